What follows belongs to an exercise in optimizing a design on an open flow for small area; a production flow would make more cautious choices.
RTL that was checked went through simulation tests only; none was proved equivalent to the original.
Order is by start time. A run may have started before the one above it ended, and the first run may already hold edits.
Not every run is shown, and edits may drop behaviour that the tests do not exercise.
Function not checked in runs 7, 12 and 18: the RTL went through the layout flow alone.

### flow/design.v
package operand_pkg;
  localparam int operand_width = 200;
  localparam int chunk_width = 6;
  localparam int chunk_count = 34;
  typedef logic [operand_width-1:0] operand_t;
  typedef logic [chunk_width-1:0]   chunk_t;    
endpackage
package rns_pkg;
  localparam int mod_a  = 997;
  localparam int mod_b  = 1009;
  localparam int mod_ab = mod_a * mod_b;    
  localparam int inv_a_mod_b = 84;    
  localparam int residue_width  = 11;
  localparam int result_width   = 20;
  localparam int sum_width      = 16;
  localparam int fold_bits      = 10;    
  localparam int crt_prod_width = 17;
  typedef logic [residue_width-1:0]  residue_t;
  typedef logic [residue_width:0]    residue_wide_t;    
  typedef logic [result_width-1:0]   result_t;
  typedef logic [sum_width-1:0]      chunk_sum_t;       
  typedef logic [crt_prod_width-1:0] crt_prod_t;
  function automatic int chunk_weight(input int k, input int modulus);
    int w;
    w = 1 % modulus;
    for (int i = 0; i < k; i++)
    begin
      w = (w * 64) % modulus;
    end
    chunk_weight = w;
  endfunction
  function automatic int fold_weight(input int modulus);
    fold_weight = (2 ** fold_bits) % modulus;
  endfunction
endpackage
`timescale 1ns/10ps
module residue_reducer #(
  parameter int modulus = rns_pkg::mod_a
) (
  input  logic                  clk,
  input  logic                  rst,
  input  operand_pkg::operand_t operand,
  input  logic                  operand_valid,
  output rns_pkg::residue_t     residue,
  output logic                  residue_valid
);
  localparam int lut_bits = (2 ** operand_pkg::chunk_width) * rns_pkg::residue_width;
  function automatic logic [lut_bits-1:0] build_lut(input int k);
    int w;
    w = rns_pkg::chunk_weight(k, modulus);
    build_lut = '0;
    for (int v = 0; v < 2 ** operand_pkg::chunk_width; v++)
    begin
      build_lut[v*rns_pkg::residue_width +: rns_pkg::residue_width] =
        rns_pkg::residue_t'((v * w) % modulus);
    end
  endfunction
  rns_pkg::residue_t   chunk_res_q [operand_pkg::chunk_count];
  rns_pkg::chunk_sum_t sum_d;
  rns_pkg::chunk_sum_t sum_q;
  rns_pkg::chunk_sum_t folded;
  logic                vld_s1;
  logic                vld_s2;
  for (genvar k = 0; k < operand_pkg::chunk_count; k++)
  begin : g_chunk
    localparam logic [lut_bits-1:0] lut = build_lut(k);
    operand_pkg::chunk_t chunk;
    if (k < operand_pkg::chunk_count - 1)
    begin : g_full
      assign chunk = operand[k*operand_pkg::chunk_width +: operand_pkg::chunk_width];
    end
    else
    begin : g_last
      assign chunk = operand_pkg::chunk_t'(
        operand[operand_pkg::operand_width-1:k*operand_pkg::chunk_width]);
    end
    always_ff @(posedge clk)
    begin
      chunk_res_q[k] <= lut[chunk*rns_pkg::residue_width +: rns_pkg::residue_width];
    end
  end
  always_comb
  begin
    sum_d = '0;
    for (int k = 0; k < operand_pkg::chunk_count; k++)
    begin
      sum_d = sum_d + rns_pkg::chunk_sum_t'(chunk_res_q[k]);
    end
  end
  always_ff @(posedge clk)
  begin
    sum_q <= sum_d;
  end
  assign folded = (sum_q >> rns_pkg::fold_bits)
                * rns_pkg::chunk_sum_t'(rns_pkg::fold_weight(modulus))
                + rns_pkg::chunk_sum_t'(sum_q[rns_pkg::fold_bits-1:0]);
  always_ff @(posedge clk)
  begin
    if (folded >= rns_pkg::chunk_sum_t'(modulus))
      residue <= rns_pkg::residue_t'(folded - rns_pkg::chunk_sum_t'(modulus));
    else
      residue <= rns_pkg::residue_t'(folded);
  end
  always_ff @(posedge clk)
  begin
    if (rst)
    begin
      vld_s1        <= 1'b0;
      vld_s2        <= 1'b0;
      residue_valid <= 1'b0;
    end
    else
    begin
      vld_s1        <= operand_valid;
      vld_s2        <= vld_s1;
      residue_valid <= vld_s2;
    end
  end
endmodule
`timescale 1ns/10ps
module crt_combiner (
  input  logic              clk,
  input  logic              rst,
  input  rns_pkg::residue_t residue_a,
  input  rns_pkg::residue_t residue_b,
  input  logic              residue_valid,
  output rns_pkg::result_t  result,
  output logic              result_valid
);
  rns_pkg::residue_wide_t diff_raw;
  rns_pkg::residue_t      diff;
  rns_pkg::crt_prod_t     prod_q;
  rns_pkg::residue_t      res_a_q;
  rns_pkg::residue_wide_t prod_fold;
  rns_pkg::residue_t      t;
  logic                   vld_s1;
  always_comb
  begin
    diff_raw = {1'b0, residue_b} - {1'b0, residue_a};
    if (diff_raw[rns_pkg::residue_width])    
      diff = rns_pkg::residue_t'(diff_raw + rns_pkg::mod_b);
    else
      diff = rns_pkg::residue_t'(diff_raw);
  end
  always_ff @(posedge clk)
  begin
    prod_q  <= rns_pkg::crt_prod_t'(diff) * rns_pkg::crt_prod_t'(rns_pkg::inv_a_mod_b);
    res_a_q <= residue_a;
  end
  always_comb
  begin
    prod_fold = rns_pkg::residue_wide_t'(
                  (prod_q >> rns_pkg::fold_bits) * rns_pkg::fold_weight(rns_pkg::mod_b)
                  + prod_q[rns_pkg::fold_bits-1:0]);
    if (prod_fold >= 2 * rns_pkg::mod_b)
      t = rns_pkg::residue_t'(prod_fold - 2 * rns_pkg::mod_b);
    else if (prod_fold >= rns_pkg::mod_b)
      t = rns_pkg::residue_t'(prod_fold - rns_pkg::mod_b);
    else
      t = rns_pkg::residue_t'(prod_fold);
  end
  always_ff @(posedge clk)
  begin
    result <= rns_pkg::result_t'(res_a_q)
            + rns_pkg::result_t'(rns_pkg::mod_a) * rns_pkg::result_t'(t);    
  end
  always_ff @(posedge clk)
  begin
    if (rst)
    begin
      vld_s1       <= 1'b0;
      result_valid <= 1'b0;
    end
    else
    begin
      vld_s1       <= residue_valid;
      result_valid <= vld_s1;
    end
  end
endmodule
`timescale 1ns/10ps
module mod_reduce_top (
  input  logic                  clk,
  input  logic                  rst,
  input  operand_pkg::operand_t operand,
  input  logic                  operand_valid,
  output rns_pkg::residue_t     residue_a,
  output rns_pkg::residue_t     residue_b,
  output logic                  residue_valid,
  output rns_pkg::result_t      result,
  output logic                  result_valid
);
  residue_reducer #(
    .modulus (rns_pkg::mod_a)
  ) i_reduce_a (
    .clk           (clk),
    .rst           (rst),
    .operand       (operand),
    .operand_valid (operand_valid),
    .residue       (residue_a),
    .residue_valid (residue_valid)
  );
  residue_reducer #(
    .modulus (rns_pkg::mod_b)
  ) i_reduce_b (
    .clk           (clk),
    .rst           (rst),
    .operand       (operand),
    .operand_valid (operand_valid),
    .residue       (residue_b),
    .residue_valid ()
  );
  crt_combiner i_crt (
    .clk           (clk),
    .rst           (rst),
    .residue_a     (residue_a),
    .residue_b     (residue_b),
    .residue_valid (residue_valid),
    .result        (result),
    .result_valid  (result_valid)
  );
endmodule
### flow/run.sh
#!/bin/bash
# synth_recipe.tcl (not shown) runs the flow's synth.tcl, then flattens the netlist and writes it again
# the make line also repeats each setting of config.mk as NAME=value (left out here)
make -C /OpenROAD-flow-scripts/flow DESIGN_CONFIG=/design/flow/config.mk WORK_HOME=/design/flow/orfs CLKGATE_MAP_FILE= SYNTH_SCRIPT=/design/flow/synth_recipe.tcl finish
### flow/config.mk
export PLATFORM = sky130hd
export DESIGN_NAME = mod_reduce_top
export DESIGN_NICKNAME = mod_reduce_top
export VERILOG_FILES = /design/flow/design.v
export SDC_FILE = /design/flow/constraint.sdc
export NUM_CORES = 4
export LEC_CHECK = 0
export CAP_MARGIN = 20
export CORE_MARGIN = 2
export CORE_UTILIZATION = 40
export SLEW_MARGIN = 20
### flow/constraint.sdc
create_clock -name core_clock -period 9.0 [get_ports {clk}]
set_input_delay 1.8000 -clock core_clock [delete_from_list [all_inputs] [get_ports {clk}]]
set_output_delay 1.8000 -clock core_clock [all_outputs]
set_load 0.01 [all_outputs]
==> results.txt, run 1 <==
* Status: finished clean
* Placed inst area at 91970 um^2
* Antenna violations before repair at 56
* Fin crit period at 8.819 ns
* Core area at 220200 um^2
* Total number of vias at 85.86k
* Final setup fails at 0
* Fmax at 113.4 MHz
* Port-buffer cells at 246
* Async SR Flop Fraction at 0
* Number of synthesized flops with an enable pin at 0
* Most common cell on crit path: fa_1
* Class of the worst hold path: reg -> reg
* CTS tree: built
* Crit. End Element: flop
* Slew HR at 0.2580
* Row count at 172
* Maximum number of pins on one net before global-route repair at 105
* Fraction of final layout cells sized beyond drive strength 1 at 0.05090
* Post-synth top cells: o21ai_0, a21oi_1, inv_1
* Synthesized area per cell at 7.419 um^2
* GP Congestion at slightly below 1
* Max clock buf depth at 3
* Synth top area cells: dfxtp_1, fa_1, ha_1, o21ai_0, a21oi_1
* Vias in the first global route at 78.78k
* CTS Root Cell: clkbuf_16
* WL per Instance at 21.06 um
* H-tree depth at 3
* Clk Latency, worst-skew pair at 0.73 ns
* Hold path depth at 1
* CP Data Arrival Time at 9.42 ns
* Hold slack at 0.4544 ns
* Clock transition at path regs at roughly 0.06 ns
* Post-DR vias/cell at 5.905
* Num CTS Buffers at 94
* Yosys cell types at 94
* Final worst path period share at 0.9798
* Critical Path Source: i_crt.prod_q[11]
* Setup crit start kind: flop
* Worst Skew at 0.03015 ns
* R2R setup slack at 0.18 ns
* Final instance area at between 90000 and 100000 um^2
* Max_cap viols at 0
* RSZ-0062 raised after global routing: true
* GR Util All Layers at 0.2616
* Final slew viol count at 0
* Count leader, synth: o21ai_0
* Critical path's slowest cell: fa_2
* Synthesized Nets at 13.47k
* DRC at 0
* Die X at 474.9 um
* ANT nets after route at 0
* Final #Nets at between 10k and 15k
* Worst R2R Start: i_crt.prod_q[11]
* Area added between synthesis and finish at 7.884%
* Worst Reg-to-Reg Cells at 32
* Top-area cell type share of the netlist area at 0.1688
* Synth warnings at 5
* Seq/Total Area, Yosys at 0.1688
* Ys flop type: dfxtp_1
* Crit path kind: reg -> reg
* Hold Buf Count CTS at 0
* Worst R2R End: i_crt.result[19]
* Critical Path Fanout Max at 6
* Global-route wire length before repair at 471300 um
* CTS Sinks at roughly 750
* CP required at about 9.6 ns
* Iteration-0 DRC Markers at ~11k
* Leading area contributor after synthesis: dfxtp_1
* Crit path to: i_crt.result[19]
* Initial Util at 0.4029
* Die height at 474.9 um
* Mapped cell area at 88700 um^2
* First drt pass iteration count at 9
* Mapped Cells at between 10k and 15k
* DP HPWL at approximately 230000 um
* I/O pin total at 247
* Final Hold Viols at 0
* Die footprint at 225500 um^2
* Worst-margin pin slew at roughly 1.1 ns
* Critical path's largest stage delay at 0.60 ns
* Total Wirelength at 306200 um
* Grt ovf at 0
* Synthesized flop and latch total at 748
critical path, delay by kind of cell (launching register included):
kind | cells | cell delay, ns
AO/OA/AOI/OAI | 11 | 2.20
XOR/XNOR | 3 | 0.59
adder cells (fa/ha/maj) | 12 | 4.62
buffers and inverters | 3 | 0.51
flip-flops | 1 | 0.36
AND/OR/NAND/NOR | 3 | 0.42
layout make-up:
cell class / instances / area [um^2]
Fill cell: 22315 / 124500
Multi-Input combinational cell: 8971 / 65460
Sequential cell: 748 / 14980
Inverter: 1253 / 4703
Tap cell: 2958 / 3701
Timing Repair Buffer: 404 / 3388
Clock buffer: 110 / 2492
Clock inverter: 66 / 892.1
Antenna cell: 30 / 75.07
worst min-delay path by stage:
| stage | start | endpoint | slack [ns] |
|---|---|---|---|
| floorplan | i_reduce_a.residue[10] | i_crt.res_a_q[10] | 0.39 |
| global placement | i_crt.vld_s1 | i_crt.result_valid | 0.43 |
| detailed placement | i_reduce_a.vld_s2 | i_reduce_a.residue_valid | 0.45 |
| CTS | i_reduce_a.residue[9] | i_crt.res_a_q[9] | 0.45 |
| global route | i_reduce_a.residue[9] | i_crt.res_a_q[9] | 0.46 |
| finish | i_reduce_a.vld_s1 | i_reduce_a.vld_s2 | 0.45 |
layout by cell type (no fill, tap or decap), drive strengths merged, types with 42 or more instances in the layout:
master and n:
o21ai 1277, a21oi 1235, inv 1235, nand2 1198, nor2 1096, dfxtp 748, fa 709, ha 605
nor3 222, a211oi 220, buf 213, o211ai 212, a31oi 194, clkdlybuf4s50 191, nand3 183, nand2b 133
nor2b 132, xnor2 128, mux2i 119, clkbuf 110, o22ai 98, mux4 88, a311oi 73, xor2 67
o221ai 62, a221oi 62, o311ai 60, a21o 58, o31ai 58, clkinv 53, a22oi 44, o21a 43
and3 42
flip-flops by register name, summed over array words and instances, names as in the netlist:
signal,cells
i_reduce_a.vld_s1,1
i_reduce_b.residue,11
i_reduce_a.residue_valid,1
i_crt.prod_q,15
i_reduce_b.sum_q,16
i_reduce_a.vld_s2,1
i_crt.res_a_q,11
i_crt.vld_s1,1
i_reduce_a.chunk_res_q,315
i_crt.result_valid,1
i_reduce_a.sum_q,16
i_crt.result,20
i_reduce_b.chunk_res_q,328
i_reduce_a.residue,11
layer usage:
metal  up-vias  part of all wire  GRT usage
met1     41160              0.44     0.3785
met2      3790              0.45     0.4038
met3       441             0.080    0.03707
met5         -           0.00089          0
li1      40427                 -          -
met4        42             0.027    0.07206
repair_timing:
action | in CTS | in global routing
endpoints found under the setup margin | 2 | 7
resized for setup | 1 | 31
gates cloned | 0 | 0
pin swaps | 0 | 19
setup buffers | 0 | 13
logic make-up (layout without fill, tap and decap cells):
family | count (synthesis) | count (layout) | share of synthesized area
XOR/XNOR | 196 | 196 | 0.01959
AO/OA/AOI/OAI | 4024 | 4024 | 0.2754
AND/OR/NAND/NOR | 3198 | 3198 | 0.1563
adder cells (fa/ha/maj) | 1322 | 1322 | 0.2463
flip-flops | 748 | 748 | 0.1688
buffers and inverters | 2236 | 1833 | 0.09473
other | 0 | 30 | 0
multiplexers | 231 | 231 | 0.03886
per-stage QoR:
step           TNS [ns]    util  setup WS (ns)  std cells
4_1_cts               0  0.4331       0.005985      14496
3_5_place_dp   -0.03164  0.4177       -0.03164      14320
5_1_grt         -0.3060  0.4345       -0.08932      14527
3_3_place_gp          0  0.4177        0.08605      14320
6_report              0  0.4346         0.1814      14540
2_1_floorplan         0       -         0.4241      11955
Power of run 1 is not shown: default switching activity piles up to over one toggle a cycle in this logic, so the estimate is an artifact.
--- run 2: outline of the changes from run 1 ---
flow/design.v: 222 -> 3330 lines; modules unchanged: 0
  half_adder_n: new, 9 lines
  half_adder: new, 9 lines
  full_adder: new, 10 lines
  mod_reduce_top: edited, 41 -> 3291 lines, shown in part
  removed: residue_reducer, crt_combiner
  code outside the modules changed too, not shown
==> module half_adder_n as of run 2 <==
module half_adder_n (
  input  logic a,
  input  logic b,
  output logic s,
  output logic co
);
  assign s  = a ^ b;
  assign co = ~(a | b);
endmodule
==> module half_adder as of run 2 <==
module half_adder (
  input  logic a,
  input  logic b,
  output logic s,
  output logic co
);
  assign s  = a ^ b;
  assign co = a & b;
endmodule
==> module full_adder as of run 2 <==
module full_adder (
  input  logic a,
  input  logic b,
  input  logic c,
  output logic s,
  output logic co
);
  assign s  = a ^ b ^ c;
  assign co = (a & b) | (a & c) | (b & c);
endmodule
==> module mod_reduce_top, changes in run 2, first 66 of 3330 lines <==
@@ -1,41 +1,3291 @@
 module mod_reduce_top (
-  input  logic                  clk,
-  input  logic                  rst,
-  input  operand_pkg::operand_t operand,
-  input  logic                  operand_valid,
-  output rns_pkg::residue_t     residue_a,
-  output rns_pkg::residue_t     residue_b,
-  output logic                  residue_valid,
-  output rns_pkg::result_t      result,
-  output logic                  result_valid
+  input  logic         clk,
+  input  logic         rst,
+  input  logic [199:0] operand,
+  input  logic         operand_valid,
+  output logic [10:0]  residue_a,
+  output logic [10:0]  residue_b,
+  output logic         residue_valid,
+  output logic [19:0]  result,
+  output logic         result_valid
 );
-  residue_reducer #(
-    .modulus (rns_pkg::mod_a)
-  ) i_reduce_a (
-    .clk           (clk),
-    .rst           (rst),
-    .operand       (operand),
-    .operand_valid (operand_valid),
-    .residue       (residue_a),
-    .residue_valid (residue_valid)
-  );
-  residue_reducer #(
-    .modulus (rns_pkg::mod_b)
-  ) i_reduce_b (
-    .clk           (clk),
-    .rst           (rst),
-    .operand       (operand),
-    .operand_valid (operand_valid),
-    .residue       (residue_b),
-    .residue_valid ()
-  );
-  crt_combiner i_crt (
-    .clk           (clk),
-    .rst           (rst),
-    .residue_a     (residue_a),
-    .residue_b     (residue_b),
-    .residue_valid (residue_valid),
-    .result        (result),
-    .result_valid  (result_valid)
-  );
+  logic l1_s0;
+  logic l1_c1;
+  logic l1_s2;
+  logic l1_c3;
+  logic l1_s4;
+  logic l1_c5;
+  logic l1_s6;
+  logic l1_c7;
+  logic l1_s8;
+  logic l1_c9;
+  logic l1_s10;
+  logic l1_c11;
+  logic l1_s12;
+  logic l1_c13;
+  logic l1_s14;
+  logic l1_c15;
--- a/flow/config.mk
+++ b/flow/config.mk
@@ -8,4 +8,6 @@
 export CAP_MARGIN = 20
 export CORE_MARGIN = 2
-export CORE_UTILIZATION = 40
+export CORE_UTILIZATION = 65
+export GPL_TIMING_DRIVEN = 0
 export SLEW_MARGIN = 20
+export SYNTH_HIERARCHICAL = 1
==> run 2 against run 1 <==
Net effect: still clean; final area is 69% lower; maximum frequency rose by 2.2%; clock-buffer cell count shrank 101; routed wire length decreased by 72%; non-clock buffer count decreased by 147; die area decreased by 81%; area after synthesis decreased by 70%; worst setup slack gained 0.19 ns; first-iteration DRC count fell by 87%; clock skew is 0.020 ns lower; via count fell by 79%.
==> results.txt, run 2 <==
* Status: finished clean (unchanged)
* Antenna violations before repair at 0 (was 56)
* DRC at 0 (unchanged)
* Layout Cells excl Fill at 2840 (was 14.54k)
* Total number of vias at 17.81k (was 85.86k)
* Crit. End Element: flop (unchanged)
* Fraction of final layout cells sized beyond drive strength 1 at 0.01950 (was 0.05090)
* Placed cell count at 2824 (was 14.32k)
* Crit path kind: reg -> reg (unchanged)
* Max_cap viols at 0 (unchanged)
* Worst R2R Start: s1_q[28] (was i_crt.prod_q[11])
* Final worst path period share at 0.9592 (was 0.9798)
* Final setup fails at 0 (unchanged)
* Hold path depth at 1 (unchanged)
* Core area at 40650 um^2 (was 220200 um^2)
* Iteration-0 DRC Markers at 1467 (was 11.07k)
* Synth warnings at 7 (was 5)
* Crit-path leading delay family: adder cells (unchanged)
* Count leader, synth: fa_1 (was o21ai_0)
* Slew HR at 0.4421 (was 0.2580)
* Worst-margin pin slew at 0.8357 ns (was 1.110 ns)
* CTS Root Cell: clkbuf_16 (unchanged)
* Max clock buf depth at 2 (was 3)
* Critical path buffers and inverters at 1 (was 3)
* Initial Util at 0.6553 (was 0.4029)
* GR Util All Layers at 0.4277 (was 0.2616)
* Final WS setup at 0.3674 ns (was 0.1814 ns)
* Synthesized Nets at 3274 (was 13.47k)
* Worst R2R End: ra_q[10] (was i_crt.result[19])
* Clock transition at path regs at 0.08 ns (was 0.06 ns)
* Port-buffer cells at 246 (unchanged)
* Worst Skew at 0.01042 ns (was 0.03015 ns)
* Fin crit period at 8.633 ns (was 8.819 ns)
* Yosys cell types at 74 (was 94)
* Diode count at 0 (was 30)
* First drt pass iteration count at 6 (was 9)
* Global-route wire length before repair at 125800 um (was 471300 um)
* Worst Reg-to-Reg Cells at 24 (was 32)
* Die height at 206.4 um (was 474.9 um)
* Die footprint at 42610 um^2 (was 225500 um^2)
* TNS Setup at 0 ns (unchanged)
* I/O pin total at 247 (unchanged)
* Ys flop type: dfxtp_1 (unchanged)
* Post-synth top cells: fa_1, inv_1, ha_1 (was o21ai_0, a21oi_1, inv_1)
* Leading area contributor after synthesis: fa_1 (was dfxtp_1)
* CP Data Arrival Time at 8.90 ns (was 9.42 ns)
* Hold Buf Count CTS at 0 (unchanged)
* Simple logic cell fraction of the synthesized area at 0.04467 (was 0.1563)
* Compound-Gate Fraction of Synth Area at 0.05562 (was 0.2754)
* WL per Instance at 29.66 um (was 21.06 um)
* Synthesized flop and latch total at 96 (was 748)
* Mux cell area share after synthesis at 0.0007986 (was 0.03886)
* Num CTS Buffers at 9 (was 94)
* Row count at 74 (was 172)
* Final Hold Viols at 0 (unchanged)
* Die X at 206.4 um (was 474.9 um)
* Largest Register: s1_q (was i_reduce_b.chunk_res_q)
* Most common cell after layout, fill and taps aside: fa_1 (was o21ai_0)
* XOR/XNOR share of the synthesized area at 0.04472 (was 0.01959)
* Hold slack at 0.4702 ns (was 0.4544 ns)
* Synth top area cells: fa_1, dfxtp_1, ha_1, inv_1, xnor2_1 (was dfxtp_1, fa_1, ha_1, o21ai_0, a21oi_1)
* Number of synthesized flops with an enable pin at 0 (unchanged)
* Seq/Total Area, Yosys at 0.07215 (was 0.1688)
* Cell breakdown of the critical path: fa_1, fa_1, fa_1, inv_1, fa_1, fa_1, fa_1, fa_1, ha_1, a31o_2, a31o_2, a31oi_1, xor2_2, fa_1, fa_1, fa_1, fa_1, ha_1, nand4_1, o21bai_1, a21oi_1, nor2b_1, o21ai_0, nand2b_1
* Largest family of logic cells by synthesized area: adder cells (was compound AO/OA/AOI/OAI gates)
* Adder-Cell Fraction of Synth Area at 0.7349 (was 0.2463)
* # fillers at 2621 (was 22.32k)
* R2R setup slack at 0.37 ns (was 0.18 ns)
* CTS Sinks at 96 (was 748)
* Setup crit start kind: flop (unchanged)
* Hold endpoint: vld3 (was i_reduce_a.vld_s2)
* Post-DR vias/cell at 6.270 (was 5.905)
* Grt ovf at 0 (unchanged)
* Vias in the first global route at 20.96k (was 78.78k)
* CP required at 9.27 ns (was 9.61 ns)
* Final slew viol count at 0 (unchanged)
* GP Congestion at 1.060 (was 0.9636)
* Most frequent cells in the layout: fa_1, inv_1, clkdlybuf4s50_1 (was o21ai_0, a21oi_1, inv_1)
* DP HPWL at 75730 um (was 229700 um)
* Class of the worst hold path: reg -> reg (unchanged)
* Worst Min Path Start: vld2 (was i_reduce_a.vld_s1)
* Critical path's largest stage delay at 0.87 ns (was 0.60 ns)
* Clk Latency, worst-skew pair at 0.38 ns (was 0.73 ns)
* Mapped Cells at 2046 (was 11.96k)
* Final #Nets at 3531 (was 12.99k)
* RSZ-0062 raised after global routing: false (was true)
* Area of the multi-input gates at 23470 um^2 (was 65460 um^2)
* Async SR Flop Fraction at 0 (unchanged)
* Critical path's slowest cell: dfxtp_1 (was fa_2)
* H-tree depth at 3 (unchanged)
* ANT nets after route at 0 (unchanged)
* Critical Path Fanout Max at 7 (was 6)
* Most common cell on crit path: fa_1 (unchanged)
* CTS tree: built (unchanged)
* Area added between synthesis and finish at 12.94% (was 7.884%)
* Max FFs per register at 50 (was 328)
* Synthesized area per cell at 13.02 um^2 (was 7.419 um^2)
* Pre-CTS setup slack at 0.04770 ns (was -0.03164 ns)
* Maximum number of pins on one net before global-route repair at 21 (was 105)
* Mapped cell area at 26640 um^2 (was 88700 um^2)
* Total Wirelength at 84220 um (was 306200 um)
* Fmax at 115.8 MHz (was 113.4 MHz)
* Top-area cell type share of the netlist area at 0.6757 (was 0.1688)
* Storage cell area at 1926 um^2 (was 14980 um^2)
[run 2: final cells by class]
type                       instances  share of cell area
timing repair buffer             246             0.08186
clock inverter                     7            0.002704
multi-input combinational       1618              0.7801
buffer                            11            0.001705
inverter                         321             0.04005
clock buffer                       9            0.007487
tap                              532             0.02213
sequential                        96             0.06401
[run 2: modules after synthesis (local to each module, per instance)]
module,copies in the design,cells inside,cell area (um^2),flip-flops and latches
mod_reduce_top,1,1124,8441,96
full_adder,894,1,20.02,0
half_adder_n,3,3,20.02,0
half_adder,19,1,12.51,0
[run 2: how the worst max path moves through the flow]
| stage | start | to | slack [ns] | cells past startpoint |
|---|---|---|---|---|
| after CTS | s1_q[24] | ra_q[10] | 0.05 | 26 |
| final | s1_q[28] | ra_q[10] | 0.37 | 24 |
| after global routing | s1_q[29] | ra_q[10] | 0.08 | 26 |
| after floorplan | s1_q[24] | ra_q[10] | 1.05 | 26 |
| after detailed placement | s1_q[24] | ra_q[10] | 0.05 | 26 |
| after global placement | operand[51] | s1_q[40] | 0.27 | 19 |
[run 2: repair_timing]
action,CTS,global route
endpoints found under the setup margin,0,3
gates resized for setup,0,4
setup buffers,0,0
[run 2: cell families (layout without fill, tap and decap cells)]
| group | after synthesis | after routing |
|---|---|---|
| DFF | 96 | 96 |
| muxes | 2 | 2 |
| adders and majority gates | 1025 | 1025 |
| and+or+nand+nor | 238 | 238 |
| buffers and inverters | 332 | 594 |
| xor gates and xnor gates | 136 | 136 |
| AOI/OAI and AO/OA | 217 | 217 |
[run 2: stage by stage]
| stage | util | cell area [um^2] |
|---|---|---|
| 4_1_cts | 0.7398 | 30070 |
| 5_1_grt | 0.7401 | 30080 |
| 3_5_place_dp | 0.7323 | 29760 |
| 6_report | 0.7401 | 30080 |
| 2_1_floorplan | - | 26640 |
| 3_3_place_gp | 0.7323 | 29760 |
[run 2: routing by layer]
| layer | part of all wire | vias up | track usage |
|---|---|---|---|
| met1 | 0.34 | 9370 | 0.5165 |
| met5 | 0 | - | 0 |
| met3 | 0.097 | 378 | 0.1061 |
| met2 | 0.48 | 1162 | 0.6949 |
| met4 | 0.081 | 0 | 0.2684 |
| li1 | - | 6896 | - |
Power of run 2 is left out for the same reason.
==> inputs of run 3 (changes only) <==
==> flow/flow/run.sh (new file) <==
#!/bin/bash
# Standard layout, with plain buf_1 cells as the input and output port buffers.
set -euo pipefail
export BUFFER_PORTS_ARGS="-buffer_cell sky130_fd_sc_hd__buf_1"
bash standard.sh > standard_flow.log 2>&1
==> flow/standard.sh (new file) <==
#!/bin/bash
# synth_recipe.tcl (not shown) runs the flow's synth.tcl, then flattens the netlist and writes it again
# the make line also repeats each setting of config.mk as NAME=value (left out here)
make -C /OpenROAD-flow-scripts/flow DESIGN_CONFIG=/design/flow/config.mk WORK_HOME=/design/flow/orfs CLKGATE_MAP_FILE= SYNTH_SCRIPT=/design/flow/synth_recipe.tcl "${@:-finish}"
removed: flow/run.sh
==> run 3 against run 2 <==
Net effect: final area down 5.1%; clock skew up 0.0060 ns; synthesized cell count unchanged; critical path type unchanged; critical endpoint is now ra_q[9]; largest cell class unchanged; highest routed layer unchanged.
==> results.txt, run 3 <==
* Status: finished clean (unchanged)
* Worst Min Path Start: vld1 (was vld2)
* Most frequent cells in the layout: fa_1, inv_1, buf_1 (was fa_1, inv_1, clkdlybuf4s50_1)
* Global-route wire length before repair at 121200 um (was 125800 um)
* Die footprint at 42610 um^2 (unchanged)
* Max_cap viols at 0 (unchanged)
* Met2 WL at 39270 um (was 40530 um)
* Worst R2R End: ra_q[9] (was ra_q[10])
* Max FFs per register at 50 (unchanged)
* Hold path depth at 1 (unchanged)
* Fmax at 115.9 MHz (was 115.8 MHz)
* Storage cell area at 1922 um^2 (was 1926 um^2)
* Die X at 206.4 um (unchanged)
* Grt ovf at 0 (unchanged)
* Worst Reg-to-Reg Cells at 26 (was 24)
* Critical Path Fanout Max at 8 (was 7)
* Top Metal Used: met4 (unchanged)
* First drt pass iteration count at 5 (was 6)
* Postcts setup bufs at 0 (unchanged)
* Hold slack at 0.4663 ns (was 0.4702 ns)
* Initial Util at 0.6553 (unchanged)
* GP Congestion at 1.094 (was 1.060)
* Async SR Flop Fraction at 0 (unchanged)
* Top-area cell type share of the netlist area at 0.6757 (unchanged)
* Met1 Wirelength at 28250 um (was 28710 um)
* WL per Instance at 28.49 um (was 29.66 um)
* Final slew viol count at 0 (unchanged)
* Post-CTS resize count at 0 (unchanged)
* Total Wirelength at 80920 um (was 84220 um)
* Met3 wire length at 7738 um (was 8161 um)
* Synth top area cells: fa_1, dfxtp_1, ha_1, inv_1, xnor2_1 (unchanged)
* RSZ-0062 raised after global routing: false (unchanged)
* CTS tree: built (unchanged)
* Ys flop type: dfxtp_1 (unchanged)
* Die height at 206.4 um (unchanged)
* Worst R2R Start: s1_q[24] (was s1_q[28])
* Crit. End Element: flop (unchanged)
* Iteration-0 DRC Markers at 1343 (was 1467)
* Post-DR vias/cell at 6.103 (was 6.270)
* Max clock buf depth at 2 (unchanged)
* Vias in the first global route at 20.01k (was 20.96k)
* Area added between synthesis and finish at 7.173% (was 12.94%)
* Leading area contributor after synthesis: fa_1 (unchanged)
* DP HPWL at 73620 um (was 75730 um)
* Mapped cell area at 26640 um^2 (unchanged)
* Largest Register: s1_q (unchanged)
* Maximum number of pins on one net before global-route repair at 19 (was 21)
* GR Util All Layers at 0.4131 (was 0.4277)
* Row count at 74 (unchanged)
* Most common cell after layout, fill and taps aside: fa_1 (unchanged)
* Post-synth top cells: fa_1, inv_1, ha_1 (unchanged)
* CTS Sinks at 96 (unchanged)
* Worst Skew at 0.01639 ns (was 0.01042 ns)
* Synthesized Nets at 3274 (unchanged)
* Hold Buf Count CTS at 0 (unchanged)
* Slew HR at 0.4071 (was 0.4421)
* Seq/Total Area, Yosys at 0.07215 (unchanged)
* CP Data Arrival Time at 8.94 ns (was 8.90 ns)
* Area of the multi-input gates at 23470 um^2 (unchanged)
* Clk Latency, worst-skew pair at 0.38 ns (about the same)
* Total number of vias at 17.33k (was 17.81k)
* Antenna violations before repair at 0 (unchanged)
* R2R setup slack at 0.37 ns (about the same)
* Clock transition at path regs at 0.08 ns (about the same)
* Count leader, synth: fa_1 (unchanged)
* Mapped Cells at 2046 (unchanged)
* I/O pin total at 247 (unchanged)
* Synth warnings at 7 (unchanged)
* Synthesized flop and latch total at 96 (unchanged)
* Crit path kind: reg -> reg (unchanged)
* ANT nets after route at 0 (unchanged)
* Synthesized area per cell at 13.02 um^2 (unchanged)
* Class of the worst hold path: reg -> reg (unchanged)
* Critical Path Source: s1_q[24] (was s1_q[28])
* # fillers at 2913 (was 2621)
* TNS Setup at 0 ns (unchanged)
* Fin crit period at 8.631 ns (was 8.633 ns)
* Final core utilization at 0.7023 (was 0.7401)
* Crit path to: ra_q[9] (was ra_q[10])
* Final Hold Viols at 0 (unchanged)
* Final setup fails at 0 (unchanged)
* Yosys cell types at 74 (unchanged)
* CP required at 9.31 ns (was 9.27 ns)
* Final worst path period share at 0.9591 (was 0.9592)
* Core area at 40650 um^2 (unchanged)
* Port-buffer cells at 246 (unchanged)
* CTS Root Cell: clkbuf_16 (unchanged)
* Worst-margin pin slew at 0.8893 ns (was 0.8357 ns)
* Final #Nets at 3531 (unchanged)
* Fraction of final layout cells sized beyond drive strength 1 at 0.01820 (was 0.01950)
* Setup crit start kind: flop (unchanged)
* Num CTS Buffers at 9 (unchanged)
* H-tree depth at 3 (unchanged)
* DRC at 0 (unchanged)
* Diode count at 0 (unchanged)
* Number of synthesized flops with an enable pin at 0 (unchanged)
## run 3: routing by layer
layer | track usage | up-vias
met3 | 0.09855 | 286
li1 | - | 6899
met5 | 0 | -
met1 | 0.5125 | 9166
met2 | 0.6747 | 982
met4 | 0.2283 | 0
## run 3: per-stage QoR
step,area [um^2],cells,setup slack [ns]
floorplan,26640,2046,1.051
global placement,28220,2824,0.5311
detailed placement,28220,2824,0.2804
CTS,28540,2840,0.2234
global route,28550,2840,0.0003020
finish,28550,2840,0.3685
## run 3: how the worst min path moves through the flow
stage,to,slack (ns)
2_1_floorplan,vld2,0.41
3_3_place_gp,vld2,0.43
3_5_place_dp,vld2,0.45
4_1_cts,vld2,0.46
5_1_grt,vld3,0.48
6_report,vld2,0.47
## run 3: cells by family (layout without fill, tap and decap cells)
| group | count (synthesis) | in the layout | synth area share |
|---|---|---|---|
| DFF | 96 | 96 | 0.07215 |
| muxes | 2 | 2 | 0.0007986 |
| AOI/OAI and AO/OA | 217 | 217 | 0.05562 |
| xor gates and xnor gates | 136 | 136 | 0.04472 |
| buffers and inverters | 332 | 594 | 0.04716 |
| and+or+nand+nor | 238 | 238 | 0.04467 |
| adders and majority gates | 1025 | 1025 | 0.7349 |
## run 3: cell type report
| class | instances | share of cell area |
|---|---|---|
| Buffer | 11 | 0.001797 |
| Clock buffer | 9 | 0.007890 |
| Multi-Input combinational cell | 1618 | 0.8220 |
| Tap cell | 532 | 0.02332 |
| Clock inverter | 7 | 0.003112 |
| Sequential cell | 96 | 0.06732 |
| Inverter | 321 | 0.04221 |
| Timing Repair Buffer | 246 | 0.03235 |
## run 3: per-module statistics from Yosys (local to each module, per instance)
module,cell area (um^2),cells,flops+latches
full_adder,20.02,1,0
half_adder,12.51,1,0
half_adder_n,20.02,3,0
mod_reduce_top,8441,1124,96
## run 3: critical path, cell delays in order (launching register included)
cell	delay [ns]
dfxtp_1	0.79
fa_1	0.55
fa_1	0.39
fa_1	0.40
fa_1	0.51
inv_1	0.05
fa_1	0.47
inv_1	0.05
fa_1	0.40
fa_1	0.37
ha_1	0.21
ha_1	0.32
a31o_2	0.24
a31o_2	0.26
a31oi_1	0.34
xor2_2	0.39
fa_1	0.51
fa_1	0.40
fa_1	0.42
fa_1	0.38
ha_1	0.34
nand4_1	0.11
nor2_1	0.07
o21ai_0	0.19
nand2b_1	0.09
a21oi_1	0.18
xnor2_1	0.14
Power of run 3 is left out for the same reason.
## Run 4: large edit since run 3, in outline
flow/design.v: 3330 -> 3189 lines; modules unchanged: 3
  mod_reduce_top: edited, 3291 -> 3150 lines, shown in part
==> module mod_reduce_top, changes in run 4, first 105 of 5383 lines <==
@@ -55,90 +55,90 @@
   logic l1_s43;
   logic l1_c44;
-  logic l1_n45;
-  logic l1_s46;
-  logic l1_c47;
-  logic l1_s48;
-  logic l1_c49;
-  logic l1_s50;
-  logic l1_c51;
-  logic l1_s52;
-  logic l1_c53;
-  logic l1_n54;
-  logic l1_s55;
-  logic l1_c56;
-  logic l1_s57;
-  logic l1_c58;
-  logic l1_s59;
-  logic l1_c60;
-  logic l1_s61;
-  logic l1_c62;
-  logic l1_s63;
-  logic l1_c64;
-  logic l1_n65;
-  logic l1_s66;
-  logic l1_c67;
-  logic l1_s68;
-  logic l1_c69;
-  logic l1_s70;
-  logic l1_c71;
-  logic l1_s72;
-  logic l1_c73;
-  logic l1_s74;
-  logic l1_c75;
-  logic l1_s76;
-  logic l1_c77;
-  logic l1_s78;
-  logic l1_c79;
-  logic l1_n80;
+  logic l1_s45;
+  logic l1_c46;
+  logic l1_s47;
+  logic l1_c48;
+  logic l1_s49;
+  logic l1_c50;
+  logic l1_s51;
+  logic l1_c52;
+  logic l1_n53;
+  logic l1_s54;
+  logic l1_c55;
+  logic l1_s56;
+  logic l1_c57;
+  logic l1_s58;
+  logic l1_c59;
+  logic l1_s60;
+  logic l1_c61;
+  logic l1_s62;
+  logic l1_c63;
+  logic l1_n64;
+  logic l1_s65;
+  logic l1_c66;
+  logic l1_s67;
+  logic l1_c68;
+  logic l1_s69;
+  logic l1_c70;
+  logic l1_s71;
+  logic l1_c72;
+  logic l1_s73;
+  logic l1_c74;
+  logic l1_s75;
+  logic l1_c76;
+  logic l1_s77;
+  logic l1_c78;
+  logic l1_s79;
+  logic l1_c80;
   logic l1_s81;
   logic l1_c82;
-  logic l1_n83;
-  logic l1_s84;
-  logic l1_c85;
-  logic l1_s86;
-  logic l1_c87;
-  logic l1_s88;
-  logic l1_c89;
-  logic l1_s90;
-  logic l1_c91;
+  logic l1_s83;
+  logic l1_c84;
+  logic l1_s85;
+  logic l1_c86;
+  logic l1_s87;
+  logic l1_c88;
+  logic l1_s89;
+  logic l1_c90;
+  logic l1_n91;
   logic l1_s92;
   logic l1_c93;
-  logic l1_n94;
-  logic l1_s95;
-  logic l1_c96;
-  logic l1_s97;
-  logic l1_c98;
-  logic l1_s99;
-  logic l1_c100;
-  logic l1_s101;
--- a/flow/config.mk
+++ b/flow/config.mk
@@ -9,4 +9,5 @@
 export CORE_MARGIN = 2
 export CORE_UTILIZATION = 65
+export CTS_BUF_LIST = sky130_fd_sc_hd__clkbuf_8
 export GPL_TIMING_DRIVEN = 0
 export SLEW_MARGIN = 20
==> run 4 against run 3 <==
Net effect: register-to-register slack gained 0.09 ns; non-clock buffer count is 5 lower; clock-buffer cell count is the same; hold slack better by 0.021 ns; sequential share of layout area rose by 0.19 points; via count shrank 2.9%; worst setup slack improved by 0.089 ns; highest routed layer is now met5; clock skew is 0.00088 ns lower.
==> results.txt, run 4 <==
* Fin crit period at 8.542 ns (was 8.631 ns)
* Final core utilization at 0.7006 (was 0.7023)
* Iteration-0 DRC Markers at 1316 (was 1343)
* WL per Instance at 28.93 um (was 28.49 um)
* Grt ovf at 0 (unchanged)
* Yosys cell types at 59 (was 74)
* Top-area cell type share of the netlist area at 0.6818 (was 0.6757)
* Total number of vias at 16.82k (was 17.33k)
* Class of the worst hold path: reg -> reg (unchanged)
* Most frequent cells in the layout: fa_1, inv_1, buf_1 (unchanged)
* Clock transition at path regs at 0.11 ns (was 0.08 ns)
* Hold path depth at 1 (unchanged)
* Core area at 39640 um^2 (was 40650 um^2)
* Post-DR vias/cell at 6.120 (was 6.103)
* DP HPWL at 72520 um (was 73620 um)
* Top Metal Used: met5 (was met4)
* Most common cell on crit path: fa_1 (unchanged)
* Fmax at 117.1 MHz (was 115.9 MHz)
* Met1 Wirelength at 28430 um (was 28250 um)
* CTS tree: built (unchanged)
* Status: finished clean (unchanged)
* Critical Path Source: s1_q[24] (unchanged)
* ANT nets after route at 0 (unchanged)
* H-tree depth at 3 (unchanged)
* Worst R2R Start: s1_q[24] (unchanged)
* R2R setup slack at 0.46 ns (was 0.37 ns)
* Crit path kind: reg -> reg (unchanged)
* Most common cell after layout, fill and taps aside: fa_1 (unchanged)
* Worst Reg-to-Reg Cells at 28 (was 26)
* Final #Nets at 3437 (was 3531)
* Die footprint at 41590 um^2 (was 42610 um^2)
* Critical path's largest stage delay at 0.77 ns (was 0.79 ns)
* Critical path's slowest cell: dfxtp_1 (unchanged)
* Mapped cell area at 25990 um^2 (was 26640 um^2)
* Synth top area cells: fa_1, dfxtp_1, ha_1, inv_1, xnor2_1 (unchanged)
* Hold endpoint: vld3 (was vld2)
* Seq/Total Area, Yosys at 0.07396 (was 0.07215)
* Post-synth top cells: fa_1, inv_1, ha_1 (unchanged)
* Met2 WL at 38080 um (was 39270 um)
* Num CTS Buffers at 9 (unchanged)
* Initial Util at 0.6555 (was 0.6553)
* Die X at 203.9 um (was 206.4 um)
* # fillers at 2850 (was 2913)
* CTS Root Cell: clkbuf_8 (was clkbuf_16)
* RSZ-0062 raised after global routing: false (unchanged)
* Layout Cells excl Fill at 2749 (was 2840)
* Postcts setup bufs at 0 (unchanged)
* Port-buffer cells at 246 (unchanged)
* Vias in the first global route at 19.57k (was 20.01k)
* GP Congestion at 1.074 (was 1.094)
* Crit. End Element: flop (unchanged)
* CTS Sinks at 96 (unchanged)
* Final worst path period share at 0.9491 (was 0.9591)
* Hold slack at 0.4877 ns (was 0.4663 ns)
* Worst-margin pin slew at 0.9005 ns (was 0.8893 ns)
* Synth warnings at 7 (unchanged)
* Max_cap viols at 0 (unchanged)
* Clk Latency, worst-skew pair at 0.42 ns (was 0.38 ns)
* Async SR Flop Fraction at 0 (unchanged)
* Maximum number of pins on one net before global-route repair at 21 (was 19)
* Synthesized Nets at 3180 (was 3274)
* I/O pin total at 247 (unchanged)
* Row count at 73 (was 74)
* Setup crit start kind: flop (unchanged)
* Hold Buf Count CTS at 0 (unchanged)
* CP required at 9.28 ns (was 9.31 ns)
* Largest Register: s1_q (unchanged)
* First drt pass iteration count at 5 (unchanged)
* Count leader, synth: fa_1 (unchanged)
* Final slew viol count at 0 (unchanged)
* Synthesized area per cell at 13.26 um^2 (was 13.02 um^2)
* Slew HR at 0.3933 (was 0.4071)
* Worst Skew at 0.01551 ns (was 0.01639 ns)
* DRC at 0 (unchanged)
* Met3 wire length at 7053 um (was 7738 um)
* Final Hold Viols at 0 (unchanged)
* Fraction of final layout cells sized beyond drive strength 1 at 0.01800 (was 0.01820)
* Global-route wire length before repair at 118500 um (was 121200 um)
* Synthesized flop and latch total at 96 (unchanged)
* Final setup fails at 0 (unchanged)
* Mapped Cells at 1960 (was 2046)
* Critical Path Fanout Max at 7 (was 8)
* Worst R2R End: rb_q[10] (was ra_q[9])
* Number of synthesized flops with an enable pin at 0 (unchanged)
* Antenna violations before repair at 4 (was 0)
* Max clock buf depth at 2 (unchanged)
* Ys flop type: dfxtp_1 (unchanged)
* Max FFs per register at 50 (unchanged)
* TNS Setup at 0 ns (unchanged)
* Post-CTS resize count at 0 (unchanged)
* GR Util All Layers at 0.4124 (was 0.4131)
* CP Data Arrival Time at 8.82 ns (was 8.94 ns)
* Area added between synthesis and finish at 6.871% (was 7.173%)
* Die height at 203.9 um (was 206.4 um)
* Total Wirelength at 79520 um (was 80920 um)
* Placed cell count at 2731 (was 2824)
* Worst Min Path Start: vld2 (was vld1)
* Leading area contributor after synthesis: fa_1 (unchanged)
run 4: cells by family after synthesis:
group	synth area share
AOI/OAI and AO/OA	0.05075
xor gates and xnor gates	0.04516
and+or+nand+nor	0.04396
buffers and inverters	0.04001
DFF	0.07396
adders and majority gates	0.7453
muxes	0.0008185
run 4: per-module statistics from Yosys, one instance, submodules excluded:
module	flip-flops and latches	cells	copies in the design	area (um^2)
full_adder	0	1	882	20.02
half_adder	0	1	19	12.51
half_adder_n	0	3	2	20.02
mod_reduce_top	96	1053	1	8051
run 4: worst max-delay path by stage:
stage	endpoint	slack, ns
after floorplan	rb_q[9]	1.46
after global placement	s1_q[48]	0.30
after detailed placement	s1_q[48]	0.25
after CTS	rb_q[9]	0.43
after global routing	rb_q[9]	0.04
final	rb_q[10]	0.46
run 4: metrics by stage:
| step | setup slack [ns] | cell area, um^2 |
|---|---|---|
| after floorplan | 1.462 | 25990 |
| after global placement | 0.2952 | 27570 |
| after detailed placement | 0.2462 | 27570 |
| after CTS | 0.4306 | 27770 |
| after global routing | 0.04469 | 27770 |
| final | 0.4579 | 27770 |
run 4: final cells by class:
| cell class | instances | area (um^2) | share of cell area |
|---|---|---|---|
| antenna | 2 | 5.005 | 0.0001802 |
| buffer | 6 | 26.28 | 0.0009461 |
| clock buffer | 9 | 123.9 | 0.004460 |
| clock inverter | 7 | 76.32 | 0.002748 |
| inverter | 270 | 1013 | 0.03649 |
| multi-input combinational | 1588 | 23020 | 0.8291 |
| sequential | 96 | 1922 | 0.06920 |
| tap | 525 | 656.9 | 0.02365 |
| timing repair buffer | 246 | 923.4 | 0.03325 |
run 4: metal layers:
layer | vias up | global-route usage
li1 | 6657 | -
met1 | 8943 | 0.5117
met2 | 953 | 0.6771
met3 | 267 | 0.09295
met4 | 4 | 0.2332
met5 | - | 0
run 4: worst max-delay path: cells and delay by family, from the launching register on:
kind / cells / cell delay (ns)
fa+ha+maj: 10 / 4.51
compound gates: 9 / 1.69
flops: 1 / 0.77
simple gates: 6 / 0.67
xor+xnor: 1 / 0.65
buf+inv: 2 / 0.10
Power of run 4 is left out for the same reason.
--- run 5: outline of the changes from run 4 ---
flow/design.v: 3189 -> 3673 lines; modules unchanged: 3
  mod_reduce_top: edited, 3150 -> 3634 lines, shown in part
==> module mod_reduce_top, changes in run 5, first 85 of 1319 lines <==
@@ -1761,17 +1761,18 @@
   logic [11:0] da;
   logic [11:0] db;
+  logic [11:0] dd;
   logic crt1_s1744;
   logic crt1_c1745;
-  logic crt1_s1746;
-  logic crt1_c1747;
-  logic crt1_s1748;
-  logic crt1_c1749;
+  logic crt1_n1746;
+  logic crt1_s1747;
+  logic crt1_c1748;
+  logic crt1_n1749;
   logic crt1_s1750;
   logic crt1_c1751;
-  logic crt1_n1752;
-  logic crt1_s1753;
-  logic crt1_c1754;
-  logic crt1_s1755;
-  logic crt1_c1756;
+  logic crt1_s1752;
+  logic crt1_c1753;
+  logic crt1_s1754;
+  logic crt1_c1755;
+  logic crt1_n1756;
   logic crt1_s1757;
   logic crt1_c1758;
@@ -1779,17 +1780,17 @@
   logic crt1_s1760;
   logic crt1_c1761;
-  logic crt1_s1762;
-  logic crt1_c1763;
-  logic crt1_s1764;
-  logic crt1_c1765;
-  logic crt1_n1766;
+  logic crt1_n1762;
+  logic crt1_hs1763;
+  logic crt1_hc1764;
+  logic crt1_s1765;
+  logic crt1_c1766;
   logic crt1_s1767;
   logic crt1_c1768;
   logic crt1_s1769;
   logic crt1_c1770;
-  logic crt1_n1771;
-  logic crt1_s1772;
-  logic crt1_c1773;
-  logic crt1_n1774;
+  logic crt1_s1771;
+  logic crt1_c1772;
+  logic crt1_s1773;
+  logic crt1_c1774;
   logic crt1_s1775;
   logic crt1_c1776;
@@ -1800,227 +1801,142 @@
   logic crt1_s1781;
   logic crt1_c1782;
-  logic crt1_n1783;
-  logic crt1_s1784;
-  logic crt1_c1785;
-  logic crt1_s1786;
-  logic crt1_c1787;
-  logic crt1_s1788;
-  logic crt1_c1789;
-  logic crt1_s1790;
-  logic crt1_c1791;
-  logic crt1_s1792;
-  logic crt1_c1793;
-  logic crt1_s1794;
-  logic crt1_c1795;
+  logic crt1_s1783;
+  logic crt1_c1784;
+  logic crt1_s1785;
+  logic crt1_c1786;
+  logic crt1_s1787;
+  logic crt1_c1788;
+  logic crt1_s1789;
+  logic crt1_c1790;
+  logic crt1_s1791;
+  logic crt1_c1792;
+  logic crt1_s1793;
+  logic crt1_c1794;
+  logic crt1_n1795;
   logic crt1_s1796;
==> run 5 against run 4 <==
Net effect: still clean; critical path depth shrank 2; non-clock buffer count shrank 2; sequential cell count is the same; synthesized cell count shrank 8.4%; area after synthesis shrank 4.0%; final area shrank 3.6%; first-iteration DRC count shrank 19%; die area shrank 4.0%; critical path type unchanged; highest routed layer is now met4.
==> results.txt, run 5 <==
* Die height at 199.9 um (was 203.9 um)
* Post-DR vias/cell at 6.000 (was 6.120)
* Hold slack at 0.4710 ns (was 0.4877 ns)
* Max_cap viols at 0 (unchanged)
* Fin crit period at 8.600 ns (was 8.542 ns)
* Critical Path Fanout Max at 7 (unchanged)
* Yosys cell types at 56 (was 59)
* CTS Root Cell: clkbuf_8 (unchanged)
* CTS tree: built (unchanged)
* Antenna violations before repair at 1 (was 4)
* CTS Sinks at 96 (unchanged)
* Worst Skew at 0.02565 ns (was 0.01551 ns)
* Row count at 71 (was 73)
* Final #Nets at 3270 (was 3437)
* Max clock buf depth at 2 (unchanged)
* Class of the worst hold path: reg -> reg (unchanged)
* Clock transition at path regs at 0.12 ns (was 0.11 ns)
* Total Wirelength at 70740 um (was 79520 um)
* H-tree depth at 3 (unchanged)
* Iteration-0 DRC Markers at 1064 (was 1316)
* DP HPWL at 65260 um (was 72520 um)
* Clk Latency, worst-skew pair at 0.43 ns (was 0.42 ns)
* Core area at 37760 um^2 (was 39640 um^2)
* Synth warnings at 7 (unchanged)
* Slew HR at 0.3378 (was 0.3933)
* Hold path depth at 1 (unchanged)
* Fmax at 116.3 MHz (was 117.1 MHz)
* Final setup fails at 0 (unchanged)
* Worst Reg-to-Reg Cells at 26 (was 28)
* Fraction of final layout cells sized beyond drive strength 1 at 0.02331 (was 0.01800)
* ANT nets after route at 0 (unchanged)
* Status: finished clean (unchanged)
* Grt ovf at 0 (unchanged)
* Ys flop type: dfxtp_1 (unchanged)
* Most common cell after layout, fill and taps aside: fa_1 (unchanged)
* DRC at 0 (unchanged)
* Initial Util at 0.6605 (was 0.6555)
* Synthesized flop and latch total at 96 (unchanged)
* Most frequent cells in the layout: fa_1, inv_1, buf_1 (unchanged)
* Largest Register: s1_q (unchanged)
* GR Util All Layers at 0.3839 (was 0.4124)
* Seq/Total Area, Yosys at 0.07707 (was 0.07396)
* Synthesized Nets at 3011 (was 3180)
* # fillers at 2647 (was 2850)
* Synthesized area per cell at 13.89 um^2 (was 13.26 um^2)
* Area added between synthesis and finish at 7.401% (was 6.871%)
* Num CTS Buffers at 9 (unchanged)
* Final slew viol count at 0 (unchanged)
* Final worst path period share at 0.9556 (was 0.9491)
* Count leader, synth: fa_1 (unchanged)
* Post-synth top cells: fa_1, inv_1, ha_1 (unchanged)
* Vias in the first global route at 17.60k (was 19.57k)
* Crit path kind: reg -> reg (unchanged)
* GP Congestion at 1.080 (was 1.074)
* I/O pin total at 247 (unchanged)
* Leading area contributor after synthesis: fa_1 (unchanged)
* Synth top area cells: fa_1, dfxtp_1, ha_1, inv_1, xnor2_1 (unchanged)
* Global-route wire length before repair at 105000 um (was 118500 um)
* Async SR Flop Fraction at 0 (unchanged)
* CP Data Arrival Time at 8.90 ns (was 8.82 ns)
* Max FFs per register at 50 (unchanged)
* Top-area cell type share of the netlist area at 0.6928 (was 0.6818)
* First drt pass iteration count at 5 (unchanged)
* Total number of vias at 15.43k (was 16.82k)
* Number of synthesized flops with an enable pin at 0 (unchanged)
* Setup crit start kind: flop (unchanged)
* Port-buffer cells at 246 (unchanged)
* WL per Instance at 27.51 um (was 28.93 um)
* Maximum number of pins on one net before global-route repair at 19 (was 21)
* Die X at 199.9 um (was 203.9 um)
* Final Hold Viols at 0 (unchanged)
* Die footprint at 39950 um^2 (was 41590 um^2)
* Layout Cells excl Fill at 2571 (was 2749)
* Worst-margin pin slew at 0.9862 ns (was 0.9005 ns)
* Hold Buf Count CTS at 0 (unchanged)
* Mapped Cells at 1795 (was 1960)
* Placed cell count at 2552 (was 2731)
* Crit. End Element: flop (unchanged)
* Mapped cell area at 24940 um^2 (was 25990 um^2)
* CP required at 9.30 ns (was 9.28 ns)
[run 5: per-layer routing]
metal	vias up	routed length (um)	track usage
li1	6067	-	-
met1	8303	25240	0.4812
met2	841	33850	0.6269
met3	216	6638	0.09073
met4	0	5013	0.2102
met5	-	0	0
[run 5: kinds of logic after synthesis]
kind of cell	Yosys count	share of synthesized area
adders and majority gates	1013	0.7680
buffers and inverters	287	0.04335
and+or+nand+nor	146	0.03055
AOI/OAI and AO/OA	141	0.04164
xor gates and xnor gates	112	0.03934
DFF	96	0.07707
[run 5: critical path, cell delays in order, from the launching register on]
cell and delay [ns]:
dfxtp_1 0.72, fa_1 0.51, fa_1 0.46, fa_1 0.40, fa_1 0.53, inv_1 0.05
fa_1 0.47, inv_1 0.05, fa_1 0.43, ha_1 0.33, nand2_1 0.10, o21bai_1 0.11
a31oi_1 0.28, o21bai_1 0.14, a31o_2 0.26, a21oi_1 0.28, o21bai_1 0.16, xor2_2 0.37
fa_1 0.50, fa_1 0.49, ha_1 0.30, a41o_1 0.19, a21oi_1 0.25, nor2b_1 0.12
a21o_1 0.22, fa_1 0.39, xor2_1 0.35
[run 5: modules after synthesis, one instance, submodules excluded]
module / cell area [um^2] / cells
full_adder: 20.02 / 1
half_adder: 12.51 / 1
half_adder_n: 20.02 / 3
mod_reduce_top: 7736 / 925
[run 5: cell type report]
class / instances / area [um^2] / share of cell area
antenna: 1 / 2.502 / 0.00009343
buffer: 2 / 11.26 / 0.0004204
clock buffer: 10 / 137.6 / 0.005139
clock inverter: 6 / 58.81 / 0.002196
inverter: 285 / 1070 / 0.03994
multi-input combinational: 1412 / 22000 / 0.8215
sequential: 96 / 1923 / 0.07180
tap: 511 / 639.4 / 0.02387
timing repair buffer: 248 / 938.4 / 0.03504
[run 5: path summary, 6_finish.rpt]
check | from | endpoint | slack (ns)
max reg2reg | s1_q[29] | rb_q[9] | 0.40
min reg2reg | vld1 | vld2 | 0.47
min | vld1 | vld2 | 0.47
max | s1_q[29] | rb_q[9] | 0.40
[run 5: repair_timing]
item / CTS / global route
setup buffers: 0 / 2
setup endpoints to repair: 0 / 5
resized for setup: 0 / 12
[run 5: through the flow]
step                instance area (um^2)  utilization  worst slack (ns)  setup TNS [ns]
global placement                   26500       0.7019            0.3826               0
global route                       26780       0.7093          -0.04964        -0.04964
detailed placement                 26500       0.7019            0.1921               0
finish                             26780       0.7094            0.4000               0
CTS                                26700       0.7071            0.1521               0
floorplan                          24940            -             1.122               0
Power of run 5 is left out for the same reason.
--- run 6: outline of the changes from run 5 ---
flow/design.v: 3673 -> 3585 lines; modules unchanged: 3
  mod_reduce_top: edited, 3634 -> 3546 lines, shown in part
==> module mod_reduce_top, changes in run 6, first 104 of 5130 lines <==
@@ -48,31 +48,31 @@
   logic l1_s36;
   logic l1_c37;
-  logic l1_n38;
-  logic l1_s39;
-  logic l1_c40;
-  logic l1_s41;
-  logic l1_c42;
-  logic l1_s43;
-  logic l1_c44;
-  logic l1_s45;
-  logic l1_c46;
-  logic l1_s47;
-  logic l1_c48;
-  logic l1_s49;
-  logic l1_c50;
-  logic l1_s51;
-  logic l1_c52;
-  logic l1_n53;
-  logic l1_s54;
-  logic l1_c55;
-  logic l1_s56;
-  logic l1_c57;
-  logic l1_s58;
-  logic l1_c59;
-  logic l1_s60;
-  logic l1_c61;
-  logic l1_s62;
-  logic l1_c63;
-  logic l1_n64;
+  logic l1_s38;
+  logic l1_c39;
+  logic l1_s40;
+  logic l1_c41;
+  logic l1_s42;
+  logic l1_c43;
+  logic l1_s44;
+  logic l1_c45;
+  logic l1_s46;
+  logic l1_c47;
+  logic l1_s48;
+  logic l1_c49;
+  logic l1_s50;
+  logic l1_c51;
+  logic l1_n52;
+  logic l1_s53;
+  logic l1_c54;
+  logic l1_s55;
+  logic l1_c56;
+  logic l1_s57;
+  logic l1_c58;
+  logic l1_s59;
+  logic l1_c60;
+  logic l1_s61;
+  logic l1_c62;
+  logic l1_s63;
+  logic l1_c64;
   logic l1_s65;
   logic l1_c66;
@@ -89,17 +89,17 @@
   logic l1_s77;
   logic l1_c78;
-  logic l1_s79;
-  logic l1_c80;
-  logic l1_s81;
-  logic l1_c82;
-  logic l1_s83;
-  logic l1_c84;
-  logic l1_s85;
-  logic l1_c86;
-  logic l1_s87;
-  logic l1_c88;
-  logic l1_s89;
-  logic l1_c90;
-  logic l1_n91;
+  logic l1_n79;
+  logic l1_s80;
+  logic l1_c81;
+  logic l1_s82;
+  logic l1_c83;
+  logic l1_s84;
+  logic l1_c85;
+  logic l1_s86;
+  logic l1_c87;
+  logic l1_s88;
+  logic l1_c89;
+  logic l1_s90;
+  logic l1_c91;
   logic l1_s92;
   logic l1_c93;
@@ -118,64 +118,64 @@
   logic l1_s106;
   logic l1_c107;
-  logic l1_n108;
-  logic l1_s109;
-  logic l1_c110;
-  logic l1_s111;
-  logic l1_c112;
-  logic l1_s113;
-  logic l1_c114;
-  logic l1_s115;
-  logic l1_c116;
-  logic l1_s117;
-  logic l1_c118;
--- a/flow/config.mk
+++ b/flow/config.mk
@@ -9,5 +9,4 @@
 export CORE_MARGIN = 2
 export CORE_UTILIZATION = 65
-export CTS_BUF_LIST = sky130_fd_sc_hd__clkbuf_8
 export GPL_TIMING_DRIVEN = 0
 export SLEW_MARGIN = 20
==> run 6 against run 5 <==
Net effect: utilization decreased by 0.084 points; maximum frequency about the same; routed wire length increased by 0.41%; worst setup slack improved by 0.0024 ns; critical path type unchanged; critical endpoint is now ra_q[9]; largest cell class unchanged; highest routed layer unchanged.
==> results.txt, run 6 <==
* Hold Buf Count CTS at 0 (unchanged)
* I/O pin total at 247 (unchanged)
* Antenna violations before repair at 0 (was 1)
* Worst path depth at 23 (was 26)
* Total Wirelength at 71030 um (was 70740 um)
* # fillers at 2656 (was 2647)
* CP Data Arrival Time at 8.85 ns (was 8.90 ns)
* Seq/Total Area, Yosys at 0.07779 (was 0.07707)
* Worst R2R Start: s1_q[24] (was s1_q[29])
* CP required at 9.25 ns (was 9.30 ns)
* Post-DR vias/cell at 6.072 (was 6.000)
* Simple logic cell fraction of the synthesized area at 0.03165 (was 0.03056)
* Critical path buffers and inverters at 0 (was 2)
* Most frequent cells in the layout: fa_1, buf_1, inv_1 (was fa_1, inv_1, buf_1)
* Vias in the first global route at 18.00k (was 17.60k)
* Initial Util at 0.6574 (was 0.6605)
* Fraction of final layout cells sized beyond drive strength 1 at 0.01990 (was 0.02331)
* Crit path to: ra_q[9] (was rb_q[9])
* Post-synth top cells: fa_1, inv_1, ha_1 (unchanged)
* Number of synthesized flops with an enable pin at 0 (unchanged)
* Critical Path Fanout Max at 7 (unchanged)
* Synth top area cells: fa_1, dfxtp_1, ha_1, inv_1, xnor2_1 (unchanged)
* Total number of vias at 15.31k (was 15.43k)
* Fin crit period at 8.598 ns (was 8.600 ns)
* Async SR Flop Fraction at 0 (unchanged)
* Slew HR at 0.3972 (was 0.3378)
* DRC at 0 (unchanged)
* Clk Latency, worst-skew pair at 0.37 ns (was 0.43 ns)
* Core area at 37580 um^2 (was 37760 um^2)
* Die height at 199.0 um (was 199.9 um)
* Largest family of logic cells by synthesized area: adder cells (unchanged)
* Critical path's slowest cell: dfxtp_1 (unchanged)
* Worst Reg-to-Reg Cells at 23 (was 26)
* Synthesized Nets at 2965 (was 3011)
* Clock transition at path regs at 0.08 ns (was 0.12 ns)
* Most common cell on crit path: fa_1 (unchanged)
* XOR/XNOR share of the synthesized area at 0.04112 (was 0.03934)
* Die X at 199.0 um (was 199.9 um)
* Crit-path leading delay family: adder cells (unchanged)
* Num CTS Buffers at 9 (unchanged)
* Maximum number of pins on one net before global-route repair at 17 (was 19)
* Max FFs per register at 50 (unchanged)
* Leading area contributor after synthesis: fa_1 (unchanged)
* Max clock buf depth at 2 (unchanged)
* Final setup fails at 0 (unchanged)
* Mapped cell area at 24700 um^2 (was 24940 um^2)
* Yosys cell types at 56 (unchanged)
* Iteration-0 DRC Markers at 982 (was 1064)
* H-tree depth at 3 (unchanged)
* Worst R2R End: ra_q[9] (was rb_q[9])
* Compound-Gate Fraction of Synth Area at 0.03687 (was 0.04164)
* Status: finished clean (unchanged)
* Mapped Cells at 1748 (was 1795)
* Adder-Cell Fraction of Synth Area at 0.7758 (was 0.7680)
* Grt ovf at 0 (unchanged)
* ANT nets after route at 0 (unchanged)
* Cell breakdown of the critical path: fa_1, fa_1, fa_1, fa_1, fa_1, fa_1, fa_1, ha_1, a31oi_1, o21bai_1, a41o_1, a21oi_1, nor2b_1, nor2_1, xnor2_1, fa_1, fa_1, fa_1, and3_1, a21oi_1, o21bai_1, fa_1, xor2_1
* Area added between synthesis and finish at 7.774% (was 7.401%)
* Synth warnings at 7 (unchanged)
* Mux cell area share after synthesis at 0 (unchanged)
* CTS Sinks at 96 (unchanged)
* First drt pass iteration count at 7 (was 5)
* Worst-margin pin slew at 0.9042 ns (was 0.9862 ns)
* Final slew viol count at 0 (unchanged)
* Final worst path period share at 0.9553 (was 0.9556)
* Largest Register: s1_q (unchanged)
* Class of the worst hold path: reg -> reg (unchanged)
* GP Congestion at 1.131 (was 1.080)
* Ys flop type: dfxtp_1 (unchanged)
* Final #Nets at 3222 (was 3270)
* Max_cap viols at 0 (unchanged)
* GR Util All Layers at 0.3935 (was 0.3839)
* Top-area cell type share of the netlist area at 0.6993 (was 0.6928)
* Diode count at 0 (was 1)
* CTS Root Cell: clkbuf_16 (was clkbuf_8)
* Global-route wire length before repair at 107000 um (was 105000 um)
* Synthesized flop and latch total at 96 (unchanged)
* Setup crit start kind: flop (unchanged)
* Crit path kind: reg -> reg (unchanged)
* Critical Path Source: s1_q[24] (was s1_q[29])
* Critical path's largest stage delay at 0.77 ns (was 0.72 ns)
* Crit. End Element: flop (unchanged)
* Die footprint at 39580 um^2 (was 39950 um^2)
* Final Hold Viols at 0 (unchanged)
* Port-buffer cells at 246 (unchanged)
* Count leader, synth: fa_1 (unchanged)
* WL per Instance at 28.17 um (was 27.51 um)
* R2R setup slack at 0.40 ns (about the same)
* Synthesized area per cell at 14.13 um^2 (was 13.89 um^2)
* Row count at 71 (unchanged)
* DP HPWL at 65000 um (was 65260 um)
* Most common cell after layout, fill and taps aside: fa_1 (unchanged)
* Fmax at 116.3 MHz (about the same)
* Final core utilization at 0.7086 (was 0.7094)
* CTS tree: built (unchanged)
* Worst Skew at 0.01475 ns (was 0.02565 ns)
==> run 6: cell count changes after synthesis, sizes merged, moves of 6 or more <==
cell,before,now
a211oi,7,1
a21oi,29,41
inv,285,239
nand2b,2,8
nor2,33,44
nor2b,17,25
xnor2,65,73
==> run 6: metrics by stage <==
step                cell area, um^2  setup TNS [ns]  hold WS, ns  setup slack [ns]  std cells
floorplan                     24700               0       0.4138             1.084       1748
global placement              26270               0       0.4272            0.3421       2505
detailed placement            26270               0       0.4507            0.1655       2505
CTS                           26570               0       0.4658            0.1509       2521
global route                  26630        -0.09773       0.4759          -0.08528       2521
finish                        26630               0       0.4597            0.4024       2521
==> run 6: worst min-delay path by stage <==
stage	from	end	slack (ns)	cells past startpoint
5_1_grt	vld1	vld2	0.48	1
6_report	vld1	vld2	0.46	1
4_1_cts	vld1	vld2	0.47	1
3_3_place_gp	vld1	vld2	0.43	1
2_1_floorplan	vld1	vld2	0.41	1
3_5_place_dp	vld1	vld2	0.45	1
==> run 6: repair_timing <==
item	in CTS	in global routing
resized for setup	0	10
endpoints found under the setup margin	0	9
setup buffers	0	0
endpoints found under the hold margin	0	0
==> run 6: layout make-up <==
type	count	area (um^2)	share of cell area
multi-input combinational	1411	21920	0.8234
inverter	240	900.9	0.03383
clock inverter	5	63.81	0.002397
buffer	1	7.507	0.0002820
sequential	96	1924	0.07227
tap	511	639.4	0.02401
timing repair buffer	246	923.4	0.03468
clock buffer	11	242.7	0.009117
==> run 6: per-module statistics from Yosys (local to each module, per instance) <==
module          flops+latches  cells inside  copies in the design  area [um^2]
half_adder                  0             1                    19        12.51
mod_reduce_top             96           876                     1         7511
full_adder                  0             1                   844        20.02
half_adder_n                0             3                     3        20.02
==> run 6: metal layers <==
metal | share of wire | track usage | wire, um | vias up
met3 | 0.10 | 0.09105 | 7181 | 290
met5 | 0 | 0 | 0 | -
li1 | - | - | - | 5929
met2 | 0.48 | 0.6349 | 33770 | 970
met4 | 0.079 | 0.2468 | 5614 | 0
met1 | 0.34 | 0.4869 | 24460 | 8118
==> run 6: cells by family after synthesis <==
logic type	after synthesis
DFF	96
and+or+nand+nor	152
buffers and inverters	241
adders and majority gates	1014
xor gates and xnor gates	116
AOI/OAI and AO/OA	129
Power of run 6 is left out for the same reason.
==> run 7: too many edits to list; what changed since run 6 <==
flow/design.v: 3585 -> 3576 lines; modules unchanged: 3
  mod_reduce_top: edited, 3546 -> 3537 lines, shown in part
==> module mod_reduce_top, changes in run 7, first 105 of 4926 lines <==
@@ -38,56 +38,56 @@
   logic l1_s26;
   logic l1_c27;
-  logic l1_s28;
-  logic l1_c29;
-  logic l1_s30;
-  logic l1_c31;
-  logic l1_s32;
-  logic l1_c33;
-  logic l1_s34;
-  logic l1_c35;
-  logic l1_s36;
-  logic l1_c37;
-  logic l1_s38;
-  logic l1_c39;
-  logic l1_s40;
-  logic l1_c41;
-  logic l1_s42;
-  logic l1_c43;
-  logic l1_s44;
-  logic l1_c45;
-  logic l1_s46;
-  logic l1_c47;
-  logic l1_s48;
-  logic l1_c49;
-  logic l1_s50;
-  logic l1_c51;
-  logic l1_n52;
-  logic l1_s53;
-  logic l1_c54;
-  logic l1_s55;
-  logic l1_c56;
-  logic l1_s57;
-  logic l1_c58;
-  logic l1_s59;
-  logic l1_c60;
-  logic l1_s61;
-  logic l1_c62;
-  logic l1_s63;
-  logic l1_c64;
-  logic l1_s65;
-  logic l1_c66;
-  logic l1_s67;
-  logic l1_c68;
-  logic l1_s69;
-  logic l1_c70;
-  logic l1_s71;
-  logic l1_c72;
-  logic l1_s73;
-  logic l1_c74;
-  logic l1_s75;
-  logic l1_c76;
-  logic l1_s77;
-  logic l1_c78;
-  logic l1_n79;
+  logic l1_n28;
+  logic l1_s29;
+  logic l1_c30;
+  logic l1_s31;
+  logic l1_c32;
+  logic l1_s33;
+  logic l1_c34;
+  logic l1_s35;
+  logic l1_c36;
+  logic l1_s37;
+  logic l1_c38;
+  logic l1_s39;
+  logic l1_c40;
+  logic l1_s41;
+  logic l1_c42;
+  logic l1_s43;
+  logic l1_c44;
+  logic l1_s45;
+  logic l1_c46;
+  logic l1_s47;
+  logic l1_c48;
+  logic l1_s49;
+  logic l1_c50;
+  logic l1_n51;
+  logic l1_s52;
+  logic l1_c53;
+  logic l1_s54;
+  logic l1_c55;
+  logic l1_s56;
+  logic l1_c57;
+  logic l1_s58;
+  logic l1_c59;
+  logic l1_s60;
+  logic l1_c61;
+  logic l1_s62;
+  logic l1_c63;
+  logic l1_s64;
+  logic l1_c65;
+  logic l1_s66;
+  logic l1_c67;
+  logic l1_s68;
+  logic l1_c69;
+  logic l1_s70;
+  logic l1_c71;
+  logic l1_s72;
+  logic l1_c73;
+  logic l1_s74;
+  logic l1_c75;
+  logic l1_s76;
+  logic l1_c77;
==> run 7 against run 6 <==
Net effect: clock-buffer cell count shrank 2; still clean on timing, DRC and antenna; first-iteration DRC count grew 16%; sequential cell count is the same; maximum frequency shrank 2.3%.
==> results.txt, run 7 <==
* Most Crowded Layer GR: met2 (unchanged)
* Final setup fails at 0 (unchanged)
* Worst-margin pin slew at 0.9461 ns (was 0.9042 ns)
* Final WS setup at 0.1996 ns (was 0.4024 ns)
* Clock transition at path regs at 0.07 ns (was 0.08 ns)
* Hold Buf Count CTS at 0 (unchanged)
* Slew HR at 0.3693 (was 0.3972)
* Iteration-0 DRC Markers at 1136 (was 982)
* CP Data Arrival Time at 9.10 ns (was 8.85 ns)
* Cell breakdown of the critical path: buf_1, fa_1, fa_1, fa_1, fa_1, fa_1, fa_1, inv_1, fa_1, fa_1, ha_1, and3_1, or4b_4, nor3_2, nand3_1, or3b_1, nand2_2, a31oi_4, or4_1, nand4b_1 (was fa_1, fa_1, fa_1, fa_1, fa_1, fa_1, fa_1, ha_1, a31oi_1, o21bai_1, a41o_1, a21oi_1, nor2b_1, nor2_1, xnor2_1, fa_1, fa_1, fa_1, and3_1, a21oi_1, o21bai_1, fa_1, xor2_1)
* Fin crit period at 8.800 ns (was 8.598 ns)
* Synth top area cells: fa_1, dfxtp_1, ha_1, inv_1, xnor2_1 (unchanged)
* Final Hold Viols at 0 (unchanged)
* Hold path depth at 1 (unchanged)
* Most common cell after layout, fill and taps aside: fa_1 (unchanged)
* Die height at 199.1 um (was 199.0 um)
* Num CTS Buffers at 9 (unchanged)
* Worst Skew at 0.009353 ns (was 0.01475 ns)
* Routing usage on met2 at 0.6425 (was 0.6349)
* Post-synth top cells: fa_1, inv_1, ha_1 (unchanged)
* R2R setup slack at 0.42 ns (was 0.40 ns)
* Max_cap viols at 0 (unchanged)
* Number of synthesized flops with an enable pin at 0 (unchanged)
* Area added between synthesis and finish at 7.878% (was 7.774%)
* Worst R2R Start: s1_q[23] (was s1_q[24])
* WL per Instance at 28.56 um (was 28.17 um)
* Ys flop type: dfxtp_1 (unchanged)
* Status: finished clean (unchanged)
* Vias in the first global route at 18.14k (was 18.00k)
* Critical path's largest stage delay at 0.69 ns (was 0.77 ns)
* Final core utilization at 0.7104 (was 0.7086)
* Count leader, synth: fa_1 (unchanged)
* Leading area contributor after synthesis: fa_1 (unchanged)
* Worst R2R End: rb_q[9] (was ra_q[9])
* Mapped Cells at 1782 (was 1748)
* CTS tree: built (unchanged)
* Global-route wire length before repair at 108400 um (was 107000 um)
* Synthesized area per cell at 13.89 um^2 (was 14.13 um^2)
* Hold endpoint: vld2 (unchanged)
* Met1 track demand over resource at 0.4990 (was 0.4869)
* Core area at 37580 um^2 (unchanged)
* Top-area cell type share of the netlist area at 0.6950 (was 0.6993)
* Largest Register: s1_q (unchanged)
* Final #Nets at 3253 (was 3222)
* Die X at 199.1 um (was 199.0 um)
* Pre-CTS setup slack at -0.09387 ns (was 0.1655 ns)
* Crit. End Element: flop (unchanged)
* Grt met3 use at 0.08878 (was 0.09105)
* Yosys cell types at 52 (was 56)
* Max clock buf depth at 2 (unchanged)
* Mapped cell area at 24740 um^2 (was 24700 um^2)
* Grt ovf at 0 (unchanged)
* First drt pass iteration count at 5 (was 7)
* I/O pin total at 247 (unchanged)
* Area of the multi-input gates at 21940 um^2 (was 21920 um^2)
* GP Congestion at 1.057 (was 1.131)
* Critical path's slowest cell: buf_1 (was dfxtp_1)
* # fillers at 2658 (was 2656)
* CTS Sinks at 96 (unchanged)
* Initial Util at 0.6585 (was 0.6574)
* ANT nets after route at 0 (unchanged)
* Seq/Total Area, Yosys at 0.07767 (was 0.07779)
* GR Util All Layers at 0.3990 (was 0.3935)
* Async SR Flop Fraction at 0 (unchanged)
* Die footprint at 39640 um^2 (was 39580 um^2)
* Total Wirelength at 73040 um (was 71030 um)
* Total number of vias at 15.59k (was 15.31k)
* Worst Min Path Start: vld1 (unchanged)
* Post-DR vias/cell at 6.097 (was 6.072)
* Port-buffer cells at 246 (unchanged)
* DP HPWL at 66810 um (was 65000 um)
* Crit path kind: in -> reg (was reg -> reg)
* Fraction of final layout cells sized beyond drive strength 1 at 0.01810 (was 0.01990)
* DRC at 0 (unchanged)
* CP required at 9.30 ns (was 9.25 ns)
* Final worst path period share at 0.9778 (was 0.9553)
* Storage cell area at 1926 um^2 (was 1924 um^2)
* Most frequent cells in the layout: fa_1, inv_1, buf_1 (was fa_1, buf_1, inv_1)
* Final slew viol count at 0 (unchanged)
* Synthesized flop and latch total at 96 (unchanged)
* H-tree depth at 3 (unchanged)
* Critical Path Fanout Max at 7 (unchanged)
* Row count at 71 (unchanged)
* Setup crit start kind: input pin (was flop)
* Synthesized Nets at 2996 (was 2965)
* Class of the worst hold path: reg -> reg (unchanged)
* Antenna violations before repair at 2 (was 0)
* Max FFs per register at 50 (unchanged)
* CTS Root Cell: clkbuf_16 (unchanged)
* Clk Latency, worst-skew pair at 0.36 ns (was 0.37 ns)
* Fmax at 113.6 MHz (was 116.3 MHz)
* Synth warnings at 7 (unchanged)
* Maximum number of pins on one net before global-route repair at 19 (was 17)
* Worst Reg-to-Reg Cells at 24 (was 23)
* Most common cell on crit path: fa_1 (unchanged)
## run 7: cell types whose count changed after synthesis, moves of 3 or more
cell	before	now
fa_1	863	859
xor2_1	43	40
inv_1	239	249
and2_1	1	6
o21ai_0	13	23
o21bai_1	7	13
and3_1	4	7
nand2_1	29	36
nor2b_1	25	19
and4_1	0	3
a211oi_1	1	4
nand3_1	12	15
o21ai_1	7	2
## run 7: Yosys stat by module (local to each module, per instance)
module          flip-flops and latches  cells  times used  area [um^2]
half_adder_n                         0      3           2        20.02
mod_reduce_top                      96    917           1         7657
half_adder                           0      1          20        12.51
full_adder                           0      1         839        20.02
## run 7: worst max path at each step
stage,from,end,slack [ns],cells past startpoint
after floorplan,ra_q[0],t_q[9],1.05,34
after global placement,operand[65],s1_q[32],-0.1,21
after detailed placement,operand[165],s1_q[43],-0.09,20
after CTS,s1_q[22],rb_q[9],0.08,25
after global routing,s1_q[27],rb_q[9],-0.05,24
final,operand[165],s1_q[43],0.20,20
## run 7: repair_timing
action,4_1_cts,5_1_grt
resized for setup,0,14
setup buffers,0,0
hold endpoints to repair,0,0
endpoints found under the setup margin,0,9
## run 7: layer usage
metal	vias to the layer above	part of all wire
li1	6056	-
met1	8320	0.35
met2	936	0.47
met3	278	0.096
met4	0	0.079
met5	-	0
## run 7: per-stage QoR
step / area [um^2] / hold slack [ns] / TNS, ns / std cells
after global routing: 26690 / 0.4786 / -0.08505 / 2555
after detailed placement: 26310 / 0.4338 / -0.1727 / 2539
final: 26690 / 0.4518 / 0 / 2557
after floorplan: 24740 / 0.4138 / 0 / 1782
after global placement: 26310 / 0.4232 / -0.1127 / 2539
after CTS: 26620 / 0.4509 / 0 / 2555
## run 7: cell type report
| class | count | share of cell area |
|---|---|---|
| diodes | 2 | 0.0001875 |
| plain buffers | 2 | 0.0004219 |
| clock buffers | 9 | 0.008437 |
| clock inverters | 7 | 0.003328 |
| inverters | 249 | 0.03501 |
| multi-input cells | 1435 | 0.8219 |
| flip-flops and latches | 96 | 0.07214 |
| well taps | 511 | 0.02395 |
| repair buffers | 246 | 0.03459 |
## run 7: worst max-delay path, delay by kind of cell
family                   cells  cell delay, ns
adder cells (fa/ha/maj)      9            4.10
AND/OR/NAND/NOR              8            2.31
buffers and inverters        2            0.74
AO/OA/AOI/OAI                1            0.13
## run 7: cells by family (layout without fill, tap and decap cells)
group	Yosys count	count (layout)	share of synthesized area
xor+xnor	111	111	0.03929
compound gates	142	142	0.03767
buf+inv	251	513	0.03823
simple gates	171	171	0.03530
fa+ha+maj	1011	1011	0.7718
flops	96	96	0.07767
other cells	0	2	0
Power of run 7 is left out for the same reason.
--- run 8: outline of the changes from run 7 ---
flow/design.v: 3576 -> 3661 lines; modules unchanged: 3
  mod_reduce_top: edited, 3537 -> 3622 lines, shown in part
==> module mod_reduce_top, changes in run 8, first 81 of 2009 lines <==
@@ -1184,36 +1184,36 @@
   logic ca_l2_s1171;
   logic ca_l2_c1172;
-  logic ca_l2_hs1173;
-  logic ca_l2_hc1174;
-  logic ca_l2_s1175;
-  logic ca_l2_c1176;
-  logic ca_l2_s1177;
-  logic ca_l2_c1178;
-  logic ca_l2_s1179;
-  logic ca_l2_c1180;
-  logic ca_l2_s1181;
-  logic ca_l2_c1182;
-  logic ca_l2_s1183;
-  logic ca_l2_c1184;
-  logic ca_l2_hs1185;
-  logic ca_l2_hc1186;
-  logic ca_l2_s1187;
-  logic ca_l2_c1188;
-  logic ca_l2_s1189;
-  logic ca_l2_c1190;
-  logic ca_l2_s1191;
-  logic ca_l2_c1192;
-  logic ca_l2_s1193;
-  logic ca_l2_c1194;
-  logic ca_l2_s1195;
-  logic ca_l2_c1196;
-  logic ca_l2_s1197;
-  logic ca_l2_c1198;
-  logic ca_l2_s1199;
-  logic ca_l2_c1200;
-  logic ca_l2_s1201;
-  logic ca_l2_c1202;
-  logic ca_l2_s1203;
-  logic ca_l2_c1204;
+  logic ca_l2_n1173;
+  logic ca_l2_s1174;
+  logic ca_l2_c1175;
+  logic ca_l2_s1176;
+  logic ca_l2_c1177;
+  logic ca_l2_s1178;
+  logic ca_l2_c1179;
+  logic ca_l2_s1180;
+  logic ca_l2_c1181;
+  logic ca_l2_s1182;
+  logic ca_l2_c1183;
+  logic ca_l2_n1184;
+  logic ca_l2_s1185;
+  logic ca_l2_c1186;
+  logic ca_l2_n1187;
+  logic ca_l2_s1188;
+  logic ca_l2_c1189;
+  logic ca_l2_s1190;
+  logic ca_l2_c1191;
+  logic ca_l2_s1192;
+  logic ca_l2_c1193;
+  logic ca_l2_s1194;
+  logic ca_l2_c1195;
+  logic ca_l2_s1196;
+  logic ca_l2_c1197;
+  logic ca_l2_s1198;
+  logic ca_l2_c1199;
+  logic ca_l2_s1200;
+  logic ca_l2_c1201;
+  logic ca_l2_s1202;
+  logic ca_l2_c1203;
+  logic ca_l2_n1204;
   logic ca_l2_s1205;
   logic ca_l2_c1206;
@@ -1230,9 +1230,9 @@
   logic ca_l2_s1217;
   logic ca_l2_c1218;
-  logic ca_l2_n1219;
-  logic ca_l2_s1220;
-  logic ca_l2_c1221;
-  logic ca_l2_s1222;
-  logic ca_l2_c1223;
+  logic ca_l2_s1219;
+  logic ca_l2_c1220;
+  logic ca_l2_s1221;
+  logic ca_l2_c1222;
==> run 8 against run 7 <==
Net effect: global-route usage fell by 0.23 points; critical path type is now reg -> reg; final area fell by 1.4%; sequential cell count did not move; largest cell class unchanged; hold slack got worse by 0.0030 ns; via count fell by 4.2%; clock-buffer cell count did not move.
==> results.txt, run 8 <==
* Fraction of final layout cells sized beyond drive strength 1 at 0.02539 (was 0.01810)
* Port-buffer cells at 246 (unchanged)
* Synthesized flop and latch total at 96 (unchanged)
* First drt pass iteration count at 5 (unchanged)
* Placed inst area at 25860 um^2 (was 26310 um^2)
* Leading area contributor after synthesis: fa_1 (unchanged)
* Final instance area at 26310 um^2 (was 26690 um^2)
* Yosys cell types at 53 (was 52)
* DP HPWL at 64930 um (was 66810 um)
* Antenna violations before repair at 0 (was 2)
* Total Wirelength at 71350 um (was 73040 um)
* GP Congestion at 1.048 (was 1.057)
* Diode count at 0 (was 2)
* DRC at 0 (unchanged)
* Largest Register: s1_q (unchanged)
* Placed cell count at 2419 (was 2539)
* Initial Util at 0.6621 (was 0.6585)
* Class of the worst hold path: reg -> reg (unchanged)
* H-tree depth at 3 (unchanged)
* Synthesized area per cell at 14.28 um^2 (was 13.89 um^2)
* Final slew viol count at 0 (unchanged)
* CP required at 9.25 ns (was 9.30 ns)
* Row count at 70 (was 71)
* Clk Latency, worst-skew pair at 0.37 ns (was 0.36 ns)
* Crit path kind: reg -> reg (was in -> reg)
* Final core utilization at 0.7151 (was 0.7104)
* Synth warnings at 7 (unchanged)
* Die X at 197.6 um (was 199.1 um)
* Count leader, synth: fa_1 (unchanged)
* Max FFs per register at 50 (unchanged)
* CP Data Arrival Time at 8.94 ns (was 9.10 ns)
* Number of synthesized flops with an enable pin at 0 (unchanged)
* Fin crit period at 8.695 ns (was 8.800 ns)
* Die height at 197.6 um (was 199.1 um)
* Global-route wire length before repair at 106700 um (was 108400 um)
* Post-DR vias/cell at 6.126 (was 6.097)
* Num CTS Buffers at 9 (unchanged)
* Status: finished clean (unchanged)
* Final Hold Viols at 0 (unchanged)
* GR Util All Layers at 0.3967 (was 0.3990)
* Area added between synthesis and finish at 8.009% (was 7.878%)
* Ys flop type: dfxtp_1 (unchanged)
* Total number of vias at 14.93k (was 15.59k)
* CTS Root Cell: clkbuf_16 (unchanged)
* Post-synth top cells: fa_1, inv_1, ha_1 (unchanged)
* Layout Cells excl Fill at 2437 (was 2557)
* Die footprint at 39040 um^2 (was 39640 um^2)
* Hold Buf Count CTS at 0 (unchanged)
* Worst Skew at 0.01634 ns (was 0.009353 ns)
* Most common cell after layout, fill and taps aside: fa_1 (unchanged)
* Synth top area cells: fa_1, dfxtp_1, ha_1, inv_1, xnor2_1 (unchanged)
* Mapped Cells at 1705 (was 1782)
* Most frequent cells in the layout: fa_1, buf_1, inv_1 (was fa_1, inv_1, buf_1)
* Fmax at 115.0 MHz (was 113.6 MHz)
* Setup crit start kind: flop (was input pin)
* Top-area cell type share of the netlist area at 0.7134 (was 0.6950)
* TNS Setup at 0 ns (unchanged)
* Final worst path period share at 0.9661 (was 0.9778)
* Critical Path Fanout Max at 6 (was 7)
* Worst-margin pin slew at 0.9577 ns (was 0.9461 ns)
* Synthesized Nets at 2902 (was 2996)
* Grt ovf at 0 (unchanged)
* R2R setup slack at 0.30 ns (was 0.42 ns)
* CTS tree: built (unchanged)
* Clock transition at path regs at 0.08 ns (was 0.07 ns)
* Seq/Total Area, Yosys at 0.07891 (was 0.07767)
* CTS Sinks at 96 (unchanged)
* Final setup fails at 0 (unchanged)
* I/O pin total at 247 (unchanged)
* Slew HR at 0.3616 (was 0.3693)
* Iteration-0 DRC Markers at 996 (was 1136)
* WL per Instance at 29.28 um (was 28.56 um)
* Final #Nets at 3161 (was 3253)
* Max_cap viols at 0 (unchanged)
* Crit. End Element: flop (unchanged)
* Max clock buf depth at 2 (unchanged)
* Mapped cell area at 24360 um^2 (was 24740 um^2)
* Vias in the first global route at 17.71k (was 18.14k)
* ANT nets after route at 0 (unchanged)
* Maximum number of pins on one net before global-route repair at 19 (unchanged)
* Async SR Flop Fraction at 0 (unchanged)
* Core area at 36790 um^2 (was 37580 um^2)
==> run 8: cells by family (layout without fill, tap and decap cells) <==
logic type      count (synthesis)  count (layout)  synth area share
fa+ha+maj                     994             994            0.7782
buf+inv                       243             507           0.03760
flops                          96              96           0.07891
simple gates                  138             138           0.02882
xor+xnor                      110             110           0.03956
compound gates                124             124           0.03694
==> run 8: cell type report <==
cell class	count	area [um^2]
fillers	2487	10480
repair buffers	248	938.4
plain buffers	1	7.507
inverters	242	908.4
clock buffers	9	225.2
clock inverters	7	108.9
multi-input cells	1366	21600
well taps	468	585.6
flip-flops and latches	96	1929
==> run 8: metrics by stage <==
step / setup slack, ns / hold slack [ns]
2_1_floorplan: 1.014 / 0.4138
3_3_place_gp: 0.2673 / 0.4264
3_5_place_dp: 0.09797 / 0.4293
4_1_cts: 0.04568 / 0.4544
5_1_grt: -0.1200 / 0.4609
6_report: 0.3047 / 0.4488
==> run 8: metal layers <==
metal	up-vias	global-route usage	share of wire
met4	0	0.2102	0.070
li1	5773	-	-
met1	8102	0.5115	0.36
met5	-	0	0
met2	827	0.6547	0.49
met3	228	0.06915	0.087
==> run 8: Yosys stat by module (local to each module, per instance) <==
| module | flops+latches | cells | copies in the design |
|---|---|---|---|
| mod_reduce_top | 96 | 844 | 1 |
| full_adder | 0 | 1 | 851 |
| half_adder | 0 | 1 | 10 |
==> run 8: what timing repair did <==
action | 4_1_cts | 5_1_grt
gates resized for setup | 0 | 17
setup endpoints to repair | 0 | 10
setup buffers | 0 | 2
==> run 8: final timing paths <==
check | endpoint | start | cells after the start
worst min-delay path | vld2 | vld1 | 1
worst max register to register | rb_q[9] | s1_q[43] | 25
worst max-delay path | rb_q[9] | s1_q[43] | 25
worst min register to register | vld2 | vld1 | 1
==> run 8: worst max-delay path, cell delays in order (launching register included) <==
cell     delay, ns
dfxtp_1       0.48
fa_1          0.46
fa_1          0.39
fa_1          0.40
fa_1          0.41
fa_1          0.47
fa_1          0.43
fa_1          0.40
fa_1          0.40
fa_1          0.38
inv_1         0.07
ha_1          0.25
a31o_2        0.23
a21oi_1       0.28
nor2_1        0.15
a211o_1       0.39
xor2_4        0.29
fa_1          0.48
fa_1          0.55
ha_1          0.25
a21o_1        0.16
a21oi_1       0.22
nor2b_1       0.12
a21o_1        0.21
fa_1          0.38
xor2_1        0.35
Power of run 8 is left out for the same reason.
==> inputs of run 9 (changes only) <==
--- a/flow/design.v
+++ b/flow/design.v
@@ -356,6 +356,6 @@
   logic l1_c305;
   logic l1_n306;
-  logic l1_hs307;
-  logic l1_hc308;
+  logic l1_s307;
+  logic l1_c308;
   logic l1_s309;
   logic l1_c310;
@@ -416,6 +416,6 @@
   logic l1_c365;
   logic l1_n366;
-  logic l1_hs367;
-  logic l1_hc368;
+  logic l1_s367;
+  logic l1_c368;
   logic l1_s369;
   logic l1_c370;
@@ -582,6 +582,6 @@
   logic l1_c531;
   logic l1_n532;
-  logic l1_hs533;
-  logic l1_hc534;
+  logic l1_s533;
+  logic l1_c534;
   logic l1_s535;
   logic l1_c536;
@@ -753,6 +753,6 @@
   logic l1_c702;
   logic l1_n703;
-  logic l1_hs704;
-  logic l1_hc705;
+  logic l1_s704;
+  logic l1_c705;
   logic l1_s706;
   logic l1_c707;
@@ -1043,6 +1043,6 @@
   logic l1_c992;
   logic l1_n993;
-  logic l1_hs994;
-  logic l1_hc995;
+  logic l1_s994;
+  logic l1_c995;
   logic l1_s996;
   logic l1_c997;
@@ -1091,6 +1091,6 @@
   logic l1_c1040;
   logic l1_n1041;
-  logic l1_hs1042;
-  logic l1_hc1043;
+  logic l1_s1042;
+  logic l1_c1043;
   logic l1_s1044;
   logic l1_c1045;
@@ -1168,6 +1168,6 @@
   logic l1_s1117;
   logic l1_c1118;
-  logic l1_hs1119;
-  logic l1_hc1120;
+  logic l1_s1119;
+  logic l1_c1120;
   logic l1_s1121;
   logic l1_c1122;
@@ -1200,6 +1200,6 @@
   logic l1_c1149;
   logic l1_n1150;
-  logic l1_hs1151;
-  logic l1_hc1152;
+  logic l1_s1151;
+  logic l1_c1152;
   logic l1_n1153;
   logic l1_s1154;
@@ -2099,6 +2099,6 @@
   assign l1_n303 = ~l1_s301;
   full_adder u_l1_s304 (.a(l1_c274), .b(l1_s299), .c(l1_n303), .s(l1_s304), .co(l1_c305));
-  assign l1_n306 = ~l1_c279;
-  half_adder u_l1_hs307 (.a(l1_n306), .b(l1_s304), .s(l1_hs307), .co(l1_hc308));
+  assign l1_n306 = ~l1_s304;
+  full_adder u_l1_s307 (.a(l1_c279), .b(l1_n306), .c(l1_c282), .s(l1_s307), .co(l1_c308));
   full_adder u_l1_s309 (.a(operand[53]), .b(operand[67]), .c(operand[70]), .s(l1_s309), .co(l1_c310));
   full_adder u_l1_s311 (.a(operand[12]), .b(operand[63]), .c(operand[113]), .s(l1_s311), .co(l1_c312));
@@ -2113,6 +2113,6 @@
   full_adder u_l1_s329 (.a(l1_c298), .b(l1_s325), .c(l1_c302), .s(l1_s329), .co(l1_c330));
   full_adder u_l1_s331 (.a(l1_c300), .b(l1_s327), .c(l1_c305), .s(l1_s331), .co(l1_c332));
-  assign l1_n333 = ~l1_s329;
-  full_adder u_l1_s334 (.a(l1_n333), .b(l1_hc308), .c(l1_s331), .s(l1_s334), .co(l1_c335));
+  assign l1_n333 = ~l1_s331;
+  full_adder u_l1_s334 (.a(l1_s329), .b(l1_n333), .c(l1_c308), .s(l1_s334), .co(l1_c335));
   full_adder u_l1_s336 (.a(operand[48]), .b(operand[53]), .c(operand[54]), .s(l1_s336), .co(l1_c337));
   full_adder u_l1_s338 (.a(operand[68]), .b(operand[71]), .c(operand[83]), .s(l1_s338), .co(l1_c339));
@@ -2131,6 +2131,6 @@
   assign l1_n363 = ~l1_s361;
   full_adder u_l1_s364 (.a(l1_s358), .b(l1_n363), .c(l1_c330), .s(l1_s364), .co(l1_c365));
-  assign l1_n366 = ~l1_s364;
-  half_adder u_l1_hs367 (.a(l1_c332), .b(l1_n366), .s(l1_hs367), .co(l1_hc368));
+  assign l1_n366 = ~l1_c332;
+  full_adder u_l1_s367 (.a(l1_n366), .b(l1_s364), .c(l1_c335), .s(l1_s367), .co(l1_c368));
   full_adder u_l1_s369 (.a(operand[49]), .b(operand[54]), .c(operand[55]), .s(l1_s369), .co(l1_c370));
   full_adder u_l1_s371 (.a(operand[69]), .b(operand[72]), .c(operand[84]), .s(l1_s371), .co(l1_c372));
@@ -2217,6 +2217,6 @@
   assign l1_n529 = ~l1_s523;
   full_adder u_l1_s530 (.a(l1_n529), .b(l1_s527), .c(l1_c496), .s(l1_s530), .co(l1_c531));
-  assign l1_n532 = ~l1_s530;
-  half_adder u_l1_hs533 (.a(l1_n532), .b(l1_c498), .s(l1_hs533), .co(l1_hc534));
+  assign l1_n532 = ~l1_c498;
+  full_adder u_l1_s533 (.a(l1_s530), .b(l1_n532), .c(l1_c500), .s(l1_s533), .co(l1_c534));
   full_adder u_l1_s535 (.a(operand[19]), .b(operand[70]), .c(operand[71]), .s(l1_s535), .co(l1_c536));
   full_adder u_l1_s537 (.a(operand[59]), .b(operand[60]), .c(operand[63]), .s(l1_s537), .co(l1_c538));
@@ -2235,6 +2235,6 @@
   assign l1_n563 = ~l1_s561;
   full_adder u_l1_s564 (.a(l1_c524), .b(l1_s557), .c(l1_n563), .s(l1_s564), .co(l1_c565));
-  assign l1_n566 = ~l1_c531;
-  full_adder u_l1_s567 (.a(l1_n566), .b(l1_hc534), .c(l1_s564), .s(l1_s567), .co(l1_c568));
+  assign l1_n566 = ~l1_s564;
+  full_adder u_l1_s567 (.a(l1_c531), .b(l1_n566), .c(l1_c534), .s(l1_s567), .co(l1_c568));
   full_adder u_l1_s569 (.a(operand[60]), .b(operand[64]), .c(operand[78]), .s(l1_s569), .co(l1_c570));
   full_adder u_l1_s571 (.a(operand[90]), .b(operand[93]), .c(operand[114]), .s(l1_s571), .co(l1_c572));
@@ -2309,5 +2309,5 @@
   full_adder u_l1_s701 (.a(l1_s696), .b(l1_c673), .c(l1_n700), .s(l1_s701), .co(l1_c702));
   assign l1_n703 = ~l1_s701;
-  half_adder u_l1_hs704 (.a(l1_c676), .b(l1_n703), .s(l1_hs704), .co(l1_hc705));
+  full_adder u_l1_s704 (.a(l1_c676), .b(l1_n703), .c(l1_c679), .s(l1_s704), .co(l1_c705));
   full_adder u_l1_s706 (.a(operand[49]), .b(operand[69]), .c(operand[83]), .s(l1_s706), .co(l1_c707));
   full_adder u_l1_s708 (.a(operand[76]), .b(operand[77]), .c(operand[103]), .s(l1_s708), .co(l1_c709));
@@ -2460,5 +2460,5 @@
   full_adder u_l1_s991 (.a(l1_n990), .b(l1_s988), .c(l1_c966), .s(l1_s991), .co(l1_c992));
   assign l1_n993 = ~l1_c968;
-  half_adder u_l1_hs994 (.a(l1_s991), .b(l1_n993), .s(l1_hs994), .co(l1_hc995));
+  full_adder u_l1_s994 (.a(l1_s991), .b(l1_n993), .c(l1_c971), .s(l1_s994), .co(l1_c995));
   full_adder u_l1_s996 (.a(operand[36]), .b(operand[87]), .c(operand[88]), .s(l1_s996), .co(l1_c997));
   full_adder u_l1_s998 (.a(operand[94]), .b(operand[95]), .c(operand[98]), .s(l1_s998), .co(l1_c999));
@@ -2486,5 +2486,5 @@
   full_adder u_l1_s1039 (.a(l1_n1038), .b(l1_s1036), .c(l1_c1013), .s(l1_s1039), .co(l1_c1040));
   assign l1_n1041 = ~l1_s1039;
-  half_adder u_l1_hs1042 (.a(l1_c1015), .b(l1_n1041), .s(l1_hs1042), .co(l1_hc1043));
+  full_adder u_l1_s1042 (.a(l1_c1015), .b(l1_n1041), .c(l1_c1018), .s(l1_s1042), .co(l1_c1043));
   full_adder u_l1_s1044 (.a(operand[38]), .b(operand[89]), .c(operand[90]), .s(l1_s1044), .co(l1_c1045));
   full_adder u_l1_s1046 (.a(operand[96]), .b(operand[103]), .c(operand[148]), .s(l1_s1046), .co(l1_c1047));
@@ -2528,5 +2528,5 @@
   assign l1_n1116 = ~l1_s1114;
   full_adder u_l1_s1117 (.a(l1_c1099), .b(l1_s1112), .c(l1_n1116), .s(l1_s1117), .co(l1_c1118));
-  half_adder u_l1_hs1119 (.a(l1_c1102), .b(l1_s1117), .s(l1_hs1119), .co(l1_hc1120));
+  full_adder u_l1_s1119 (.a(l1_c1102), .b(l1_s1117), .c(l1_c1105), .s(l1_s1119), .co(l1_c1120));
   full_adder u_l1_s1121 (.a(operand[42]), .b(operand[100]), .c(operand[152]), .s(l1_s1121), .co(l1_c1122));
   full_adder u_l1_s1123 (.a(operand[147]), .b(operand[196]), .c(l1_c1109), .s(l1_s1123), .co(l1_c1124));
@@ -2536,5 +2536,5 @@
   assign l1_n1130 = ~l1_c1115;
   full_adder u_l1_s1131 (.a(l1_c1113), .b(l1_s1128), .c(l1_n1130), .s(l1_s1131), .co(l1_c1132));
-  full_adder u_l1_s1133 (.a(l1_c1118), .b(l1_s1131), .c(l1_hc1120), .s(l1_s1133), .co(l1_c1134));
+  full_adder u_l1_s1133 (.a(l1_c1118), .b(l1_s1131), .c(l1_c1120), .s(l1_s1133), .co(l1_c1134));
   full_adder u_l1_s1135 (.a(operand[43]), .b(operand[101]), .c(operand[179]), .s(l1_s1135), .co(l1_c1136));
   full_adder u_l1_s1137 (.a(l1_c1122), .b(l1_s1135), .c(l1_c1126), .s(l1_s1137), .co(l1_c1138));
@@ -2547,14 +2547,14 @@
   full_adder u_l1_s1148 (.a(l1_n1147), .b(l1_s1145), .c(l1_c1138), .s(l1_s1148), .co(l1_c1149));
   assign l1_n1150 = ~l1_c1141;
-  half_adder u_l1_hs1151 (.a(l1_n1150), .b(l1_s1148), .s(l1_hs1151), .co(l1_hc1152));
+  full_adder u_l1_s1151 (.a(l1_n1150), .b(l1_s1148), .c(l1_c1144), .s(l1_s1151), .co(l1_c1152));
   assign l1_n1153 = ~operand[150];
   full_adder u_l1_s1154 (.a(operand[45]), .b(l1_n1153), .c(l1_c1146), .s(l1_s1154), .co(l1_c1155));
-  full_adder u_l1_s1156 (.a(l1_s1154), .b(l1_c1149), .c(l1_hc1152), .s(l1_s1156), .co(l1_c1157));
+  full_adder u_l1_s1156 (.a(l1_s1154), .b(l1_c1149), .c(l1_c1152), .s(l1_s1156), .co(l1_c1157));
   assign l1_n1158 = ~operand[151];
   full_adder u_l1_s1159 (.a(operand[46]), .b(l1_n1158), .c(l1_c1155), .s(l1_s1159), .co(l1_c1160));
   assign l1_n1161 = ~operand[152];
   half_adder u_l1_hs1162 (.a(operand[47]), .b(l1_n1161), .s(l1_hs1162), .co(l1_hc1163));
-  assign l1_a1164 = {1'b0, l1_hc1163, l1_hs1162, l1_s1159, l1_s1156, l1_hs1151, l1_s1143, l1_s1133, l1_hs1119, l1_s1104, ~l1_s1086, l1_hc1043, l1_hs1042, l1_hc995, l1_hs994, l1_s970, ~l1_s945, ~l1_c899, ~l1_s898, ~l1_s869, ~l1_s837, l1_s811, l1_s782, l1_s755, l1_hc705, l1_hs704, l1_s678, ~l1_s654, ~l1_s629, l1_hs599, l1_s567, l1_hs533, l1_s497, ~l1_s467, ~l1_s434, l1_hc368, l1_hs367, l1_s334, l1_hs307, l1_c256, l1_s255, ~l1_s228, ~l1_s197, l1_s166, l1_s134, l1_s104, ~l1_s74, ~l1_c30, l1_s26, ~l1_s8};
-  assign l1_b1165 = {1'b0, 1'b0, l1_c1160, l1_c1157, 1'b0, l1_c1144, l1_c1134, 1'b0, l1_c1105, ~l1_c1087, 1'b0, ~l1_s1063, l1_c1018, l1_s1017, l1_c971, 1'b0, l1_s947, l1_s925, ~l1_c870, l1_c840, l1_s839, l1_c783, 1'b0, ~l1_c730, ~l1_s729, l1_c679, ~l1_c655, ~l1_c630, 1'b0, l1_c568, 1'b0, ~l1_c500, ~l1_s499, 1'b0, ~l1_c402, ~l1_s401, l1_c335, 1'b0, ~l1_c282, ~l1_s281, ~l1_c229, 1'b0, l1_c167, 1'b0, l1_c105, 1'b0, l1_s76, l1_s52, ~l1_s29, l1_s10};
+  assign l1_a1164 = {1'b0, l1_hc1163, l1_hs1162, l1_s1159, l1_s1156, l1_s1151, l1_s1143, l1_s1133, l1_s1119, l1_s1104, ~l1_s1086, ~l1_s1063, l1_s1042, l1_s1017, l1_s994, l1_s970, ~l1_s945, ~l1_c899, ~l1_s898, ~l1_s869, ~l1_s837, l1_s811, l1_s782, l1_s755, ~l1_s729, l1_s704, l1_s678, ~l1_s654, ~l1_s629, l1_hs599, ~l1_s567, ~l1_s533, l1_s497, ~l1_s467, ~l1_s434, ~l1_s401, ~l1_s367, ~l1_s334, ~l1_s307, l1_c256, l1_s255, ~l1_s228, ~l1_s197, l1_s166, l1_s134, l1_s104, ~l1_s74, ~l1_c30, l1_s26, ~l1_s8};
+  assign l1_b1165 = {1'b0, 1'b0, l1_c1160, l1_c1157, 1'b0, 1'b0, l1_c1134, 1'b0, 1'b0, ~l1_c1087, 1'b0, l1_c1043, 1'b0, l1_c995, 1'b0, 1'b0, l1_s947, l1_s925, ~l1_c870, l1_c840, l1_s839, l1_c783, 1'b0, ~l1_c730, l1_c705, 1'b0, ~l1_c655, ~l1_c630, 1'b0, ~l1_c568, 1'b0, 1'b0, ~l1_s499, 1'b0, ~l1_c402, ~l1_c368, 1'b0, 1'b0, 1'b0, ~l1_s281, ~l1_c229, 1'b0, l1_c167, 1'b0, l1_c105, 1'b0, l1_s76, l1_s52, ~l1_s29, l1_s10};
   logic [49:0] l1_xp, l1_xg;
   assign l1_xp = l1_a1164 ^ l1_b1165;
==> run 9 against run 8 <==
Net effect: highest routed layer unchanged; synthesized cell count down 1.5%; maximum frequency down 0.62%; global-route usage up 0.26 points; sequential share of layout area up 0.054 points; clock skew down 0.0030 ns; hold slack better by 0.0095 ns; clock-buffer cell count up 1.
==> results.txt, run 9 <==
* Mapped cell area at 24220 um^2 (was 24360 um^2)
* Worst-margin pin slew at 0.8694 ns (was 0.9577 ns)
* Diode count at 0 (unchanged)
* Total number of vias at 14.89k (was 14.93k)
* Grt ovf at 0 (unchanged)
* Max_cap viols at 0 (unchanged)
* Yosys cell types at 54 (was 53)
* Critical path's slowest cell: fa_1 (unchanged)
* Cell breakdown of the critical path: buf_1, fa_1, fa_1, fa_1, fa_1, fa_1, fa_1, fa_1, fa_1, fa_1, fa_1, fa_1, inv_1, ha_1, nand2_1, nor4_2, a221o_1, a32oi_2, o21ai_4, nand3_1, nand2_1, fa_1, xor2_1
* Mapped Cells at 1680 (was 1705)
* Status: finished clean (unchanged)
* CTS Root Cell: clkbuf_16 (unchanged)
* GP Congestion at 1.089 (was 1.048)
* Crit-path leading delay family: adder cells (unchanged)
* Critical path buffers and inverters at 2 (was 1)
* H-tree depth at 3 (unchanged)
* Max FFs per register at 50 (unchanged)
* Final #Nets at 3126 (was 3161)
* CTS Sinks at 96 (unchanged)
* Num CTS Buffers at 9 (unchanged)
* Die X at 197.0 um (was 197.6 um)
* Vias in the first global route at 17.46k (was 17.71k)
* Fraction of final layout cells sized beyond drive strength 1 at 0.03091 (was 0.02539)
* Die footprint at 38820 um^2 (was 39040 um^2)
* First drt pass iteration count at 5 (unchanged)
* GR Util All Layers at 0.3993 (was 0.3967)
* Final slew viol count at 0 (unchanged)
* Fmax at 114.3 MHz (was 115.0 MHz)
* Die height at 197.0 um (was 197.6 um)
* Final WS setup at 0.2504 ns (was 0.3047 ns)
* ANT nets after route at 0 (unchanged)
* Max clock buf depth at 2 (unchanged)
* TNS Setup at 0 ns (unchanged)
* Number of synthesized flops with an enable pin at 0 (unchanged)
* Row count at 70 (unchanged)
* Hold slack at 0.4582 ns (was 0.4488 ns)
* Top-area cell type share of the netlist area at 0.7241 (was 0.7134)
* Most common cell after layout, fill and taps aside: fa_1 (unchanged)
* Fin crit period at 8.750 ns (was 8.695 ns)
* Critical Path Fanout Max at 4 (was 6)
* Synthesized Nets at 2869 (was 2902)
* Most frequent cells in the layout: fa_1, buf_1, inv_1 (unchanged)
* Total Wirelength at 71500 um (was 71350 um)
* Synth warnings at 7 (unchanged)
* Area added between synthesis and finish at 7.956% (was 8.009%)
* CTS tree: built (unchanged)
* Post-synth top cells: fa_1, inv_1, ha_1 (unchanged)
* Seq/Total Area, Yosys at 0.07935 (was 0.07891)
* Synth top area cells: fa_1, dfxtp_1, ha_1, inv_1, xnor2_1 (unchanged)
* Port-buffer cells at 246 (unchanged)
* DP HPWL at 65200 um (was 64930 um)
* Final worst path period share at 0.9722 (was 0.9661)
* Leading area contributor after synthesis: fa_1 (unchanged)
* Antenna violations before repair at 0 (unchanged)
* Pre-CTS setup slack at -0.4249 ns (was 0.09797 ns)
* Synthesized flop and latch total at 96 (unchanged)
* Post-DR vias/cell at 6.179 (was 6.126)
* Core area at 36610 um^2 (was 36790 um^2)
* Ys flop type: dfxtp_1 (unchanged)
* CP required at 9.24 ns (was 9.25 ns)
* Clock transition at path regs at 0.08 ns (about the same)
* DRC at 0 (unchanged)
* Crit path kind: in -> reg (was reg -> reg)
* Slew HR at 0.4204 (was 0.3616)
* Critical path's largest stage delay at 0.51 ns (was 0.55 ns)
* Initial Util at 0.6616 (was 0.6621)
* Crit. End Element: flop (unchanged)
* Clk Latency, worst-skew pair at 0.37 ns (about the same)
* Count leader, synth: fa_1 (unchanged)
* Maximum number of pins on one net before global-route repair at 17 (was 19)
* Most common cell on crit path: fa_1 (unchanged)
* WL per Instance at 29.68 um (was 29.28 um)
* Synthesized area per cell at 14.42 um^2 (was 14.28 um^2)
* Worst Skew at 0.01335 ns (was 0.01634 ns)
* Largest Register: s1_q (unchanged)
* Final setup fails at 0 (unchanged)
* Final Hold Viols at 0 (unchanged)
* CP Data Arrival Time at 8.99 ns (was 8.94 ns)
* Async SR Flop Fraction at 0 (unchanged)
* Setup crit start kind: input pin (was flop)
* Global-route wire length before repair at 106300 um (was 106700 um)
* I/O pin total at 247 (unchanged)
* Class of the worst hold path: reg -> reg (unchanged)
* Hold Buf Count CTS at 0 (unchanged)
* Iteration-0 DRC Markers at 1170 (was 996)
[run 9: cell types whose count changed after synthesis, moves of 4 or more]
cell | previous run | this run
fa_1 | 868 | 876
nand4_1 | 9 | 3
nand3_1 | 10 | 15
nand2_1 | 33 | 29
xnor2_1 | 56 | 60
inv_1 | 242 | 235
ha_1 | 126 | 110
o21ai_0 | 15 | 10
a21o_1 | 24 | 20
[run 9: Yosys stat by module, one instance, submodules excluded]
| module | cell area (um^2) | flip-flops and latches |
|---|---|---|
| mod_reduce_top | 6998 | 96 |
| full_adder | 20.02 | 0 |
| half_adder | 12.51 | 0 |
[run 9: layout make-up]
cell class	count	area, um^2
plain buffers	1	7.507
well taps	468	585.6
repair buffers	246	935.9
flip-flops and latches	96	1932
clock inverters	5	65.06
multi-input cells	1348	21500
clock buffers	10	239.0
inverters	235	882.1
fillers	2523	10460
[run 9: worst paths after layout]
| kind | slack (ns) | cells after the start | start | endpoint |
|---|---|---|---|---|
| worst min register to register | 0.46 | 1 | vld1 | vld2 |
| worst min-delay path | 0.46 | 1 | vld1 | vld2 |
| worst max register to register | 0.39 | 24 | s1_q[31] | rb_q[9] |
| worst max-delay path | 0.25 | 23 | operand[55] | s1_q[33] |
[run 9: worst register-to-register path, delay by kind of cell (launching register included)]
family	cells	cell delay (ns)
adders and majority gates	14	5.77
AOI/OAI and AO/OA	5	1.15
xor gates and xnor gates	2	0.80
DFF	1	0.49
and+or+nand+nor	2	0.25
buffers and inverters	1	0.07
[run 9: kinds of logic after synthesis]
kind of cell / after synthesis / synth area share
XOR/XNOR: 112 / 0.04050
flip-flops: 96 / 0.07935
AND/OR/NAND/NOR: 137 / 0.02847
adder cells (fa/ha/maj): 986 / 0.7809
AO/OA/AOI/OAI: 113 / 0.03405
buffers and inverters: 236 / 0.03673
[run 9: per-layer routing]
metal | wire [um] | share of wire | global-route usage | vias to the layer above
met1 | 24900 | 0.35 | 0.4996 | 8099
met2 | 34730 | 0.49 | 0.6537 | 873
met4 | 5261 | 0.074 | 0.2233 | 0
met3 | 6612 | 0.092 | 0.09271 | 255
li1 | - | - | - | 5658
met5 | 0 | 0 | 0 | -
[run 9: timing repair]
item,in CTS,in global routing
endpoints found under the setup margin,6,30
resized for setup,4,26
setup buffers,0,0
[run 9: per-stage QoR]
stage | util | instances | area, um^2
3_5_place_dp | 0.7028 | 2394 | 25730
2_1_floorplan | - | 1680 | 24220
6_report | 0.7142 | 2409 | 26150
4_1_cts | 0.7112 | 2409 | 26040
3_3_place_gp | 0.7028 | 2394 | 25730
5_1_grt | 0.7142 | 2409 | 26150
Power of run 9 is left out for the same reason.
==> inputs of run 10 (changes only) <==
--- a/flow/config.mk
+++ b/flow/config.mk
@@ -9,4 +9,6 @@
 export CORE_MARGIN = 2
 export CORE_UTILIZATION = 65
+export CTS_BUF_LIST = sky130_fd_sc_hd__clkbuf_8
+export CTS_CLUSTER_SIZE = 20
 export GPL_TIMING_DRIVEN = 0
 export SLEW_MARGIN = 20
==> run 10 against run 9 <==
Net effect: non-clock buffer count is the same; synthesized cell count unchanged; critical path type unchanged; final cell count unchanged; worst setup slack gained 0.033 ns; highest routed layer unchanged; sequential cell count unchanged.
==> results.txt, run 10 <==
* Status: finished clean (unchanged)
* Clock transition at path regs at 0.11 ns (was 0.08 ns)
* GP Congestion at 1.089 (unchanged)
* Async SR Flop Fraction at 0 (unchanged)
* Mapped Cells at 1680 (unchanged)
* Hold slack at 0.4627 ns (was 0.4582 ns)
* Diode count at 0 (unchanged)
* Critical path's largest stage delay at 0.51 ns (about the same)
* ANT nets after route at 0 (unchanged)
* DP HPWL at 65200 um (unchanged)
* Synth top area cells: fa_1, dfxtp_1, ha_1, inv_1, xnor2_1 (unchanged)
* Hold Buf Count CTS at 0 (unchanged)
* Fin crit period at 8.717 ns (was 8.750 ns)
* Final slew viol count at 0 (unchanged)
* Die X at 197.0 um (unchanged)
* Vias in the first global route at 17.52k (was 17.46k)
* Post-DR vias/cell at 6.172 (was 6.179)
* Class of the worst hold path: reg -> reg (unchanged)
* Placed inst area at 25730 um^2 (unchanged)
* Post-synth top cells: fa_1, inv_1, ha_1 (unchanged)
* Fraction of final layout cells sized beyond drive strength 1 at 0.03194 (was 0.03091)
* Core area at 36610 um^2 (unchanged)
* CP Data Arrival Time at 9.00 ns (was 8.99 ns)
* Most common cell on crit path: fa_1 (unchanged)
* Synthesized flop and latch total at 96 (unchanged)
* Grt ovf at 0 (unchanged)
* CTS Sinks at 96 (unchanged)
* Final Hold Viols at 0 (unchanged)
* Seq/Total Area, Yosys at 0.07935 (unchanged)
* Initial Util at 0.6616 (unchanged)
* Crit-path leading delay family: adder cells (unchanged)
* Critical path buffers and inverters at 2 (unchanged)
* Row count at 70 (unchanged)
* Num CTS Buffers at 9 (unchanged)
* Final #Nets at 3126 (unchanged)
* Port-buffer cells at 246 (unchanged)
* Final instance area at 26050 um^2 (was 26150 um^2)
* Worst-margin pin slew at 0.8540 ns (was 0.8694 ns)
* Global-route wire length before repair at 106300 um (about the same)
* I/O pin total at 247 (unchanged)
* Yosys cell types at 54 (unchanged)
* Mapped cell area at 24220 um^2 (unchanged)
* Postcts setup bufs at 0 (unchanged)
* Maximum number of pins on one net before global-route repair at 17 (unchanged)
* Most frequent cells in the layout: fa_1, buf_1, inv_1 (unchanged)
* Total number of vias at 14.87k (was 14.89k)
* # fillers at 2533 (was 2523)
* First drt pass iteration count at 5 (unchanged)
* Final worst path period share at 0.9685 (was 0.9722)
* Cell breakdown of the critical path: buf_1, fa_1, fa_1, fa_1, fa_1, fa_1, fa_1, fa_1, fa_1, fa_1, fa_1, fa_1, inv_1, ha_1, nand2_1, nor4_2, a221o_1, a32oi_2, o21ai_4, a21oi_4, o21bai_2, a211oi_1, nor2_1 (was buf_1, fa_1, fa_1, fa_1, fa_1, fa_1, fa_1, fa_1, fa_1, fa_1, fa_1, fa_1, inv_1, ha_1, nand2_1, nor4_2, a221o_1, a32oi_2, o21ai_4, nand3_1, nand2_1, fa_1, xor2_1)
* Synthesized area per cell at 14.42 um^2 (unchanged)
* Storage cell area at 1933 um^2 (was 1932 um^2)
* Synthesized Nets at 2869 (unchanged)
* Setup crit start kind: input pin (unchanged)
* Max clock buf depth at 2 (unchanged)
* WL per Instance at 29.70 um (was 29.68 um)
* Fmax at 114.7 MHz (was 114.3 MHz)
* Number of synthesized flops with an enable pin at 0 (unchanged)
* Max FFs per register at 50 (unchanged)
* Ys flop type: dfxtp_1 (unchanged)
* Worst Skew at 0.01778 ns (was 0.01335 ns)
* TNS Setup at 0 ns (unchanged)
* GR Util All Layers at 0.3992 (was 0.3993)
* Synth warnings at 7 (unchanged)
* Crit. End Element: flop (unchanged)
* Area of the multi-input gates at 21510 um^2 (was 21500 um^2)
* Leading area contributor after synthesis: fa_1 (unchanged)
* Die height at 197.0 um (unchanged)
* Final core utilization at 0.7117 (was 0.7142)
* Iteration-0 DRC Markers at 1059 (was 1170)
* Total Wirelength at 71550 um (was 71500 um)
* H-tree depth at 3 (unchanged)
* Largest Register: s1_q (unchanged)
* CTS tree: built (unchanged)
* Post-CTS resize count at 1 (was 4)
* Critical path's slowest cell: fa_1 (unchanged)
* Count leader, synth: fa_1 (unchanged)
* Area added between synthesis and finish at 7.573% (was 7.956%)
* Clk Latency, worst-skew pair at 0.40 ns (was 0.37 ns)
* Max_cap viols at 0 (unchanged)
* CTS Root Cell: clkbuf_8 (was clkbuf_16)
* Most common cell after layout, fill and taps aside: fa_1 (unchanged)
* Critical Path Fanout Max at 6 (was 4)
* Slew HR at 0.4307 (was 0.4204)
* CP required at 9.28 ns (was 9.24 ns)
* Crit path kind: in -> reg (unchanged)
* Antenna violations before repair at 0 (unchanged)
* Final setup fails at 0 (unchanged)
* RSZ-0062 raised after global routing: false
* DRC at 0 (unchanged)
* Top-area cell type share of the netlist area at 0.7241 (unchanged)
* Die footprint at 38820 um^2 (unchanged)
==> run 10: logic make-up (layout without fill, tap and decap cells) <==
group | after synthesis | count (layout) | synth area share
AOI/OAI and AO/OA | 113 | 113 | 0.03405
adders and majority gates | 986 | 986 | 0.7809
buffers and inverters | 236 | 497 | 0.03673
DFF | 96 | 96 | 0.07935
and+or+nand+nor | 137 | 137 | 0.02847
xor gates and xnor gates | 112 | 112 | 0.04050
==> run 10: path summary, 6_finish.rpt <==
kind	start	endpoint	slack [ns]	cells after the start
setup / recovery	operand[55]	s1_q[41]	0.28	23
hold / removal	vld1	vld2	0.46	1
setup reg to reg	s1_q[32]	rb_q[9]	0.39	25
hold reg to reg	vld1	vld2	0.46	1
==> run 10: worst reg2reg max path, cell delays in order, from the launching register on <==
cell     delay, ns
dfxtp_1       0.48
fa_1          0.48
fa_1          0.39
fa_1          0.40
fa_1          0.42
fa_1          0.41
fa_1          0.42
fa_1          0.39
fa_1          0.40
fa_1          0.37
inv_1         0.07
ha_1          0.26
a31o_2        0.23
a21oi_1       0.32
nor2_1        0.17
a211o_1       0.39
xor2_4        0.26
fa_1          0.47
fa_1          0.56
ha_1          0.25
a21o_1        0.16
a21oi_1       0.23
nor2b_1       0.11
a21o_1        0.22
fa_1          0.38
xor2_1        0.28
==> run 10: final cells by class <==
type                       count  share of cell area
buffer                         1           0.0002881
timing repair buffer         246             0.03592
sequential                    96             0.07420
clock inverter                 5            0.002497
clock buffer                  10            0.005283
inverter                     235             0.03386
tap                          468             0.02248
multi-input combinational   1348              0.8255
==> run 10: per-module statistics from Yosys, one instance, submodules excluded <==
| module | cells | copies in the design |
|---|---|---|
| full_adder | 1 | 859 |
| half_adder | 1 | 2 |
| mod_reduce_top | 819 | 1 |
==> run 10: through the flow <==
stage | std cells | worst slack, ns
finish | 2409 | 0.2834
global route | 2409 | 0.002244
CTS | 2409 | 0.01066
detailed placement | 2394 | -0.4249
global placement | 2394 | -0.3554
floorplan | 1680 | 0.8180
==> run 10: metal layers <==
metal	global-route usage	wire length, um
met5	0	0
met4	0.2222	5253
met3	0.08981	6521
met2	0.6541	34830
met1	0.5016	24940
Power of run 10 is left out for the same reason.
==> inputs of run 11 (changes only) <==
--- a/flow/config.mk
+++ b/flow/config.mk
@@ -14,2 +14,3 @@
 export SLEW_MARGIN = 20
 export SYNTH_HIERARCHICAL = 1
+export TNS_END_PERCENT = 10
==> run 11 against run 10 <==
Net effect: final cell count unchanged; still clean; die area unchanged; routed wire length about the same; worst setup slack unchanged; clock skew unchanged; sequential cell count unchanged; utilization about the same; non-clock buffer count unchanged; highest routed layer unchanged; area after synthesis unchanged; critical path depth unchanged; sequential share of layout area about the same.
==> results.txt, run 11 <==
* Status: finished clean (unchanged)
* First drt pass iteration count at 5 (unchanged)
* Total Wirelength at 71550 um (about the same)
* Final slew viol count at 0 (unchanged)
* Seq/Total Area, Yosys at 0.07935 (unchanged)
* Worst-margin pin slew at 0.8533 ns (was 0.8540 ns)
* Most frequent cells in the layout: fa_1, buf_1, inv_1 (unchanged)
* Final setup fails at 0 (unchanged)
* Total number of vias at 14.86k (was 14.87k)
* GR Util All Layers at 0.3992 (unchanged)
* Crit-path leading delay family: adder cells (unchanged)
* Yosys cell types at 54 (unchanged)
* R2R setup slack at 0.32 ns (was 0.39 ns)
* Core area at 36610 um^2 (unchanged)
* Antenna violations before repair at 0 (unchanged)
* Setup crit start kind: input pin (unchanged)
* Port-buffer cells at 246 (unchanged)
* Slew HR at 0.4311 (was 0.4307)
* Post-synth top cells: fa_1, inv_1, ha_1 (unchanged)
* Worst path depth at 23 (unchanged)
* Most common cell after layout, fill and taps aside: fa_1 (unchanged)
* Iteration-0 DRC Markers at 1062 (was 1059)
* Max FFs per register at 50 (unchanged)
* Mapped Cells at 1680 (unchanged)
* Largest Register: s1_q (unchanged)
* Synthesized flop and latch total at 96 (unchanged)
* Synthesized Nets at 2869 (unchanged)
* Leading area contributor after synthesis: fa_1 (unchanged)
* Mapped cell area at 24220 um^2 (unchanged)
* ANT nets after route at 0 (unchanged)
* Global-route wire length before repair at 106300 um (unchanged)
* Post-DR vias/cell at 6.170 (was 6.172)
* Placed cell count at 2394 (unchanged)
* Synth warnings at 7 (unchanged)
* GP Congestion at 1.089 (unchanged)
* CP required at 9.28 ns (about the same)
* Worst R2R Start: s1_q[31] (was s1_q[32])
* Ys flop type: dfxtp_1 (unchanged)
* Clk Latency, worst-skew pair at 0.40 ns (about the same)
* Grt ovf at 0 (unchanged)
* Worst Skew at 0.01778 ns (unchanged)
* Row count at 70 (unchanged)
* Synthesized area per cell at 14.42 um^2 (unchanged)
* Worst Reg-to-Reg Cells at 25 (unchanged)
* Crit. End Element: flop (unchanged)
* Area added between synthesis and finish at 7.568% (was 7.573%)
* Count leader, synth: fa_1 (unchanged)
* Max clock buf depth at 2 (unchanged)
* Worst R2R End: rb_q[9] (unchanged)
* Num CTS Buffers at 9 (unchanged)
* Initial Util at 0.6616 (unchanged)
* Die height at 197.0 um (unchanged)
* Max_cap viols at 0 (unchanged)
* Final Hold Viols at 0 (unchanged)
* Top-area cell type share of the netlist area at 0.7241 (unchanged)
* Vias in the first global route at 17.52k (unchanged)
* DP HPWL at 65200 um (unchanged)
* Number of synthesized flops with an enable pin at 0 (unchanged)
* Crit path kind: in -> reg (unchanged)
* CTS Root Cell: clkbuf_8 (unchanged)
* Maximum number of pins on one net before global-route repair at 17 (unchanged)
* H-tree depth at 3 (unchanged)
* Final worst path period share at 0.9685 (unchanged)
* Clock transition at path regs at 0.11 ns (about the same)
* Async SR Flop Fraction at 0 (unchanged)
* Layout Cells excl Fill at 2409 (unchanged)
* Die X at 197.0 um (unchanged)
* Critical Path Fanout Max at 6 (unchanged)
* Fraction of final layout cells sized beyond drive strength 1 at 0.03143 (was 0.03194)
* Die footprint at 38820 um^2 (unchanged)
* Crit path to: s1_q[41] (unchanged)
* Most common cell on crit path: fa_1 (unchanged)
* Final #Nets at 3126 (unchanged)
* CTS Sinks at 96 (unchanged)
* Cell breakdown of the critical path: buf_1, fa_1, fa_1, fa_1, fa_1, fa_1, fa_1, fa_1, fa_1, fa_1, fa_1, fa_1, inv_1, ha_1, nand2_1, nor4_2, a221o_1, a32oi_2, o21ai_4, a21oi_4, o21bai_2, a211oi_1, nor2_1 (unchanged)
* Critical path's largest stage delay at 0.51 ns (about the same)
* Fin crit period at 8.717 ns (unchanged)
* RSZ-0062 raised after global routing: true (was false)
* Critical Path Source: operand[55] (unchanged)
* Diode count at 0 (unchanged)
* Critical path buffers and inverters at 2 (unchanged)
* CP Data Arrival Time at 9.00 ns (about the same)
* CTS tree: built (unchanged)
* WL per Instance at 29.70 um (about the same)
* I/O pin total at 247 (unchanged)
* Critical path's slowest cell: fa_1 (unchanged)
* DRC at 0 (unchanged)
* Synth top area cells: fa_1, dfxtp_1, ha_1, inv_1, xnor2_1 (unchanged)
* Class of the worst hold path: reg -> reg (unchanged)
* Fmax at 114.7 MHz (unchanged)
==> run 11: cell types whose count changed in the layout (fill, tap and decap cells not counted) <==
cell and change:
dfxtp_1 +1, dfxtp_2 -1
==> run 11: worst reg2reg max path, delay by kind of cell, from the launching register on <==
family	cells	cell delay [ns]
adder cells (fa/ha/maj)	14	5.64
AO/OA/AOI/OAI	6	1.55
XOR/XNOR	2	0.54
flip-flops	1	0.52
AND/OR/NAND/NOR	2	0.28
buffers and inverters	1	0.07
==> run 11: per-stage QoR <==
step	instance area, um^2	TNS (ns)	util	hold WS (ns)	setup slack [ns]
final	26050	0	0.7116	0.4627	0.2834
after global routing	26050	-0.0003668	0.7116	0.4712	-0.0003668
after CTS	25930	0	0.7083	0.4666	0.01066
after detailed placement	25730	-6.226	0.7028	0.4419	-0.4249
after global placement	25730	-4.649	0.7028	0.4274	-0.3554
after floorplan	24220	0	-	0.4138	0.8180
==> run 11: how the worst min path moves through the flow <==
stage | cells past startpoint | slack [ns] | start | end
5_1_grt | 1 | 0.47 | vld1 | vld2
3_3_place_gp | 1 | 0.43 | vld1 | vld2
4_1_cts | 1 | 0.47 | vld1 | vld2
2_1_floorplan | 1 | 0.41 | vld1 | vld2
6_report | 1 | 0.46 | vld1 | vld2
3_5_place_dp | 1 | 0.44 | vld1 | vld2
==> run 11: area by class of cell <==
type	count	area, um^2
multi-input cells	1348	21510
fillers	2534	10560
flip-flops and latches	96	1932
repair buffers	246	935.9
inverters	235	882.1
well taps	468	585.6
clock buffers	10	137.6
clock inverters	5	65.06
plain buffers	1	7.507
==> run 11: modules after synthesis (local to each module, per instance) <==
module,flip-flops and latches,copies in the design,area [um^2],cells inside
half_adder,0,2,12.51,1
full_adder,0,859,20.02,1
mod_reduce_top,96,1,6998,819
==> run 11: what timing repair did <==
action	in CTS	in global routing
cloned	0	0
setup buffers	0	0
endpoints found under the setup margin	2	31
hold buffers	0	0
resized for setup	1	30
==> run 11: cells by family after synthesis <==
logic type | count (synthesis) | synth area share
adders and majority gates | 986 | 0.7809
buffers and inverters | 236 | 0.03673
and+or+nand+nor | 137 | 0.02847
AOI/OAI and AO/OA | 113 | 0.03405
xor gates and xnor gates | 112 | 0.04050
DFF | 96 | 0.07935
==> run 11: routing by layer <==
| layer | wire length, um | track usage | share of wire | vias to the layer above |
|---|---|---|---|---|
| met1 | 24930 | 0.5016 | 0.35 | 8034 |
| li1 | - | - | - | 5655 |
| met5 | 0 | 0 | 0 | - |
| met3 | 6536 | 0.08981 | 0.091 | 265 |
| met4 | 5253 | 0.2222 | 0.073 | 0 |
| met2 | 34830 | 0.6541 | 0.49 | 910 |
Power of run 11 is left out for the same reason.
==> run 12: too many edits to list; what changed since run 11 <==
flow/design.v: 3661 -> 3605 lines; modules unchanged: 3
  mod_reduce_top: edited, 3622 -> 3566 lines, shown in part
==> module mod_reduce_top, changes in run 12, first 105 of 5387 lines <==
@@ -38,173 +38,173 @@
   logic l1_s26;
   logic l1_c27;
-  logic l1_n28;
-  logic l1_s29;
-  logic l1_c30;
-  logic l1_s31;
-  logic l1_c32;
-  logic l1_s33;
-  logic l1_c34;
-  logic l1_s35;
-  logic l1_c36;
-  logic l1_s37;
-  logic l1_c38;
-  logic l1_s39;
-  logic l1_c40;
-  logic l1_s41;
-  logic l1_c42;
-  logic l1_s43;
-  logic l1_c44;
-  logic l1_s45;
-  logic l1_c46;
-  logic l1_s47;
-  logic l1_c48;
-  logic l1_s49;
-  logic l1_c50;
-  logic l1_n51;
-  logic l1_s52;
-  logic l1_c53;
-  logic l1_s54;
-  logic l1_c55;
-  logic l1_s56;
-  logic l1_c57;
-  logic l1_s58;
-  logic l1_c59;
-  logic l1_s60;
-  logic l1_c61;
-  logic l1_s62;
-  logic l1_c63;
-  logic l1_s64;
-  logic l1_c65;
-  logic l1_s66;
-  logic l1_c67;
-  logic l1_s68;
-  logic l1_c69;
-  logic l1_s70;
-  logic l1_c71;
-  logic l1_s72;
-  logic l1_c73;
-  logic l1_s74;
-  logic l1_c75;
-  logic l1_s76;
-  logic l1_c77;
-  logic l1_s78;
-  logic l1_c79;
-  logic l1_s80;
-  logic l1_c81;
-  logic l1_s82;
-  logic l1_c83;
-  logic l1_s84;
-  logic l1_c85;
-  logic l1_s86;
-  logic l1_c87;
-  logic l1_s88;
-  logic l1_c89;
-  logic l1_s90;
-  logic l1_c91;
-  logic l1_s92;
-  logic l1_c93;
-  logic l1_s94;
-  logic l1_c95;
-  logic l1_s96;
-  logic l1_c97;
-  logic l1_s98;
-  logic l1_c99;
-  logic l1_n100;
+  logic l1_s28;
+  logic l1_c29;
+  logic l1_s30;
+  logic l1_c31;
+  logic l1_s32;
+  logic l1_c33;
+  logic l1_s34;
+  logic l1_c35;
+  logic l1_s36;
+  logic l1_c37;
+  logic l1_s38;
+  logic l1_c39;
+  logic l1_s40;
+  logic l1_c41;
+  logic l1_s42;
+  logic l1_c43;
+  logic l1_s44;
+  logic l1_c45;
+  logic l1_s46;
+  logic l1_c47;
+  logic l1_s48;
+  logic l1_c49;
+  logic l1_s50;
+  logic l1_c51;
+  logic l1_n52;
+  logic l1_s53;
+  logic l1_c54;
+  logic l1_s55;
+  logic l1_c56;
--- a/flow/config.mk
+++ b/flow/config.mk
@@ -14,3 +14,2 @@
 export SLEW_MARGIN = 20
 export SYNTH_HIERARCHICAL = 1
-export TNS_END_PERCENT = 10
==> run 12 against run 11 <==
Net effect: still clean on timing, DRC and antenna; area after synthesis grew 0.59%; clock-buffer cell count grew 1; final cell count grew 2.0%; sequential cell count shrank 1; first-iteration DRC count grew 2.5%; global-route usage shrank 0.29 points; critical path depth grew 3; register-to-register slack gained 0.05 ns; highest routed layer unchanged.
==> results.txt, run 12 <==
* Die footprint at 39040 um^2 (was 38820 um^2)
* Fmax at 115.9 MHz (was 114.7 MHz)
* RSZ-0062 raised after global routing: true (unchanged)
* Crit path kind: reg -> reg (was in -> reg)
* Final slew viol count at 0 (unchanged)
* Synth top area cells: fa_1, dfxtp_1, ha_1, inv_1, xnor2_1 (unchanged)
* Crit. End Element: flop (unchanged)
* Post-DR vias/cell at 6.142 (was 6.170)
* Final #Nets at 3170 (was 3126)
* GP Congestion at 1.092 (was 1.089)
* ANT nets after route at 0 (unchanged)
* Total number of vias at 15.10k (was 14.86k)
* # fillers at 2618 (was 2534)
* Core area at 36790 um^2 (was 36610 um^2)
* Synth warnings at 7 (unchanged)
* Synthesized flop and latch total at 95 (was 96)
* Most frequent cells in the layout: fa_1, buf_1, inv_1 (unchanged)
* Largest Register: s1_q (unchanged)
* Num CTS Buffers at 9 (unchanged)
* Final core utilization at 0.7109 (was 0.7116)
* CP Data Arrival Time at 8.91 ns (was 9.00 ns)
* Antenna violations before repair at 0 (unchanged)
* Die height at 197.6 um (was 197.0 um)
* Critical path buffers and inverters at 2 (unchanged)
* CTS tree: built (unchanged)
* Diode count at 0 (unchanged)
* Max_cap viols at 0 (unchanged)
* CTS Root Cell: clkbuf_8 (unchanged)
* Number of synthesized flops with an enable pin at 0 (unchanged)
* Maximum number of pins on one net before global-route repair at 17 (unchanged)
* Iteration-0 DRC Markers at 1089 (was 1062)
* Initial Util at 0.6623 (was 0.6616)
* Synthesized Nets at 2913 (was 2869)
* Port-buffer cells at 246 (unchanged)
* Critical Path Fanout Max at 6 (unchanged)
* Row count at 70 (unchanged)
* Seq/Total Area, Yosys at 0.07806 (was 0.07935)
* Top-area cell type share of the netlist area at 0.7133 (was 0.7241)
* Slew HR at 0.3776 (was 0.4311)
* Final setup fails at 0 (unchanged)
* CTS Sinks at 95 (was 96)
* Critical path's slowest cell: dfxtp_1 (was fa_1)
* Fin crit period at 8.630 ns (was 8.717 ns)
* Status: finished clean (unchanged)
* CP required at 9.28 ns (about the same)
* Post-synth top cells: fa_1, inv_1, ha_1 (unchanged)
* Synthesized area per cell at 14.10 um^2 (was 14.42 um^2)
* Final worst path period share at 0.9589 (was 0.9685)
* Fraction of final layout cells sized beyond drive strength 1 at 0.02111 (was 0.03143)
* H-tree depth at 3 (unchanged)
* WL per Instance at 28.66 um (was 29.70 um)
* Count leader, synth: fa_1 (unchanged)
* Max FFs per register at 49 (was 50)
* Critical path's largest stage delay at 0.54 ns (was 0.51 ns)
* Worst Skew at 0.01675 ns (was 0.01778 ns)
* I/O pin total at 247 (unchanged)
* Total Wirelength at 70440 um (was 71550 um)
* Max clock buf depth at 2 (unchanged)
* Mapped cell area at 24360 um^2 (was 24220 um^2)
* Clk Latency, worst-skew pair at 0.40 ns (about the same)
* Final Hold Viols at 0 (unchanged)
* First drt pass iteration count at 5 (unchanged)
* Yosys cell types at 58 (was 54)
* Mapped Cells at 1728 (was 1680)
* Setup crit start kind: flop (was input pin)
* DRC at 0 (unchanged)
* Async SR Flop Fraction at 0 (unchanged)
* Most common cell after layout, fill and taps aside: fa_1 (unchanged)
* DP HPWL at 64630 um (was 65200 um)
* Crit-path leading delay family: adder cells (unchanged)
* Global-route wire length before repair at 107200 um (was 106300 um)
* Worst-margin pin slew at 0.9336 ns (was 0.8533 ns)
* Area added between synthesis and finish at 7.334% (was 7.568%)
* Most common cell on crit path: fa_1 (unchanged)
* Ys flop type: dfxtp_1 (unchanged)
* Vias in the first global route at 17.87k (was 17.52k)
* Clock transition at path regs at 0.10 ns (was 0.11 ns)
* GR Util All Layers at 0.3963 (was 0.3992)
* Grt ovf at 0 (unchanged)
* Die X at 197.6 um (was 197.0 um)
* Class of the worst hold path: reg -> reg (unchanged)
* Leading area contributor after synthesis: fa_1 (unchanged)
-- run 12: changes by cell type after synthesis, sizes merged, moves of 4 or more --
cell,delta
a211oi,+4
a31oi,+4
and3,+8
fa,-8
ha,+4
inv,+7
nand2b,+5
nand3,-4
nor2b,+4
nor3,+10
o21a,+4
o21ai,+6
xnor2,-6
xor2,-5
-- run 12: through the flow --
step	hold WS [ns]	instance area, um^2	instances	worst slack (ns)	setup TNS, ns
floorplan	0.4138	24360	1728	1.013	0
global placement	0.4318	25870	2442	0.08111	0
detailed placement	0.4444	25870	2442	-0.05813	-0.1044
CTS	0.4647	26120	2458	0.02235	0
global route	0.4828	26150	2458	-0.02745	-0.02745
finish	0.4654	26150	2458	0.3698	0
-- run 12: worst paths after layout --
| path | startpoint | to | slack [ns] | depth (start not counted) |
|---|---|---|---|---|
| min reg2reg | vld1 | vld2 | 0.47 | 1 |
| max | s1_q[20] | ra_q[9] | 0.37 | 26 |
| min | vld1 | vld2 | 0.47 | 1 |
| max reg2reg | s1_q[20] | ra_q[9] | 0.37 | 26 |
-- run 12: kinds of logic after synthesis --
kind of cell | after synthesis | synth area share
DFF | 95 | 0.07806
AOI/OAI and AO/OA | 134 | 0.03847
and+or+nand+nor | 173 | 0.03775
buffers and inverters | 243 | 0.03759
xor gates and xnor gates | 101 | 0.03631
adders and majority gates | 982 | 0.7718
-- run 12: modules after synthesis, one instance, submodules excluded --
module,cells,flops+latches,cell area (um^2)
mod_reduce_top,877,95,7356
half_adder,1,0,12.51
full_adder,1,0,20.02
-- run 12: layer usage --
metal / GRT usage / share of wire / vias to the layer above
met5: 0 / 0 / -
met4: 0.2515 / 0.082 / 0
met3: 0.08708 / 0.10 / 264
met2: 0.6313 / 0.47 / 944
met1: 0.5007 / 0.35 / 8016
li1: - / - / 5874
-- run 12: area by class of cell --
class / count / area (um^2) / share of cell area
Multi-Input combinational cell: 1390 / 21580 / 0.8253
Timing Repair Buffer: 246 / 923.4 / 0.03531
Sequential cell: 95 / 1904 / 0.07283
Inverter: 242 / 908.4 / 0.03474
Buffer: 1 / 7.507 / 0.0002871
Tap cell: 468 / 585.6 / 0.02239
Clock buffer: 11 / 151.4 / 0.005790
Clock inverter: 5 / 86.33 / 0.003302
-- run 12: repair_timing --
action / CTS / global route
resized for setup: 1 / 7
hold buffers: 0 / 0
cloned: 0 / 0
setup buffers: 0 / 0
endpoints found under the setup margin: 2 / 8
Power of run 12 is left out for the same reason.
==> inputs of run 13 (changes only) <==
--- a/flow/design.v
+++ b/flow/design.v
@@ -637,6 +637,6 @@
   logic l1_c586;
   logic l1_n587;
-  logic l1_hs588;
-  logic l1_hc589;
+  logic l1_s588;
+  logic l1_c589;
   logic l1_s590;
   logic l1_c591;
@@ -670,6 +670,6 @@
   logic l1_c619;
   logic l1_n620;
-  logic l1_s621;
-  logic l1_c622;
+  logic l1_hs621;
+  logic l1_hc622;
   logic l1_s623;
   logic l1_c624;
@@ -1117,6 +1117,6 @@
   logic l1_c1066;
   logic l1_n1067;
-  logic l1_hs1068;
-  logic l1_hc1069;
+  logic l1_s1068;
+  logic l1_c1069;
   logic l1_s1070;
   logic l1_c1071;
@@ -2215,6 +2215,6 @@
   assign l1_n584 = ~l1_s582;
   full_adder u_l1_s585 (.a(l1_c545), .b(l1_s578), .c(l1_n584), .s(l1_s585), .co(l1_c586));
-  assign l1_n587 = ~l1_c552;
-  half_adder u_l1_hs588 (.a(l1_n587), .b(l1_s585), .s(l1_hs588), .co(l1_hc589));
+  assign l1_n587 = ~l1_s585;
+  full_adder u_l1_s588 (.a(l1_c552), .b(l1_n587), .c(l1_c555), .s(l1_s588), .co(l1_c589));
   full_adder u_l1_s590 (.a(operand[20]), .b(operand[71]), .c(operand[72]), .s(l1_s590), .co(l1_c591));
   full_adder u_l1_s592 (.a(operand[60]), .b(operand[64]), .c(operand[78]), .s(l1_s592), .co(l1_c593));
@@ -2234,5 +2234,5 @@
   full_adder u_l1_s618 (.a(l1_s612), .b(l1_c583), .c(l1_n617), .s(l1_s618), .co(l1_c619));
   assign l1_n620 = ~l1_s618;
-  full_adder u_l1_s621 (.a(l1_c586), .b(l1_n620), .c(l1_hc589), .s(l1_s621), .co(l1_c622));
+  half_adder u_l1_hs621 (.a(l1_c586), .b(l1_n620), .s(l1_hs621), .co(l1_hc622));
   full_adder u_l1_s623 (.a(operand[21]), .b(operand[72]), .c(operand[73]), .s(l1_s623), .co(l1_c624));
   full_adder u_l1_s625 (.a(operand[65]), .b(operand[79]), .c(operand[91]), .s(l1_s625), .co(l1_c626));
@@ -2469,6 +2469,6 @@
   assign l1_n1064 = ~l1_s1062;
   full_adder u_l1_s1065 (.a(l1_s1060), .b(l1_n1064), .c(l1_c1041), .s(l1_s1065), .co(l1_c1066));
-  assign l1_n1067 = ~l1_s1065;
-  half_adder u_l1_hs1068 (.a(l1_n1067), .b(l1_c1044), .s(l1_hs1068), .co(l1_hc1069));
+  assign l1_n1067 = ~l1_c1044;
+  full_adder u_l1_s1068 (.a(l1_s1065), .b(l1_n1067), .c(l1_c1047), .s(l1_s1068), .co(l1_c1069));
   full_adder u_l1_s1070 (.a(operand[38]), .b(operand[89]), .c(operand[90]), .s(l1_s1070), .co(l1_c1071));
   full_adder u_l1_s1072 (.a(operand[96]), .b(operand[103]), .c(operand[148]), .s(l1_s1072), .co(l1_c1073));
@@ -2527,6 +2527,6 @@
   full_adder u_l1_s1166 (.a(l1_s1164), .b(l1_c1157), .c(l1_hc1160), .s(l1_s1166), .co(l1_c1167));
   full_adder u_l1_s1168 (.a(operand[45]), .b(l1_c1162), .c(l1_c1165), .s(l1_s1168), .co(l1_c1169));
-  assign l1_a1170 = {1'b0, operand[47], operand[46], l1_s1168, l1_s1166, l1_hs1159, ~l1_s1148, ~l1_s1136, ~l1_c1109, ~l1_s1108, l1_hc1069, l1_hs1068, ~l1_s1046, ~l1_s1023, l1_s1001, ~l1_s978, l1_s951, ~l1_s927, ~l1_s896, l1_c836, l1_s835, l1_s806, l1_s778, l1_s751, l1_s723, ~l1_s698, ~l1_s675, ~l1_s648, l1_s621, l1_hs588, ~l1_s554, l1_s518, ~l1_s488, l1_s455, l1_s419, l1_hs384, ~l1_s350, ~l1_s319, ~l1_s292, l1_s264, ~l1_c205, ~l1_c174, ~l1_s173, l1_s141, l1_s109, ~l1_s77, ~l1_s50, l1_s26, ~l1_s8};
-  assign l1_b1171 = {1'b0, 1'b0, l1_c1169, l1_c1167, 1'b0, ~l1_c1149, 1'b0, 1'b0, ~l1_s1123, ~l1_c1089, ~l1_s1088, ~l1_c1047, 1'b0, l1_c1002, ~l1_c979, 1'b0, ~l1_s953, ~l1_c897, 1'b0, ~l1_s864, l1_c807, l1_c779, 1'b0, 1'b0, ~l1_c699, ~l1_c676, 1'b0, l1_c622, 1'b0, ~l1_c555, 1'b0, ~l1_s520, l1_c456, 1'b0, 1'b0, ~l1_c351, 1'b0, 1'b0, l1_c265, 1'b0, l1_s235, ~l1_s204, l1_c142, 1'b0, 1'b0, l1_s79, l1_s53, ~l1_s28, l1_s10};
+  assign l1_a1170 = {1'b0, operand[47], operand[46], l1_s1168, l1_s1166, l1_hs1159, ~l1_s1148, ~l1_s1136, ~l1_c1109, ~l1_s1108, ~l1_s1088, ~l1_s1068, ~l1_s1046, ~l1_s1023, l1_s1001, ~l1_s978, l1_s951, ~l1_s927, ~l1_s896, l1_c836, l1_s835, l1_s806, l1_s778, l1_s751, l1_s723, ~l1_s698, ~l1_s675, l1_hc622, l1_hs621, ~l1_s588, ~l1_s554, l1_s518, ~l1_s488, l1_s455, l1_s419, l1_hs384, ~l1_s350, ~l1_s319, ~l1_s292, l1_s264, ~l1_c205, ~l1_c174, ~l1_s173, l1_s141, l1_s109, ~l1_s77, ~l1_s50, l1_s26, ~l1_s8};
+  assign l1_b1171 = {1'b0, 1'b0, l1_c1169, l1_c1167, 1'b0, ~l1_c1149, 1'b0, 1'b0, ~l1_s1123, ~l1_c1089, ~l1_c1069, 1'b0, 1'b0, l1_c1002, ~l1_c979, 1'b0, ~l1_s953, ~l1_c897, 1'b0, ~l1_s864, l1_c807, l1_c779, 1'b0, 1'b0, ~l1_c699, ~l1_c676, 1'b0, ~l1_s648, ~l1_c589, 1'b0, 1'b0, ~l1_s520, l1_c456, 1'b0, 1'b0, ~l1_c351, 1'b0, 1'b0, l1_c265, 1'b0, l1_s235, ~l1_s204, l1_c142, 1'b0, 1'b0, l1_s79, l1_s53, ~l1_s28, l1_s10};
   logic [48:0] l1_xp, l1_xg;
   assign l1_xp = l1_a1170 ^ l1_b1171;
==> run 13 against run 12 <==
Net effect: die area shrank 0.96%; area after synthesis decreased by 0.98%; final area decreased by 0.95%; hold slack worse by 0.019 ns; synthesized cell count decreased by 2.5%; clock skew grew 0.0021 ns; worst setup slack got worse by 0.18 ns; sequential share of layout area increased by 0.060 points; first-iteration DRC count is 8.8% lower; register-to-register slack improved by 0.10 ns; critical path type is now in -> reg.
==> results.txt, run 13 <==
* Storage cell area at 1902 um^2 (was 1904 um^2)
* Compound-Gate Fraction of Synth Area at 0.03465 (was 0.03847)
* Most common cell after layout, fill and taps aside: fa_1 (unchanged)
* Status: finished clean (unchanged)
* Die X at 196.6 um (was 197.6 um)
* Adder-Cell Fraction of Synth Area at 0.7793 (was 0.7718)
* Core area at 36610 um^2 (was 36790 um^2)
* Hold Buf Count CTS at 0 (unchanged)
* CP required at 9.27 ns (was 9.28 ns)
* CTS Sinks at 95 (unchanged)
* Mux cell area share after synthesis at 0 (unchanged)
* Yosys cell types at 57 (was 58)
* Final slew viol count at 0 (unchanged)
* Max clock buf depth at 2 (unchanged)
* CTS Root Cell: clkbuf_8 (unchanged)
* Iteration-0 DRC Markers at 993 (was 1089)
* GR Util All Layers at 0.3986 (was 0.3963)
* Class of the worst hold path: reg -> reg (unchanged)
* Final #Nets at 3127 (was 3170)
* DRC at 0 (unchanged)
* Synthesized area per cell at 14.32 um^2 (was 14.10 um^2)
* Number of synthesized flops with an enable pin at 0 (unchanged)
* RSZ-0062 raised after global routing: false (was true)
* WL per Instance at 29.20 um (was 28.66 um)
* Slew HR at 0.3641 (was 0.3776)
* Seq/Total Area, Yosys at 0.07884 (was 0.07806)
* Max FFs per register at 49 (unchanged)
* Async SR Flop Fraction at 0 (unchanged)
* Clock transition at path regs at 0.09 ns (was 0.10 ns)
* Grt ovf at 0 (unchanged)
* # fillers at 2571 (was 2618)
* Worst R2R End: ra_q[9] (unchanged)
* Crit. End Element: flop (unchanged)
* Vias in the first global route at 17.60k (was 17.87k)
* Final worst path period share at 0.9788 (was 0.9589)
* Critical Path Source: operand[125] (was s1_q[20])
* Simple logic cell fraction of the synthesized area at 0.03294 (was 0.03775)
* Die height at 196.6 um (was 197.6 um)
* Post-DR vias/cell at 6.134 (was 6.142)
* Layout Cells excl Fill at 2417 (was 2458)
* Leading area contributor after synthesis: fa_1 (unchanged)
* Final setup fails at 0 (unchanged)
* Area of the multi-input gates at 21400 um^2 (was 21580 um^2)
* Total Wirelength at 70580 um (was 70440 um)
* XOR/XNOR share of the synthesized area at 0.03807 (was 0.03631)
* Top-area cell type share of the netlist area at 0.7212 (was 0.7133)
* Initial Util at 0.6589 (was 0.6623)
* Crit path kind: in -> reg (was reg -> reg)
* Fmax at 113.5 MHz (was 115.9 MHz)
* H-tree depth at 3 (unchanged)
* Ys flop type: dfxtp_1 (unchanged)
* R2R setup slack at 0.47 ns (was 0.37 ns)
* Global-route wire length before repair at 106300 um (was 107200 um)
* ANT nets after route at 0 (unchanged)
* Critical Path Fanout Max at 4 (was 6)
* Port-buffer cells at 246 (unchanged)
* Num CTS Buffers at 9 (unchanged)
* Largest family of logic cells by synthesized area: adder cells (unchanged)
* Post-synth top cells: fa_1, inv_1, ha_1 (unchanged)
* Synth warnings at 7 (unchanged)
* Area added between synthesis and finish at 7.370% (was 7.334%)
* Worst Skew at 0.01890 ns (was 0.01675 ns)
* I/O pin total at 247 (unchanged)
* CTS tree: built (unchanged)
* Placed cell count at 2399 (was 2442)
* Die footprint at 38670 um^2 (was 39040 um^2)
* Largest Register: s1_q (unchanged)
* GP Congestion at 1.056 (was 1.092)
* DP HPWL at 64970 um (was 64630 um)
* Fin crit period at 8.809 ns (was 8.630 ns)
* Worst Reg-to-Reg Cells at 25 (was 26)
* Synthesized flop and latch total at 95 (unchanged)
* Max_cap viols at 0 (unchanged)
* Count leader, synth: fa_1 (unchanged)
* Clk Latency, worst-skew pair at 0.39 ns (was 0.40 ns)
* Mapped Cells at 1685 (was 1728)
* Total number of vias at 14.83k (was 15.10k)
* Final Hold Viols at 0 (unchanged)
* Row count at 70 (unchanged)
* Worst-margin pin slew at 0.9539 ns (was 0.9336 ns)
* Antenna violations before repair at 2 (was 0)
* CP Data Arrival Time at 9.08 ns (was 8.91 ns)
* Fraction of final layout cells sized beyond drive strength 1 at 0.03493 (was 0.02111)
* Crit path to: s1_q[37] (was ra_q[9])
* Maximum number of pins on one net before global-route repair at 16 (was 17)
* Worst R2R Start: s1_q[20] (unchanged)
* Setup crit start kind: input pin (was flop)
* Synth top area cells: fa_1, dfxtp_1, ha_1, inv_1, xnor2_1 (unchanged)
* Mapped cell area at 24120 um^2 (was 24360 um^2)
* First drt pass iteration count at 5 (unchanged)
* Synthesized Nets at 2869 (was 2913)
* Most frequent cells in the layout: fa_1, inv_1, buf_1 (was fa_1, buf_1, inv_1)
## run 13: worst max-delay path, cell delays in order
cell       delay (ns)
buf_1            0.20
fa_1             0.47
fa_1             0.42
fa_1             0.40
fa_1             0.42
fa_1             0.39
fa_1             0.38
fa_1             0.49
inv_1            0.07
fa_1             0.40
fa_1             0.39
fa_1             0.40
fa_2             0.38
inv_1            0.08
ha_1             0.27
nand4bb_1        0.15
nor2_1           0.11
and3_1           0.22
a41oi_4          0.27
a211oi_2         0.14
o21a_4           0.24
or2_4            0.25
a221o_2          0.41
and2b_4          0.19
xnor2_2          0.12
## run 13: layer usage
layer | track usage | routed length, um
met1 | 0.5050 | 24850
met2 | 0.6457 | 33380
met3 | 0.08847 | 6784
met4 | 0.2309 | 5570
met5 | 0 | 0
## run 13: timing repair
action                                  in CTS  in global routing
pin swaps                                    0                  1
endpoints found under the setup margin       1                 15
gates resized for setup                      3                 26
setup buffers                                0                  1
## run 13: worst min-delay path by stage
stage                     from   end  slack, ns  cells past startpoint
after global placement    vld1  vld2       0.43                      1
after floorplan           vld1  vld2       0.41                      1
after detailed placement  vld1  vld2       0.43                      1
after global routing      vld1  vld2       0.47                      1
after CTS                 vld1  vld2       0.45                      1
final                     vld1  vld2       0.45                      1
## run 13: final cells by class
type / instances / area share
Buffer: 2 / 0.0004348
Tap cell: 468 / 0.02261
Timing Repair Buffer: 247 / 0.03691
Clock buffer: 11 / 0.005845
Sequential cell: 95 / 0.07343
Antenna cell: 2 / 0.0001932
Clock inverter: 4 / 0.001159
Multi-Input combinational cell: 1358 / 0.8261
Inverter: 230 / 0.03333
## run 13: cell families after synthesis
logic type,Yosys count
DFF,95
AOI/OAI and AO/OA,117
and+or+nand+nor,156
buffers and inverters,232
adders and majority gates,981
xor gates and xnor gates,104
## run 13: per-module statistics from Yosys (local to each module, per instance)
module          cells  copies in the design  cell area [um^2]
full_adder          1                   848             20.02
mod_reduce_top    834                     1              7109
half_adder          1                     3             12.51
## run 13: stage by stage
stage               instance area, um^2  TNS [ns]  setup WS [ns]  hold WS (ns)    util
finish                            25900         0         0.1912        0.4468  0.7075
global route                      25900         0       0.003479        0.4736  0.7073
CTS                               25830         0        0.01257        0.4522  0.7056
detailed placement                25630    -3.073        -0.4631        0.4293  0.7001
global placement                  25630    -2.105        -0.3839        0.4261  0.7001
floorplan                         24120         0         0.4907        0.4138       -
Power of run 13 is left out for the same reason.
==> inputs of run 14 (changes only) <==
--- a/flow/config.mk
+++ b/flow/config.mk
@@ -10,5 +10,5 @@
 export CORE_UTILIZATION = 65
 export CTS_BUF_LIST = sky130_fd_sc_hd__clkbuf_8
-export CTS_CLUSTER_SIZE = 20
+export CTS_CLUSTER_SIZE = 32
 export GPL_TIMING_DRIVEN = 0
 export SLEW_MARGIN = 20
==> run 14 against run 13 <==
Net effect: still clean on timing, DRC and antenna; sequential cell count stayed put; die area unchanged; critical endpoint unchanged; area after synthesis stayed put; non-clock buffer count stayed put; clock-buffer cell count unchanged.
==> results.txt, run 14 <==
* Fmax at 113.5 MHz (unchanged)
* Seq/Total Area, Yosys at 0.07884 (unchanged)
* Synthesized flop and latch total at 95 (unchanged)
* Leading area contributor after synthesis: fa_1 (unchanged)
* Initial Util at 0.6589 (unchanged)
* Post-synth top cells: fa_1, inv_1, ha_1 (unchanged)
* Final slew viol count at 0 (unchanged)
* Yosys cell types at 57 (unchanged)
* Slew HR at 0.3641 (unchanged)
* Vias in the first global route at 17.60k (unchanged)
* Fraction of final layout cells sized beyond drive strength 1 at 0.03493 (unchanged)
* Crit path kind: in -> reg (unchanged)
* Hold Buf Count CTS at 0 (unchanged)
* Count leader, synth: fa_1 (unchanged)
* Class of the worst hold path: reg -> reg (unchanged)
* Grt ovf at 0 (unchanged)
* Total number of vias at 14.83k (unchanged)
* Max FFs per register at 49 (unchanged)
* GR Util All Layers at 0.3986 (unchanged)
* Most common cell on crit path: fa_1 (unchanged)
* Crit. End Element: flop (unchanged)
* DRC at 0 (unchanged)
* CTS tree: built (unchanged)
* Setup crit start kind: input pin (unchanged)
* Critical path's largest stage delay at 0.49 ns (about the same)
* Final worst path period share at 0.9788 (unchanged)
* Most common cell after layout, fill and taps aside: fa_1 (unchanged)
* Clock transition at path regs at 0.09 ns (about the same)
* Area added between synthesis and finish at 7.370% (unchanged)
* Critical path's slowest cell: fa_1 (unchanged)
* CP Data Arrival Time at 9.08 ns (about the same)
* ANT nets after route at 0 (unchanged)
* Row count at 70 (unchanged)
* Die footprint at 38670 um^2 (unchanged)
* Fin crit period at 8.809 ns (unchanged)
* Hold slack at 0.4468 ns (unchanged)
* Total Wirelength at 70580 um (unchanged)
* Final core utilization at 0.7075 (unchanged)
* Antenna violations before repair at 2 (unchanged)
* Synthesized area per cell at 14.32 um^2 (unchanged)
* Most Crowded Layer GR: met2 (unchanged)
* Number of synthesized flops with an enable pin at 0 (unchanged)
* Async SR Flop Fraction at 0 (unchanged)
* Max clock buf depth at 2 (unchanged)
* Synth warnings at 7 (unchanged)
* Worst-margin pin slew at 0.9539 ns (unchanged)
* Most frequent cells in the layout: fa_1, inv_1, buf_1 (unchanged)
* Iteration-0 DRC Markers at 993 (unchanged)
* Critical path buffers and inverters at 3 (unchanged)
* Final setup fails at 0 (unchanged)
* Routing usage on met2 at 0.6457 (unchanged)
* Top-area cell type share of the netlist area at 0.7212 (unchanged)
* Critical Path Fanout Max at 4 (unchanged)
* Worst Skew at 0.01890 ns (unchanged)
* Synthesized Nets at 2869 (unchanged)
* Largest Register: s1_q (unchanged)
* Num CTS Buffers at 9 (unchanged)
* GP Congestion at 1.056 (unchanged)
* Status: finished clean (unchanged)
* Port-buffer cells at 246 (unchanged)
* Ys flop type: dfxtp_1 (unchanged)
* Final #Nets at 3127 (unchanged)
* First drt pass iteration count at 5 (unchanged)
* Synth top area cells: fa_1, dfxtp_1, ha_1, inv_1, xnor2_1 (unchanged)
* H-tree depth at 3 (unchanged)
* Die height at 196.6 um (unchanged)
* DP HPWL at 64970 um (unchanged)
* WL per Instance at 29.20 um (unchanged)
* CP required at 9.27 ns (about the same)
* Met1 track demand over resource at 0.5050 (unchanged)
* CTS Sinks at 95 (unchanged)
* CTS Root Cell: clkbuf_8 (unchanged)
* I/O pin total at 247 (unchanged)
* Post-DR vias/cell at 6.134 (unchanged)
* Core area at 36610 um^2 (unchanged)
* Global-route wire length before repair at 106300 um (unchanged)
* Mapped cell area at 24120 um^2 (unchanged)
* Max_cap viols at 0 (unchanged)
* Crit-path leading delay family: adder cells (unchanged)
* RSZ-0062 raised after global routing: false (unchanged)
* Die X at 196.6 um (unchanged)
* Maximum number of pins on one net before global-route repair at 16 (unchanged)
* TNS Setup at 0 ns (unchanged)
* Grt met3 use at 0.08847 (unchanged)
* Mapped Cells at 1685 (unchanged)
* Final Hold Viols at 0 (unchanged)
* Clk Latency, worst-skew pair at 0.39 ns (about the same)
==> run 14: cell counts in the layout (fill, tap and decap cells not counted) <==
Identical to the previous run, type by type.
==> run 14: metal layers <==
metal  share of wire  vias to the layer above
met3           0.096                      283
met5               0                        -
li1                -                     5695
met1            0.35                     7938
met4           0.079                        0
met2            0.47                      909
==> run 14: layout make-up <==
cell class | instances | area, um^2
clock inverter | 4 | 30.03
timing repair buffer | 247 | 955.9
tap | 468 | 585.6
inverter | 230 | 863.3
fill | 2571 | 10710
buffer | 2 | 11.26
clock buffer | 11 | 151.4
sequential | 95 | 1902
multi-input combinational | 1358 | 21400
antenna | 2 | 5.005
==> run 14: worst reg2reg max path, delay by kind of cell (launching register included) <==
| kind | cells | cell delay, ns |
|---|---|---|
| XOR/XNOR | 2 | 0.53 |
| buffers and inverters | 1 | 0.10 |
| AO/OA/AOI/OAI | 4 | 0.68 |
| adder cells (fa/ha/maj) | 13 | 5.67 |
| AND/OR/NAND/NOR | 5 | 0.92 |
| flip-flops | 1 | 0.55 |
==> run 14: metrics by stage <==
step	std cells	area (um^2)	worst slack [ns]
final	2417	25900	0.1912
after global routing	2415	25900	0.003479
after CTS	2414	25830	0.01257
after detailed placement	2399	25630	-0.4631
after global placement	2399	25630	-0.3839
after floorplan	1685	24120	0.4907
==> run 14: repair_timing <==
action / 4_1_cts / 5_1_grt
setup buffers: 0 / 1
resized for setup: 3 / 26
setup endpoints to repair: 1 / 15
pin swaps: 0 / 1
==> run 14: final timing paths <==
kind / startpoint / slack (ns) / depth (start not counted) / endpoint
setup / recovery: operand[125] / 0.19 / 25 / s1_q[37]
setup reg to reg: s1_q[20] / 0.47 / 25 / ra_q[9]
hold reg to reg: vld1 / 0.45 / 1 / vld2
hold / removal: vld1 / 0.45 / 1 / vld2
==> run 14: cells by family (layout without fill, tap and decap cells) <==
family          after synthesis  count (layout)  synth area share
compound gates              117             117           0.03465
xor+xnor                    104             104           0.03807
fa+ha+maj                   981             981            0.7793
buf+inv                     232             494           0.03626
flops                        95              95           0.07884
other cells                   0               2                 0
simple gates                156             156           0.03294
==> run 14: per-module statistics from Yosys (local to each module, per instance) <==
module,area (um^2),copies in the design,cells,flip-flops and latches
mod_reduce_top,7109,1,834,95
half_adder,12.51,3,1,0
full_adder,20.02,848,1,0
Power of run 14 is left out for the same reason.
==> inputs of run 15 (changes only) <==
--- a/flow/config.mk
+++ b/flow/config.mk
@@ -9,6 +9,6 @@
 export CORE_MARGIN = 2
 export CORE_UTILIZATION = 65
-export CTS_BUF_LIST = sky130_fd_sc_hd__clkbuf_8
-export CTS_CLUSTER_SIZE = 32
+export CTS_BUF_LIST = sky130_fd_sc_hd__clkbuf_4 sky130_fd_sc_hd__clkbuf_8
+export CTS_CLUSTER_SIZE = 16
 export GPL_TIMING_DRIVEN = 0
 export SLEW_MARGIN = 20
==> run 15 against run 14 <==
Net effect: still clean; utilization unchanged; maximum frequency unchanged; hold slack unchanged; routed wire length is the same; sequential cell count did not move; clock-buffer cell count stayed put; sequential share of layout area did not move; via count unchanged; final area stayed put; register-to-register slack hardly changed; die area stayed put.
==> results.txt, run 15 <==
* Worst Reg-to-Reg Cells at 25 (unchanged)
* Synthesized area per cell at 14.32 um^2 (unchanged)
* I/O pin total at 247 (unchanged)
* Area added between synthesis and finish at 7.370% (unchanged)
* CP required at 9.27 ns (about the same)
* Antenna violations before repair at 2 (unchanged)
* Most common cell on crit path: fa_1 (unchanged)
* Die footprint at 38670 um^2 (unchanged)
* Hold endpoint: vld2 (unchanged)
* Count leader, synth: fa_1 (unchanged)
* Placed cell count at 2399 (unchanged)
* Mapped cell area at 24120 um^2 (unchanged)
* Mapped Cells at 1685 (unchanged)
* Iteration-0 DRC Markers at 993 (unchanged)
* Vias in the first global route at 17.60k (unchanged)
* ANT nets after route at 0 (unchanged)
* Total number of vias at 14.83k (unchanged)
* Worst R2R Start: s1_q[20] (unchanged)
* Final worst path period share at 0.9788 (unchanged)
* Critical Path Fanout Max at 4 (unchanged)
* Die X at 196.6 um (unchanged)
* Clock transition at path regs at 0.09 ns (about the same)
* Status: finished clean (unchanged)
* Core area at 36610 um^2 (unchanged)
* Clk Latency, worst-skew pair at 0.39 ns (about the same)
* Max clock buf depth at 2 (unchanged)
* Total Wirelength at 70580 um (unchanged)
* H-tree depth at 3 (unchanged)
* WL per Instance at 29.20 um (unchanged)
* Synth warnings at 7 (unchanged)
* Number of synthesized flops with an enable pin at 0 (unchanged)
* Slew HR at 0.3641 (unchanged)
* CTS Sinks at 95 (unchanged)
* Global-route wire length before repair at 106300 um (unchanged)
* Critical path's largest stage delay at 0.49 ns (about the same)
* Hold Buf Count CTS at 0 (unchanged)
* Fmax at 113.5 MHz (unchanged)
* Worst Min Path Start: vld1 (unchanged)
* Async SR Flop Fraction at 0 (unchanged)
* Worst Skew at 0.01890 ns (unchanged)
* Most common cell after layout, fill and taps aside: fa_1 (unchanged)
* R2R setup slack at 0.47 ns (about the same)
* Crit-path leading delay family: adder cells (unchanged)
* Setup crit start kind: input pin (unchanged)
* Crit path kind: in -> reg (unchanged)
* Yosys cell types at 57 (unchanged)
* CP Data Arrival Time at 9.08 ns (about the same)
* DRC at 0 (unchanged)
* Most frequent cells in the layout: fa_1, inv_1, buf_1 (unchanged)
* Initial Util at 0.6589 (unchanged)
* Critical path's slowest cell: fa_1 (unchanged)
* Synth top area cells: fa_1, dfxtp_1, ha_1, inv_1, xnor2_1 (unchanged)
* Max FFs per register at 49 (unchanged)
* Crit. End Element: flop (unchanged)
* Post-synth top cells: fa_1, inv_1, ha_1 (unchanged)
* Synthesized Nets at 2869 (unchanged)
* Row count at 70 (unchanged)
* Top-area cell type share of the netlist area at 0.7212 (unchanged)
* Worst R2R End: ra_q[9] (unchanged)
* Hold path depth at 1 (unchanged)
* Final Hold Viols at 0 (unchanged)
* Worst-margin pin slew at 0.9539 ns (unchanged)
* Grt ovf at 0 (unchanged)
* CTS Root Cell: clkbuf_8 (unchanged)
* Class of the worst hold path: reg -> reg (unchanged)
* CTS tree: built (unchanged)
* Fraction of final layout cells sized beyond drive strength 1 at 0.03493 (unchanged)
* Post-DR vias/cell at 6.134 (unchanged)
* TNS Setup at 0 ns (unchanged)
* Final #Nets at 3127 (unchanged)
* First drt pass iteration count at 5 (unchanged)
* GR Util All Layers at 0.3986 (unchanged)
* Layout Cells excl Fill at 2417 (unchanged)
* Synthesized flop and latch total at 95 (unchanged)
* GP Congestion at 1.056 (unchanged)
* Die height at 196.6 um (unchanged)
* Maximum number of pins on one net before global-route repair at 16 (unchanged)
* RSZ-0062 raised after global routing: false (unchanged)
* Max_cap viols at 0 (unchanged)
* Final setup fails at 0 (unchanged)
* Port-buffer cells at 246 (unchanged)
* Num CTS Buffers at 9 (unchanged)
* Seq/Total Area, Yosys at 0.07884 (unchanged)
* Ys flop type: dfxtp_1 (unchanged)
* Critical path buffers and inverters at 3 (unchanged)
* Largest Register: s1_q (unchanged)
* Leading area contributor after synthesis: fa_1 (unchanged)
* Final slew viol count at 0 (unchanged)
* DP HPWL at 64970 um (unchanged)
* Fin crit period at 8.809 ns (unchanged)
## run 15: layer usage
metal  routed length [um]  global-route usage
met3                 6784             0.08847
met5                    0                   0
met2                33380              0.6457
met1                24850              0.5050
met4                 5570              0.2309
## run 15: worst register-to-register path, cell delays in order, from the launching register on
cell	delay, ns
dfxtp_1	0.55
fa_1	0.55
fa_1	0.40
fa_1	0.46
fa_1	0.39
inv_1	0.10
fa_1	0.43
fa_1	0.39
fa_1	0.39
fa_1	0.47
nor3_1	0.34
a21oi_1	0.12
nor2b_1	0.17
o21a_1	0.17
o21a_1	0.15
nor2_1	0.08
xnor2_2	0.36
fa_1	0.51
fa_1	0.40
fa_1	0.42
fa_1	0.48
and3_1	0.22
a21oi_1	0.24
nor2b_1	0.11
fa_1	0.38
xor2_1	0.17
## run 15: timing repair
action                     4_1_cts  5_1_grt
hold endpoints to repair         0        0
pin swaps                        0        1
cloned                           0        0
setup buffers                    0        1
gates resized for setup          3       26
setup endpoints to repair        1       15
## run 15: worst max-delay path by stage
| stage | startpoint | end | depth (start not counted) |
|---|---|---|---|
| floorplan | operand[11] | s1_q[37] | 24 |
| global route | rb_q[0] | t_q[9] | 34 |
| finish | operand[125] | s1_q[37] | 25 |
| CTS | operand[61] | s1_q[37] | 25 |
| global placement | operand[48] | s1_q[37] | 23 |
| detailed placement | operand[48] | s1_q[37] | 23 |
## run 15: cells by family after synthesis
group                      after synthesis  synth area share
and+or+nand+nor                        156           0.03294
AOI/OAI and AO/OA                      117           0.03465
DFF                                     95           0.07884
xor gates and xnor gates               104           0.03807
buffers and inverters                  232           0.03626
adders and majority gates              981            0.7793
## run 15: per-stage QoR
| stage | hold WS (ns) | utilization | area, um^2 | setup slack [ns] |
|---|---|---|---|---|
| 4_1_cts | 0.4522 | 0.7056 | 25830 | 0.01257 |
| 2_1_floorplan | 0.4138 | - | 24120 | 0.4907 |
| 3_3_place_gp | 0.4261 | 0.7001 | 25630 | -0.3839 |
| 5_1_grt | 0.4736 | 0.7073 | 25900 | 0.003479 |
| 6_report | 0.4468 | 0.7075 | 25900 | 0.1912 |
| 3_5_place_dp | 0.4293 | 0.7001 | 25630 | -0.4631 |
## run 15: layout make-up
cell class	count	area [um^2]
multi-input cells	1358	21400
fillers	2571	10710
flip-flops and latches	95	1902
repair buffers	247	955.9
inverters	230	863.3
well taps	468	585.6
clock buffers	11	151.4
clock inverters	4	30.03
plain buffers	2	11.26
diodes	2	5.005
## run 15: modules after synthesis (local to each module, per instance)
module / copies in the design / cell area [um^2]
half_adder: 3 / 12.51
full_adder: 848 / 20.02
mod_reduce_top: 1 / 7109
Power of run 15 is left out for the same reason.
==> inputs of run 16 (changes only) <==
--- a/flow/design.v
+++ b/flow/design.v
@@ -1681,43 +1681,32 @@
   logic [15:0] cb_l2_b1629;
   logic [15:0] cb_l2_sum1630;
-  logic cb_f0_s1631;
-  logic cb_f0_c1632;
-  logic cb_f0_s1633;
-  logic cb_f0_c1634;
+  logic cb_f0_n1631;
+  logic cb_f0_s1632;
+  logic cb_f0_c1633;
+  logic cb_f0_n1634;
   logic cb_f0_s1635;
   logic cb_f0_c1636;
-  logic cb_f0_s1637;
-  logic cb_f0_c1638;
-  logic cb_f0_s1639;
-  logic cb_f0_c1640;
+  logic cb_f0_n1637;
+  logic cb_f0_s1638;
+  logic cb_f0_c1639;
+  logic cb_f0_n1640;
   logic cb_f0_s1641;
   logic cb_f0_c1642;
-  logic cb_f0_s1643;
-  logic cb_f0_c1644;
-  logic cb_f0_s1645;
-  logic cb_f0_c1646;
+  logic cb_f0_n1643;
+  logic cb_f0_s1644;
+  logic cb_f0_c1645;
+  logic cb_f0_n1646;
   logic cb_f0_s1647;
   logic cb_f0_c1648;
   logic cb_f0_s1649;
   logic cb_f0_c1650;
-  logic cb_f0_s1651;
-  logic cb_f0_c1652;
-  logic cb_f0_s1653;
-  logic cb_f0_c1654;
-  logic cb_f0_s1655;
-  logic cb_f0_c1656;
-  logic cb_f0_s1657;
-  logic cb_f0_c1658;
-  logic cb_f0_s1659;
-  logic cb_f0_c1660;
-  logic cb_f0_s1661;
-  logic cb_f0_c1662;
-  logic cb_f0_s1663;
-  logic cb_f0_c1664;
-  logic cb_f0_s1665;
-  logic cb_f0_c1666;
-  logic [10:0] cb_f0_a1667;
-  logic [10:0] cb_f0_b1668;
-  logic [10:0] cb_f0_sum1669;
+  logic cb_f0_n1651;
+  logic cb_f0_s1652;
+  logic cb_f0_c1653;
+  logic cb_f0_s1654;
+  logic cb_f0_c1655;
+  logic [10:0] cb_f0_a1656;
+  logic [10:0] cb_f0_b1657;
+  logic [10:0] cb_f0_sum1658;
   logic [10:0] ra_q;
   logic [10:0] rb_q;
@@ -1727,12 +1716,23 @@
   logic [11:0] db;
   logic [11:0] dd;
-  logic crt1_s1670;
-  logic crt1_c1671;
-  logic crt1_n1672;
-  logic crt1_s1673;
-  logic crt1_c1674;
-  logic crt1_n1675;
-  logic crt1_s1676;
-  logic crt1_c1677;
+  logic crt1_s1659;
+  logic crt1_c1660;
+  logic crt1_n1661;
+  logic crt1_s1662;
+  logic crt1_c1663;
+  logic crt1_n1664;
+  logic crt1_s1665;
+  logic crt1_c1666;
+  logic crt1_s1667;
+  logic crt1_c1668;
+  logic crt1_s1669;
+  logic crt1_c1670;
+  logic crt1_n1671;
+  logic crt1_s1672;
+  logic crt1_c1673;
+  logic crt1_n1674;
+  logic crt1_s1675;
+  logic crt1_c1676;
+  logic crt1_n1677;
   logic crt1_s1678;
   logic crt1_c1679;
@@ -1742,82 +1742,82 @@
   logic crt1_s1683;
   logic crt1_c1684;
-  logic crt1_n1685;
-  logic crt1_s1686;
-  logic crt1_c1687;
-  logic crt1_n1688;
+  logic crt1_s1685;
+  logic crt1_c1686;
+  logic crt1_s1687;
+  logic crt1_c1688;
   logic crt1_s1689;
   logic crt1_c1690;
   logic crt1_s1691;
   logic crt1_c1692;
-  logic crt1_n1693;
-  logic crt1_s1694;
-  logic crt1_c1695;
-  logic crt1_s1696;
-  logic crt1_c1697;
-  logic crt1_s1698;
-  logic crt1_c1699;
-  logic crt1_s1700;
-  logic crt1_c1701;
-  logic crt1_s1702;
-  logic crt1_c1703;
-  logic crt1_s1704;
-  logic crt1_c1705;
-  logic crt1_s1706;
-  logic crt1_c1707;
-  logic crt1_s1708;
-  logic crt1_c1709;
-  logic crt1_s1710;
-  logic crt1_c1711;
+  logic crt1_s1693;
+  logic crt1_c1694;
+  logic crt1_s1695;
+  logic crt1_c1696;
+  logic crt1_s1697;
+  logic crt1_c1698;
+  logic crt1_s1699;
+  logic crt1_c1700;
+  logic crt1_s1701;
+  logic crt1_c1702;
+  logic crt1_s1703;
+  logic crt1_c1704;
+  logic crt1_s1705;
+  logic crt1_c1706;
+  logic crt1_s1707;
+  logic crt1_c1708;
+  logic crt1_s1709;
+  logic crt1_c1710;
+  logic crt1_n1711;
   logic crt1_s1712;
   logic crt1_c1713;
-  logic crt1_s1714;
-  logic crt1_c1715;
-  logic crt1_s1716;
-  logic crt1_c1717;
-  logic crt1_s1718;
-  logic crt1_c1719;
-  logic crt1_s1720;
-  logic crt1_c1721;
-  logic crt1_n1722;
-  logic crt1_s1723;
-  logic crt1_c1724;
-  logic [12:0] crt1_a1725;
-  logic [12:0] crt1_b1726;
-  logic [12:0] crt1_sum1727;
-  logic crt_f0_s1728;
-  logic crt_f0_c1729;
-  logic crt_f0_s1730;
-  logic crt_f0_c1731;
-  logic crt_f0_s1732;
-  logic crt_f0_c1733;
-  logic crt_f0_s1734;
-  logic crt_f0_c1735;
-  logic crt_f0_s1736;
-  logic crt_f0_c1737;
-  logic crt_f0_s1738;
-  logic crt_f0_c1739;
-  logic crt_f0_s1740;
-  logic crt_f0_c1741;
-  logic crt_f0_s1742;
-  logic crt_f0_c1743;
-  logic [10:0] crt_f0_a1744;
-  logic [10:0] crt_f0_b1745;
-  logic [10:0] crt_f0_sum1746;
+  logic [12:0] crt1_a1714;
+  logic [12:0] crt1_b1715;
+  logic [12:0] crt1_sum1716;
+  logic crt_f0_s1717;
+  logic crt_f0_c1718;
+  logic crt_f0_s1719;
+  logic crt_f0_c1720;
+  logic crt_f0_s1721;
+  logic crt_f0_c1722;
+  logic crt_f0_s1723;
+  logic crt_f0_c1724;
+  logic crt_f0_s1725;
+  logic crt_f0_c1726;
+  logic crt_f0_s1727;
+  logic crt_f0_c1728;
+  logic crt_f0_s1729;
+  logic crt_f0_c1730;
+  logic crt_f0_s1731;
+  logic crt_f0_c1732;
+  logic [10:0] crt_f0_a1733;
+  logic [10:0] crt_f0_b1734;
+  logic [10:0] crt_f0_sum1735;
   logic [10:0] t_q;
   logic [9:0] a_q;
   logic u;
-  logic crtr_n1747;
-  logic crtr_s1748;
-  logic crtr_c1749;
-  logic crtr_n1750;
+  logic crtr_n1736;
+  logic crtr_s1737;
+  logic crtr_c1738;
+  logic crtr_n1739;
+  logic crtr_s1740;
+  logic crtr_c1741;
+  logic crtr_s1742;
+  logic crtr_c1743;
+  logic crtr_s1744;
+  logic crtr_c1745;
+  logic crtr_s1746;
+  logic crtr_c1747;
+  logic crtr_n1748;
+  logic crtr_s1749;
+  logic crtr_c1750;
   logic crtr_s1751;
   logic crtr_c1752;
   logic crtr_s1753;
   logic crtr_c1754;
-  logic crtr_s1755;
-  logic crtr_c1756;
-  logic crtr_s1757;
-  logic crtr_c1758;
-  logic crtr_n1759;
+  logic crtr_n1755;
+  logic crtr_s1756;
+  logic crtr_c1757;
+  logic crtr_s1758;
+  logic crtr_c1759;
   logic crtr_s1760;
   logic crtr_c1761;
@@ -1826,7 +1826,7 @@
   logic crtr_s1764;
   logic crtr_c1765;
-  logic crtr_n1766;
-  logic crtr_s1767;
-  logic crtr_c1768;
+  logic crtr_s1766;
+  logic crtr_c1767;
+  logic crtr_n1768;
   logic crtr_s1769;
   logic crtr_c1770;
@@ -1835,75 +1835,64 @@
   logic crtr_s1773;
   logic crtr_c1774;
-  logic crtr_s1775;
-  logic crtr_c1776;
-  logic crtr_s1777;
-  logic crtr_c1778;
-  logic crtr_n1779;
+  logic crtr_n1775;
+  logic crtr_s1776;
+  logic crtr_c1777;
+  logic crtr_s1778;
+  logic crtr_c1779;
   logic crtr_s1780;
   logic crtr_c1781;
-  logic crtr_s1782;
-  logic crtr_c1783;
-  logic crtr_s1784;
-  logic crtr_c1785;
-  logic crtr_n1786;
+  logic crtr_n1782;
+  logic crtr_s1783;
+  logic crtr_c1784;
+  logic crtr_s1785;
+  logic crtr_c1786;
   logic crtr_s1787;
   logic crtr_c1788;
-  logic crtr_s1789;
-  logic crtr_c1790;
-  logic crtr_s1791;
-  logic crtr_c1792;
-  logic crtr_n1793;
+  logic crtr_n1789;
+  logic crtr_s1790;
+  logic crtr_c1791;
+  logic crtr_s1792;
+  logic crtr_c1793;
   logic crtr_s1794;
   logic crtr_c1795;
-  logic crtr_s1796;
-  logic crtr_c1797;
-  logic crtr_s1798;
-  logic crtr_c1799;
-  logic crtr_n1800;
+  logic crtr_n1796;
+  logic crtr_s1797;
+  logic crtr_c1798;
+  logic crtr_s1799;
+  logic crtr_c1800;
   logic crtr_s1801;
   logic crtr_c1802;
-  logic crtr_s1803;
-  logic crtr_c1804;
-  logic crtr_s1805;
-  logic crtr_c1806;
-  logic crtr_n1807;
+  logic crtr_n1803;
+  logic crtr_s1804;
+  logic crtr_c1805;
+  logic crtr_s1806;
+  logic crtr_c1807;
   logic crtr_s1808;
   logic crtr_c1809;
-  logic crtr_s1810;
-  logic crtr_c1811;
-  logic crtr_s1812;
-  logic crtr_c1813;
-  logic crtr_n1814;
+  logic crtr_n1810;
+  logic crtr_s1811;
+  logic crtr_c1812;
+  logic crtr_s1813;
+  logic crtr_c1814;
   logic crtr_s1815;
   logic crtr_c1816;
-  logic crtr_s1817;
-  logic crtr_c1818;
-  logic crtr_s1819;
-  logic crtr_c1820;
-  logic crtr_n1821;
+  logic crtr_n1817;
+  logic crtr_s1818;
+  logic crtr_c1819;
+  logic crtr_s1820;
+  logic crtr_c1821;
   logic crtr_s1822;
   logic crtr_c1823;
   logic crtr_s1824;
   logic crtr_c1825;
-  logic crtr_s1826;
-  logic crtr_c1827;
-  logic crtr_n1828;
-  logic crtr_s1829;
-  logic crtr_c1830;
-  logic crtr_s1831;
-  logic crtr_c1832;
-  logic crtr_s1833;
-  logic crtr_c1834;
-  logic crtr_s1835;
-  logic crtr_c1836;
-  logic crtr_n1837;
-  logic crtr_s1838;
-  logic crtr_c1839;
-  logic crtr_n1840;
-  logic crtr_s1841;
-  logic crtr_c1842;
-  logic [19:0] crtr_a1843;
-  logic [19:0] crtr_b1844;
-  logic [19:0] crtr_sum1845;
+  logic crtr_n1826;
+  logic crtr_s1827;
+  logic crtr_c1828;
+  logic crtr_n1829;
+  logic crtr_s1830;
+  logic crtr_c1831;
+  logic [19:0] crtr_a1832;
+  logic [19:0] crtr_b1833;
+  logic [19:0] crtr_sum1834;
   logic vld1;
   logic vld2;
@@ -3207,27 +3196,25 @@
   assign cb_l2_sum1630[14] = cb_l2_xp[14] ^ cb_l2_xG30;
   assign cb_l2_sum1630[15] = cb_l2_xp[15] ^ cb_l2_xG31;
-  full_adder u_cb_f0_s1631 (.a(cb_l2_sum1630[1]), .b(cb_l2_sum1630[10]), .c(cb_l2_sum1630[11]), .s(cb_f0_s1631), .co(cb_f0_c1632));
-  full_adder u_cb_f0_s1633 (.a(cb_l2_sum1630[2]), .b(cb_l2_sum1630[10]), .c(cb_l2_sum1630[11]), .s(cb_f0_s1633), .co(cb_f0_c1634));
-  full_adder u_cb_f0_s1635 (.a(cb_l2_sum1630[12]), .b(cb_f0_c1632), .c(cb_f0_s1633), .s(cb_f0_s1635), .co(cb_f0_c1636));
-  full_adder u_cb_f0_s1637 (.a(cb_l2_sum1630[3]), .b(cb_l2_sum1630[10]), .c(cb_l2_sum1630[11]), .s(cb_f0_s1637), .co(cb_f0_c1638));
-  full_adder u_cb_f0_s1639 (.a(cb_l2_sum1630[12]), .b(cb_l2_sum1630[13]), .c(cb_f0_c1634), .s(cb_f0_s1639), .co(cb_f0_c1640));
-  full_adder u_cb_f0_s1641 (.a(cb_f0_s1637), .b(cb_f0_c1636), .c(cb_f0_s1639), .s(cb_f0_s1641), .co(cb_f0_c1642));
-  full_adder u_cb_f0_s1643 (.a(cb_l2_sum1630[4]), .b(cb_l2_sum1630[11]), .c(cb_l2_sum1630[12]), .s(cb_f0_s1643), .co(cb_f0_c1644));
-  full_adder u_cb_f0_s1645 (.a(cb_l2_sum1630[13]), .b(cb_l2_sum1630[14]), .c(cb_f0_c1638), .s(cb_f0_s1645), .co(cb_f0_c1646));
-  full_adder u_cb_f0_s1647 (.a(cb_f0_s1643), .b(cb_f0_c1640), .c(cb_f0_s1645), .s(cb_f0_s1647), .co(cb_f0_c1648));
-  full_adder u_cb_f0_s1649 (.a(cb_l2_sum1630[5]), .b(cb_l2_sum1630[12]), .c(cb_l2_sum1630[13]), .s(cb_f0_s1649), .co(cb_f0_c1650));
-  full_adder u_cb_f0_s1651 (.a(cb_l2_sum1630[14]), .b(cb_l2_sum1630[15]), .c(cb_f0_c1644), .s(cb_f0_s1651), .co(cb_f0_c1652));
-  full_adder u_cb_f0_s1653 (.a(cb_f0_s1649), .b(cb_f0_c1646), .c(cb_f0_s1651), .s(cb_f0_s1653), .co(cb_f0_c1654));
-  full_adder u_cb_f0_s1655 (.a(cb_l2_sum1630[6]), .b(cb_l2_sum1630[13]), .c(cb_l2_sum1630[14]), .s(cb_f0_s1655), .co(cb_f0_c1656));
-  full_adder u_cb_f0_s1657 (.a(cb_l2_sum1630[15]), .b(cb_f0_c1650), .c(cb_f0_s1655), .s(cb_f0_s1657), .co(cb_f0_c1658));
-  full_adder u_cb_f0_s1659 (.a(cb_f0_c1652), .b(cb_f0_s1657), .c(cb_f0_c1654), .s(cb_f0_s1659), .co(cb_f0_c1660));
-  full_adder u_cb_f0_s1661 (.a(cb_l2_sum1630[7]), .b(cb_l2_sum1630[14]), .c(cb_l2_sum1630[15]), .s(cb_f0_s1661), .co(cb_f0_c1662));
-  full_adder u_cb_f0_s1663 (.a(cb_f0_c1656), .b(cb_f0_s1661), .c(cb_f0_c1658), .s(cb_f0_s1663), .co(cb_f0_c1664));
-  full_adder u_cb_f0_s1665 (.a(cb_l2_sum1630[8]), .b(cb_l2_sum1630[15]), .c(cb_f0_c1662), .s(cb_f0_s1665), .co(cb_f0_c1666));
-  assign cb_f0_a1667 = {1'b0, cb_l2_sum1630[9], cb_f0_s1665, cb_f0_s1663, cb_f0_s1659, cb_f0_c1648, cb_f0_c1642, cb_f0_s1641, cb_f0_s1635, cb_f0_s1631, cb_l2_sum1630[0]};
-  assign cb_f0_b1668 = {1'b0, cb_f0_c1666, cb_f0_c1664, cb_f0_c1660, 1'b0, cb_f0_s1653, cb_f0_s1647, 1'b0, 1'b0, 1'b0, cb_l2_sum1630[10]};
+  assign cb_f0_n1631 = ~cb_l2_sum1630[11];
+  full_adder u_cb_f0_s1632 (.a(cb_l2_sum1630[1]), .b(cb_f0_n1631), .c(cb_l2_sum1630[0]), .s(cb_f0_s1632), .co(cb_f0_c1633));
+  assign cb_f0_n1634 = ~cb_l2_sum1630[12];
+  full_adder u_cb_f0_s1635 (.a(cb_l2_sum1630[2]), .b(cb_f0_n1634), .c(cb_f0_c1633), .s(cb_f0_s1635), .co(cb_f0_c1636));
+  assign cb_f0_n1637 = ~cb_l2_sum1630[13];
+  full_adder u_cb_f0_s1638 (.a(cb_l2_sum1630[3]), .b(cb_f0_n1637), .c(cb_f0_c1636), .s(cb_f0_s1638), .co(cb_f0_c1639));
+  assign cb_f0_n1640 = ~cb_l2_sum1630[14];
+  full_adder u_cb_f0_s1641 (.a(cb_l2_sum1630[4]), .b(cb_l2_sum1630[10]), .c(cb_f0_n1640), .s(cb_f0_s1641), .co(cb_f0_c1642));
+  assign cb_f0_n1643 = ~cb_l2_sum1630[15];
+  full_adder u_cb_f0_s1644 (.a(cb_l2_sum1630[5]), .b(cb_l2_sum1630[11]), .c(cb_f0_n1643), .s(cb_f0_s1644), .co(cb_f0_c1645));
+  assign cb_f0_n1646 = ~cb_l2_sum1630[6];
+  full_adder u_cb_f0_s1647 (.a(cb_l2_sum1630[12]), .b(cb_f0_n1646), .c(cb_f0_c1645), .s(cb_f0_s1647), .co(cb_f0_c1648));
+  full_adder u_cb_f0_s1649 (.a(cb_f0_n1637), .b(cb_f0_n1646), .c(cb_l2_sum1630[7]), .s(cb_f0_s1649), .co(cb_f0_c1650));
+  assign cb_f0_n1651 = ~cb_l2_sum1630[8];
+  full_adder u_cb_f0_s1652 (.a(cb_l2_sum1630[14]), .b(cb_l2_sum1630[7]), .c(cb_f0_n1651), .s(cb_f0_s1652), .co(cb_f0_c1653));
+  full_adder u_cb_f0_s1654 (.a(cb_f0_n1643), .b(cb_f0_n1651), .c(cb_l2_sum1630[9]), .s(cb_f0_s1654), .co(cb_f0_c1655));
+  assign cb_f0_a1656 = {~cb_l2_sum1630[9], cb_f0_c1653, ~cb_f0_c1650, ~cb_f0_s1649, cb_f0_s1647, cb_f0_c1642, cb_f0_s1641, cb_f0_s1638, cb_f0_s1635, cb_f0_s1632, ~cb_l2_sum1630[10]};
+  assign cb_f0_b1657 = {~cb_f0_c1655, ~cb_f0_s1654, cb_f0_s1652, cb_f0_c1648, 1'b0, cb_f0_s1644, cb_f0_c1639, 1'b0, 1'b0, 1'b0, ~cb_l2_sum1630[0]};
   logic [10:0] cb_f0_xp, cb_f0_xg;
-  assign cb_f0_xp = cb_f0_a1667 ^ cb_f0_b1668;
-  assign cb_f0_xg = cb_f0_a1667 & cb_f0_b1668;
+  assign cb_f0_xp = cb_f0_a1656 ^ cb_f0_b1657;
+  assign cb_f0_xg = cb_f0_a1656 & cb_f0_b1657;
   logic cb_f0_xG1; assign cb_f0_xG1 = cb_f0_xg[1] | (cb_f0_xp[1] & cb_f0_xg[0]);
   logic cb_f0_xG2; assign cb_f0_xG2 = cb_f0_xg[3] | (cb_f0_xp[3] & cb_f0_xg[2]);
@@ -3254,17 +3241,17 @@
   logic cb_f0_xG16; assign cb_f0_xG16 = cb_f0_xG5 | (cb_f0_xP5 & cb_f0_xG14);
   logic cb_f0_xG17; assign cb_f0_xG17 = cb_f0_xG10 | (cb_f0_xP10 & cb_f0_xG14);
-  assign cb_f0_sum1669[0] = cb_f0_xp[0];
-  assign cb_f0_sum1669[1] = cb_f0_xp[1] ^ cb_f0_xg[0];
-  assign cb_f0_sum1669[2] = cb_f0_xp[2] ^ cb_f0_xG1;
-  assign cb_f0_sum1669[3] = cb_f0_xp[3] ^ cb_f0_xG6;
-  assign cb_f0_sum1669[4] = cb_f0_xp[4] ^ cb_f0_xG7;
-  assign cb_f0_sum1669[5] = cb_f0_xp[5] ^ cb_f0_xG11;
-  assign cb_f0_sum1669[6] = cb_f0_xp[6] ^ cb_f0_xG12;
-  assign cb_f0_sum1669[7] = cb_f0_xp[7] ^ cb_f0_xG13;
-  assign cb_f0_sum1669[8] = cb_f0_xp[8] ^ cb_f0_xG14;
-  assign cb_f0_sum1669[9] = cb_f0_xp[9] ^ cb_f0_xG15;
-  assign cb_f0_sum1669[10] = cb_f0_xp[10] ^ cb_f0_xG16;
+  assign cb_f0_sum1658[0] = cb_f0_xp[0];
+  assign cb_f0_sum1658[1] = cb_f0_xp[1] ^ cb_f0_xg[0];
+  assign cb_f0_sum1658[2] = cb_f0_xp[2] ^ cb_f0_xG1;
+  assign cb_f0_sum1658[3] = cb_f0_xp[3] ^ cb_f0_xG6;
+  assign cb_f0_sum1658[4] = cb_f0_xp[4] ^ cb_f0_xG7;
+  assign cb_f0_sum1658[5] = cb_f0_xp[5] ^ cb_f0_xG11;
+  assign cb_f0_sum1658[6] = cb_f0_xp[6] ^ cb_f0_xG12;
+  assign cb_f0_sum1658[7] = cb_f0_xp[7] ^ cb_f0_xG13;
+  assign cb_f0_sum1658[8] = cb_f0_xp[8] ^ cb_f0_xG14;
+  assign cb_f0_sum1658[9] = cb_f0_xp[9] ^ cb_f0_xG15;
+  assign cb_f0_sum1658[10] = cb_f0_xp[10] ^ cb_f0_xG16;
   always_ff @(posedge clk) ra_q <= ca_f0_sum1417;
-  always_ff @(posedge clk) rb_q <= cb_f0_sum1669;
+  always_ff @(posedge clk) rb_q <= cb_f0_sum1658;
   assign da = {1'b0, ra_q} - 12'd997;
   assign db = {1'b0, rb_q} - 12'd1009;
@@ -3320,40 +3307,40 @@
   assign dd[10] = dxp[10] ^ dxG18;
   assign dd[11] = dxp[11] ^ dxG19;
-  full_adder u_crt1_s1670 (.a(dd[7]), .b(dd[9]), .c(dd[11]), .s(crt1_s1670), .co(crt1_c1671));
-  assign crt1_n1672 = ~sa;
-  full_adder u_crt1_s1673 (.a(dd[8]), .b(dd[10]), .c(crt1_n1672), .s(crt1_s1673), .co(crt1_c1674));
-  assign crt1_n1675 = ~crt1_c1671;
-  full_adder u_crt1_s1676 (.a(dd[5]), .b(crt1_n1675), .c(crt1_c1674), .s(crt1_s1676), .co(crt1_c1677));
-  full_adder u_crt1_s1678 (.a(dd[0]), .b(dd[7]), .c(dd[9]), .s(crt1_s1678), .co(crt1_c1679));
-  full_adder u_crt1_s1680 (.a(dd[6]), .b(dd[8]), .c(dd[10]), .s(crt1_s1680), .co(crt1_c1681));
-  assign crt1_n1682 = ~crt1_s1680;
-  full_adder u_crt1_s1683 (.a(dd[11]), .b(crt1_s1678), .c(crt1_n1682), .s(crt1_s1683), .co(crt1_c1684));
-  assign crt1_n1685 = ~crt1_c1681;
-  full_adder u_crt1_s1686 (.a(dd[1]), .b(crt1_c1679), .c(crt1_n1685), .s(crt1_s1686), .co(crt1_c1687));
-  assign crt1_n1688 = ~dd[0];
-  full_adder u_crt1_s1689 (.a(dd[2]), .b(crt1_n1688), .c(crt1_c1687), .s(crt1_s1689), .co(crt1_c1690));
-  full_adder u_crt1_s1691 (.a(dd[3]), .b(dd[5]), .c(dd[7]), .s(crt1_s1691), .co(crt1_c1692));
-  assign crt1_n1693 = ~dd[1];
-  full_adder u_crt1_s1694 (.a(dd[0]), .b(crt1_n1693), .c(crt1_s1691), .s(crt1_s1694), .co(crt1_c1695));
-  full_adder u_crt1_s1696 (.a(dd[0]), .b(dd[2]), .c(dd[4]), .s(crt1_s1696), .co(crt1_c1697));
-  full_adder u_crt1_s1698 (.a(dd[6]), .b(dd[8]), .c(dd[1]), .s(crt1_s1698), .co(crt1_c1699));
-  full_adder u_crt1_s1700 (.a(crt1_c1692), .b(crt1_s1696), .c(crt1_s1698), .s(crt1_s1700), .co(crt1_c1701));
-  full_adder u_crt1_s1702 (.a(dd[1]), .b(dd[3]), .c(dd[5]), .s(crt1_s1702), .co(crt1_c1703));
-  full_adder u_crt1_s1704 (.a(dd[7]), .b(dd[9]), .c(crt1_c1697), .s(crt1_s1704), .co(crt1_c1705));
-  full_adder u_crt1_s1706 (.a(crt1_c1699), .b(crt1_s1702), .c(crt1_c1701), .s(crt1_s1706), .co(crt1_c1707));
-  full_adder u_crt1_s1708 (.a(dd[2]), .b(dd[4]), .c(dd[6]), .s(crt1_s1708), .co(crt1_c1709));
-  full_adder u_crt1_s1710 (.a(dd[8]), .b(dd[10]), .c(crt1_c1703), .s(crt1_s1710), .co(crt1_c1711));
-  full_adder u_crt1_s1712 (.a(crt1_s1708), .b(crt1_c1705), .c(crt1_s1710), .s(crt1_s1712), .co(crt1_c1713));
-  full_adder u_crt1_s1714 (.a(dd[7]), .b(dd[9]), .c(dd[11]), .s(crt1_s1714), .co(crt1_c1715));
-  full_adder u_crt1_s1716 (.a(dd[3]), .b(dd[5]), .c(crt1_c1709), .s(crt1_s1716), .co(crt1_c1717));
-  full_adder u_crt1_s1718 (.a(crt1_c1711), .b(crt1_s1716), .c(crt1_c1713), .s(crt1_s1718), .co(crt1_c1719));
-  full_adder u_crt1_s1720 (.a(dd[4]), .b(dd[6]), .c(crt1_c1717), .s(crt1_s1720), .co(crt1_c1721));
-  assign crt1_n1722 = ~crt1_c1715;
-  full_adder u_crt1_s1723 (.a(crt1_n1722), .b(crt1_s1720), .c(crt1_c1719), .s(crt1_s1723), .co(crt1_c1724));
-  assign crt1_a1725 = {1'b0, crt1_c1721, crt1_s1723, ~crt1_s1714, crt1_c1707, crt1_s1704, crt1_s1700, crt1_s1694, crt1_s1689, crt1_c1684, ~crt1_c1677, ~crt1_s1676, crt1_s1670};
-  assign crt1_b1726 = {1'b0, crt1_c1724, 1'b0, crt1_s1718, crt1_s1712, crt1_s1706, crt1_c1695, crt1_c1690, 1'b0, crt1_s1686, crt1_s1683, 1'b0, ~crt1_s1673};
+  full_adder u_crt1_s1659 (.a(dd[7]), .b(dd[9]), .c(dd[11]), .s(crt1_s1659), .co(crt1_c1660));
+  assign crt1_n1661 = ~sa;
+  full_adder u_crt1_s1662 (.a(dd[8]), .b(dd[10]), .c(crt1_n1661), .s(crt1_s1662), .co(crt1_c1663));
+  assign crt1_n1664 = ~crt1_c1660;
+  full_adder u_crt1_s1665 (.a(dd[5]), .b(crt1_n1664), .c(crt1_c1663), .s(crt1_s1665), .co(crt1_c1666));
+  full_adder u_crt1_s1667 (.a(dd[0]), .b(dd[7]), .c(dd[9]), .s(crt1_s1667), .co(crt1_c1668));
+  full_adder u_crt1_s1669 (.a(dd[6]), .b(dd[8]), .c(dd[10]), .s(crt1_s1669), .co(crt1_c1670));
+  assign crt1_n1671 = ~crt1_s1669;
+  full_adder u_crt1_s1672 (.a(dd[11]), .b(crt1_s1667), .c(crt1_n1671), .s(crt1_s1672), .co(crt1_c1673));
+  assign crt1_n1674 = ~crt1_c1670;
+  full_adder u_crt1_s1675 (.a(dd[1]), .b(crt1_c1668), .c(crt1_n1674), .s(crt1_s1675), .co(crt1_c1676));
+  assign crt1_n1677 = ~dd[0];
+  full_adder u_crt1_s1678 (.a(dd[2]), .b(crt1_n1677), .c(crt1_c1676), .s(crt1_s1678), .co(crt1_c1679));
+  full_adder u_crt1_s1680 (.a(dd[3]), .b(dd[5]), .c(dd[7]), .s(crt1_s1680), .co(crt1_c1681));
+  assign crt1_n1682 = ~dd[1];
+  full_adder u_crt1_s1683 (.a(dd[0]), .b(crt1_n1682), .c(crt1_s1680), .s(crt1_s1683), .co(crt1_c1684));
+  full_adder u_crt1_s1685 (.a(dd[0]), .b(dd[2]), .c(dd[4]), .s(crt1_s1685), .co(crt1_c1686));
+  full_adder u_crt1_s1687 (.a(dd[6]), .b(dd[8]), .c(dd[1]), .s(crt1_s1687), .co(crt1_c1688));
+  full_adder u_crt1_s1689 (.a(crt1_c1681), .b(crt1_s1685), .c(crt1_s1687), .s(crt1_s1689), .co(crt1_c1690));
+  full_adder u_crt1_s1691 (.a(dd[1]), .b(dd[3]), .c(dd[5]), .s(crt1_s1691), .co(crt1_c1692));
+  full_adder u_crt1_s1693 (.a(dd[7]), .b(dd[9]), .c(crt1_c1686), .s(crt1_s1693), .co(crt1_c1694));
+  full_adder u_crt1_s1695 (.a(crt1_c1688), .b(crt1_s1691), .c(crt1_c1690), .s(crt1_s1695), .co(crt1_c1696));
+  full_adder u_crt1_s1697 (.a(dd[2]), .b(dd[4]), .c(dd[6]), .s(crt1_s1697), .co(crt1_c1698));
+  full_adder u_crt1_s1699 (.a(dd[8]), .b(dd[10]), .c(crt1_c1692), .s(crt1_s1699), .co(crt1_c1700));
+  full_adder u_crt1_s1701 (.a(crt1_s1697), .b(crt1_c1694), .c(crt1_s1699), .s(crt1_s1701), .co(crt1_c1702));
+  full_adder u_crt1_s1703 (.a(dd[7]), .b(dd[9]), .c(dd[11]), .s(crt1_s1703), .co(crt1_c1704));
+  full_adder u_crt1_s1705 (.a(dd[3]), .b(dd[5]), .c(crt1_c1698), .s(crt1_s1705), .co(crt1_c1706));
+  full_adder u_crt1_s1707 (.a(crt1_c1700), .b(crt1_s1705), .c(crt1_c1702), .s(crt1_s1707), .co(crt1_c1708));
+  full_adder u_crt1_s1709 (.a(dd[4]), .b(dd[6]), .c(crt1_c1706), .s(crt1_s1709), .co(crt1_c1710));
+  assign crt1_n1711 = ~crt1_c1704;
+  full_adder u_crt1_s1712 (.a(crt1_n1711), .b(crt1_s1709), .c(crt1_c1708), .s(crt1_s1712), .co(crt1_c1713));
+  assign crt1_a1714 = {1'b0, crt1_c1710, crt1_s1712, ~crt1_s1703, crt1_c1696, crt1_s1693, crt1_s1689, crt1_s1683, crt1_s1678, crt1_c1673, ~crt1_c1666, ~crt1_s1665, crt1_s1659};
+  assign crt1_b1715 = {1'b0, crt1_c1713, 1'b0, crt1_s1707, crt1_s1701, crt1_s1695, crt1_c1684, crt1_c1679, 1'b0, crt1_s1675, crt1_s1672, 1'b0, ~crt1_s1662};
   logic [12:0] crt1_xp, crt1_xg;
-  assign crt1_xp = crt1_a1725 ^ crt1_b1726;
-  assign crt1_xg = crt1_a1725 & crt1_b1726;
+  assign crt1_xp = crt1_a1714 ^ crt1_b1715;
+  assign crt1_xg = crt1_a1714 & crt1_b1715;
   logic crt1_xG1; assign crt1_xG1 = crt1_xg[1] | (crt1_xp[1] & crt1_xg[0]);
   logic crt1_xG2; assign crt1_xG2 = crt1_xg[3] | (crt1_xp[3] & crt1_xg[2]);
@@ -3388,30 +3375,30 @@
   logic crt1_xG21; assign crt1_xG21 = crt1_xG12 | (crt1_xP12 & crt1_xG16);
   logic crt1_xG22; assign crt1_xG22 = crt1_xG17 | (crt1_xP17 & crt1_xG16);
-  assign crt1_sum1727[0] = crt1_xp[0];
-  assign crt1_sum1727[1] = crt1_xp[1] ^ crt1_xg[0];
-  assign crt1_sum1727[2] = crt1_xp[2] ^ crt1_xG1;
-  assign crt1_sum1727[3] = crt1_xp[3] ^ crt1_xG7;
-  assign crt1_sum1727[4] = crt1_xp[4] ^ crt1_xG8;
-  assign crt1_sum1727[5] = crt1_xp[5] ^ crt1_xG13;
-  assign crt1_sum1727[6] = crt1_xp[6] ^ crt1_xG14;
-  assign crt1_sum1727[7] = crt1_xp[7] ^ crt1_xG15;
-  assign crt1_sum1727[8] = crt1_xp[8] ^ crt1_xG16;
-  assign crt1_sum1727[9] = crt1_xp[9] ^ crt1_xG18;
-  assign crt1_sum1727[10] = crt1_xp[10] ^ crt1_xG19;
-  assign crt1_sum1727[11] = crt1_xp[11] ^ crt1_xG20;
-  assign crt1_sum1727[12] = crt1_xp[12] ^ crt1_xG21;
-  full_adder u_crt_f0_s1728 (.a(crt1_sum1727[1]), .b(crt1_sum1727[10]), .c(crt1_sum1727[11]), .s(crt_f0_s1728), .co(crt_f0_c1729));
-  full_adder u_crt_f0_s1730 (.a(crt1_sum1727[2]), .b(crt1_sum1727[10]), .c(crt1_sum1727[11]), .s(crt_f0_s1730), .co(crt_f0_c1731));
-  full_adder u_crt_f0_s1732 (.a(crt1_sum1727[12]), .b(crt_f0_c1729), .c(crt_f0_s1730), .s(crt_f0_s1732), .co(crt_f0_c1733));
-  full_adder u_crt_f0_s1734 (.a(crt1_sum1727[3]), .b(crt1_sum1727[10]), .c(crt1_sum1727[11]), .s(crt_f0_s1734), .co(crt_f0_c1735));
-  full_adder u_crt_f0_s1736 (.a(crt1_sum1727[12]), .b(crt_f0_c1731), .c(crt_f0_s1734), .s(crt_f0_s1736), .co(crt_f0_c1737));
-  full_adder u_crt_f0_s1738 (.a(crt1_sum1727[4]), .b(crt1_sum1727[11]), .c(crt1_sum1727[12]), .s(crt_f0_s1738), .co(crt_f0_c1739));
-  full_adder u_crt_f0_s1740 (.a(crt_f0_c1735), .b(crt_f0_s1738), .c(crt_f0_c1737), .s(crt_f0_s1740), .co(crt_f0_c1741));
-  full_adder u_crt_f0_s1742 (.a(crt1_sum1727[5]), .b(crt1_sum1727[12]), .c(crt_f0_c1739), .s(crt_f0_s1742), .co(crt_f0_c1743));
-  assign crt_f0_a1744 = {1'b0, crt1_sum1727[9], crt1_sum1727[8], crt1_sum1727[7], crt1_sum1727[6], crt_f0_s1742, crt_f0_s1740, crt_f0_c1733, crt_f0_s1732, crt_f0_s1728, crt1_sum1727[0]};
-  assign crt_f0_b1745 = {1'b0, 1'b0, 1'b0, 1'b0, crt_f0_c1743, crt_f0_c1741, 1'b0, crt_f0_s1736, 1'b0, 1'b0, crt1_sum1727[10]};
+  assign crt1_sum1716[0] = crt1_xp[0];
+  assign crt1_sum1716[1] = crt1_xp[1] ^ crt1_xg[0];
+  assign crt1_sum1716[2] = crt1_xp[2] ^ crt1_xG1;
+  assign crt1_sum1716[3] = crt1_xp[3] ^ crt1_xG7;
+  assign crt1_sum1716[4] = crt1_xp[4] ^ crt1_xG8;
+  assign crt1_sum1716[5] = crt1_xp[5] ^ crt1_xG13;
+  assign crt1_sum1716[6] = crt1_xp[6] ^ crt1_xG14;
+  assign crt1_sum1716[7] = crt1_xp[7] ^ crt1_xG15;
+  assign crt1_sum1716[8] = crt1_xp[8] ^ crt1_xG16;
+  assign crt1_sum1716[9] = crt1_xp[9] ^ crt1_xG18;
+  assign crt1_sum1716[10] = crt1_xp[10] ^ crt1_xG19;
+  assign crt1_sum1716[11] = crt1_xp[11] ^ crt1_xG20;
+  assign crt1_sum1716[12] = crt1_xp[12] ^ crt1_xG21;
+  full_adder u_crt_f0_s1717 (.a(crt1_sum1716[1]), .b(crt1_sum1716[10]), .c(crt1_sum1716[11]), .s(crt_f0_s1717), .co(crt_f0_c1718));
+  full_adder u_crt_f0_s1719 (.a(crt1_sum1716[2]), .b(crt1_sum1716[10]), .c(crt1_sum1716[11]), .s(crt_f0_s1719), .co(crt_f0_c1720));
+  full_adder u_crt_f0_s1721 (.a(crt1_sum1716[12]), .b(crt_f0_c1718), .c(crt_f0_s1719), .s(crt_f0_s1721), .co(crt_f0_c1722));
+  full_adder u_crt_f0_s1723 (.a(crt1_sum1716[3]), .b(crt1_sum1716[10]), .c(crt1_sum1716[11]), .s(crt_f0_s1723), .co(crt_f0_c1724));
+  full_adder u_crt_f0_s1725 (.a(crt1_sum1716[12]), .b(crt_f0_c1720), .c(crt_f0_s1723), .s(crt_f0_s1725), .co(crt_f0_c1726));
+  full_adder u_crt_f0_s1727 (.a(crt1_sum1716[4]), .b(crt1_sum1716[11]), .c(crt1_sum1716[12]), .s(crt_f0_s1727), .co(crt_f0_c1728));
+  full_adder u_crt_f0_s1729 (.a(crt_f0_c1724), .b(crt_f0_s1727), .c(crt_f0_c1726), .s(crt_f0_s1729), .co(crt_f0_c1730));
+  full_adder u_crt_f0_s1731 (.a(crt1_sum1716[5]), .b(crt1_sum1716[12]), .c(crt_f0_c1728), .s(crt_f0_s1731), .co(crt_f0_c1732));
+  assign crt_f0_a1733 = {1'b0, crt1_sum1716[9], crt1_sum1716[8], crt1_sum1716[7], crt1_sum1716[6], crt_f0_s1731, crt_f0_s1729, crt_f0_c1722, crt_f0_s1721, crt_f0_s1717, crt1_sum1716[0]};
+  assign crt_f0_b1734 = {1'b0, 1'b0, 1'b0, 1'b0, crt_f0_c1732, crt_f0_c1730, 1'b0, crt_f0_s1725, 1'b0, 1'b0, crt1_sum1716[10]};
   logic [10:0] crt_f0_xp, crt_f0_xg;
-  assign crt_f0_xp = crt_f0_a1744 ^ crt_f0_b1745;
-  assign crt_f0_xg = crt_f0_a1744 & crt_f0_b1745;
+  assign crt_f0_xp = crt_f0_a1733 ^ crt_f0_b1734;
+  assign crt_f0_xg = crt_f0_a1733 & crt_f0_b1734;
   logic crt_f0_xG1; assign crt_f0_xG1 = crt_f0_xg[1] | (crt_f0_xp[1] & crt_f0_xg[0]);
   logic crt_f0_xG2; assign crt_f0_xG2 = crt_f0_xg[3] | (crt_f0_xp[3] & crt_f0_xg[2]);
@@ -3438,78 +3425,78 @@
   logic crt_f0_xG16; assign crt_f0_xG16 = crt_f0_xG5 | (crt_f0_xP5 & crt_f0_xG14);
   logic crt_f0_xG17; assign crt_f0_xG17 = crt_f0_xG10 | (crt_f0_xP10 & crt_f0_xG14);
-  assign crt_f0_sum1746[0] = crt_f0_xp[0];
-  assign crt_f0_sum1746[1] = crt_f0_xp[1] ^ crt_f0_xg[0];
-  assign crt_f0_sum1746[2] = crt_f0_xp[2] ^ crt_f0_xG1;
-  assign crt_f0_sum1746[3] = crt_f0_xp[3] ^ crt_f0_xG6;
-  assign crt_f0_sum1746[4] = crt_f0_xp[4] ^ crt_f0_xG7;
-  assign crt_f0_sum1746[5] = crt_f0_xp[5] ^ crt_f0_xG11;
-  assign crt_f0_sum1746[6] = crt_f0_xp[6] ^ crt_f0_xG12;
-  assign crt_f0_sum1746[7] = crt_f0_xp[7] ^ crt_f0_xG13;
-  assign crt_f0_sum1746[8] = crt_f0_xp[8] ^ crt_f0_xG14;
-  assign crt_f0_sum1746[9] = crt_f0_xp[9] ^ crt_f0_xG15;
-  assign crt_f0_sum1746[10] = crt_f0_xp[10] ^ crt_f0_xG16;
-  always_ff @(posedge clk) t_q <= crt_f0_sum1746;
+  assign crt_f0_sum1735[0] = crt_f0_xp[0];
+  assign crt_f0_sum1735[1] = crt_f0_xp[1] ^ crt_f0_xg[0];
+  assign crt_f0_sum1735[2] = crt_f0_xp[2] ^ crt_f0_xG1;
+  assign crt_f0_sum1735[3] = crt_f0_xp[3] ^ crt_f0_xG6;
+  assign crt_f0_sum1735[4] = crt_f0_xp[4] ^ crt_f0_xG7;
+  assign crt_f0_sum1735[5] = crt_f0_xp[5] ^ crt_f0_xG11;
+  assign crt_f0_sum1735[6] = crt_f0_xp[6] ^ crt_f0_xG12;
+  assign crt_f0_sum1735[7] = crt_f0_xp[7] ^ crt_f0_xG13;
+  assign crt_f0_sum1735[8] = crt_f0_xp[8] ^ crt_f0_xG14;
+  assign crt_f0_sum1735[9] = crt_f0_xp[9] ^ crt_f0_xG15;
+  assign crt_f0_sum1735[10] = crt_f0_xp[10] ^ crt_f0_xG16;
+  always_ff @(posedge clk) t_q <= crt_f0_sum1735;
   always_ff @(posedge clk) a_q <= residue_a[9:0];
   assign u = (t_q >= 11'd1009);
-  assign crtr_n1747 = ~t_q[0];
-  full_adder u_crtr_s1748 (.a(crtr_n1747), .b(u), .c(a_q[0]), .s(crtr_s1748), .co(crtr_c1749));
-  assign crtr_n1750 = ~a_q[1];
-  full_adder u_crtr_s1751 (.a(t_q[1]), .b(a_q[0]), .c(crtr_n1750), .s(crtr_s1751), .co(crtr_c1752));
-  full_adder u_crtr_s1753 (.a(a_q[2]), .b(t_q[0]), .c(t_q[2]), .s(crtr_s1753), .co(crtr_c1754));
-  full_adder u_crtr_s1755 (.a(a_q[1]), .b(crtr_s1753), .c(crtr_c1752), .s(crtr_s1755), .co(crtr_c1756));
-  full_adder u_crtr_s1757 (.a(t_q[1]), .b(t_q[3]), .c(crtr_c1754), .s(crtr_s1757), .co(crtr_c1758));
-  assign crtr_n1759 = ~a_q[3];
-  full_adder u_crtr_s1760 (.a(crtr_n1759), .b(crtr_s1757), .c(crtr_c1756), .s(crtr_s1760), .co(crtr_c1761));
-  full_adder u_crtr_s1762 (.a(a_q[4]), .b(t_q[2]), .c(t_q[4]), .s(crtr_s1762), .co(crtr_c1763));
-  full_adder u_crtr_s1764 (.a(a_q[3]), .b(crtr_s1762), .c(crtr_c1758), .s(crtr_s1764), .co(crtr_c1765));
-  assign crtr_n1766 = ~u;
-  full_adder u_crtr_s1767 (.a(crtr_n1766), .b(crtr_s1764), .c(crtr_c1761), .s(crtr_s1767), .co(crtr_c1768));
-  full_adder u_crtr_s1769 (.a(a_q[5]), .b(t_q[3]), .c(t_q[5]), .s(crtr_s1769), .co(crtr_c1770));
-  full_adder u_crtr_s1771 (.a(crtr_n1747), .b(crtr_c1763), .c(crtr_s1769), .s(crtr_s1771), .co(crtr_c1772));
-  full_adder u_crtr_s1773 (.a(crtr_s1771), .b(crtr_c1765), .c(crtr_c1768), .s(crtr_s1773), .co(crtr_c1774));
-  full_adder u_crtr_s1775 (.a(a_q[6]), .b(t_q[4]), .c(t_q[6]), .s(crtr_s1775), .co(crtr_c1776));
-  full_adder u_crtr_s1777 (.a(crtr_c1770), .b(crtr_s1775), .c(crtr_c1772), .s(crtr_s1777), .co(crtr_c1778));
-  assign crtr_n1779 = ~t_q[1];
-  full_adder u_crtr_s1780 (.a(crtr_n1779), .b(crtr_s1777), .c(crtr_c1774), .s(crtr_s1780), .co(crtr_c1781));
-  full_adder u_crtr_s1782 (.a(a_q[7]), .b(t_q[5]), .c(t_q[7]), .s(crtr_s1782), .co(crtr_c1783));
-  full_adder u_crtr_s1784 (.a(u), .b(crtr_c1776), .c(crtr_s1782), .s(crtr_s1784), .co(crtr_c1785));
-  assign crtr_n1786 = ~t_q[2];
-  full_adder u_crtr_s1787 (.a(crtr_n1786), .b(crtr_s1784), .c(crtr_c1778), .s(crtr_s1787), .co(crtr_c1788));
-  full_adder u_crtr_s1789 (.a(a_q[8]), .b(t_q[6]), .c(t_q[8]), .s(crtr_s1789), .co(crtr_c1790));
-  full_adder u_crtr_s1791 (.a(crtr_c1783), .b(crtr_s1789), .c(crtr_c1785), .s(crtr_s1791), .co(crtr_c1792));
-  assign crtr_n1793 = ~t_q[3];
-  full_adder u_crtr_s1794 (.a(crtr_n1793), .b(crtr_s1791), .c(crtr_c1788), .s(crtr_s1794), .co(crtr_c1795));
-  full_adder u_crtr_s1796 (.a(t_q[4]), .b(u), .c(a_q[9]), .s(crtr_s1796), .co(crtr_c1797));
-  full_adder u_crtr_s1798 (.a(t_q[7]), .b(t_q[9]), .c(crtr_c1790), .s(crtr_s1798), .co(crtr_c1799));
-  assign crtr_n1800 = ~crtr_s1796;
-  full_adder u_crtr_s1801 (.a(crtr_n1800), .b(crtr_s1798), .c(crtr_c1792), .s(crtr_s1801), .co(crtr_c1802));
-  full_adder u_crtr_s1803 (.a(t_q[8]), .b(t_q[10]), .c(a_q[9]), .s(crtr_s1803), .co(crtr_c1804));
-  full_adder u_crtr_s1805 (.a(t_q[5]), .b(t_q[0]), .c(crtr_c1797), .s(crtr_s1805), .co(crtr_c1806));
-  assign crtr_n1807 = ~crtr_s1805;
-  full_adder u_crtr_s1808 (.a(crtr_s1803), .b(crtr_c1799), .c(crtr_n1807), .s(crtr_s1808), .co(crtr_c1809));
-  full_adder u_crtr_s1810 (.a(t_q[9]), .b(u), .c(t_q[0]), .s(crtr_s1810), .co(crtr_c1811));
-  full_adder u_crtr_s1812 (.a(crtr_n1779), .b(crtr_c1804), .c(crtr_s1810), .s(crtr_s1812), .co(crtr_c1813));
-  assign crtr_n1814 = ~crtr_s1812;
-  full_adder u_crtr_s1815 (.a(t_q[6]), .b(crtr_c1806), .c(crtr_n1814), .s(crtr_s1815), .co(crtr_c1816));
-  full_adder u_crtr_s1817 (.a(t_q[7]), .b(crtr_n1779), .c(t_q[2]), .s(crtr_s1817), .co(crtr_c1818));
-  full_adder u_crtr_s1819 (.a(t_q[10]), .b(crtr_c1811), .c(crtr_c1813), .s(crtr_s1819), .co(crtr_c1820));
-  assign crtr_n1821 = ~crtr_s1819;
-  full_adder u_crtr_s1822 (.a(crtr_s1817), .b(crtr_n1821), .c(crtr_c1816), .s(crtr_s1822), .co(crtr_c1823));
-  full_adder u_crtr_s1824 (.a(t_q[8]), .b(crtr_n1766), .c(crtr_n1786), .s(crtr_s1824), .co(crtr_c1825));
-  full_adder u_crtr_s1826 (.a(t_q[3]), .b(crtr_c1818), .c(crtr_s1824), .s(crtr_s1826), .co(crtr_c1827));
-  assign crtr_n1828 = ~crtr_c1820;
-  full_adder u_crtr_s1829 (.a(crtr_s1826), .b(crtr_n1828), .c(crtr_c1823), .s(crtr_s1829), .co(crtr_c1830));
-  full_adder u_crtr_s1831 (.a(t_q[9]), .b(crtr_n1793), .c(t_q[4]), .s(crtr_s1831), .co(crtr_c1832));
-  full_adder u_crtr_s1833 (.a(crtr_c1825), .b(crtr_s1831), .c(crtr_c1827), .s(crtr_s1833), .co(crtr_c1834));
-  full_adder u_crtr_s1835 (.a(t_q[10]), .b(crtr_n1766), .c(t_q[5]), .s(crtr_s1835), .co(crtr_c1836));
-  assign crtr_n1837 = ~t_q[4];
-  full_adder u_crtr_s1838 (.a(crtr_n1837), .b(crtr_c1832), .c(crtr_s1835), .s(crtr_s1838), .co(crtr_c1839));
-  assign crtr_n1840 = ~crtr_c1836;
-  full_adder u_crtr_s1841 (.a(t_q[6]), .b(t_q[5]), .c(crtr_n1840), .s(crtr_s1841), .co(crtr_c1842));
-  assign crtr_a1843 = {t_q[8], t_q[7], ~t_q[7], ~crtr_c1839, ~crtr_s1838, ~crtr_s1833, ~crtr_s1829, ~crtr_s1822, crtr_c1809, crtr_s1808, crtr_s1801, crtr_s1794, crtr_s1787, crtr_s1780, crtr_s1773, crtr_s1767, crtr_s1760, ~u, ~crtr_c1749, ~crtr_s1748};
-  assign crtr_b1844 = {~t_q[9], ~t_q[8], crtr_c1842, crtr_s1841, ~crtr_c1834, ~crtr_c1830, 1'b0, 1'b0, ~crtr_s1815, crtr_c1802, crtr_c1795, 1'b0, crtr_c1781, 1'b0, 1'b0, 1'b0, 1'b0, crtr_s1755, crtr_s1751, 1'b0};
+  assign crtr_n1736 = ~t_q[0];
+  full_adder u_crtr_s1737 (.a(crtr_n1736), .b(u), .c(a_q[0]), .s(crtr_s1737), .co(crtr_c1738));
+  assign crtr_n1739 = ~a_q[1];
+  full_adder u_crtr_s1740 (.a(t_q[1]), .b(a_q[0]), .c(crtr_n1739), .s(crtr_s1740), .co(crtr_c1741));
+  full_adder u_crtr_s1742 (.a(a_q[2]), .b(t_q[0]), .c(t_q[2]), .s(crtr_s1742), .co(crtr_c1743));
+  full_adder u_crtr_s1744 (.a(a_q[1]), .b(crtr_s1742), .c(crtr_c1741), .s(crtr_s1744), .co(crtr_c1745));
+  full_adder u_crtr_s1746 (.a(t_q[1]), .b(t_q[3]), .c(crtr_c1743), .s(crtr_s1746), .co(crtr_c1747));
+  assign crtr_n1748 = ~a_q[3];
+  full_adder u_crtr_s1749 (.a(crtr_n1748), .b(crtr_s1746), .c(crtr_c1745), .s(crtr_s1749), .co(crtr_c1750));
+  full_adder u_crtr_s1751 (.a(a_q[4]), .b(t_q[2]), .c(t_q[4]), .s(crtr_s1751), .co(crtr_c1752));
+  full_adder u_crtr_s1753 (.a(a_q[3]), .b(crtr_s1751), .c(crtr_c1747), .s(crtr_s1753), .co(crtr_c1754));
+  assign crtr_n1755 = ~u;
+  full_adder u_crtr_s1756 (.a(crtr_n1755), .b(crtr_s1753), .c(crtr_c1750), .s(crtr_s1756), .co(crtr_c1757));
+  full_adder u_crtr_s1758 (.a(a_q[5]), .b(t_q[3]), .c(t_q[5]), .s(crtr_s1758), .co(crtr_c1759));
+  full_adder u_crtr_s1760 (.a(crtr_n1736), .b(crtr_c1752), .c(crtr_s1758), .s(crtr_s1760), .co(crtr_c1761));
+  full_adder u_crtr_s1762 (.a(crtr_s1760), .b(crtr_c1754), .c(crtr_c1757), .s(crtr_s1762), .co(crtr_c1763));
+  full_adder u_crtr_s1764 (.a(a_q[6]), .b(t_q[4]), .c(t_q[6]), .s(crtr_s1764), .co(crtr_c1765));
+  full_adder u_crtr_s1766 (.a(crtr_c1759), .b(crtr_s1764), .c(crtr_c1761), .s(crtr_s1766), .co(crtr_c1767));
+  assign crtr_n1768 = ~t_q[1];
+  full_adder u_crtr_s1769 (.a(crtr_n1768), .b(crtr_s1766), .c(crtr_c1763), .s(crtr_s1769), .co(crtr_c1770));
+  full_adder u_crtr_s1771 (.a(a_q[7]), .b(t_q[5]), .c(t_q[7]), .s(crtr_s1771), .co(crtr_c1772));
+  full_adder u_crtr_s1773 (.a(u), .b(crtr_c1765), .c(crtr_s1771), .s(crtr_s1773), .co(crtr_c1774));
+  assign crtr_n1775 = ~t_q[2];
+  full_adder u_crtr_s1776 (.a(crtr_n1775), .b(crtr_s1773), .c(crtr_c1767), .s(crtr_s1776), .co(crtr_c1777));
+  full_adder u_crtr_s1778 (.a(a_q[8]), .b(t_q[6]), .c(t_q[8]), .s(crtr_s1778), .co(crtr_c1779));
+  full_adder u_crtr_s1780 (.a(crtr_c1772), .b(crtr_s1778), .c(crtr_c1774), .s(crtr_s1780), .co(crtr_c1781));
+  assign crtr_n1782 = ~t_q[3];
+  full_adder u_crtr_s1783 (.a(crtr_n1782), .b(crtr_s1780), .c(crtr_c1777), .s(crtr_s1783), .co(crtr_c1784));
+  full_adder u_crtr_s1785 (.a(t_q[4]), .b(u), .c(a_q[9]), .s(crtr_s1785), .co(crtr_c1786));
+  full_adder u_crtr_s1787 (.a(t_q[7]), .b(t_q[9]), .c(crtr_c1779), .s(crtr_s1787), .co(crtr_c1788));
+  assign crtr_n1789 = ~crtr_s1785;
+  full_adder u_crtr_s1790 (.a(crtr_n1789), .b(crtr_s1787), .c(crtr_c1781), .s(crtr_s1790), .co(crtr_c1791));
+  full_adder u_crtr_s1792 (.a(t_q[8]), .b(t_q[10]), .c(a_q[9]), .s(crtr_s1792), .co(crtr_c1793));
+  full_adder u_crtr_s1794 (.a(t_q[5]), .b(t_q[0]), .c(crtr_c1786), .s(crtr_s1794), .co(crtr_c1795));
+  assign crtr_n1796 = ~crtr_s1794;
+  full_adder u_crtr_s1797 (.a(crtr_s1792), .b(crtr_c1788), .c(crtr_n1796), .s(crtr_s1797), .co(crtr_c1798));
+  full_adder u_crtr_s1799 (.a(t_q[9]), .b(u), .c(t_q[0]), .s(crtr_s1799), .co(crtr_c1800));
+  full_adder u_crtr_s1801 (.a(crtr_n1768), .b(crtr_c1793), .c(crtr_s1799), .s(crtr_s1801), .co(crtr_c1802));
+  assign crtr_n1803 = ~crtr_s1801;
+  full_adder u_crtr_s1804 (.a(t_q[6]), .b(crtr_c1795), .c(crtr_n1803), .s(crtr_s1804), .co(crtr_c1805));
+  full_adder u_crtr_s1806 (.a(t_q[7]), .b(crtr_n1768), .c(t_q[2]), .s(crtr_s1806), .co(crtr_c1807));
+  full_adder u_crtr_s1808 (.a(t_q[10]), .b(crtr_c1800), .c(crtr_c1802), .s(crtr_s1808), .co(crtr_c1809));
+  assign crtr_n1810 = ~crtr_s1808;
+  full_adder u_crtr_s1811 (.a(crtr_s1806), .b(crtr_n1810), .c(crtr_c1805), .s(crtr_s1811), .co(crtr_c1812));
+  full_adder u_crtr_s1813 (.a(t_q[8]), .b(crtr_n1755), .c(crtr_n1775), .s(crtr_s1813), .co(crtr_c1814));
+  full_adder u_crtr_s1815 (.a(t_q[3]), .b(crtr_c1807), .c(crtr_s1813), .s(crtr_s1815), .co(crtr_c1816));
+  assign crtr_n1817 = ~crtr_c1809;
+  full_adder u_crtr_s1818 (.a(crtr_s1815), .b(crtr_n1817), .c(crtr_c1812), .s(crtr_s1818), .co(crtr_c1819));
+  full_adder u_crtr_s1820 (.a(t_q[9]), .b(crtr_n1782), .c(t_q[4]), .s(crtr_s1820), .co(crtr_c1821));
+  full_adder u_crtr_s1822 (.a(crtr_c1814), .b(crtr_s1820), .c(crtr_c1816), .s(crtr_s1822), .co(crtr_c1823));
+  full_adder u_crtr_s1824 (.a(t_q[10]), .b(crtr_n1755), .c(t_q[5]), .s(crtr_s1824), .co(crtr_c1825));
+  assign crtr_n1826 = ~t_q[4];
+  full_adder u_crtr_s1827 (.a(crtr_n1826), .b(crtr_c1821), .c(crtr_s1824), .s(crtr_s1827), .co(crtr_c1828));
+  assign crtr_n1829 = ~crtr_c1825;
+  full_adder u_crtr_s1830 (.a(t_q[6]), .b(t_q[5]), .c(crtr_n1829), .s(crtr_s1830), .co(crtr_c1831));
+  assign crtr_a1832 = {t_q[8], t_q[7], ~t_q[7], ~crtr_c1828, ~crtr_s1827, ~crtr_s1822, ~crtr_s1818, ~crtr_s1811, crtr_c1798, crtr_s1797, crtr_s1790, crtr_s1783, crtr_s1776, crtr_s1769, crtr_s1762, crtr_s1756, crtr_s1749, ~u, ~crtr_c1738, ~crtr_s1737};
+  assign crtr_b1833 = {~t_q[9], ~t_q[8], crtr_c1831, crtr_s1830, ~crtr_c1823, ~crtr_c1819, 1'b0, 1'b0, ~crtr_s1804, crtr_c1791, crtr_c1784, 1'b0, crtr_c1770, 1'b0, 1'b0, 1'b0, 1'b0, crtr_s1744, crtr_s1740, 1'b0};
   logic [19:0] crtr_xp, crtr_xg;
-  assign crtr_xp = crtr_a1843 ^ crtr_b1844;
-  assign crtr_xg = crtr_a1843 & crtr_b1844;
+  assign crtr_xp = crtr_a1832 ^ crtr_b1833;
+  assign crtr_xg = crtr_a1832 & crtr_b1833;
   logic crtr_xG1; assign crtr_xG1 = crtr_xg[1] | (crtr_xp[1] & crtr_xg[0]);
   logic crtr_xG2; assign crtr_xG2 = crtr_xg[3] | (crtr_xp[3] & crtr_xg[2]);
@@ -3573,25 +3560,25 @@
   logic crtr_xG39; assign crtr_xG39 = crtr_xG19 | (crtr_xP19 & crtr_xG36);
   logic crtr_xG40; assign crtr_xG40 = crtr_xG20 | (crtr_xP20 & crtr_xG36);
-  assign crtr_sum1845[0] = crtr_xp[0];
-  assign crtr_sum1845[1] = crtr_xp[1] ^ crtr_xg[0];
-  assign crtr_sum1845[2] = crtr_xp[2] ^ crtr_xG1;
-  assign crtr_sum1845[3] = crtr_xp[3] ^ crtr_xG11;
-  assign crtr_sum1845[4] = crtr_xp[4] ^ crtr_xG12;
-  assign crtr_sum1845[5] = crtr_xp[5] ^ crtr_xG21;
-  assign crtr_sum1845[6] = crtr_xp[6] ^ crtr_xG22;
-  assign crtr_sum1845[7] = crtr_xp[7] ^ crtr_xG23;
-  assign crtr_sum1845[8] = crtr_xp[8] ^ crtr_xG24;
-  assign crtr_sum1845[9] = crtr_xp[9] ^ crtr_xG29;
-  assign crtr_sum1845[10] = crtr_xp[10] ^ crtr_xG30;
-  assign crtr_sum1845[11] = crtr_xp[11] ^ crtr_xG31;
-  assign crtr_sum1845[12] = crtr_xp[12] ^ crtr_xG32;
-  assign crtr_sum1845[13] = crtr_xp[13] ^ crtr_xG33;
-  assign crtr_sum1845[14] = crtr_xp[14] ^ crtr_xG34;
-  assign crtr_sum1845[15] = crtr_xp[15] ^ crtr_xG35;
-  assign crtr_sum1845[16] = crtr_xp[16] ^ crtr_xG36;
-  assign crtr_sum1845[17] = crtr_xp[17] ^ crtr_xG37;
-  assign crtr_sum1845[18] = crtr_xp[18] ^ crtr_xG38;
-  assign crtr_sum1845[19] = crtr_xp[19] ^ crtr_xG39;
-  assign result = crtr_sum1845;
+  assign crtr_sum1834[0] = crtr_xp[0];
+  assign crtr_sum1834[1] = crtr_xp[1] ^ crtr_xg[0];
+  assign crtr_sum1834[2] = crtr_xp[2] ^ crtr_xG1;
+  assign crtr_sum1834[3] = crtr_xp[3] ^ crtr_xG11;
+  assign crtr_sum1834[4] = crtr_xp[4] ^ crtr_xG12;
+  assign crtr_sum1834[5] = crtr_xp[5] ^ crtr_xG21;
+  assign crtr_sum1834[6] = crtr_xp[6] ^ crtr_xG22;
+  assign crtr_sum1834[7] = crtr_xp[7] ^ crtr_xG23;
+  assign crtr_sum1834[8] = crtr_xp[8] ^ crtr_xG24;
+  assign crtr_sum1834[9] = crtr_xp[9] ^ crtr_xG29;
+  assign crtr_sum1834[10] = crtr_xp[10] ^ crtr_xG30;
+  assign crtr_sum1834[11] = crtr_xp[11] ^ crtr_xG31;
+  assign crtr_sum1834[12] = crtr_xp[12] ^ crtr_xG32;
+  assign crtr_sum1834[13] = crtr_xp[13] ^ crtr_xG33;
+  assign crtr_sum1834[14] = crtr_xp[14] ^ crtr_xG34;
+  assign crtr_sum1834[15] = crtr_xp[15] ^ crtr_xG35;
+  assign crtr_sum1834[16] = crtr_xp[16] ^ crtr_xG36;
+  assign crtr_sum1834[17] = crtr_xp[17] ^ crtr_xG37;
+  assign crtr_sum1834[18] = crtr_xp[18] ^ crtr_xG38;
+  assign crtr_sum1834[19] = crtr_xp[19] ^ crtr_xG39;
+  assign result = crtr_sum1834;
   always_ff @(posedge clk) begin
     if (rst) begin
--- a/flow/config.mk
+++ b/flow/config.mk
@@ -9,6 +9,6 @@
 export CORE_MARGIN = 2
 export CORE_UTILIZATION = 65
-export CTS_BUF_LIST = sky130_fd_sc_hd__clkbuf_4 sky130_fd_sc_hd__clkbuf_8
-export CTS_CLUSTER_SIZE = 16
+export CTS_BUF_LIST = sky130_fd_sc_hd__clkbuf_8
+export CTS_CLUSTER_SIZE = 20
 export GPL_TIMING_DRIVEN = 0
 export SLEW_MARGIN = 20
==> run 16 against run 15 <==
Net effect: final cell count up 0.50%; utilization about the same; synthesized cell count up 0.77%.
==> results.txt, run 16 <==
* Critical Path Fanout Max at 4 (unchanged)
* Crit path kind: in -> reg (unchanged)
* H-tree depth at 3 (unchanged)
* Die height at 196.5 um (was 196.6 um)
* Most common cell after layout, fill and taps aside: fa_1 (unchanged)
* Row count at 70 (unchanged)
* Max FFs per register at 49 (unchanged)
* Synthesized area per cell at 14.18 um^2 (was 14.32 um^2)
* Compound-Gate Fraction of Synth Area at 0.03560 (was 0.03465)
* I/O pin total at 247 (unchanged)
* WL per Instance at 27.95 um (was 29.20 um)
* Pre-CTS setup slack at -0.3039 ns (was -0.4631 ns)
* Total Wirelength at 67890 um (was 70580 um)
* Placed inst area at 25580 um^2 (was 25630 um^2)
* Worst Reg-to-Reg Cells at 25 (unchanged)
* Area added between synthesis and finish at 7.390% (was 7.370%)
* Synth warnings at 7 (unchanged)
* Fraction of final layout cells sized beyond drive strength 1 at 0.01990 (was 0.03493)
* Largest family of logic cells by synthesized area: adder cells (unchanged)
* Synthesized Nets at 2873 (was 2869)
* Final WS setup at 0.3485 ns (was 0.1912 ns)
* Status: finished clean (unchanged)
* CP Data Arrival Time at 8.93 ns (was 9.08 ns)
* Final Hold Viols at 0 (unchanged)
* Max clock buf depth at 2 (unchanged)
* Slew HR at 0.3692 (was 0.3641)
* Setup crit start kind: input pin (unchanged)
* Post-synth top cells: fa_1, inv_1, ha_1 (unchanged)
* GR Util All Layers at 0.3865 (was 0.3986)
* First drt pass iteration count at 5 (unchanged)
* DP HPWL at 63030 um (was 64970 um)
* RSZ-0062 raised after global routing: false (unchanged)
* Maximum number of pins on one net before global-route repair at 17 (was 16)
* Hold Buf Count CTS at 0 (unchanged)
* Ys flop type: dfxtp_1 (unchanged)
* Most frequent cells in the layout: fa_1, inv_1, buf_1 (unchanged)
* Hold slack at 0.4633 ns (was 0.4468 ns)
* Final slew viol count at 0 (unchanged)
* CTS Sinks at 95 (unchanged)
* XOR/XNOR share of the synthesized area at 0.03965 (was 0.03807)
* Mux cell area share after synthesis at 0 (unchanged)
* Async SR Flop Fraction at 0 (unchanged)
* Worst-margin pin slew at 0.9395 ns (was 0.9539 ns)
* DRC at 0 (unchanged)
* Max_cap viols at 0 (unchanged)
* CP required at 9.28 ns (was 9.27 ns)
* Initial Util at 0.6592 (was 0.6589)
* Final setup fails at 0 (unchanged)
* Post-DR vias/cell at 5.994 (was 6.134)
* Fin crit period at 8.651 ns (was 8.809 ns)
* Final instance area at 25850 um^2 (was 25900 um^2)
* Final worst path period share at 0.9613 (was 0.9788)
* Die X at 196.5 um (was 196.6 um)
* Port-buffer cells at 246 (unchanged)
* Top-area cell type share of the netlist area at 0.7151 (was 0.7212)
* Worst Skew at 0.02839 ns (was 0.01890 ns)
* Num CTS Buffers at 9 (unchanged)
* Mapped cell area at 24070 um^2 (was 24120 um^2)
* Antenna violations before repair at 2 (unchanged)
* CTS tree: built (unchanged)
* Synthesized flop and latch total at 95 (unchanged)
* Clock transition at path regs at 0.10 ns (was 0.09 ns)
* Total number of vias at 14.56k (was 14.83k)
* Final #Nets at 3130 (was 3127)
* Clk Latency, worst-skew pair at 0.42 ns (was 0.39 ns)
* Number of synthesized flops with an enable pin at 0 (unchanged)
* Hold path depth at 1 (unchanged)
* Leading area contributor after synthesis: fa_1 (unchanged)
* Yosys cell types at 54 (was 57)
* Fmax at 115.6 MHz (was 113.5 MHz)
* Simple logic cell fraction of the synthesized area at 0.03357 (was 0.03294)
* Largest Register: s1_q (unchanged)
* Core area at 36520 um^2 (was 36610 um^2)
* Global-route wire length before repair at 103600 um (was 106300 um)
* Mapped Cells at 1698 (was 1685)
* ANT nets after route at 0 (unchanged)
* Vias in the first global route at 17.18k (was 17.60k)
* Adder-Cell Fraction of Synth Area at 0.7733 (was 0.7793)
* Crit. End Element: flop (unchanged)
* Synth top area cells: fa_1, dfxtp_1, ha_1, inv_1, xnor2_1 (unchanged)
* CTS Root Cell: clkbuf_8 (unchanged)
* Postcts setup bufs at 0 (unchanged)
* Class of the worst hold path: reg -> reg (unchanged)
* Count leader, synth: fa_1 (unchanged)
* Seq/Total Area, Yosys at 0.07900 (was 0.07884)
* GP Congestion at 1.086 (was 1.056)
* Grt ovf at 0 (unchanged)
* Iteration-0 DRC Markers at 873 (was 993)
* Die footprint at 38590 um^2 (was 38670 um^2)
[run 16: cell count changes after synthesis, moves of 3 or more]
cell	previous run	this run
fa_1	869	860
xor2_1	47	51
inv_1	230	246
nor3_1	18	14
nor2_1	43	38
o21a_1	14	17
a21oi_1	32	37
[run 16: layout make-up]
| class | count | area, um^2 |
|---|---|---|
| fillers | 2614 | 10670 |
| clock buffers | 9 | 123.9 |
| clock inverters | 7 | 96.34 |
| repair buffers | 246 | 924.6 |
| well taps | 468 | 585.6 |
| plain buffers | 2 | 11.26 |
| multi-input cells | 1355 | 21280 |
| diodes | 1 | 2.502 |
| flip-flops and latches | 95 | 1902 |
| inverters | 246 | 923.4 |
[run 16: worst paths after layout]
kind	start	end	slack, ns
hold reg to reg	vld1	vld2	0.46
hold / removal	vld1	vld2	0.46
setup reg to reg	s1_q[20]	ra_q[9]	0.50
setup / recovery	operand[61]	s1_q[46]	0.35
[run 16: per-module statistics from Yosys, one instance, submodules excluded]
module	cells	flops+latches	times used
full_adder	1	0	839
mod_reduce_top	856	95	1
half_adder	1	0	3
[run 16: through the flow]
| stage | util | instances | TNS [ns] |
|---|---|---|---|
| 2_1_floorplan | - | 1698 | 0 |
| 5_1_grt | 0.7078 | 2428 | 0 |
| 6_report | 0.7079 | 2429 | 0 |
| 4_1_cts | 0.7065 | 2428 | 0 |
| 3_3_place_gp | 0.7005 | 2412 | -0.2313 |
| 3_5_place_dp | 0.7005 | 2412 | -1.550 |
[run 16: timing repair]
item | in CTS | in global routing
setup endpoints to repair | 0 | 8
endpoints found under the hold margin | 0 | 0
resized for setup | 0 | 8
[run 16: worst max-delay path, stage by stage]
cell and delay (ns):
buf_1 0.29, fa_1 0.52, fa_1 0.41, fa_1 0.41
fa_1 0.42, fa_1 0.39, fa_1 0.38, fa_1 0.50
inv_1 0.07, fa_1 0.40, fa_1 0.39, fa_1 0.39
fa_1 0.44, inv_1 0.10, ha_1 0.25, nor3b_1 0.17
and3_1 0.21, and3_1 0.19, a21o_4 0.24, a21oi_4 0.21
o2111ai_2 0.20, a31oi_2 0.27, o21bai_1 0.10, xor2_1 0.16
[run 16: cell families (layout without fill, tap and decap cells)]
family,after synthesis,after routing
adder cells (fa/ha/maj),972,972
XOR/XNOR,109,109
other,0,1
AO/OA/AOI/OAI,121,121
flip-flops,95,95
buffers and inverters,248,510
AND/OR/NAND/NOR,153,153
[run 16: metal layers]
layer	vias up	global-route usage	routed length, um
met5	-	0	13
met4	2	0.2346	5493
met3	261	0.08761	6408
met2	867	0.6299	32530
met1	7710	0.4789	23450
li1	5720	-	-
Power of run 16 is left out for the same reason.
==> inputs of run 17 (changes only) <==
--- a/flow/config.mk
+++ b/flow/config.mk
@@ -9,6 +9,4 @@
 export CORE_MARGIN = 2
 export CORE_UTILIZATION = 65
-export CTS_BUF_LIST = sky130_fd_sc_hd__clkbuf_8
-export CTS_CLUSTER_SIZE = 20
 export GPL_TIMING_DRIVEN = 0
 export SLEW_MARGIN = 20
==> run 17 against run 16 <==
Net effect: largest cell class unchanged; global-route usage increased by 0.070 points; non-clock buffer count did not move; via count increased by 0.19%; die area unchanged; utilization is 0.25 points higher; maximum frequency decreased by 0.46%; final area up 0.35%; routed wire length grew 0.53%; sequential share of layout area about the same; hold slack lost 0.0054 ns; area after synthesis is the same; final cell count did not move.
==> results.txt, run 17 <==
* Vias in the first global route at 17.25k (was 17.18k)
* ANT nets after route at 0 (unchanged)
* Die height at 196.5 um (unchanged)
* XOR/XNOR share of the synthesized area at 0.03965 (unchanged)
* Row count at 70 (unchanged)
* Final core utilization at 0.7103 (was 0.7079)
* Most common cell after layout, fill and taps aside: fa_1 (unchanged)
* Initial Util at 0.6592 (unchanged)
* Worst Reg-to-Reg Cells at 33 (was 25)
* Synthesized Nets at 2873 (unchanged)
* Adder-Cell Fraction of Synth Area at 0.7733 (unchanged)
* Final #Nets at 3130 (unchanged)
* Setup crit start kind: input pin (unchanged)
* CTS Root Cell: clkbuf_16 (was clkbuf_8)
* Worst R2R End: t_q[9] (was ra_q[9])
* Total number of vias at 14.59k (was 14.56k)
* Postcts setup bufs at 0 (unchanged)
* Most frequent cells in the layout: fa_1, inv_1, buf_1 (unchanged)
* Number of synthesized flops with an enable pin at 0 (unchanged)
* Synth top area cells: fa_1, dfxtp_1, ha_1, inv_1, xnor2_1 (unchanged)
* Leading area contributor after synthesis: fa_1 (unchanged)
* Post-DR vias/cell at 6.005 (was 5.994)
* CP required at 9.24 ns (was 9.28 ns)
* Clock transition at path regs at 0.07 ns (was 0.10 ns)
* Total Wirelength at 68250 um (was 67890 um)
* Synthesized area per cell at 14.18 um^2 (unchanged)
* Clk Latency, worst-skew pair at 0.37 ns (was 0.42 ns)
* Simple logic cell fraction of the synthesized area at 0.03357 (unchanged)
* Post-synth top cells: fa_1, inv_1, ha_1 (unchanged)
* Global-route wire length before repair at 103900 um (was 103600 um)
* Synth warnings at 7 (unchanged)
* Final slew viol count at 0 (unchanged)
* H-tree depth at 3 (unchanged)
* Final setup fails at 0 (unchanged)
* CTS tree: built (unchanged)
* Synthesized flop and latch total at 95 (unchanged)
* Core area at 36520 um^2 (unchanged)
* Num CTS Buffers at 9 (unchanged)
* Final Hold Viols at 0 (unchanged)
* Max clock buf depth at 2 (unchanged)
* Fraction of final layout cells sized beyond drive strength 1 at 0.01990 (unchanged)
* Fin crit period at 8.691 ns (was 8.651 ns)
* Yosys cell types at 54 (unchanged)
* Largest Register: s1_q (unchanged)
* Hold path depth at 1 (unchanged)
* Final WS setup at 0.3089 ns (was 0.3485 ns)
* Max_cap viols at 0 (unchanged)
* Mapped cell area at 24070 um^2 (unchanged)
* Hold endpoint: vld2 (unchanged)
* Die X at 196.5 um (unchanged)
* TNS Setup at 0 ns (unchanged)
* Layout Cells excl Fill at 2429 (unchanged)
* Slew HR at 0.3781 (was 0.3692)
* DP HPWL at 63030 um (unchanged)
* Ys flop type: dfxtp_1 (unchanged)
* Grt ovf at 0 (unchanged)
* Worst R2R Start: rb_q[0] (was s1_q[20])
* Async SR Flop Fraction at 0 (unchanged)
* # fillers at 2599 (was 2614)
* Die footprint at 38590 um^2 (unchanged)
* Area added between synthesis and finish at 7.765% (was 7.390%)
* Seq/Total Area, Yosys at 0.07900 (unchanged)
* Top-area cell type share of the netlist area at 0.7151 (unchanged)
* Port-buffer cells at 246 (unchanged)
* Fmax at 115.1 MHz (was 115.6 MHz)
* Count leader, synth: fa_1 (unchanged)
* CTS Sinks at 95 (unchanged)
* R2R setup slack at 0.50 ns (about the same)
* Crit path kind: in -> reg (unchanged)
* Largest family of logic cells by synthesized area: adder cells (unchanged)
* Pre-CTS setup slack at -0.3039 ns (unchanged)
* Mux cell area share after synthesis at 0 (unchanged)
* Placed cell count at 2412 (unchanged)
* Class of the worst hold path: reg -> reg (unchanged)
* Mapped Cells at 1698 (unchanged)
* CP Data Arrival Time at 8.93 ns (about the same)
* Iteration-0 DRC Markers at 883 (was 873)
* Worst Skew at 0.01759 ns (was 0.02839 ns)
* Critical Path Fanout Max at 4 (unchanged)
* Maximum number of pins on one net before global-route repair at 17 (unchanged)
* DRC at 0 (unchanged)
* Status: finished clean (unchanged)
* Antenna violations before repair at 2 (unchanged)
* Max FFs per register at 49 (unchanged)
* First drt pass iteration count at 4 (was 5)
* Worst-margin pin slew at 0.9328 ns (was 0.9395 ns)
* Compound-Gate Fraction of Synth Area at 0.03560 (unchanged)
* GP Congestion at 1.086 (unchanged)
* WL per Instance at 28.10 um (was 27.95 um)
* Worst Min Path Start: vld1 (unchanged)
* Crit. End Element: flop (unchanged)
* I/O pin total at 247 (unchanged)
* Final worst path period share at 0.9657 (was 0.9613)
* GR Util All Layers at 0.3872 (was 0.3865)
==> run 17: cell count changes in the layout (fill, tap and decap cells not counted) <==
cell / previous run / this run
xnor2_2: 1 / 2
xnor2_4: 1 / 0
clkbuf_16: 0 / 9
clkbuf_8: 9 / 0
==> run 17: logic make-up (layout without fill, tap and decap cells) <==
logic type,after synthesis,in the layout
buf+inv,248,510
flops,95,95
fa+ha+maj,972,972
compound gates,121,121
simple gates,153,153
xor+xnor,109,109
other cells,0,1
==> run 17: worst max-delay path by stage <==
stage / start / to / slack [ns] / depth (start not counted)
final: operand[61] / s1_q[46] / 0.31 / 24
after global routing: rb_q[0] / t_q[9] / -0.0003 / 33
after CTS: operand[83] / s1_q[46] / 0.06 / 22
after detailed placement: operand[83] / s1_q[46] / -0.30 / 22
after global placement: operand[111] / s1_q[46] / -0.13 / 24
after floorplan: operand[11] / s1_q[46] / 0.74 / 23
==> run 17: what timing repair did <==
item	CTS	global route
hold buffers	0	0
gates resized for setup	0	7
setup endpoints to repair	0	11
==> run 17: worst max-delay path, cell delays in order <==
cell and delay [ns]:
buf_1 0.29, fa_1 0.52, fa_1 0.41, fa_1 0.41, fa_1 0.42, fa_1 0.39, fa_1 0.38, fa_1 0.50
inv_1 0.07, fa_1 0.40, fa_1 0.39, fa_1 0.39, fa_1 0.44, inv_1 0.10, ha_1 0.25, nor3b_1 0.17
and3_1 0.21, and3_1 0.19, a21o_4 0.24, a21oi_4 0.22, o2111ai_2 0.20, a31oi_2 0.27, o21bai_1 0.10, xor2_1 0.16
==> run 17: routing by layer <==
layer  up-vias  track usage  routed length (um)
met3       262      0.08949                6516
met2       813       0.6266               32660
li1       5720            -                   -
met5         -            0                  13
met1      7790       0.4781               23440
met4         2       0.2452                5625
==> run 17: Yosys stat by module, one instance, submodules excluded <==
module | cells inside | times used
half_adder | 1 | 3
full_adder | 1 | 839
mod_reduce_top | 856 | 1
==> run 17: final cells by class <==
class	instances	area, um^2	area share
Multi-Input combinational cell	1355	21270	0.8200
Sequential cell	95	1902	0.07331
Timing Repair Buffer	246	924.6	0.03564
Inverter	246	923.4	0.03559
Tap cell	468	585.6	0.02257
Clock buffer	9	225.2	0.008681
Clock inverter	7	96.34	0.003714
Buffer	2	11.26	0.0004340
Antenna cell	1	2.502	0.00009646
==> run 17: per-stage QoR <==
| stage | area [um^2] | hold WS (ns) |
|---|---|---|
| 3_5_place_dp | 25580 | 0.4424 |
| 2_1_floorplan | 24070 | 0.4138 |
| 4_1_cts | 25900 | 0.4619 |
| 5_1_grt | 25940 | 0.4762 |
| 3_3_place_gp | 25580 | 0.4252 |
| 6_report | 25940 | 0.4579 |
Power of run 17 is left out for the same reason.
==> inputs of run 18 (changes only) <==
--- a/flow/design.v
+++ b/flow/design.v
@@ -399,6 +399,6 @@
   logic l1_c348;
   logic l1_n349;
-  logic l1_s350;
-  logic l1_c351;
+  logic l1_hs350;
+  logic l1_hc351;
   logic l1_s352;
   logic l1_c353;
@@ -433,6 +433,6 @@
   logic l1_s382;
   logic l1_c383;
-  logic l1_hs384;
-  logic l1_hc385;
+  logic l1_s384;
+  logic l1_c385;
   logic l1_s386;
   logic l1_c387;
@@ -468,6 +468,6 @@
   logic l1_s417;
   logic l1_c418;
-  logic l1_s419;
-  logic l1_c420;
+  logic l1_hs419;
+  logic l1_hc420;
   logic l1_s421;
   logic l1_c422;
@@ -603,6 +603,6 @@
   logic l1_c552;
   logic l1_n553;
-  logic l1_s554;
-  logic l1_c555;
+  logic l1_hs554;
+  logic l1_hc555;
   logic l1_s556;
   logic l1_c557;
@@ -724,6 +724,6 @@
   logic l1_c673;
   logic l1_n674;
-  logic l1_s675;
-  logic l1_c676;
+  logic l1_hs675;
+  logic l1_hc676;
   logic l1_s677;
   logic l1_c678;
@@ -800,6 +800,6 @@
   logic l1_c749;
   logic l1_n750;
-  logic l1_s751;
-  logic l1_c752;
+  logic l1_hs751;
+  logic l1_hc752;
   logic l1_s753;
   logic l1_c754;
@@ -1095,6 +1095,6 @@
   logic l1_c1044;
   logic l1_n1045;
-  logic l1_s1046;
-  logic l1_c1047;
+  logic l1_hs1046;
+  logic l1_hc1047;
   logic l1_s1048;
   logic l1_c1049;
@@ -1197,6 +1197,6 @@
   logic l1_c1146;
   logic l1_n1147;
-  logic l1_s1148;
-  logic l1_c1149;
+  logic l1_hs1148;
+  logic l1_hc1149;
   logic l1_s1150;
   logic l1_c1151;
@@ -1208,6 +1208,6 @@
   logic l1_c1157;
   logic l1_n1158;
-  logic l1_hs1159;
-  logic l1_hc1160;
+  logic l1_s1159;
+  logic l1_c1160;
   logic l1_s1161;
   logic l1_c1162;
@@ -1215,6 +1215,6 @@
   logic l1_s1164;
   logic l1_c1165;
-  logic l1_s1166;
-  logic l1_c1167;
+  logic l1_hs1166;
+  logic l1_hc1167;
   logic l1_s1168;
   logic l1_c1169;
@@ -2080,6 +2080,6 @@
   assign l1_n346 = ~l1_s341;
   full_adder u_l1_s347 (.a(l1_n346), .b(l1_s344), .c(l1_c315), .s(l1_s347), .co(l1_c348));
-  assign l1_n349 = ~l1_s347;
-  full_adder u_l1_s350 (.a(l1_c317), .b(l1_n349), .c(l1_c320), .s(l1_s350), .co(l1_c351));
+  assign l1_n349 = ~l1_c317;
+  half_adder u_l1_hs350 (.a(l1_n349), .b(l1_s347), .s(l1_hs350), .co(l1_hc351));
   full_adder u_l1_s352 (.a(operand[48]), .b(operand[53]), .c(operand[54]), .s(l1_s352), .co(l1_c353));
   full_adder u_l1_s354 (.a(operand[68]), .b(operand[71]), .c(operand[83]), .s(l1_s354), .co(l1_c355));
@@ -2099,5 +2099,5 @@
   assign l1_n381 = ~l1_s376;
   full_adder u_l1_s382 (.a(l1_n381), .b(l1_c345), .c(l1_s379), .s(l1_s382), .co(l1_c383));
-  half_adder u_l1_hs384 (.a(l1_c348), .b(l1_s382), .s(l1_hs384), .co(l1_hc385));
+  full_adder u_l1_s384 (.a(l1_c348), .b(l1_s382), .c(l1_hc351), .s(l1_s384), .co(l1_c385));
   full_adder u_l1_s386 (.a(operand[49]), .b(operand[54]), .c(operand[55]), .s(l1_s386), .co(l1_c387));
   full_adder u_l1_s388 (.a(operand[69]), .b(operand[72]), .c(operand[84]), .s(l1_s388), .co(l1_c389));
@@ -2117,5 +2117,5 @@
   assign l1_n416 = ~l1_s414;
   full_adder u_l1_s417 (.a(l1_s412), .b(l1_n416), .c(l1_c380), .s(l1_s417), .co(l1_c418));
-  full_adder u_l1_s419 (.a(l1_c383), .b(l1_s417), .c(l1_hc385), .s(l1_s419), .co(l1_c420));
+  half_adder u_l1_hs419 (.a(l1_c383), .b(l1_s417), .s(l1_hs419), .co(l1_hc420));
   full_adder u_l1_s421 (.a(operand[50]), .b(operand[55]), .c(operand[56]), .s(l1_s421), .co(l1_c422));
   full_adder u_l1_s423 (.a(operand[73]), .b(operand[85]), .c(operand[109]), .s(l1_s423), .co(l1_c424));
@@ -2136,5 +2136,5 @@
   full_adder u_l1_s452 (.a(l1_c415), .b(l1_s447), .c(l1_n451), .s(l1_s452), .co(l1_c453));
   assign l1_n454 = ~l1_s452;
-  full_adder u_l1_s455 (.a(l1_c418), .b(l1_n454), .c(l1_c420), .s(l1_s455), .co(l1_c456));
+  full_adder u_l1_s455 (.a(l1_c418), .b(l1_hc420), .c(l1_n454), .s(l1_s455), .co(l1_c456));
   full_adder u_l1_s457 (.a(operand[51]), .b(operand[56]), .c(operand[57]), .s(l1_s457), .co(l1_c458));
   full_adder u_l1_s459 (.a(operand[74]), .b(operand[86]), .c(operand[110]), .s(l1_s459), .co(l1_c460));
@@ -2186,6 +2186,6 @@
   assign l1_n550 = ~l1_s544;
   full_adder u_l1_s551 (.a(l1_n550), .b(l1_s548), .c(l1_c517), .s(l1_s551), .co(l1_c552));
-  assign l1_n553 = ~l1_c519;
-  full_adder u_l1_s554 (.a(l1_s551), .b(l1_n553), .c(l1_c521), .s(l1_s554), .co(l1_c555));
+  assign l1_n553 = ~l1_s551;
+  half_adder u_l1_hs554 (.a(l1_n553), .b(l1_c519), .s(l1_hs554), .co(l1_hc555));
   full_adder u_l1_s556 (.a(operand[19]), .b(operand[70]), .c(operand[71]), .s(l1_s556), .co(l1_c557));
   full_adder u_l1_s558 (.a(operand[59]), .b(operand[60]), .c(operand[63]), .s(l1_s558), .co(l1_c559));
@@ -2204,6 +2204,6 @@
   assign l1_n584 = ~l1_s582;
   full_adder u_l1_s585 (.a(l1_c545), .b(l1_s578), .c(l1_n584), .s(l1_s585), .co(l1_c586));
-  assign l1_n587 = ~l1_s585;
-  full_adder u_l1_s588 (.a(l1_c552), .b(l1_n587), .c(l1_c555), .s(l1_s588), .co(l1_c589));
+  assign l1_n587 = ~l1_c552;
+  full_adder u_l1_s588 (.a(l1_n587), .b(l1_hc555), .c(l1_s585), .s(l1_s588), .co(l1_c589));
   full_adder u_l1_s590 (.a(operand[20]), .b(operand[71]), .c(operand[72]), .s(l1_s590), .co(l1_c591));
   full_adder u_l1_s592 (.a(operand[60]), .b(operand[64]), .c(operand[78]), .s(l1_s592), .co(l1_c593));
@@ -2251,6 +2251,6 @@
   assign l1_n671 = ~l1_s669;
   full_adder u_l1_s672 (.a(l1_s666), .b(l1_n671), .c(l1_c644), .s(l1_s672), .co(l1_c673));
-  assign l1_n674 = ~l1_c646;
-  full_adder u_l1_s675 (.a(l1_n674), .b(l1_s672), .c(l1_c649), .s(l1_s675), .co(l1_c676));
+  assign l1_n674 = ~l1_s672;
+  half_adder u_l1_hs675 (.a(l1_c646), .b(l1_n674), .s(l1_hs675), .co(l1_hc676));
   full_adder u_l1_s677 (.a(operand[23]), .b(operand[74]), .c(operand[75]), .s(l1_s677), .co(l1_c678));
   full_adder u_l1_s679 (.a(operand[67]), .b(operand[81]), .c(operand[105]), .s(l1_s679), .co(l1_c680));
@@ -2292,5 +2292,5 @@
   full_adder u_l1_s748 (.a(l1_n747), .b(l1_s745), .c(l1_c719), .s(l1_s748), .co(l1_c749));
   assign l1_n750 = ~l1_c721;
-  full_adder u_l1_s751 (.a(l1_n750), .b(l1_s748), .c(l1_c724), .s(l1_s751), .co(l1_c752));
+  half_adder u_l1_hs751 (.a(l1_n750), .b(l1_s748), .s(l1_hs751), .co(l1_hc752));
   full_adder u_l1_s753 (.a(operand[26]), .b(operand[77]), .c(operand[78]), .s(l1_s753), .co(l1_c754));
   full_adder u_l1_s755 (.a(operand[50]), .b(operand[84]), .c(operand[108]), .s(l1_s755), .co(l1_c756));
@@ -2306,5 +2306,5 @@
   full_adder u_l1_s775 (.a(l1_c746), .b(l1_s771), .c(l1_c749), .s(l1_s775), .co(l1_c776));
   assign l1_n777 = ~l1_s773;
-  full_adder u_l1_s778 (.a(l1_n777), .b(l1_s775), .c(l1_c752), .s(l1_s778), .co(l1_c779));
+  full_adder u_l1_s778 (.a(l1_n777), .b(l1_hc752), .c(l1_s775), .s(l1_s778), .co(l1_c779));
   full_adder u_l1_s780 (.a(operand[27]), .b(operand[78]), .c(operand[79]), .s(l1_s780), .co(l1_c781));
   full_adder u_l1_s782 (.a(operand[51]), .b(operand[85]), .c(operand[109]), .s(l1_s782), .co(l1_c783));
@@ -2446,6 +2446,6 @@
   assign l1_n1042 = ~l1_s1040;
   full_adder u_l1_s1043 (.a(l1_s1037), .b(l1_n1042), .c(l1_c1018), .s(l1_s1043), .co(l1_c1044));
-  assign l1_n1045 = ~l1_s1043;
-  full_adder u_l1_s1046 (.a(l1_c1021), .b(l1_n1045), .c(l1_c1024), .s(l1_s1046), .co(l1_c1047));
+  assign l1_n1045 = ~l1_c1021;
+  half_adder u_l1_hs1046 (.a(l1_n1045), .b(l1_s1043), .s(l1_hs1046), .co(l1_hc1047));
   full_adder u_l1_s1048 (.a(operand[37]), .b(operand[88]), .c(operand[89]), .s(l1_s1048), .co(l1_c1049));
   full_adder u_l1_s1050 (.a(operand[95]), .b(operand[99]), .c(operand[142]), .s(l1_s1050), .co(l1_c1051));
@@ -2458,6 +2458,6 @@
   assign l1_n1064 = ~l1_s1062;
   full_adder u_l1_s1065 (.a(l1_s1060), .b(l1_n1064), .c(l1_c1041), .s(l1_s1065), .co(l1_c1066));
-  assign l1_n1067 = ~l1_c1044;
-  full_adder u_l1_s1068 (.a(l1_s1065), .b(l1_n1067), .c(l1_c1047), .s(l1_s1068), .co(l1_c1069));
+  assign l1_n1067 = ~l1_s1065;
+  full_adder u_l1_s1068 (.a(l1_n1067), .b(l1_c1044), .c(l1_hc1047), .s(l1_s1068), .co(l1_c1069));
   full_adder u_l1_s1070 (.a(operand[38]), .b(operand[89]), .c(operand[90]), .s(l1_s1070), .co(l1_c1071));
   full_adder u_l1_s1072 (.a(operand[96]), .b(operand[103]), .c(operand[148]), .s(l1_s1072), .co(l1_c1073));
@@ -2502,6 +2502,6 @@
   assign l1_n1144 = ~l1_s1142;
   full_adder u_l1_s1145 (.a(l1_s1140), .b(l1_c1132), .c(l1_n1144), .s(l1_s1145), .co(l1_c1146));
-  assign l1_n1147 = ~l1_c1134;
-  full_adder u_l1_s1148 (.a(l1_s1145), .b(l1_n1147), .c(l1_c1137), .s(l1_s1148), .co(l1_c1149));
+  assign l1_n1147 = ~l1_s1145;
+  half_adder u_l1_hs1148 (.a(l1_n1147), .b(l1_c1134), .s(l1_hs1148), .co(l1_hc1149));
   full_adder u_l1_s1150 (.a(operand[43]), .b(operand[101]), .c(operand[179]), .s(l1_s1150), .co(l1_c1151));
   assign l1_n1152 = ~operand[148];
@@ -2510,12 +2510,12 @@
   full_adder u_l1_s1156 (.a(l1_n1155), .b(l1_s1153), .c(l1_c1143), .s(l1_s1156), .co(l1_c1157));
   assign l1_n1158 = ~l1_c1146;
-  half_adder u_l1_hs1159 (.a(l1_n1158), .b(l1_s1156), .s(l1_hs1159), .co(l1_hc1160));
+  full_adder u_l1_s1159 (.a(l1_n1158), .b(l1_s1156), .c(l1_hc1149), .s(l1_s1159), .co(l1_c1160));
   full_adder u_l1_s1161 (.a(operand[44]), .b(operand[180]), .c(l1_c1151), .s(l1_s1161), .co(l1_c1162));
   assign l1_n1163 = ~operand[149];
   full_adder u_l1_s1164 (.a(l1_n1163), .b(l1_s1161), .c(l1_c1154), .s(l1_s1164), .co(l1_c1165));
-  full_adder u_l1_s1166 (.a(l1_s1164), .b(l1_c1157), .c(l1_hc1160), .s(l1_s1166), .co(l1_c1167));
+  half_adder u_l1_hs1166 (.a(l1_s1164), .b(l1_c1157), .s(l1_hs1166), .co(l1_hc1167));
   full_adder u_l1_s1168 (.a(operand[45]), .b(l1_c1162), .c(l1_c1165), .s(l1_s1168), .co(l1_c1169));
-  assign l1_a1170 = {1'b0, operand[47], operand[46], l1_s1168, l1_s1166, l1_hs1159, ~l1_s1148, ~l1_s1136, ~l1_c1109, ~l1_s1108, ~l1_s1088, ~l1_s1068, ~l1_s1046, ~l1_s1023, l1_s1001, ~l1_s978, l1_s951, ~l1_s927, ~l1_s896, l1_c836, l1_s835, l1_s806, l1_s778, l1_s751, l1_s723, ~l1_s698, ~l1_s675, l1_hc622, l1_hs621, ~l1_s588, ~l1_s554, l1_s518, ~l1_s488, l1_s455, l1_s419, l1_hs384, ~l1_s350, ~l1_s319, ~l1_s292, l1_s264, ~l1_c205, ~l1_c174, ~l1_s173, l1_s141, l1_s109, ~l1_s77, ~l1_s50, l1_s26, ~l1_s8};
-  assign l1_b1171 = {1'b0, 1'b0, l1_c1169, l1_c1167, 1'b0, ~l1_c1149, 1'b0, 1'b0, ~l1_s1123, ~l1_c1089, ~l1_c1069, 1'b0, 1'b0, l1_c1002, ~l1_c979, 1'b0, ~l1_s953, ~l1_c897, 1'b0, ~l1_s864, l1_c807, l1_c779, 1'b0, 1'b0, ~l1_c699, ~l1_c676, 1'b0, ~l1_s648, ~l1_c589, 1'b0, 1'b0, ~l1_s520, l1_c456, 1'b0, 1'b0, ~l1_c351, 1'b0, 1'b0, l1_c265, 1'b0, l1_s235, ~l1_s204, l1_c142, 1'b0, 1'b0, l1_s79, l1_s53, ~l1_s28, l1_s10};
+  assign l1_a1170 = {1'b0, operand[47], operand[46], l1_s1168, l1_hs1166, l1_s1159, l1_hs1148, ~l1_s1136, ~l1_c1109, ~l1_s1108, ~l1_s1088, l1_s1068, l1_hs1046, ~l1_s1023, l1_s1001, ~l1_s978, l1_s951, ~l1_s927, ~l1_s896, l1_c836, l1_s835, l1_c779, l1_s778, l1_hs751, l1_s723, l1_hc676, l1_hs675, l1_hc622, l1_hs621, l1_s588, l1_hs554, l1_s518, l1_c456, l1_s455, l1_hs419, l1_s384, l1_hs350, ~l1_s319, ~l1_s292, l1_s264, ~l1_c205, ~l1_c174, ~l1_s173, l1_s141, l1_s109, ~l1_s77, ~l1_s50, l1_s26, ~l1_s8};
+  assign l1_b1171 = {1'b0, 1'b0, l1_c1169, l1_hc1167, l1_c1160, 1'b0, ~l1_c1137, 1'b0, ~l1_s1123, ~l1_c1089, l1_c1069, 1'b0, ~l1_c1024, l1_c1002, ~l1_c979, 1'b0, ~l1_s953, ~l1_c897, 1'b0, ~l1_s864, l1_c807, l1_s806, 1'b0, l1_c724, ~l1_c699, ~l1_s698, ~l1_c649, ~l1_s648, l1_c589, 1'b0, ~l1_c521, ~l1_s520, ~l1_s488, 1'b0, l1_c385, 1'b0, ~l1_c320, 1'b0, l1_c265, 1'b0, l1_s235, ~l1_s204, l1_c142, 1'b0, 1'b0, l1_s79, l1_s53, ~l1_s28, l1_s10};
   logic [48:0] l1_xp, l1_xg;
   assign l1_xp = l1_a1170 ^ l1_b1171;
@@ -2568,218 +2568,232 @@
   logic l1_xG24; assign l1_xG24 = l1_xg[47] | (l1_xp[47] & l1_xg[46]);
   logic l1_xP24; assign l1_xP24 = l1_xp[47] & l1_xp[46];
-  logic l1_xG25; assign l1_xG25 = l1_xg[2] | (l1_xp[2] & l1_xG1);
-  logic l1_xG26; assign l1_xG26 = l1_xG2 | (l1_xP2 & l1_xG1);
-  logic l1_xG27; assign l1_xG27 = l1_xg[6] | (l1_xp[6] & l1_xG3);
-  logic l1_xP27; assign l1_xP27 = l1_xp[6] & l1_xP3;
-  logic l1_xG28; assign l1_xG28 = l1_xG4 | (l1_xP4 & l1_xG3);
-  logic l1_xP28; assign l1_xP28 = l1_xP4 & l1_xP3;
-  logic l1_xG29; assign l1_xG29 = l1_xg[10] | (l1_xp[10] & l1_xG5);
-  logic l1_xP29; assign l1_xP29 = l1_xp[10] & l1_xP5;
-  logic l1_xG30; assign l1_xG30 = l1_xG6 | (l1_xP6 & l1_xG5);
-  logic l1_xP30; assign l1_xP30 = l1_xP6 & l1_xP5;
-  logic l1_xG31; assign l1_xG31 = l1_xg[14] | (l1_xp[14] & l1_xG7);
-  logic l1_xP31; assign l1_xP31 = l1_xp[14] & l1_xP7;
-  logic l1_xG32; assign l1_xG32 = l1_xG8 | (l1_xP8 & l1_xG7);
-  logic l1_xP32; assign l1_xP32 = l1_xP8 & l1_xP7;
-  logic l1_xG33; assign l1_xG33 = l1_xg[18] | (l1_xp[18] & l1_xG9);
-  logic l1_xP33; assign l1_xP33 = l1_xp[18] & l1_xP9;
-  logic l1_xG34; assign l1_xG34 = l1_xG10 | (l1_xP10 & l1_xG9);
-  logic l1_xP34; assign l1_xP34 = l1_xP10 & l1_xP9;
-  logic l1_xG35; assign l1_xG35 = l1_xg[22] | (l1_xp[22] & l1_xG11);
-  logic l1_xP35; assign l1_xP35 = l1_xp[22] & l1_xP11;
-  logic l1_xG36; assign l1_xG36 = l1_xG12 | (l1_xP12 & l1_xG11);
-  logic l1_xP36; assign l1_xP36 = l1_xP12 & l1_xP11;
-  logic l1_xG37; assign l1_xG37 = l1_xg[26] | (l1_xp[26] & l1_xG13);
-  logic l1_xP37; assign l1_xP37 = l1_xp[26] & l1_xP13;
-  logic l1_xG38; assign l1_xG38 = l1_xG14 | (l1_xP14 & l1_xG13);
-  logic l1_xP38; assign l1_xP38 = l1_xP14 & l1_xP13;
-  logic l1_xG39; assign l1_xG39 = l1_xg[30] | (l1_xp[30] & l1_xG15);
-  logic l1_xP39; assign l1_xP39 = l1_xp[30] & l1_xP15;
-  logic l1_xG40; assign l1_xG40 = l1_xG16 | (l1_xP16 & l1_xG15);
-  logic l1_xP40; assign l1_xP40 = l1_xP16 & l1_xP15;
-  logic l1_xG41; assign l1_xG41 = l1_xg[34] | (l1_xp[34] & l1_xG17);
-  logic l1_xP41; assign l1_xP41 = l1_xp[34] & l1_xP17;
-  logic l1_xG42; assign l1_xG42 = l1_xG18 | (l1_xP18 & l1_xG17);
-  logic l1_xP42; assign l1_xP42 = l1_xP18 & l1_xP17;
-  logic l1_xG43; assign l1_xG43 = l1_xg[38] | (l1_xp[38] & l1_xG19);
-  logic l1_xP43; assign l1_xP43 = l1_xp[38] & l1_xP19;
-  logic l1_xG44; assign l1_xG44 = l1_xG20 | (l1_xP20 & l1_xG19);
-  logic l1_xP44; assign l1_xP44 = l1_xP20 & l1_xP19;
-  logic l1_xG45; assign l1_xG45 = l1_xg[42] | (l1_xp[42] & l1_xG21);
-  logic l1_xP45; assign l1_xP45 = l1_xp[42] & l1_xP21;
-  logic l1_xG46; assign l1_xG46 = l1_xG22 | (l1_xP22 & l1_xG21);
-  logic l1_xP46; assign l1_xP46 = l1_xP22 & l1_xP21;
-  logic l1_xG47; assign l1_xG47 = l1_xg[46] | (l1_xp[46] & l1_xG23);
-  logic l1_xP47; assign l1_xP47 = l1_xp[46] & l1_xP23;
-  logic l1_xG48; assign l1_xG48 = l1_xG24 | (l1_xP24 & l1_xG23);
-  logic l1_xP48; assign l1_xP48 = l1_xP24 & l1_xP23;
-  logic l1_xG49; assign l1_xG49 = l1_xg[4] | (l1_xp[4] & l1_xG26);
-  logic l1_xG50; assign l1_xG50 = l1_xG3 | (l1_xP3 & l1_xG26);
-  logic l1_xG51; assign l1_xG51 = l1_xG27 | (l1_xP27 & l1_xG26);
-  logic l1_xG52; assign l1_xG52 = l1_xG28 | (l1_xP28 & l1_xG26);
-  logic l1_xG53; assign l1_xG53 = l1_xg[12] | (l1_xp[12] & l1_xG30);
-  logic l1_xP53; assign l1_xP53 = l1_xp[12] & l1_xP30;
-  logic l1_xG54; assign l1_xG54 = l1_xG7 | (l1_xP7 & l1_xG30);
-  logic l1_xP54; assign l1_xP54 = l1_xP7 & l1_xP30;
-  logic l1_xG55; assign l1_xG55 = l1_xG31 | (l1_xP31 & l1_xG30);
-  logic l1_xP55; assign l1_xP55 = l1_xP31 & l1_xP30;
-  logic l1_xG56; assign l1_xG56 = l1_xG32 | (l1_xP32 & l1_xG30);
-  logic l1_xP56; assign l1_xP56 = l1_xP32 & l1_xP30;
-  logic l1_xG57; assign l1_xG57 = l1_xg[20] | (l1_xp[20] & l1_xG34);
-  logic l1_xP57; assign l1_xP57 = l1_xp[20] & l1_xP34;
-  logic l1_xG58; assign l1_xG58 = l1_xG11 | (l1_xP11 & l1_xG34);
-  logic l1_xP58; assign l1_xP58 = l1_xP11 & l1_xP34;
-  logic l1_xG59; assign l1_xG59 = l1_xG35 | (l1_xP35 & l1_xG34);
-  logic l1_xP59; assign l1_xP59 = l1_xP35 & l1_xP34;
-  logic l1_xG60; assign l1_xG60 = l1_xG36 | (l1_xP36 & l1_xG34);
-  logic l1_xP60; assign l1_xP60 = l1_xP36 & l1_xP34;
-  logic l1_xG61; assign l1_xG61 = l1_xg[28] | (l1_xp[28] & l1_xG38);
-  logic l1_xP61; assign l1_xP61 = l1_xp[28] & l1_xP38;
-  logic l1_xG62; assign l1_xG62 = l1_xG15 | (l1_xP15 & l1_xG38);
-  logic l1_xP62; assign l1_xP62 = l1_xP15 & l1_xP38;
-  logic l1_xG63; assign l1_xG63 = l1_xG39 | (l1_xP39 & l1_xG38);
-  logic l1_xP63; assign l1_xP63 = l1_xP39 & l1_xP38;
-  logic l1_xG64; assign l1_xG64 = l1_xG40 | (l1_xP40 & l1_xG38);
-  logic l1_xP64; assign l1_xP64 = l1_xP40 & l1_xP38;
-  logic l1_xG65; assign l1_xG65 = l1_xg[36] | (l1_xp[36] & l1_xG42);
-  logic l1_xP65; assign l1_xP65 = l1_xp[36] & l1_xP42;
-  logic l1_xG66; assign l1_xG66 = l1_xG19 | (l1_xP19 & l1_xG42);
-  logic l1_xP66; assign l1_xP66 = l1_xP19 & l1_xP42;
-  logic l1_xG67; assign l1_xG67 = l1_xG43 | (l1_xP43 & l1_xG42);
-  logic l1_xP67; assign l1_xP67 = l1_xP43 & l1_xP42;
-  logic l1_xG68; assign l1_xG68 = l1_xG44 | (l1_xP44 & l1_xG42);
-  logic l1_xP68; assign l1_xP68 = l1_xP44 & l1_xP42;
-  logic l1_xG69; assign l1_xG69 = l1_xg[44] | (l1_xp[44] & l1_xG46);
-  logic l1_xP69; assign l1_xP69 = l1_xp[44] & l1_xP46;
-  logic l1_xG70; assign l1_xG70 = l1_xG23 | (l1_xP23 & l1_xG46);
-  logic l1_xP70; assign l1_xP70 = l1_xP23 & l1_xP46;
-  logic l1_xG71; assign l1_xG71 = l1_xG47 | (l1_xP47 & l1_xG46);
-  logic l1_xP71; assign l1_xP71 = l1_xP47 & l1_xP46;
-  logic l1_xG72; assign l1_xG72 = l1_xG48 | (l1_xP48 & l1_xG46);
-  logic l1_xP72; assign l1_xP72 = l1_xP48 & l1_xP46;
-  logic l1_xG73; assign l1_xG73 = l1_xg[8] | (l1_xp[8] & l1_xG52);
-  logic l1_xG74; assign l1_xG74 = l1_xG5 | (l1_xP5 & l1_xG52);
-  logic l1_xG75; assign l1_xG75 = l1_xG29 | (l1_xP29 & l1_xG52);
-  logic l1_xG76; assign l1_xG76 = l1_xG30 | (l1_xP30 & l1_xG52);
-  logic l1_xG77; assign l1_xG77 = l1_xG53 | (l1_xP53 & l1_xG52);
-  logic l1_xG78; assign l1_xG78 = l1_xG54 | (l1_xP54 & l1_xG52);
-  logic l1_xG79; assign l1_xG79 = l1_xG55 | (l1_xP55 & l1_xG52);
-  logic l1_xG80; assign l1_xG80 = l1_xG56 | (l1_xP56 & l1_xG52);
-  logic l1_xG81; assign l1_xG81 = l1_xg[24] | (l1_xp[24] & l1_xG60);
-  logic l1_xP81; assign l1_xP81 = l1_xp[24] & l1_xP60;
-  logic l1_xG82; assign l1_xG82 = l1_xG13 | (l1_xP13 & l1_xG60);
-  logic l1_xP82; assign l1_xP82 = l1_xP13 & l1_xP60;
-  logic l1_xG83; assign l1_xG83 = l1_xG37 | (l1_xP37 & l1_xG60);
-  logic l1_xP83; assign l1_xP83 = l1_xP37 & l1_xP60;
-  logic l1_xG84; assign l1_xG84 = l1_xG38 | (l1_xP38 & l1_xG60);
-  logic l1_xP84; assign l1_xP84 = l1_xP38 & l1_xP60;
-  logic l1_xG85; assign l1_xG85 = l1_xG61 | (l1_xP61 & l1_xG60);
-  logic l1_xP85; assign l1_xP85 = l1_xP61 & l1_xP60;
-  logic l1_xG86; assign l1_xG86 = l1_xG62 | (l1_xP62 & l1_xG60);
-  logic l1_xP86; assign l1_xP86 = l1_xP62 & l1_xP60;
-  logic l1_xG87; assign l1_xG87 = l1_xG63 | (l1_xP63 & l1_xG60);
-  logic l1_xP87; assign l1_xP87 = l1_xP63 & l1_xP60;
-  logic l1_xG88; assign l1_xG88 = l1_xG64 | (l1_xP64 & l1_xG60);
-  logic l1_xP88; assign l1_xP88 = l1_xP64 & l1_xP60;
-  logic l1_xG89; assign l1_xG89 = l1_xg[40] | (l1_xp[40] & l1_xG68);
-  logic l1_xP89; assign l1_xP89 = l1_xp[40] & l1_xP68;
-  logic l1_xG90; assign l1_xG90 = l1_xG21 | (l1_xP21 & l1_xG68);
-  logic l1_xP90; assign l1_xP90 = l1_xP21 & l1_xP68;
-  logic l1_xG91; assign l1_xG91 = l1_xG45 | (l1_xP45 & l1_xG68);
-  logic l1_xP91; assign l1_xP91 = l1_xP45 & l1_xP68;
-  logic l1_xG92; assign l1_xG92 = l1_xG46 | (l1_xP46 & l1_xG68);
-  logic l1_xP92; assign l1_xP92 = l1_xP46 & l1_xP68;
-  logic l1_xG93; assign l1_xG93 = l1_xG69 | (l1_xP69 & l1_xG68);
-  logic l1_xP93; assign l1_xP93 = l1_xP69 & l1_xP68;
-  logic l1_xG94; assign l1_xG94 = l1_xG70 | (l1_xP70 & l1_xG68);
-  logic l1_xP94; assign l1_xP94 = l1_xP70 & l1_xP68;
-  logic l1_xG95; assign l1_xG95 = l1_xG71 | (l1_xP71 & l1_xG68);
-  logic l1_xP95; assign l1_xP95 = l1_xP71 & l1_xP68;
-  logic l1_xG96; assign l1_xG96 = l1_xG72 | (l1_xP72 & l1_xG68);
-  logic l1_xP96; assign l1_xP96 = l1_xP72 & l1_xP68;
-  logic l1_xG97; assign l1_xG97 = l1_xg[16] | (l1_xp[16] & l1_xG80);
-  logic l1_xG98; assign l1_xG98 = l1_xG9 | (l1_xP9 & l1_xG80);
-  logic l1_xG99; assign l1_xG99 = l1_xG33 | (l1_xP33 & l1_xG80);
-  logic l1_xG100; assign l1_xG100 = l1_xG34 | (l1_xP34 & l1_xG80);
-  logic l1_xG101; assign l1_xG101 = l1_xG57 | (l1_xP57 & l1_xG80);
-  logic l1_xG102; assign l1_xG102 = l1_xG58 | (l1_xP58 & l1_xG80);
-  logic l1_xG103; assign l1_xG103 = l1_xG59 | (l1_xP59 & l1_xG80);
-  logic l1_xG104; assign l1_xG104 = l1_xG60 | (l1_xP60 & l1_xG80);
-  logic l1_xG105; assign l1_xG105 = l1_xG81 | (l1_xP81 & l1_xG80);
-  logic l1_xG106; assign l1_xG106 = l1_xG82 | (l1_xP82 & l1_xG80);
-  logic l1_xG107; assign l1_xG107 = l1_xG83 | (l1_xP83 & l1_xG80);
-  logic l1_xG108; assign l1_xG108 = l1_xG84 | (l1_xP84 & l1_xG80);
-  logic l1_xG109; assign l1_xG109 = l1_xG85 | (l1_xP85 & l1_xG80);
-  logic l1_xG110; assign l1_xG110 = l1_xG86 | (l1_xP86 & l1_xG80);
-  logic l1_xG111; assign l1_xG111 = l1_xG87 | (l1_xP87 & l1_xG80);
-  logic l1_xG112; assign l1_xG112 = l1_xG88 | (l1_xP88 & l1_xG80);
-  logic l1_xG113; assign l1_xG113 = l1_xg[48] | (l1_xp[48] & l1_xG96);
-  logic l1_xP113; assign l1_xP113 = l1_xp[48] & l1_xP96;
-  logic l1_xG114; assign l1_xG114 = l1_xg[32] | (l1_xp[32] & l1_xG112);
-  logic l1_xG115; assign l1_xG115 = l1_xG17 | (l1_xP17 & l1_xG112);
-  logic l1_xG116; assign l1_xG116 = l1_xG41 | (l1_xP41 & l1_xG112);
-  logic l1_xG117; assign l1_xG117 = l1_xG42 | (l1_xP42 & l1_xG112);
-  logic l1_xG118; assign l1_xG118 = l1_xG65 | (l1_xP65 & l1_xG112);
-  logic l1_xG119; assign l1_xG119 = l1_xG66 | (l1_xP66 & l1_xG112);
-  logic l1_xG120; assign l1_xG120 = l1_xG67 | (l1_xP67 & l1_xG112);
-  logic l1_xG121; assign l1_xG121 = l1_xG68 | (l1_xP68 & l1_xG112);
-  logic l1_xG122; assign l1_xG122 = l1_xG89 | (l1_xP89 & l1_xG112);
-  logic l1_xG123; assign l1_xG123 = l1_xG90 | (l1_xP90 & l1_xG112);
-  logic l1_xG124; assign l1_xG124 = l1_xG91 | (l1_xP91 & l1_xG112);
-  logic l1_xG125; assign l1_xG125 = l1_xG92 | (l1_xP92 & l1_xG112);
-  logic l1_xG126; assign l1_xG126 = l1_xG93 | (l1_xP93 & l1_xG112);
-  logic l1_xG127; assign l1_xG127 = l1_xG94 | (l1_xP94 & l1_xG112);
-  logic l1_xG128; assign l1_xG128 = l1_xG95 | (l1_xP95 & l1_xG112);
-  logic l1_xG129; assign l1_xG129 = l1_xG96 | (l1_xP96 & l1_xG112);
-  logic l1_xG130; assign l1_xG130 = l1_xG113 | (l1_xP113 & l1_xG112);
+  logic l1_xG25; assign l1_xG25 = l1_xG24 | (l1_xP24 & l1_xG23);
+  logic l1_xP25; assign l1_xP25 = l1_xP24 & l1_xP23;
+  logic l1_xG26; assign l1_xG26 = l1_xG23 | (l1_xP23 & l1_xG22);
+  logic l1_xP26; assign l1_xP26 = l1_xP23 & l1_xP22;
+  logic l1_xG27; assign l1_xG27 = l1_xG22 | (l1_xP22 & l1_xG21);
+  logic l1_xP27; assign l1_xP27 = l1_xP22 & l1_xP21;
+  logic l1_xG28; assign l1_xG28 = l1_xG21 | (l1_xP21 & l1_xG20);
+  logic l1_xP28; assign l1_xP28 = l1_xP21 & l1_xP20;
+  logic l1_xG29; assign l1_xG29 = l1_xG20 | (l1_xP20 & l1_xG19);
+  logic l1_xP29; assign l1_xP29 = l1_xP20 & l1_xP19;
+  logic l1_xG30; assign l1_xG30 = l1_xG19 | (l1_xP19 & l1_xG18);
+  logic l1_xP30; assign l1_xP30 = l1_xP19 & l1_xP18;
+  logic l1_xG31; assign l1_xG31 = l1_xG18 | (l1_xP18 & l1_xG17);
+  logic l1_xP31; assign l1_xP31 = l1_xP18 & l1_xP17;
+  logic l1_xG32; assign l1_xG32 = l1_xG17 | (l1_xP17 & l1_xG16);
+  logic l1_xP32; assign l1_xP32 = l1_xP17 & l1_xP16;
+  logic l1_xG33; assign l1_xG33 = l1_xG16 | (l1_xP16 & l1_xG15);
+  logic l1_xP33; assign l1_xP33 = l1_xP16 & l1_xP15;
+  logic l1_xG34; assign l1_xG34 = l1_xG15 | (l1_xP15 & l1_xG14);
+  logic l1_xP34; assign l1_xP34 = l1_xP15 & l1_xP14;
+  logic l1_xG35; assign l1_xG35 = l1_xG14 | (l1_xP14 & l1_xG13);
+  logic l1_xP35; assign l1_xP35 = l1_xP14 & l1_xP13;
+  logic l1_xG36; assign l1_xG36 = l1_xG13 | (l1_xP13 & l1_xG12);
+  logic l1_xP36; assign l1_xP36 = l1_xP13 & l1_xP12;
+  logic l1_xG37; assign l1_xG37 = l1_xG12 | (l1_xP12 & l1_xG11);
+  logic l1_xP37; assign l1_xP37 = l1_xP12 & l1_xP11;
+  logic l1_xG38; assign l1_xG38 = l1_xG11 | (l1_xP11 & l1_xG10);
+  logic l1_xP38; assign l1_xP38 = l1_xP11 & l1_xP10;
+  logic l1_xG39; assign l1_xG39 = l1_xG10 | (l1_xP10 & l1_xG9);
+  logic l1_xP39; assign l1_xP39 = l1_xP10 & l1_xP9;
+  logic l1_xG40; assign l1_xG40 = l1_xG9 | (l1_xP9 & l1_xG8);
+  logic l1_xP40; assign l1_xP40 = l1_xP9 & l1_xP8;
+  logic l1_xG41; assign l1_xG41 = l1_xG8 | (l1_xP8 & l1_xG7);
+  logic l1_xP41; assign l1_xP41 = l1_xP8 & l1_xP7;
+  logic l1_xG42; assign l1_xG42 = l1_xG7 | (l1_xP7 & l1_xG6);
+  logic l1_xP42; assign l1_xP42 = l1_xP7 & l1_xP6;
+  logic l1_xG43; assign l1_xG43 = l1_xG6 | (l1_xP6 & l1_xG5);
+  logic l1_xP43; assign l1_xP43 = l1_xP6 & l1_xP5;
+  logic l1_xG44; assign l1_xG44 = l1_xG5 | (l1_xP5 & l1_xG4);
+  logic l1_xP44; assign l1_xP44 = l1_xP5 & l1_xP4;
+  logic l1_xG45; assign l1_xG45 = l1_xG4 | (l1_xP4 & l1_xG3);
+  logic l1_xP45; assign l1_xP45 = l1_xP4 & l1_xP3;
+  logic l1_xG46; assign l1_xG46 = l1_xG3 | (l1_xP3 & l1_xG2);
+  logic l1_xP46; assign l1_xP46 = l1_xP3 & l1_xP2;
+  logic l1_xG47; assign l1_xG47 = l1_xG2 | (l1_xP2 & l1_xG1);
+  logic l1_xG48; assign l1_xG48 = l1_xG25 | (l1_xP25 & l1_xG27);
+  logic l1_xP48; assign l1_xP48 = l1_xP25 & l1_xP27;
+  logic l1_xG49; assign l1_xG49 = l1_xG26 | (l1_xP26 & l1_xG28);
+  logic l1_xP49; assign l1_xP49 = l1_xP26 & l1_xP28;
+  logic l1_xG50; assign l1_xG50 = l1_xG27 | (l1_xP27 & l1_xG29);
+  logic l1_xP50; assign l1_xP50 = l1_xP27 & l1_xP29;
+  logic l1_xG51; assign l1_xG51 = l1_xG28 | (l1_xP28 & l1_xG30);
+  logic l1_xP51; assign l1_xP51 = l1_xP28 & l1_xP30;
+  logic l1_xG52; assign l1_xG52 = l1_xG29 | (l1_xP29 & l1_xG31);
+  logic l1_xP52; assign l1_xP52 = l1_xP29 & l1_xP31;
+  logic l1_xG53; assign l1_xG53 = l1_xG30 | (l1_xP30 & l1_xG32);
+  logic l1_xP53; assign l1_xP53 = l1_xP30 & l1_xP32;
+  logic l1_xG54; assign l1_xG54 = l1_xG31 | (l1_xP31 & l1_xG33);
+  logic l1_xP54; assign l1_xP54 = l1_xP31 & l1_xP33;
+  logic l1_xG55; assign l1_xG55 = l1_xG32 | (l1_xP32 & l1_xG34);
+  logic l1_xP55; assign l1_xP55 = l1_xP32 & l1_xP34;
+  logic l1_xG56; assign l1_xG56 = l1_xG33 | (l1_xP33 & l1_xG35);
+  logic l1_xP56; assign l1_xP56 = l1_xP33 & l1_xP35;
+  logic l1_xG57; assign l1_xG57 = l1_xG34 | (l1_xP34 & l1_xG36);
+  logic l1_xP57; assign l1_xP57 = l1_xP34 & l1_xP36;
+  logic l1_xG58; assign l1_xG58 = l1_xG35 | (l1_xP35 & l1_xG37);
+  logic l1_xP58; assign l1_xP58 = l1_xP35 & l1_xP37;
+  logic l1_xG59; assign l1_xG59 = l1_xG36 | (l1_xP36 & l1_xG38);
+  logic l1_xP59; assign l1_xP59 = l1_xP36 & l1_xP38;
+  logic l1_xG60; assign l1_xG60 = l1_xG37 | (l1_xP37 & l1_xG39);
+  logic l1_xP60; assign l1_xP60 = l1_xP37 & l1_xP39;
+  logic l1_xG61; assign l1_xG61 = l1_xG38 | (l1_xP38 & l1_xG40);
+  logic l1_xP61; assign l1_xP61 = l1_xP38 & l1_xP40;
+  logic l1_xG62; assign l1_xG62 = l1_xG39 | (l1_xP39 & l1_xG41);
+  logic l1_xP62; assign l1_xP62 = l1_xP39 & l1_xP41;
+  logic l1_xG63; assign l1_xG63 = l1_xG40 | (l1_xP40 & l1_xG42);
+  logic l1_xP63; assign l1_xP63 = l1_xP40 & l1_xP42;
+  logic l1_xG64; assign l1_xG64 = l1_xG41 | (l1_xP41 & l1_xG43);
+  logic l1_xP64; assign l1_xP64 = l1_xP41 & l1_xP43;
+  logic l1_xG65; assign l1_xG65 = l1_xG42 | (l1_xP42 & l1_xG44);
+  logic l1_xP65; assign l1_xP65 = l1_xP42 & l1_xP44;
+  logic l1_xG66; assign l1_xG66 = l1_xG43 | (l1_xP43 & l1_xG45);
+  logic l1_xP66; assign l1_xP66 = l1_xP43 & l1_xP45;
+  logic l1_xG67; assign l1_xG67 = l1_xG44 | (l1_xP44 & l1_xG46);
+  logic l1_xP67; assign l1_xP67 = l1_xP44 & l1_xP46;
+  logic l1_xG68; assign l1_xG68 = l1_xG45 | (l1_xP45 & l1_xG47);
+  logic l1_xG69; assign l1_xG69 = l1_xG46 | (l1_xP46 & l1_xG1);
+  logic l1_xG70; assign l1_xG70 = l1_xG48 | (l1_xP48 & l1_xG52);
+  logic l1_xP70; assign l1_xP70 = l1_xP48 & l1_xP52;
+  logic l1_xG71; assign l1_xG71 = l1_xG49 | (l1_xP49 & l1_xG53);
+  logic l1_xP71; assign l1_xP71 = l1_xP49 & l1_xP53;
+  logic l1_xG72; assign l1_xG72 = l1_xG50 | (l1_xP50 & l1_xG54);
+  logic l1_xP72; assign l1_xP72 = l1_xP50 & l1_xP54;
+  logic l1_xG73; assign l1_xG73 = l1_xG51 | (l1_xP51 & l1_xG55);
+  logic l1_xP73; assign l1_xP73 = l1_xP51 & l1_xP55;
+  logic l1_xG74; assign l1_xG74 = l1_xG52 | (l1_xP52 & l1_xG56);
+  logic l1_xP74; assign l1_xP74 = l1_xP52 & l1_xP56;
+  logic l1_xG75; assign l1_xG75 = l1_xG53 | (l1_xP53 & l1_xG57);
+  logic l1_xP75; assign l1_xP75 = l1_xP53 & l1_xP57;
+  logic l1_xG76; assign l1_xG76 = l1_xG54 | (l1_xP54 & l1_xG58);
+  logic l1_xP76; assign l1_xP76 = l1_xP54 & l1_xP58;
+  logic l1_xG77; assign l1_xG77 = l1_xG55 | (l1_xP55 & l1_xG59);
+  logic l1_xP77; assign l1_xP77 = l1_xP55 & l1_xP59;
+  logic l1_xG78; assign l1_xG78 = l1_xG56 | (l1_xP56 & l1_xG60);
+  logic l1_xP78; assign l1_xP78 = l1_xP56 & l1_xP60;
+  logic l1_xG79; assign l1_xG79 = l1_xG57 | (l1_xP57 & l1_xG61);
+  logic l1_xP79; assign l1_xP79 = l1_xP57 & l1_xP61;
+  logic l1_xG80; assign l1_xG80 = l1_xG58 | (l1_xP58 & l1_xG62);
+  logic l1_xP80; assign l1_xP80 = l1_xP58 & l1_xP62;
+  logic l1_xG81; assign l1_xG81 = l1_xG59 | (l1_xP59 & l1_xG63);
+  logic l1_xP81; assign l1_xP81 = l1_xP59 & l1_xP63;
+  logic l1_xG82; assign l1_xG82 = l1_xG60 | (l1_xP60 & l1_xG64);
+  logic l1_xP82; assign l1_xP82 = l1_xP60 & l1_xP64;
+  logic l1_xG83; assign l1_xG83 = l1_xG61 | (l1_xP61 & l1_xG65);
+  logic l1_xP83; assign l1_xP83 = l1_xP61 & l1_xP65;
+  logic l1_xG84; assign l1_xG84 = l1_xG62 | (l1_xP62 & l1_xG66);
+  logic l1_xP84; assign l1_xP84 = l1_xP62 & l1_xP66;
+  logic l1_xG85; assign l1_xG85 = l1_xG63 | (l1_xP63 & l1_xG67);
+  logic l1_xP85; assign l1_xP85 = l1_xP63 & l1_xP67;
+  logic l1_xG86; assign l1_xG86 = l1_xG64 | (l1_xP64 & l1_xG68);
+  logic l1_xG87; assign l1_xG87 = l1_xG65 | (l1_xP65 & l1_xG69);
+  logic l1_xG88; assign l1_xG88 = l1_xG66 | (l1_xP66 & l1_xG47);
+  logic l1_xG89; assign l1_xG89 = l1_xG67 | (l1_xP67 & l1_xG1);
+  logic l1_xG90; assign l1_xG90 = l1_xG70 | (l1_xP70 & l1_xG78);
+  logic l1_xP90; assign l1_xP90 = l1_xP70 & l1_xP78;
+  logic l1_xG91; assign l1_xG91 = l1_xG71 | (l1_xP71 & l1_xG79);
+  logic l1_xP91; assign l1_xP91 = l1_xP71 & l1_xP79;
+  logic l1_xG92; assign l1_xG92 = l1_xG72 | (l1_xP72 & l1_xG80);
+  logic l1_xP92; assign l1_xP92 = l1_xP72 & l1_xP80;
+  logic l1_xG93; assign l1_xG93 = l1_xG73 | (l1_xP73 & l1_xG81);
+  logic l1_xP93; assign l1_xP93 = l1_xP73 & l1_xP81;
+  logic l1_xG94; assign l1_xG94 = l1_xG74 | (l1_xP74 & l1_xG82);
+  logic l1_xP94; assign l1_xP94 = l1_xP74 & l1_xP82;
+  logic l1_xG95; assign l1_xG95 = l1_xG75 | (l1_xP75 & l1_xG83);
+  logic l1_xP95; assign l1_xP95 = l1_xP75 & l1_xP83;
+  logic l1_xG96; assign l1_xG96 = l1_xG76 | (l1_xP76 & l1_xG84);
+  logic l1_xP96; assign l1_xP96 = l1_xP76 & l1_xP84;
+  logic l1_xG97; assign l1_xG97 = l1_xG77 | (l1_xP77 & l1_xG85);
+  logic l1_xP97; assign l1_xP97 = l1_xP77 & l1_xP85;
+  logic l1_xG98; assign l1_xG98 = l1_xG78 | (l1_xP78 & l1_xG86);
+  logic l1_xG99; assign l1_xG99 = l1_xG79 | (l1_xP79 & l1_xG87);
+  logic l1_xG100; assign l1_xG100 = l1_xG80 | (l1_xP80 & l1_xG88);
+  logic l1_xG101; assign l1_xG101 = l1_xG81 | (l1_xP81 & l1_xG89);
+  logic l1_xG102; assign l1_xG102 = l1_xG82 | (l1_xP82 & l1_xG68);
+  logic l1_xG103; assign l1_xG103 = l1_xG83 | (l1_xP83 & l1_xG69);
+  logic l1_xG104; assign l1_xG104 = l1_xG84 | (l1_xP84 & l1_xG47);
+  logic l1_xG105; assign l1_xG105 = l1_xG85 | (l1_xP85 & l1_xG1);
+  logic l1_xG106; assign l1_xG106 = l1_xG90 | (l1_xP90 & l1_xG86);
+  logic l1_xG107; assign l1_xG107 = l1_xG91 | (l1_xP91 & l1_xG87);
+  logic l1_xG108; assign l1_xG108 = l1_xG92 | (l1_xP92 & l1_xG88);
+  logic l1_xG109; assign l1_xG109 = l1_xG93 | (l1_xP93 & l1_xG89);
+  logic l1_xG110; assign l1_xG110 = l1_xG94 | (l1_xP94 & l1_xG68);
+  logic l1_xG111; assign l1_xG111 = l1_xG95 | (l1_xP95 & l1_xG69);
+  logic l1_xG112; assign l1_xG112 = l1_xG96 | (l1_xP96 & l1_xG47);
+  logic l1_xG113; assign l1_xG113 = l1_xG97 | (l1_xP97 & l1_xG1);
+  logic l1_xG114; assign l1_xG114 = l1_xg[2] | (l1_xp[2] & l1_xG1);
+  logic l1_xG115; assign l1_xG115 = l1_xg[4] | (l1_xp[4] & l1_xG47);
+  logic l1_xG116; assign l1_xG116 = l1_xg[6] | (l1_xp[6] & l1_xG69);
+  logic l1_xG117; assign l1_xG117 = l1_xg[8] | (l1_xp[8] & l1_xG68);
+  logic l1_xG118; assign l1_xG118 = l1_xg[10] | (l1_xp[10] & l1_xG89);
+  logic l1_xG119; assign l1_xG119 = l1_xg[12] | (l1_xp[12] & l1_xG88);
+  logic l1_xG120; assign l1_xG120 = l1_xg[14] | (l1_xp[14] & l1_xG87);
+  logic l1_xG121; assign l1_xG121 = l1_xg[16] | (l1_xp[16] & l1_xG86);
+  logic l1_xG122; assign l1_xG122 = l1_xg[18] | (l1_xp[18] & l1_xG105);
+  logic l1_xG123; assign l1_xG123 = l1_xg[20] | (l1_xp[20] & l1_xG104);
+  logic l1_xG124; assign l1_xG124 = l1_xg[22] | (l1_xp[22] & l1_xG103);
+  logic l1_xG125; assign l1_xG125 = l1_xg[24] | (l1_xp[24] & l1_xG102);
+  logic l1_xG126; assign l1_xG126 = l1_xg[26] | (l1_xp[26] & l1_xG101);
+  logic l1_xG127; assign l1_xG127 = l1_xg[28] | (l1_xp[28] & l1_xG100);
+  logic l1_xG128; assign l1_xG128 = l1_xg[30] | (l1_xp[30] & l1_xG99);
+  logic l1_xG129; assign l1_xG129 = l1_xg[32] | (l1_xp[32] & l1_xG98);
+  logic l1_xG130; assign l1_xG130 = l1_xg[34] | (l1_xp[34] & l1_xG113);
+  logic l1_xG131; assign l1_xG131 = l1_xg[36] | (l1_xp[36] & l1_xG112);
+  logic l1_xG132; assign l1_xG132 = l1_xg[38] | (l1_xp[38] & l1_xG111);
+  logic l1_xG133; assign l1_xG133 = l1_xg[40] | (l1_xp[40] & l1_xG110);
+  logic l1_xG134; assign l1_xG134 = l1_xg[42] | (l1_xp[42] & l1_xG109);
+  logic l1_xG135; assign l1_xG135 = l1_xg[44] | (l1_xp[44] & l1_xG108);
+  logic l1_xG136; assign l1_xG136 = l1_xg[46] | (l1_xp[46] & l1_xG107);
+  logic l1_xG137; assign l1_xG137 = l1_xg[48] | (l1_xp[48] & l1_xG106);
   assign l1_sum1172[0] = l1_xp[0];
   assign l1_sum1172[1] = l1_xp[1] ^ l1_xg[0];
   assign l1_sum1172[2] = l1_xp[2] ^ l1_xG1;
-  assign l1_sum1172[3] = l1_xp[3] ^ l1_xG25;
-  assign l1_sum1172[4] = l1_xp[4] ^ l1_xG26;
-  assign l1_sum1172[5] = l1_xp[5] ^ l1_xG49;
-  assign l1_sum1172[6] = l1_xp[6] ^ l1_xG50;
-  assign l1_sum1172[7] = l1_xp[7] ^ l1_xG51;
-  assign l1_sum1172[8] = l1_xp[8] ^ l1_xG52;
-  assign l1_sum1172[9] = l1_xp[9] ^ l1_xG73;
-  assign l1_sum1172[10] = l1_xp[10] ^ l1_xG74;
-  assign l1_sum1172[11] = l1_xp[11] ^ l1_xG75;
-  assign l1_sum1172[12] = l1_xp[12] ^ l1_xG76;
-  assign l1_sum1172[13] = l1_xp[13] ^ l1_xG77;
-  assign l1_sum1172[14] = l1_xp[14] ^ l1_xG78;
-  assign l1_sum1172[15] = l1_xp[15] ^ l1_xG79;
-  assign l1_sum1172[16] = l1_xp[16] ^ l1_xG80;
-  assign l1_sum1172[17] = l1_xp[17] ^ l1_xG97;
-  assign l1_sum1172[18] = l1_xp[18] ^ l1_xG98;
-  assign l1_sum1172[19] = l1_xp[19] ^ l1_xG99;
-  assign l1_sum1172[20] = l1_xp[20] ^ l1_xG100;
-  assign l1_sum1172[21] = l1_xp[21] ^ l1_xG101;
-  assign l1_sum1172[22] = l1_xp[22] ^ l1_xG102;
-  assign l1_sum1172[23] = l1_xp[23] ^ l1_xG103;
-  assign l1_sum1172[24] = l1_xp[24] ^ l1_xG104;
-  assign l1_sum1172[25] = l1_xp[25] ^ l1_xG105;
-  assign l1_sum1172[26] = l1_xp[26] ^ l1_xG106;
-  assign l1_sum1172[27] = l1_xp[27] ^ l1_xG107;
-  assign l1_sum1172[28] = l1_xp[28] ^ l1_xG108;
-  assign l1_sum1172[29] = l1_xp[29] ^ l1_xG109;
-  assign l1_sum1172[30] = l1_xp[30] ^ l1_xG110;
-  assign l1_sum1172[31] = l1_xp[31] ^ l1_xG111;
-  assign l1_sum1172[32] = l1_xp[32] ^ l1_xG112;
-  assign l1_sum1172[33] = l1_xp[33] ^ l1_xG114;
-  assign l1_sum1172[34] = l1_xp[34] ^ l1_xG115;
-  assign l1_sum1172[35] = l1_xp[35] ^ l1_xG116;
-  assign l1_sum1172[36] = l1_xp[36] ^ l1_xG117;
-  assign l1_sum1172[37] = l1_xp[37] ^ l1_xG118;
-  assign l1_sum1172[38] = l1_xp[38] ^ l1_xG119;
-  assign l1_sum1172[39] = l1_xp[39] ^ l1_xG120;
-  assign l1_sum1172[40] = l1_xp[40] ^ l1_xG121;
-  assign l1_sum1172[41] = l1_xp[41] ^ l1_xG122;
-  assign l1_sum1172[42] = l1_xp[42] ^ l1_xG123;
-  assign l1_sum1172[43] = l1_xp[43] ^ l1_xG124;
-  assign l1_sum1172[44] = l1_xp[44] ^ l1_xG125;
-  assign l1_sum1172[45] = l1_xp[45] ^ l1_xG126;
-  assign l1_sum1172[46] = l1_xp[46] ^ l1_xG127;
-  assign l1_sum1172[47] = l1_xp[47] ^ l1_xG128;
-  assign l1_sum1172[48] = l1_xp[48] ^ l1_xG129;
+  assign l1_sum1172[3] = l1_xp[3] ^ l1_xG114;
+  assign l1_sum1172[4] = l1_xp[4] ^ l1_xG47;
+  assign l1_sum1172[5] = l1_xp[5] ^ l1_xG115;
+  assign l1_sum1172[6] = l1_xp[6] ^ l1_xG69;
+  assign l1_sum1172[7] = l1_xp[7] ^ l1_xG116;
+  assign l1_sum1172[8] = l1_xp[8] ^ l1_xG68;
+  assign l1_sum1172[9] = l1_xp[9] ^ l1_xG117;
+  assign l1_sum1172[10] = l1_xp[10] ^ l1_xG89;
+  assign l1_sum1172[11] = l1_xp[11] ^ l1_xG118;
+  assign l1_sum1172[12] = l1_xp[12] ^ l1_xG88;
+  assign l1_sum1172[13] = l1_xp[13] ^ l1_xG119;
+  assign l1_sum1172[14] = l1_xp[14] ^ l1_xG87;
+  assign l1_sum1172[15] = l1_xp[15] ^ l1_xG120;
+  assign l1_sum1172[16] = l1_xp[16] ^ l1_xG86;
+  assign l1_sum1172[17] = l1_xp[17] ^ l1_xG121;
+  assign l1_sum1172[18] = l1_xp[18] ^ l1_xG105;
+  assign l1_sum1172[19] = l1_xp[19] ^ l1_xG122;
+  assign l1_sum1172[20] = l1_xp[20] ^ l1_xG104;
+  assign l1_sum1172[21] = l1_xp[21] ^ l1_xG123;
+  assign l1_sum1172[22] = l1_xp[22] ^ l1_xG103;
+  assign l1_sum1172[23] = l1_xp[23] ^ l1_xG124;
+  assign l1_sum1172[24] = l1_xp[24] ^ l1_xG102;
+  assign l1_sum1172[25] = l1_xp[25] ^ l1_xG125;
+  assign l1_sum1172[26] = l1_xp[26] ^ l1_xG101;
+  assign l1_sum1172[27] = l1_xp[27] ^ l1_xG126;
+  assign l1_sum1172[28] = l1_xp[28] ^ l1_xG100;
+  assign l1_sum1172[29] = l1_xp[29] ^ l1_xG127;
+  assign l1_sum1172[30] = l1_xp[30] ^ l1_xG99;
+  assign l1_sum1172[31] = l1_xp[31] ^ l1_xG128;
+  assign l1_sum1172[32] = l1_xp[32] ^ l1_xG98;
+  assign l1_sum1172[33] = l1_xp[33] ^ l1_xG129;
+  assign l1_sum1172[34] = l1_xp[34] ^ l1_xG113;
+  assign l1_sum1172[35] = l1_xp[35] ^ l1_xG130;
+  assign l1_sum1172[36] = l1_xp[36] ^ l1_xG112;
+  assign l1_sum1172[37] = l1_xp[37] ^ l1_xG131;
+  assign l1_sum1172[38] = l1_xp[38] ^ l1_xG111;
+  assign l1_sum1172[39] = l1_xp[39] ^ l1_xG132;
+  assign l1_sum1172[40] = l1_xp[40] ^ l1_xG110;
+  assign l1_sum1172[41] = l1_xp[41] ^ l1_xG133;
+  assign l1_sum1172[42] = l1_xp[42] ^ l1_xG109;
+  assign l1_sum1172[43] = l1_xp[43] ^ l1_xG134;
+  assign l1_sum1172[44] = l1_xp[44] ^ l1_xG108;
+  assign l1_sum1172[45] = l1_xp[45] ^ l1_xG135;
+  assign l1_sum1172[46] = l1_xp[46] ^ l1_xG107;
+  assign l1_sum1172[47] = l1_xp[47] ^ l1_xG136;
+  assign l1_sum1172[48] = l1_xp[48] ^ l1_xG106;
   always_ff @(posedge clk) s1_q <= l1_sum1172;
   full_adder u_ca_l2_s1173 (.a(s1_q[0]), .b(s1_q[18]), .c(s1_q[28]), .s(ca_l2_s1173), .co(ca_l2_c1174));
@@ -3277,34 +3291,38 @@
   logic dxG6; assign dxG6 = dxg[11] | (dxp[11] & dxg[10]);
   logic dxP6; assign dxP6 = dxp[11] & dxp[10];
-  logic dxG7; assign dxG7 = dxg[2] | (dxp[2] & dxG1);
-  logic dxG8; assign dxG8 = dxG2 | (dxP2 & dxG1);
-  logic dxG9; assign dxG9 = dxg[6] | (dxp[6] & dxG3);
-  logic dxP9; assign dxP9 = dxp[6] & dxP3;
-  logic dxG10; assign dxG10 = dxG4 | (dxP4 & dxG3);
-  logic dxP10; assign dxP10 = dxP4 & dxP3;
-  logic dxG11; assign dxG11 = dxg[10] | (dxp[10] & dxG5);
-  logic dxP11; assign dxP11 = dxp[10] & dxP5;
-  logic dxG12; assign dxG12 = dxG6 | (dxP6 & dxG5);
-  logic dxP12; assign dxP12 = dxP6 & dxP5;
-  logic dxG13; assign dxG13 = dxg[4] | (dxp[4] & dxG8);
-  logic dxG14; assign dxG14 = dxG3 | (dxP3 & dxG8);
-  logic dxG15; assign dxG15 = dxG9 | (dxP9 & dxG8);
-  logic dxG16; assign dxG16 = dxG10 | (dxP10 & dxG8);
-  logic dxG17; assign dxG17 = dxg[8] | (dxp[8] & dxG16);
-  logic dxG18; assign dxG18 = dxG5 | (dxP5 & dxG16);
-  logic dxG19; assign dxG19 = dxG11 | (dxP11 & dxG16);
-  logic dxG20; assign dxG20 = dxG12 | (dxP12 & dxG16);
+  logic dxG7; assign dxG7 = dxG6 | (dxP6 & dxG5);
+  logic dxP7; assign dxP7 = dxP6 & dxP5;
+  logic dxG8; assign dxG8 = dxG5 | (dxP5 & dxG4);
+  logic dxP8; assign dxP8 = dxP5 & dxP4;
+  logic dxG9; assign dxG9 = dxG4 | (dxP4 & dxG3);
+  logic dxP9; assign dxP9 = dxP4 & dxP3;
+  logic dxG10; assign dxG10 = dxG3 | (dxP3 & dxG2);
+  logic dxP10; assign dxP10 = dxP3 & dxP2;
+  logic dxG11; assign dxG11 = dxG2 | (dxP2 & dxG1);
+  logic dxG12; assign dxG12 = dxG7 | (dxP7 & dxG9);
+  logic dxP12; assign dxP12 = dxP7 & dxP9;
+  logic dxG13; assign dxG13 = dxG8 | (dxP8 & dxG10);
+  logic dxP13; assign dxP13 = dxP8 & dxP10;
+  logic dxG14; assign dxG14 = dxG9 | (dxP9 & dxG11);
+  logic dxG15; assign dxG15 = dxG10 | (dxP10 & dxG1);
+  logic dxG16; assign dxG16 = dxG12 | (dxP12 & dxG11);
+  logic dxG17; assign dxG17 = dxG13 | (dxP13 & dxG1);
+  logic dxG18; assign dxG18 = dxg[2] | (dxp[2] & dxG1);
+  logic dxG19; assign dxG19 = dxg[4] | (dxp[4] & dxG11);
+  logic dxG20; assign dxG20 = dxg[6] | (dxp[6] & dxG15);
+  logic dxG21; assign dxG21 = dxg[8] | (dxp[8] & dxG14);
+  logic dxG22; assign dxG22 = dxg[10] | (dxp[10] & dxG17);
   assign dd[0] = dxp[0];
   assign dd[1] = dxp[1] ^ dxg[0];
   assign dd[2] = dxp[2] ^ dxG1;
-  assign dd[3] = dxp[3] ^ dxG7;
-  assign dd[4] = dxp[4] ^ dxG8;
-  assign dd[5] = dxp[5] ^ dxG13;
-  assign dd[6] = dxp[6] ^ dxG14;
-  assign dd[7] = dxp[7] ^ dxG15;
-  assign dd[8] = dxp[8] ^ dxG16;
-  assign dd[9] = dxp[9] ^ dxG17;
-  assign dd[10] = dxp[10] ^ dxG18;
-  assign dd[11] = dxp[11] ^ dxG19;
+  assign dd[3] = dxp[3] ^ dxG18;
+  assign dd[4] = dxp[4] ^ dxG11;
+  assign dd[5] = dxp[5] ^ dxG19;
+  assign dd[6] = dxp[6] ^ dxG15;
+  assign dd[7] = dxp[7] ^ dxG20;
+  assign dd[8] = dxp[8] ^ dxG14;
+  assign dd[9] = dxp[9] ^ dxG21;
+  assign dd[10] = dxp[10] ^ dxG17;
+  assign dd[11] = dxp[11] ^ dxG22;
   full_adder u_crt1_s1659 (.a(dd[7]), .b(dd[9]), .c(dd[11]), .s(crt1_s1659), .co(crt1_c1660));
   assign crt1_n1661 = ~sa;
==> flow/run.sh (new file) <==
#!/bin/bash
# synth_recipe.tcl (not shown) runs the flow's synth.tcl, then flattens the netlist and writes it again
# the make line also repeats each setting of config.mk as NAME=value (left out here)
make -C /OpenROAD-flow-scripts/flow DESIGN_CONFIG=/design/flow/config.mk WORK_HOME=/design/flow/orfs CLKGATE_MAP_FILE= SYNTH_SCRIPT=/design/flow/synth_recipe.tcl finish
removed: flow/flow/run.sh
removed: flow/standard.sh
==> run 18 against run 17 <==
Net effect: still clean on timing, DRC and antenna; via count grew 5.2%; utilization up 4.4 points; worst setup slack lost 0.11 ns; critical path depth fell by 4; clock skew is 0.0069 ns lower; non-clock buffer count shrank 1; final area grew 6.9%; sequential cell count stayed put; first-iteration DRC count grew 31%; area after synthesis increased by 1.3%; die area up 1.3%; final cell count increased by 1.1%; critical path type unchanged; largest cell class unchanged.
==> results.txt, run 18 <==
* Status: finished clean (unchanged)
* Grt met3 use at 0.1003 (was 0.08949)
* Initial Util at 0.6633 (was 0.6592)
* Most Crowded Layer GR: met2 (unchanged)
* Max FFs per register at 49 (unchanged)
* CP required at 9.24 ns (about the same)
* Async SR Flop Fraction at 0 (unchanged)
* Crit path kind: in -> reg (unchanged)
* Routing usage on met2 at 0.6672 (was 0.6266)
* Slew HR at 0.3252 (was 0.3781)
* Synthesized area per cell at 14.14 um^2 (was 14.18 um^2)
* Max clock buf depth at 2 (unchanged)
* Storage cell area at 1902 um^2 (unchanged)
* Final #Nets at 3183 (was 3130)
* Count leader, synth: fa_1 (unchanged)
* Die footprint at 39100 um^2 (was 38590 um^2)
* Maximum number of pins on one net before global-route repair at 17 (unchanged)
* Class of the worst hold path: reg -> reg (unchanged)
* Top-area cell type share of the netlist area at 0.7155 (was 0.7151)
* Synth top area cells: fa_1, dfxtp_1, ha_1, inv_1, xnor2_1 (unchanged)
* Final worst path period share at 0.9783 (was 0.9657)
* CTS Root Cell: clkbuf_16 (unchanged)
* Diode count at 0 (was 1)
* Final setup fails at 0 (unchanged)
* Worst-margin pin slew at 1.005 ns (was 0.9328 ns)
* Mapped Cells at 1726 (was 1698)
* DRC at 0 (unchanged)
* CTS tree: built (unchanged)
* Area added between synthesis and finish at 13.66% (was 7.765%)
* Antenna violations before repair at 2 (unchanged)
* GR Util All Layers at 0.4145 (was 0.3872)
* DP HPWL at 67150 um (was 63030 um)
* Global-route wire length before repair at 111200 um (was 103900 um)
* Placed inst area at 27450 um^2 (was 25580 um^2)
* Core area at 36790 um^2 (was 36520 um^2)
* R2R setup slack at 0.34 ns (was 0.50 ns)
* Vias in the first global route at 18.32k (was 17.25k)
* Mapped cell area at 24400 um^2 (was 24070 um^2)
* ANT nets after route at 0 (unchanged)
* CTS Sinks at 95 (unchanged)
* H-tree depth at 3 (unchanged)
* RSZ-0062 raised after global routing: false
* Seq/Total Area, Yosys at 0.07795 (was 0.07900)
* Area of the multi-input gates at 21460 um^2 (was 21270 um^2)
* I/O pin total at 247 (unchanged)
* Yosys cell types at 60 (was 54)
* Fmax at 113.6 MHz (was 115.1 MHz)
* Fin crit period at 8.805 ns (was 8.691 ns)
* Most frequent cells in the layout: fa_1, inv_1, clkdlybuf4s50_1 (was fa_1, inv_1, buf_1)
* Worst Skew at 0.01065 ns (was 0.01759 ns)
* Most common cell after layout, fill and taps aside: fa_1 (unchanged)
* First drt pass iteration count at 5 (was 4)
* Ys flop type: dfxtp_1 (unchanged)
* WL per Instance at 30.11 um (was 28.10 um)
* Max_cap viols at 0 (unchanged)
* Final slew viol count at 0 (unchanged)
* CP Data Arrival Time at 9.05 ns (was 8.93 ns)
* Die X at 197.7 um (was 196.5 um)
* Fraction of final layout cells sized beyond drive strength 1 at 0.01711 (was 0.01990)
* Port-buffer cells at 246 (unchanged)
* Row count at 70 (unchanged)
* Post-DR vias/cell at 6.252 (was 6.005)
* Die height at 197.7 um (was 196.5 um)
* Clock transition at path regs at 0.07 ns (about the same)
* # fillers at 2360 (was 2599)
* Synthesized flop and latch total at 95 (unchanged)
* Clk Latency, worst-skew pair at 0.37 ns (about the same)
* Number of synthesized flops with an enable pin at 0 (unchanged)
* Critical Path Fanout Max at 4 (unchanged)
* Total Wirelength at 73920 um (was 68250 um)
* Met1 track demand over resource at 0.5014 (was 0.4781)
* Synth warnings at 7 (unchanged)
* Setup crit start kind: input pin (unchanged)
* Largest Register: s1_q (unchanged)
* Final instance area at 27730 um^2 (was 25940 um^2)
* Crit. End Element: flop (unchanged)
* Iteration-0 DRC Markers at 1159 (was 883)
* Synthesized Nets at 2926 (was 2873)
* Leading area contributor after synthesis: fa_1 (unchanged)
* Post-synth top cells: fa_1, inv_1, ha_1 (unchanged)
* Num CTS Buffers at 9 (unchanged)
* Grt ovf at 0 (unchanged)
* Total number of vias at 15.35k (was 14.59k)
* GP Congestion at 1.072 (was 1.086)
* Final Hold Viols at 0 (unchanged)
## run 18: kinds of logic after synthesis
kind of cell / share of synthesized area
multiplexers: 0.0004615
adder cells (fa/ha/maj): 0.7796
AND/OR/NAND/NOR: 0.02841
buffers and inverters: 0.04277
XOR/XNOR: 0.03338
AO/OA/AOI/OAI: 0.03744
flip-flops: 0.07795
## run 18: cell type report
type / instances / share of cell area
buffer: 1 / 0.0002707
clock buffer: 9 / 0.008121
clock inverter: 6 / 0.001624
inverter: 276 / 0.03736
multi-input combinational: 1354 / 0.7740
sequential: 95 / 0.06858
tap: 468 / 0.02112
timing repair buffer: 246 / 0.08897
## run 18: worst paths after layout
path                                 end          from  cells past startpoint
worst max-delay path            s1_q[45]  operand[153]                     20
worst min register to register      vld2          vld1                      1
worst max register to register   ra_q[9]      s1_q[20]                     26
worst min-delay path                vld2          vld1                      1
## run 18: metrics by stage
step	hold WS, ns	utilization	cells	setup slack [ns]	setup TNS [ns]
global route	0.4701	0.7539	2455	0.02753	0
CTS	0.4601	0.7535	2455	0.1333	0
finish	0.4543	0.7539	2455	0.1949	0
detailed placement	0.4370	0.7461	2440	-0.2378	-1.321
global placement	0.4325	0.7461	2440	-0.1135	-0.2118
floorplan	0.4138	-	1726	1.139	0
## run 18: timing repair
item | CTS | global route
hold buffers | 0 | 0
gates resized for setup | 0 | 4
setup buffers | 0 | 0
endpoints found under the setup margin | 0 | 5
## run 18: worst max-delay path, stage by stage
cell and delay [ns]:
clkdlybuf4s50_1 0.67, fa_1 0.51, fa_1 0.39, fa_1 0.48
fa_1 0.40, fa_1 0.40, fa_1 0.40, fa_1 0.40
fa_1 0.47, ha_1 0.25, fa_1 0.47, ha_1 0.36
nand4_1 0.15, nor2_1 0.08, a32oi_1 0.50, nor3b_2 0.39
o21ai_2 0.14, o221a_1 0.23, fa_1 0.37, xor2_1 0.19
## run 18: modules after synthesis (local to each module, per instance)
module	cells inside	flip-flops and latches	copies in the design
full_adder	1	0	833
half_adder	1	0	9
mod_reduce_top	884	95	1
## run 18: routing by layer
layer / up-vias / routed length (um)
li1: 5836 / -
met1: 8146 / 24580
met2: 1034 / 35060
met3: 330 / 7546
met4: 2 / 6726
met5: - / 11
Power of run 18 is left out for the same reason.
==> inputs of run 19 (changes only) <==
==> flow/design.v: back to that of run 16 <==
==> run 19 against run 18 <==
Net effect: routed wire length fell by 2.3%; worst setup slack got worse by 0.063 ns; clock skew about the same; die area down 1.3%; sequential cell count is the same; clock-buffer cell count up 3; register-to-register slack about the same; maximum frequency fell by 0.71%; largest cell class unchanged.
==> results.txt, run 19 <==
* Crit path kind: in -> reg (unchanged)
* Worst R2R End: t_q[9] (was ra_q[9])
* Synth warnings at 7 (unchanged)
* Fmax at 112.8 MHz (was 113.6 MHz)
* Synthesized Nets at 2873 (was 2926)
* Final #Nets at 3132 (was 3183)
* Grt ovf at 0 (unchanged)
* Area of the multi-input gates at 21350 um^2 (was 21460 um^2)
* Ys flop type: dfxtp_1 (unchanged)
* H-tree depth at 3 (unchanged)
* Core area at 36520 um^2 (was 36790 um^2)
* Clock transition at path regs at 0.07 ns (about the same)
* R2R setup slack at 0.34 ns (about the same)
* Largest Register: s1_q (unchanged)
* Number of synthesized flops with an enable pin at 0 (unchanged)
* Final WS setup at 0.1315 ns (was 0.1949 ns)
* Class of the worst hold path: reg -> reg (unchanged)
* Post-DR vias/cell at 6.161 (was 6.252)
* Hold endpoint: vld2 (unchanged)
* Final core utilization at 0.7553 (was 0.7539)
* Synthesized flop and latch total at 95 (unchanged)
* GP Congestion at 1.074 (was 1.072)
* Final worst path period share at 0.9854 (was 0.9783)
* Setup crit start kind: input pin (unchanged)
* CP Data Arrival Time at 9.11 ns (was 9.05 ns)
* Most common cell after layout, fill and taps aside: fa_1 (unchanged)
* GR Util All Layers at 0.4045 (was 0.4145)
* CP required at 9.24 ns (about the same)
* Crit. End Element: flop (unchanged)
* I/O pin total at 247 (unchanged)
* # fillers at 2309 (was 2360)
* Die X at 196.5 um (was 197.7 um)
* Iteration-0 DRC Markers at 1040 (was 1159)
* Diode count at 0 (unchanged)
* Die height at 196.5 um (was 197.7 um)
* Worst-margin pin slew at 0.8584 ns (was 1.005 ns)
* CTS Root Cell: clkbuf_16 (unchanged)
* Final setup fails at 0 (unchanged)
* CTS Sinks at 95 (unchanged)
* Global-route wire length before repair at 108000 um (was 111200 um)
* Total number of vias at 14.97k (was 15.35k)
* Num CTS Buffers at 9 (unchanged)
* Slew HR at 0.4236 (was 0.3252)
* Final Hold Viols at 0 (unchanged)
* CTS tree: built (unchanged)
* Synth top area cells: fa_1, dfxtp_1, ha_1, inv_1, xnor2_1 (unchanged)
* Top-area cell type share of the netlist area at 0.7151 (was 0.7155)
* Leading area contributor after synthesis: fa_1 (unchanged)
* DRC at 0 (unchanged)
* Die footprint at 38590 um^2 (was 39100 um^2)
* Hold path depth at 1 (unchanged)
* Worst Min Path Start: vld1 (unchanged)
* Clk Latency, worst-skew pair at 0.37 ns (about the same)
* Hold slack at 0.4540 ns (was 0.4543 ns)
* Worst R2R Start: ra_q[0] (was s1_q[20])
* Fraction of final layout cells sized beyond drive strength 1 at 0.02243 (was 0.01711)
* Most frequent cells in the layout: fa_1, inv_1, clkdlybuf4s50_1 (unchanged)
* Synthesized area per cell at 14.18 um^2 (was 14.14 um^2)
* Max_cap viols at 0 (unchanged)
* Post-synth top cells: fa_1, inv_1, ha_1 (unchanged)
* Final slew viol count at 0 (unchanged)
* Vias in the first global route at 17.93k (was 18.32k)
* Max clock buf depth at 2 (unchanged)
* WL per Instance at 29.71 um (was 30.11 um)
* Seq/Total Area, Yosys at 0.07900 (was 0.07795)
* First drt pass iteration count at 5 (unchanged)
* Area added between synthesis and finish at 14.59% (was 13.66%)
* Storage cell area at 1902 um^2 (unchanged)
* Worst Skew at 0.01112 ns (was 0.01065 ns)
* Status: finished clean (unchanged)
* Antenna violations before repair at 0 (was 2)
* Row count at 70 (unchanged)
* Yosys cell types at 54 (was 60)
* Critical Path Fanout Max at 4 (unchanged)
* Initial Util at 0.6592 (was 0.6633)
* Max FFs per register at 49 (unchanged)
* Count leader, synth: fa_1 (unchanged)
* DP HPWL at 66250 um (was 67150 um)
* Hold Buf Count CTS at 0 (unchanged)
* Total Wirelength at 72190 um (was 73920 um)
* Mapped cell area at 24070 um^2 (was 24400 um^2)
* Async SR Flop Fraction at 0 (unchanged)
* Mapped Cells at 1698 (was 1726)
* Maximum number of pins on one net before global-route repair at 16 (was 17)
* Pre-CTS setup slack at -0.6562 ns (was -0.2378 ns)
* Worst Reg-to-Reg Cells at 35 (was 26)
* ANT nets after route at 0 (unchanged)
* Port-buffer cells at 246 (unchanged)
* Fin crit period at 8.869 ns (was 8.805 ns)
## run 19: cells by family after synthesis
family                   after synthesis  synth area share
adder cells (fa/ha/maj)              972            0.7733
XOR/XNOR                             109           0.03966
AO/OA/AOI/OAI                        121           0.03560
buffers and inverters                248           0.03882
AND/OR/NAND/NOR                      153           0.03358
flip-flops                            95           0.07900
## run 19: metal layers
layer | vias up | part of all wire | global-route usage
li1 | 5715 | - | -
met1 | 8018 | 0.34 | 0.4945
met2 | 935 | 0.48 | 0.6524
met3 | 303 | 0.094 | 0.09240
met4 | 0 | 0.089 | 0.2747
met5 | - | 0 | 0
## run 19: timing repair
| item | 4_1_cts | 5_1_grt |
|---|---|---|
| endpoints found under the setup margin | 21 | 27 |
| setup buffers | 0 | 2 |
| gates resized for setup | 10 | 29 |
| cloned | 0 | 0 |
| pin swaps | 0 | 3 |
## run 19: worst max-delay path by stage
stage | startpoint | depth (start not counted) | slack [ns] | endpoint
after floorplan | operand[11] | 23 | 0.74 | s1_q[46]
after global placement | operand[62] | 24 | -0.48 | s1_q[46]
after detailed placement | operand[62] | 24 | -0.66 | s1_q[46]
after CTS | operand[120] | 24 | 0.01 | s1_q[46]
after global routing | rb_q[0] | 31 | -0.17 | t_q[9]
final | operand[66] | 21 | 0.13 | s1_q[32]
## run 19: final cells by class
type | count | area share
clock inverter | 4 | 0.001950
buffer | 2 | 0.0004082
tap | 468 | 0.02123
clock buffer | 12 | 0.008935
timing repair buffer | 248 | 0.09130
inverter | 246 | 0.03347
multi-input combinational | 1355 | 0.7738
sequential | 95 | 0.06894
## run 19: per-module statistics from Yosys, one instance, submodules excluded
| module | times used | cells | flip-flops and latches | area (um^2) |
|---|---|---|---|---|
| mod_reduce_top | 1 | 856 | 95 | 7241 |
| full_adder | 839 | 1 | 0 | 20.02 |
| half_adder | 3 | 1 | 0 | 12.51 |
## run 19: stage by stage
stage | cells | cell area, um^2 | TNS [ns]
after global routing | 2430 | 27590 | -0.3066
after detailed placement | 2412 | 27120 | -10.80
after CTS | 2428 | 27430 | 0
after global placement | 2412 | 27120 | -6.523
after floorplan | 1698 | 24070 | 0
final | 2430 | 27590 | 0
## run 19: worst max-delay path, stage by stage
cell	delay [ns]
clkdlybuf4s50_1	0.80
fa_1	0.53
fa_1	0.43
fa_1	0.49
fa_1	0.40
fa_1	0.49
fa_1	0.41
fa_1	0.41
fa_1	0.40
fa_1	0.39
fa_1	0.38
inv_1	0.07
ha_1	0.16
or3b_4	0.42
o31ai_4	0.19
and3_1	0.19
a21o_4	0.12
a21oi_4	0.06
buf_12	0.14
o31ai_4	0.30
fa_1	0.51
Power of run 19 is left out for the same reason.

[afterwards: timing with drivers on the ports]
In the flow no input, the clock included, has a driving cell. The finished layouts below were timed again as built, in two steps. Step 1: set_driving_cell puts a clkbuf_16 on clk and a buf_2 on each other input, an assumption about the parent block. Step 2, shift: input delay + t, output delay - t, t = (earliest + latest rising clock arrival at the registers) / 2. This alone moves slack from input paths to output paths. Three values: ideal, step 1, step 2; two values: the first two.
run | t (ns) | slack for setup (ns) | worst slew at a driven data input, ns
run 1 | 0.807 | 0.181 / 0.181 / 0.181 | 0.21
run 2 | 0.437 | 0.367 / 0.367 / 0.198 | 0.05
run 3 | 0.434 | 0.369 / 0.369 / 0.369 | 0.05
run 4 | 0.460 | 0.458 / 0.458 / 0.143 | 0.08
run 5 | 0.458 | 0.400 / 0.400 / 0.215 | 0.07
run 6 | 0.408 | 0.402 / 0.402 / 0.318 | 0.04
run 7 | 0.405 | 0.200 / 0.220 / -0.185 | 0.08
run 8 | 0.409 | 0.305 / 0.305 / 0.305 | 0.06
run 9 | 0.406 | 0.250 / 0.269 / -0.137 | 0.07
run 10 | 0.434 | 0.283 / 0.295 / -0.139 | 0.07
run 11 | 0.434 | 0.283 / 0.295 / -0.139 | 0.07
run 12 | 0.434 | 0.370 / 0.370 / -0.022 | 0.07
run 13 | 0.432 | 0.191 / 0.210 / -0.223 | 0.11
run 14 | 0.432 | 0.191 / 0.210 / -0.223 | 0.11
run 15 | 0.432 | 0.191 / 0.210 / -0.223 | 0.11
run 16 | 0.452 | 0.349 / 0.371 / -0.081 | 0.09
run 17 | 0.413 | 0.309 / 0.337 / -0.076 | 0.09
run 18 | 0.414 | 0.195 / 0.221 / -0.194 | 0.06
run 19 | 0.407 | 0.131 / 0.145 / -0.263 | 0.05
With both steps, setup timing fails in 12 of these runs, where it was met with ideal ports. For run 16, which loses most, drivers alone change the setup slack by +0.022 ns; drivers and shift together by -0.430 ns.
